Context: an optimization exercise on an open-source flow, tuned for a short achievable clock period and few clock cycles. The choices shown serve that exercise and are no tape-out recipe.
Only simulation tests tie the RTL to the original design; equivalence was not proved.
The runs stand in the order in which they began. Some may have run side by side, so a run need not build on the results above it, and the first need not be the original design.
The series may have gaps, and a smaller design here may also do less where the tests do not look.

<file path="flow/run.sh">
#!/bin/bash
# The standard layout (standard.sh: standard synthesis, floorplan,
# placement, CTS, routing, finish), with the resizer's setup repair aimed at
# a slack margin instead of zero. The SDC is the standard flow's, unchanged.
set -euo pipefail
bash standard.sh SETUP_SLACK_MARGIN=11.3 finish > standard_flow.log 2>&1
</file>
<file path="standard.sh">
#!/bin/bash
# synth_recipe.tcl (not shown) runs the flow's synth.tcl, then flattens the netlist and writes it again
# the make line also repeats each setting of config.mk as NAME=value (left out here)
make -C /OpenROAD-flow-scripts/flow DESIGN_CONFIG=/design/flow/config.mk WORK_HOME=/design/flow/orfs CLKGATE_MAP_FILE= SYNTH_SCRIPT=/design/flow/synth_recipe.tcl "${@:-finish}"
</file>
<file path="config.mk">
export PLATFORM = sky130hd
export DESIGN_NAME = conv_top
export DESIGN_NICKNAME = conv_top
export VERILOG_FILES = /design/flow/design.v
export SDC_FILE = /design/flow/constraint.sdc
export NUM_CORES = 4
export LEC_CHECK = 0
export CAP_MARGIN = 20
export CORE_MARGIN = 2
export CORE_UTILIZATION = 60
export SLEW_MARGIN = 20
</file>
<file path="constraint.sdc">
create_clock -name core_clock -period 15.0 [get_ports {clk}]
set_input_delay 3.0000 -clock core_clock [delete_from_list [all_inputs] [get_ports {clk}]]
set_output_delay 3.0000 -clock core_clock [all_outputs]
set_load 0.01 [all_outputs]
</file>
<file path="design.v">
`timescale 1ns/10ps
module conv_ctrl (
  input  logic clk,
  input  logic reset,
  input  logic ready,
  input  logic done,
  output logic busy,
  output logic start
);
  always_ff @(posedge clk or posedge reset) begin
    if (reset) begin
      busy  <= 1'b0;
      start <= 1'b0;
    end else begin
      start <= ready && !busy;
      if (ready && !busy) busy <= 1'b1;
      else if (done)      busy <= 1'b0;
    end
  end
endmodule
`timescale 1ns/10ps
module window_fetch (
  input  logic         clk,
  input  logic         reset,
  input  logic         start,
  input  logic [19:0]  idata,
  output logic [11:0]  iaddr,
  output logic [179:0] window,
  output logic         win_valid,
  output logic [1:0]   win_tag
);
  logic       ract;
  logic [3:0] rs;
  logic [4:0] rR;
  logic [4:0] rbc;
  logic       rpro;
  logic       ract_n;
  logic [3:0] rs_n;
  logic [4:0] rR_n;
  logic [4:0] rbc_n;
  logic       rpro_n;
  always_comb begin
    ract_n = ract;
    rs_n   = rs;
    rR_n   = rR;
    rbc_n  = rbc;
    rpro_n = rpro;
    if (start) begin
      ract_n = 1'b1;
      rs_n   = 4'd4;
      rR_n   = 5'd31;
      rbc_n  = 5'd31;
      rpro_n = 1'b1;
    end else if (ract) begin
      if (rs == 4'd9 || (rs == 4'd7 && rpro)) begin
        rs_n   = 4'd0;
        rpro_n = 1'b0;
        rbc_n  = rbc + 5'd1;
        if (rbc == 5'd31) rR_n = rR + 5'd1;
        if (rR == 5'd31 && rbc == 5'd31 && !rpro) ract_n = 1'b0;
      end else begin
        rs_n = rs + 4'd1;
      end
    end
  end
  logic       n_b;
  logic       n_wrap;
  logic [4:0] n_rr;
  logic [5:0] n_row;
  logic [5:0] n_col;
  always_comb begin
    n_b    = rs_n[2];
    n_wrap = n_b && (rbc_n == 5'd31);
    n_rr   = n_wrap ? (rR_n + 5'd1) : rR_n;
    n_row  = {n_rr, 1'b0} + {4'd0, rs_n[1:0]} - 6'd1;
    n_col  = n_wrap ? 6'd0 : ({rbc_n, 1'b0} + (n_b ? 6'd2 : 6'd1));
  end
  always_ff @(posedge clk or posedge reset) begin
    if (reset) begin
      ract <= 1'b0;
      rs   <= '0;
      rR   <= '0;
      rbc  <= '0;
      rpro <= 1'b0;
    end else begin
      ract <= ract_n;
      rs   <= rs_n;
      rR   <= rR_n;
      rbc  <= rbc_n;
      rpro <= rpro_n;
    end
  end
  always_ff @(posedge clk) begin
    iaddr <= {n_row, n_col};
  end
  logic        cur_valid;
  logic        cur_b;
  logic        cur_wrap;
  logic [5:0]  cur_rr;
  logic        cur_pad;
  assign cur_valid = ract && !rs[3];
  assign cur_b     = rs[2];
  assign cur_wrap  = cur_b && (rbc == 5'd31);
  assign cur_rr    = cur_wrap ? ({1'b0, rR} + 6'd1) : {1'b0, rR};
  assign cur_pad   = (rs[1:0] == 2'd0 && cur_rr[4:0] == 5'd0) || (rs[1:0] == 2'd3 && cur_rr[4:0] == 5'd31);
  logic [19:0] pix_q;
  logic        i_valid;
  logic [1:0]  i_k;
  logic        i_pad;
  logic        i_first;    
  logic        i_wrap;     
  logic        i_launch;
  always_ff @(posedge clk) begin
    pix_q <= idata;
  end
  always_ff @(posedge clk or posedge reset) begin
    if (reset) begin
      i_valid <= 1'b0;
    end else begin
      i_valid <= cur_valid;
    end
  end
  always_ff @(posedge clk) begin
    i_k      <= rs[1:0];
    i_pad    <= cur_pad;
    i_first  <= !cur_b && (rbc == 5'd0);
    i_wrap   <= cur_wrap;
    i_launch <= !rpro;
  end
  logic [19:0] pix_v;
  logic [19:0] colbuf [0:2];
  logic [79:0] newcol;
  logic [79:0] wl;
  logic [79:0] wm;
  logic [79:0] wr;
  logic [79:0] pre;
  logic        l1;
  logic        l2;
  logic        l3;
  logic        l4;
  assign pix_v  = i_pad ? 20'd0 : pix_q;
  assign newcol = {pix_v, colbuf[2], colbuf[1], colbuf[0]};
  always_ff @(posedge clk) begin
    if (i_valid && i_k != 2'd3) colbuf[i_k] <= pix_v;
    if (i_valid && i_k == 2'd3) begin
      if (i_first) begin
        wl <= '0;
        wm <= pre;
        wr <= newcol;
      end else if (i_wrap) begin
        wl  <= wm;
        wm  <= wr;
        wr  <= '0;
        pre <= newcol;
      end else begin
        wl <= wm;
        wm <= wr;
        wr <= newcol;
      end
    end
  end
  always_ff @(posedge clk or posedge reset) begin
    if (reset) begin
      l1 <= 1'b0;
      l2 <= 1'b0;
      l3 <= 1'b0;
      l4 <= 1'b0;
    end else begin
      l1 <= i_valid && (i_k == 2'd3) && i_launch;
      l2 <= l1;
      l3 <= l2;
      l4 <= l3;
    end
  end
  logic lower;
  assign lower = l3 || l4;
  always_ff @(posedge clk) begin
    for (int dr = 0; dr < 3; dr++) begin
      window[(dr*3+0)*20 +: 20] <= lower ? wl[(dr+1)*20 +: 20] : wl[dr*20 +: 20];
      window[(dr*3+1)*20 +: 20] <= lower ? wm[(dr+1)*20 +: 20] : wm[dr*20 +: 20];
      window[(dr*3+2)*20 +: 20] <= lower ? wr[(dr+1)*20 +: 20] : wr[dr*20 +: 20];
    end
    win_tag <= {lower, l2 || l4};
  end
  always_ff @(posedge clk or posedge reset) begin
    if (reset) win_valid <= 1'b0;
    else       win_valid <= l1 || l2 || l3 || l4;
  end
endmodule
`timescale 1ns/10ps
module conv_mac (
  input  logic         clk,
  input  logic         reset,
  input  logic         valid_in,
  input  logic [1:0]   tag_in,    
  output logic         valid_out,
  output logic [1:0]   tag_out,
  input  logic [179:0] window,
  output logic [19:0]  result
);
  logic [179:0] u;
  logic sel;
  assign sel = tag_in[0];
  always_comb begin
    u = window;
    for (int i = 0; i < 9; i++) u[i*20+19] = ~window[i*20+19];
  end
  logic n1;
  logic n2;
  logic n3;
  logic n4;
  logic n5;
  logic n6;
  logic n7;
  logic n8;
  logic n9;
  logic n10;
  logic n11;
  logic n12;
  logic n13;
  logic n14;
  logic n15;
  logic n16;
  logic n17;
  logic n18;
  logic n19;
  logic n20;
  logic n21;
  logic n22;
  logic n23;
  logic n24;
  logic n25;
  logic n26;
  logic n27;
  logic n28;
  logic n29;
  logic n30;
  logic n31;
  logic n32;
  logic n33;
  logic n34;
  logic n35;
  logic n36;
  logic n37;
  logic n38;
  logic n39;
  logic n40;
  logic n41;
  logic n42;
  logic n43;
  logic n44;
  logic n45;
  logic n46;
  logic n47;
  logic n48;
  logic n49;
  logic n50;
  logic n51;
  logic n52;
  logic n53;
  logic n54;
  logic n55;
  logic n56;
  logic n57;
  logic n58;
  logic n59;
  logic n60;
  logic n61;
  logic n62;
  logic n63;
  logic n64;
  logic n65;
  logic n66;
  logic n67;
  logic n68;
  logic n69;
  logic n70;
  logic n71;
  logic n72;
  logic n73;
  logic n74;
  logic n75;
  logic n76;
  logic n77;
  logic n78;
  logic n79;
  logic n80;
  logic n81;
  logic n82;
  logic n83;
  logic n84;
  logic n85;
  logic n86;
  logic n87;
  logic n88;
  logic n89;
  logic n90;
  logic n91;
  logic n92;
  logic n93;
  logic n94;
  logic n95;
  logic n96;
  logic n97;
  logic n98;
  logic n99;
  logic n100;
  logic n101;
  logic n102;
  logic n103;
  logic n104;
  logic n105;
  logic n106;
  logic n107;
  logic n108;
  logic n109;
  logic n110;
  logic n111;
  logic n112;
  logic n113;
  logic n114;
  logic n115;
  logic n116;
  logic n117;
  logic n118;
  logic n119;
  logic n120;
  logic n121;
  logic n122;
  logic n123;
  logic n124;
  logic n125;
  logic n126;
  logic n127;
  logic n128;
  logic n129;
  logic n130;
  logic n131;
  logic n132;
  logic n133;
  logic n134;
  logic n135;
  logic n136;
  logic n137;
  logic n138;
  logic n139;
  logic n140;
  logic n141;
  logic n142;
  logic n143;
  logic n144;
  logic n145;
  logic n146;
  logic n147;
  logic n148;
  logic n149;
  logic n150;
  logic n151;
  logic n152;
  logic n153;
  logic n154;
  logic n155;
  logic n156;
  logic n157;
  logic n158;
  logic n159;
  logic n160;
  logic n161;
  logic n162;
  logic n163;
  logic n164;
  logic n165;
  logic n166;
  logic n167;
  logic n168;
  logic n169;
  logic n170;
  logic n171;
  logic n172;
  logic n173;
  logic n174;
  logic n175;
  logic n176;
  logic n177;
  logic n178;
  logic n179;
  logic n180;
  logic n181;
  logic n182;
  logic n183;
  logic n184;
  logic n185;
  logic n186;
  logic n187;
  logic n188;
  logic n189;
  logic n190;
  logic n191;
  logic n192;
  logic n193;
  logic n194;
  logic n195;
  logic n196;
  logic n197;
  logic n198;
  logic n199;
  logic n200;
  logic n201;
  logic n202;
  logic n203;
  logic n204;
  logic n205;
  logic n206;
  logic n207;
  logic n208;
  logic n209;
  logic n210;
  logic n211;
  logic n212;
  logic n213;
  logic n214;
  logic n215;
  logic n216;
  logic n217;
  logic n218;
  logic n219;
  logic n220;
  logic n221;
  logic n222;
  logic n223;
  logic n224;
  logic n225;
  logic n226;
  logic n227;
  logic n228;
  logic n229;
  logic n230;
  logic n231;
  logic n232;
  logic n233;
  logic n234;
  logic n235;
  logic n236;
  logic n237;
  logic n238;
  logic n239;
  logic n240;
  logic n241;
  logic n242;
  logic n243;
  logic n244;
  logic n245;
  logic n246;
  logic n247;
  logic n248;
  logic n249;
  logic n250;
  logic n251;
  logic n252;
  logic n253;
  logic n254;
  logic n255;
  logic n256;
  logic n257;
  logic n258;
  logic n259;
  logic n260;
  logic n261;
  logic n262;
  logic n263;
  logic n264;
  logic n265;
  logic n266;
  logic n267;
  logic n268;
  logic n269;
  logic n270;
  logic n271;
  logic n272;
  logic n273;
  logic n274;
  logic n275;
  logic n276;
  logic n277;
  logic n278;
  logic n279;
  logic n280;
  logic n281;
  logic n282;
  logic n283;
  logic n284;
  logic n285;
  logic n286;
  logic n287;
  logic n288;
  logic n289;
  logic n290;
  logic n291;
  logic n292;
  logic n293;
  logic n294;
  logic n295;
  logic n296;
  logic n297;
  logic n298;
  logic n299;
  logic n300;
  logic n301;
  logic n302;
  logic n303;
  logic n304;
  logic n305;
  logic n306;
  logic n307;
  logic n308;
  logic n309;
  logic n310;
  logic n311;
  logic n312;
  logic n313;
  logic n314;
  logic n315;
  logic n316;
  logic n317;
  logic n318;
  logic n319;
  logic n320;
  logic n321;
  logic n322;
  logic n323;
  logic n324;
  logic n325;
  logic n326;
  logic n327;
  logic n328;
  logic n329;
  logic n330;
  logic n331;
  logic n332;
  logic n333;
  logic n334;
  logic n335;
  logic n336;
  logic n337;
  logic n338;
  logic n339;
  logic n340;
  logic n341;
  logic n342;
  logic n343;
  logic n344;
  logic n345;
  logic n346;
  logic n347;
  logic n348;
  logic n349;
  logic n350;
  logic n351;
  logic n352;
  logic n353;
  logic n354;
  logic n355;
  logic n356;
  logic n357;
  logic n358;
  logic n359;
  logic n360;
  logic n361;
  logic n362;
  logic n363;
  logic n364;
  logic n365;
  logic n366;
  logic n367;
  logic n368;
  logic n369;
  logic n370;
  logic n371;
  logic n372;
  logic n373;
  logic n374;
  logic n375;
  logic n376;
  logic n377;
  logic n378;
  logic n379;
  logic n380;
  logic n381;
  logic n382;
  logic n383;
  logic n384;
  logic n385;
  logic n386;
  logic n387;
  logic n388;
  logic n389;
  logic n390;
  logic n391;
  logic n392;
  logic n393;
  logic n394;
  logic n395;
  logic n396;
  logic n397;
  logic n398;
  logic n399;
  logic n400;
  logic n401;
  logic n402;
  logic n403;
  logic n404;
  logic n405;
  logic n406;
  logic n407;
  logic n408;
  logic n409;
  logic n410;
  logic n411;
  logic n412;
  logic n413;
  logic n414;
  logic n415;
  logic n416;
  logic n417;
  logic n418;
  logic n419;
  logic n420;
  logic n421;
  logic n422;
  logic n423;
  logic n424;
  logic n425;
  logic n426;
  logic n427;
  logic n428;
  logic n429;
  logic n430;
  logic n431;
  logic n432;
  logic n433;
  logic n434;
  logic n435;
  logic n436;
  logic n437;
  logic n438;
  logic n439;
  logic n440;
  logic n441;
  logic n442;
  logic n443;
  logic n444;
  logic n445;
  logic n446;
  logic n447;
  logic n448;
  logic n449;
  logic n450;
  logic n451;
  logic n452;
  logic n453;
  logic n454;
  logic n455;
  logic n456;
  logic n457;
  logic n458;
  logic n459;
  logic n460;
  logic n461;
  logic n462;
  logic n463;
  logic n464;
  logic n465;
  logic n466;
  logic n467;
  logic n468;
  logic n469;
  logic n470;
  logic n471;
  logic n472;
  logic n473;
  logic n474;
  logic n475;
  logic n476;
  logic n477;
  logic n478;
  logic n479;
  logic n480;
  logic n481;
  logic n482;
  logic n483;
  logic n484;
  logic n485;
  logic n486;
  logic n487;
  logic n488;
  logic n489;
  logic n490;
  logic n491;
  logic n492;
  logic n493;
  logic n494;
  logic n495;
  logic n496;
  logic n497;
  logic n498;
  logic n499;
  logic n500;
  logic n501;
  logic n502;
  logic n503;
  logic n504;
  logic n505;
  logic n506;
  logic n507;
  logic n508;
  logic n509;
  logic n510;
  logic n511;
  logic n512;
  logic n513;
  logic n514;
  logic n515;
  logic n516;
  logic n517;
  logic n518;
  logic n519;
  logic n520;
  logic n521;
  logic n522;
  logic n523;
  logic n524;
  logic n525;
  logic n526;
  logic n527;
  logic n528;
  logic n529;
  logic n530;
  logic n531;
  logic n532;
  logic n533;
  logic n534;
  logic n535;
  logic n536;
  logic n537;
  logic n538;
  logic n539;
  logic n540;
  logic n541;
  logic n542;
  logic n543;
  logic n544;
  logic n545;
  logic n546;
  logic n547;
  logic n548;
  logic n549;
  logic n550;
  logic n551;
  logic n552;
  logic n553;
  logic n554;
  logic n555;
  logic n556;
  logic n557;
  logic n558;
  logic n559;
  logic n560;
  logic n561;
  logic n562;
  logic n563;
  logic n564;
  logic n565;
  logic n566;
  logic n567;
  logic n568;
  logic n569;
  logic n570;
  logic n571;
  logic n572;
  logic n573;
  logic n574;
  logic n575;
  logic n576;
  logic n577;
  logic n578;
  logic n579;
  logic n580;
  logic n581;
  logic n582;
  logic n583;
  logic n584;
  logic n585;
  logic n586;
  logic n587;
  logic n588;
  logic n589;
  logic n590;
  logic n591;
  logic n592;
  logic n593;
  logic n594;
  logic n595;
  logic n596;
  logic n597;
  logic n598;
  logic n599;
  logic n600;
  logic n601;
  logic n602;
  logic n603;
  logic n604;
  logic n605;
  logic n606;
  logic n607;
  logic n608;
  logic n609;
  logic n610;
  logic n611;
  logic n612;
  logic n613;
  logic n614;
  logic n615;
  logic n616;
  logic n617;
  logic n618;
  logic n619;
  logic n620;
  logic n621;
  logic n622;
  logic n623;
  logic n624;
  logic n625;
  logic n626;
  logic n627;
  logic n628;
  logic n629;
  logic n630;
  logic n631;
  logic n632;
  logic n633;
  logic n634;
  logic n635;
  logic n636;
  logic n637;
  logic n638;
  logic n639;
  logic n640;
  logic n641;
  logic n642;
  logic n643;
  logic n644;
  logic n645;
  logic n646;
  logic n647;
  logic n648;
  logic n649;
  logic n650;
  logic n651;
  logic n652;
  logic n653;
  logic n654;
  logic n655;
  logic n656;
  logic n657;
  logic n658;
  logic n659;
  logic n660;
  logic n661;
  logic n662;
  logic n663;
  logic n664;
  logic n665;
  logic n666;
  logic n667;
  logic n668;
  logic n669;
  logic n670;
  logic n671;
  logic n672;
  logic n673;
  logic n674;
  logic n675;
  logic n676;
  logic n677;
  logic n678;
  logic n679;
  logic n680;
  logic n681;
  logic n682;
  logic n683;
  logic n684;
  logic n685;
  logic n686;
  logic n687;
  logic n688;
  logic n689;
  logic n690;
  logic n691;
  logic n692;
  logic n693;
  logic n694;
  logic n695;
  logic n696;
  logic n697;
  logic n698;
  logic n699;
  logic n700;
  logic n701;
  logic n702;
  logic n703;
  logic n704;
  logic n705;
  logic n706;
  logic n707;
  logic n708;
  logic n709;
  logic n710;
  logic n711;
  logic n712;
  logic n713;
  logic n714;
  logic n715;
  logic n716;
  logic n717;
  logic n718;
  logic n719;
  logic n720;
  logic n721;
  logic n722;
  logic n723;
  logic n724;
  logic n725;
  logic n726;
  logic n727;
  logic n728;
  logic n729;
  logic n730;
  logic n731;
  logic n732;
  logic n733;
  logic n734;
  logic n735;
  logic n736;
  logic n737;
  logic n738;
  logic n739;
  logic n740;
  logic n741;
  logic n742;
  logic n743;
  logic n744;
  logic n745;
  logic n746;
  logic n747;
  logic n748;
  logic n749;
  logic n750;
  logic n751;
  logic n752;
  logic n753;
  logic n754;
  logic n755;
  logic n756;
  logic n757;
  logic n758;
  logic n759;
  logic n760;
  logic n761;
  logic n762;
  logic n763;
  logic n764;
  logic n765;
  logic n766;
  logic n767;
  logic n768;
  logic n769;
  logic n770;
  logic n771;
  logic n772;
  logic n773;
  logic n774;
  logic n775;
  logic n776;
  logic n777;
  logic n778;
  logic n779;
  logic n780;
  logic n781;
  logic n782;
  logic n783;
  logic n784;
  logic n785;
  logic n786;
  logic n787;
  logic n788;
  logic n789;
  logic n790;
  logic n791;
  logic n792;
  logic n793;
  logic n794;
  logic n795;
  logic n796;
  logic n797;
  logic n798;
  logic n799;
  logic n800;
  logic n801;
  logic n802;
  logic n803;
  logic n804;
  logic n805;
  logic n806;
  logic n807;
  logic n808;
  logic n809;
  logic n810;
  logic n811;
  logic n812;
  logic n813;
  logic n814;
  logic n815;
  logic n816;
  logic n817;
  logic n818;
  logic n819;
  logic n820;
  logic n821;
  logic n822;
  logic n823;
  logic n824;
  logic n825;
  logic n826;
  logic n827;
  logic n828;
  logic n829;
  logic n830;
  logic n831;
  logic n832;
  logic n833;
  logic n834;
  logic n835;
  logic n836;
  logic n837;
  logic n838;
  logic n839;
  logic n840;
  logic n841;
  logic n842;
  logic n843;
  logic n844;
  logic n845;
  logic n846;
  logic n847;
  logic n848;
  logic n849;
  logic n850;
  logic n851;
  logic n852;
  logic n853;
  logic n854;
  logic n855;
  logic n856;
  logic n857;
  logic n858;
  logic n859;
  logic n860;
  logic n861;
  logic n862;
  logic n863;
  logic n864;
  logic n865;
  logic n866;
  logic n867;
  logic n868;
  logic n869;
  logic n870;
  logic n871;
  logic n872;
  logic n873;
  logic n874;
  logic n875;
  logic n876;
  logic n877;
  logic n878;
  logic n879;
  logic n880;
  logic n881;
  logic n882;
  logic n883;
  logic n884;
  logic n885;
  logic n886;
  logic n887;
  logic n888;
  logic n889;
  logic n890;
  logic n891;
  logic n892;
  logic n893;
  logic n894;
  logic n895;
  logic n896;
  logic n897;
  logic n898;
  logic n899;
  logic n900;
  logic n901;
  logic n902;
  logic n903;
  logic n904;
  logic n905;
  logic n906;
  logic n907;
  logic n908;
  logic n909;
  logic n910;
  logic n911;
  logic n912;
  logic n913;
  logic n914;
  logic n915;
  logic n916;
  logic n917;
  logic n918;
  logic n919;
  logic n920;
  logic n921;
  logic n922;
  logic n923;
  logic n924;
  logic n925;
  logic n926;
  logic n927;
  logic n928;
  logic n929;
  logic n930;
  logic n931;
  logic n932;
  logic n933;
  logic n934;
  logic n935;
  logic n936;
  logic n937;
  logic n938;
  logic n939;
  logic n940;
  logic n941;
  logic n942;
  logic n943;
  logic n944;
  logic n945;
  logic n946;
  logic n947;
  logic n948;
  logic n949;
  logic n950;
  logic n951;
  logic n952;
  logic n953;
  logic n954;
  logic n955;
  logic n956;
  logic n957;
  logic n958;
  logic n959;
  logic n960;
  logic n961;
  logic n962;
  logic n963;
  logic n964;
  logic n965;
  logic n966;
  logic n967;
  logic n968;
  logic n969;
  logic n970;
  logic n971;
  logic n972;
  logic n973;
  logic n974;
  logic n975;
  logic n976;
  logic n977;
  logic n978;
  logic n979;
  logic n980;
  logic n981;
  logic n982;
  logic n983;
  logic n984;
  logic n985;
  logic n986;
  logic n987;
  logic n988;
  logic n989;
  logic n990;
  logic n991;
  logic n992;
  logic n993;
  logic n994;
  logic n995;
  logic n996;
  logic n997;
  logic n998;
  logic n999;
  logic n1000;
  logic n1001;
  logic n1002;
  logic n1003;
  logic n1004;
  logic n1005;
  logic n1006;
  logic n1007;
  logic n1008;
  logic n1009;
  logic n1010;
  logic n1011;
  logic n1012;
  logic n1013;
  logic n1014;
  logic n1015;
  logic n1016;
  logic n1017;
  logic n1018;
  logic n1019;
  logic n1020;
  logic n1021;
  logic n1022;
  logic n1023;
  logic n1024;
  logic n1025;
  logic n1026;
  logic n1027;
  logic n1028;
  logic n1029;
  logic n1030;
  logic n1031;
  logic n1032;
  logic n1033;
  logic n1034;
  logic n1035;
  logic n1036;
  logic n1037;
  logic n1038;
  logic n1039;
  logic n1040;
  logic n1041;
  logic n1042;
  logic n1043;
  logic n1044;
  logic n1045;
  logic n1046;
  logic n1047;
  logic n1048;
  logic n1049;
  logic n1050;
  logic n1051;
  logic n1052;
  logic n1053;
  logic n1054;
  logic n1055;
  logic n1056;
  logic n1057;
  logic n1058;
  logic n1059;
  logic n1060;
  logic n1061;
  logic n1062;
  logic n1063;
  logic n1064;
  logic n1065;
  logic n1066;
  logic n1067;
  logic n1068;
  logic n1069;
  logic n1070;
  logic n1071;
  logic n1072;
  logic n1073;
  logic n1074;
  logic n1075;
  logic n1076;
  logic n1077;
  logic n1078;
  logic n1079;
  logic n1080;
  logic n1081;
  logic n1082;
  logic n1083;
  logic n1084;
  logic n1085;
  logic n1086;
  logic n1087;
  logic n1088;
  logic n1089;
  logic n1090;
  logic n1091;
  logic n1092;
  logic n1093;
  logic n1094;
  logic n1095;
  logic n1096;
  logic n1097;
  logic n1098;
  logic n1099;
  logic n1100;
  logic n1101;
  logic n1102;
  logic n1103;
  logic n1104;
  logic n1105;
  logic n1106;
  logic n1107;
  logic n1108;
  logic n1109;
  logic n1110;
  logic n1111;
  logic n1112;
  logic n1113;
  logic n1114;
  logic n1115;
  logic n1116;
  logic n1117;
  logic n1118;
  logic n1119;
  logic n1120;
  logic n1121;
  logic n1122;
  logic n1123;
  logic n1124;
  logic n1125;
  logic n1126;
  logic n1127;
  logic n1128;
  logic n1129;
  logic n1130;
  logic n1131;
  logic n1132;
  logic n1133;
  logic n1134;
  logic n1135;
  logic n1136;
  logic n1137;
  logic n1138;
  logic n1139;
  logic n1140;
  logic n1141;
  logic n1142;
  logic n1143;
  logic n1144;
  logic n1145;
  logic n1146;
  logic n1147;
  logic n1148;
  logic n1149;
  logic n1150;
  logic n1151;
  logic n1152;
  logic n1153;
  logic n1154;
  logic n1155;
  logic n1156;
  logic n1157;
  logic n1158;
  logic n1159;
  logic n1160;
  logic n1161;
  logic n1162;
  logic n1163;
  logic n1164;
  logic n1165;
  logic n1166;
  logic n1167;
  logic n1168;
  logic n1169;
  logic n1170;
  logic n1171;
  logic n1172;
  logic n1173;
  logic n1174;
  logic n1175;
  logic n1176;
  logic n1177;
  logic n1178;
  logic n1179;
  logic n1180;
  logic n1181;
  logic n1182;
  logic n1183;
  logic n1184;
  logic n1185;
  logic n1186;
  logic n1187;
  logic n1188;
  logic n1189;
  logic n1190;
  logic n1191;
  logic n1192;
  logic n1193;
  logic n1194;
  logic n1195;
  logic n1196;
  logic n1197;
  logic n1198;
  logic n1199;
  logic n1200;
  logic n1201;
  logic n1202;
  logic n1203;
  logic n1204;
  logic n1205;
  logic n1206;
  logic n1207;
  logic n1208;
  logic n1209;
  logic n1210;
  logic n1211;
  logic n1212;
  logic n1213;
  logic n1214;
  logic n1215;
  logic n1216;
  logic n1217;
  logic n1218;
  logic n1219;
  logic n1220;
  logic n1221;
  logic n1222;
  logic n1223;
  logic n1224;
  logic n1225;
  logic n1226;
  logic n1227;
  logic n1228;
  logic n1229;
  logic n1230;
  logic n1231;
  logic n1232;
  logic n1233;
  logic n1234;
  logic n1235;
  logic n1236;
  logic n1237;
  logic n1238;
  logic n1239;
  logic n1240;
  logic n1241;
  logic n1242;
  logic n1243;
  logic n1244;
  logic n1245;
  logic n1246;
  logic n1247;
  logic n1248;
  logic n1249;
  logic n1250;
  logic n1251;
  logic n1252;
  logic n1253;
  logic n1254;
  logic n1255;
  logic n1256;
  logic n1257;
  logic n1258;
  logic n1259;
  logic n1260;
  logic n1261;
  logic n1262;
  logic n1263;
  logic n1264;
  logic n1265;
  logic n1266;
  logic n1267;
  logic n1268;
  logic n1269;
  logic n1270;
  logic n1271;
  logic n1272;
  logic n1273;
  logic n1274;
  logic n1275;
  logic n1276;
  logic n1277;
  logic n1278;
  logic n1279;
  logic n1280;
  logic n1281;
  logic n1282;
  logic n1283;
  logic n1284;
  logic n1285;
  logic n1286;
  logic n1287;
  logic n1288;
  logic n1289;
  logic n1290;
  logic n1291;
  logic n1292;
  logic n1293;
  logic n1294;
  logic n1295;
  logic n1296;
  logic n1297;
  logic n1298;
  logic n1299;
  logic n1300;
  logic n1301;
  logic n1302;
  logic n1303;
  logic n1304;
  logic n1305;
  logic n1306;
  logic n1307;
  logic n1308;
  logic n1309;
  logic n1310;
  logic n1311;
  logic n1312;
  logic n1313;
  logic n1314;
  logic n1315;
  logic n1316;
  logic n1317;
  logic n1318;
  logic n1319;
  logic n1320;
  logic n1321;
  logic n1322;
  logic n1323;
  logic n1324;
  logic n1325;
  logic n1326;
  logic n1327;
  logic n1328;
  logic n1329;
  logic n1330;
  logic n1331;
  logic n1332;
  logic n1333;
  logic n1334;
  logic n1335;
  logic n1336;
  logic n1337;
  logic n1338;
  logic n1339;
  logic n1340;
  logic n1341;
  logic n1342;
  logic n1343;
  logic n1344;
  logic n1345;
  logic n1346;
  logic n1347;
  logic n1348;
  logic n1349;
  logic n1350;
  logic n1351;
  logic n1352;
  logic n1353;
  logic n1354;
  logic n1355;
  logic n1356;
  logic n1357;
  logic n1358;
  logic n1359;
  logic n1360;
  logic n1361;
  logic n1362;
  logic n1363;
  logic n1364;
  logic n1365;
  logic n1366;
  logic n1367;
  logic n1368;
  logic n1369;
  logic n1370;
  logic n1371;
  logic n1372;
  logic n1373;
  logic n1374;
  logic n1375;
  logic n1376;
  logic n1377;
  logic n1378;
  logic n1379;
  logic n1380;
  logic n1381;
  logic n1382;
  logic n1383;
  logic n1384;
  logic n1385;
  logic n1386;
  logic n1387;
  logic n1388;
  logic n1389;
  logic n1390;
  logic n1391;
  logic n1392;
  logic n1393;
  logic n1394;
  logic n1395;
  logic n1396;
  logic n1397;
  logic n1398;
  logic n1399;
  logic n1400;
  logic n1401;
  logic n1402;
  logic n1403;
  logic n1404;
  logic n1405;
  logic n1406;
  logic n1407;
  logic n1408;
  logic n1409;
  logic n1410;
  logic n1411;
  logic n1412;
  logic n1413;
  logic n1414;
  logic n1415;
  logic n1416;
  logic n1417;
  logic n1418;
  logic n1419;
  logic n1420;
  logic n1421;
  logic n1422;
  logic n1423;
  logic n1424;
  logic n1425;
  logic n1426;
  logic n1427;
  logic n1428;
  logic n1429;
  logic n1430;
  logic n1431;
  logic n1432;
  logic n1433;
  logic n1434;
  logic n1435;
  logic n1436;
  logic n1437;
  logic n1438;
  logic n1439;
  logic n1440;
  logic n1441;
  logic n1442;
  logic n1443;
  logic n1444;
  logic n1445;
  logic n1446;
  logic n1447;
  logic n1448;
  logic n1449;
  logic n1450;
  logic n1451;
  logic n1452;
  logic n1453;
  logic n1454;
  logic n1455;
  logic n1456;
  logic n1457;
  logic n1458;
  logic n1459;
  logic n1460;
  logic n1461;
  logic n1462;
  logic n1463;
  logic n1464;
  logic n1465;
  logic n1466;
  logic n1467;
  logic n1468;
  logic n1469;
  logic n1470;
  logic n1471;
  logic n1472;
  logic n1473;
  logic n1474;
  logic n1475;
  logic n1476;
  logic n1477;
  logic n1478;
  logic n1479;
  logic n1480;
  logic n1481;
  logic n1482;
  logic n1483;
  logic n1484;
  logic n1485;
  logic n1486;
  logic n1487;
  logic n1488;
  logic n1489;
  logic n1490;
  logic n1491;
  logic n1492;
  logic n1493;
  logic n1494;
  logic n1495;
  logic n1496;
  logic n1497;
  logic n1498;
  logic n1499;
  logic n1500;
  logic n1501;
  logic n1502;
  logic n1503;
  logic n1504;
  logic n1505;
  logic n1506;
  logic n1507;
  logic n1508;
  logic n1509;
  logic n1510;
  logic n1511;
  logic n1512;
  logic n1513;
  logic n1514;
  logic n1515;
  logic n1516;
  logic n1517;
  logic n1518;
  logic n1519;
  logic n1520;
  logic n1521;
  logic n1522;
  logic n1523;
  logic n1524;
  logic n1525;
  logic n1526;
  logic n1527;
  logic n1528;
  logic n1529;
  logic n1530;
  logic n1531;
  logic n1532;
  logic n1533;
  logic n1534;
  logic n1535;
  logic n1536;
  logic n1537;
  logic n1538;
  logic n1539;
  logic n1540;
  logic n1541;
  logic n1542;
  logic n1543;
  logic n1544;
  logic n1545;
  logic n1546;
  logic n1547;
  logic n1548;
  logic n1549;
  logic n1550;
  logic n1551;
  logic n1552;
  logic n1553;
  logic n1554;
  logic n1555;
  logic n1556;
  logic n1557;
  logic n1558;
  logic n1559;
  logic n1560;
  logic n1561;
  logic n1562;
  logic n1563;
  logic n1564;
  logic n1565;
  logic n1566;
  logic n1567;
  logic n1568;
  logic n1569;
  logic n1570;
  logic n1571;
  logic n1572;
  logic n1573;
  logic n1574;
  logic n1575;
  logic n1576;
  logic n1577;
  logic n1578;
  logic n1579;
  logic n1580;
  logic n1581;
  logic n1582;
  logic n1583;
  logic n1584;
  logic n1585;
  logic n1586;
  logic n1587;
  logic n1588;
  logic n1589;
  logic n1590;
  logic n1591;
  logic n1592;
  logic n1593;
  logic n1594;
  logic n1595;
  logic n1596;
  logic n1597;
  logic n1598;
  logic n1599;
  logic n1600;
  logic n1601;
  logic n1602;
  logic n1603;
  logic n1604;
  logic n1605;
  logic n1606;
  logic n1607;
  logic n1608;
  logic n1609;
  logic n1610;
  logic n1611;
  logic n1612;
  logic n1613;
  logic n1614;
  logic n1615;
  logic n1616;
  logic n1617;
  logic n1618;
  logic n1619;
  logic n1620;
  logic n1621;
  logic n1622;
  logic n1623;
  logic n1624;
  logic n1625;
  logic n1626;
  logic n1627;
  logic n1628;
  logic n1629;
  logic n1630;
  logic n1631;
  logic n1632;
  logic n1633;
  logic n1634;
  logic n1635;
  logic n1636;
  logic n1637;
  logic n1638;
  logic n1639;
  logic n1640;
  logic n1641;
  logic n1642;
  logic n1643;
  logic n1644;
  logic n1645;
  logic n1646;
  logic n1647;
  logic n1648;
  logic n1649;
  logic n1650;
  logic n1651;
  logic n1652;
  logic n1653;
  logic n1654;
  logic n1655;
  logic n1656;
  logic n1657;
  logic n1658;
  logic n1659;
  logic n1660;
  logic n1661;
  logic n1662;
  logic n1663;
  logic n1664;
  logic n1665;
  logic n1666;
  logic n1667;
  logic n1668;
  logic n1669;
  logic n1670;
  logic n1671;
  logic n1672;
  logic n1673;
  logic n1674;
  logic n1675;
  logic n1676;
  logic n1677;
  logic n1678;
  logic n1679;
  logic n1680;
  logic n1681;
  logic n1682;
  logic n1683;
  logic n1684;
  logic n1685;
  logic n1686;
  logic n1687;
  logic n1688;
  logic n1689;
  logic n1690;
  logic n1691;
  logic n1692;
  logic n1693;
  logic n1694;
  logic n1695;
  logic n1696;
  logic n1697;
  logic n1698;
  logic n1699;
  logic n1700;
  logic n1701;
  logic n1702;
  logic n1703;
  logic n1704;
  logic n1705;
  logic n1706;
  logic n1707;
  logic n1708;
  logic n1709;
  logic n1710;
  logic n1711;
  logic n1712;
  logic n1713;
  logic n1714;
  logic n1715;
  logic n1716;
  logic n1717;
  logic n1718;
  logic n1719;
  logic n1720;
  logic n1721;
  logic n1722;
  logic n1723;
  logic n1724;
  logic n1725;
  logic n1726;
  logic n1727;
  logic n1728;
  logic n1729;
  logic n1730;
  logic n1731;
  logic n1732;
  logic n1733;
  logic n1734;
  logic n1735;
  logic n1736;
  logic n1737;
  logic n1738;
  logic n1739;
  logic n1740;
  logic n1741;
  logic n1742;
  logic n1743;
  logic n1744;
  logic n1745;
  logic n1746;
  logic n1747;
  logic n1748;
  logic n1749;
  logic n1750;
  logic n1751;
  logic n1752;
  logic n1753;
  logic n1754;
  logic n1755;
  logic n1756;
  logic n1757;
  logic n1758;
  logic n1759;
  logic n1760;
  logic n1761;
  logic n1762;
  logic n1763;
  logic n1764;
  logic n1765;
  logic n1766;
  logic n1767;
  logic n1768;
  logic n1769;
  logic n1770;
  logic n1771;
  logic n1772;
  logic n1773;
  logic n1774;
  logic n1775;
  logic n1776;
  logic n1777;
  logic n1778;
  logic n1779;
  logic n1780;
  logic n1781;
  logic n1782;
  logic n1783;
  logic n1784;
  logic n1785;
  logic n1786;
  logic n1787;
  logic n1788;
  logic n1789;
  logic n1790;
  logic n1791;
  logic n1792;
  logic n1793;
  logic n1794;
  logic n1795;
  logic n1796;
  logic n1797;
  logic n1798;
  logic n1799;
  logic n1800;
  logic n1801;
  logic n1802;
  logic n1803;
  logic n1804;
  logic n1805;
  logic n1806;
  logic n1807;
  logic n1808;
  logic n1809;
  logic n1810;
  logic n1811;
  logic n1812;
  logic n1813;
  logic n1814;
  logic n1815;
  logic n1816;
  logic n1817;
  logic n1818;
  logic n1819;
  logic n1820;
  logic n1821;
  logic n1822;
  logic n1823;
  logic n1824;
  logic n1825;
  logic n1826;
  logic n1827;
  logic n1828;
  logic n1829;
  logic n1830;
  logic n1831;
  logic n1832;
  logic n1833;
  logic n1834;
  logic n1835;
  logic n1836;
  logic n1837;
  logic n1838;
  logic n1839;
  logic n1840;
  logic n1841;
  logic n1842;
  logic n1843;
  logic n1844;
  logic n1845;
  logic n1846;
  logic n1847;
  logic n1848;
  logic n1849;
  logic n1850;
  logic n1851;
  logic n1852;
  logic n1853;
  logic n1854;
  logic n1855;
  logic n1856;
  logic n1857;
  logic n1858;
  logic n1859;
  logic n1860;
  logic n1861;
  logic n1862;
  logic n1863;
  logic n1864;
  logic n1865;
  logic n1866;
  logic n1867;
  logic n1868;
  logic n1869;
  logic n1870;
  logic n1871;
  logic n1872;
  logic n1873;
  logic n1874;
  logic n1875;
  logic n1876;
  logic n1877;
  logic n1878;
  logic n1879;
  logic n1880;
  logic n1881;
  logic n1882;
  logic n1883;
  logic n1884;
  logic n1885;
  logic n1886;
  logic n1887;
  logic n1888;
  logic n1889;
  logic n1890;
  logic n1891;
  logic n1892;
  logic n1893;
  logic n1894;
  logic n1895;
  logic n1896;
  logic n1897;
  logic n1898;
  logic n1899;
  logic n1900;
  logic n1901;
  logic n1902;
  logic n1903;
  logic n1904;
  logic n1905;
  logic n1906;
  logic n1907;
  logic n1908;
  logic n1909;
  logic n1910;
  logic n1911;
  logic n1912;
  logic n1913;
  logic n1914;
  logic n1915;
  logic n1916;
  logic n1917;
  logic n1918;
  logic n1919;
  logic n1920;
  logic n1921;
  logic n1922;
  logic n1923;
  logic n1924;
  logic n1925;
  logic n1926;
  logic n1927;
  logic n1928;
  logic n1929;
  logic n1930;
  logic n1931;
  logic n1932;
  logic n1933;
  logic n1934;
  logic n1935;
  logic n1936;
  logic n1937;
  logic n1938;
  logic n1939;
  logic n1940;
  logic n1941;
  logic n1942;
  logic n1943;
  logic n1944;
  logic n1945;
  logic n1946;
  logic n1947;
  logic n1948;
  logic n1949;
  logic n1950;
  logic n1951;
  logic n1952;
  logic n1953;
  logic n1954;
  logic n1955;
  logic n1956;
  logic n1957;
  logic n1958;
  logic n1959;
  logic n1960;
  logic n1961;
  logic n1962;
  logic n1963;
  logic n1964;
  logic n1965;
  logic n1966;
  logic n1967;
  logic n1968;
  logic n1969;
  logic n1970;
  logic n1971;
  logic n1972;
  logic n1973;
  logic n1974;
  logic n1975;
  logic n1976;
  logic n1977;
  logic n1978;
  logic n1979;
  logic n1980;
  logic n1981;
  logic n1982;
  logic n1983;
  logic n1984;
  logic n1985;
  logic n1986;
  logic n1987;
  logic n1988;
  logic n1989;
  logic n1990;
  logic n1991;
  logic n1992;
  logic n1993;
  logic n1994;
  logic n1995;
  logic n1996;
  logic n1997;
  logic n1998;
  logic n1999;
  logic n2000;
  logic n2001;
  logic n2002;
  logic n2003;
  logic n2004;
  logic n2005;
  logic n2006;
  logic n2007;
  logic n2008;
  logic n2009;
  logic n2010;
  logic n2011;
  logic n2012;
  logic n2013;
  logic n2014;
  logic n2015;
  logic n2016;
  logic n2017;
  logic n2018;
  logic n2019;
  logic n2020;
  logic n2021;
  logic n2022;
  logic n2023;
  logic n2024;
  logic n2025;
  logic n2026;
  logic n2027;
  logic n2028;
  logic n2029;
  logic n2030;
  logic n2031;
  logic n2032;
  logic n2033;
  logic n2034;
  logic n2035;
  logic n2036;
  logic n2037;
  logic n2038;
  logic n2039;
  logic n2040;
  logic n2041;
  logic n2042;
  logic n2043;
  logic n2044;
  logic n2045;
  logic n2046;
  logic n2047;
  logic n2048;
  logic n2049;
  logic n2050;
  logic n2051;
  logic n2052;
  logic n2053;
  logic n2054;
  logic n2055;
  logic n2056;
  logic n2057;
  logic n2058;
  logic n2059;
  logic n2060;
  logic n2061;
  logic n2062;
  logic n2063;
  logic n2064;
  logic n2065;
  logic n2066;
  logic n2067;
  logic n2068;
  logic n2069;
  logic n2070;
  logic n2071;
  logic n2072;
  logic n2073;
  logic n2074;
  logic n2075;
  logic n2076;
  logic n2077;
  logic n2078;
  logic n2079;
  logic n2080;
  logic n2081;
  logic n2082;
  logic n2083;
  logic n2084;
  logic n2085;
  logic n2086;
  logic n2087;
  logic n2088;
  logic n2089;
  logic n2090;
  logic n2091;
  logic n2092;
  logic n2093;
  logic n2094;
  logic n2095;
  logic n2096;
  logic n2097;
  logic n2098;
  logic n2099;
  logic n2100;
  logic n2101;
  logic n2102;
  logic n2103;
  logic n2104;
  logic n2105;
  logic n2106;
  logic n2107;
  logic n2108;
  logic n2109;
  logic n2110;
  logic n2111;
  logic n2112;
  logic n2113;
  logic n2114;
  logic n2115;
  logic n2116;
  logic n2117;
  logic n2118;
  logic n2119;
  logic n2120;
  logic n2121;
  logic n2122;
  logic n2123;
  logic n2124;
  logic n2125;
  logic n2126;
  logic n2127;
  logic n2128;
  logic n2129;
  logic n2130;
  logic n2131;
  logic n2132;
  logic n2133;
  logic n2134;
  logic n2135;
  logic n2136;
  logic n2137;
  logic n2138;
  logic n2139;
  logic n2140;
  logic n2141;
  logic n2142;
  logic n2143;
  logic n2144;
  logic n2145;
  logic n2146;
  logic n2147;
  logic n2148;
  logic n2149;
  logic n2150;
  logic n2151;
  logic n2152;
  logic n2153;
  logic n2154;
  logic n2155;
  logic n2156;
  logic n2157;
  logic n2158;
  logic n2159;
  logic n2160;
  logic n2161;
  logic n2162;
  logic n2163;
  logic n2164;
  logic n2165;
  logic n2166;
  logic n2167;
  logic n2168;
  logic n2169;
  logic n2170;
  logic n2171;
  logic n2172;
  logic n2173;
  logic n2174;
  logic n2175;
  logic n2176;
  logic n2177;
  logic n2178;
  logic n2179;
  logic n2180;
  logic n2181;
  logic n2182;
  logic n2183;
  logic n2184;
  logic n2185;
  logic n2186;
  logic n2187;
  logic n2188;
  logic n2189;
  logic n2190;
  logic n2191;
  logic n2192;
  logic n2193;
  logic n2194;
  logic n2195;
  logic n2196;
  logic n2197;
  logic n2198;
  logic n2199;
  logic n2200;
  logic n2201;
  logic n2202;
  logic n2203;
  logic n2204;
  logic n2205;
  logic n2206;
  logic n2207;
  logic n2208;
  logic n2209;
  logic n2210;
  logic n2211;
  logic n2212;
  logic n2213;
  logic n2214;
  logic n2215;
  logic n2216;
  logic n2217;
  logic n2218;
  logic n2219;
  logic n2220;
  logic n2221;
  logic n2222;
  logic n2223;
  logic n2224;
  logic n2225;
  logic n2226;
  logic n2227;
  logic n2228;
  logic n2229;
  logic n2230;
  logic n2231;
  logic n2232;
  logic n2233;
  logic n2234;
  logic n2235;
  logic n2236;
  logic n2237;
  logic n2238;
  logic n2239;
  logic n2240;
  logic n2241;
  logic n2242;
  logic n2243;
  logic n2244;
  logic n2245;
  logic n2246;
  logic n2247;
  logic n2248;
  logic n2249;
  logic n2250;
  logic n2251;
  logic n2252;
  logic n2253;
  logic n2254;
  logic n2255;
  logic n2256;
  logic n2257;
  logic n2258;
  logic n2259;
  logic n2260;
  logic n2261;
  logic n2262;
  logic n2263;
  logic n2264;
  logic n2265;
  logic n2266;
  logic n2267;
  logic n2268;
  logic n2269;
  logic n2270;
  logic n2271;
  logic n2272;
  logic n2273;
  logic n2274;
  logic n2275;
  logic n2276;
  logic n2277;
  logic n2278;
  logic n2279;
  logic n2280;
  logic n2281;
  logic n2282;
  logic n2283;
  logic n2284;
  logic n2285;
  logic n2286;
  logic n2287;
  logic n2288;
  logic n2289;
  logic n2290;
  logic n2291;
  logic n2292;
  logic n2293;
  logic n2294;
  logic n2295;
  logic n2296;
  logic n2297;
  logic n2298;
  logic n2299;
  logic n2300;
  logic n2301;
  logic n2302;
  logic n2303;
  logic n2304;
  logic n2305;
  logic n2306;
  logic n2307;
  logic n2308;
  logic n2309;
  logic n2310;
  logic n2311;
  logic n2312;
  logic n2313;
  logic n2314;
  logic n2315;
  logic n2316;
  logic n2317;
  logic n2318;
  logic n2319;
  logic n2320;
  logic n2321;
  logic n2322;
  logic n2323;
  logic n2324;
  logic n2325;
  logic n2326;
  logic n2327;
  logic n2328;
  logic n2329;
  logic n2330;
  logic n2331;
  logic n2332;
  logic n2333;
  logic n2334;
  logic n2335;
  logic n2336;
  logic n2337;
  logic n2338;
  logic n2339;
  logic n2340;
  logic n2341;
  logic n2342;
  logic n2343;
  logic n2344;
  logic n2345;
  logic n2346;
  logic n2347;
  logic n2348;
  logic n2349;
  logic n2350;
  logic n2351;
  logic n2352;
  logic n2353;
  logic n2354;
  logic n2355;
  logic n2356;
  logic n2357;
  logic n2358;
  logic n2359;
  logic n2360;
  logic n2361;
  logic n2362;
  logic n2363;
  logic n2364;
  logic n2365;
  logic n2366;
  logic n2367;
  logic n2368;
  logic n2369;
  logic n2370;
  logic n2371;
  logic n2372;
  logic n2373;
  logic n2374;
  logic n2375;
  logic n2376;
  logic n2377;
  logic n2378;
  logic n2379;
  logic n2380;
  logic n2381;
  logic n2382;
  logic n2383;
  logic n2384;
  logic n2385;
  logic n2386;
  logic n2387;
  logic n2388;
  logic n2389;
  logic n2390;
  logic n2391;
  logic n2392;
  logic n2393;
  logic n2394;
  logic n2395;
  logic n2396;
  logic n2397;
  logic n2398;
  logic n2399;
  logic n2400;
  logic n2401;
  logic n2402;
  logic n2403;
  logic n2404;
  logic n2405;
  logic n2406;
  logic n2407;
  logic n2408;
  logic n2409;
  logic n2410;
  logic n2411;
  logic n2412;
  logic n2413;
  logic n2414;
  logic n2415;
  logic n2416;
  logic n2417;
  logic n2418;
  logic n2419;
  logic n2420;
  logic n2421;
  logic n2422;
  logic n2423;
  logic n2424;
  logic n2425;
  logic n2426;
  logic n2427;
  logic n2428;
  logic n2429;
  logic n2430;
  logic n2431;
  logic n2432;
  logic n2433;
  logic n2434;
  logic n2435;
  logic n2436;
  logic n2437;
  logic n2438;
  logic n2439;
  logic n2440;
  logic n2441;
  logic n2442;
  logic n2443;
  logic n2444;
  logic n2445;
  logic n2446;
  logic n2447;
  logic n2448;
  logic n2449;
  logic n2450;
  logic n2451;
  logic n2452;
  logic n2453;
  logic n2454;
  logic n2455;
  logic n2456;
  logic n2457;
  logic n2458;
  logic n2459;
  logic n2460;
  logic n2461;
  logic n2462;
  logic n2463;
  logic n2464;
  logic n2465;
  logic n2466;
  logic n2467;
  logic n2468;
  logic n2469;
  logic n2470;
  logic n2471;
  logic n2472;
  logic n2473;
  logic n2474;
  logic n2475;
  logic n2476;
  logic n2477;
  logic n2478;
  logic n2479;
  logic n2480;
  logic n2481;
  logic n2482;
  logic n2483;
  logic n2484;
  logic n2485;
  logic n2486;
  logic n2487;
  logic n2488;
  logic n2489;
  logic n2490;
  logic n2491;
  logic n2492;
  logic n2493;
  logic n2494;
  logic n2495;
  logic n2496;
  logic n2497;
  logic n2498;
  logic n2499;
  logic n2500;
  logic n2501;
  logic n2502;
  logic n2503;
  logic n2504;
  logic n2505;
  logic n2506;
  logic n2507;
  logic n2508;
  logic n2509;
  logic n2510;
  logic n2511;
  logic n2512;
  logic n2513;
  logic n2514;
  logic n2515;
  logic n2516;
  logic n2517;
  logic n2518;
  logic n2519;
  logic n2520;
  logic n2521;
  logic n2522;
  logic n2523;
  logic n2524;
  logic n2525;
  logic n2526;
  logic n2527;
  logic n2528;
  logic n2529;
  logic n2530;
  logic n2531;
  logic n2532;
  logic n2533;
  logic n2534;
  logic n2535;
  logic n2536;
  logic n2537;
  logic n2538;
  logic n2539;
  logic n2540;
  logic n2541;
  logic n2542;
  logic n2543;
  logic n2544;
  logic n2545;
  logic n2546;
  logic n2547;
  logic n2548;
  logic n2549;
  logic n2550;
  logic n2551;
  logic n2552;
  logic n2553;
  logic n2554;
  logic n2555;
  logic n2556;
  logic n2557;
  logic n2558;
  logic n2559;
  logic n2560;
  logic n2561;
  logic n2562;
  logic n2563;
  logic n2564;
  logic n2565;
  logic n2566;
  logic n2567;
  logic n2568;
  logic n2569;
  logic n2570;
  logic n2571;
  logic n2572;
  logic n2573;
  logic n2574;
  logic n2575;
  logic n2576;
  logic n2577;
  logic n2578;
  logic n2579;
  logic n2580;
  logic n2581;
  logic n2582;
  logic n2583;
  logic n2584;
  logic n2585;
  logic n2586;
  logic n2587;
  logic n2588;
  logic n2589;
  logic n2590;
  logic n2591;
  logic n2592;
  logic n2593;
  logic n2594;
  logic n2595;
  logic n2596;
  logic n2597;
  logic n2598;
  logic n2599;
  logic n2600;
  logic n2601;
  logic n2602;
  logic n2603;
  logic n2604;
  logic n2605;
  logic n2606;
  logic n2607;
  logic n2608;
  logic n2609;
  logic n2610;
  logic n2611;
  logic n2612;
  logic n2613;
  logic n2614;
  logic n2615;
  logic n2616;
  logic n2617;
  logic n2618;
  logic n2619;
  logic n2620;
  logic n2621;
  logic n2622;
  logic n2623;
  logic n2624;
  logic n2625;
  logic n2626;
  logic n2627;
  logic n2628;
  logic n2629;
  logic n2630;
  logic n2631;
  logic n2632;
  logic n2633;
  logic n2634;
  logic n2635;
  logic n2636;
  logic n2637;
  logic n2638;
  logic n2639;
  logic n2640;
  logic n2641;
  logic n2642;
  logic n2643;
  logic n2644;
  logic n2645;
  logic n2646;
  logic n2647;
  logic n2648;
  logic n2649;
  logic n2650;
  logic n2651;
  logic n2652;
  logic n2653;
  logic n2654;
  logic n2655;
  logic n2656;
  logic n2657;
  logic n2658;
  logic n2659;
  logic n2660;
  logic n2661;
  logic n2662;
  logic n2663;
  logic n2664;
  logic n2665;
  logic n2666;
  logic n2667;
  logic n2668;
  logic n2669;
  logic n2670;
  logic n2671;
  logic n2672;
  logic n2673;
  logic n2674;
  logic n2675;
  logic n2676;
  logic n2677;
  logic n2678;
  logic n2679;
  logic n2680;
  logic n2681;
  logic n2682;
  logic n2683;
  logic n2684;
  logic n2685;
  logic n2686;
  logic n2687;
  logic n2688;
  logic n2689;
  logic n2690;
  logic n2691;
  logic n2692;
  logic n2693;
  logic n2694;
  logic n2695;
  logic n2696;
  logic n2697;
  logic n2698;
  logic n2699;
  logic n2700;
  logic n2701;
  logic n2702;
  logic n2703;
  logic n2704;
  logic n2705;
  logic n2706;
  logic n2707;
  logic n2708;
  logic n2709;
  logic n2710;
  logic n2711;
  logic n2712;
  logic n2713;
  logic n2714;
  logic n2715;
  logic n2716;
  logic n2717;
  logic n2718;
  logic n2719;
  logic n2720;
  logic n2721;
  logic n2722;
  logic n2723;
  logic n2724;
  logic n2725;
  logic n2726;
  logic n2727;
  logic n2728;
  logic n2729;
  logic n2730;
  logic n2731;
  logic n2732;
  logic n2733;
  logic n2734;
  logic n2735;
  logic n2736;
  logic n2737;
  logic n2738;
  logic n2739;
  logic n2740;
  logic n2741;
  logic n2742;
  logic n2743;
  logic n2744;
  logic n2745;
  logic n2746;
  logic n2747;
  logic n2748;
  logic n2749;
  logic n2750;
  logic n2751;
  logic n2752;
  logic n2753;
  logic n2754;
  logic n2755;
  logic n2756;
  logic n2757;
  logic n2758;
  logic n2759;
  logic n2760;
  logic n2761;
  logic n2762;
  logic n2763;
  logic n2764;
  logic n2765;
  logic n2766;
  logic n2767;
  logic n2768;
  logic n2769;
  logic n2770;
  logic n2771;
  logic n2772;
  logic n2773;
  logic n2774;
  logic n2775;
  logic n2776;
  logic n2777;
  logic n2778;
  logic n2779;
  logic n2780;
  logic n2781;
  logic n2782;
  logic n2783;
  logic n2784;
  logic n2785;
  logic n2786;
  logic n2787;
  logic n2788;
  logic n2789;
  logic n2790;
  logic n2791;
  logic n2792;
  logic n2793;
  logic n2794;
  logic n2795;
  logic n2796;
  logic n2797;
  logic n2798;
  logic n2799;
  logic n2800;
  logic n2801;
  logic n2802;
  logic n2803;
  logic n2804;
  logic n2805;
  logic n2806;
  logic n2807;
  logic n2808;
  logic n2809;
  logic n2810;
  logic n2811;
  logic n2812;
  logic n2813;
  logic n2814;
  logic n2815;
  logic n2816;
  logic n2817;
  logic n2818;
  logic n2819;
  logic n2820;
  logic n2821;
  logic n2822;
  logic n2823;
  logic n2824;
  logic n2825;
  logic n2826;
  logic n2827;
  logic n2828;
  logic n2829;
  logic n2830;
  logic n2831;
  logic n2832;
  logic n2833;
  logic n2834;
  logic n2835;
  logic n2836;
  logic n2837;
  logic n2838;
  logic n2839;
  logic n2840;
  logic n2841;
  logic n2842;
  logic n2843;
  logic n2844;
  logic n2845;
  logic n2846;
  logic n2847;
  logic n2848;
  logic n2849;
  logic n2850;
  logic n2851;
  logic n2852;
  logic n2853;
  logic n2854;
  logic n2855;
  logic n2856;
  logic n2857;
  logic n2858;
  logic n2859;
  logic n2860;
  logic n2861;
  logic n2862;
  logic n2863;
  logic n2864;
  logic n2865;
  logic n2866;
  logic n2867;
  logic n2868;
  logic n2869;
  logic n2870;
  logic n2871;
  logic n2872;
  logic n2873;
  logic n2874;
  logic n2875;
  logic n2876;
  logic n2877;
  logic n2878;
  logic n2879;
  logic n2880;
  logic n2881;
  logic n2882;
  logic n2883;
  logic n2884;
  logic n2885;
  logic n2886;
  logic n2887;
  logic n2888;
  logic n2889;
  logic n2890;
  logic n2891;
  logic n2892;
  logic n2893;
  logic n2894;
  logic n2895;
  logic n2896;
  logic n2897;
  logic n2898;
  logic n2899;
  logic n2900;
  logic n2901;
  logic n2902;
  logic n2903;
  logic n2904;
  logic n2905;
  logic n2906;
  logic n2907;
  logic n2908;
  logic n2909;
  logic n2910;
  logic n2911;
  logic n2912;
  logic n2913;
  logic n2914;
  logic n2915;
  logic n2916;
  logic n2917;
  logic n2918;
  logic n2919;
  logic n2920;
  logic n2921;
  logic n2922;
  logic n2923;
  logic n2924;
  logic n2925;
  logic n2926;
  logic n2927;
  logic n2928;
  logic n2929;
  logic n2930;
  logic n2931;
  logic n2932;
  logic n2933;
  logic n2934;
  logic n2935;
  logic n2936;
  logic n2937;
  logic n2938;
  logic n2939;
  logic n2940;
  logic n2941;
  logic n2942;
  logic n2943;
  logic n2944;
  logic n2945;
  logic n2946;
  logic n2947;
  logic n2948;
  logic n2949;
  logic n2950;
  logic n2951;
  logic n2952;
  logic n2953;
  logic n2954;
  logic n2955;
  logic n2956;
  logic n2957;
  logic n2958;
  logic n2959;
  logic n2960;
  logic n2961;
  logic n2962;
  logic n2963;
  logic n2964;
  logic n2965;
  logic n2966;
  logic n2967;
  logic n2968;
  logic n2969;
  logic n2970;
  logic n2971;
  logic n2972;
  logic n2973;
  logic n2974;
  logic n2975;
  logic n2976;
  logic n2977;
  logic n2978;
  logic n2979;
  logic n2980;
  logic n2981;
  logic n2982;
  logic n2983;
  logic n2984;
  logic n2985;
  logic n2986;
  logic n2987;
  logic n2988;
  logic n2989;
  logic n2990;
  logic n2991;
  logic n2992;
  logic n2993;
  logic n2994;
  logic n2995;
  logic n2996;
  logic n2997;
  logic n2998;
  logic n2999;
  logic n3000;
  logic n3001;
  logic n3002;
  logic n3003;
  logic n3004;
  logic n3005;
  logic n3006;
  logic n3007;
  logic n3008;
  logic n3009;
  logic n3010;
  logic n3011;
  logic n3012;
  logic n3013;
  logic n3014;
  logic n3015;
  logic n3016;
  logic n3017;
  logic n3018;
  logic n3019;
  logic n3020;
  logic n3021;
  logic n3022;
  logic n3023;
  logic n3024;
  logic n3025;
  logic n3026;
  logic n3027;
  logic n3028;
  logic n3029;
  logic n3030;
  logic n3031;
  logic n3032;
  logic n3033;
  logic n3034;
  logic n3035;
  logic n3036;
  logic n3037;
  logic n3038;
  logic n3039;
  logic n3040;
  logic n3041;
  logic n3042;
  logic n3043;
  logic n3044;
  logic n3045;
  logic n3046;
  logic n3047;
  logic n3048;
  logic n3049;
  logic n3050;
  logic n3051;
  logic n3052;
  logic n3053;
  logic n3054;
  logic n3055;
  logic n3056;
  logic n3057;
  logic n3058;
  logic n3059;
  logic n3060;
  logic n3061;
  logic n3062;
  logic n3063;
  logic n3064;
  logic n3065;
  logic n3066;
  logic n3067;
  logic n3068;
  logic n3069;
  logic n3070;
  logic n3071;
  logic n3072;
  logic n3073;
  logic n3074;
  logic n3075;
  logic n3076;
  logic n3077;
  logic n3078;
  logic n3079;
  logic n3080;
  logic n3081;
  logic n3082;
  logic n3083;
  logic n3084;
  logic n3085;
  logic n3086;
  logic n3087;
  logic n3088;
  logic n3089;
  logic n3090;
  logic n3091;
  logic n3092;
  logic n3093;
  logic n3094;
  logic n3095;
  logic n3096;
  logic n3097;
  logic n3098;
  logic n3099;
  logic n3100;
  logic n3101;
  logic n3102;
  logic n3103;
  logic n3104;
  logic n3105;
  logic n3106;
  logic n3107;
  logic n3108;
  logic n3109;
  logic n3110;
  logic n3111;
  logic n3112;
  logic n3113;
  logic n3114;
  logic n3115;
  logic n3116;
  logic n3117;
  logic n3118;
  logic n3119;
  logic n3120;
  logic n3121;
  logic n3122;
  logic n3123;
  logic n3124;
  logic n3125;
  logic n3126;
  logic n3127;
  logic n3128;
  logic n3129;
  logic n3130;
  logic n3131;
  logic n3132;
  logic n3133;
  logic n3134;
  logic n3135;
  logic n3136;
  logic n3137;
  logic n3138;
  logic n3139;
  logic n3140;
  logic n3141;
  logic n3142;
  logic n3143;
  logic n3144;
  logic n3145;
  logic n3146;
  logic n3147;
  logic n3148;
  logic n3149;
  logic n3150;
  logic n3151;
  logic n3152;
  logic n3153;
  logic n3154;
  logic n3155;
  logic n3156;
  logic n3157;
  logic n3158;
  logic n3159;
  logic n3160;
  logic n3161;
  logic n3162;
  logic n3163;
  logic n3164;
  logic n3165;
  logic n3166;
  logic n3167;
  logic n3168;
  logic n3169;
  logic n3170;
  logic n3171;
  logic n3172;
  logic n3173;
  logic n3174;
  logic n3175;
  logic n3176;
  logic n3177;
  logic n3178;
  logic n3179;
  logic n3180;
  logic n3181;
  logic n3182;
  logic n3183;
  logic n3184;
  logic n3185;
  logic n3186;
  logic n3187;
  logic n3188;
  logic n3189;
  logic n3190;
  logic n3191;
  logic n3192;
  logic n3193;
  logic n3194;
  logic n3195;
  logic n3196;
  logic n3197;
  logic n3198;
  logic n3199;
  logic n3200;
  logic n3201;
  logic n3202;
  logic n3203;
  logic n3204;
  logic n3205;
  logic n3206;
  logic n3207;
  logic n3208;
  logic n3209;
  logic n3210;
  logic n3211;
  logic n3212;
  logic n3213;
  logic n3214;
  logic n3215;
  logic n3216;
  logic n3217;
  logic n3218;
  logic n3219;
  logic n3220;
  logic n3221;
  logic n3222;
  logic n3223;
  logic n3224;
  logic n3225;
  logic n3226;
  logic n3227;
  logic n3228;
  logic n3229;
  logic n3230;
  logic n3231;
  logic n3232;
  logic n3233;
  logic n3234;
  logic n3235;
  logic n3236;
  logic n3237;
  logic n3238;
  logic n3239;
  logic n3240;
  logic n3241;
  logic n3242;
  logic n3243;
  logic n3244;
  logic n3245;
  logic n3246;
  logic n3247;
  logic n3248;
  logic n3249;
  logic n3250;
  logic n3251;
  logic n3252;
  logic n3253;
  logic n3254;
  logic n3255;
  logic n3256;
  logic n3257;
  logic n3258;
  logic n3259;
  logic n3260;
  logic n3261;
  logic n3262;
  logic n3263;
  logic n3264;
  logic n3265;
  logic n3266;
  logic n3267;
  logic n3268;
  logic n3269;
  logic n3270;
  logic n3271;
  logic n3272;
  logic n3273;
  logic n3274;
  logic n3275;
  logic n3276;
  logic n3277;
  logic n3278;
  logic n3279;
  logic n3280;
  logic n3281;
  logic n3282;
  logic n3283;
  logic n3284;
  logic n3285;
  logic n3286;
  logic n3287;
  logic n3288;
  logic n3289;
  logic n3290;
  logic n3291;
  logic n3292;
  logic n3293;
  logic n3294;
  logic n3295;
  logic n3296;
  logic n3297;
  logic n3298;
  logic n3299;
  logic n3300;
  logic n3301;
  logic n3302;
  logic n3303;
  logic n3304;
  logic n3305;
  logic n3306;
  logic n3307;
  logic n3308;
  logic n3309;
  logic n3310;
  logic n3311;
  logic n3312;
  logic n3313;
  logic n3314;
  logic n3315;
  logic n3316;
  logic n3317;
  logic n3318;
  logic n3319;
  logic n3320;
  logic n3321;
  logic n3322;
  logic n3323;
  logic n3324;
  logic n3325;
  logic n3326;
  logic n3327;
  logic n3328;
  logic n3329;
  logic n3330;
  logic n3331;
  logic n3332;
  logic n3333;
  logic n3334;
  logic n3335;
  logic n3336;
  logic n3337;
  logic n3338;
  logic n3339;
  logic n3340;
  logic n3341;
  logic n3342;
  logic n3343;
  logic n3344;
  logic n3345;
  logic n3346;
  logic n3347;
  logic n3348;
  logic n3349;
  logic n3350;
  logic n3351;
  logic n3352;
  logic n3353;
  logic n3354;
  logic n3355;
  logic n3356;
  logic n3357;
  logic n3358;
  logic n3359;
  logic n3360;
  logic n3361;
  logic n3362;
  logic n3363;
  logic n3364;
  logic n3365;
  logic n3366;
  logic n3367;
  logic n3368;
  logic n3369;
  logic n3370;
  logic n3371;
  logic n3372;
  logic n3373;
  logic n3374;
  logic n3375;
  logic n3376;
  logic n3377;
  logic n3378;
  logic n3379;
  logic n3380;
  logic n3381;
  logic n3382;
  logic n3383;
  logic n3384;
  logic n3385;
  logic n3386;
  logic n3387;
  logic n3388;
  logic n3389;
  logic n3390;
  logic n3391;
  logic n3392;
  logic n3393;
  logic n3394;
  logic n3395;
  logic n3396;
  logic n3397;
  logic n3398;
  logic n3399;
  logic n3400;
  logic n3401;
  logic n3402;
  logic n3403;
  logic n3404;
  logic n3405;
  logic n3406;
  logic n3407;
  logic n3408;
  logic n3409;
  logic n3410;
  logic n3411;
  logic n3412;
  logic n3413;
  logic n3414;
  logic n3415;
  logic n3416;
  logic n3417;
  logic n3418;
  logic n3419;
  logic n3420;
  logic n3421;
  logic n3422;
  logic n3423;
  logic n3424;
  logic n3425;
  logic n3426;
  logic n3427;
  logic n3428;
  logic n3429;
  logic n3430;
  logic n3431;
  logic n3432;
  logic n3433;
  logic n3434;
  logic n3435;
  logic n3436;
  logic n3437;
  logic n3438;
  logic n3439;
  logic n3440;
  logic n3441;
  logic n3442;
  logic n3443;
  logic n3444;
  logic n3445;
  logic n3446;
  logic n3447;
  logic n3448;
  logic n3449;
  logic n3450;
  logic n3451;
  logic n3452;
  logic n3453;
  logic n3454;
  logic n3455;
  logic n3456;
  logic n3457;
  logic n3458;
  logic n3459;
  logic n3460;
  logic n3461;
  logic n3462;
  logic n3463;
  logic n3464;
  logic n3465;
  logic n3466;
  logic n3467;
  logic n3468;
  logic n3469;
  logic n3470;
  logic n3471;
  logic n3472;
  logic n3473;
  logic n3474;
  logic n3475;
  logic n3476;
  logic n3477;
  logic n3478;
  logic n3479;
  logic n3480;
  logic n3481;
  logic n3482;
  logic n3483;
  logic n3484;
  logic n3485;
  logic n3486;
  logic n3487;
  logic n3488;
  logic n3489;
  logic n3490;
  logic n3491;
  logic n3492;
  logic n3493;
  logic n3494;
  logic n3495;
  logic n3496;
  logic n3497;
  logic n3498;
  logic n3499;
  logic n3500;
  logic n3501;
  logic n3502;
  logic n3503;
  logic n3504;
  logic n3505;
  logic n3506;
  logic n3507;
  logic n3508;
  logic n3509;
  logic n3510;
  logic n3511;
  logic n3512;
  logic n3513;
  logic n3514;
  logic n3515;
  logic n3516;
  logic n3517;
  logic n3518;
  logic n3519;
  logic n3520;
  logic n3521;
  logic n3522;
  logic n3523;
  logic n3524;
  logic n3525;
  logic n3526;
  logic n3527;
  logic n3528;
  logic n3529;
  logic n3530;
  logic n3531;
  logic n3532;
  logic n3533;
  logic n3534;
  logic n3535;
  logic n3536;
  logic n3537;
  logic n3538;
  logic n3539;
  logic n3540;
  logic n3541;
  logic n3542;
  logic n3543;
  logic n3544;
  logic n3545;
  logic n3546;
  logic n3547;
  logic n3548;
  logic n3549;
  logic n3550;
  logic n3551;
  logic n3552;
  logic n3553;
  logic n3554;
  logic n3555;
  logic n3556;
  logic n3557;
  logic n3558;
  logic n3559;
  logic n3560;
  logic n3561;
  logic n3562;
  logic n3563;
  logic n3564;
  logic n3565;
  logic n3566;
  logic n3567;
  logic n3568;
  logic n3569;
  logic n3570;
  logic n3571;
  logic n3572;
  logic n3573;
  logic n3574;
  logic n3575;
  logic n3576;
  logic n3577;
  logic n3578;
  logic n3579;
  logic n3580;
  logic n3581;
  logic n3582;
  logic n3583;
  logic n3584;
  logic n3585;
  logic n3586;
  logic n3587;
  logic n3588;
  logic n3589;
  logic n3590;
  logic n3591;
  logic n3592;
  logic n3593;
  logic n3594;
  logic n3595;
  logic n3596;
  logic n3597;
  logic n3598;
  logic n3599;
  logic n3600;
  logic n3601;
  logic n3602;
  logic n3603;
  logic n3604;
  logic n3605;
  logic n3606;
  logic n3607;
  logic n3608;
  logic n3609;
  logic n3610;
  logic n3611;
  logic n3612;
  logic n3613;
  logic n3614;
  logic n3615;
  logic n3616;
  logic n3617;
  logic n3618;
  logic n3619;
  logic n3620;
  logic n3621;
  logic n3622;
  logic n3623;
  logic n3624;
  logic n3625;
  logic n3626;
  logic n3627;
  logic n3628;
  logic n3629;
  logic n3630;
  logic n3631;
  logic n3632;
  logic n3633;
  logic n3634;
  logic n3635;
  logic n3636;
  logic n3637;
  logic n3638;
  logic n3639;
  logic n3640;
  logic n3641;
  logic n3642;
  logic n3643;
  logic n3644;
  logic n3645;
  logic n3646;
  logic n3647;
  logic n3648;
  logic n3649;
  logic n3650;
  logic n3651;
  logic n3652;
  logic n3653;
  logic n3654;
  logic n3655;
  logic n3656;
  logic n3657;
  logic n3658;
  logic n3659;
  logic n3660;
  logic n3661;
  logic n3662;
  logic n3663;
  logic n3664;
  logic n3665;
  logic n3666;
  logic n3667;
  logic n3668;
  logic n3669;
  logic n3670;
  logic n3671;
  logic n3672;
  logic n3673;
  logic n3674;
  logic n3675;
  logic n3676;
  logic n3677;
  logic n3678;
  logic n3679;
  logic n3680;
  logic n3681;
  logic n3682;
  logic n3683;
  logic n3684;
  logic n3685;
  logic n3686;
  logic n3687;
  logic n3688;
  logic n3689;
  logic n3690;
  logic n3691;
  logic n3692;
  logic n3693;
  logic n3694;
  logic n3695;
  logic n3696;
  logic n3697;
  logic n3698;
  logic n3699;
  logic n3700;
  logic n3701;
  logic n3702;
  logic n3703;
  logic n3704;
  logic n3705;
  logic n3706;
  logic n3707;
  logic n3708;
  logic n3709;
  logic n3710;
  logic n3711;
  logic n3712;
  logic n3713;
  logic n3714;
  logic n3715;
  logic n3716;
  logic n3717;
  logic n3718;
  logic n3719;
  logic n3720;
  logic n3721;
  logic n3722;
  logic n3723;
  logic n3724;
  logic n3725;
  logic n3726;
  logic n3727;
  logic n3728;
  logic n3729;
  logic n3730;
  logic n3731;
  logic n3732;
  logic n3733;
  logic n3734;
  logic n3735;
  logic n3736;
  logic n3737;
  logic n3738;
  logic n3739;
  logic n3740;
  logic n3741;
  logic n3742;
  logic n3743;
  logic n3744;
  logic n3745;
  logic n3746;
  logic n3747;
  logic n3748;
  logic n3749;
  logic n3750;
  logic n3751;
  logic n3752;
  logic n3753;
  logic n3754;
  logic n3755;
  logic n3756;
  logic n3757;
  logic n3758;
  logic n3759;
  logic n3760;
  logic n3761;
  logic n3762;
  logic n3763;
  logic n3764;
  logic n3765;
  logic n3766;
  logic n3767;
  logic n3768;
  logic n3769;
  logic n3770;
  logic n3771;
  logic n3772;
  logic n3773;
  logic n3774;
  logic n3775;
  logic n3776;
  logic n3777;
  logic n3778;
  logic n3779;
  logic n3780;
  logic n3781;
  logic n3782;
  logic n3783;
  logic n3784;
  logic n3785;
  logic n3786;
  logic n3787;
  logic n3788;
  logic n3789;
  logic n3790;
  logic n3791;
  logic n3792;
  logic n3793;
  assign n1 = (sel & u[0]);
  assign n2 = (sel ? u[1] : ~u[0]);
  assign n3 = (sel ? u[2] : ~u[1]);
  assign n4 = (sel ? u[3] : ~u[2]);
  assign n5 = (sel ? u[4] : ~u[3]);
  assign n6 = (sel ? u[5] : ~u[4]);
  assign n7 = (sel ? u[6] : ~u[5]);
  assign n8 = (sel ? u[7] : ~u[6]);
  assign n9 = (sel ? u[8] : ~u[7]);
  assign n10 = (sel ? u[9] : ~u[8]);
  assign n11 = (sel ? u[10] : ~u[9]);
  assign n12 = (sel ? u[11] : ~u[10]);
  assign n13 = (sel ? u[12] : ~u[11]);
  assign n14 = (sel ? u[13] : ~u[12]);
  assign n15 = (sel ? u[14] : ~u[13]);
  assign n16 = (sel ? u[15] : ~u[14]);
  assign n17 = (sel ? u[16] : ~u[15]);
  assign n18 = (sel ? u[17] : ~u[16]);
  assign n19 = (sel ? u[18] : ~u[17]);
  assign n20 = (sel ? u[19] : ~u[18]);
  assign n21 = (~sel & ~u[19]);
  assign n22 = (sel & u[0]);
  assign n23 = (sel & u[1]);
  assign n24 = (sel & u[2]);
  assign n25 = (sel ? u[3] : u[0]);
  assign n26 = (sel ? u[4] : u[1]);
  assign n27 = (sel ? u[5] : u[2]);
  assign n28 = (sel ? u[6] : u[3]);
  assign n29 = (sel ? u[7] : u[4]);
  assign n30 = (sel ? u[8] : u[5]);
  assign n31 = (sel ? u[9] : u[6]);
  assign n32 = (sel ? u[10] : u[7]);
  assign n33 = (sel ? u[11] : u[8]);
  assign n34 = (sel ? u[12] : u[9]);
  assign n35 = (sel ? u[13] : u[10]);
  assign n36 = (sel ? u[14] : u[11]);
  assign n37 = (sel ? u[15] : u[12]);
  assign n38 = (sel ? u[16] : u[13]);
  assign n39 = (sel ? u[17] : u[14]);
  assign n40 = (sel ? u[18] : u[15]);
  assign n41 = (sel ? u[19] : u[16]);
  assign n42 = (~sel & u[17]);
  assign n43 = (~sel & u[18]);
  assign n44 = (~sel & u[19]);
  assign n45 = (sel & u[0]);
  assign n46 = (sel & u[1]);
  assign n47 = (sel & u[2]);
  assign n48 = (sel ? u[3] : u[0]);
  assign n49 = (sel ? u[4] : u[1]);
  assign n50 = (sel ? u[5] : u[2]);
  assign n51 = (sel ? u[6] : u[3]);
  assign n52 = (sel ? u[7] : u[4]);
  assign n53 = (sel ? u[8] : u[5]);
  assign n54 = (sel ? u[9] : u[6]);
  assign n55 = (sel ? u[10] : u[7]);
  assign n56 = (sel ? u[11] : u[8]);
  assign n57 = (sel ? u[12] : u[9]);
  assign n58 = (sel ? u[13] : u[10]);
  assign n59 = (sel ? u[14] : u[11]);
  assign n60 = (sel ? u[15] : u[12]);
  assign n61 = (sel ? u[16] : u[13]);
  assign n62 = (sel ? u[17] : u[14]);
  assign n63 = (sel ? u[18] : u[15]);
  assign n64 = (sel ? u[19] : u[16]);
  assign n65 = (~sel & u[17]);
  assign n66 = (~sel & u[18]);
  assign n67 = (~sel & u[19]);
  assign n68 = (sel & u[0]);
  assign n69 = (sel & u[1]);
  assign n70 = (sel & u[2]);
  assign n71 = (sel & u[3]);
  assign n72 = (sel & u[4]);
  assign n73 = (sel ? u[5] : u[0]);
  assign n74 = (sel ? u[6] : u[1]);
  assign n75 = (sel ? u[7] : u[2]);
  assign n76 = (sel ? u[8] : u[3]);
  assign n77 = (sel ? u[9] : u[4]);
  assign n78 = (sel ? u[10] : u[5]);
  assign n79 = (sel ? u[11] : u[6]);
  assign n80 = (sel ? u[12] : u[7]);
  assign n81 = (sel ? u[13] : u[8]);
  assign n82 = (sel ? u[14] : u[9]);
  assign n83 = (sel ? u[15] : u[10]);
  assign n84 = (sel ? u[16] : u[11]);
  assign n85 = (sel ? u[17] : u[12]);
  assign n86 = (sel ? u[18] : u[13]);
  assign n87 = (sel ? u[19] : u[14]);
  assign n88 = (~sel & u[15]);
  assign n89 = (~sel & u[16]);
  assign n90 = (~sel & u[17]);
  assign n91 = (~sel & u[18]);
  assign n92 = (~sel & u[19]);
  assign n93 = (sel & ~u[0]);
  assign n94 = (sel & ~u[1]);
  assign n95 = (sel & ~u[2]);
  assign n96 = (sel & ~u[3]);
  assign n97 = (sel & ~u[4]);
  assign n98 = (sel ? ~u[5] : u[0]);
  assign n99 = (sel ? ~u[6] : u[1]);
  assign n100 = (sel ? ~u[7] : u[2]);
  assign n101 = (sel ? ~u[8] : u[3]);
  assign n102 = (sel ? ~u[9] : u[4]);
  assign n103 = (sel ? ~u[10] : u[5]);
  assign n104 = (sel ? ~u[11] : u[6]);
  assign n105 = (sel ? ~u[12] : u[7]);
  assign n106 = (sel ? ~u[13] : u[8]);
  assign n107 = (sel ? ~u[14] : u[9]);
  assign n108 = (sel ? ~u[15] : u[10]);
  assign n109 = (sel ? ~u[16] : u[11]);
  assign n110 = (sel ? ~u[17] : u[12]);
  assign n111 = (sel ? ~u[18] : u[13]);
  assign n112 = (sel ? ~u[19] : u[14]);
  assign n113 = (~sel & u[15]);
  assign n114 = (~sel & u[16]);
  assign n115 = (~sel & u[17]);
  assign n116 = (~sel & u[18]);
  assign n117 = (~sel & u[19]);
  assign n118 = (sel & ~u[0]);
  assign n119 = (sel & ~u[1]);
  assign n120 = (sel & ~u[2]);
  assign n121 = (sel & ~u[3]);
  assign n122 = (sel & ~u[4]);
  assign n123 = (sel ? ~u[5] : u[0]);
  assign n124 = (sel ? ~u[6] : u[1]);
  assign n125 = (sel ? ~u[7] : u[2]);
  assign n126 = (sel ? ~u[8] : u[3]);
  assign n127 = (sel ? ~u[9] : u[4]);
  assign n128 = (sel ? ~u[10] : u[5]);
  assign n129 = (sel ? ~u[11] : u[6]);
  assign n130 = (sel ? ~u[12] : u[7]);
  assign n131 = (sel ? ~u[13] : u[8]);
  assign n132 = (sel ? ~u[14] : u[9]);
  assign n133 = (sel ? ~u[15] : u[10]);
  assign n134 = (sel ? ~u[16] : u[11]);
  assign n135 = (sel ? ~u[17] : u[12]);
  assign n136 = (sel ? ~u[18] : u[13]);
  assign n137 = (sel ? ~u[19] : u[14]);
  assign n138 = (~sel & u[15]);
  assign n139 = (~sel & u[16]);
  assign n140 = (~sel & u[17]);
  assign n141 = (~sel & u[18]);
  assign n142 = (~sel & u[19]);
  assign n143 = (sel & ~u[0]);
  assign n144 = (sel & ~u[1]);
  assign n145 = (sel & ~u[2]);
  assign n146 = (sel & ~u[3]);
  assign n147 = (sel & ~u[4]);
  assign n148 = (sel & ~u[5]);
  assign n149 = (sel & ~u[6]);
  assign n150 = (sel & ~u[7]);
  assign n151 = (sel & ~u[8]);
  assign n152 = (sel & ~u[9]);
  assign n153 = (sel & ~u[10]);
  assign n154 = (sel & ~u[11]);
  assign n155 = (sel & ~u[12]);
  assign n156 = (sel & ~u[13]);
  assign n157 = (sel & ~u[14]);
  assign n158 = (sel & ~u[15]);
  assign n159 = (sel & ~u[16]);
  assign n160 = (sel & ~u[17]);
  assign n161 = (sel & ~u[18]);
  assign n162 = (sel & ~u[19]);
  assign n163 = (~sel & u[20]);
  assign n164 = (sel ? u[20] : u[21]);
  assign n165 = (sel ? u[21] : u[22]);
  assign n166 = (sel ? u[22] : u[23]);
  assign n167 = (sel ? u[23] : u[24]);
  assign n168 = (sel ? u[24] : u[25]);
  assign n169 = (sel ? u[25] : u[26]);
  assign n170 = (sel ? u[26] : u[27]);
  assign n171 = (sel ? u[27] : u[28]);
  assign n172 = (sel ? u[28] : u[29]);
  assign n173 = (sel ? u[29] : u[30]);
  assign n174 = (sel ? u[30] : u[31]);
  assign n175 = (sel ? u[31] : u[32]);
  assign n176 = (sel ? u[32] : u[33]);
  assign n177 = (sel ? u[33] : u[34]);
  assign n178 = (sel ? u[34] : u[35]);
  assign n179 = (sel ? u[35] : u[36]);
  assign n180 = (sel ? u[36] : u[37]);
  assign n181 = (sel ? u[37] : u[38]);
  assign n182 = (sel ? u[38] : u[39]);
  assign n183 = (sel & u[39]);
  assign n184 = (~sel & u[20]);
  assign n185 = (~sel & u[21]);
  assign n186 = (sel ? u[20] : u[22]);
  assign n187 = (sel ? u[21] : u[23]);
  assign n188 = (sel ? u[22] : u[24]);
  assign n189 = (sel ? u[23] : u[25]);
  assign n190 = (sel ? u[24] : u[26]);
  assign n191 = (sel ? u[25] : u[27]);
  assign n192 = (sel ? u[26] : u[28]);
  assign n193 = (sel ? u[27] : u[29]);
  assign n194 = (sel ? u[28] : u[30]);
  assign n195 = (sel ? u[29] : u[31]);
  assign n196 = (sel ? u[30] : u[32]);
  assign n197 = (sel ? u[31] : u[33]);
  assign n198 = (sel ? u[32] : u[34]);
  assign n199 = (sel ? u[33] : u[35]);
  assign n200 = (sel ? u[34] : u[36]);
  assign n201 = (sel ? u[35] : u[37]);
  assign n202 = (sel ? u[36] : u[38]);
  assign n203 = (sel ? u[37] : u[39]);
  assign n204 = (sel & u[38]);
  assign n205 = (sel & u[39]);
  assign n206 = (~sel & u[20]);
  assign n207 = (~sel & u[21]);
  assign n208 = (~sel & u[22]);
  assign n209 = (sel ? ~u[20] : u[23]);
  assign n210 = (sel ? ~u[21] : u[24]);
  assign n211 = (sel ? ~u[22] : u[25]);
  assign n212 = (sel ? ~u[23] : u[26]);
  assign n213 = (sel ? ~u[24] : u[27]);
  assign n214 = (sel ? ~u[25] : u[28]);
  assign n215 = (sel ? ~u[26] : u[29]);
  assign n216 = (sel ? ~u[27] : u[30]);
  assign n217 = (sel ? ~u[28] : u[31]);
  assign n218 = (sel ? ~u[29] : u[32]);
  assign n219 = (sel ? ~u[30] : u[33]);
  assign n220 = (sel ? ~u[31] : u[34]);
  assign n221 = (sel ? ~u[32] : u[35]);
  assign n222 = (sel ? ~u[33] : u[36]);
  assign n223 = (sel ? ~u[34] : u[37]);
  assign n224 = (sel ? ~u[35] : u[38]);
  assign n225 = (sel ? ~u[36] : u[39]);
  assign n226 = (sel & ~u[37]);
  assign n227 = (sel & ~u[38]);
  assign n228 = (sel & ~u[39]);
  assign n229 = (~sel & ~u[20]);
  assign n230 = (~sel & ~u[21]);
  assign n231 = (~sel & ~u[22]);
  assign n232 = (sel ? u[20] : ~u[23]);
  assign n233 = (sel ? u[21] : ~u[24]);
  assign n234 = (sel ? u[22] : ~u[25]);
  assign n235 = (sel ? u[23] : ~u[26]);
  assign n236 = (sel ? u[24] : ~u[27]);
  assign n237 = (sel ? u[25] : ~u[28]);
  assign n238 = (sel ? u[26] : ~u[29]);
  assign n239 = (sel ? u[27] : ~u[30]);
  assign n240 = (sel ? u[28] : ~u[31]);
  assign n241 = (sel ? u[29] : ~u[32]);
  assign n242 = (sel ? u[30] : ~u[33]);
  assign n243 = (sel ? u[31] : ~u[34]);
  assign n244 = (sel ? u[32] : ~u[35]);
  assign n245 = (sel ? u[33] : ~u[36]);
  assign n246 = (sel ? u[34] : ~u[37]);
  assign n247 = (sel ? u[35] : ~u[38]);
  assign n248 = (sel ? u[36] : ~u[39]);
  assign n249 = (sel & u[37]);
  assign n250 = (sel & u[38]);
  assign n251 = (sel & u[39]);
  assign n252 = (~sel & ~u[20]);
  assign n253 = (~sel & ~u[21]);
  assign n254 = (~sel & ~u[22]);
  assign n255 = (sel ? u[20] : ~u[23]);
  assign n256 = (sel ? u[21] : ~u[24]);
  assign n257 = (sel ? u[22] : ~u[25]);
  assign n258 = (sel ? u[23] : ~u[26]);
  assign n259 = (sel ? u[24] : ~u[27]);
  assign n260 = (sel ? u[25] : ~u[28]);
  assign n261 = (sel ? u[26] : ~u[29]);
  assign n262 = (sel ? u[27] : ~u[30]);
  assign n263 = (sel ? u[28] : ~u[31]);
  assign n264 = (sel ? u[29] : ~u[32]);
  assign n265 = (sel ? u[30] : ~u[33]);
  assign n266 = (sel ? u[31] : ~u[34]);
  assign n267 = (sel ? u[32] : ~u[35]);
  assign n268 = (sel ? u[33] : ~u[36]);
  assign n269 = (sel ? u[34] : ~u[37]);
  assign n270 = (sel ? u[35] : ~u[38]);
  assign n271 = (sel ? u[36] : ~u[39]);
  assign n272 = (sel & u[37]);
  assign n273 = (sel & u[38]);
  assign n274 = (sel & u[39]);
  assign n275 = (~sel & u[20]);
  assign n276 = (~sel & u[21]);
  assign n277 = (~sel & u[22]);
  assign n278 = (sel ? u[20] : u[23]);
  assign n279 = (sel ? u[21] : u[24]);
  assign n280 = (sel ? u[22] : u[25]);
  assign n281 = (sel ? u[23] : u[26]);
  assign n282 = (sel ? u[24] : u[27]);
  assign n283 = (sel ? u[25] : u[28]);
  assign n284 = (sel ? u[26] : u[29]);
  assign n285 = (sel ? u[27] : u[30]);
  assign n286 = (sel ? u[28] : u[31]);
  assign n287 = (sel ? u[29] : u[32]);
  assign n288 = (sel ? u[30] : u[33]);
  assign n289 = (sel ? u[31] : u[34]);
  assign n290 = (sel ? u[32] : u[35]);
  assign n291 = (sel ? u[33] : u[36]);
  assign n292 = (sel ? u[34] : u[37]);
  assign n293 = (sel ? u[35] : u[38]);
  assign n294 = (sel ? u[36] : u[39]);
  assign n295 = (sel & u[37]);
  assign n296 = (sel & u[38]);
  assign n297 = (sel & u[39]);
  assign n298 = (~sel & u[20]);
  assign n299 = (~sel & u[21]);
  assign n300 = (~sel & u[22]);
  assign n301 = (~sel & u[23]);
  assign n302 = (~sel & u[24]);
  assign n303 = (~sel & u[25]);
  assign n304 = (~sel & u[26]);
  assign n305 = (~sel & u[27]);
  assign n306 = (~sel & u[28]);
  assign n307 = (~sel & u[29]);
  assign n308 = (~sel & u[30]);
  assign n309 = (~sel & u[31]);
  assign n310 = (~sel & u[32]);
  assign n311 = (~sel & u[33]);
  assign n312 = (~sel & u[34]);
  assign n313 = (~sel & u[35]);
  assign n314 = (~sel & u[36]);
  assign n315 = (~sel & u[37]);
  assign n316 = (~sel & u[38]);
  assign n317 = (~sel & u[39]);
  assign n318 = (~sel & u[20]);
  assign n319 = (~sel & u[21]);
  assign n320 = (~sel & u[22]);
  assign n321 = (~sel & u[23]);
  assign n322 = (~sel & u[24]);
  assign n323 = (~sel & u[25]);
  assign n324 = (~sel & u[26]);
  assign n325 = (~sel & u[27]);
  assign n326 = (~sel & u[28]);
  assign n327 = (~sel & u[29]);
  assign n328 = (~sel & u[30]);
  assign n329 = (~sel & u[31]);
  assign n330 = (~sel & u[32]);
  assign n331 = (~sel & u[33]);
  assign n332 = (~sel & u[34]);
  assign n333 = (~sel & u[35]);
  assign n334 = (~sel & u[36]);
  assign n335 = (~sel & u[37]);
  assign n336 = (~sel & u[38]);
  assign n337 = (~sel & u[39]);
  assign n338 = (~sel & ~u[40]);
  assign n339 = (~sel & ~u[41]);
  assign n340 = (sel ? u[40] : ~u[42]);
  assign n341 = (sel ? u[41] : ~u[43]);
  assign n342 = (sel ? u[42] : ~u[44]);
  assign n343 = (sel ? u[43] : ~u[45]);
  assign n344 = (sel ? u[44] : ~u[46]);
  assign n345 = (sel ? u[45] : ~u[47]);
  assign n346 = (sel ? u[46] : ~u[48]);
  assign n347 = (sel ? u[47] : ~u[49]);
  assign n348 = (sel ? u[48] : ~u[50]);
  assign n349 = (sel ? u[49] : ~u[51]);
  assign n350 = (sel ? u[50] : ~u[52]);
  assign n351 = (sel ? u[51] : ~u[53]);
  assign n352 = (sel ? u[52] : ~u[54]);
  assign n353 = (sel ? u[53] : ~u[55]);
  assign n354 = (sel ? u[54] : ~u[56]);
  assign n355 = (sel ? u[55] : ~u[57]);
  assign n356 = (sel ? u[56] : ~u[58]);
  assign n357 = (sel ? u[57] : ~u[59]);
  assign n358 = (sel & u[58]);
  assign n359 = (sel & u[59]);
  assign n360 = (~sel & u[40]);
  assign n361 = (~sel & u[41]);
  assign n362 = (sel ? u[40] : u[42]);
  assign n363 = (sel ? u[41] : u[43]);
  assign n364 = (sel ? u[42] : u[44]);
  assign n365 = (sel ? u[43] : u[45]);
  assign n366 = (sel ? u[44] : u[46]);
  assign n367 = (sel ? u[45] : u[47]);
  assign n368 = (sel ? u[46] : u[48]);
  assign n369 = (sel ? u[47] : u[49]);
  assign n370 = (sel ? u[48] : u[50]);
  assign n371 = (sel ? u[49] : u[51]);
  assign n372 = (sel ? u[50] : u[52]);
  assign n373 = (sel ? u[51] : u[53]);
  assign n374 = (sel ? u[52] : u[54]);
  assign n375 = (sel ? u[53] : u[55]);
  assign n376 = (sel ? u[54] : u[56]);
  assign n377 = (sel ? u[55] : u[57]);
  assign n378 = (sel ? u[56] : u[58]);
  assign n379 = (sel ? u[57] : u[59]);
  assign n380 = (sel & u[58]);
  assign n381 = (sel & u[59]);
  assign n382 = (~sel & u[40]);
  assign n383 = (sel ? ~u[40] : u[41]);
  assign n384 = (sel ? ~u[41] : u[42]);
  assign n385 = (sel ? ~u[42] : u[43]);
  assign n386 = (sel ? ~u[43] : u[44]);
  assign n387 = (sel ? ~u[44] : u[45]);
  assign n388 = (sel ? ~u[45] : u[46]);
  assign n389 = (sel ? ~u[46] : u[47]);
  assign n390 = (sel ? ~u[47] : u[48]);
  assign n391 = (sel ? ~u[48] : u[49]);
  assign n392 = (sel ? ~u[49] : u[50]);
  assign n393 = (sel ? ~u[50] : u[51]);
  assign n394 = (sel ? ~u[51] : u[52]);
  assign n395 = (sel ? ~u[52] : u[53]);
  assign n396 = (sel ? ~u[53] : u[54]);
  assign n397 = (sel ? ~u[54] : u[55]);
  assign n398 = (sel ? ~u[55] : u[56]);
  assign n399 = (sel ? ~u[56] : u[57]);
  assign n400 = (sel ? ~u[57] : u[58]);
  assign n401 = (sel ? ~u[58] : u[59]);
  assign n402 = (sel & ~u[59]);
  assign n403 = (~sel & u[40]);
  assign n404 = (sel ? u[40] : u[41]);
  assign n405 = (sel ? u[41] : u[42]);
  assign n406 = (sel ? u[42] : u[43]);
  assign n407 = (sel ? u[43] : u[44]);
  assign n408 = (sel ? u[44] : u[45]);
  assign n409 = (sel ? u[45] : u[46]);
  assign n410 = (sel ? u[46] : u[47]);
  assign n411 = (sel ? u[47] : u[48]);
  assign n412 = (sel ? u[48] : u[49]);
  assign n413 = (sel ? u[49] : u[50]);
  assign n414 = (sel ? u[50] : u[51]);
  assign n415 = (sel ? u[51] : u[52]);
  assign n416 = (sel ? u[52] : u[53]);
  assign n417 = (sel ? u[53] : u[54]);
  assign n418 = (sel ? u[54] : u[55]);
  assign n419 = (sel ? u[55] : u[56]);
  assign n420 = (sel ? u[56] : u[57]);
  assign n421 = (sel ? u[57] : u[58]);
  assign n422 = (sel ? u[58] : u[59]);
  assign n423 = (sel & u[59]);
  assign n424 = (~sel & ~u[40]);
  assign n425 = (sel ? u[40] : ~u[41]);
  assign n426 = (sel ? u[41] : ~u[42]);
  assign n427 = (sel ? u[42] : ~u[43]);
  assign n428 = (sel ? u[43] : ~u[44]);
  assign n429 = (sel ? u[44] : ~u[45]);
  assign n430 = (sel ? u[45] : ~u[46]);
  assign n431 = (sel ? u[46] : ~u[47]);
  assign n432 = (sel ? u[47] : ~u[48]);
  assign n433 = (sel ? u[48] : ~u[49]);
  assign n434 = (sel ? u[49] : ~u[50]);
  assign n435 = (sel ? u[50] : ~u[51]);
  assign n436 = (sel ? u[51] : ~u[52]);
  assign n437 = (sel ? u[52] : ~u[53]);
  assign n438 = (sel ? u[53] : ~u[54]);
  assign n439 = (sel ? u[54] : ~u[55]);
  assign n440 = (sel ? u[55] : ~u[56]);
  assign n441 = (sel ? u[56] : ~u[57]);
  assign n442 = (sel ? u[57] : ~u[58]);
  assign n443 = (sel ? u[58] : ~u[59]);
  assign n444 = (sel & u[59]);
  assign n445 = (~sel & ~u[40]);
  assign n446 = (~sel & ~u[41]);
  assign n447 = (sel ? ~u[40] : ~u[42]);
  assign n448 = (sel ? ~u[41] : ~u[43]);
  assign n449 = (sel ? ~u[42] : ~u[44]);
  assign n450 = (sel ? ~u[43] : ~u[45]);
  assign n451 = (sel ? ~u[44] : ~u[46]);
  assign n452 = (sel ? ~u[45] : ~u[47]);
  assign n453 = (sel ? ~u[46] : ~u[48]);
  assign n454 = (sel ? ~u[47] : ~u[49]);
  assign n455 = (sel ? ~u[48] : ~u[50]);
  assign n456 = (sel ? ~u[49] : ~u[51]);
  assign n457 = (sel ? ~u[50] : ~u[52]);
  assign n458 = (sel ? ~u[51] : ~u[53]);
  assign n459 = (sel ? ~u[52] : ~u[54]);
  assign n460 = (sel ? ~u[53] : ~u[55]);
  assign n461 = (sel ? ~u[54] : ~u[56]);
  assign n462 = (sel ? ~u[55] : ~u[57]);
  assign n463 = (sel ? ~u[56] : ~u[58]);
  assign n464 = (sel ? ~u[57] : ~u[59]);
  assign n465 = (sel & ~u[58]);
  assign n466 = (sel & ~u[59]);
  assign n467 = (~sel & u[40]);
  assign n468 = (~sel & u[41]);
  assign n469 = (~sel & u[42]);
  assign n470 = (~sel & u[43]);
  assign n471 = (~sel & u[44]);
  assign n472 = (~sel & u[45]);
  assign n473 = (~sel & u[46]);
  assign n474 = (~sel & u[47]);
  assign n475 = (~sel & u[48]);
  assign n476 = (~sel & u[49]);
  assign n477 = (~sel & u[50]);
  assign n478 = (~sel & u[51]);
  assign n479 = (~sel & u[52]);
  assign n480 = (~sel & u[53]);
  assign n481 = (~sel & u[54]);
  assign n482 = (~sel & u[55]);
  assign n483 = (~sel & u[56]);
  assign n484 = (~sel & u[57]);
  assign n485 = (~sel & u[58]);
  assign n486 = (~sel & u[59]);
  assign n487 = (sel & u[60]);
  assign n488 = (sel & u[61]);
  assign n489 = (sel ? u[62] : u[60]);
  assign n490 = (sel ? u[63] : u[61]);
  assign n491 = (sel ? u[64] : u[62]);
  assign n492 = (sel ? u[65] : u[63]);
  assign n493 = (sel ? u[66] : u[64]);
  assign n494 = (sel ? u[67] : u[65]);
  assign n495 = (sel ? u[68] : u[66]);
  assign n496 = (sel ? u[69] : u[67]);
  assign n497 = (sel ? u[70] : u[68]);
  assign n498 = (sel ? u[71] : u[69]);
  assign n499 = (sel ? u[72] : u[70]);
  assign n500 = (sel ? u[73] : u[71]);
  assign n501 = (sel ? u[74] : u[72]);
  assign n502 = (sel ? u[75] : u[73]);
  assign n503 = (sel ? u[76] : u[74]);
  assign n504 = (sel ? u[77] : u[75]);
  assign n505 = (sel ? u[78] : u[76]);
  assign n506 = (sel ? u[79] : u[77]);
  assign n507 = (~sel & u[78]);
  assign n508 = (~sel & u[79]);
  assign n509 = (sel & ~u[60]);
  assign n510 = (sel & ~u[61]);
  assign n511 = (sel & ~u[62]);
  assign n512 = (sel & ~u[63]);
  assign n513 = (sel & ~u[64]);
  assign n514 = (sel & ~u[65]);
  assign n515 = (sel & ~u[66]);
  assign n516 = (sel & ~u[67]);
  assign n517 = (sel & ~u[68]);
  assign n518 = (sel & ~u[69]);
  assign n519 = (sel ? ~u[70] : u[60]);
  assign n520 = (sel ? ~u[71] : u[61]);
  assign n521 = (sel ? ~u[72] : u[62]);
  assign n522 = (sel ? ~u[73] : u[63]);
  assign n523 = (sel ? ~u[74] : u[64]);
  assign n524 = (sel ? ~u[75] : u[65]);
  assign n525 = (sel ? ~u[76] : u[66]);
  assign n526 = (sel ? ~u[77] : u[67]);
  assign n527 = (sel ? ~u[78] : u[68]);
  assign n528 = (sel ? ~u[79] : u[69]);
  assign n529 = (~sel & u[70]);
  assign n530 = (~sel & u[71]);
  assign n531 = (~sel & u[72]);
  assign n532 = (~sel & u[73]);
  assign n533 = (~sel & u[74]);
  assign n534 = (~sel & u[75]);
  assign n535 = (~sel & u[76]);
  assign n536 = (~sel & u[77]);
  assign n537 = (~sel & u[78]);
  assign n538 = (~sel & u[79]);
  assign n539 = (sel & u[60]);
  assign n540 = (sel & u[61]);
  assign n541 = (sel & u[62]);
  assign n542 = (sel & u[63]);
  assign n543 = (sel & u[64]);
  assign n544 = (sel & u[65]);
  assign n545 = (sel & u[66]);
  assign n546 = (sel & u[67]);
  assign n547 = (sel & u[68]);
  assign n548 = (sel & u[69]);
  assign n549 = (sel & u[70]);
  assign n550 = (sel & u[71]);
  assign n551 = (sel & u[72]);
  assign n552 = (sel & u[73]);
  assign n553 = (sel & u[74]);
  assign n554 = (sel & u[75]);
  assign n555 = (sel & u[76]);
  assign n556 = (sel & u[77]);
  assign n557 = (sel & u[78]);
  assign n558 = (sel & u[79]);
  assign n559 = (sel & u[60]);
  assign n560 = (sel & u[61]);
  assign n561 = (sel & u[62]);
  assign n562 = (sel & u[63]);
  assign n563 = (sel & u[64]);
  assign n564 = (sel & u[65]);
  assign n565 = (sel & u[66]);
  assign n566 = (sel & u[67]);
  assign n567 = (sel & u[68]);
  assign n568 = (sel & u[69]);
  assign n569 = (sel & u[70]);
  assign n570 = (sel & u[71]);
  assign n571 = (sel & u[72]);
  assign n572 = (sel & u[73]);
  assign n573 = (sel & u[74]);
  assign n574 = (sel & u[75]);
  assign n575 = (sel & u[76]);
  assign n576 = (sel & u[77]);
  assign n577 = (sel & u[78]);
  assign n578 = (sel & u[79]);
  assign n579 = (sel & u[60]);
  assign n580 = (sel & u[61]);
  assign n581 = (sel & u[62]);
  assign n582 = (sel & u[63]);
  assign n583 = (sel & u[64]);
  assign n584 = (sel & u[65]);
  assign n585 = (sel & u[66]);
  assign n586 = (sel & u[67]);
  assign n587 = (sel & u[68]);
  assign n588 = (sel & u[69]);
  assign n589 = (sel & u[70]);
  assign n590 = (sel & u[71]);
  assign n591 = (sel & u[72]);
  assign n592 = (sel & u[73]);
  assign n593 = (sel & u[74]);
  assign n594 = (sel & u[75]);
  assign n595 = (sel & u[76]);
  assign n596 = (sel & u[77]);
  assign n597 = (sel & u[78]);
  assign n598 = (sel & u[79]);
  assign n599 = (~sel & u[80]);
  assign n600 = (~sel & u[81]);
  assign n601 = (~sel & u[82]);
  assign n602 = (~sel & u[83]);
  assign n603 = (~sel & u[84]);
  assign n604 = (sel ? u[80] : u[85]);
  assign n605 = (sel ? u[81] : u[86]);
  assign n606 = (sel ? u[82] : u[87]);
  assign n607 = (sel ? u[83] : u[88]);
  assign n608 = (sel ? u[84] : u[89]);
  assign n609 = (sel ? u[85] : u[90]);
  assign n610 = (sel ? u[86] : u[91]);
  assign n611 = (sel ? u[87] : u[92]);
  assign n612 = (sel ? u[88] : u[93]);
  assign n613 = (sel ? u[89] : u[94]);
  assign n614 = (sel ? u[90] : u[95]);
  assign n615 = (sel ? u[91] : u[96]);
  assign n616 = (sel ? u[92] : u[97]);
  assign n617 = (sel ? u[93] : u[98]);
  assign n618 = (sel ? u[94] : u[99]);
  assign n619 = (sel & u[95]);
  assign n620 = (sel & u[96]);
  assign n621 = (sel & u[97]);
  assign n622 = (sel & u[98]);
  assign n623 = (sel & u[99]);
  assign n624 = (~sel & ~u[80]);
  assign n625 = (~sel & ~u[81]);
  assign n626 = (~sel & ~u[82]);
  assign n627 = (~sel & ~u[83]);
  assign n628 = (sel ? ~u[80] : ~u[84]);
  assign n629 = (sel ? ~u[81] : ~u[85]);
  assign n630 = (sel ? ~u[82] : ~u[86]);
  assign n631 = (sel ? ~u[83] : ~u[87]);
  assign n632 = (sel ? ~u[84] : ~u[88]);
  assign n633 = (sel ? ~u[85] : ~u[89]);
  assign n634 = (sel ? ~u[86] : ~u[90]);
  assign n635 = (sel ? ~u[87] : ~u[91]);
  assign n636 = (sel ? ~u[88] : ~u[92]);
  assign n637 = (sel ? ~u[89] : ~u[93]);
  assign n638 = (sel ? ~u[90] : ~u[94]);
  assign n639 = (sel ? ~u[91] : ~u[95]);
  assign n640 = (sel ? ~u[92] : ~u[96]);
  assign n641 = (sel ? ~u[93] : ~u[97]);
  assign n642 = (sel ? ~u[94] : ~u[98]);
  assign n643 = (sel ? ~u[95] : ~u[99]);
  assign n644 = (sel & ~u[96]);
  assign n645 = (sel & ~u[97]);
  assign n646 = (sel & ~u[98]);
  assign n647 = (sel & ~u[99]);
  assign n648 = (~sel & ~u[80]);
  assign n649 = (~sel & ~u[81]);
  assign n650 = (~sel & ~u[82]);
  assign n651 = (~sel & ~u[83]);
  assign n652 = (~sel & ~u[84]);
  assign n653 = (sel ? ~u[80] : ~u[85]);
  assign n654 = (sel ? ~u[81] : ~u[86]);
  assign n655 = (sel ? ~u[82] : ~u[87]);
  assign n656 = (sel ? ~u[83] : ~u[88]);
  assign n657 = (sel ? ~u[84] : ~u[89]);
  assign n658 = (sel ? ~u[85] : ~u[90]);
  assign n659 = (sel ? ~u[86] : ~u[91]);
  assign n660 = (sel ? ~u[87] : ~u[92]);
  assign n661 = (sel ? ~u[88] : ~u[93]);
  assign n662 = (sel ? ~u[89] : ~u[94]);
  assign n663 = (sel ? ~u[90] : ~u[95]);
  assign n664 = (sel ? ~u[91] : ~u[96]);
  assign n665 = (sel ? ~u[92] : ~u[97]);
  assign n666 = (sel ? ~u[93] : ~u[98]);
  assign n667 = (sel ? ~u[94] : ~u[99]);
  assign n668 = (sel & ~u[95]);
  assign n669 = (sel & ~u[96]);
  assign n670 = (sel & ~u[97]);
  assign n671 = (sel & ~u[98]);
  assign n672 = (sel & ~u[99]);
  assign n673 = (~sel & u[80]);
  assign n674 = (~sel & u[81]);
  assign n675 = (sel ? u[80] : u[82]);
  assign n676 = (sel ? u[81] : u[83]);
  assign n677 = (sel ? u[82] : u[84]);
  assign n678 = (sel ? u[83] : u[85]);
  assign n679 = (sel ? u[84] : u[86]);
  assign n680 = (sel ? u[85] : u[87]);
  assign n681 = (sel ? u[86] : u[88]);
  assign n682 = (sel ? u[87] : u[89]);
  assign n683 = (sel ? u[88] : u[90]);
  assign n684 = (sel ? u[89] : u[91]);
  assign n685 = (sel ? u[90] : u[92]);
  assign n686 = (sel ? u[91] : u[93]);
  assign n687 = (sel ? u[92] : u[94]);
  assign n688 = (sel ? u[93] : u[95]);
  assign n689 = (sel ? u[94] : u[96]);
  assign n690 = (sel ? u[95] : u[97]);
  assign n691 = (sel ? u[96] : u[98]);
  assign n692 = (sel ? u[97] : u[99]);
  assign n693 = (sel & u[98]);
  assign n694 = (sel & u[99]);
  assign n695 = (~sel & ~u[80]);
  assign n696 = (~sel & ~u[81]);
  assign n697 = (~sel & ~u[82]);
  assign n698 = (~sel & ~u[83]);
  assign n699 = (~sel & ~u[84]);
  assign n700 = (~sel & ~u[85]);
  assign n701 = (~sel & ~u[86]);
  assign n702 = (~sel & ~u[87]);
  assign n703 = (~sel & ~u[88]);
  assign n704 = (~sel & ~u[89]);
  assign n705 = (~sel & ~u[90]);
  assign n706 = (~sel & ~u[91]);
  assign n707 = (~sel & ~u[92]);
  assign n708 = (~sel & ~u[93]);
  assign n709 = (~sel & ~u[94]);
  assign n710 = (~sel & ~u[95]);
  assign n711 = (~sel & ~u[96]);
  assign n712 = (~sel & ~u[97]);
  assign n713 = (~sel & ~u[98]);
  assign n714 = (~sel & ~u[99]);
  assign n715 = (sel & u[100]);
  assign n716 = (sel & u[101]);
  assign n717 = (sel ? u[102] : u[100]);
  assign n718 = (sel ? u[103] : u[101]);
  assign n719 = (sel ? u[104] : u[102]);
  assign n720 = (sel ? u[105] : u[103]);
  assign n721 = (sel ? u[106] : u[104]);
  assign n722 = (sel ? u[107] : u[105]);
  assign n723 = (sel ? u[108] : u[106]);
  assign n724 = (sel ? u[109] : u[107]);
  assign n725 = (sel ? u[110] : u[108]);
  assign n726 = (sel ? u[111] : u[109]);
  assign n727 = (sel ? u[112] : u[110]);
  assign n728 = (sel ? u[113] : u[111]);
  assign n729 = (sel ? u[114] : u[112]);
  assign n730 = (sel ? u[115] : u[113]);
  assign n731 = (sel ? u[116] : u[114]);
  assign n732 = (sel ? u[117] : u[115]);
  assign n733 = (sel ? u[118] : u[116]);
  assign n734 = (sel ? u[119] : u[117]);
  assign n735 = (~sel & u[118]);
  assign n736 = (~sel & u[119]);
  assign n737 = (sel & ~u[100]);
  assign n738 = (sel & ~u[101]);
  assign n739 = (sel ? ~u[102] : u[100]);
  assign n740 = (sel ? ~u[103] : u[101]);
  assign n741 = (sel ? ~u[104] : u[102]);
  assign n742 = (sel ? ~u[105] : u[103]);
  assign n743 = (sel ? ~u[106] : u[104]);
  assign n744 = (sel ? ~u[107] : u[105]);
  assign n745 = (sel ? ~u[108] : u[106]);
  assign n746 = (sel ? ~u[109] : u[107]);
  assign n747 = (sel ? ~u[110] : u[108]);
  assign n748 = (sel ? ~u[111] : u[109]);
  assign n749 = (sel ? ~u[112] : u[110]);
  assign n750 = (sel ? ~u[113] : u[111]);
  assign n751 = (sel ? ~u[114] : u[112]);
  assign n752 = (sel ? ~u[115] : u[113]);
  assign n753 = (sel ? ~u[116] : u[114]);
  assign n754 = (sel ? ~u[117] : u[115]);
  assign n755 = (sel ? ~u[118] : u[116]);
  assign n756 = (sel ? ~u[119] : u[117]);
  assign n757 = (~sel & u[118]);
  assign n758 = (~sel & u[119]);
  assign n759 = (sel & ~u[100]);
  assign n760 = (sel & ~u[101]);
  assign n761 = (sel ? ~u[102] : u[100]);
  assign n762 = (sel ? ~u[103] : u[101]);
  assign n763 = (sel ? ~u[104] : u[102]);
  assign n764 = (sel ? ~u[105] : u[103]);
  assign n765 = (sel ? ~u[106] : u[104]);
  assign n766 = (sel ? ~u[107] : u[105]);
  assign n767 = (sel ? ~u[108] : u[106]);
  assign n768 = (sel ? ~u[109] : u[107]);
  assign n769 = (sel ? ~u[110] : u[108]);
  assign n770 = (sel ? ~u[111] : u[109]);
  assign n771 = (sel ? ~u[112] : u[110]);
  assign n772 = (sel ? ~u[113] : u[111]);
  assign n773 = (sel ? ~u[114] : u[112]);
  assign n774 = (sel ? ~u[115] : u[113]);
  assign n775 = (sel ? ~u[116] : u[114]);
  assign n776 = (sel ? ~u[117] : u[115]);
  assign n777 = (sel ? ~u[118] : u[116]);
  assign n778 = (sel ? ~u[119] : u[117]);
  assign n779 = (~sel & u[118]);
  assign n780 = (~sel & u[119]);
  assign n781 = (sel & u[100]);
  assign n782 = (sel & u[101]);
  assign n783 = (sel & u[102]);
  assign n784 = (sel ? u[103] : ~u[100]);
  assign n785 = (sel ? u[104] : ~u[101]);
  assign n786 = (sel ? u[105] : ~u[102]);
  assign n787 = (sel ? u[106] : ~u[103]);
  assign n788 = (sel ? u[107] : ~u[104]);
  assign n789 = (sel ? u[108] : ~u[105]);
  assign n790 = (sel ? u[109] : ~u[106]);
  assign n791 = (sel ? u[110] : ~u[107]);
  assign n792 = (sel ? u[111] : ~u[108]);
  assign n793 = (sel ? u[112] : ~u[109]);
  assign n794 = (sel ? u[113] : ~u[110]);
  assign n795 = (sel ? u[114] : ~u[111]);
  assign n796 = (sel ? u[115] : ~u[112]);
  assign n797 = (sel ? u[116] : ~u[113]);
  assign n798 = (sel ? u[117] : ~u[114]);
  assign n799 = (sel ? u[118] : ~u[115]);
  assign n800 = (sel ? u[119] : ~u[116]);
  assign n801 = (~sel & ~u[117]);
  assign n802 = (~sel & ~u[118]);
  assign n803 = (~sel & ~u[119]);
  assign n804 = (~sel & ~u[100]);
  assign n805 = (sel ? u[100] : ~u[101]);
  assign n806 = (sel ? u[101] : ~u[102]);
  assign n807 = (sel ? u[102] : ~u[103]);
  assign n808 = (sel ? u[103] : ~u[104]);
  assign n809 = (sel ? u[104] : ~u[105]);
  assign n810 = (sel ? u[105] : ~u[106]);
  assign n811 = (sel ? u[106] : ~u[107]);
  assign n812 = (sel ? u[107] : ~u[108]);
  assign n813 = (sel ? u[108] : ~u[109]);
  assign n814 = (sel ? u[109] : ~u[110]);
  assign n815 = (sel ? u[110] : ~u[111]);
  assign n816 = (sel ? u[111] : ~u[112]);
  assign n817 = (sel ? u[112] : ~u[113]);
  assign n818 = (sel ? u[113] : ~u[114]);
  assign n819 = (sel ? u[114] : ~u[115]);
  assign n820 = (sel ? u[115] : ~u[116]);
  assign n821 = (sel ? u[116] : ~u[117]);
  assign n822 = (sel ? u[117] : ~u[118]);
  assign n823 = (sel ? u[118] : ~u[119]);
  assign n824 = (sel & u[119]);
  assign n825 = (~sel & ~u[100]);
  assign n826 = (~sel & ~u[101]);
  assign n827 = (~sel & ~u[102]);
  assign n828 = (~sel & ~u[103]);
  assign n829 = (~sel & ~u[104]);
  assign n830 = (~sel & ~u[105]);
  assign n831 = (~sel & ~u[106]);
  assign n832 = (~sel & ~u[107]);
  assign n833 = (~sel & ~u[108]);
  assign n834 = (~sel & ~u[109]);
  assign n835 = (~sel & ~u[110]);
  assign n836 = (~sel & ~u[111]);
  assign n837 = (~sel & ~u[112]);
  assign n838 = (~sel & ~u[113]);
  assign n839 = (~sel & ~u[114]);
  assign n840 = (~sel & ~u[115]);
  assign n841 = (~sel & ~u[116]);
  assign n842 = (~sel & ~u[117]);
  assign n843 = (~sel & ~u[118]);
  assign n844 = (~sel & ~u[119]);
  assign n845 = ~u[120];
  assign n846 = ~u[121];
  assign n847 = ~u[122];
  assign n848 = ~u[123];
  assign n849 = ~u[124];
  assign n850 = ~u[125];
  assign n851 = ~u[126];
  assign n852 = ~u[127];
  assign n853 = ~u[128];
  assign n854 = ~u[129];
  assign n855 = ~u[130];
  assign n856 = ~u[131];
  assign n857 = ~u[132];
  assign n858 = ~u[133];
  assign n859 = ~u[134];
  assign n860 = ~u[135];
  assign n861 = ~u[136];
  assign n862 = ~u[137];
  assign n863 = ~u[138];
  assign n864 = ~u[139];
  assign n865 = ~u[120];
  assign n866 = ~u[121];
  assign n867 = ~u[122];
  assign n868 = ~u[123];
  assign n869 = ~u[124];
  assign n870 = ~u[125];
  assign n871 = ~u[126];
  assign n872 = ~u[127];
  assign n873 = ~u[128];
  assign n874 = ~u[129];
  assign n875 = ~u[130];
  assign n876 = ~u[131];
  assign n877 = ~u[132];
  assign n878 = ~u[133];
  assign n879 = ~u[134];
  assign n880 = ~u[135];
  assign n881 = ~u[136];
  assign n882 = ~u[137];
  assign n883 = ~u[138];
  assign n884 = ~u[139];
  assign n885 = ~u[120];
  assign n886 = ~u[121];
  assign n887 = ~u[122];
  assign n888 = ~u[123];
  assign n889 = ~u[124];
  assign n890 = ~u[125];
  assign n891 = ~u[126];
  assign n892 = ~u[127];
  assign n893 = ~u[128];
  assign n894 = ~u[129];
  assign n895 = ~u[130];
  assign n896 = ~u[131];
  assign n897 = ~u[132];
  assign n898 = ~u[133];
  assign n899 = ~u[134];
  assign n900 = ~u[135];
  assign n901 = ~u[136];
  assign n902 = ~u[137];
  assign n903 = ~u[138];
  assign n904 = ~u[139];
  assign n905 = (~sel & ~u[120]);
  assign n906 = (~sel & ~u[121]);
  assign n907 = (sel ? ~u[120] : ~u[122]);
  assign n908 = (sel ? ~u[121] : ~u[123]);
  assign n909 = (sel ? ~u[122] : ~u[124]);
  assign n910 = (sel ? ~u[123] : ~u[125]);
  assign n911 = (sel ? ~u[124] : ~u[126]);
  assign n912 = (sel ? ~u[125] : ~u[127]);
  assign n913 = (sel ? ~u[126] : ~u[128]);
  assign n914 = (sel ? ~u[127] : ~u[129]);
  assign n915 = (sel ? ~u[128] : ~u[130]);
  assign n916 = (sel ? ~u[129] : ~u[131]);
  assign n917 = (sel ? ~u[130] : ~u[132]);
  assign n918 = (sel ? ~u[131] : ~u[133]);
  assign n919 = (sel ? ~u[132] : ~u[134]);
  assign n920 = (sel ? ~u[133] : ~u[135]);
  assign n921 = (sel ? ~u[134] : ~u[136]);
  assign n922 = (sel ? ~u[135] : ~u[137]);
  assign n923 = (sel ? ~u[136] : ~u[138]);
  assign n924 = (sel ? ~u[137] : ~u[139]);
  assign n925 = (sel & ~u[138]);
  assign n926 = (sel & ~u[139]);
  assign n927 = (~sel & u[120]);
  assign n928 = (~sel & u[121]);
  assign n929 = (~sel & u[122]);
  assign n930 = (sel ? u[120] : u[123]);
  assign n931 = (sel ? u[121] : u[124]);
  assign n932 = (sel ? u[122] : u[125]);
  assign n933 = (sel ? u[123] : u[126]);
  assign n934 = (sel ? u[124] : u[127]);
  assign n935 = (sel ? u[125] : u[128]);
  assign n936 = (sel ? u[126] : u[129]);
  assign n937 = (sel ? u[127] : u[130]);
  assign n938 = (sel ? u[128] : u[131]);
  assign n939 = (sel ? u[129] : u[132]);
  assign n940 = (sel ? u[130] : u[133]);
  assign n941 = (sel ? u[131] : u[134]);
  assign n942 = (sel ? u[132] : u[135]);
  assign n943 = (sel ? u[133] : u[136]);
  assign n944 = (sel ? u[134] : u[137]);
  assign n945 = (sel ? u[135] : u[138]);
  assign n946 = (sel ? u[136] : u[139]);
  assign n947 = (sel & u[137]);
  assign n948 = (sel & u[138]);
  assign n949 = (sel & u[139]);
  assign n950 = (~sel & u[120]);
  assign n951 = (~sel & u[121]);
  assign n952 = (~sel & u[122]);
  assign n953 = (~sel & u[123]);
  assign n954 = (~sel & u[124]);
  assign n955 = (~sel & u[125]);
  assign n956 = (~sel & u[126]);
  assign n957 = (~sel & u[127]);
  assign n958 = (~sel & u[128]);
  assign n959 = (~sel & u[129]);
  assign n960 = (~sel & u[130]);
  assign n961 = (~sel & u[131]);
  assign n962 = (~sel & u[132]);
  assign n963 = (~sel & u[133]);
  assign n964 = (~sel & u[134]);
  assign n965 = (~sel & u[135]);
  assign n966 = (~sel & u[136]);
  assign n967 = (~sel & u[137]);
  assign n968 = (~sel & u[138]);
  assign n969 = (~sel & u[139]);
  assign n970 = (~sel & ~u[120]);
  assign n971 = (~sel & ~u[121]);
  assign n972 = (~sel & ~u[122]);
  assign n973 = (~sel & ~u[123]);
  assign n974 = (~sel & ~u[124]);
  assign n975 = (~sel & ~u[125]);
  assign n976 = (~sel & ~u[126]);
  assign n977 = (~sel & ~u[127]);
  assign n978 = (~sel & ~u[128]);
  assign n979 = (~sel & ~u[129]);
  assign n980 = (~sel & ~u[130]);
  assign n981 = (~sel & ~u[131]);
  assign n982 = (~sel & ~u[132]);
  assign n983 = (~sel & ~u[133]);
  assign n984 = (~sel & ~u[134]);
  assign n985 = (~sel & ~u[135]);
  assign n986 = (~sel & ~u[136]);
  assign n987 = (~sel & ~u[137]);
  assign n988 = (~sel & ~u[138]);
  assign n989 = (~sel & ~u[139]);
  assign n990 = (sel & u[140]);
  assign n991 = (sel & u[141]);
  assign n992 = (sel ? u[142] : u[140]);
  assign n993 = (sel ? u[143] : u[141]);
  assign n994 = (sel ? u[144] : u[142]);
  assign n995 = (sel ? u[145] : u[143]);
  assign n996 = (sel ? u[146] : u[144]);
  assign n997 = (sel ? u[147] : u[145]);
  assign n998 = (sel ? u[148] : u[146]);
  assign n999 = (sel ? u[149] : u[147]);
  assign n1000 = (sel ? u[150] : u[148]);
  assign n1001 = (sel ? u[151] : u[149]);
  assign n1002 = (sel ? u[152] : u[150]);
  assign n1003 = (sel ? u[153] : u[151]);
  assign n1004 = (sel ? u[154] : u[152]);
  assign n1005 = (sel ? u[155] : u[153]);
  assign n1006 = (sel ? u[156] : u[154]);
  assign n1007 = (sel ? u[157] : u[155]);
  assign n1008 = (sel ? u[158] : u[156]);
  assign n1009 = (sel ? u[159] : u[157]);
  assign n1010 = (~sel & u[158]);
  assign n1011 = (~sel & u[159]);
  assign n1012 = (sel & u[140]);
  assign n1013 = (sel ? u[141] : ~u[140]);
  assign n1014 = (sel ? u[142] : ~u[141]);
  assign n1015 = (sel ? u[143] : ~u[142]);
  assign n1016 = (sel ? u[144] : ~u[143]);
  assign n1017 = (sel ? u[145] : ~u[144]);
  assign n1018 = (sel ? u[146] : ~u[145]);
  assign n1019 = (sel ? u[147] : ~u[146]);
  assign n1020 = (sel ? u[148] : ~u[147]);
  assign n1021 = (sel ? u[149] : ~u[148]);
  assign n1022 = (sel ? u[150] : ~u[149]);
  assign n1023 = (sel ? u[151] : ~u[150]);
  assign n1024 = (sel ? u[152] : ~u[151]);
  assign n1025 = (sel ? u[153] : ~u[152]);
  assign n1026 = (sel ? u[154] : ~u[153]);
  assign n1027 = (sel ? u[155] : ~u[154]);
  assign n1028 = (sel ? u[156] : ~u[155]);
  assign n1029 = (sel ? u[157] : ~u[156]);
  assign n1030 = (sel ? u[158] : ~u[157]);
  assign n1031 = (sel ? u[159] : ~u[158]);
  assign n1032 = (~sel & ~u[159]);
  assign n1033 = (sel & ~u[140]);
  assign n1034 = (sel ? ~u[141] : u[140]);
  assign n1035 = (sel ? ~u[142] : u[141]);
  assign n1036 = (sel ? ~u[143] : u[142]);
  assign n1037 = (sel ? ~u[144] : u[143]);
  assign n1038 = (sel ? ~u[145] : u[144]);
  assign n1039 = (sel ? ~u[146] : u[145]);
  assign n1040 = (sel ? ~u[147] : u[146]);
  assign n1041 = (sel ? ~u[148] : u[147]);
  assign n1042 = (sel ? ~u[149] : u[148]);
  assign n1043 = (sel ? ~u[150] : u[149]);
  assign n1044 = (sel ? ~u[151] : u[150]);
  assign n1045 = (sel ? ~u[152] : u[151]);
  assign n1046 = (sel ? ~u[153] : u[152]);
  assign n1047 = (sel ? ~u[154] : u[153]);
  assign n1048 = (sel ? ~u[155] : u[154]);
  assign n1049 = (sel ? ~u[156] : u[155]);
  assign n1050 = (sel ? ~u[157] : u[156]);
  assign n1051 = (sel ? ~u[158] : u[157]);
  assign n1052 = (sel ? ~u[159] : u[158]);
  assign n1053 = (~sel & u[159]);
  assign n1054 = (sel & ~u[140]);
  assign n1055 = (sel & ~u[141]);
  assign n1056 = (sel & ~u[142]);
  assign n1057 = (sel & ~u[143]);
  assign n1058 = (sel ? ~u[144] : u[140]);
  assign n1059 = (sel ? ~u[145] : u[141]);
  assign n1060 = (sel ? ~u[146] : u[142]);
  assign n1061 = (sel ? ~u[147] : u[143]);
  assign n1062 = (sel ? ~u[148] : u[144]);
  assign n1063 = (sel ? ~u[149] : u[145]);
  assign n1064 = (sel ? ~u[150] : u[146]);
  assign n1065 = (sel ? ~u[151] : u[147]);
  assign n1066 = (sel ? ~u[152] : u[148]);
  assign n1067 = (sel ? ~u[153] : u[149]);
  assign n1068 = (sel ? ~u[154] : u[150]);
  assign n1069 = (sel ? ~u[155] : u[151]);
  assign n1070 = (sel ? ~u[156] : u[152]);
  assign n1071 = (sel ? ~u[157] : u[153]);
  assign n1072 = (sel ? ~u[158] : u[154]);
  assign n1073 = (sel ? ~u[159] : u[155]);
  assign n1074 = (~sel & u[156]);
  assign n1075 = (~sel & u[157]);
  assign n1076 = (~sel & u[158]);
  assign n1077 = (~sel & u[159]);
  assign n1078 = (sel & u[140]);
  assign n1079 = (sel & u[141]);
  assign n1080 = (sel & u[142]);
  assign n1081 = (sel & u[143]);
  assign n1082 = (sel ? u[144] : ~u[140]);
  assign n1083 = (sel ? u[145] : ~u[141]);
  assign n1084 = (sel ? u[146] : ~u[142]);
  assign n1085 = (sel ? u[147] : ~u[143]);
  assign n1086 = (sel ? u[148] : ~u[144]);
  assign n1087 = (sel ? u[149] : ~u[145]);
  assign n1088 = (sel ? u[150] : ~u[146]);
  assign n1089 = (sel ? u[151] : ~u[147]);
  assign n1090 = (sel ? u[152] : ~u[148]);
  assign n1091 = (sel ? u[153] : ~u[149]);
  assign n1092 = (sel ? u[154] : ~u[150]);
  assign n1093 = (sel ? u[155] : ~u[151]);
  assign n1094 = (sel ? u[156] : ~u[152]);
  assign n1095 = (sel ? u[157] : ~u[153]);
  assign n1096 = (sel ? u[158] : ~u[154]);
  assign n1097 = (sel ? u[159] : ~u[155]);
  assign n1098 = (~sel & ~u[156]);
  assign n1099 = (~sel & ~u[157]);
  assign n1100 = (~sel & ~u[158]);
  assign n1101 = (~sel & ~u[159]);
  assign n1102 = (sel & u[140]);
  assign n1103 = (sel & u[141]);
  assign n1104 = (sel & u[142]);
  assign n1105 = (sel & u[143]);
  assign n1106 = (sel & u[144]);
  assign n1107 = (sel & u[145]);
  assign n1108 = (sel & u[146]);
  assign n1109 = (sel & u[147]);
  assign n1110 = (sel & u[148]);
  assign n1111 = (sel & u[149]);
  assign n1112 = (sel & u[150]);
  assign n1113 = (sel & u[151]);
  assign n1114 = (sel & u[152]);
  assign n1115 = (sel & u[153]);
  assign n1116 = (sel & u[154]);
  assign n1117 = (sel & u[155]);
  assign n1118 = (sel & u[156]);
  assign n1119 = (sel & u[157]);
  assign n1120 = (sel & u[158]);
  assign n1121 = (sel & u[159]);
  assign n1122 = (sel & ~u[140]);
  assign n1123 = (sel & ~u[141]);
  assign n1124 = (sel & ~u[142]);
  assign n1125 = (sel & ~u[143]);
  assign n1126 = (sel & ~u[144]);
  assign n1127 = (sel & ~u[145]);
  assign n1128 = (sel & ~u[146]);
  assign n1129 = (sel & ~u[147]);
  assign n1130 = (sel & ~u[148]);
  assign n1131 = (sel & ~u[149]);
  assign n1132 = (sel & ~u[150]);
  assign n1133 = (sel & ~u[151]);
  assign n1134 = (sel & ~u[152]);
  assign n1135 = (sel & ~u[153]);
  assign n1136 = (sel & ~u[154]);
  assign n1137 = (sel & ~u[155]);
  assign n1138 = (sel & ~u[156]);
  assign n1139 = (sel & ~u[157]);
  assign n1140 = (sel & ~u[158]);
  assign n1141 = (sel & ~u[159]);
  assign n1142 = (~sel & u[160]);
  assign n1143 = (~sel & u[161]);
  assign n1144 = (~sel & u[162]);
  assign n1145 = (sel ? u[160] : u[163]);
  assign n1146 = (sel ? u[161] : u[164]);
  assign n1147 = (sel ? u[162] : u[165]);
  assign n1148 = (sel ? u[163] : u[166]);
  assign n1149 = (sel ? u[164] : u[167]);
  assign n1150 = (sel ? u[165] : u[168]);
  assign n1151 = (sel ? u[166] : u[169]);
  assign n1152 = (sel ? u[167] : u[170]);
  assign n1153 = (sel ? u[168] : u[171]);
  assign n1154 = (sel ? u[169] : u[172]);
  assign n1155 = (sel ? u[170] : u[173]);
  assign n1156 = (sel ? u[171] : u[174]);
  assign n1157 = (sel ? u[172] : u[175]);
  assign n1158 = (sel ? u[173] : u[176]);
  assign n1159 = (sel ? u[174] : u[177]);
  assign n1160 = (sel ? u[175] : u[178]);
  assign n1161 = (sel ? u[176] : u[179]);
  assign n1162 = (sel & u[177]);
  assign n1163 = (sel & u[178]);
  assign n1164 = (sel & u[179]);
  assign n1165 = (~sel & ~u[160]);
  assign n1166 = (~sel & ~u[161]);
  assign n1167 = (sel ? ~u[160] : ~u[162]);
  assign n1168 = (sel ? ~u[161] : ~u[163]);
  assign n1169 = (sel ? ~u[162] : ~u[164]);
  assign n1170 = (sel ? ~u[163] : ~u[165]);
  assign n1171 = (sel ? ~u[164] : ~u[166]);
  assign n1172 = (sel ? ~u[165] : ~u[167]);
  assign n1173 = (sel ? ~u[166] : ~u[168]);
  assign n1174 = (sel ? ~u[167] : ~u[169]);
  assign n1175 = (sel ? ~u[168] : ~u[170]);
  assign n1176 = (sel ? ~u[169] : ~u[171]);
  assign n1177 = (sel ? ~u[170] : ~u[172]);
  assign n1178 = (sel ? ~u[171] : ~u[173]);
  assign n1179 = (sel ? ~u[172] : ~u[174]);
  assign n1180 = (sel ? ~u[173] : ~u[175]);
  assign n1181 = (sel ? ~u[174] : ~u[176]);
  assign n1182 = (sel ? ~u[175] : ~u[177]);
  assign n1183 = (sel ? ~u[176] : ~u[178]);
  assign n1184 = (sel ? ~u[177] : ~u[179]);
  assign n1185 = (sel & ~u[178]);
  assign n1186 = (sel & ~u[179]);
  assign n1187 = (~sel & u[160]);
  assign n1188 = (~sel & u[161]);
  assign n1189 = (sel ? u[160] : u[162]);
  assign n1190 = (sel ? u[161] : u[163]);
  assign n1191 = (sel ? u[162] : u[164]);
  assign n1192 = (sel ? u[163] : u[165]);
  assign n1193 = (sel ? u[164] : u[166]);
  assign n1194 = (sel ? u[165] : u[167]);
  assign n1195 = (sel ? u[166] : u[168]);
  assign n1196 = (sel ? u[167] : u[169]);
  assign n1197 = (sel ? u[168] : u[170]);
  assign n1198 = (sel ? u[169] : u[171]);
  assign n1199 = (sel ? u[170] : u[172]);
  assign n1200 = (sel ? u[171] : u[173]);
  assign n1201 = (sel ? u[172] : u[174]);
  assign n1202 = (sel ? u[173] : u[175]);
  assign n1203 = (sel ? u[174] : u[176]);
  assign n1204 = (sel ? u[175] : u[177]);
  assign n1205 = (sel ? u[176] : u[178]);
  assign n1206 = (sel ? u[177] : u[179]);
  assign n1207 = (sel & u[178]);
  assign n1208 = (sel & u[179]);
  assign n1209 = (sel & ~u[160]);
  assign n1210 = (sel ? ~u[161] : ~u[160]);
  assign n1211 = (sel ? ~u[162] : ~u[161]);
  assign n1212 = (sel ? ~u[163] : ~u[162]);
  assign n1213 = (sel ? ~u[164] : ~u[163]);
  assign n1214 = (sel ? ~u[165] : ~u[164]);
  assign n1215 = (sel ? ~u[166] : ~u[165]);
  assign n1216 = (sel ? ~u[167] : ~u[166]);
  assign n1217 = (sel ? ~u[168] : ~u[167]);
  assign n1218 = (sel ? ~u[169] : ~u[168]);
  assign n1219 = (sel ? ~u[170] : ~u[169]);
  assign n1220 = (sel ? ~u[171] : ~u[170]);
  assign n1221 = (sel ? ~u[172] : ~u[171]);
  assign n1222 = (sel ? ~u[173] : ~u[172]);
  assign n1223 = (sel ? ~u[174] : ~u[173]);
  assign n1224 = (sel ? ~u[175] : ~u[174]);
  assign n1225 = (sel ? ~u[176] : ~u[175]);
  assign n1226 = (sel ? ~u[177] : ~u[176]);
  assign n1227 = (sel ? ~u[178] : ~u[177]);
  assign n1228 = (sel ? ~u[179] : ~u[178]);
  assign n1229 = (~sel & ~u[179]);
  assign n1230 = (~sel & ~u[160]);
  assign n1231 = (sel ? ~u[160] : ~u[161]);
  assign n1232 = (sel ? ~u[161] : ~u[162]);
  assign n1233 = (sel ? ~u[162] : ~u[163]);
  assign n1234 = (sel ? ~u[163] : ~u[164]);
  assign n1235 = (sel ? ~u[164] : ~u[165]);
  assign n1236 = (sel ? ~u[165] : ~u[166]);
  assign n1237 = (sel ? ~u[166] : ~u[167]);
  assign n1238 = (sel ? ~u[167] : ~u[168]);
  assign n1239 = (sel ? ~u[168] : ~u[169]);
  assign n1240 = (sel ? ~u[169] : ~u[170]);
  assign n1241 = (sel ? ~u[170] : ~u[171]);
  assign n1242 = (sel ? ~u[171] : ~u[172]);
  assign n1243 = (sel ? ~u[172] : ~u[173]);
  assign n1244 = (sel ? ~u[173] : ~u[174]);
  assign n1245 = (sel ? ~u[174] : ~u[175]);
  assign n1246 = (sel ? ~u[175] : ~u[176]);
  assign n1247 = (sel ? ~u[176] : ~u[177]);
  assign n1248 = (sel ? ~u[177] : ~u[178]);
  assign n1249 = (sel ? ~u[178] : ~u[179]);
  assign n1250 = (sel & ~u[179]);
  assign n1251 = (~sel & ~u[160]);
  assign n1252 = (sel ? u[160] : ~u[161]);
  assign n1253 = (sel ? u[161] : ~u[162]);
  assign n1254 = (sel ? u[162] : ~u[163]);
  assign n1255 = (sel ? u[163] : ~u[164]);
  assign n1256 = (sel ? u[164] : ~u[165]);
  assign n1257 = (sel ? u[165] : ~u[166]);
  assign n1258 = (sel ? u[166] : ~u[167]);
  assign n1259 = (sel ? u[167] : ~u[168]);
  assign n1260 = (sel ? u[168] : ~u[169]);
  assign n1261 = (sel ? u[169] : ~u[170]);
  assign n1262 = (sel ? u[170] : ~u[171]);
  assign n1263 = (sel ? u[171] : ~u[172]);
  assign n1264 = (sel ? u[172] : ~u[173]);
  assign n1265 = (sel ? u[173] : ~u[174]);
  assign n1266 = (sel ? u[174] : ~u[175]);
  assign n1267 = (sel ? u[175] : ~u[176]);
  assign n1268 = (sel ? u[176] : ~u[177]);
  assign n1269 = (sel ? u[177] : ~u[178]);
  assign n1270 = (sel ? u[178] : ~u[179]);
  assign n1271 = (sel & u[179]);
  assign n1272 = sel;
  assign n1273 = ~sel;
  assign n1274 = ~sel;
  assign n1275 = ~sel;
  assign n1276 = sel;
  assign n1277 = ~sel;
  assign n1278 = sel;
  assign n1279 = ~sel;
  assign n1280 = sel;
  assign n1281 = ~sel;
  assign n1282 = ~sel;
  assign n1283 = sel;
  assign n1284 = sel;
  assign n1285 = sel;
  assign n1286 = ~sel;
  assign n1287 = ~sel;
  assign n1288 = sel;
  assign n1289 = ~sel;
  assign n1290 = n13 ^ n32 ^ n53;
  assign n1291 = (n13 & n32) | (n13 & n53) | (n32 & n53);
  assign n1292 = n74 ^ n97 ^ n120;
  assign n1293 = (n74 & n97) | (n74 & n120) | (n97 & n120);
  assign n1294 = n175 ^ n194 ^ n214;
  assign n1295 = (n175 & n194) | (n175 & n214) | (n194 & n214);
  assign n1296 = n235 ^ n256;
  assign n1297 = n235 & n256;
  assign n1298 = n14 ^ n33 ^ n54;
  assign n1299 = (n14 & n33) | (n14 & n54) | (n33 & n54);
  assign n1300 = n75 ^ n98 ^ n121;
  assign n1301 = (n75 & n98) | (n75 & n121) | (n98 & n121);
  assign n1302 = n143 ^ n176 ^ n195;
  assign n1303 = (n143 & n176) | (n143 & n195) | (n176 & n195);
  assign n1304 = n215 ^ n236 ^ n257;
  assign n1305 = (n215 & n236) | (n215 & n257) | (n236 & n257);
  assign n1306 = n278 ^ n299 ^ n351;
  assign n1307 = (n278 & n299) | (n278 & n351) | (n299 & n351);
  assign n1308 = n371 ^ n389 ^ n408;
  assign n1309 = (n371 & n389) | (n371 & n408) | (n389 & n408);
  assign n1310 = n427 ^ n446;
  assign n1311 = n427 & n446;
  assign n1312 = n15 ^ n34 ^ n55;
  assign n1313 = (n15 & n34) | (n15 & n55) | (n34 & n55);
  assign n1314 = n76 ^ n99 ^ n122;
  assign n1315 = (n76 & n99) | (n76 & n122) | (n99 & n122);
  assign n1316 = n144 ^ n177 ^ n196;
  assign n1317 = (n144 & n177) | (n144 & n196) | (n177 & n196);
  assign n1318 = n216 ^ n237 ^ n258;
  assign n1319 = (n216 & n237) | (n216 & n258) | (n237 & n258);
  assign n1320 = n279 ^ n300 ^ n352;
  assign n1321 = (n279 & n300) | (n279 & n352) | (n300 & n352);
  assign n1322 = n372 ^ n390 ^ n409;
  assign n1323 = (n372 & n390) | (n372 & n409) | (n390 & n409);
  assign n1324 = n428 ^ n447 ^ n501;
  assign n1325 = (n428 & n447) | (n428 & n501) | (n447 & n501);
  assign n1326 = n521 ^ n545 ^ n561;
  assign n1327 = (n521 & n545) | (n521 & n561) | (n545 & n561);
  assign n1328 = n579 ^ n613 ^ n634;
  assign n1329 = (n579 & n613) | (n579 & n634) | (n613 & n634);
  assign n1330 = n655 ^ n675;
  assign n1331 = n655 & n675;
  assign n1332 = n16 ^ n35 ^ n56;
  assign n1333 = (n16 & n35) | (n16 & n56) | (n35 & n56);
  assign n1334 = n77 ^ n100 ^ n123;
  assign n1335 = (n77 & n100) | (n77 & n123) | (n100 & n123);
  assign n1336 = n145 ^ n178 ^ n197;
  assign n1337 = (n145 & n178) | (n145 & n197) | (n178 & n197);
  assign n1338 = n217 ^ n238 ^ n259;
  assign n1339 = (n217 & n238) | (n217 & n259) | (n238 & n259);
  assign n1340 = n280 ^ n301 ^ n318;
  assign n1341 = (n280 & n301) | (n280 & n318) | (n301 & n318);
  assign n1342 = n353 ^ n373 ^ n391;
  assign n1343 = (n353 & n373) | (n353 & n391) | (n373 & n391);
  assign n1344 = n410 ^ n429 ^ n448;
  assign n1345 = (n410 & n429) | (n410 & n448) | (n429 & n448);
  assign n1346 = n467 ^ n502 ^ n522;
  assign n1347 = (n467 & n502) | (n467 & n522) | (n502 & n522);
  assign n1348 = n546 ^ n562 ^ n580;
  assign n1349 = (n546 & n562) | (n546 & n580) | (n562 & n580);
  assign n1350 = n614 ^ n635 ^ n656;
  assign n1351 = (n614 & n635) | (n614 & n656) | (n635 & n656);
  assign n1352 = n676 ^ n695 ^ n730;
  assign n1353 = (n676 & n695) | (n676 & n730) | (n695 & n730);
  assign n1354 = n750 ^ n770 ^ n790;
  assign n1355 = (n750 & n770) | (n750 & n790) | (n770 & n790);
  assign n1356 = n807 ^ n825 ^ n860;
  assign n1357 = (n807 & n825) | (n807 & n860) | (n825 & n860);
  assign n1358 = n877 ^ n895;
  assign n1359 = n877 & n895;
  assign n1360 = n17 ^ n36 ^ n57;
  assign n1361 = (n17 & n36) | (n17 & n57) | (n36 & n57);
  assign n1362 = n78 ^ n101 ^ n124;
  assign n1363 = (n78 & n101) | (n78 & n124) | (n101 & n124);
  assign n1364 = n146 ^ n179 ^ n198;
  assign n1365 = (n146 & n179) | (n146 & n198) | (n179 & n198);
  assign n1366 = n218 ^ n239 ^ n260;
  assign n1367 = (n218 & n239) | (n218 & n260) | (n239 & n260);
  assign n1368 = n281 ^ n302 ^ n319;
  assign n1369 = (n281 & n302) | (n281 & n319) | (n302 & n319);
  assign n1370 = n354 ^ n374 ^ n392;
  assign n1371 = (n354 & n374) | (n354 & n392) | (n374 & n392);
  assign n1372 = n411 ^ n430 ^ n449;
  assign n1373 = (n411 & n430) | (n411 & n449) | (n430 & n449);
  assign n1374 = n468 ^ n503 ^ n523;
  assign n1375 = (n468 & n503) | (n468 & n523) | (n503 & n523);
  assign n1376 = n547 ^ n563 ^ n581;
  assign n1377 = (n547 & n563) | (n547 & n581) | (n563 & n581);
  assign n1378 = n615 ^ n636 ^ n657;
  assign n1379 = (n615 & n636) | (n615 & n657) | (n636 & n657);
  assign n1380 = n677 ^ n696 ^ n731;
  assign n1381 = (n677 & n696) | (n677 & n731) | (n696 & n731);
  assign n1382 = n751 ^ n771 ^ n791;
  assign n1383 = (n751 & n771) | (n751 & n791) | (n771 & n791);
  assign n1384 = n808 ^ n826 ^ n861;
  assign n1385 = (n808 & n826) | (n808 & n861) | (n826 & n861);
  assign n1386 = n878 ^ n896 ^ n913;
  assign n1387 = (n878 & n896) | (n878 & n913) | (n896 & n913);
  assign n1388 = n932 ^ n953 ^ n971;
  assign n1389 = (n932 & n953) | (n932 & n971) | (n953 & n971);
  assign n1390 = n18 ^ n37 ^ n58;
  assign n1391 = (n18 & n37) | (n18 & n58) | (n37 & n58);
  assign n1392 = n79 ^ n102 ^ n125;
  assign n1393 = (n79 & n102) | (n79 & n125) | (n102 & n125);
  assign n1394 = n147 ^ n180 ^ n199;
  assign n1395 = (n147 & n180) | (n147 & n199) | (n180 & n199);
  assign n1396 = n219 ^ n240 ^ n261;
  assign n1397 = (n219 & n240) | (n219 & n261) | (n240 & n261);
  assign n1398 = n282 ^ n303 ^ n320;
  assign n1399 = (n282 & n303) | (n282 & n320) | (n303 & n320);
  assign n1400 = n355 ^ n375 ^ n393;
  assign n1401 = (n355 & n375) | (n355 & n393) | (n375 & n393);
  assign n1402 = n412 ^ n431 ^ n450;
  assign n1403 = (n412 & n431) | (n412 & n450) | (n431 & n450);
  assign n1404 = n469 ^ n504 ^ n524;
  assign n1405 = (n469 & n504) | (n469 & n524) | (n504 & n524);
  assign n1406 = n548 ^ n564 ^ n582;
  assign n1407 = (n548 & n564) | (n548 & n582) | (n564 & n582);
  assign n1408 = n616 ^ n637 ^ n658;
  assign n1409 = (n616 & n637) | (n616 & n658) | (n637 & n658);
  assign n1410 = n678 ^ n697 ^ n732;
  assign n1411 = (n678 & n697) | (n678 & n732) | (n697 & n732);
  assign n1412 = n752 ^ n772 ^ n792;
  assign n1413 = (n752 & n772) | (n752 & n792) | (n772 & n792);
  assign n1414 = n809 ^ n827 ^ n862;
  assign n1415 = (n809 & n827) | (n809 & n862) | (n827 & n862);
  assign n1416 = n879 ^ n897 ^ n914;
  assign n1417 = (n879 & n897) | (n879 & n914) | (n897 & n914);
  assign n1418 = n933 ^ n954 ^ n972;
  assign n1419 = (n933 & n954) | (n933 & n972) | (n954 & n972);
  assign n1420 = n1007 ^ n1026 ^ n1045;
  assign n1421 = (n1007 & n1026) | (n1007 & n1045) | (n1026 & n1045);
  assign n1422 = n19 ^ n38 ^ n59;
  assign n1423 = (n19 & n38) | (n19 & n59) | (n38 & n59);
  assign n1424 = n80 ^ n103 ^ n126;
  assign n1425 = (n80 & n103) | (n80 & n126) | (n103 & n126);
  assign n1426 = n148 ^ n181 ^ n200;
  assign n1427 = (n148 & n181) | (n148 & n200) | (n181 & n200);
  assign n1428 = n220 ^ n241 ^ n262;
  assign n1429 = (n220 & n241) | (n220 & n262) | (n241 & n262);
  assign n1430 = n283 ^ n304 ^ n321;
  assign n1431 = (n283 & n304) | (n283 & n321) | (n304 & n321);
  assign n1432 = n356 ^ n376 ^ n394;
  assign n1433 = (n356 & n376) | (n356 & n394) | (n376 & n394);
  assign n1434 = n413 ^ n432 ^ n451;
  assign n1435 = (n413 & n432) | (n413 & n451) | (n432 & n451);
  assign n1436 = n470 ^ n505 ^ n525;
  assign n1437 = (n470 & n505) | (n470 & n525) | (n505 & n525);
  assign n1438 = n549 ^ n565 ^ n583;
  assign n1439 = (n549 & n565) | (n549 & n583) | (n565 & n583);
  assign n1440 = n617 ^ n638 ^ n659;
  assign n1441 = (n617 & n638) | (n617 & n659) | (n638 & n659);
  assign n1442 = n679 ^ n698 ^ n733;
  assign n1443 = (n679 & n698) | (n679 & n733) | (n698 & n733);
  assign n1444 = n753 ^ n773 ^ n793;
  assign n1445 = (n753 & n773) | (n753 & n793) | (n773 & n793);
  assign n1446 = n810 ^ n828 ^ n863;
  assign n1447 = (n810 & n828) | (n810 & n863) | (n828 & n863);
  assign n1448 = n880 ^ n898 ^ n915;
  assign n1449 = (n880 & n898) | (n880 & n915) | (n898 & n915);
  assign n1450 = n934 ^ n955 ^ n973;
  assign n1451 = (n934 & n955) | (n934 & n973) | (n955 & n973);
  assign n1452 = n1008 ^ n1027 ^ n1046;
  assign n1453 = (n1008 & n1027) | (n1008 & n1046) | (n1027 & n1046);
  assign n1454 = n1065 ^ n1086;
  assign n1455 = n1065 & n1086;
  assign n1456 = n20 ^ n39 ^ n60;
  assign n1457 = (n20 & n39) | (n20 & n60) | (n39 & n60);
  assign n1458 = n81 ^ n104 ^ n127;
  assign n1459 = (n81 & n104) | (n81 & n127) | (n104 & n127);
  assign n1460 = n149 ^ n182 ^ n201;
  assign n1461 = (n149 & n182) | (n149 & n201) | (n182 & n201);
  assign n1462 = n221 ^ n242 ^ n263;
  assign n1463 = (n221 & n242) | (n221 & n263) | (n242 & n263);
  assign n1464 = n284 ^ n305 ^ n322;
  assign n1465 = (n284 & n305) | (n284 & n322) | (n305 & n322);
  assign n1466 = n357 ^ n377 ^ n395;
  assign n1467 = (n357 & n377) | (n357 & n395) | (n377 & n395);
  assign n1468 = n414 ^ n433 ^ n452;
  assign n1469 = (n414 & n433) | (n414 & n452) | (n433 & n452);
  assign n1470 = n471 ^ n506 ^ n526;
  assign n1471 = (n471 & n506) | (n471 & n526) | (n506 & n526);
  assign n1472 = n550 ^ n566 ^ n584;
  assign n1473 = (n550 & n566) | (n550 & n584) | (n566 & n584);
  assign n1474 = n618 ^ n639 ^ n660;
  assign n1475 = (n618 & n639) | (n618 & n660) | (n639 & n660);
  assign n1476 = n680 ^ n699 ^ n734;
  assign n1477 = (n680 & n699) | (n680 & n734) | (n699 & n734);
  assign n1478 = n754 ^ n774 ^ n794;
  assign n1479 = (n754 & n774) | (n754 & n794) | (n774 & n794);
  assign n1480 = n811 ^ n829 ^ n864;
  assign n1481 = (n811 & n829) | (n811 & n864) | (n829 & n864);
  assign n1482 = n881 ^ n899 ^ n916;
  assign n1483 = (n881 & n899) | (n881 & n916) | (n899 & n916);
  assign n1484 = n935 ^ n956 ^ n974;
  assign n1485 = (n935 & n956) | (n935 & n974) | (n956 & n974);
  assign n1486 = n1009 ^ n1028 ^ n1047;
  assign n1487 = (n1009 & n1028) | (n1009 & n1047) | (n1028 & n1047);
  assign n1488 = n1066 ^ n1087 ^ n1109;
  assign n1489 = (n1066 & n1087) | (n1066 & n1109) | (n1087 & n1109);
  assign n1490 = n21 ^ n40 ^ n61;
  assign n1491 = (n21 & n40) | (n21 & n61) | (n40 & n61);
  assign n1492 = n82 ^ n105 ^ n128;
  assign n1493 = (n82 & n105) | (n82 & n128) | (n105 & n128);
  assign n1494 = n150 ^ n183 ^ n202;
  assign n1495 = (n150 & n183) | (n150 & n202) | (n183 & n202);
  assign n1496 = n222 ^ n243 ^ n264;
  assign n1497 = (n222 & n243) | (n222 & n264) | (n243 & n264);
  assign n1498 = n285 ^ n306 ^ n323;
  assign n1499 = (n285 & n306) | (n285 & n323) | (n306 & n323);
  assign n1500 = n358 ^ n378 ^ n396;
  assign n1501 = (n358 & n378) | (n358 & n396) | (n378 & n396);
  assign n1502 = n415 ^ n434 ^ n453;
  assign n1503 = (n415 & n434) | (n415 & n453) | (n434 & n453);
  assign n1504 = n472 ^ n507 ^ n527;
  assign n1505 = (n472 & n507) | (n472 & n527) | (n507 & n527);
  assign n1506 = n551 ^ n567 ^ n585;
  assign n1507 = (n551 & n567) | (n551 & n585) | (n567 & n585);
  assign n1508 = n619 ^ n640 ^ n661;
  assign n1509 = (n619 & n640) | (n619 & n661) | (n640 & n661);
  assign n1510 = n681 ^ n700 ^ n735;
  assign n1511 = (n681 & n700) | (n681 & n735) | (n700 & n735);
  assign n1512 = n755 ^ n775 ^ n795;
  assign n1513 = (n755 & n775) | (n755 & n795) | (n775 & n795);
  assign n1514 = n812 ^ n830 ^ n882;
  assign n1515 = (n812 & n830) | (n812 & n882) | (n830 & n882);
  assign n1516 = n900 ^ n917 ^ n936;
  assign n1517 = (n900 & n917) | (n900 & n936) | (n917 & n936);
  assign n1518 = n957 ^ n975 ^ n1010;
  assign n1519 = (n957 & n975) | (n957 & n1010) | (n975 & n1010);
  assign n1520 = n1029 ^ n1048 ^ n1067;
  assign n1521 = (n1029 & n1048) | (n1029 & n1067) | (n1048 & n1067);
  assign n1522 = n1088 ^ n1110;
  assign n1523 = n1088 & n1110;
  assign n1524 = n41 ^ n62 ^ n83;
  assign n1525 = (n41 & n62) | (n41 & n83) | (n62 & n83);
  assign n1526 = n106 ^ n129 ^ n151;
  assign n1527 = (n106 & n129) | (n106 & n151) | (n129 & n151);
  assign n1528 = n203 ^ n223 ^ n244;
  assign n1529 = (n203 & n223) | (n203 & n244) | (n223 & n244);
  assign n1530 = n265 ^ n286 ^ n307;
  assign n1531 = (n265 & n286) | (n265 & n307) | (n286 & n307);
  assign n1532 = n324 ^ n359 ^ n379;
  assign n1533 = (n324 & n359) | (n324 & n379) | (n359 & n379);
  assign n1534 = n397 ^ n416 ^ n435;
  assign n1535 = (n397 & n416) | (n397 & n435) | (n416 & n435);
  assign n1536 = n454 ^ n473 ^ n508;
  assign n1537 = (n454 & n473) | (n454 & n508) | (n473 & n508);
  assign n1538 = n528 ^ n552 ^ n568;
  assign n1539 = (n528 & n552) | (n528 & n568) | (n552 & n568);
  assign n1540 = n586 ^ n620 ^ n641;
  assign n1541 = (n586 & n620) | (n586 & n641) | (n620 & n641);
  assign n1542 = n662 ^ n682 ^ n701;
  assign n1543 = (n662 & n682) | (n662 & n701) | (n682 & n701);
  assign n1544 = n736 ^ n756 ^ n776;
  assign n1545 = (n736 & n756) | (n736 & n776) | (n756 & n776);
  assign n1546 = n796 ^ n813 ^ n831;
  assign n1547 = (n796 & n813) | (n796 & n831) | (n813 & n831);
  assign n1548 = n883 ^ n901 ^ n918;
  assign n1549 = (n883 & n901) | (n883 & n918) | (n901 & n918);
  assign n1550 = n937 ^ n958 ^ n976;
  assign n1551 = (n937 & n958) | (n937 & n976) | (n958 & n976);
  assign n1552 = n1011 ^ n1030 ^ n1049;
  assign n1553 = (n1011 & n1030) | (n1011 & n1049) | (n1030 & n1049);
  assign n1554 = n1068 ^ n1089;
  assign n1555 = n1068 & n1089;
  assign n1556 = n42 ^ n63 ^ n84;
  assign n1557 = (n42 & n63) | (n42 & n84) | (n63 & n84);
  assign n1558 = n107 ^ n130 ^ n152;
  assign n1559 = (n107 & n130) | (n107 & n152) | (n130 & n152);
  assign n1560 = n204 ^ n224 ^ n245;
  assign n1561 = (n204 & n224) | (n204 & n245) | (n224 & n245);
  assign n1562 = n266 ^ n287 ^ n308;
  assign n1563 = (n266 & n287) | (n266 & n308) | (n287 & n308);
  assign n1564 = n325 ^ n380 ^ n398;
  assign n1565 = (n325 & n380) | (n325 & n398) | (n380 & n398);
  assign n1566 = n417 ^ n436 ^ n455;
  assign n1567 = (n417 & n436) | (n417 & n455) | (n436 & n455);
  assign n1568 = n474 ^ n529 ^ n553;
  assign n1569 = (n474 & n529) | (n474 & n553) | (n529 & n553);
  assign n1570 = n569 ^ n587 ^ n621;
  assign n1571 = (n569 & n587) | (n569 & n621) | (n587 & n621);
  assign n1572 = n642 ^ n663 ^ n683;
  assign n1573 = (n642 & n663) | (n642 & n683) | (n663 & n683);
  assign n1574 = n702 ^ n757 ^ n777;
  assign n1575 = (n702 & n757) | (n702 & n777) | (n757 & n777);
  assign n1576 = n797 ^ n814 ^ n832;
  assign n1577 = (n797 & n814) | (n797 & n832) | (n814 & n832);
  assign n1578 = n884 ^ n902 ^ n919;
  assign n1579 = (n884 & n902) | (n884 & n919) | (n902 & n919);
  assign n1580 = n938 ^ n959;
  assign n1581 = n938 & n959;
  assign n1582 = n43 ^ n64 ^ n85;
  assign n1583 = (n43 & n64) | (n43 & n85) | (n64 & n85);
  assign n1584 = n108 ^ n131 ^ n153;
  assign n1585 = (n108 & n131) | (n108 & n153) | (n131 & n153);
  assign n1586 = n205 ^ n225 ^ n246;
  assign n1587 = (n205 & n225) | (n205 & n246) | (n225 & n246);
  assign n1588 = n267 ^ n288 ^ n309;
  assign n1589 = (n267 & n288) | (n267 & n309) | (n288 & n309);
  assign n1590 = n326 ^ n381 ^ n399;
  assign n1591 = (n326 & n381) | (n326 & n399) | (n381 & n399);
  assign n1592 = n418 ^ n437 ^ n456;
  assign n1593 = (n418 & n437) | (n418 & n456) | (n437 & n456);
  assign n1594 = n475 ^ n530 ^ n554;
  assign n1595 = (n475 & n530) | (n475 & n554) | (n530 & n554);
  assign n1596 = n570 ^ n588 ^ n622;
  assign n1597 = (n570 & n588) | (n570 & n622) | (n588 & n622);
  assign n1598 = n643 ^ n664 ^ n684;
  assign n1599 = (n643 & n664) | (n643 & n684) | (n664 & n684);
  assign n1600 = n703 ^ n758 ^ n778;
  assign n1601 = (n703 & n758) | (n703 & n778) | (n758 & n778);
  assign n1602 = n798 ^ n815;
  assign n1603 = n798 & n815;
  assign n1604 = n44 ^ n65 ^ n86;
  assign n1605 = (n44 & n65) | (n44 & n86) | (n65 & n86);
  assign n1606 = n109 ^ n132 ^ n154;
  assign n1607 = (n109 & n132) | (n109 & n154) | (n132 & n154);
  assign n1608 = n226 ^ n247 ^ n268;
  assign n1609 = (n226 & n247) | (n226 & n268) | (n247 & n268);
  assign n1610 = n289 ^ n310 ^ n327;
  assign n1611 = (n289 & n310) | (n289 & n327) | (n310 & n327);
  assign n1612 = n400 ^ n419 ^ n438;
  assign n1613 = (n400 & n419) | (n400 & n438) | (n419 & n438);
  assign n1614 = n457 ^ n476 ^ n531;
  assign n1615 = (n457 & n476) | (n457 & n531) | (n476 & n531);
  assign n1616 = n555 ^ n571 ^ n589;
  assign n1617 = (n555 & n571) | (n555 & n589) | (n571 & n589);
  assign n1618 = n623 ^ n644;
  assign n1619 = n623 & n644;
  assign n1620 = n66 ^ n87 ^ n110;
  assign n1621 = (n66 & n87) | (n66 & n110) | (n87 & n110);
  assign n1622 = n133 ^ n155 ^ n227;
  assign n1623 = (n133 & n155) | (n133 & n227) | (n155 & n227);
  assign n1624 = n248 ^ n269 ^ n290;
  assign n1625 = (n248 & n269) | (n248 & n290) | (n269 & n290);
  assign n1626 = n311 ^ n328 ^ n401;
  assign n1627 = (n311 & n328) | (n311 & n401) | (n328 & n401);
  assign n1628 = n67 ^ n88 ^ n111;
  assign n1629 = (n67 & n88) | (n67 & n111) | (n88 & n111);
  assign n1630 = n8 ^ n27 ^ n48;
  assign n1631 = (n8 & n27) | (n8 & n48) | (n27 & n48);
  assign n1632 = n9 ^ n28 ^ n49;
  assign n1633 = (n9 & n28) | (n9 & n49) | (n28 & n49);
  assign n1634 = n70 ^ n93 ^ n171;
  assign n1635 = (n70 & n93) | (n70 & n171) | (n93 & n171);
  assign n1636 = n190 ^ n210 ^ n231;
  assign n1637 = (n190 & n210) | (n190 & n231) | (n210 & n231);
  assign n1638 = n252 ^ n346 ^ n366;
  assign n1639 = (n252 & n346) | (n252 & n366) | (n346 & n366);
  assign n1640 = n384 ^ n403;
  assign n1641 = n384 & n403;
  assign n1642 = n10 ^ n29 ^ n50;
  assign n1643 = (n10 & n29) | (n10 & n50) | (n29 & n50);
  assign n1644 = n71 ^ n94 ^ n172;
  assign n1645 = (n71 & n94) | (n71 & n172) | (n94 & n172);
  assign n1646 = n191 ^ n211 ^ n232;
  assign n1647 = (n191 & n211) | (n191 & n232) | (n211 & n232);
  assign n1648 = n253 ^ n347 ^ n367;
  assign n1649 = (n253 & n347) | (n253 & n367) | (n347 & n367);
  assign n1650 = n385 ^ n404 ^ n496;
  assign n1651 = (n385 & n404) | (n385 & n496) | (n404 & n496);
  assign n1652 = n516 ^ n540 ^ n608;
  assign n1653 = (n516 & n540) | (n516 & n608) | (n540 & n608);
  assign n1654 = n629 ^ n650 ^ n724;
  assign n1655 = (n629 & n650) | (n629 & n724) | (n650 & n724);
  assign n1656 = n11 ^ n30 ^ n51;
  assign n1657 = (n11 & n30) | (n11 & n51) | (n30 & n51);
  assign n1658 = n72 ^ n95 ^ n118;
  assign n1659 = (n72 & n95) | (n72 & n118) | (n95 & n118);
  assign n1660 = n173 ^ n192 ^ n212;
  assign n1661 = (n173 & n192) | (n173 & n212) | (n192 & n212);
  assign n1662 = n233 ^ n254 ^ n275;
  assign n1663 = (n233 & n254) | (n233 & n275) | (n254 & n275);
  assign n1664 = n348 ^ n368 ^ n386;
  assign n1665 = (n348 & n368) | (n348 & n386) | (n368 & n386);
  assign n1666 = n405 ^ n424 ^ n497;
  assign n1667 = (n405 & n424) | (n405 & n497) | (n424 & n497);
  assign n1668 = n517 ^ n541 ^ n609;
  assign n1669 = (n517 & n541) | (n517 & n609) | (n541 & n609);
  assign n1670 = n630 ^ n651 ^ n725;
  assign n1671 = (n630 & n651) | (n630 & n725) | (n651 & n725);
  assign n1672 = n745 ^ n765 ^ n785;
  assign n1673 = (n745 & n765) | (n745 & n785) | (n765 & n785);
  assign n1674 = n855 ^ n872 ^ n890;
  assign n1675 = (n855 & n872) | (n855 & n890) | (n872 & n890);
  assign n1676 = n12 ^ n31 ^ n52;
  assign n1677 = (n12 & n31) | (n12 & n52) | (n31 & n52);
  assign n1678 = n73 ^ n96 ^ n119;
  assign n1679 = (n73 & n96) | (n73 & n119) | (n96 & n119);
  assign n1680 = n174 ^ n193 ^ n213;
  assign n1681 = (n174 & n193) | (n174 & n213) | (n193 & n213);
  assign n1682 = n234 ^ n255 ^ n276;
  assign n1683 = (n234 & n255) | (n234 & n276) | (n255 & n276);
  assign n1684 = n349 ^ n369 ^ n387;
  assign n1685 = (n349 & n369) | (n349 & n387) | (n369 & n387);
  assign n1686 = n406 ^ n425 ^ n498;
  assign n1687 = (n406 & n425) | (n406 & n498) | (n425 & n498);
  assign n1688 = n518 ^ n542 ^ n610;
  assign n1689 = (n518 & n542) | (n518 & n610) | (n542 & n610);
  assign n1690 = n631 ^ n652 ^ n726;
  assign n1691 = (n631 & n652) | (n631 & n726) | (n652 & n726);
  assign n1692 = n746 ^ n766 ^ n786;
  assign n1693 = (n746 & n766) | (n746 & n786) | (n766 & n786);
  assign n1694 = n856 ^ n873 ^ n891;
  assign n1695 = (n856 & n873) | (n856 & n891) | (n873 & n891);
  assign n1696 = n908 ^ n927 ^ n1001;
  assign n1697 = (n908 & n927) | (n908 & n1001) | (n927 & n1001);
  assign n1698 = n1020 ^ n1039 ^ n1058;
  assign n1699 = (n1020 & n1039) | (n1020 & n1058) | (n1039 & n1058);
  assign n1700 = n277 ^ n298 ^ n350;
  assign n1701 = (n277 & n298) | (n277 & n350) | (n298 & n350);
  assign n1702 = n370 ^ n388 ^ n407;
  assign n1703 = (n370 & n388) | (n370 & n407) | (n388 & n407);
  assign n1704 = n426 ^ n445 ^ n499;
  assign n1705 = (n426 & n445) | (n426 & n499) | (n445 & n499);
  assign n1706 = n519 ^ n543 ^ n559;
  assign n1707 = (n519 & n543) | (n519 & n559) | (n543 & n559);
  assign n1708 = n611 ^ n632 ^ n653;
  assign n1709 = (n611 & n632) | (n611 & n653) | (n632 & n653);
  assign n1710 = n673 ^ n727 ^ n747;
  assign n1711 = (n673 & n727) | (n673 & n747) | (n727 & n747);
  assign n1712 = n767 ^ n787 ^ n804;
  assign n1713 = (n767 & n787) | (n767 & n804) | (n787 & n804);
  assign n1714 = n857 ^ n874 ^ n892;
  assign n1715 = (n857 & n874) | (n857 & n892) | (n874 & n892);
  assign n1716 = n909 ^ n928 ^ n1002;
  assign n1717 = (n909 & n928) | (n909 & n1002) | (n928 & n1002);
  assign n1718 = n1021 ^ n1040 ^ n1059;
  assign n1719 = (n1021 & n1040) | (n1021 & n1059) | (n1040 & n1059);
  assign n1720 = n1080 ^ n1102 ^ n1154;
  assign n1721 = (n1080 & n1102) | (n1080 & n1154) | (n1102 & n1154);
  assign n1722 = n1174 ^ n1194 ^ n1212;
  assign n1723 = (n1174 & n1194) | (n1174 & n1212) | (n1194 & n1212);
  assign n1724 = n1230 ^ 1'b1 ^ n1290;
  assign n1725 = (n1230 & 1'b1) | (n1230 & n1290) | (1'b1 & n1290);
  assign n1726 = n500 ^ n520 ^ n544;
  assign n1727 = (n500 & n520) | (n500 & n544) | (n520 & n544);
  assign n1728 = n560 ^ n612 ^ n633;
  assign n1729 = (n560 & n612) | (n560 & n633) | (n612 & n633);
  assign n1730 = n654 ^ n674 ^ n728;
  assign n1731 = (n654 & n674) | (n654 & n728) | (n674 & n728);
  assign n1732 = n748 ^ n768 ^ n788;
  assign n1733 = (n748 & n768) | (n748 & n788) | (n768 & n788);
  assign n1734 = n805 ^ n858 ^ n875;
  assign n1735 = (n805 & n858) | (n805 & n875) | (n858 & n875);
  assign n1736 = n893 ^ n910 ^ n929;
  assign n1737 = (n893 & n910) | (n893 & n929) | (n910 & n929);
  assign n1738 = n950 ^ n1003 ^ n1022;
  assign n1739 = (n950 & n1003) | (n950 & n1022) | (n1003 & n1022);
  assign n1740 = n1041 ^ n1060 ^ n1081;
  assign n1741 = (n1041 & n1060) | (n1041 & n1081) | (n1060 & n1081);
  assign n1742 = n1103 ^ n1155 ^ n1175;
  assign n1743 = (n1103 & n1155) | (n1103 & n1175) | (n1155 & n1175);
  assign n1744 = n1195 ^ n1213 ^ n1231;
  assign n1745 = (n1195 & n1213) | (n1195 & n1231) | (n1213 & n1231);
  assign n1746 = n1277 ^ n1291 ^ n1293;
  assign n1747 = (n1277 & n1291) | (n1277 & n1293) | (n1291 & n1293);
  assign n1748 = n1295 ^ n1297 ^ n1298;
  assign n1749 = (n1295 & n1297) | (n1295 & n1298) | (n1297 & n1298);
  assign n1750 = n1300 ^ n1302 ^ n1304;
  assign n1751 = (n1300 & n1302) | (n1300 & n1304) | (n1302 & n1304);
  assign n1752 = n1306 ^ n1308;
  assign n1753 = n1306 & n1308;
  assign n1754 = n729 ^ n749 ^ n769;
  assign n1755 = (n729 & n749) | (n729 & n769) | (n749 & n769);
  assign n1756 = n789 ^ n806 ^ n859;
  assign n1757 = (n789 & n806) | (n789 & n859) | (n806 & n859);
  assign n1758 = n876 ^ n894 ^ n911;
  assign n1759 = (n876 & n894) | (n876 & n911) | (n894 & n911);
  assign n1760 = n930 ^ n951 ^ n1004;
  assign n1761 = (n930 & n951) | (n930 & n1004) | (n951 & n1004);
  assign n1762 = n1023 ^ n1042 ^ n1061;
  assign n1763 = (n1023 & n1042) | (n1023 & n1061) | (n1042 & n1061);
  assign n1764 = n1082 ^ n1104 ^ n1122;
  assign n1765 = (n1082 & n1104) | (n1082 & n1122) | (n1104 & n1122);
  assign n1766 = n1156 ^ n1176 ^ n1196;
  assign n1767 = (n1156 & n1176) | (n1156 & n1196) | (n1176 & n1196);
  assign n1768 = n1214 ^ n1232 ^ n1251;
  assign n1769 = (n1214 & n1232) | (n1214 & n1251) | (n1232 & n1251);
  assign n1770 = n1278 ^ n1299 ^ n1301;
  assign n1771 = (n1278 & n1299) | (n1278 & n1301) | (n1299 & n1301);
  assign n1772 = n1303 ^ n1305 ^ n1307;
  assign n1773 = (n1303 & n1305) | (n1303 & n1307) | (n1305 & n1307);
  assign n1774 = n1309 ^ n1311 ^ n1312;
  assign n1775 = (n1309 & n1311) | (n1309 & n1312) | (n1311 & n1312);
  assign n1776 = n1314 ^ n1316 ^ n1318;
  assign n1777 = (n1314 & n1316) | (n1314 & n1318) | (n1316 & n1318);
  assign n1778 = n1320 ^ n1322 ^ n1324;
  assign n1779 = (n1320 & n1322) | (n1320 & n1324) | (n1322 & n1324);
  assign n1780 = n1326 ^ n1328 ^ n1330;
  assign n1781 = (n1326 & n1328) | (n1326 & n1330) | (n1328 & n1330);
  assign n1782 = n912 ^ n931 ^ n952;
  assign n1783 = (n912 & n931) | (n912 & n952) | (n931 & n952);
  assign n1784 = n970 ^ n1005 ^ n1024;
  assign n1785 = (n970 & n1005) | (n970 & n1024) | (n1005 & n1024);
  assign n1786 = n1043 ^ n1062 ^ n1083;
  assign n1787 = (n1043 & n1062) | (n1043 & n1083) | (n1062 & n1083);
  assign n1788 = n1105 ^ n1123 ^ n1157;
  assign n1789 = (n1105 & n1123) | (n1105 & n1157) | (n1123 & n1157);
  assign n1790 = n1177 ^ n1197 ^ n1215;
  assign n1791 = (n1177 & n1197) | (n1177 & n1215) | (n1197 & n1215);
  assign n1792 = n1233 ^ n1252 ^ n1279;
  assign n1793 = (n1233 & n1252) | (n1233 & n1279) | (n1252 & n1279);
  assign n1794 = n1313 ^ n1315 ^ n1317;
  assign n1795 = (n1313 & n1315) | (n1313 & n1317) | (n1315 & n1317);
  assign n1796 = n1319 ^ n1321 ^ n1323;
  assign n1797 = (n1319 & n1321) | (n1319 & n1323) | (n1321 & n1323);
  assign n1798 = n1325 ^ n1327 ^ n1329;
  assign n1799 = (n1325 & n1327) | (n1325 & n1329) | (n1327 & n1329);
  assign n1800 = n1331 ^ n1332 ^ n1334;
  assign n1801 = (n1331 & n1332) | (n1331 & n1334) | (n1332 & n1334);
  assign n1802 = n1336 ^ n1338 ^ n1340;
  assign n1803 = (n1336 & n1338) | (n1336 & n1340) | (n1338 & n1340);
  assign n1804 = n1342 ^ n1344 ^ n1346;
  assign n1805 = (n1342 & n1344) | (n1342 & n1346) | (n1344 & n1346);
  assign n1806 = n1348 ^ n1350 ^ n1352;
  assign n1807 = (n1348 & n1350) | (n1348 & n1352) | (n1350 & n1352);
  assign n1808 = n1354 ^ n1356 ^ n1358;
  assign n1809 = (n1354 & n1356) | (n1354 & n1358) | (n1356 & n1358);
  assign n1810 = n1006 ^ n1025 ^ n1044;
  assign n1811 = (n1006 & n1025) | (n1006 & n1044) | (n1025 & n1044);
  assign n1812 = n1063 ^ n1084 ^ n1106;
  assign n1813 = (n1063 & n1084) | (n1063 & n1106) | (n1084 & n1106);
  assign n1814 = n1124 ^ n1158 ^ n1178;
  assign n1815 = (n1124 & n1158) | (n1124 & n1178) | (n1158 & n1178);
  assign n1816 = n1198 ^ n1216 ^ n1234;
  assign n1817 = (n1198 & n1216) | (n1198 & n1234) | (n1216 & n1234);
  assign n1818 = n1253 ^ n1333 ^ n1335;
  assign n1819 = (n1253 & n1333) | (n1253 & n1335) | (n1333 & n1335);
  assign n1820 = n1337 ^ n1339 ^ n1341;
  assign n1821 = (n1337 & n1339) | (n1337 & n1341) | (n1339 & n1341);
  assign n1822 = n1343 ^ n1345 ^ n1347;
  assign n1823 = (n1343 & n1345) | (n1343 & n1347) | (n1345 & n1347);
  assign n1824 = n1349 ^ n1351 ^ n1353;
  assign n1825 = (n1349 & n1351) | (n1349 & n1353) | (n1351 & n1353);
  assign n1826 = n1355 ^ n1357 ^ n1359;
  assign n1827 = (n1355 & n1357) | (n1355 & n1359) | (n1357 & n1359);
  assign n1828 = n1360 ^ n1362 ^ n1364;
  assign n1829 = (n1360 & n1362) | (n1360 & n1364) | (n1362 & n1364);
  assign n1830 = n1366 ^ n1368 ^ n1370;
  assign n1831 = (n1366 & n1368) | (n1366 & n1370) | (n1368 & n1370);
  assign n1832 = n1372 ^ n1374 ^ n1376;
  assign n1833 = (n1372 & n1374) | (n1372 & n1376) | (n1374 & n1376);
  assign n1834 = n1378 ^ n1380 ^ n1382;
  assign n1835 = (n1378 & n1380) | (n1378 & n1382) | (n1380 & n1382);
  assign n1836 = n1384 ^ n1386 ^ n1388;
  assign n1837 = (n1384 & n1386) | (n1384 & n1388) | (n1386 & n1388);
  assign n1838 = n1064 ^ n1085 ^ n1107;
  assign n1839 = (n1064 & n1085) | (n1064 & n1107) | (n1085 & n1107);
  assign n1840 = n1125 ^ n1159 ^ n1179;
  assign n1841 = (n1125 & n1159) | (n1125 & n1179) | (n1159 & n1179);
  assign n1842 = n1199 ^ n1217 ^ n1235;
  assign n1843 = (n1199 & n1217) | (n1199 & n1235) | (n1217 & n1235);
  assign n1844 = n1254 ^ 1'b1 ^ n1361;
  assign n1845 = (n1254 & 1'b1) | (n1254 & n1361) | (1'b1 & n1361);
  assign n1846 = n1363 ^ n1365 ^ n1367;
  assign n1847 = (n1363 & n1365) | (n1363 & n1367) | (n1365 & n1367);
  assign n1848 = n1369 ^ n1371 ^ n1373;
  assign n1849 = (n1369 & n1371) | (n1369 & n1373) | (n1371 & n1373);
  assign n1850 = n1375 ^ n1377 ^ n1379;
  assign n1851 = (n1375 & n1377) | (n1375 & n1379) | (n1377 & n1379);
  assign n1852 = n1381 ^ n1383 ^ n1385;
  assign n1853 = (n1381 & n1383) | (n1381 & n1385) | (n1383 & n1385);
  assign n1854 = n1387 ^ n1389 ^ n1390;
  assign n1855 = (n1387 & n1389) | (n1387 & n1390) | (n1389 & n1390);
  assign n1856 = n1392 ^ n1394 ^ n1396;
  assign n1857 = (n1392 & n1394) | (n1392 & n1396) | (n1394 & n1396);
  assign n1858 = n1398 ^ n1400 ^ n1402;
  assign n1859 = (n1398 & n1400) | (n1398 & n1402) | (n1400 & n1402);
  assign n1860 = n1404 ^ n1406 ^ n1408;
  assign n1861 = (n1404 & n1406) | (n1404 & n1408) | (n1406 & n1408);
  assign n1862 = n1410 ^ n1412 ^ n1414;
  assign n1863 = (n1410 & n1412) | (n1410 & n1414) | (n1412 & n1414);
  assign n1864 = n1416 ^ n1418 ^ n1420;
  assign n1865 = (n1416 & n1418) | (n1416 & n1420) | (n1418 & n1420);
  assign n1866 = n1108 ^ n1126 ^ n1160;
  assign n1867 = (n1108 & n1126) | (n1108 & n1160) | (n1126 & n1160);
  assign n1868 = n1180 ^ n1200 ^ n1218;
  assign n1869 = (n1180 & n1200) | (n1180 & n1218) | (n1200 & n1218);
  assign n1870 = n1236 ^ n1255 ^ n1280;
  assign n1871 = (n1236 & n1255) | (n1236 & n1280) | (n1255 & n1280);
  assign n1872 = n1391 ^ n1393 ^ n1395;
  assign n1873 = (n1391 & n1393) | (n1391 & n1395) | (n1393 & n1395);
  assign n1874 = n1397 ^ n1399 ^ n1401;
  assign n1875 = (n1397 & n1399) | (n1397 & n1401) | (n1399 & n1401);
  assign n1876 = n1403 ^ n1405 ^ n1407;
  assign n1877 = (n1403 & n1405) | (n1403 & n1407) | (n1405 & n1407);
  assign n1878 = n1409 ^ n1411 ^ n1413;
  assign n1879 = (n1409 & n1411) | (n1409 & n1413) | (n1411 & n1413);
  assign n1880 = n1415 ^ n1417 ^ n1419;
  assign n1881 = (n1415 & n1417) | (n1415 & n1419) | (n1417 & n1419);
  assign n1882 = n1421 ^ n1422 ^ n1424;
  assign n1883 = (n1421 & n1422) | (n1421 & n1424) | (n1422 & n1424);
  assign n1884 = n1426 ^ n1428 ^ n1430;
  assign n1885 = (n1426 & n1428) | (n1426 & n1430) | (n1428 & n1430);
  assign n1886 = n1432 ^ n1434 ^ n1436;
  assign n1887 = (n1432 & n1434) | (n1432 & n1436) | (n1434 & n1436);
  assign n1888 = n1438 ^ n1440 ^ n1442;
  assign n1889 = (n1438 & n1440) | (n1438 & n1442) | (n1440 & n1442);
  assign n1890 = n1444 ^ n1446 ^ n1448;
  assign n1891 = (n1444 & n1446) | (n1444 & n1448) | (n1446 & n1448);
  assign n1892 = n1450 ^ n1452 ^ n1454;
  assign n1893 = (n1450 & n1452) | (n1450 & n1454) | (n1452 & n1454);
  assign n1894 = n1127 ^ n1161 ^ n1181;
  assign n1895 = (n1127 & n1161) | (n1127 & n1181) | (n1161 & n1181);
  assign n1896 = n1201 ^ n1219 ^ n1237;
  assign n1897 = (n1201 & n1219) | (n1201 & n1237) | (n1219 & n1237);
  assign n1898 = n1256 ^ 1'b1 ^ n1423;
  assign n1899 = (n1256 & 1'b1) | (n1256 & n1423) | (1'b1 & n1423);
  assign n1900 = n1425 ^ n1427 ^ n1429;
  assign n1901 = (n1425 & n1427) | (n1425 & n1429) | (n1427 & n1429);
  assign n1902 = n1431 ^ n1433 ^ n1435;
  assign n1903 = (n1431 & n1433) | (n1431 & n1435) | (n1433 & n1435);
  assign n1904 = n1437 ^ n1439 ^ n1441;
  assign n1905 = (n1437 & n1439) | (n1437 & n1441) | (n1439 & n1441);
  assign n1906 = n1443 ^ n1445 ^ n1447;
  assign n1907 = (n1443 & n1445) | (n1443 & n1447) | (n1445 & n1447);
  assign n1908 = n1449 ^ n1451 ^ n1453;
  assign n1909 = (n1449 & n1451) | (n1449 & n1453) | (n1451 & n1453);
  assign n1910 = n1455 ^ n1456 ^ n1458;
  assign n1911 = (n1455 & n1456) | (n1455 & n1458) | (n1456 & n1458);
  assign n1912 = n1460 ^ n1462 ^ n1464;
  assign n1913 = (n1460 & n1462) | (n1460 & n1464) | (n1462 & n1464);
  assign n1914 = n1466 ^ n1468 ^ n1470;
  assign n1915 = (n1466 & n1468) | (n1466 & n1470) | (n1468 & n1470);
  assign n1916 = n1472 ^ n1474 ^ n1476;
  assign n1917 = (n1472 & n1474) | (n1472 & n1476) | (n1474 & n1476);
  assign n1918 = n1478 ^ n1480 ^ n1482;
  assign n1919 = (n1478 & n1480) | (n1478 & n1482) | (n1480 & n1482);
  assign n1920 = n1484 ^ n1486 ^ n1488;
  assign n1921 = (n1484 & n1486) | (n1484 & n1488) | (n1486 & n1488);
  assign n1922 = n1128 ^ n1162 ^ n1182;
  assign n1923 = (n1128 & n1162) | (n1128 & n1182) | (n1162 & n1182);
  assign n1924 = n1202 ^ n1220 ^ n1238;
  assign n1925 = (n1202 & n1220) | (n1202 & n1238) | (n1220 & n1238);
  assign n1926 = n1257 ^ 1'b1 ^ n1457;
  assign n1927 = (n1257 & 1'b1) | (n1257 & n1457) | (1'b1 & n1457);
  assign n1928 = n1459 ^ n1461 ^ n1463;
  assign n1929 = (n1459 & n1461) | (n1459 & n1463) | (n1461 & n1463);
  assign n1930 = n1465 ^ n1467 ^ n1469;
  assign n1931 = (n1465 & n1467) | (n1465 & n1469) | (n1467 & n1469);
  assign n1932 = n1471 ^ n1473 ^ n1475;
  assign n1933 = (n1471 & n1473) | (n1471 & n1475) | (n1473 & n1475);
  assign n1934 = n1477 ^ n1479 ^ n1481;
  assign n1935 = (n1477 & n1479) | (n1477 & n1481) | (n1479 & n1481);
  assign n1936 = n1483 ^ n1485 ^ n1487;
  assign n1937 = (n1483 & n1485) | (n1483 & n1487) | (n1485 & n1487);
  assign n1938 = n1489 ^ n1490 ^ n1492;
  assign n1939 = (n1489 & n1490) | (n1489 & n1492) | (n1490 & n1492);
  assign n1940 = n1494 ^ n1496 ^ n1498;
  assign n1941 = (n1494 & n1496) | (n1494 & n1498) | (n1496 & n1498);
  assign n1942 = n1500 ^ n1502 ^ n1504;
  assign n1943 = (n1500 & n1502) | (n1500 & n1504) | (n1502 & n1504);
  assign n1944 = n1506 ^ n1508 ^ n1510;
  assign n1945 = (n1506 & n1508) | (n1506 & n1510) | (n1508 & n1510);
  assign n1946 = n1512 ^ n1514 ^ n1516;
  assign n1947 = (n1512 & n1514) | (n1512 & n1516) | (n1514 & n1516);
  assign n1948 = n1518 ^ n1520 ^ n1522;
  assign n1949 = (n1518 & n1520) | (n1518 & n1522) | (n1520 & n1522);
  assign n1950 = n1111 ^ n1129 ^ n1163;
  assign n1951 = (n1111 & n1129) | (n1111 & n1163) | (n1129 & n1163);
  assign n1952 = n1183 ^ n1203 ^ n1221;
  assign n1953 = (n1183 & n1203) | (n1183 & n1221) | (n1203 & n1221);
  assign n1954 = n1239 ^ n1258 ^ n1281;
  assign n1955 = (n1239 & n1258) | (n1239 & n1281) | (n1258 & n1281);
  assign n1956 = n1491 ^ n1493 ^ n1495;
  assign n1957 = (n1491 & n1493) | (n1491 & n1495) | (n1493 & n1495);
  assign n1958 = n1497 ^ n1499 ^ n1501;
  assign n1959 = (n1497 & n1499) | (n1497 & n1501) | (n1499 & n1501);
  assign n1960 = n1503 ^ n1505 ^ n1507;
  assign n1961 = (n1503 & n1505) | (n1503 & n1507) | (n1505 & n1507);
  assign n1962 = n1509 ^ n1511 ^ n1513;
  assign n1963 = (n1509 & n1511) | (n1509 & n1513) | (n1511 & n1513);
  assign n1964 = n1515 ^ n1517 ^ n1519;
  assign n1965 = (n1515 & n1517) | (n1515 & n1519) | (n1517 & n1519);
  assign n1966 = n1521 ^ n1523 ^ n1524;
  assign n1967 = (n1521 & n1523) | (n1521 & n1524) | (n1523 & n1524);
  assign n1968 = n1526 ^ n1528 ^ n1530;
  assign n1969 = (n1526 & n1528) | (n1526 & n1530) | (n1528 & n1530);
  assign n1970 = n1532 ^ n1534 ^ n1536;
  assign n1971 = (n1532 & n1534) | (n1532 & n1536) | (n1534 & n1536);
  assign n1972 = n1538 ^ n1540 ^ n1542;
  assign n1973 = (n1538 & n1540) | (n1538 & n1542) | (n1540 & n1542);
  assign n1974 = n1544 ^ n1546 ^ n1548;
  assign n1975 = (n1544 & n1546) | (n1544 & n1548) | (n1546 & n1548);
  assign n1976 = n1550 ^ n1552 ^ n1554;
  assign n1977 = (n1550 & n1552) | (n1550 & n1554) | (n1552 & n1554);
  assign n1978 = n977 ^ n1031 ^ n1050;
  assign n1979 = (n977 & n1031) | (n977 & n1050) | (n1031 & n1050);
  assign n1980 = n1069 ^ n1090 ^ n1112;
  assign n1981 = (n1069 & n1090) | (n1069 & n1112) | (n1090 & n1112);
  assign n1982 = n1130 ^ n1164 ^ n1184;
  assign n1983 = (n1130 & n1164) | (n1130 & n1184) | (n1164 & n1184);
  assign n1984 = n1204 ^ n1222 ^ n1240;
  assign n1985 = (n1204 & n1222) | (n1204 & n1240) | (n1222 & n1240);
  assign n1986 = n1259 ^ n1525 ^ n1527;
  assign n1987 = (n1259 & n1525) | (n1259 & n1527) | (n1525 & n1527);
  assign n1988 = n1529 ^ n1531 ^ n1533;
  assign n1989 = (n1529 & n1531) | (n1529 & n1533) | (n1531 & n1533);
  assign n1990 = n1535 ^ n1537 ^ n1539;
  assign n1991 = (n1535 & n1537) | (n1535 & n1539) | (n1537 & n1539);
  assign n1992 = n1541 ^ n1543 ^ n1545;
  assign n1993 = (n1541 & n1543) | (n1541 & n1545) | (n1543 & n1545);
  assign n1994 = n1547 ^ n1549 ^ n1551;
  assign n1995 = (n1547 & n1549) | (n1547 & n1551) | (n1549 & n1551);
  assign n1996 = n1553 ^ n1555 ^ n1556;
  assign n1997 = (n1553 & n1555) | (n1553 & n1556) | (n1555 & n1556);
  assign n1998 = n1558 ^ n1560 ^ n1562;
  assign n1999 = (n1558 & n1560) | (n1558 & n1562) | (n1560 & n1562);
  assign n2000 = n1564 ^ n1566 ^ n1568;
  assign n2001 = (n1564 & n1566) | (n1564 & n1568) | (n1566 & n1568);
  assign n2002 = n1570 ^ n1572 ^ n1574;
  assign n2003 = (n1570 & n1572) | (n1570 & n1574) | (n1572 & n1574);
  assign n2004 = n1576 ^ n1578 ^ n1580;
  assign n2005 = (n1576 & n1578) | (n1576 & n1580) | (n1578 & n1580);
  assign n2006 = n833 ^ n903 ^ n920;
  assign n2007 = (n833 & n903) | (n833 & n920) | (n903 & n920);
  assign n2008 = n939 ^ n960 ^ n978;
  assign n2009 = (n939 & n960) | (n939 & n978) | (n960 & n978);
  assign n2010 = n1032 ^ n1051 ^ n1070;
  assign n2011 = (n1032 & n1051) | (n1032 & n1070) | (n1051 & n1070);
  assign n2012 = n1091 ^ n1113 ^ n1131;
  assign n2013 = (n1091 & n1113) | (n1091 & n1131) | (n1113 & n1131);
  assign n2014 = n1185 ^ n1205 ^ n1223;
  assign n2015 = (n1185 & n1205) | (n1185 & n1223) | (n1205 & n1223);
  assign n2016 = n1241 ^ n1260 ^ n1282;
  assign n2017 = (n1241 & n1260) | (n1241 & n1282) | (n1260 & n1282);
  assign n2018 = n1557 ^ n1559 ^ n1561;
  assign n2019 = (n1557 & n1559) | (n1557 & n1561) | (n1559 & n1561);
  assign n2020 = n1563 ^ n1565 ^ n1567;
  assign n2021 = (n1563 & n1565) | (n1563 & n1567) | (n1565 & n1567);
  assign n2022 = n1569 ^ n1571 ^ n1573;
  assign n2023 = (n1569 & n1571) | (n1569 & n1573) | (n1571 & n1573);
  assign n2024 = n1575 ^ n1577 ^ n1579;
  assign n2025 = (n1575 & n1577) | (n1575 & n1579) | (n1577 & n1579);
  assign n2026 = n1581 ^ n1582 ^ n1584;
  assign n2027 = (n1581 & n1582) | (n1581 & n1584) | (n1582 & n1584);
  assign n2028 = n1586 ^ n1588 ^ n1590;
  assign n2029 = (n1586 & n1588) | (n1586 & n1590) | (n1588 & n1590);
  assign n2030 = n1592 ^ n1594 ^ n1596;
  assign n2031 = (n1592 & n1594) | (n1592 & n1596) | (n1594 & n1596);
  assign n2032 = n1598 ^ n1600 ^ n1602;
  assign n2033 = (n1598 & n1600) | (n1598 & n1602) | (n1600 & n1602);
  assign n2034 = n665 ^ n685 ^ n704;
  assign n2035 = (n665 & n685) | (n665 & n704) | (n685 & n704);
  assign n2036 = n779 ^ n799 ^ n816;
  assign n2037 = (n779 & n799) | (n779 & n816) | (n799 & n816);
  assign n2038 = n834 ^ n904 ^ n921;
  assign n2039 = (n834 & n904) | (n834 & n921) | (n904 & n921);
  assign n2040 = n940 ^ n961 ^ n979;
  assign n2041 = (n940 & n961) | (n940 & n979) | (n961 & n979);
  assign n2042 = n1052 ^ n1071 ^ n1092;
  assign n2043 = (n1052 & n1071) | (n1052 & n1092) | (n1071 & n1092);
  assign n2044 = n1114 ^ n1132 ^ n1186;
  assign n2045 = (n1114 & n1132) | (n1114 & n1186) | (n1132 & n1186);
  assign n2046 = n1206 ^ n1224 ^ n1242;
  assign n2047 = (n1206 & n1224) | (n1206 & n1242) | (n1224 & n1242);
  assign n2048 = n1261 ^ n1283 ^ n1583;
  assign n2049 = (n1261 & n1283) | (n1261 & n1583) | (n1283 & n1583);
  assign n2050 = n1585 ^ n1587 ^ n1589;
  assign n2051 = (n1585 & n1587) | (n1585 & n1589) | (n1587 & n1589);
  assign n2052 = n1591 ^ n1593 ^ n1595;
  assign n2053 = (n1591 & n1593) | (n1591 & n1595) | (n1593 & n1595);
  assign n2054 = n1597 ^ n1599 ^ n1601;
  assign n2055 = (n1597 & n1599) | (n1597 & n1601) | (n1599 & n1601);
  assign n2056 = n1603 ^ n1604 ^ n1606;
  assign n2057 = (n1603 & n1604) | (n1603 & n1606) | (n1604 & n1606);
  assign n2058 = n1608 ^ n1610 ^ n1612;
  assign n2059 = (n1608 & n1610) | (n1608 & n1612) | (n1610 & n1612);
  assign n2060 = n1614 ^ n1616 ^ n1618;
  assign n2061 = (n1614 & n1616) | (n1614 & n1618) | (n1616 & n1618);
  assign n2062 = n420 ^ n439 ^ n458;
  assign n2063 = (n420 & n439) | (n420 & n458) | (n439 & n458);
  assign n2064 = n477 ^ n532 ^ n556;
  assign n2065 = (n477 & n532) | (n477 & n556) | (n532 & n556);
  assign n2066 = n572 ^ n590 ^ n645;
  assign n2067 = (n572 & n590) | (n572 & n645) | (n590 & n645);
  assign n2068 = n666 ^ n686 ^ n705;
  assign n2069 = (n666 & n686) | (n666 & n705) | (n686 & n705);
  assign n2070 = n780 ^ n800 ^ n817;
  assign n2071 = (n780 & n800) | (n780 & n817) | (n800 & n817);
  assign n2072 = n835 ^ n922 ^ n941;
  assign n2073 = (n835 & n922) | (n835 & n941) | (n922 & n941);
  assign n2074 = n962 ^ n980 ^ n1053;
  assign n2075 = (n962 & n980) | (n962 & n1053) | (n980 & n1053);
  assign n2076 = n1072 ^ n1093 ^ n1115;
  assign n2077 = (n1072 & n1093) | (n1072 & n1115) | (n1093 & n1115);
  assign n2078 = n1133 ^ n1207 ^ n1225;
  assign n2079 = (n1133 & n1207) | (n1133 & n1225) | (n1207 & n1225);
  assign n2080 = n1243 ^ n1262 ^ n1284;
  assign n2081 = (n1243 & n1262) | (n1243 & n1284) | (n1262 & n1284);
  assign n2082 = n1605 ^ n1607 ^ n1609;
  assign n2083 = (n1605 & n1607) | (n1605 & n1609) | (n1607 & n1609);
  assign n2084 = n1611 ^ n1613 ^ n1615;
  assign n2085 = (n1611 & n1613) | (n1611 & n1615) | (n1613 & n1615);
  assign n2086 = n1617 ^ n1619 ^ n1620;
  assign n2087 = (n1617 & n1619) | (n1617 & n1620) | (n1619 & n1620);
  assign n2088 = n1622 ^ n1624 ^ n1626;
  assign n2089 = (n1622 & n1624) | (n1622 & n1626) | (n1624 & n1626);
  assign n2090 = n134 ^ n156 ^ n228;
  assign n2091 = (n134 & n156) | (n134 & n228) | (n156 & n228);
  assign n2092 = n249 ^ n270 ^ n291;
  assign n2093 = (n249 & n270) | (n249 & n291) | (n270 & n291);
  assign n2094 = n312 ^ n329 ^ n402;
  assign n2095 = (n312 & n329) | (n312 & n402) | (n329 & n402);
  assign n2096 = n421 ^ n440 ^ n459;
  assign n2097 = (n421 & n440) | (n421 & n459) | (n440 & n459);
  assign n2098 = n478 ^ n533 ^ n557;
  assign n2099 = (n478 & n533) | (n478 & n557) | (n533 & n557);
  assign n2100 = n573 ^ n591 ^ n646;
  assign n2101 = (n573 & n591) | (n573 & n646) | (n591 & n646);
  assign n2102 = n667 ^ n687 ^ n706;
  assign n2103 = (n667 & n687) | (n667 & n706) | (n687 & n706);
  assign n2104 = n801 ^ n818 ^ n836;
  assign n2105 = (n801 & n818) | (n801 & n836) | (n818 & n836);
  assign n2106 = n923 ^ n942 ^ n963;
  assign n2107 = (n923 & n942) | (n923 & n963) | (n942 & n963);
  assign n2108 = n981 ^ n1073 ^ n1094;
  assign n2109 = (n981 & n1073) | (n981 & n1094) | (n1073 & n1094);
  assign n2110 = n1116 ^ n1134 ^ n1208;
  assign n2111 = (n1116 & n1134) | (n1116 & n1208) | (n1134 & n1208);
  assign n2112 = n1226 ^ n1244 ^ n1263;
  assign n2113 = (n1226 & n1244) | (n1226 & n1263) | (n1244 & n1263);
  assign n2114 = 1'b1 ^ n1621 ^ n1623;
  assign n2115 = (1'b1 & n1621) | (1'b1 & n1623) | (n1621 & n1623);
  assign n2116 = n1625 ^ n1627 ^ n1628;
  assign n2117 = (n1625 & n1627) | (n1625 & n1628) | (n1627 & n1628);
  assign n2118 = n89 ^ n112 ^ n135;
  assign n2119 = (n89 & n112) | (n89 & n135) | (n112 & n135);
  assign n2120 = n157 ^ n250 ^ n271;
  assign n2121 = (n157 & n250) | (n157 & n271) | (n250 & n271);
  assign n2122 = n292 ^ n313 ^ n330;
  assign n2123 = (n292 & n313) | (n292 & n330) | (n313 & n330);
  assign n2124 = n422 ^ n441 ^ n460;
  assign n2125 = (n422 & n441) | (n422 & n460) | (n441 & n460);
  assign n2126 = n479 ^ n534 ^ n558;
  assign n2127 = (n479 & n534) | (n479 & n558) | (n534 & n558);
  assign n2128 = n574 ^ n592 ^ n647;
  assign n2129 = (n574 & n592) | (n574 & n647) | (n592 & n647);
  assign n2130 = n668 ^ n688 ^ n707;
  assign n2131 = (n668 & n688) | (n668 & n707) | (n688 & n707);
  assign n2132 = n802 ^ n819 ^ n837;
  assign n2133 = (n802 & n819) | (n802 & n837) | (n819 & n837);
  assign n2134 = n924 ^ n943 ^ n964;
  assign n2135 = (n924 & n943) | (n924 & n964) | (n943 & n964);
  assign n2136 = n982 ^ n1074 ^ n1095;
  assign n2137 = (n982 & n1074) | (n982 & n1095) | (n1074 & n1095);
  assign n2138 = n1117 ^ n1135 ^ n1227;
  assign n2139 = (n1117 & n1135) | (n1117 & n1227) | (n1135 & n1227);
  assign n2140 = n1245 ^ n1264;
  assign n2141 = n1245 & n1264;
  assign n2142 = n90 ^ n113 ^ n136;
  assign n2143 = (n90 & n113) | (n90 & n136) | (n113 & n136);
  assign n2144 = n158 ^ n251 ^ n272;
  assign n2145 = (n158 & n251) | (n158 & n272) | (n251 & n272);
  assign n2146 = n293 ^ n314 ^ n331;
  assign n2147 = (n293 & n314) | (n293 & n331) | (n314 & n331);
  assign n2148 = n423 ^ n442 ^ n461;
  assign n2149 = (n423 & n442) | (n423 & n461) | (n442 & n461);
  assign n2150 = n480 ^ n535 ^ n575;
  assign n2151 = (n480 & n535) | (n480 & n575) | (n535 & n575);
  assign n2152 = n593 ^ n669 ^ n689;
  assign n2153 = (n593 & n669) | (n593 & n689) | (n669 & n689);
  assign n2154 = n708 ^ n803 ^ n820;
  assign n2155 = (n708 & n803) | (n708 & n820) | (n803 & n820);
  assign n2156 = n838 ^ n925 ^ n944;
  assign n2157 = (n838 & n925) | (n838 & n944) | (n925 & n944);
  assign n2158 = n965 ^ n983 ^ n1075;
  assign n2159 = (n965 & n983) | (n965 & n1075) | (n983 & n1075);
  assign n2160 = n91 ^ n114 ^ n137;
  assign n2161 = (n91 & n114) | (n91 & n137) | (n114 & n137);
  assign n2162 = n159 ^ n273 ^ n294;
  assign n2163 = (n159 & n273) | (n159 & n294) | (n273 & n294);
  assign n2164 = n315 ^ n332 ^ n443;
  assign n2165 = (n315 & n332) | (n315 & n443) | (n332 & n443);
  assign n2166 = n462 ^ n481 ^ n536;
  assign n2167 = (n462 & n481) | (n462 & n536) | (n481 & n536);
  assign n2168 = n576 ^ n594 ^ n670;
  assign n2169 = (n576 & n594) | (n576 & n670) | (n594 & n670);
  assign n2170 = n690 ^ n709 ^ n821;
  assign n2171 = (n690 & n709) | (n690 & n821) | (n709 & n821);
  assign n2172 = n92 ^ n115 ^ n138;
  assign n2173 = (n92 & n115) | (n92 & n138) | (n115 & n138);
  assign n2174 = n160 ^ n274 ^ n295;
  assign n2175 = (n160 & n274) | (n160 & n295) | (n274 & n295);
  assign n2176 = n316 ^ n333 ^ n444;
  assign n2177 = (n316 & n333) | (n316 & n444) | (n333 & n444);
  assign n2178 = n5 ^ n24 ^ n45;
  assign n2179 = (n5 & n24) | (n5 & n45) | (n24 & n45);
  assign n2180 = n167 ^ n186;
  assign n2181 = n167 & n186;
  assign n2182 = n6 ^ n25 ^ n46;
  assign n2183 = (n6 & n25) | (n6 & n46) | (n25 & n46);
  assign n2184 = n168 ^ n187 ^ n207;
  assign n2185 = (n168 & n187) | (n168 & n207) | (n187 & n207);
  assign n2186 = n343 ^ n363 ^ n492;
  assign n2187 = (n343 & n363) | (n343 & n492) | (n363 & n492);
  assign n2188 = n512 ^ n604;
  assign n2189 = n512 & n604;
  assign n2190 = n7 ^ n26 ^ n47;
  assign n2191 = (n7 & n26) | (n7 & n47) | (n26 & n47);
  assign n2192 = n68 ^ n169 ^ n188;
  assign n2193 = (n68 & n169) | (n68 & n188) | (n169 & n188);
  assign n2194 = n208 ^ n229 ^ n344;
  assign n2195 = (n208 & n229) | (n208 & n344) | (n229 & n344);
  assign n2196 = n364 ^ n382 ^ n493;
  assign n2197 = (n364 & n382) | (n364 & n493) | (n382 & n493);
  assign n2198 = n513 ^ n605 ^ n626;
  assign n2199 = (n513 & n605) | (n513 & n626) | (n605 & n626);
  assign n2200 = n721 ^ n741 ^ n761;
  assign n2201 = (n721 & n741) | (n721 & n761) | (n741 & n761);
  assign n2202 = n781 ^ n851;
  assign n2203 = n781 & n851;
  assign n2204 = n69 ^ n170 ^ n189;
  assign n2205 = (n69 & n170) | (n69 & n189) | (n170 & n189);
  assign n2206 = n209 ^ n230 ^ n345;
  assign n2207 = (n209 & n230) | (n209 & n345) | (n230 & n345);
  assign n2208 = n365 ^ n383 ^ n494;
  assign n2209 = (n365 & n383) | (n365 & n494) | (n383 & n494);
  assign n2210 = n514 ^ n606 ^ n627;
  assign n2211 = (n514 & n606) | (n514 & n627) | (n606 & n627);
  assign n2212 = n648 ^ n722 ^ n742;
  assign n2213 = (n648 & n722) | (n648 & n742) | (n722 & n742);
  assign n2214 = n762 ^ n782 ^ n852;
  assign n2215 = (n762 & n782) | (n762 & n852) | (n782 & n852);
  assign n2216 = n869 ^ n887 ^ n997;
  assign n2217 = (n869 & n887) | (n869 & n997) | (n887 & n997);
  assign n2218 = n1016 ^ n1035 ^ n1054;
  assign n2219 = (n1016 & n1035) | (n1016 & n1054) | (n1035 & n1054);
  assign n2220 = n495 ^ n515 ^ n539;
  assign n2221 = (n495 & n515) | (n495 & n539) | (n515 & n539);
  assign n2222 = n607 ^ n628 ^ n649;
  assign n2223 = (n607 & n628) | (n607 & n649) | (n628 & n649);
  assign n2224 = n723 ^ n743 ^ n763;
  assign n2225 = (n723 & n743) | (n723 & n763) | (n743 & n763);
  assign n2226 = n783 ^ n853 ^ n870;
  assign n2227 = (n783 & n853) | (n783 & n870) | (n853 & n870);
  assign n2228 = n888 ^ n905 ^ n998;
  assign n2229 = (n888 & n905) | (n888 & n998) | (n905 & n998);
  assign n2230 = n1017 ^ n1036 ^ n1055;
  assign n2231 = (n1017 & n1036) | (n1017 & n1055) | (n1036 & n1055);
  assign n2232 = n1150 ^ n1170 ^ n1190;
  assign n2233 = (n1150 & n1170) | (n1150 & n1190) | (n1170 & n1190);
  assign n2234 = n1275 ^ n1631 ^ n1632;
  assign n2235 = (n1275 & n1631) | (n1275 & n1632) | (n1631 & n1632);
  assign n2236 = n1634 ^ n1636;
  assign n2237 = n1634 & n1636;
  assign n2238 = n744 ^ n764 ^ n784;
  assign n2239 = (n744 & n764) | (n744 & n784) | (n764 & n784);
  assign n2240 = n854 ^ n871 ^ n889;
  assign n2241 = (n854 & n871) | (n854 & n889) | (n871 & n889);
  assign n2242 = n906 ^ n999 ^ n1018;
  assign n2243 = (n906 & n999) | (n906 & n1018) | (n999 & n1018);
  assign n2244 = n1037 ^ n1056 ^ n1151;
  assign n2245 = (n1037 & n1056) | (n1037 & n1151) | (n1056 & n1151);
  assign n2246 = n1171 ^ n1191 ^ n1209;
  assign n2247 = (n1171 & n1191) | (n1171 & n1209) | (n1191 & n1209);
  assign n2248 = n1276 ^ n1633 ^ n1635;
  assign n2249 = (n1276 & n1633) | (n1276 & n1635) | (n1633 & n1635);
  assign n2250 = n1637 ^ n1639 ^ n1641;
  assign n2251 = (n1637 & n1639) | (n1637 & n1641) | (n1639 & n1641);
  assign n2252 = n1642 ^ n1644 ^ n1646;
  assign n2253 = (n1642 & n1644) | (n1642 & n1646) | (n1644 & n1646);
  assign n2254 = n1648 ^ n1650 ^ n1652;
  assign n2255 = (n1648 & n1650) | (n1648 & n1652) | (n1650 & n1652);
  assign n2256 = n907 ^ n1000 ^ n1019;
  assign n2257 = (n907 & n1000) | (n907 & n1019) | (n1000 & n1019);
  assign n2258 = n1038 ^ n1057 ^ n1078;
  assign n2259 = (n1038 & n1057) | (n1038 & n1078) | (n1057 & n1078);
  assign n2260 = n1152 ^ n1172 ^ n1192;
  assign n2261 = (n1152 & n1172) | (n1152 & n1192) | (n1172 & n1192);
  assign n2262 = n1210 ^ 1'b1 ^ n1643;
  assign n2263 = (n1210 & 1'b1) | (n1210 & n1643) | (1'b1 & n1643);
  assign n2264 = n1645 ^ n1647 ^ n1649;
  assign n2265 = (n1645 & n1647) | (n1645 & n1649) | (n1647 & n1649);
  assign n2266 = n1651 ^ n1653 ^ n1655;
  assign n2267 = (n1651 & n1653) | (n1651 & n1655) | (n1653 & n1655);
  assign n2268 = n1656 ^ n1658 ^ n1660;
  assign n2269 = (n1656 & n1658) | (n1656 & n1660) | (n1658 & n1660);
  assign n2270 = n1662 ^ n1664 ^ n1666;
  assign n2271 = (n1662 & n1664) | (n1662 & n1666) | (n1664 & n1666);
  assign n2272 = n1668 ^ n1670 ^ n1672;
  assign n2273 = (n1668 & n1670) | (n1668 & n1672) | (n1670 & n1672);
  assign n2274 = n1079 ^ n1153 ^ n1173;
  assign n2275 = (n1079 & n1153) | (n1079 & n1173) | (n1153 & n1173);
  assign n2276 = n1193 ^ n1211 ^ 1'b1;
  assign n2277 = (n1193 & n1211) | (n1193 & 1'b1) | (n1211 & 1'b1);
  assign n2278 = n1657 ^ n1659 ^ n1661;
  assign n2279 = (n1657 & n1659) | (n1657 & n1661) | (n1659 & n1661);
  assign n2280 = n1663 ^ n1665 ^ n1667;
  assign n2281 = (n1663 & n1665) | (n1663 & n1667) | (n1665 & n1667);
  assign n2282 = n1669 ^ n1671 ^ n1673;
  assign n2283 = (n1669 & n1671) | (n1669 & n1673) | (n1671 & n1673);
  assign n2284 = n1675 ^ n1676 ^ n1678;
  assign n2285 = (n1675 & n1676) | (n1675 & n1678) | (n1676 & n1678);
  assign n2286 = n1680 ^ n1682 ^ n1684;
  assign n2287 = (n1680 & n1682) | (n1680 & n1684) | (n1682 & n1684);
  assign n2288 = n1686 ^ n1688 ^ n1690;
  assign n2289 = (n1686 & n1688) | (n1686 & n1690) | (n1688 & n1690);
  assign n2290 = n1692 ^ n1694 ^ n1696;
  assign n2291 = (n1692 & n1694) | (n1692 & n1696) | (n1694 & n1696);
  assign n2292 = n1292 ^ n1294 ^ n1296;
  assign n2293 = (n1292 & n1294) | (n1292 & n1296) | (n1294 & n1296);
  assign n2294 = n1677 ^ n1679 ^ n1681;
  assign n2295 = (n1677 & n1679) | (n1677 & n1681) | (n1679 & n1681);
  assign n2296 = n1683 ^ n1685 ^ n1687;
  assign n2297 = (n1683 & n1685) | (n1683 & n1687) | (n1685 & n1687);
  assign n2298 = n1689 ^ n1691 ^ n1693;
  assign n2299 = (n1689 & n1691) | (n1689 & n1693) | (n1691 & n1693);
  assign n2300 = n1695 ^ n1697 ^ n1699;
  assign n2301 = (n1695 & n1697) | (n1695 & n1699) | (n1697 & n1699);
  assign n2302 = n1700 ^ n1702 ^ n1704;
  assign n2303 = (n1700 & n1702) | (n1700 & n1704) | (n1702 & n1704);
  assign n2304 = n1706 ^ n1708 ^ n1710;
  assign n2305 = (n1706 & n1708) | (n1706 & n1710) | (n1708 & n1710);
  assign n2306 = n1712 ^ n1714 ^ n1716;
  assign n2307 = (n1712 & n1714) | (n1712 & n1716) | (n1714 & n1716);
  assign n2308 = n1718 ^ n1720 ^ n1722;
  assign n2309 = (n1718 & n1720) | (n1718 & n1722) | (n1720 & n1722);
  assign n2310 = n1310 ^ n1701 ^ n1703;
  assign n2311 = (n1310 & n1701) | (n1310 & n1703) | (n1701 & n1703);
  assign n2312 = n1705 ^ n1707 ^ n1709;
  assign n2313 = (n1705 & n1707) | (n1705 & n1709) | (n1707 & n1709);
  assign n2314 = n1711 ^ n1713 ^ n1715;
  assign n2315 = (n1711 & n1713) | (n1711 & n1715) | (n1713 & n1715);
  assign n2316 = n1717 ^ n1719 ^ n1721;
  assign n2317 = (n1717 & n1719) | (n1717 & n1721) | (n1719 & n1721);
  assign n2318 = n1723 ^ n1725 ^ n1726;
  assign n2319 = (n1723 & n1725) | (n1723 & n1726) | (n1725 & n1726);
  assign n2320 = n1728 ^ n1730 ^ n1732;
  assign n2321 = (n1728 & n1730) | (n1728 & n1732) | (n1730 & n1732);
  assign n2322 = n1734 ^ n1736 ^ n1738;
  assign n2323 = (n1734 & n1736) | (n1734 & n1738) | (n1736 & n1738);
  assign n2324 = n1740 ^ n1742 ^ n1744;
  assign n2325 = (n1740 & n1742) | (n1740 & n1744) | (n1742 & n1744);
  assign n2326 = n1746 ^ n1748 ^ n1750;
  assign n2327 = (n1746 & n1748) | (n1746 & n1750) | (n1748 & n1750);
  assign n2328 = n1727 ^ n1729 ^ n1731;
  assign n2329 = (n1727 & n1729) | (n1727 & n1731) | (n1729 & n1731);
  assign n2330 = n1733 ^ n1735 ^ n1737;
  assign n2331 = (n1733 & n1735) | (n1733 & n1737) | (n1735 & n1737);
  assign n2332 = n1739 ^ n1741 ^ n1743;
  assign n2333 = (n1739 & n1741) | (n1739 & n1743) | (n1741 & n1743);
  assign n2334 = n1745 ^ n1747 ^ n1749;
  assign n2335 = (n1745 & n1747) | (n1745 & n1749) | (n1747 & n1749);
  assign n2336 = n1751 ^ n1753 ^ n1754;
  assign n2337 = (n1751 & n1753) | (n1751 & n1754) | (n1753 & n1754);
  assign n2338 = n1756 ^ n1758 ^ n1760;
  assign n2339 = (n1756 & n1758) | (n1756 & n1760) | (n1758 & n1760);
  assign n2340 = n1762 ^ n1764 ^ n1766;
  assign n2341 = (n1762 & n1764) | (n1762 & n1766) | (n1764 & n1766);
  assign n2342 = n1768 ^ n1770 ^ n1772;
  assign n2343 = (n1768 & n1770) | (n1768 & n1772) | (n1770 & n1772);
  assign n2344 = n1774 ^ n1776 ^ n1778;
  assign n2345 = (n1774 & n1776) | (n1774 & n1778) | (n1776 & n1778);
  assign n2346 = n1755 ^ n1757 ^ n1759;
  assign n2347 = (n1755 & n1757) | (n1755 & n1759) | (n1757 & n1759);
  assign n2348 = n1761 ^ n1763 ^ n1765;
  assign n2349 = (n1761 & n1763) | (n1761 & n1765) | (n1763 & n1765);
  assign n2350 = n1767 ^ n1769 ^ n1771;
  assign n2351 = (n1767 & n1769) | (n1767 & n1771) | (n1769 & n1771);
  assign n2352 = n1773 ^ n1775 ^ n1777;
  assign n2353 = (n1773 & n1775) | (n1773 & n1777) | (n1775 & n1777);
  assign n2354 = n1779 ^ n1781 ^ n1782;
  assign n2355 = (n1779 & n1781) | (n1779 & n1782) | (n1781 & n1782);
  assign n2356 = n1784 ^ n1786 ^ n1788;
  assign n2357 = (n1784 & n1786) | (n1784 & n1788) | (n1786 & n1788);
  assign n2358 = n1790 ^ n1792 ^ n1794;
  assign n2359 = (n1790 & n1792) | (n1790 & n1794) | (n1792 & n1794);
  assign n2360 = n1796 ^ n1798 ^ n1800;
  assign n2361 = (n1796 & n1798) | (n1796 & n1800) | (n1798 & n1800);
  assign n2362 = n1802 ^ n1804 ^ n1806;
  assign n2363 = (n1802 & n1804) | (n1802 & n1806) | (n1804 & n1806);
  assign n2364 = n1783 ^ n1785 ^ n1787;
  assign n2365 = (n1783 & n1785) | (n1783 & n1787) | (n1785 & n1787);
  assign n2366 = n1789 ^ n1791 ^ n1793;
  assign n2367 = (n1789 & n1791) | (n1789 & n1793) | (n1791 & n1793);
  assign n2368 = n1795 ^ n1797 ^ n1799;
  assign n2369 = (n1795 & n1797) | (n1795 & n1799) | (n1797 & n1799);
  assign n2370 = n1801 ^ n1803 ^ n1805;
  assign n2371 = (n1801 & n1803) | (n1801 & n1805) | (n1803 & n1805);
  assign n2372 = n1807 ^ n1809 ^ n1810;
  assign n2373 = (n1807 & n1809) | (n1807 & n1810) | (n1809 & n1810);
  assign n2374 = n1812 ^ n1814 ^ n1816;
  assign n2375 = (n1812 & n1814) | (n1812 & n1816) | (n1814 & n1816);
  assign n2376 = n1818 ^ n1820 ^ n1822;
  assign n2377 = (n1818 & n1820) | (n1818 & n1822) | (n1820 & n1822);
  assign n2378 = n1824 ^ n1826 ^ n1828;
  assign n2379 = (n1824 & n1826) | (n1824 & n1828) | (n1826 & n1828);
  assign n2380 = n1830 ^ n1832 ^ n1834;
  assign n2381 = (n1830 & n1832) | (n1830 & n1834) | (n1832 & n1834);
  assign n2382 = n1811 ^ n1813 ^ n1815;
  assign n2383 = (n1811 & n1813) | (n1811 & n1815) | (n1813 & n1815);
  assign n2384 = n1817 ^ n1819 ^ n1821;
  assign n2385 = (n1817 & n1819) | (n1817 & n1821) | (n1819 & n1821);
  assign n2386 = n1823 ^ n1825 ^ n1827;
  assign n2387 = (n1823 & n1825) | (n1823 & n1827) | (n1825 & n1827);
  assign n2388 = n1829 ^ n1831 ^ n1833;
  assign n2389 = (n1829 & n1831) | (n1829 & n1833) | (n1831 & n1833);
  assign n2390 = n1835 ^ n1837 ^ n1838;
  assign n2391 = (n1835 & n1837) | (n1835 & n1838) | (n1837 & n1838);
  assign n2392 = n1840 ^ n1842 ^ n1844;
  assign n2393 = (n1840 & n1842) | (n1840 & n1844) | (n1842 & n1844);
  assign n2394 = n1846 ^ n1848 ^ n1850;
  assign n2395 = (n1846 & n1848) | (n1846 & n1850) | (n1848 & n1850);
  assign n2396 = n1852 ^ n1854 ^ n1856;
  assign n2397 = (n1852 & n1854) | (n1852 & n1856) | (n1854 & n1856);
  assign n2398 = n1858 ^ n1860 ^ n1862;
  assign n2399 = (n1858 & n1860) | (n1858 & n1862) | (n1860 & n1862);
  assign n2400 = n1839 ^ n1841 ^ n1843;
  assign n2401 = (n1839 & n1841) | (n1839 & n1843) | (n1841 & n1843);
  assign n2402 = n1845 ^ n1847 ^ n1849;
  assign n2403 = (n1845 & n1847) | (n1845 & n1849) | (n1847 & n1849);
  assign n2404 = n1851 ^ n1853 ^ n1855;
  assign n2405 = (n1851 & n1853) | (n1851 & n1855) | (n1853 & n1855);
  assign n2406 = n1857 ^ n1859 ^ n1861;
  assign n2407 = (n1857 & n1859) | (n1857 & n1861) | (n1859 & n1861);
  assign n2408 = n1863 ^ n1865 ^ n1866;
  assign n2409 = (n1863 & n1865) | (n1863 & n1866) | (n1865 & n1866);
  assign n2410 = n1868 ^ n1870 ^ n1872;
  assign n2411 = (n1868 & n1870) | (n1868 & n1872) | (n1870 & n1872);
  assign n2412 = n1874 ^ n1876 ^ n1878;
  assign n2413 = (n1874 & n1876) | (n1874 & n1878) | (n1876 & n1878);
  assign n2414 = n1880 ^ n1882 ^ n1884;
  assign n2415 = (n1880 & n1882) | (n1880 & n1884) | (n1882 & n1884);
  assign n2416 = n1886 ^ n1888 ^ n1890;
  assign n2417 = (n1886 & n1888) | (n1886 & n1890) | (n1888 & n1890);
  assign n2418 = n1867 ^ n1869 ^ n1871;
  assign n2419 = (n1867 & n1869) | (n1867 & n1871) | (n1869 & n1871);
  assign n2420 = n1873 ^ n1875 ^ n1877;
  assign n2421 = (n1873 & n1875) | (n1873 & n1877) | (n1875 & n1877);
  assign n2422 = n1879 ^ n1881 ^ n1883;
  assign n2423 = (n1879 & n1881) | (n1879 & n1883) | (n1881 & n1883);
  assign n2424 = n1885 ^ n1887 ^ n1889;
  assign n2425 = (n1885 & n1887) | (n1885 & n1889) | (n1887 & n1889);
  assign n2426 = n1891 ^ n1893 ^ n1894;
  assign n2427 = (n1891 & n1893) | (n1891 & n1894) | (n1893 & n1894);
  assign n2428 = n1896 ^ n1898 ^ n1900;
  assign n2429 = (n1896 & n1898) | (n1896 & n1900) | (n1898 & n1900);
  assign n2430 = n1902 ^ n1904 ^ n1906;
  assign n2431 = (n1902 & n1904) | (n1902 & n1906) | (n1904 & n1906);
  assign n2432 = n1908 ^ n1910 ^ n1912;
  assign n2433 = (n1908 & n1910) | (n1908 & n1912) | (n1910 & n1912);
  assign n2434 = n1914 ^ n1916 ^ n1918;
  assign n2435 = (n1914 & n1916) | (n1914 & n1918) | (n1916 & n1918);
  assign n2436 = n1895 ^ n1897 ^ n1899;
  assign n2437 = (n1895 & n1897) | (n1895 & n1899) | (n1897 & n1899);
  assign n2438 = n1901 ^ n1903 ^ n1905;
  assign n2439 = (n1901 & n1903) | (n1901 & n1905) | (n1903 & n1905);
  assign n2440 = n1907 ^ n1909 ^ n1911;
  assign n2441 = (n1907 & n1909) | (n1907 & n1911) | (n1909 & n1911);
  assign n2442 = n1913 ^ n1915 ^ n1917;
  assign n2443 = (n1913 & n1915) | (n1913 & n1917) | (n1915 & n1917);
  assign n2444 = n1919 ^ n1921 ^ n1922;
  assign n2445 = (n1919 & n1921) | (n1919 & n1922) | (n1921 & n1922);
  assign n2446 = n1924 ^ n1926 ^ n1928;
  assign n2447 = (n1924 & n1926) | (n1924 & n1928) | (n1926 & n1928);
  assign n2448 = n1930 ^ n1932 ^ n1934;
  assign n2449 = (n1930 & n1932) | (n1930 & n1934) | (n1932 & n1934);
  assign n2450 = n1936 ^ n1938 ^ n1940;
  assign n2451 = (n1936 & n1938) | (n1936 & n1940) | (n1938 & n1940);
  assign n2452 = n1942 ^ n1944 ^ n1946;
  assign n2453 = (n1942 & n1944) | (n1942 & n1946) | (n1944 & n1946);
  assign n2454 = n1923 ^ n1925 ^ n1927;
  assign n2455 = (n1923 & n1925) | (n1923 & n1927) | (n1925 & n1927);
  assign n2456 = n1929 ^ n1931 ^ n1933;
  assign n2457 = (n1929 & n1931) | (n1929 & n1933) | (n1931 & n1933);
  assign n2458 = n1935 ^ n1937 ^ n1939;
  assign n2459 = (n1935 & n1937) | (n1935 & n1939) | (n1937 & n1939);
  assign n2460 = n1941 ^ n1943 ^ n1945;
  assign n2461 = (n1941 & n1943) | (n1941 & n1945) | (n1943 & n1945);
  assign n2462 = n1947 ^ n1949 ^ n1950;
  assign n2463 = (n1947 & n1949) | (n1947 & n1950) | (n1949 & n1950);
  assign n2464 = n1952 ^ n1954 ^ n1956;
  assign n2465 = (n1952 & n1954) | (n1952 & n1956) | (n1954 & n1956);
  assign n2466 = n1958 ^ n1960 ^ n1962;
  assign n2467 = (n1958 & n1960) | (n1958 & n1962) | (n1960 & n1962);
  assign n2468 = n1964 ^ n1966 ^ n1968;
  assign n2469 = (n1964 & n1966) | (n1964 & n1968) | (n1966 & n1968);
  assign n2470 = n1970 ^ n1972 ^ n1974;
  assign n2471 = (n1970 & n1972) | (n1970 & n1974) | (n1972 & n1974);
  assign n2472 = n1951 ^ n1953 ^ n1955;
  assign n2473 = (n1951 & n1953) | (n1951 & n1955) | (n1953 & n1955);
  assign n2474 = n1957 ^ n1959 ^ n1961;
  assign n2475 = (n1957 & n1959) | (n1957 & n1961) | (n1959 & n1961);
  assign n2476 = n1963 ^ n1965 ^ n1967;
  assign n2477 = (n1963 & n1965) | (n1963 & n1967) | (n1965 & n1967);
  assign n2478 = n1969 ^ n1971 ^ n1973;
  assign n2479 = (n1969 & n1971) | (n1969 & n1973) | (n1971 & n1973);
  assign n2480 = n1975 ^ n1977 ^ n1978;
  assign n2481 = (n1975 & n1977) | (n1975 & n1978) | (n1977 & n1978);
  assign n2482 = n1980 ^ n1982 ^ n1984;
  assign n2483 = (n1980 & n1982) | (n1980 & n1984) | (n1982 & n1984);
  assign n2484 = n1986 ^ n1988 ^ n1990;
  assign n2485 = (n1986 & n1988) | (n1986 & n1990) | (n1988 & n1990);
  assign n2486 = n1992 ^ n1994 ^ n1996;
  assign n2487 = (n1992 & n1994) | (n1992 & n1996) | (n1994 & n1996);
  assign n2488 = n1998 ^ n2000 ^ n2002;
  assign n2489 = (n1998 & n2000) | (n1998 & n2002) | (n2000 & n2002);
  assign n2490 = n1979 ^ n1981 ^ n1983;
  assign n2491 = (n1979 & n1981) | (n1979 & n1983) | (n1981 & n1983);
  assign n2492 = n1985 ^ n1987 ^ n1989;
  assign n2493 = (n1985 & n1987) | (n1985 & n1989) | (n1987 & n1989);
  assign n2494 = n1991 ^ n1993 ^ n1995;
  assign n2495 = (n1991 & n1993) | (n1991 & n1995) | (n1993 & n1995);
  assign n2496 = n1997 ^ n1999 ^ n2001;
  assign n2497 = (n1997 & n1999) | (n1997 & n2001) | (n1999 & n2001);
  assign n2498 = n2003 ^ n2005 ^ n2006;
  assign n2499 = (n2003 & n2005) | (n2003 & n2006) | (n2005 & n2006);
  assign n2500 = n2008 ^ n2010 ^ n2012;
  assign n2501 = (n2008 & n2010) | (n2008 & n2012) | (n2010 & n2012);
  assign n2502 = n2014 ^ n2016 ^ n2018;
  assign n2503 = (n2014 & n2016) | (n2014 & n2018) | (n2016 & n2018);
  assign n2504 = n2020 ^ n2022 ^ n2024;
  assign n2505 = (n2020 & n2022) | (n2020 & n2024) | (n2022 & n2024);
  assign n2506 = n2026 ^ n2028 ^ n2030;
  assign n2507 = (n2026 & n2028) | (n2026 & n2030) | (n2028 & n2030);
  assign n2508 = n2007 ^ n2009 ^ n2011;
  assign n2509 = (n2007 & n2009) | (n2007 & n2011) | (n2009 & n2011);
  assign n2510 = n2013 ^ n2015 ^ n2017;
  assign n2511 = (n2013 & n2015) | (n2013 & n2017) | (n2015 & n2017);
  assign n2512 = n2019 ^ n2021 ^ n2023;
  assign n2513 = (n2019 & n2021) | (n2019 & n2023) | (n2021 & n2023);
  assign n2514 = n2025 ^ n2027 ^ n2029;
  assign n2515 = (n2025 & n2027) | (n2025 & n2029) | (n2027 & n2029);
  assign n2516 = n2031 ^ n2033 ^ n2034;
  assign n2517 = (n2031 & n2033) | (n2031 & n2034) | (n2033 & n2034);
  assign n2518 = n2036 ^ n2038 ^ n2040;
  assign n2519 = (n2036 & n2038) | (n2036 & n2040) | (n2038 & n2040);
  assign n2520 = n2042 ^ n2044 ^ n2046;
  assign n2521 = (n2042 & n2044) | (n2042 & n2046) | (n2044 & n2046);
  assign n2522 = n2048 ^ n2050 ^ n2052;
  assign n2523 = (n2048 & n2050) | (n2048 & n2052) | (n2050 & n2052);
  assign n2524 = n2054 ^ n2056 ^ n2058;
  assign n2525 = (n2054 & n2056) | (n2054 & n2058) | (n2056 & n2058);
  assign n2526 = n2035 ^ n2037 ^ n2039;
  assign n2527 = (n2035 & n2037) | (n2035 & n2039) | (n2037 & n2039);
  assign n2528 = n2041 ^ n2043 ^ n2045;
  assign n2529 = (n2041 & n2043) | (n2041 & n2045) | (n2043 & n2045);
  assign n2530 = n2047 ^ n2049 ^ n2051;
  assign n2531 = (n2047 & n2049) | (n2047 & n2051) | (n2049 & n2051);
  assign n2532 = n2053 ^ n2055 ^ n2057;
  assign n2533 = (n2053 & n2055) | (n2053 & n2057) | (n2055 & n2057);
  assign n2534 = n2059 ^ n2061 ^ n2062;
  assign n2535 = (n2059 & n2061) | (n2059 & n2062) | (n2061 & n2062);
  assign n2536 = n2064 ^ n2066 ^ n2068;
  assign n2537 = (n2064 & n2066) | (n2064 & n2068) | (n2066 & n2068);
  assign n2538 = n2070 ^ n2072 ^ n2074;
  assign n2539 = (n2070 & n2072) | (n2070 & n2074) | (n2072 & n2074);
  assign n2540 = n2076 ^ n2078 ^ n2080;
  assign n2541 = (n2076 & n2078) | (n2076 & n2080) | (n2078 & n2080);
  assign n2542 = n2082 ^ n2084 ^ n2086;
  assign n2543 = (n2082 & n2084) | (n2082 & n2086) | (n2084 & n2086);
  assign n2544 = n2063 ^ n2065 ^ n2067;
  assign n2545 = (n2063 & n2065) | (n2063 & n2067) | (n2065 & n2067);
  assign n2546 = n2069 ^ n2071 ^ n2073;
  assign n2547 = (n2069 & n2071) | (n2069 & n2073) | (n2071 & n2073);
  assign n2548 = n2075 ^ n2077 ^ n2079;
  assign n2549 = (n2075 & n2077) | (n2075 & n2079) | (n2077 & n2079);
  assign n2550 = n2081 ^ n2083 ^ n2085;
  assign n2551 = (n2081 & n2083) | (n2081 & n2085) | (n2083 & n2085);
  assign n2552 = n2087 ^ n2089 ^ n2090;
  assign n2553 = (n2087 & n2089) | (n2087 & n2090) | (n2089 & n2090);
  assign n2554 = n2092 ^ n2094 ^ n2096;
  assign n2555 = (n2092 & n2094) | (n2092 & n2096) | (n2094 & n2096);
  assign n2556 = n2098 ^ n2100 ^ n2102;
  assign n2557 = (n2098 & n2100) | (n2098 & n2102) | (n2100 & n2102);
  assign n2558 = n2104 ^ n2106 ^ n2108;
  assign n2559 = (n2104 & n2106) | (n2104 & n2108) | (n2106 & n2108);
  assign n2560 = n2110 ^ n2112 ^ n2114;
  assign n2561 = (n2110 & n2112) | (n2110 & n2114) | (n2112 & n2114);
  assign n2562 = n1285 ^ n1629 ^ n2091;
  assign n2563 = (n1285 & n1629) | (n1285 & n2091) | (n1629 & n2091);
  assign n2564 = n2093 ^ n2095 ^ n2097;
  assign n2565 = (n2093 & n2095) | (n2093 & n2097) | (n2095 & n2097);
  assign n2566 = n2099 ^ n2101 ^ n2103;
  assign n2567 = (n2099 & n2101) | (n2099 & n2103) | (n2101 & n2103);
  assign n2568 = n2105 ^ n2107 ^ n2109;
  assign n2569 = (n2105 & n2107) | (n2105 & n2109) | (n2107 & n2109);
  assign n2570 = n2111 ^ n2113 ^ n2115;
  assign n2571 = (n2111 & n2113) | (n2111 & n2115) | (n2113 & n2115);
  assign n2572 = n2117 ^ n2118 ^ n2120;
  assign n2573 = (n2117 & n2118) | (n2117 & n2120) | (n2118 & n2120);
  assign n2574 = n2122 ^ n2124 ^ n2126;
  assign n2575 = (n2122 & n2124) | (n2122 & n2126) | (n2124 & n2126);
  assign n2576 = n2128 ^ n2130 ^ n2132;
  assign n2577 = (n2128 & n2130) | (n2128 & n2132) | (n2130 & n2132);
  assign n2578 = n2134 ^ n2136 ^ n2138;
  assign n2579 = (n2134 & n2136) | (n2134 & n2138) | (n2136 & n2138);
  assign n2580 = n1096 ^ n1118 ^ n1136;
  assign n2581 = (n1096 & n1118) | (n1096 & n1136) | (n1118 & n1136);
  assign n2582 = n1228 ^ n1246 ^ n1265;
  assign n2583 = (n1228 & n1246) | (n1228 & n1265) | (n1246 & n1265);
  assign n2584 = n1286 ^ n2119 ^ n2121;
  assign n2585 = (n1286 & n2119) | (n1286 & n2121) | (n2119 & n2121);
  assign n2586 = n2123 ^ n2125 ^ n2127;
  assign n2587 = (n2123 & n2125) | (n2123 & n2127) | (n2125 & n2127);
  assign n2588 = n2129 ^ n2131 ^ n2133;
  assign n2589 = (n2129 & n2131) | (n2129 & n2133) | (n2131 & n2133);
  assign n2590 = n2135 ^ n2137 ^ n2139;
  assign n2591 = (n2135 & n2137) | (n2135 & n2139) | (n2137 & n2139);
  assign n2592 = n2141 ^ n2142 ^ n2144;
  assign n2593 = (n2141 & n2142) | (n2141 & n2144) | (n2142 & n2144);
  assign n2594 = n2146 ^ n2148 ^ n2150;
  assign n2595 = (n2146 & n2148) | (n2146 & n2150) | (n2148 & n2150);
  assign n2596 = n2152 ^ n2154 ^ n2156;
  assign n2597 = (n2152 & n2154) | (n2152 & n2156) | (n2154 & n2156);
  assign n2598 = n839 ^ n926 ^ n945;
  assign n2599 = (n839 & n926) | (n839 & n945) | (n926 & n945);
  assign n2600 = n966 ^ n984 ^ n1076;
  assign n2601 = (n966 & n984) | (n966 & n1076) | (n984 & n1076);
  assign n2602 = n1097 ^ n1119 ^ n1137;
  assign n2603 = (n1097 & n1119) | (n1097 & n1137) | (n1119 & n1137);
  assign n2604 = n1229 ^ n1247 ^ n1266;
  assign n2605 = (n1229 & n1247) | (n1229 & n1266) | (n1247 & n1266);
  assign n2606 = 1'b1 ^ n2143 ^ n2145;
  assign n2607 = (1'b1 & n2143) | (1'b1 & n2145) | (n2143 & n2145);
  assign n2608 = n2147 ^ n2149 ^ n2151;
  assign n2609 = (n2147 & n2149) | (n2147 & n2151) | (n2149 & n2151);
  assign n2610 = n2153 ^ n2155 ^ n2157;
  assign n2611 = (n2153 & n2155) | (n2153 & n2157) | (n2155 & n2157);
  assign n2612 = n2159 ^ n2160 ^ n2162;
  assign n2613 = (n2159 & n2160) | (n2159 & n2162) | (n2160 & n2162);
  assign n2614 = n2164 ^ n2166 ^ n2168;
  assign n2615 = (n2164 & n2166) | (n2164 & n2168) | (n2166 & n2168);
  assign n2616 = n463 ^ n482 ^ n537;
  assign n2617 = (n463 & n482) | (n463 & n537) | (n482 & n537);
  assign n2618 = n577 ^ n595 ^ n671;
  assign n2619 = (n577 & n595) | (n577 & n671) | (n595 & n671);
  assign n2620 = n691 ^ n710 ^ n822;
  assign n2621 = (n691 & n710) | (n691 & n822) | (n710 & n822);
  assign n2622 = n840 ^ n946 ^ n967;
  assign n2623 = (n840 & n946) | (n840 & n967) | (n946 & n967);
  assign n2624 = n985 ^ n1077 ^ n1098;
  assign n2625 = (n985 & n1077) | (n985 & n1098) | (n1077 & n1098);
  assign n2626 = n1120 ^ n1138 ^ n1248;
  assign n2627 = (n1120 & n1138) | (n1120 & n1248) | (n1138 & n1248);
  assign n2628 = n1267 ^ n2161 ^ n2163;
  assign n2629 = (n1267 & n2161) | (n1267 & n2163) | (n2161 & n2163);
  assign n2630 = n2165 ^ n2167 ^ n2169;
  assign n2631 = (n2165 & n2167) | (n2165 & n2169) | (n2167 & n2169);
  assign n2632 = n2171 ^ n2172 ^ n2174;
  assign n2633 = (n2171 & n2172) | (n2171 & n2174) | (n2172 & n2174);
  assign n2634 = n116 ^ n139 ^ n161;
  assign n2635 = (n116 & n139) | (n116 & n161) | (n139 & n161);
  assign n2636 = n296 ^ n317 ^ n334;
  assign n2637 = (n296 & n317) | (n296 & n334) | (n317 & n334);
  assign n2638 = n464 ^ n483 ^ n538;
  assign n2639 = (n464 & n483) | (n464 & n538) | (n483 & n538);
  assign n2640 = n578 ^ n596 ^ n672;
  assign n2641 = (n578 & n596) | (n578 & n672) | (n596 & n672);
  assign n2642 = n692 ^ n711 ^ n823;
  assign n2643 = (n692 & n711) | (n692 & n823) | (n711 & n823);
  assign n2644 = n841 ^ n947 ^ n968;
  assign n2645 = (n841 & n947) | (n841 & n968) | (n947 & n968);
  assign n2646 = n986 ^ n1099 ^ n1121;
  assign n2647 = (n986 & n1099) | (n986 & n1121) | (n1099 & n1121);
  assign n2648 = n1139 ^ n1249 ^ n1268;
  assign n2649 = (n1139 & n1249) | (n1139 & n1268) | (n1249 & n1268);
  assign n2650 = 1'b1 ^ n2173 ^ n2175;
  assign n2651 = (1'b1 & n2173) | (1'b1 & n2175) | (n2173 & n2175);
  assign n2652 = n117 ^ n140 ^ n162;
  assign n2653 = (n117 & n140) | (n117 & n162) | (n140 & n162);
  assign n2654 = n297 ^ n335 ^ n465;
  assign n2655 = (n297 & n335) | (n297 & n465) | (n335 & n465);
  assign n2656 = n484 ^ n597 ^ n693;
  assign n2657 = (n484 & n597) | (n484 & n693) | (n597 & n693);
  assign n2658 = n712 ^ n824 ^ n842;
  assign n2659 = (n712 & n824) | (n712 & n842) | (n824 & n842);
  assign n2660 = n948 ^ n969 ^ n987;
  assign n2661 = (n948 & n969) | (n948 & n987) | (n969 & n987);
  assign n2662 = n3 ^ n22 ^ n165;
  assign n2663 = (n3 & n22) | (n3 & n165) | (n22 & n165);
  assign n2664 = n4 ^ n23 ^ n166;
  assign n2665 = (n4 & n23) | (n4 & n166) | (n23 & n166);
  assign n2666 = n185 ^ n341 ^ n361;
  assign n2667 = (n185 & n341) | (n185 & n361) | (n341 & n361);
  assign n2668 = n490 ^ n510;
  assign n2669 = n490 & n510;
  assign n2670 = n206 ^ n342 ^ n362;
  assign n2671 = (n206 & n342) | (n206 & n362) | (n342 & n362);
  assign n2672 = n491 ^ n511 ^ n603;
  assign n2673 = (n491 & n511) | (n491 & n603) | (n511 & n603);
  assign n2674 = n624 ^ n719 ^ n739;
  assign n2675 = (n624 & n719) | (n624 & n739) | (n719 & n739);
  assign n2676 = n759 ^ n849 ^ n866;
  assign n2677 = (n759 & n849) | (n759 & n866) | (n849 & n866);
  assign n2678 = n994 ^ n1013;
  assign n2679 = n994 & n1013;
  assign n2680 = n625 ^ n720 ^ n740;
  assign n2681 = (n625 & n720) | (n625 & n740) | (n720 & n740);
  assign n2682 = n760 ^ n850 ^ n867;
  assign n2683 = (n760 & n850) | (n760 & n867) | (n850 & n867);
  assign n2684 = n885 ^ n995 ^ n1014;
  assign n2685 = (n885 & n995) | (n885 & n1014) | (n995 & n1014);
  assign n2686 = n1033 ^ n1147 ^ n1167;
  assign n2687 = (n1033 & n1147) | (n1033 & n1167) | (n1147 & n1167);
  assign n2688 = n1187 ^ n2179 ^ n2181;
  assign n2689 = (n1187 & n2179) | (n1187 & n2181) | (n2179 & n2181);
  assign n2690 = n2182 ^ n2184;
  assign n2691 = n2182 & n2184;
  assign n2692 = n868 ^ n886 ^ n996;
  assign n2693 = (n868 & n886) | (n868 & n996) | (n886 & n996);
  assign n2694 = n1015 ^ n1034 ^ n1148;
  assign n2695 = (n1015 & n1034) | (n1015 & n1148) | (n1034 & n1148);
  assign n2696 = n1168 ^ n1188 ^ n2183;
  assign n2697 = (n1168 & n1188) | (n1168 & n2183) | (n1188 & n2183);
  assign n2698 = n2185 ^ n2187 ^ n2189;
  assign n2699 = (n2185 & n2187) | (n2185 & n2189) | (n2187 & n2189);
  assign n2700 = n2190 ^ n2192 ^ n2194;
  assign n2701 = (n2190 & n2192) | (n2190 & n2194) | (n2192 & n2194);
  assign n2702 = n2196 ^ n2198 ^ n2200;
  assign n2703 = (n2196 & n2198) | (n2196 & n2200) | (n2198 & n2200);
  assign n2704 = n1149 ^ n1169 ^ n1189;
  assign n2705 = (n1149 & n1169) | (n1149 & n1189) | (n1169 & n1189);
  assign n2706 = n1630 ^ n2191 ^ n2193;
  assign n2707 = (n1630 & n2191) | (n1630 & n2193) | (n2191 & n2193);
  assign n2708 = n2195 ^ n2197 ^ n2199;
  assign n2709 = (n2195 & n2197) | (n2195 & n2199) | (n2197 & n2199);
  assign n2710 = n2201 ^ n2203 ^ n2204;
  assign n2711 = (n2201 & n2203) | (n2201 & n2204) | (n2203 & n2204);
  assign n2712 = n2206 ^ n2208 ^ n2210;
  assign n2713 = (n2206 & n2208) | (n2206 & n2210) | (n2208 & n2210);
  assign n2714 = n2212 ^ n2214 ^ n2216;
  assign n2715 = (n2212 & n2214) | (n2212 & n2216) | (n2214 & n2216);
  assign n2716 = n1638 ^ n1640 ^ n2205;
  assign n2717 = (n1638 & n1640) | (n1638 & n2205) | (n1640 & n2205);
  assign n2718 = n2207 ^ n2209 ^ n2211;
  assign n2719 = (n2207 & n2209) | (n2207 & n2211) | (n2209 & n2211);
  assign n2720 = n2213 ^ n2215 ^ n2217;
  assign n2721 = (n2213 & n2215) | (n2213 & n2217) | (n2215 & n2217);
  assign n2722 = n2219 ^ n2220 ^ n2222;
  assign n2723 = (n2219 & n2220) | (n2219 & n2222) | (n2220 & n2222);
  assign n2724 = n2224 ^ n2226 ^ n2228;
  assign n2725 = (n2224 & n2226) | (n2224 & n2228) | (n2226 & n2228);
  assign n2726 = n2230 ^ n2232 ^ n2234;
  assign n2727 = (n2230 & n2232) | (n2230 & n2234) | (n2232 & n2234);
  assign n2728 = n1654 ^ n2221 ^ n2223;
  assign n2729 = (n1654 & n2221) | (n1654 & n2223) | (n2221 & n2223);
  assign n2730 = n2225 ^ n2227 ^ n2229;
  assign n2731 = (n2225 & n2227) | (n2225 & n2229) | (n2227 & n2229);
  assign n2732 = n2231 ^ n2233 ^ n2235;
  assign n2733 = (n2231 & n2233) | (n2231 & n2235) | (n2233 & n2235);
  assign n2734 = n2237 ^ n2238 ^ n2240;
  assign n2735 = (n2237 & n2238) | (n2237 & n2240) | (n2238 & n2240);
  assign n2736 = n2242 ^ n2244 ^ n2246;
  assign n2737 = (n2242 & n2244) | (n2242 & n2246) | (n2244 & n2246);
  assign n2738 = n2248 ^ n2250 ^ n2252;
  assign n2739 = (n2248 & n2250) | (n2248 & n2252) | (n2250 & n2252);
  assign n2740 = n1674 ^ n2239 ^ n2241;
  assign n2741 = (n1674 & n2239) | (n1674 & n2241) | (n2239 & n2241);
  assign n2742 = n2243 ^ n2245 ^ n2247;
  assign n2743 = (n2243 & n2245) | (n2243 & n2247) | (n2245 & n2247);
  assign n2744 = n2249 ^ n2251 ^ n2253;
  assign n2745 = (n2249 & n2251) | (n2249 & n2253) | (n2251 & n2253);
  assign n2746 = n2255 ^ n2256 ^ n2258;
  assign n2747 = (n2255 & n2256) | (n2255 & n2258) | (n2256 & n2258);
  assign n2748 = n2260 ^ n2262 ^ n2264;
  assign n2749 = (n2260 & n2262) | (n2260 & n2264) | (n2262 & n2264);
  assign n2750 = n2266 ^ n2268 ^ n2270;
  assign n2751 = (n2266 & n2268) | (n2266 & n2270) | (n2268 & n2270);
  assign n2752 = n1698 ^ n2257 ^ n2259;
  assign n2753 = (n1698 & n2257) | (n1698 & n2259) | (n2257 & n2259);
  assign n2754 = n2261 ^ n2263 ^ n2265;
  assign n2755 = (n2261 & n2263) | (n2261 & n2265) | (n2263 & n2265);
  assign n2756 = n2267 ^ n2269 ^ n2271;
  assign n2757 = (n2267 & n2269) | (n2267 & n2271) | (n2269 & n2271);
  assign n2758 = n2273 ^ n2274 ^ n2276;
  assign n2759 = (n2273 & n2274) | (n2273 & n2276) | (n2274 & n2276);
  assign n2760 = n2278 ^ n2280 ^ n2282;
  assign n2761 = (n2278 & n2280) | (n2278 & n2282) | (n2280 & n2282);
  assign n2762 = n2284 ^ n2286 ^ n2288;
  assign n2763 = (n2284 & n2286) | (n2284 & n2288) | (n2286 & n2288);
  assign n2764 = n1724 ^ n2275 ^ n2277;
  assign n2765 = (n1724 & n2275) | (n1724 & n2277) | (n2275 & n2277);
  assign n2766 = n2279 ^ n2281 ^ n2283;
  assign n2767 = (n2279 & n2281) | (n2279 & n2283) | (n2281 & n2283);
  assign n2768 = n2285 ^ n2287 ^ n2289;
  assign n2769 = (n2285 & n2287) | (n2285 & n2289) | (n2287 & n2289);
  assign n2770 = n2291 ^ n2292 ^ n2294;
  assign n2771 = (n2291 & n2292) | (n2291 & n2294) | (n2292 & n2294);
  assign n2772 = n2296 ^ n2298 ^ n2300;
  assign n2773 = (n2296 & n2298) | (n2296 & n2300) | (n2298 & n2300);
  assign n2774 = n2302 ^ n2304 ^ n2306;
  assign n2775 = (n2302 & n2304) | (n2302 & n2306) | (n2304 & n2306);
  assign n2776 = n1752 ^ n2293 ^ n2295;
  assign n2777 = (n1752 & n2293) | (n1752 & n2295) | (n2293 & n2295);
  assign n2778 = n2297 ^ n2299 ^ n2301;
  assign n2779 = (n2297 & n2299) | (n2297 & n2301) | (n2299 & n2301);
  assign n2780 = n2303 ^ n2305 ^ n2307;
  assign n2781 = (n2303 & n2305) | (n2303 & n2307) | (n2305 & n2307);
  assign n2782 = n2309 ^ n2310 ^ n2312;
  assign n2783 = (n2309 & n2310) | (n2309 & n2312) | (n2310 & n2312);
  assign n2784 = n2314 ^ n2316 ^ n2318;
  assign n2785 = (n2314 & n2316) | (n2314 & n2318) | (n2316 & n2318);
  assign n2786 = n2320 ^ n2322 ^ n2324;
  assign n2787 = (n2320 & n2322) | (n2320 & n2324) | (n2322 & n2324);
  assign n2788 = n1780 ^ n2311 ^ n2313;
  assign n2789 = (n1780 & n2311) | (n1780 & n2313) | (n2311 & n2313);
  assign n2790 = n2315 ^ n2317 ^ n2319;
  assign n2791 = (n2315 & n2317) | (n2315 & n2319) | (n2317 & n2319);
  assign n2792 = n2321 ^ n2323 ^ n2325;
  assign n2793 = (n2321 & n2323) | (n2321 & n2325) | (n2323 & n2325);
  assign n2794 = n2327 ^ n2328 ^ n2330;
  assign n2795 = (n2327 & n2328) | (n2327 & n2330) | (n2328 & n2330);
  assign n2796 = n2332 ^ n2334 ^ n2336;
  assign n2797 = (n2332 & n2334) | (n2332 & n2336) | (n2334 & n2336);
  assign n2798 = n2338 ^ n2340 ^ n2342;
  assign n2799 = (n2338 & n2340) | (n2338 & n2342) | (n2340 & n2342);
  assign n2800 = n1808 ^ n2329 ^ n2331;
  assign n2801 = (n1808 & n2329) | (n1808 & n2331) | (n2329 & n2331);
  assign n2802 = n2333 ^ n2335 ^ n2337;
  assign n2803 = (n2333 & n2335) | (n2333 & n2337) | (n2335 & n2337);
  assign n2804 = n2339 ^ n2341 ^ n2343;
  assign n2805 = (n2339 & n2341) | (n2339 & n2343) | (n2341 & n2343);
  assign n2806 = n2345 ^ n2346 ^ n2348;
  assign n2807 = (n2345 & n2346) | (n2345 & n2348) | (n2346 & n2348);
  assign n2808 = n2350 ^ n2352 ^ n2354;
  assign n2809 = (n2350 & n2352) | (n2350 & n2354) | (n2352 & n2354);
  assign n2810 = n2356 ^ n2358 ^ n2360;
  assign n2811 = (n2356 & n2358) | (n2356 & n2360) | (n2358 & n2360);
  assign n2812 = n1836 ^ n2347 ^ n2349;
  assign n2813 = (n1836 & n2347) | (n1836 & n2349) | (n2347 & n2349);
  assign n2814 = n2351 ^ n2353 ^ n2355;
  assign n2815 = (n2351 & n2353) | (n2351 & n2355) | (n2353 & n2355);
  assign n2816 = n2357 ^ n2359 ^ n2361;
  assign n2817 = (n2357 & n2359) | (n2357 & n2361) | (n2359 & n2361);
  assign n2818 = n2363 ^ n2364 ^ n2366;
  assign n2819 = (n2363 & n2364) | (n2363 & n2366) | (n2364 & n2366);
  assign n2820 = n2368 ^ n2370 ^ n2372;
  assign n2821 = (n2368 & n2370) | (n2368 & n2372) | (n2370 & n2372);
  assign n2822 = n2374 ^ n2376 ^ n2378;
  assign n2823 = (n2374 & n2376) | (n2374 & n2378) | (n2376 & n2378);
  assign n2824 = n1864 ^ n2365 ^ n2367;
  assign n2825 = (n1864 & n2365) | (n1864 & n2367) | (n2365 & n2367);
  assign n2826 = n2369 ^ n2371 ^ n2373;
  assign n2827 = (n2369 & n2371) | (n2369 & n2373) | (n2371 & n2373);
  assign n2828 = n2375 ^ n2377 ^ n2379;
  assign n2829 = (n2375 & n2377) | (n2375 & n2379) | (n2377 & n2379);
  assign n2830 = n2381 ^ n2382 ^ n2384;
  assign n2831 = (n2381 & n2382) | (n2381 & n2384) | (n2382 & n2384);
  assign n2832 = n2386 ^ n2388 ^ n2390;
  assign n2833 = (n2386 & n2388) | (n2386 & n2390) | (n2388 & n2390);
  assign n2834 = n2392 ^ n2394 ^ n2396;
  assign n2835 = (n2392 & n2394) | (n2392 & n2396) | (n2394 & n2396);
  assign n2836 = n1892 ^ n2383 ^ n2385;
  assign n2837 = (n1892 & n2383) | (n1892 & n2385) | (n2383 & n2385);
  assign n2838 = n2387 ^ n2389 ^ n2391;
  assign n2839 = (n2387 & n2389) | (n2387 & n2391) | (n2389 & n2391);
  assign n2840 = n2393 ^ n2395 ^ n2397;
  assign n2841 = (n2393 & n2395) | (n2393 & n2397) | (n2395 & n2397);
  assign n2842 = n2399 ^ n2400 ^ n2402;
  assign n2843 = (n2399 & n2400) | (n2399 & n2402) | (n2400 & n2402);
  assign n2844 = n2404 ^ n2406 ^ n2408;
  assign n2845 = (n2404 & n2406) | (n2404 & n2408) | (n2406 & n2408);
  assign n2846 = n2410 ^ n2412 ^ n2414;
  assign n2847 = (n2410 & n2412) | (n2410 & n2414) | (n2412 & n2414);
  assign n2848 = n1920 ^ n2401 ^ n2403;
  assign n2849 = (n1920 & n2401) | (n1920 & n2403) | (n2401 & n2403);
  assign n2850 = n2405 ^ n2407 ^ n2409;
  assign n2851 = (n2405 & n2407) | (n2405 & n2409) | (n2407 & n2409);
  assign n2852 = n2411 ^ n2413 ^ n2415;
  assign n2853 = (n2411 & n2413) | (n2411 & n2415) | (n2413 & n2415);
  assign n2854 = n2417 ^ n2418 ^ n2420;
  assign n2855 = (n2417 & n2418) | (n2417 & n2420) | (n2418 & n2420);
  assign n2856 = n2422 ^ n2424 ^ n2426;
  assign n2857 = (n2422 & n2424) | (n2422 & n2426) | (n2424 & n2426);
  assign n2858 = n2428 ^ n2430 ^ n2432;
  assign n2859 = (n2428 & n2430) | (n2428 & n2432) | (n2430 & n2432);
  assign n2860 = n1948 ^ n2419 ^ n2421;
  assign n2861 = (n1948 & n2419) | (n1948 & n2421) | (n2419 & n2421);
  assign n2862 = n2423 ^ n2425 ^ n2427;
  assign n2863 = (n2423 & n2425) | (n2423 & n2427) | (n2425 & n2427);
  assign n2864 = n2429 ^ n2431 ^ n2433;
  assign n2865 = (n2429 & n2431) | (n2429 & n2433) | (n2431 & n2433);
  assign n2866 = n2435 ^ n2436 ^ n2438;
  assign n2867 = (n2435 & n2436) | (n2435 & n2438) | (n2436 & n2438);
  assign n2868 = n2440 ^ n2442 ^ n2444;
  assign n2869 = (n2440 & n2442) | (n2440 & n2444) | (n2442 & n2444);
  assign n2870 = n2446 ^ n2448 ^ n2450;
  assign n2871 = (n2446 & n2448) | (n2446 & n2450) | (n2448 & n2450);
  assign n2872 = n1976 ^ n2437 ^ n2439;
  assign n2873 = (n1976 & n2437) | (n1976 & n2439) | (n2437 & n2439);
  assign n2874 = n2441 ^ n2443 ^ n2445;
  assign n2875 = (n2441 & n2443) | (n2441 & n2445) | (n2443 & n2445);
  assign n2876 = n2447 ^ n2449 ^ n2451;
  assign n2877 = (n2447 & n2449) | (n2447 & n2451) | (n2449 & n2451);
  assign n2878 = n2453 ^ n2454 ^ n2456;
  assign n2879 = (n2453 & n2454) | (n2453 & n2456) | (n2454 & n2456);
  assign n2880 = n2458 ^ n2460 ^ n2462;
  assign n2881 = (n2458 & n2460) | (n2458 & n2462) | (n2460 & n2462);
  assign n2882 = n2464 ^ n2466 ^ n2468;
  assign n2883 = (n2464 & n2466) | (n2464 & n2468) | (n2466 & n2468);
  assign n2884 = n2004 ^ n2455 ^ n2457;
  assign n2885 = (n2004 & n2455) | (n2004 & n2457) | (n2455 & n2457);
  assign n2886 = n2459 ^ n2461 ^ n2463;
  assign n2887 = (n2459 & n2461) | (n2459 & n2463) | (n2461 & n2463);
  assign n2888 = n2465 ^ n2467 ^ n2469;
  assign n2889 = (n2465 & n2467) | (n2465 & n2469) | (n2467 & n2469);
  assign n2890 = n2471 ^ n2472 ^ n2474;
  assign n2891 = (n2471 & n2472) | (n2471 & n2474) | (n2472 & n2474);
  assign n2892 = n2476 ^ n2478 ^ n2480;
  assign n2893 = (n2476 & n2478) | (n2476 & n2480) | (n2478 & n2480);
  assign n2894 = n2482 ^ n2484 ^ n2486;
  assign n2895 = (n2482 & n2484) | (n2482 & n2486) | (n2484 & n2486);
  assign n2896 = n2032 ^ n2473 ^ n2475;
  assign n2897 = (n2032 & n2473) | (n2032 & n2475) | (n2473 & n2475);
  assign n2898 = n2477 ^ n2479 ^ n2481;
  assign n2899 = (n2477 & n2479) | (n2477 & n2481) | (n2479 & n2481);
  assign n2900 = n2483 ^ n2485 ^ n2487;
  assign n2901 = (n2483 & n2485) | (n2483 & n2487) | (n2485 & n2487);
  assign n2902 = n2489 ^ n2490 ^ n2492;
  assign n2903 = (n2489 & n2490) | (n2489 & n2492) | (n2490 & n2492);
  assign n2904 = n2494 ^ n2496 ^ n2498;
  assign n2905 = (n2494 & n2496) | (n2494 & n2498) | (n2496 & n2498);
  assign n2906 = n2500 ^ n2502 ^ n2504;
  assign n2907 = (n2500 & n2502) | (n2500 & n2504) | (n2502 & n2504);
  assign n2908 = n2060 ^ n2491 ^ n2493;
  assign n2909 = (n2060 & n2491) | (n2060 & n2493) | (n2491 & n2493);
  assign n2910 = n2495 ^ n2497 ^ n2499;
  assign n2911 = (n2495 & n2497) | (n2495 & n2499) | (n2497 & n2499);
  assign n2912 = n2501 ^ n2503 ^ n2505;
  assign n2913 = (n2501 & n2503) | (n2501 & n2505) | (n2503 & n2505);
  assign n2914 = n2507 ^ n2508 ^ n2510;
  assign n2915 = (n2507 & n2508) | (n2507 & n2510) | (n2508 & n2510);
  assign n2916 = n2512 ^ n2514 ^ n2516;
  assign n2917 = (n2512 & n2514) | (n2512 & n2516) | (n2514 & n2516);
  assign n2918 = n2518 ^ n2520 ^ n2522;
  assign n2919 = (n2518 & n2520) | (n2518 & n2522) | (n2520 & n2522);
  assign n2920 = n2088 ^ n2509 ^ n2511;
  assign n2921 = (n2088 & n2509) | (n2088 & n2511) | (n2509 & n2511);
  assign n2922 = n2513 ^ n2515 ^ n2517;
  assign n2923 = (n2513 & n2515) | (n2513 & n2517) | (n2515 & n2517);
  assign n2924 = n2519 ^ n2521 ^ n2523;
  assign n2925 = (n2519 & n2521) | (n2519 & n2523) | (n2521 & n2523);
  assign n2926 = n2525 ^ n2526 ^ n2528;
  assign n2927 = (n2525 & n2526) | (n2525 & n2528) | (n2526 & n2528);
  assign n2928 = n2530 ^ n2532 ^ n2534;
  assign n2929 = (n2530 & n2532) | (n2530 & n2534) | (n2532 & n2534);
  assign n2930 = n2536 ^ n2538 ^ n2540;
  assign n2931 = (n2536 & n2538) | (n2536 & n2540) | (n2538 & n2540);
  assign n2932 = n2116 ^ n2527 ^ n2529;
  assign n2933 = (n2116 & n2527) | (n2116 & n2529) | (n2527 & n2529);
  assign n2934 = n2531 ^ n2533 ^ n2535;
  assign n2935 = (n2531 & n2533) | (n2531 & n2535) | (n2533 & n2535);
  assign n2936 = n2537 ^ n2539 ^ n2541;
  assign n2937 = (n2537 & n2539) | (n2537 & n2541) | (n2539 & n2541);
  assign n2938 = n2543 ^ n2544 ^ n2546;
  assign n2939 = (n2543 & n2544) | (n2543 & n2546) | (n2544 & n2546);
  assign n2940 = n2548 ^ n2550 ^ n2552;
  assign n2941 = (n2548 & n2550) | (n2548 & n2552) | (n2550 & n2552);
  assign n2942 = n2554 ^ n2556 ^ n2558;
  assign n2943 = (n2554 & n2556) | (n2554 & n2558) | (n2556 & n2558);
  assign n2944 = n2140 ^ n2545 ^ n2547;
  assign n2945 = (n2140 & n2545) | (n2140 & n2547) | (n2545 & n2547);
  assign n2946 = n2549 ^ n2551 ^ n2553;
  assign n2947 = (n2549 & n2551) | (n2549 & n2553) | (n2551 & n2553);
  assign n2948 = n2555 ^ n2557 ^ n2559;
  assign n2949 = (n2555 & n2557) | (n2555 & n2559) | (n2557 & n2559);
  assign n2950 = n2561 ^ n2562 ^ n2564;
  assign n2951 = (n2561 & n2562) | (n2561 & n2564) | (n2562 & n2564);
  assign n2952 = n2566 ^ n2568 ^ n2570;
  assign n2953 = (n2566 & n2568) | (n2566 & n2570) | (n2568 & n2570);
  assign n2954 = n2572 ^ n2574 ^ n2576;
  assign n2955 = (n2572 & n2574) | (n2572 & n2576) | (n2574 & n2576);
  assign n2956 = n2158 ^ n2563 ^ n2565;
  assign n2957 = (n2158 & n2563) | (n2158 & n2565) | (n2563 & n2565);
  assign n2958 = n2567 ^ n2569 ^ n2571;
  assign n2959 = (n2567 & n2569) | (n2567 & n2571) | (n2569 & n2571);
  assign n2960 = n2573 ^ n2575 ^ n2577;
  assign n2961 = (n2573 & n2575) | (n2573 & n2577) | (n2575 & n2577);
  assign n2962 = n2579 ^ n2580 ^ n2582;
  assign n2963 = (n2579 & n2580) | (n2579 & n2582) | (n2580 & n2582);
  assign n2964 = n2584 ^ n2586 ^ n2588;
  assign n2965 = (n2584 & n2586) | (n2584 & n2588) | (n2586 & n2588);
  assign n2966 = n2590 ^ n2592 ^ n2594;
  assign n2967 = (n2590 & n2592) | (n2590 & n2594) | (n2592 & n2594);
  assign n2968 = n2170 ^ n2581 ^ n2583;
  assign n2969 = (n2170 & n2581) | (n2170 & n2583) | (n2581 & n2583);
  assign n2970 = n2585 ^ n2587 ^ n2589;
  assign n2971 = (n2585 & n2587) | (n2585 & n2589) | (n2587 & n2589);
  assign n2972 = n2591 ^ n2593 ^ n2595;
  assign n2973 = (n2591 & n2593) | (n2591 & n2595) | (n2593 & n2595);
  assign n2974 = n2597 ^ n2598 ^ n2600;
  assign n2975 = (n2597 & n2598) | (n2597 & n2600) | (n2598 & n2600);
  assign n2976 = n2602 ^ n2604 ^ n2606;
  assign n2977 = (n2602 & n2604) | (n2602 & n2606) | (n2604 & n2606);
  assign n2978 = n2608 ^ n2610 ^ n2612;
  assign n2979 = (n2608 & n2610) | (n2608 & n2612) | (n2610 & n2612);
  assign n2980 = n2176 ^ n2599 ^ n2601;
  assign n2981 = (n2176 & n2599) | (n2176 & n2601) | (n2599 & n2601);
  assign n2982 = n2603 ^ n2605 ^ n2607;
  assign n2983 = (n2603 & n2605) | (n2603 & n2607) | (n2605 & n2607);
  assign n2984 = n2609 ^ n2611 ^ n2613;
  assign n2985 = (n2609 & n2611) | (n2609 & n2613) | (n2611 & n2613);
  assign n2986 = n2615 ^ n2616 ^ n2618;
  assign n2987 = (n2615 & n2616) | (n2615 & n2618) | (n2616 & n2618);
  assign n2988 = n2620 ^ n2622 ^ n2624;
  assign n2989 = (n2620 & n2622) | (n2620 & n2624) | (n2622 & n2624);
  assign n2990 = n2626 ^ n2628 ^ n2630;
  assign n2991 = (n2626 & n2628) | (n2626 & n2630) | (n2628 & n2630);
  assign n2992 = n2177 ^ n2617 ^ n2619;
  assign n2993 = (n2177 & n2617) | (n2177 & n2619) | (n2617 & n2619);
  assign n2994 = n2621 ^ n2623 ^ n2625;
  assign n2995 = (n2621 & n2623) | (n2621 & n2625) | (n2623 & n2625);
  assign n2996 = n2627 ^ n2629 ^ n2631;
  assign n2997 = (n2627 & n2629) | (n2627 & n2631) | (n2629 & n2631);
  assign n2998 = n2633 ^ n2634 ^ n2636;
  assign n2999 = (n2633 & n2634) | (n2633 & n2636) | (n2634 & n2636);
  assign n3000 = n2638 ^ n2640 ^ n2642;
  assign n3001 = (n2638 & n2640) | (n2638 & n2642) | (n2640 & n2642);
  assign n3002 = n2644 ^ n2646 ^ n2648;
  assign n3003 = (n2644 & n2646) | (n2644 & n2648) | (n2646 & n2648);
  assign n3004 = n1100 ^ n1140 ^ n1250;
  assign n3005 = (n1100 & n1140) | (n1100 & n1250) | (n1140 & n1250);
  assign n3006 = n1269 ^ n1287 ^ n2635;
  assign n3007 = (n1269 & n1287) | (n1269 & n2635) | (n1287 & n2635);
  assign n3008 = n2637 ^ n2639 ^ n2641;
  assign n3009 = (n2637 & n2639) | (n2637 & n2641) | (n2639 & n2641);
  assign n3010 = n2643 ^ n2645 ^ n2647;
  assign n3011 = (n2643 & n2645) | (n2643 & n2647) | (n2645 & n2647);
  assign n3012 = n2649 ^ n2651 ^ n2652;
  assign n3013 = (n2649 & n2651) | (n2649 & n2652) | (n2651 & n2652);
  assign n3014 = n2654 ^ n2656 ^ n2658;
  assign n3015 = (n2654 & n2656) | (n2654 & n2658) | (n2656 & n2658);
  assign n3016 = n141 ^ n336 ^ n466;
  assign n3017 = (n141 & n336) | (n141 & n466) | (n336 & n466);
  assign n3018 = n485 ^ n598 ^ n694;
  assign n3019 = (n485 & n598) | (n485 & n694) | (n598 & n694);
  assign n3020 = n713 ^ n843 ^ n949;
  assign n3021 = (n713 & n843) | (n713 & n949) | (n843 & n949);
  assign n3022 = n988 ^ n1101 ^ n1141;
  assign n3023 = (n988 & n1101) | (n988 & n1141) | (n1101 & n1141);
  assign n3024 = n1270 ^ n1288 ^ n2653;
  assign n3025 = (n1270 & n1288) | (n1270 & n2653) | (n1288 & n2653);
  assign n3026 = n2655 ^ n2657 ^ n2659;
  assign n3027 = (n2655 & n2657) | (n2655 & n2659) | (n2657 & n2659);
  assign n3028 = n142 ^ n337;
  assign n3029 = n142 & n337;
  assign n3030 = n1 ^ n163;
  assign n3031 = n1 & n163;
  assign n3032 = n2 ^ n164;
  assign n3033 = n2 & n164;
  assign n3034 = n184 ^ n340 ^ n360;
  assign n3035 = (n184 & n340) | (n184 & n360) | (n340 & n360);
  assign n3036 = n489 ^ n509 ^ n601;
  assign n3037 = (n489 & n509) | (n489 & n601) | (n509 & n601);
  assign n3038 = n717 ^ n737;
  assign n3039 = n717 & n737;
  assign n3040 = n602 ^ n718 ^ n738;
  assign n3041 = (n602 & n718) | (n602 & n738) | (n718 & n738);
  assign n3042 = n848 ^ n865 ^ n993;
  assign n3043 = (n848 & n865) | (n848 & n993) | (n865 & n993);
  assign n3044 = n1012 ^ n1145 ^ n1165;
  assign n3045 = (n1012 & n1145) | (n1012 & n1165) | (n1145 & n1165);
  assign n3046 = n2663 ^ n2664;
  assign n3047 = n2663 & n2664;
  assign n3048 = n1146 ^ n1166 ^ n1274;
  assign n3049 = (n1146 & n1166) | (n1146 & n1274) | (n1166 & n1274);
  assign n3050 = n2178 ^ n2180 ^ n2665;
  assign n3051 = (n2178 & n2180) | (n2178 & n2665) | (n2180 & n2665);
  assign n3052 = n2667 ^ n2669 ^ n2670;
  assign n3053 = (n2667 & n2669) | (n2667 & n2670) | (n2669 & n2670);
  assign n3054 = n2672 ^ n2674 ^ n2676;
  assign n3055 = (n2672 & n2674) | (n2672 & n2676) | (n2674 & n2676);
  assign n3056 = n2186 ^ n2188 ^ n2671;
  assign n3057 = (n2186 & n2188) | (n2186 & n2671) | (n2188 & n2671);
  assign n3058 = n2673 ^ n2675 ^ n2677;
  assign n3059 = (n2673 & n2675) | (n2673 & n2677) | (n2675 & n2677);
  assign n3060 = n2679 ^ n2680 ^ n2682;
  assign n3061 = (n2679 & n2680) | (n2679 & n2682) | (n2680 & n2682);
  assign n3062 = n2684 ^ n2686 ^ n2688;
  assign n3063 = (n2684 & n2686) | (n2684 & n2688) | (n2686 & n2688);
  assign n3064 = n2202 ^ n2681 ^ n2683;
  assign n3065 = (n2202 & n2681) | (n2202 & n2683) | (n2681 & n2683);
  assign n3066 = n2685 ^ n2687 ^ n2689;
  assign n3067 = (n2685 & n2687) | (n2685 & n2689) | (n2687 & n2689);
  assign n3068 = n2691 ^ n2692 ^ n2694;
  assign n3069 = (n2691 & n2692) | (n2691 & n2694) | (n2692 & n2694);
  assign n3070 = n2696 ^ n2698 ^ n2700;
  assign n3071 = (n2696 & n2698) | (n2696 & n2700) | (n2698 & n2700);
  assign n3072 = n2218 ^ n2693 ^ n2695;
  assign n3073 = (n2218 & n2693) | (n2218 & n2695) | (n2693 & n2695);
  assign n3074 = n2697 ^ n2699 ^ n2701;
  assign n3075 = (n2697 & n2699) | (n2697 & n2701) | (n2699 & n2701);
  assign n3076 = n2703 ^ n2704 ^ n2706;
  assign n3077 = (n2703 & n2704) | (n2703 & n2706) | (n2704 & n2706);
  assign n3078 = n2708 ^ n2710 ^ n2712;
  assign n3079 = (n2708 & n2710) | (n2708 & n2712) | (n2710 & n2712);
  assign n3080 = n2236 ^ n2705 ^ n2707;
  assign n3081 = (n2236 & n2705) | (n2236 & n2707) | (n2705 & n2707);
  assign n3082 = n2709 ^ n2711 ^ n2713;
  assign n3083 = (n2709 & n2711) | (n2709 & n2713) | (n2711 & n2713);
  assign n3084 = n2715 ^ n2716 ^ n2718;
  assign n3085 = (n2715 & n2716) | (n2715 & n2718) | (n2716 & n2718);
  assign n3086 = n2720 ^ n2722 ^ n2724;
  assign n3087 = (n2720 & n2722) | (n2720 & n2724) | (n2722 & n2724);
  assign n3088 = n2254 ^ n2717 ^ n2719;
  assign n3089 = (n2254 & n2717) | (n2254 & n2719) | (n2717 & n2719);
  assign n3090 = n2721 ^ n2723 ^ n2725;
  assign n3091 = (n2721 & n2723) | (n2721 & n2725) | (n2723 & n2725);
  assign n3092 = n2727 ^ n2728 ^ n2730;
  assign n3093 = (n2727 & n2728) | (n2727 & n2730) | (n2728 & n2730);
  assign n3094 = n2732 ^ n2734 ^ n2736;
  assign n3095 = (n2732 & n2734) | (n2732 & n2736) | (n2734 & n2736);
  assign n3096 = n2272 ^ n2729 ^ n2731;
  assign n3097 = (n2272 & n2729) | (n2272 & n2731) | (n2729 & n2731);
  assign n3098 = n2733 ^ n2735 ^ n2737;
  assign n3099 = (n2733 & n2735) | (n2733 & n2737) | (n2735 & n2737);
  assign n3100 = n2739 ^ n2740 ^ n2742;
  assign n3101 = (n2739 & n2740) | (n2739 & n2742) | (n2740 & n2742);
  assign n3102 = n2744 ^ n2746 ^ n2748;
  assign n3103 = (n2744 & n2746) | (n2744 & n2748) | (n2746 & n2748);
  assign n3104 = n2290 ^ n2741 ^ n2743;
  assign n3105 = (n2290 & n2741) | (n2290 & n2743) | (n2741 & n2743);
  assign n3106 = n2745 ^ n2747 ^ n2749;
  assign n3107 = (n2745 & n2747) | (n2745 & n2749) | (n2747 & n2749);
  assign n3108 = n2751 ^ n2752 ^ n2754;
  assign n3109 = (n2751 & n2752) | (n2751 & n2754) | (n2752 & n2754);
  assign n3110 = n2756 ^ n2758 ^ n2760;
  assign n3111 = (n2756 & n2758) | (n2756 & n2760) | (n2758 & n2760);
  assign n3112 = n2308 ^ n2753 ^ n2755;
  assign n3113 = (n2308 & n2753) | (n2308 & n2755) | (n2753 & n2755);
  assign n3114 = n2757 ^ n2759 ^ n2761;
  assign n3115 = (n2757 & n2759) | (n2757 & n2761) | (n2759 & n2761);
  assign n3116 = n2763 ^ n2764 ^ n2766;
  assign n3117 = (n2763 & n2764) | (n2763 & n2766) | (n2764 & n2766);
  assign n3118 = n2768 ^ n2770 ^ n2772;
  assign n3119 = (n2768 & n2770) | (n2768 & n2772) | (n2770 & n2772);
  assign n3120 = n2326 ^ n2765 ^ n2767;
  assign n3121 = (n2326 & n2765) | (n2326 & n2767) | (n2765 & n2767);
  assign n3122 = n2769 ^ n2771 ^ n2773;
  assign n3123 = (n2769 & n2771) | (n2769 & n2773) | (n2771 & n2773);
  assign n3124 = n2775 ^ n2776 ^ n2778;
  assign n3125 = (n2775 & n2776) | (n2775 & n2778) | (n2776 & n2778);
  assign n3126 = n2780 ^ n2782 ^ n2784;
  assign n3127 = (n2780 & n2782) | (n2780 & n2784) | (n2782 & n2784);
  assign n3128 = n2344 ^ n2777 ^ n2779;
  assign n3129 = (n2344 & n2777) | (n2344 & n2779) | (n2777 & n2779);
  assign n3130 = n2781 ^ n2783 ^ n2785;
  assign n3131 = (n2781 & n2783) | (n2781 & n2785) | (n2783 & n2785);
  assign n3132 = n2787 ^ n2788 ^ n2790;
  assign n3133 = (n2787 & n2788) | (n2787 & n2790) | (n2788 & n2790);
  assign n3134 = n2792 ^ n2794 ^ n2796;
  assign n3135 = (n2792 & n2794) | (n2792 & n2796) | (n2794 & n2796);
  assign n3136 = n2362 ^ n2789 ^ n2791;
  assign n3137 = (n2362 & n2789) | (n2362 & n2791) | (n2789 & n2791);
  assign n3138 = n2793 ^ n2795 ^ n2797;
  assign n3139 = (n2793 & n2795) | (n2793 & n2797) | (n2795 & n2797);
  assign n3140 = n2799 ^ n2800 ^ n2802;
  assign n3141 = (n2799 & n2800) | (n2799 & n2802) | (n2800 & n2802);
  assign n3142 = n2804 ^ n2806 ^ n2808;
  assign n3143 = (n2804 & n2806) | (n2804 & n2808) | (n2806 & n2808);
  assign n3144 = n2380 ^ n2801 ^ n2803;
  assign n3145 = (n2380 & n2801) | (n2380 & n2803) | (n2801 & n2803);
  assign n3146 = n2805 ^ n2807 ^ n2809;
  assign n3147 = (n2805 & n2807) | (n2805 & n2809) | (n2807 & n2809);
  assign n3148 = n2811 ^ n2812 ^ n2814;
  assign n3149 = (n2811 & n2812) | (n2811 & n2814) | (n2812 & n2814);
  assign n3150 = n2816 ^ n2818 ^ n2820;
  assign n3151 = (n2816 & n2818) | (n2816 & n2820) | (n2818 & n2820);
  assign n3152 = n2398 ^ n2813 ^ n2815;
  assign n3153 = (n2398 & n2813) | (n2398 & n2815) | (n2813 & n2815);
  assign n3154 = n2817 ^ n2819 ^ n2821;
  assign n3155 = (n2817 & n2819) | (n2817 & n2821) | (n2819 & n2821);
  assign n3156 = n2823 ^ n2824 ^ n2826;
  assign n3157 = (n2823 & n2824) | (n2823 & n2826) | (n2824 & n2826);
  assign n3158 = n2828 ^ n2830 ^ n2832;
  assign n3159 = (n2828 & n2830) | (n2828 & n2832) | (n2830 & n2832);
  assign n3160 = n2416 ^ n2825 ^ n2827;
  assign n3161 = (n2416 & n2825) | (n2416 & n2827) | (n2825 & n2827);
  assign n3162 = n2829 ^ n2831 ^ n2833;
  assign n3163 = (n2829 & n2831) | (n2829 & n2833) | (n2831 & n2833);
  assign n3164 = n2835 ^ n2836 ^ n2838;
  assign n3165 = (n2835 & n2836) | (n2835 & n2838) | (n2836 & n2838);
  assign n3166 = n2840 ^ n2842 ^ n2844;
  assign n3167 = (n2840 & n2842) | (n2840 & n2844) | (n2842 & n2844);
  assign n3168 = n2434 ^ n2837 ^ n2839;
  assign n3169 = (n2434 & n2837) | (n2434 & n2839) | (n2837 & n2839);
  assign n3170 = n2841 ^ n2843 ^ n2845;
  assign n3171 = (n2841 & n2843) | (n2841 & n2845) | (n2843 & n2845);
  assign n3172 = n2847 ^ n2848 ^ n2850;
  assign n3173 = (n2847 & n2848) | (n2847 & n2850) | (n2848 & n2850);
  assign n3174 = n2852 ^ n2854 ^ n2856;
  assign n3175 = (n2852 & n2854) | (n2852 & n2856) | (n2854 & n2856);
  assign n3176 = n2452 ^ n2849 ^ n2851;
  assign n3177 = (n2452 & n2849) | (n2452 & n2851) | (n2849 & n2851);
  assign n3178 = n2853 ^ n2855 ^ n2857;
  assign n3179 = (n2853 & n2855) | (n2853 & n2857) | (n2855 & n2857);
  assign n3180 = n2859 ^ n2860 ^ n2862;
  assign n3181 = (n2859 & n2860) | (n2859 & n2862) | (n2860 & n2862);
  assign n3182 = n2864 ^ n2866 ^ n2868;
  assign n3183 = (n2864 & n2866) | (n2864 & n2868) | (n2866 & n2868);
  assign n3184 = n2470 ^ n2861 ^ n2863;
  assign n3185 = (n2470 & n2861) | (n2470 & n2863) | (n2861 & n2863);
  assign n3186 = n2865 ^ n2867 ^ n2869;
  assign n3187 = (n2865 & n2867) | (n2865 & n2869) | (n2867 & n2869);
  assign n3188 = n2871 ^ n2872 ^ n2874;
  assign n3189 = (n2871 & n2872) | (n2871 & n2874) | (n2872 & n2874);
  assign n3190 = n2876 ^ n2878 ^ n2880;
  assign n3191 = (n2876 & n2878) | (n2876 & n2880) | (n2878 & n2880);
  assign n3192 = n2488 ^ n2873 ^ n2875;
  assign n3193 = (n2488 & n2873) | (n2488 & n2875) | (n2873 & n2875);
  assign n3194 = n2877 ^ n2879 ^ n2881;
  assign n3195 = (n2877 & n2879) | (n2877 & n2881) | (n2879 & n2881);
  assign n3196 = n2883 ^ n2884 ^ n2886;
  assign n3197 = (n2883 & n2884) | (n2883 & n2886) | (n2884 & n2886);
  assign n3198 = n2888 ^ n2890 ^ n2892;
  assign n3199 = (n2888 & n2890) | (n2888 & n2892) | (n2890 & n2892);
  assign n3200 = n2506 ^ n2885 ^ n2887;
  assign n3201 = (n2506 & n2885) | (n2506 & n2887) | (n2885 & n2887);
  assign n3202 = n2889 ^ n2891 ^ n2893;
  assign n3203 = (n2889 & n2891) | (n2889 & n2893) | (n2891 & n2893);
  assign n3204 = n2895 ^ n2896 ^ n2898;
  assign n3205 = (n2895 & n2896) | (n2895 & n2898) | (n2896 & n2898);
  assign n3206 = n2900 ^ n2902 ^ n2904;
  assign n3207 = (n2900 & n2902) | (n2900 & n2904) | (n2902 & n2904);
  assign n3208 = n2524 ^ n2897 ^ n2899;
  assign n3209 = (n2524 & n2897) | (n2524 & n2899) | (n2897 & n2899);
  assign n3210 = n2901 ^ n2903 ^ n2905;
  assign n3211 = (n2901 & n2903) | (n2901 & n2905) | (n2903 & n2905);
  assign n3212 = n2907 ^ n2908 ^ n2910;
  assign n3213 = (n2907 & n2908) | (n2907 & n2910) | (n2908 & n2910);
  assign n3214 = n2912 ^ n2914 ^ n2916;
  assign n3215 = (n2912 & n2914) | (n2912 & n2916) | (n2914 & n2916);
  assign n3216 = n2542 ^ n2909 ^ n2911;
  assign n3217 = (n2542 & n2909) | (n2542 & n2911) | (n2909 & n2911);
  assign n3218 = n2913 ^ n2915 ^ n2917;
  assign n3219 = (n2913 & n2915) | (n2913 & n2917) | (n2915 & n2917);
  assign n3220 = n2919 ^ n2920 ^ n2922;
  assign n3221 = (n2919 & n2920) | (n2919 & n2922) | (n2920 & n2922);
  assign n3222 = n2924 ^ n2926 ^ n2928;
  assign n3223 = (n2924 & n2926) | (n2924 & n2928) | (n2926 & n2928);
  assign n3224 = n2560 ^ n2921 ^ n2923;
  assign n3225 = (n2560 & n2921) | (n2560 & n2923) | (n2921 & n2923);
  assign n3226 = n2925 ^ n2927 ^ n2929;
  assign n3227 = (n2925 & n2927) | (n2925 & n2929) | (n2927 & n2929);
  assign n3228 = n2931 ^ n2932 ^ n2934;
  assign n3229 = (n2931 & n2932) | (n2931 & n2934) | (n2932 & n2934);
  assign n3230 = n2936 ^ n2938 ^ n2940;
  assign n3231 = (n2936 & n2938) | (n2936 & n2940) | (n2938 & n2940);
  assign n3232 = n2578 ^ n2933 ^ n2935;
  assign n3233 = (n2578 & n2933) | (n2578 & n2935) | (n2933 & n2935);
  assign n3234 = n2937 ^ n2939 ^ n2941;
  assign n3235 = (n2937 & n2939) | (n2937 & n2941) | (n2939 & n2941);
  assign n3236 = n2943 ^ n2944 ^ n2946;
  assign n3237 = (n2943 & n2944) | (n2943 & n2946) | (n2944 & n2946);
  assign n3238 = n2948 ^ n2950 ^ n2952;
  assign n3239 = (n2948 & n2950) | (n2948 & n2952) | (n2950 & n2952);
  assign n3240 = n2596 ^ n2945 ^ n2947;
  assign n3241 = (n2596 & n2945) | (n2596 & n2947) | (n2945 & n2947);
  assign n3242 = n2949 ^ n2951 ^ n2953;
  assign n3243 = (n2949 & n2951) | (n2949 & n2953) | (n2951 & n2953);
  assign n3244 = n2955 ^ n2956 ^ n2958;
  assign n3245 = (n2955 & n2956) | (n2955 & n2958) | (n2956 & n2958);
  assign n3246 = n2960 ^ n2962 ^ n2964;
  assign n3247 = (n2960 & n2962) | (n2960 & n2964) | (n2962 & n2964);
  assign n3248 = n2614 ^ n2957 ^ n2959;
  assign n3249 = (n2614 & n2957) | (n2614 & n2959) | (n2957 & n2959);
  assign n3250 = n2961 ^ n2963 ^ n2965;
  assign n3251 = (n2961 & n2963) | (n2961 & n2965) | (n2963 & n2965);
  assign n3252 = n2967 ^ n2968 ^ n2970;
  assign n3253 = (n2967 & n2968) | (n2967 & n2970) | (n2968 & n2970);
  assign n3254 = n2972 ^ n2974 ^ n2976;
  assign n3255 = (n2972 & n2974) | (n2972 & n2976) | (n2974 & n2976);
  assign n3256 = n2632 ^ n2969 ^ n2971;
  assign n3257 = (n2632 & n2969) | (n2632 & n2971) | (n2969 & n2971);
  assign n3258 = n2973 ^ n2975 ^ n2977;
  assign n3259 = (n2973 & n2975) | (n2973 & n2977) | (n2975 & n2977);
  assign n3260 = n2979 ^ n2980 ^ n2982;
  assign n3261 = (n2979 & n2980) | (n2979 & n2982) | (n2980 & n2982);
  assign n3262 = n2984 ^ n2986 ^ n2988;
  assign n3263 = (n2984 & n2986) | (n2984 & n2988) | (n2986 & n2988);
  assign n3264 = n2650 ^ n2981 ^ n2983;
  assign n3265 = (n2650 & n2981) | (n2650 & n2983) | (n2981 & n2983);
  assign n3266 = n2985 ^ n2987 ^ n2989;
  assign n3267 = (n2985 & n2987) | (n2985 & n2989) | (n2987 & n2989);
  assign n3268 = n2991 ^ n2992 ^ n2994;
  assign n3269 = (n2991 & n2992) | (n2991 & n2994) | (n2992 & n2994);
  assign n3270 = n2996 ^ n2998 ^ n3000;
  assign n3271 = (n2996 & n2998) | (n2996 & n3000) | (n2998 & n3000);
  assign n3272 = n2660 ^ n2993 ^ n2995;
  assign n3273 = (n2660 & n2993) | (n2660 & n2995) | (n2993 & n2995);
  assign n3274 = n2997 ^ n2999 ^ n3001;
  assign n3275 = (n2997 & n2999) | (n2997 & n3001) | (n2999 & n3001);
  assign n3276 = n3003 ^ n3004 ^ n3006;
  assign n3277 = (n3003 & n3004) | (n3003 & n3006) | (n3004 & n3006);
  assign n3278 = n3008 ^ n3010 ^ n3012;
  assign n3279 = (n3008 & n3010) | (n3008 & n3012) | (n3010 & n3012);
  assign n3280 = n2661 ^ n3005 ^ n3007;
  assign n3281 = (n2661 & n3005) | (n2661 & n3007) | (n3005 & n3007);
  assign n3282 = n3009 ^ n3011 ^ n3013;
  assign n3283 = (n3009 & n3011) | (n3009 & n3013) | (n3011 & n3013);
  assign n3284 = n3015 ^ n3016 ^ n3018;
  assign n3285 = (n3015 & n3016) | (n3015 & n3018) | (n3016 & n3018);
  assign n3286 = n3020 ^ n3022 ^ n3024;
  assign n3287 = (n3020 & n3022) | (n3020 & n3024) | (n3022 & n3024);
  assign n3288 = n486 ^ n714 ^ n844;
  assign n3289 = (n486 & n714) | (n486 & n844) | (n714 & n844);
  assign n3290 = n989 ^ n1271 ^ n1289;
  assign n3291 = (n989 & n1271) | (n989 & n1289) | (n1271 & n1289);
  assign n3292 = n3017 ^ n3019 ^ n3021;
  assign n3293 = (n3017 & n3019) | (n3017 & n3021) | (n3019 & n3021);
  assign n3294 = n3023 ^ n3025 ^ n3027;
  assign n3295 = (n3023 & n3025) | (n3023 & n3027) | (n3025 & n3027);
  logic r1;
  always_ff @(posedge clk) r1 <= n338;
  logic r2;
  always_ff @(posedge clk) r2 <= n487;
  logic r3;
  always_ff @(posedge clk) r3 <= n599;
  logic r4;
  always_ff @(posedge clk) r4 <= n715;
  logic r5;
  always_ff @(posedge clk) r5 <= n845;
  logic r6;
  always_ff @(posedge clk) r6 <= n990;
  logic r7;
  always_ff @(posedge clk) r7 <= n1142;
  logic r8;
  always_ff @(posedge clk) r8 <= n1272;
  logic r9;
  always_ff @(posedge clk) r9 <= n3030;
  logic r10;
  always_ff @(posedge clk) r10 <= n339;
  logic r11;
  always_ff @(posedge clk) r11 <= n488;
  logic r12;
  always_ff @(posedge clk) r12 <= n600;
  logic r13;
  always_ff @(posedge clk) r13 <= n716;
  logic r14;
  always_ff @(posedge clk) r14 <= n846;
  logic r15;
  always_ff @(posedge clk) r15 <= n991;
  logic r16;
  always_ff @(posedge clk) r16 <= n1143;
  logic r17;
  always_ff @(posedge clk) r17 <= n3031;
  logic r18;
  always_ff @(posedge clk) r18 <= n3032;
  logic r19;
  always_ff @(posedge clk) r19 <= n847;
  logic r20;
  always_ff @(posedge clk) r20 <= n992;
  logic r21;
  always_ff @(posedge clk) r21 <= n1144;
  logic r22;
  always_ff @(posedge clk) r22 <= n1273;
  logic r23;
  always_ff @(posedge clk) r23 <= n2662;
  logic r24;
  always_ff @(posedge clk) r24 <= n3033;
  logic r25;
  always_ff @(posedge clk) r25 <= n3034;
  logic r26;
  always_ff @(posedge clk) r26 <= n3036;
  logic r27;
  always_ff @(posedge clk) r27 <= n3038;
  logic r28;
  always_ff @(posedge clk) r28 <= n2666;
  logic r29;
  always_ff @(posedge clk) r29 <= n2668;
  logic r30;
  always_ff @(posedge clk) r30 <= n3035;
  logic r31;
  always_ff @(posedge clk) r31 <= n3037;
  logic r32;
  always_ff @(posedge clk) r32 <= n3039;
  logic r33;
  always_ff @(posedge clk) r33 <= n3040;
  logic r34;
  always_ff @(posedge clk) r34 <= n3042;
  logic r35;
  always_ff @(posedge clk) r35 <= n3044;
  logic r36;
  always_ff @(posedge clk) r36 <= n3046;
  logic r37;
  always_ff @(posedge clk) r37 <= n2678;
  logic r38;
  always_ff @(posedge clk) r38 <= n3041;
  logic r39;
  always_ff @(posedge clk) r39 <= n3043;
  logic r40;
  always_ff @(posedge clk) r40 <= n3045;
  logic r41;
  always_ff @(posedge clk) r41 <= n3047;
  logic r42;
  always_ff @(posedge clk) r42 <= n3048;
  logic r43;
  always_ff @(posedge clk) r43 <= n3050;
  logic r44;
  always_ff @(posedge clk) r44 <= n3052;
  logic r45;
  always_ff @(posedge clk) r45 <= n3054;
  logic r46;
  always_ff @(posedge clk) r46 <= n2690;
  logic r47;
  always_ff @(posedge clk) r47 <= n3049;
  logic r48;
  always_ff @(posedge clk) r48 <= n3051;
  logic r49;
  always_ff @(posedge clk) r49 <= n3053;
  logic r50;
  always_ff @(posedge clk) r50 <= n3055;
  logic r51;
  always_ff @(posedge clk) r51 <= n3056;
  logic r52;
  always_ff @(posedge clk) r52 <= n3058;
  logic r53;
  always_ff @(posedge clk) r53 <= n3060;
  logic r54;
  always_ff @(posedge clk) r54 <= n3062;
  logic r55;
  always_ff @(posedge clk) r55 <= n2702;
  logic r56;
  always_ff @(posedge clk) r56 <= n3057;
  logic r57;
  always_ff @(posedge clk) r57 <= n3059;
  logic r58;
  always_ff @(posedge clk) r58 <= n3061;
  logic r59;
  always_ff @(posedge clk) r59 <= n3063;
  logic r60;
  always_ff @(posedge clk) r60 <= n3064;
  logic r61;
  always_ff @(posedge clk) r61 <= n3066;
  logic r62;
  always_ff @(posedge clk) r62 <= n3068;
  logic r63;
  always_ff @(posedge clk) r63 <= n3070;
  logic r64;
  always_ff @(posedge clk) r64 <= n2714;
  logic r65;
  always_ff @(posedge clk) r65 <= n3065;
  logic r66;
  always_ff @(posedge clk) r66 <= n3067;
  logic r67;
  always_ff @(posedge clk) r67 <= n3069;
  logic r68;
  always_ff @(posedge clk) r68 <= n3071;
  logic r69;
  always_ff @(posedge clk) r69 <= n3072;
  logic r70;
  always_ff @(posedge clk) r70 <= n3074;
  logic r71;
  always_ff @(posedge clk) r71 <= n3076;
  logic r72;
  always_ff @(posedge clk) r72 <= n3078;
  logic r73;
  always_ff @(posedge clk) r73 <= n2726;
  logic r74;
  always_ff @(posedge clk) r74 <= n3073;
  logic r75;
  always_ff @(posedge clk) r75 <= n3075;
  logic r76;
  always_ff @(posedge clk) r76 <= n3077;
  logic r77;
  always_ff @(posedge clk) r77 <= n3079;
  logic r78;
  always_ff @(posedge clk) r78 <= n3080;
  logic r79;
  always_ff @(posedge clk) r79 <= n3082;
  logic r80;
  always_ff @(posedge clk) r80 <= n3084;
  logic r81;
  always_ff @(posedge clk) r81 <= n3086;
  logic r82;
  always_ff @(posedge clk) r82 <= n2738;
  logic r83;
  always_ff @(posedge clk) r83 <= n3081;
  logic r84;
  always_ff @(posedge clk) r84 <= n3083;
  logic r85;
  always_ff @(posedge clk) r85 <= n3085;
  logic r86;
  always_ff @(posedge clk) r86 <= n3087;
  logic r87;
  always_ff @(posedge clk) r87 <= n3088;
  logic r88;
  always_ff @(posedge clk) r88 <= n3090;
  logic r89;
  always_ff @(posedge clk) r89 <= n3092;
  logic r90;
  always_ff @(posedge clk) r90 <= n3094;
  logic r91;
  always_ff @(posedge clk) r91 <= n2750;
  logic r92;
  always_ff @(posedge clk) r92 <= n3089;
  logic r93;
  always_ff @(posedge clk) r93 <= n3091;
  logic r94;
  always_ff @(posedge clk) r94 <= n3093;
  logic r95;
  always_ff @(posedge clk) r95 <= n3095;
  logic r96;
  always_ff @(posedge clk) r96 <= n3096;
  logic r97;
  always_ff @(posedge clk) r97 <= n3098;
  logic r98;
  always_ff @(posedge clk) r98 <= n3100;
  logic r99;
  always_ff @(posedge clk) r99 <= n3102;
  logic r100;
  always_ff @(posedge clk) r100 <= n2762;
  logic r101;
  always_ff @(posedge clk) r101 <= n3097;
  logic r102;
  always_ff @(posedge clk) r102 <= n3099;
  logic r103;
  always_ff @(posedge clk) r103 <= n3101;
  logic r104;
  always_ff @(posedge clk) r104 <= n3103;
  logic r105;
  always_ff @(posedge clk) r105 <= n3104;
  logic r106;
  always_ff @(posedge clk) r106 <= n3106;
  logic r107;
  always_ff @(posedge clk) r107 <= n3108;
  logic r108;
  always_ff @(posedge clk) r108 <= n3110;
  logic r109;
  always_ff @(posedge clk) r109 <= n2774;
  logic r110;
  always_ff @(posedge clk) r110 <= n3105;
  logic r111;
  always_ff @(posedge clk) r111 <= n3107;
  logic r112;
  always_ff @(posedge clk) r112 <= n3109;
  logic r113;
  always_ff @(posedge clk) r113 <= n3111;
  logic r114;
  always_ff @(posedge clk) r114 <= n3112;
  logic r115;
  always_ff @(posedge clk) r115 <= n3114;
  logic r116;
  always_ff @(posedge clk) r116 <= n3116;
  logic r117;
  always_ff @(posedge clk) r117 <= n3118;
  logic r118;
  always_ff @(posedge clk) r118 <= n2786;
  logic r119;
  always_ff @(posedge clk) r119 <= n3113;
  logic r120;
  always_ff @(posedge clk) r120 <= n3115;
  logic r121;
  always_ff @(posedge clk) r121 <= n3117;
  logic r122;
  always_ff @(posedge clk) r122 <= n3119;
  logic r123;
  always_ff @(posedge clk) r123 <= n3120;
  logic r124;
  always_ff @(posedge clk) r124 <= n3122;
  logic r125;
  always_ff @(posedge clk) r125 <= n3124;
  logic r126;
  always_ff @(posedge clk) r126 <= n3126;
  logic r127;
  always_ff @(posedge clk) r127 <= n2798;
  logic r128;
  always_ff @(posedge clk) r128 <= n3121;
  logic r129;
  always_ff @(posedge clk) r129 <= n3123;
  logic r130;
  always_ff @(posedge clk) r130 <= n3125;
  logic r131;
  always_ff @(posedge clk) r131 <= n3127;
  logic r132;
  always_ff @(posedge clk) r132 <= n3128;
  logic r133;
  always_ff @(posedge clk) r133 <= n3130;
  logic r134;
  always_ff @(posedge clk) r134 <= n3132;
  logic r135;
  always_ff @(posedge clk) r135 <= n3134;
  logic r136;
  always_ff @(posedge clk) r136 <= n2810;
  logic r137;
  always_ff @(posedge clk) r137 <= n3129;
  logic r138;
  always_ff @(posedge clk) r138 <= n3131;
  logic r139;
  always_ff @(posedge clk) r139 <= n3133;
  logic r140;
  always_ff @(posedge clk) r140 <= n3135;
  logic r141;
  always_ff @(posedge clk) r141 <= n3136;
  logic r142;
  always_ff @(posedge clk) r142 <= n3138;
  logic r143;
  always_ff @(posedge clk) r143 <= n3140;
  logic r144;
  always_ff @(posedge clk) r144 <= n3142;
  logic r145;
  always_ff @(posedge clk) r145 <= n2822;
  logic r146;
  always_ff @(posedge clk) r146 <= n3137;
  logic r147;
  always_ff @(posedge clk) r147 <= n3139;
  logic r148;
  always_ff @(posedge clk) r148 <= n3141;
  logic r149;
  always_ff @(posedge clk) r149 <= n3143;
  logic r150;
  always_ff @(posedge clk) r150 <= n3144;
  logic r151;
  always_ff @(posedge clk) r151 <= n3146;
  logic r152;
  always_ff @(posedge clk) r152 <= n3148;
  logic r153;
  always_ff @(posedge clk) r153 <= n3150;
  logic r154;
  always_ff @(posedge clk) r154 <= n2834;
  logic r155;
  always_ff @(posedge clk) r155 <= n3145;
  logic r156;
  always_ff @(posedge clk) r156 <= n3147;
  logic r157;
  always_ff @(posedge clk) r157 <= n3149;
  logic r158;
  always_ff @(posedge clk) r158 <= n3151;
  logic r159;
  always_ff @(posedge clk) r159 <= n3152;
  logic r160;
  always_ff @(posedge clk) r160 <= n3154;
  logic r161;
  always_ff @(posedge clk) r161 <= n3156;
  logic r162;
  always_ff @(posedge clk) r162 <= n3158;
  logic r163;
  always_ff @(posedge clk) r163 <= n2846;
  logic r164;
  always_ff @(posedge clk) r164 <= n3153;
  logic r165;
  always_ff @(posedge clk) r165 <= n3155;
  logic r166;
  always_ff @(posedge clk) r166 <= n3157;
  logic r167;
  always_ff @(posedge clk) r167 <= n3159;
  logic r168;
  always_ff @(posedge clk) r168 <= n3160;
  logic r169;
  always_ff @(posedge clk) r169 <= n3162;
  logic r170;
  always_ff @(posedge clk) r170 <= n3164;
  logic r171;
  always_ff @(posedge clk) r171 <= n3166;
  logic r172;
  always_ff @(posedge clk) r172 <= n2858;
  logic r173;
  always_ff @(posedge clk) r173 <= n3161;
  logic r174;
  always_ff @(posedge clk) r174 <= n3163;
  logic r175;
  always_ff @(posedge clk) r175 <= n3165;
  logic r176;
  always_ff @(posedge clk) r176 <= n3167;
  logic r177;
  always_ff @(posedge clk) r177 <= n3168;
  logic r178;
  always_ff @(posedge clk) r178 <= n3170;
  logic r179;
  always_ff @(posedge clk) r179 <= n3172;
  logic r180;
  always_ff @(posedge clk) r180 <= n3174;
  logic r181;
  always_ff @(posedge clk) r181 <= n2870;
  logic r182;
  always_ff @(posedge clk) r182 <= n3169;
  logic r183;
  always_ff @(posedge clk) r183 <= n3171;
  logic r184;
  always_ff @(posedge clk) r184 <= n3173;
  logic r185;
  always_ff @(posedge clk) r185 <= n3175;
  logic r186;
  always_ff @(posedge clk) r186 <= n3176;
  logic r187;
  always_ff @(posedge clk) r187 <= n3178;
  logic r188;
  always_ff @(posedge clk) r188 <= n3180;
  logic r189;
  always_ff @(posedge clk) r189 <= n3182;
  logic r190;
  always_ff @(posedge clk) r190 <= n2882;
  logic r191;
  always_ff @(posedge clk) r191 <= n3177;
  logic r192;
  always_ff @(posedge clk) r192 <= n3179;
  logic r193;
  always_ff @(posedge clk) r193 <= n3181;
  logic r194;
  always_ff @(posedge clk) r194 <= n3183;
  logic r195;
  always_ff @(posedge clk) r195 <= n3184;
  logic r196;
  always_ff @(posedge clk) r196 <= n3186;
  logic r197;
  always_ff @(posedge clk) r197 <= n3188;
  logic r198;
  always_ff @(posedge clk) r198 <= n3190;
  logic r199;
  always_ff @(posedge clk) r199 <= n2894;
  logic r200;
  always_ff @(posedge clk) r200 <= n3185;
  logic r201;
  always_ff @(posedge clk) r201 <= n3187;
  logic r202;
  always_ff @(posedge clk) r202 <= n3189;
  logic r203;
  always_ff @(posedge clk) r203 <= n3191;
  logic r204;
  always_ff @(posedge clk) r204 <= n3192;
  logic r205;
  always_ff @(posedge clk) r205 <= n3194;
  logic r206;
  always_ff @(posedge clk) r206 <= n3196;
  logic r207;
  always_ff @(posedge clk) r207 <= n3198;
  logic r208;
  always_ff @(posedge clk) r208 <= n2906;
  logic r209;
  always_ff @(posedge clk) r209 <= n3193;
  logic r210;
  always_ff @(posedge clk) r210 <= n3195;
  logic r211;
  always_ff @(posedge clk) r211 <= n3197;
  logic r212;
  always_ff @(posedge clk) r212 <= n3199;
  logic r213;
  always_ff @(posedge clk) r213 <= n3200;
  logic r214;
  always_ff @(posedge clk) r214 <= n3202;
  logic r215;
  always_ff @(posedge clk) r215 <= n3204;
  logic r216;
  always_ff @(posedge clk) r216 <= n3206;
  logic r217;
  always_ff @(posedge clk) r217 <= n2918;
  logic r218;
  always_ff @(posedge clk) r218 <= n3201;
  logic r219;
  always_ff @(posedge clk) r219 <= n3203;
  logic r220;
  always_ff @(posedge clk) r220 <= n3205;
  logic r221;
  always_ff @(posedge clk) r221 <= n3207;
  logic r222;
  always_ff @(posedge clk) r222 <= n3208;
  logic r223;
  always_ff @(posedge clk) r223 <= n3210;
  logic r224;
  always_ff @(posedge clk) r224 <= n3212;
  logic r225;
  always_ff @(posedge clk) r225 <= n3214;
  logic r226;
  always_ff @(posedge clk) r226 <= n2930;
  logic r227;
  always_ff @(posedge clk) r227 <= n3209;
  logic r228;
  always_ff @(posedge clk) r228 <= n3211;
  logic r229;
  always_ff @(posedge clk) r229 <= n3213;
  logic r230;
  always_ff @(posedge clk) r230 <= n3215;
  logic r231;
  always_ff @(posedge clk) r231 <= n3216;
  logic r232;
  always_ff @(posedge clk) r232 <= n3218;
  logic r233;
  always_ff @(posedge clk) r233 <= n3220;
  logic r234;
  always_ff @(posedge clk) r234 <= n3222;
  logic r235;
  always_ff @(posedge clk) r235 <= n2942;
  logic r236;
  always_ff @(posedge clk) r236 <= n3217;
  logic r237;
  always_ff @(posedge clk) r237 <= n3219;
  logic r238;
  always_ff @(posedge clk) r238 <= n3221;
  logic r239;
  always_ff @(posedge clk) r239 <= n3223;
  logic r240;
  always_ff @(posedge clk) r240 <= n3224;
  logic r241;
  always_ff @(posedge clk) r241 <= n3226;
  logic r242;
  always_ff @(posedge clk) r242 <= n3228;
  logic r243;
  always_ff @(posedge clk) r243 <= n3230;
  logic r244;
  always_ff @(posedge clk) r244 <= n2954;
  logic r245;
  always_ff @(posedge clk) r245 <= n3225;
  logic r246;
  always_ff @(posedge clk) r246 <= n3227;
  logic r247;
  always_ff @(posedge clk) r247 <= n3229;
  logic r248;
  always_ff @(posedge clk) r248 <= n3231;
  logic r249;
  always_ff @(posedge clk) r249 <= n3232;
  logic r250;
  always_ff @(posedge clk) r250 <= n3234;
  logic r251;
  always_ff @(posedge clk) r251 <= n3236;
  logic r252;
  always_ff @(posedge clk) r252 <= n3238;
  logic r253;
  always_ff @(posedge clk) r253 <= n2966;
  logic r254;
  always_ff @(posedge clk) r254 <= n3233;
  logic r255;
  always_ff @(posedge clk) r255 <= n3235;
  logic r256;
  always_ff @(posedge clk) r256 <= n3237;
  logic r257;
  always_ff @(posedge clk) r257 <= n3239;
  logic r258;
  always_ff @(posedge clk) r258 <= n3240;
  logic r259;
  always_ff @(posedge clk) r259 <= n3242;
  logic r260;
  always_ff @(posedge clk) r260 <= n3244;
  logic r261;
  always_ff @(posedge clk) r261 <= n3246;
  logic r262;
  always_ff @(posedge clk) r262 <= n2978;
  logic r263;
  always_ff @(posedge clk) r263 <= n3241;
  logic r264;
  always_ff @(posedge clk) r264 <= n3243;
  logic r265;
  always_ff @(posedge clk) r265 <= n3245;
  logic r266;
  always_ff @(posedge clk) r266 <= n3247;
  logic r267;
  always_ff @(posedge clk) r267 <= n3248;
  logic r268;
  always_ff @(posedge clk) r268 <= n3250;
  logic r269;
  always_ff @(posedge clk) r269 <= n3252;
  logic r270;
  always_ff @(posedge clk) r270 <= n3254;
  logic r271;
  always_ff @(posedge clk) r271 <= n2990;
  logic r272;
  always_ff @(posedge clk) r272 <= n3249;
  logic r273;
  always_ff @(posedge clk) r273 <= n3251;
  logic r274;
  always_ff @(posedge clk) r274 <= n3253;
  logic r275;
  always_ff @(posedge clk) r275 <= n3255;
  logic r276;
  always_ff @(posedge clk) r276 <= n3256;
  logic r277;
  always_ff @(posedge clk) r277 <= n3258;
  logic r278;
  always_ff @(posedge clk) r278 <= n3260;
  logic r279;
  always_ff @(posedge clk) r279 <= n3262;
  logic r280;
  always_ff @(posedge clk) r280 <= n3002;
  logic r281;
  always_ff @(posedge clk) r281 <= n3257;
  logic r282;
  always_ff @(posedge clk) r282 <= n3259;
  logic r283;
  always_ff @(posedge clk) r283 <= n3261;
  logic r284;
  always_ff @(posedge clk) r284 <= n3263;
  logic r285;
  always_ff @(posedge clk) r285 <= n3264;
  logic r286;
  always_ff @(posedge clk) r286 <= n3266;
  logic r287;
  always_ff @(posedge clk) r287 <= n3268;
  logic r288;
  always_ff @(posedge clk) r288 <= n3270;
  logic r289;
  always_ff @(posedge clk) r289 <= n3014;
  logic r290;
  always_ff @(posedge clk) r290 <= n3265;
  logic r291;
  always_ff @(posedge clk) r291 <= n3267;
  logic r292;
  always_ff @(posedge clk) r292 <= n3269;
  logic r293;
  always_ff @(posedge clk) r293 <= n3271;
  logic r294;
  always_ff @(posedge clk) r294 <= n3272;
  logic r295;
  always_ff @(posedge clk) r295 <= n3274;
  logic r296;
  always_ff @(posedge clk) r296 <= n3276;
  logic r297;
  always_ff @(posedge clk) r297 <= n3278;
  logic r298;
  always_ff @(posedge clk) r298 <= n3026;
  logic r299;
  always_ff @(posedge clk) r299 <= n3273;
  logic r300;
  always_ff @(posedge clk) r300 <= n3275;
  logic r301;
  always_ff @(posedge clk) r301 <= n3277;
  logic r302;
  always_ff @(posedge clk) r302 <= n3279;
  logic r303;
  always_ff @(posedge clk) r303 <= n3280;
  logic r304;
  always_ff @(posedge clk) r304 <= n3282;
  logic r305;
  always_ff @(posedge clk) r305 <= n3284;
  logic r306;
  always_ff @(posedge clk) r306 <= n3286;
  logic r307;
  always_ff @(posedge clk) r307 <= n3028;
  logic r308;
  always_ff @(posedge clk) r308 <= n3281;
  logic r309;
  always_ff @(posedge clk) r309 <= n3283;
  logic r310;
  always_ff @(posedge clk) r310 <= n3285;
  logic r311;
  always_ff @(posedge clk) r311 <= n3287;
  logic r312;
  always_ff @(posedge clk) r312 <= n3288;
  logic r313;
  always_ff @(posedge clk) r313 <= n3290;
  logic r314;
  always_ff @(posedge clk) r314 <= n3292;
  logic r315;
  always_ff @(posedge clk) r315 <= n3294;
  logic r316;
  always_ff @(posedge clk) r316 <= n3029;
  logic r317;
  always_ff @(posedge clk) r317 <= n3289;
  logic r318;
  always_ff @(posedge clk) r318 <= n3291;
  logic r319;
  always_ff @(posedge clk) r319 <= n3293;
  logic r320;
  always_ff @(posedge clk) r320 <= n3295;
  assign n3296 = r1 ^ r2 ^ r3;
  assign n3297 = (r1 & r2) | (r1 & r3) | (r2 & r3);
  assign n3298 = r4 ^ r5;
  assign n3299 = r4 & r5;
  assign n3300 = r10 ^ r11 ^ r12;
  assign n3301 = (r10 & r11) | (r10 & r12) | (r11 & r12);
  assign n3302 = r13 ^ r14 ^ r15;
  assign n3303 = (r13 & r14) | (r13 & r15) | (r14 & r15);
  assign n3304 = r16 ^ r17;
  assign n3305 = r16 & r17;
  assign n3306 = r19 ^ r20 ^ r21;
  assign n3307 = (r19 & r20) | (r19 & r21) | (r20 & r21);
  assign n3308 = r22 ^ r23 ^ r24;
  assign n3309 = (r22 & r23) | (r22 & r24) | (r23 & r24);
  assign n3310 = r25 ^ r26 ^ r27;
  assign n3311 = (r25 & r26) | (r25 & r27) | (r26 & r27);
  assign n3312 = r28 ^ r29 ^ r30;
  assign n3313 = (r28 & r29) | (r28 & r30) | (r29 & r30);
  assign n3314 = r31 ^ r32 ^ r33;
  assign n3315 = (r31 & r32) | (r31 & r33) | (r32 & r33);
  assign n3316 = r34 ^ r35 ^ r36;
  assign n3317 = (r34 & r35) | (r34 & r36) | (r35 & r36);
  assign n3318 = r37 ^ r38 ^ r39;
  assign n3319 = (r37 & r38) | (r37 & r39) | (r38 & r39);
  assign n3320 = r40 ^ r41 ^ r42;
  assign n3321 = (r40 & r41) | (r40 & r42) | (r41 & r42);
  assign n3322 = r43 ^ r44 ^ r45;
  assign n3323 = (r43 & r44) | (r43 & r45) | (r44 & r45);
  assign n3324 = r46 ^ r47 ^ r48;
  assign n3325 = (r46 & r47) | (r46 & r48) | (r47 & r48);
  assign n3326 = r49 ^ r50 ^ r51;
  assign n3327 = (r49 & r50) | (r49 & r51) | (r50 & r51);
  assign n3328 = r52 ^ r53 ^ r54;
  assign n3329 = (r52 & r53) | (r52 & r54) | (r53 & r54);
  assign n3330 = r55 ^ r56 ^ r57;
  assign n3331 = (r55 & r56) | (r55 & r57) | (r56 & r57);
  assign n3332 = r58 ^ r59 ^ r60;
  assign n3333 = (r58 & r59) | (r58 & r60) | (r59 & r60);
  assign n3334 = r61 ^ r62 ^ r63;
  assign n3335 = (r61 & r62) | (r61 & r63) | (r62 & r63);
  assign n3336 = r64 ^ r65 ^ r66;
  assign n3337 = (r64 & r65) | (r64 & r66) | (r65 & r66);
  assign n3338 = r67 ^ r68 ^ r69;
  assign n3339 = (r67 & r68) | (r67 & r69) | (r68 & r69);
  assign n3340 = r70 ^ r71 ^ r72;
  assign n3341 = (r70 & r71) | (r70 & r72) | (r71 & r72);
  assign n3342 = r73 ^ r74 ^ r75;
  assign n3343 = (r73 & r74) | (r73 & r75) | (r74 & r75);
  assign n3344 = r76 ^ r77 ^ r78;
  assign n3345 = (r76 & r77) | (r76 & r78) | (r77 & r78);
  assign n3346 = r79 ^ r80 ^ r81;
  assign n3347 = (r79 & r80) | (r79 & r81) | (r80 & r81);
  assign n3348 = r82 ^ r83 ^ r84;
  assign n3349 = (r82 & r83) | (r82 & r84) | (r83 & r84);
  assign n3350 = r85 ^ r86 ^ r87;
  assign n3351 = (r85 & r86) | (r85 & r87) | (r86 & r87);
  assign n3352 = r88 ^ r89 ^ r90;
  assign n3353 = (r88 & r89) | (r88 & r90) | (r89 & r90);
  assign n3354 = r91 ^ r92 ^ r93;
  assign n3355 = (r91 & r92) | (r91 & r93) | (r92 & r93);
  assign n3356 = r94 ^ r95 ^ r96;
  assign n3357 = (r94 & r95) | (r94 & r96) | (r95 & r96);
  assign n3358 = r97 ^ r98 ^ r99;
  assign n3359 = (r97 & r98) | (r97 & r99) | (r98 & r99);
  assign n3360 = r100 ^ r101 ^ r102;
  assign n3361 = (r100 & r101) | (r100 & r102) | (r101 & r102);
  assign n3362 = r103 ^ r104 ^ r105;
  assign n3363 = (r103 & r104) | (r103 & r105) | (r104 & r105);
  assign n3364 = r106 ^ r107 ^ r108;
  assign n3365 = (r106 & r107) | (r106 & r108) | (r107 & r108);
  assign n3366 = r109 ^ r110 ^ r111;
  assign n3367 = (r109 & r110) | (r109 & r111) | (r110 & r111);
  assign n3368 = r112 ^ r113 ^ r114;
  assign n3369 = (r112 & r113) | (r112 & r114) | (r113 & r114);
  assign n3370 = r115 ^ r116 ^ r117;
  assign n3371 = (r115 & r116) | (r115 & r117) | (r116 & r117);
  assign n3372 = r118 ^ r119 ^ r120;
  assign n3373 = (r118 & r119) | (r118 & r120) | (r119 & r120);
  assign n3374 = r121 ^ r122 ^ r123;
  assign n3375 = (r121 & r122) | (r121 & r123) | (r122 & r123);
  assign n3376 = r124 ^ r125 ^ r126;
  assign n3377 = (r124 & r125) | (r124 & r126) | (r125 & r126);
  assign n3378 = r127 ^ r128 ^ r129;
  assign n3379 = (r127 & r128) | (r127 & r129) | (r128 & r129);
  assign n3380 = r130 ^ r131 ^ r132;
  assign n3381 = (r130 & r131) | (r130 & r132) | (r131 & r132);
  assign n3382 = r133 ^ r134 ^ r135;
  assign n3383 = (r133 & r134) | (r133 & r135) | (r134 & r135);
  assign n3384 = r136 ^ r137 ^ r138;
  assign n3385 = (r136 & r137) | (r136 & r138) | (r137 & r138);
  assign n3386 = r139 ^ r140 ^ r141;
  assign n3387 = (r139 & r140) | (r139 & r141) | (r140 & r141);
  assign n3388 = r142 ^ r143 ^ r144;
  assign n3389 = (r142 & r143) | (r142 & r144) | (r143 & r144);
  assign n3390 = r145 ^ r146 ^ r147;
  assign n3391 = (r145 & r146) | (r145 & r147) | (r146 & r147);
  assign n3392 = r148 ^ r149 ^ r150;
  assign n3393 = (r148 & r149) | (r148 & r150) | (r149 & r150);
  assign n3394 = r151 ^ r152 ^ r153;
  assign n3395 = (r151 & r152) | (r151 & r153) | (r152 & r153);
  assign n3396 = r154 ^ r155 ^ r156;
  assign n3397 = (r154 & r155) | (r154 & r156) | (r155 & r156);
  assign n3398 = r157 ^ r158 ^ r159;
  assign n3399 = (r157 & r158) | (r157 & r159) | (r158 & r159);
  assign n3400 = r160 ^ r161 ^ r162;
  assign n3401 = (r160 & r161) | (r160 & r162) | (r161 & r162);
  assign n3402 = r163 ^ r164 ^ r165;
  assign n3403 = (r163 & r164) | (r163 & r165) | (r164 & r165);
  assign n3404 = r166 ^ r167 ^ r168;
  assign n3405 = (r166 & r167) | (r166 & r168) | (r167 & r168);
  assign n3406 = r169 ^ r170 ^ r171;
  assign n3407 = (r169 & r170) | (r169 & r171) | (r170 & r171);
  assign n3408 = r172 ^ r173 ^ r174;
  assign n3409 = (r172 & r173) | (r172 & r174) | (r173 & r174);
  assign n3410 = r175 ^ r176 ^ r177;
  assign n3411 = (r175 & r176) | (r175 & r177) | (r176 & r177);
  assign n3412 = r178 ^ r179 ^ r180;
  assign n3413 = (r178 & r179) | (r178 & r180) | (r179 & r180);
  assign n3414 = r181 ^ r182 ^ r183;
  assign n3415 = (r181 & r182) | (r181 & r183) | (r182 & r183);
  assign n3416 = r184 ^ r185 ^ r186;
  assign n3417 = (r184 & r185) | (r184 & r186) | (r185 & r186);
  assign n3418 = r187 ^ r188 ^ r189;
  assign n3419 = (r187 & r188) | (r187 & r189) | (r188 & r189);
  assign n3420 = r190 ^ r191 ^ r192;
  assign n3421 = (r190 & r191) | (r190 & r192) | (r191 & r192);
  assign n3422 = r193 ^ r194 ^ r195;
  assign n3423 = (r193 & r194) | (r193 & r195) | (r194 & r195);
  assign n3424 = r196 ^ r197 ^ r198;
  assign n3425 = (r196 & r197) | (r196 & r198) | (r197 & r198);
  assign n3426 = r199 ^ r200 ^ r201;
  assign n3427 = (r199 & r200) | (r199 & r201) | (r200 & r201);
  assign n3428 = r202 ^ r203 ^ r204;
  assign n3429 = (r202 & r203) | (r202 & r204) | (r203 & r204);
  assign n3430 = r205 ^ r206 ^ r207;
  assign n3431 = (r205 & r206) | (r205 & r207) | (r206 & r207);
  assign n3432 = r208 ^ r209 ^ r210;
  assign n3433 = (r208 & r209) | (r208 & r210) | (r209 & r210);
  assign n3434 = r211 ^ r212 ^ r213;
  assign n3435 = (r211 & r212) | (r211 & r213) | (r212 & r213);
  assign n3436 = r214 ^ r215 ^ r216;
  assign n3437 = (r214 & r215) | (r214 & r216) | (r215 & r216);
  assign n3438 = r217 ^ r218 ^ r219;
  assign n3439 = (r217 & r218) | (r217 & r219) | (r218 & r219);
  assign n3440 = r220 ^ r221 ^ r222;
  assign n3441 = (r220 & r221) | (r220 & r222) | (r221 & r222);
  assign n3442 = r223 ^ r224 ^ r225;
  assign n3443 = (r223 & r224) | (r223 & r225) | (r224 & r225);
  assign n3444 = r226 ^ r227 ^ r228;
  assign n3445 = (r226 & r227) | (r226 & r228) | (r227 & r228);
  assign n3446 = r229 ^ r230 ^ r231;
  assign n3447 = (r229 & r230) | (r229 & r231) | (r230 & r231);
  assign n3448 = r232 ^ r233 ^ r234;
  assign n3449 = (r232 & r233) | (r232 & r234) | (r233 & r234);
  assign n3450 = r235 ^ r236 ^ r237;
  assign n3451 = (r235 & r236) | (r235 & r237) | (r236 & r237);
  assign n3452 = r238 ^ r239 ^ r240;
  assign n3453 = (r238 & r239) | (r238 & r240) | (r239 & r240);
  assign n3454 = r241 ^ r242 ^ r243;
  assign n3455 = (r241 & r242) | (r241 & r243) | (r242 & r243);
  assign n3456 = r244 ^ r245 ^ r246;
  assign n3457 = (r244 & r245) | (r244 & r246) | (r245 & r246);
  assign n3458 = r247 ^ r248 ^ r249;
  assign n3459 = (r247 & r248) | (r247 & r249) | (r248 & r249);
  assign n3460 = r250 ^ r251 ^ r252;
  assign n3461 = (r250 & r251) | (r250 & r252) | (r251 & r252);
  assign n3462 = r253 ^ r254 ^ r255;
  assign n3463 = (r253 & r254) | (r253 & r255) | (r254 & r255);
  assign n3464 = r256 ^ r257 ^ r258;
  assign n3465 = (r256 & r257) | (r256 & r258) | (r257 & r258);
  assign n3466 = r259 ^ r260 ^ r261;
  assign n3467 = (r259 & r260) | (r259 & r261) | (r260 & r261);
  assign n3468 = r262 ^ r263 ^ r264;
  assign n3469 = (r262 & r263) | (r262 & r264) | (r263 & r264);
  assign n3470 = r265 ^ r266 ^ r267;
  assign n3471 = (r265 & r266) | (r265 & r267) | (r266 & r267);
  assign n3472 = r268 ^ r269 ^ r270;
  assign n3473 = (r268 & r269) | (r268 & r270) | (r269 & r270);
  assign n3474 = r271 ^ r272 ^ r273;
  assign n3475 = (r271 & r272) | (r271 & r273) | (r272 & r273);
  assign n3476 = r274 ^ r275 ^ r276;
  assign n3477 = (r274 & r275) | (r274 & r276) | (r275 & r276);
  assign n3478 = r277 ^ r278 ^ r279;
  assign n3479 = (r277 & r278) | (r277 & r279) | (r278 & r279);
  assign n3480 = r280 ^ r281 ^ r282;
  assign n3481 = (r280 & r281) | (r280 & r282) | (r281 & r282);
  assign n3482 = r283 ^ r284 ^ r285;
  assign n3483 = (r283 & r284) | (r283 & r285) | (r284 & r285);
  assign n3484 = r286 ^ r287 ^ r288;
  assign n3485 = (r286 & r287) | (r286 & r288) | (r287 & r288);
  assign n3486 = r289 ^ r290 ^ r291;
  assign n3487 = (r289 & r290) | (r289 & r291) | (r290 & r291);
  assign n3488 = r292 ^ r293 ^ r294;
  assign n3489 = (r292 & r293) | (r292 & r294) | (r293 & r294);
  assign n3490 = r295 ^ r296 ^ r297;
  assign n3491 = (r295 & r296) | (r295 & r297) | (r296 & r297);
  assign n3492 = r298 ^ r299 ^ r300;
  assign n3493 = (r298 & r299) | (r298 & r300) | (r299 & r300);
  assign n3494 = r301 ^ r302 ^ r303;
  assign n3495 = (r301 & r302) | (r301 & r303) | (r302 & r303);
  assign n3496 = r304 ^ r305 ^ r306;
  assign n3497 = (r304 & r305) | (r304 & r306) | (r305 & r306);
  assign n3498 = r307 ^ r308 ^ r309;
  assign n3499 = (r307 & r308) | (r307 & r309) | (r308 & r309);
  assign n3500 = r310 ^ r311 ^ r312;
  assign n3501 = (r310 & r311) | (r310 & r312) | (r311 & r312);
  assign n3502 = r313 ^ r314 ^ r315;
  assign n3503 = (r313 & r314) | (r313 & r315) | (r314 & r315);
  assign n3504 = 1'b1 ^ r316 ^ r317;
  assign n3505 = (1'b1 & r316) | (1'b1 & r317) | (r316 & r317);
  assign n3506 = r318 ^ r319;
  assign n3507 = r318 & r319;
  assign n3508 = r6 ^ r7 ^ r8;
  assign n3509 = (r6 & r7) | (r6 & r8) | (r7 & r8);
  assign n3510 = r18 ^ n3297 ^ n3299;
  assign n3511 = (r18 & n3297) | (r18 & n3299) | (n3297 & n3299);
  assign n3512 = n3300 ^ n3302;
  assign n3513 = n3300 & n3302;
  assign n3514 = n3301 ^ n3303 ^ n3305;
  assign n3515 = (n3301 & n3303) | (n3301 & n3305) | (n3303 & n3305);
  assign n3516 = n3306 ^ n3308 ^ n3310;
  assign n3517 = (n3306 & n3308) | (n3306 & n3310) | (n3308 & n3310);
  assign n3518 = n3307 ^ n3309 ^ n3311;
  assign n3519 = (n3307 & n3309) | (n3307 & n3311) | (n3309 & n3311);
  assign n3520 = n3312 ^ n3314 ^ n3316;
  assign n3521 = (n3312 & n3314) | (n3312 & n3316) | (n3314 & n3316);
  assign n3522 = n3313 ^ n3315 ^ n3317;
  assign n3523 = (n3313 & n3315) | (n3313 & n3317) | (n3315 & n3317);
  assign n3524 = n3318 ^ n3320 ^ n3322;
  assign n3525 = (n3318 & n3320) | (n3318 & n3322) | (n3320 & n3322);
  assign n3526 = n3319 ^ n3321 ^ n3323;
  assign n3527 = (n3319 & n3321) | (n3319 & n3323) | (n3321 & n3323);
  assign n3528 = n3324 ^ n3326 ^ n3328;
  assign n3529 = (n3324 & n3326) | (n3324 & n3328) | (n3326 & n3328);
  assign n3530 = n3325 ^ n3327 ^ n3329;
  assign n3531 = (n3325 & n3327) | (n3325 & n3329) | (n3327 & n3329);
  assign n3532 = n3330 ^ n3332 ^ n3334;
  assign n3533 = (n3330 & n3332) | (n3330 & n3334) | (n3332 & n3334);
  assign n3534 = n3331 ^ n3333 ^ n3335;
  assign n3535 = (n3331 & n3333) | (n3331 & n3335) | (n3333 & n3335);
  assign n3536 = n3336 ^ n3338 ^ n3340;
  assign n3537 = (n3336 & n3338) | (n3336 & n3340) | (n3338 & n3340);
  assign n3538 = n3337 ^ n3339 ^ n3341;
  assign n3539 = (n3337 & n3339) | (n3337 & n3341) | (n3339 & n3341);
  assign n3540 = n3342 ^ n3344 ^ n3346;
  assign n3541 = (n3342 & n3344) | (n3342 & n3346) | (n3344 & n3346);
  assign n3542 = n3343 ^ n3345 ^ n3347;
  assign n3543 = (n3343 & n3345) | (n3343 & n3347) | (n3345 & n3347);
  assign n3544 = n3348 ^ n3350 ^ n3352;
  assign n3545 = (n3348 & n3350) | (n3348 & n3352) | (n3350 & n3352);
  assign n3546 = n3349 ^ n3351 ^ n3353;
  assign n3547 = (n3349 & n3351) | (n3349 & n3353) | (n3351 & n3353);
  assign n3548 = n3354 ^ n3356 ^ n3358;
  assign n3549 = (n3354 & n3356) | (n3354 & n3358) | (n3356 & n3358);
  assign n3550 = n3355 ^ n3357 ^ n3359;
  assign n3551 = (n3355 & n3357) | (n3355 & n3359) | (n3357 & n3359);
  assign n3552 = n3360 ^ n3362 ^ n3364;
  assign n3553 = (n3360 & n3362) | (n3360 & n3364) | (n3362 & n3364);
  assign n3554 = n3361 ^ n3363 ^ n3365;
  assign n3555 = (n3361 & n3363) | (n3361 & n3365) | (n3363 & n3365);
  assign n3556 = n3366 ^ n3368 ^ n3370;
  assign n3557 = (n3366 & n3368) | (n3366 & n3370) | (n3368 & n3370);
  assign n3558 = n3367 ^ n3369 ^ n3371;
  assign n3559 = (n3367 & n3369) | (n3367 & n3371) | (n3369 & n3371);
  assign n3560 = n3372 ^ n3374 ^ n3376;
  assign n3561 = (n3372 & n3374) | (n3372 & n3376) | (n3374 & n3376);
  assign n3562 = n3373 ^ n3375 ^ n3377;
  assign n3563 = (n3373 & n3375) | (n3373 & n3377) | (n3375 & n3377);
  assign n3564 = n3378 ^ n3380 ^ n3382;
  assign n3565 = (n3378 & n3380) | (n3378 & n3382) | (n3380 & n3382);
  assign n3566 = n3379 ^ n3381 ^ n3383;
  assign n3567 = (n3379 & n3381) | (n3379 & n3383) | (n3381 & n3383);
  assign n3568 = n3384 ^ n3386 ^ n3388;
  assign n3569 = (n3384 & n3386) | (n3384 & n3388) | (n3386 & n3388);
  assign n3570 = n3385 ^ n3387 ^ n3389;
  assign n3571 = (n3385 & n3387) | (n3385 & n3389) | (n3387 & n3389);
  assign n3572 = n3390 ^ n3392 ^ n3394;
  assign n3573 = (n3390 & n3392) | (n3390 & n3394) | (n3392 & n3394);
  assign n3574 = n3391 ^ n3393 ^ n3395;
  assign n3575 = (n3391 & n3393) | (n3391 & n3395) | (n3393 & n3395);
  assign n3576 = n3396 ^ n3398 ^ n3400;
  assign n3577 = (n3396 & n3398) | (n3396 & n3400) | (n3398 & n3400);
  assign n3578 = n3397 ^ n3399 ^ n3401;
  assign n3579 = (n3397 & n3399) | (n3397 & n3401) | (n3399 & n3401);
  assign n3580 = n3402 ^ n3404 ^ n3406;
  assign n3581 = (n3402 & n3404) | (n3402 & n3406) | (n3404 & n3406);
  assign n3582 = n3403 ^ n3405 ^ n3407;
  assign n3583 = (n3403 & n3405) | (n3403 & n3407) | (n3405 & n3407);
  assign n3584 = n3408 ^ n3410 ^ n3412;
  assign n3585 = (n3408 & n3410) | (n3408 & n3412) | (n3410 & n3412);
  assign n3586 = n3409 ^ n3411 ^ n3413;
  assign n3587 = (n3409 & n3411) | (n3409 & n3413) | (n3411 & n3413);
  assign n3588 = n3414 ^ n3416 ^ n3418;
  assign n3589 = (n3414 & n3416) | (n3414 & n3418) | (n3416 & n3418);
  assign n3590 = n3415 ^ n3417 ^ n3419;
  assign n3591 = (n3415 & n3417) | (n3415 & n3419) | (n3417 & n3419);
  assign n3592 = n3420 ^ n3422 ^ n3424;
  assign n3593 = (n3420 & n3422) | (n3420 & n3424) | (n3422 & n3424);
  assign n3594 = n3421 ^ n3423 ^ n3425;
  assign n3595 = (n3421 & n3423) | (n3421 & n3425) | (n3423 & n3425);
  assign n3596 = n3426 ^ n3428 ^ n3430;
  assign n3597 = (n3426 & n3428) | (n3426 & n3430) | (n3428 & n3430);
  assign n3598 = n3427 ^ n3429 ^ n3431;
  assign n3599 = (n3427 & n3429) | (n3427 & n3431) | (n3429 & n3431);
  assign n3600 = n3432 ^ n3434 ^ n3436;
  assign n3601 = (n3432 & n3434) | (n3432 & n3436) | (n3434 & n3436);
  assign n3602 = n3433 ^ n3435 ^ n3437;
  assign n3603 = (n3433 & n3435) | (n3433 & n3437) | (n3435 & n3437);
  assign n3604 = n3438 ^ n3440 ^ n3442;
  assign n3605 = (n3438 & n3440) | (n3438 & n3442) | (n3440 & n3442);
  assign n3606 = n3439 ^ n3441 ^ n3443;
  assign n3607 = (n3439 & n3441) | (n3439 & n3443) | (n3441 & n3443);
  assign n3608 = n3444 ^ n3446 ^ n3448;
  assign n3609 = (n3444 & n3446) | (n3444 & n3448) | (n3446 & n3448);
  assign n3610 = n3445 ^ n3447 ^ n3449;
  assign n3611 = (n3445 & n3447) | (n3445 & n3449) | (n3447 & n3449);
  assign n3612 = n3450 ^ n3452 ^ n3454;
  assign n3613 = (n3450 & n3452) | (n3450 & n3454) | (n3452 & n3454);
  assign n3614 = n3451 ^ n3453 ^ n3455;
  assign n3615 = (n3451 & n3453) | (n3451 & n3455) | (n3453 & n3455);
  assign n3616 = n3456 ^ n3458 ^ n3460;
  assign n3617 = (n3456 & n3458) | (n3456 & n3460) | (n3458 & n3460);
  assign n3618 = n3457 ^ n3459 ^ n3461;
  assign n3619 = (n3457 & n3459) | (n3457 & n3461) | (n3459 & n3461);
  assign n3620 = n3462 ^ n3464 ^ n3466;
  assign n3621 = (n3462 & n3464) | (n3462 & n3466) | (n3464 & n3466);
  assign n3622 = n3463 ^ n3465 ^ n3467;
  assign n3623 = (n3463 & n3465) | (n3463 & n3467) | (n3465 & n3467);
  assign n3624 = n3468 ^ n3470 ^ n3472;
  assign n3625 = (n3468 & n3470) | (n3468 & n3472) | (n3470 & n3472);
  assign n3626 = n3469 ^ n3471 ^ n3473;
  assign n3627 = (n3469 & n3471) | (n3469 & n3473) | (n3471 & n3473);
  assign n3628 = n3474 ^ n3476 ^ n3478;
  assign n3629 = (n3474 & n3476) | (n3474 & n3478) | (n3476 & n3478);
  assign n3630 = n3475 ^ n3477 ^ n3479;
  assign n3631 = (n3475 & n3477) | (n3475 & n3479) | (n3477 & n3479);
  assign n3632 = n3480 ^ n3482 ^ n3484;
  assign n3633 = (n3480 & n3482) | (n3480 & n3484) | (n3482 & n3484);
  assign n3634 = n3481 ^ n3483 ^ n3485;
  assign n3635 = (n3481 & n3483) | (n3481 & n3485) | (n3483 & n3485);
  assign n3636 = n3486 ^ n3488 ^ n3490;
  assign n3637 = (n3486 & n3488) | (n3486 & n3490) | (n3488 & n3490);
  assign n3638 = n3487 ^ n3489 ^ n3491;
  assign n3639 = (n3487 & n3489) | (n3487 & n3491) | (n3489 & n3491);
  assign n3640 = n3492 ^ n3494 ^ n3496;
  assign n3641 = (n3492 & n3494) | (n3492 & n3496) | (n3494 & n3496);
  assign n3642 = n3493 ^ n3495 ^ n3497;
  assign n3643 = (n3493 & n3495) | (n3493 & n3497) | (n3495 & n3497);
  assign n3644 = n3498 ^ n3500 ^ n3502;
  assign n3645 = (n3498 & n3500) | (n3498 & n3502) | (n3500 & n3502);
  assign n3646 = r320 ^ n3499 ^ n3501;
  assign n3647 = (r320 & n3499) | (r320 & n3501) | (n3499 & n3501);
  assign n3648 = n3503 ^ n3504 ^ n3506;
  assign n3649 = (n3503 & n3504) | (n3503 & n3506) | (n3504 & n3506);
  assign n3650 = r9 ^ n3296;
  assign n3651 = r9 & n3296;
  assign n3652 = n3304 ^ n3509 ^ n3510;
  assign n3653 = (n3304 & n3509) | (n3304 & n3510) | (n3509 & n3510);
  assign n3654 = n3511 ^ n3513 ^ n3514;
  assign n3655 = (n3511 & n3513) | (n3511 & n3514) | (n3513 & n3514);
  assign n3656 = n3515 ^ n3517 ^ n3518;
  assign n3657 = (n3515 & n3517) | (n3515 & n3518) | (n3517 & n3518);
  assign n3658 = n3519 ^ n3521 ^ n3522;
  assign n3659 = (n3519 & n3521) | (n3519 & n3522) | (n3521 & n3522);
  assign n3660 = n3523 ^ n3525 ^ n3526;
  assign n3661 = (n3523 & n3525) | (n3523 & n3526) | (n3525 & n3526);
  assign n3662 = n3527 ^ n3529 ^ n3530;
  assign n3663 = (n3527 & n3529) | (n3527 & n3530) | (n3529 & n3530);
  assign n3664 = n3531 ^ n3533 ^ n3534;
  assign n3665 = (n3531 & n3533) | (n3531 & n3534) | (n3533 & n3534);
  assign n3666 = n3535 ^ n3537 ^ n3538;
  assign n3667 = (n3535 & n3537) | (n3535 & n3538) | (n3537 & n3538);
  assign n3668 = n3539 ^ n3541 ^ n3542;
  assign n3669 = (n3539 & n3541) | (n3539 & n3542) | (n3541 & n3542);
  assign n3670 = n3543 ^ n3545 ^ n3546;
  assign n3671 = (n3543 & n3545) | (n3543 & n3546) | (n3545 & n3546);
  assign n3672 = n3547 ^ n3549 ^ n3550;
  assign n3673 = (n3547 & n3549) | (n3547 & n3550) | (n3549 & n3550);
  assign n3674 = n3551 ^ n3553 ^ n3554;
  assign n3675 = (n3551 & n3553) | (n3551 & n3554) | (n3553 & n3554);
  assign n3676 = n3555 ^ n3557 ^ n3558;
  assign n3677 = (n3555 & n3557) | (n3555 & n3558) | (n3557 & n3558);
  assign n3678 = n3559 ^ n3561 ^ n3562;
  assign n3679 = (n3559 & n3561) | (n3559 & n3562) | (n3561 & n3562);
  assign n3680 = n3563 ^ n3565 ^ n3566;
  assign n3681 = (n3563 & n3565) | (n3563 & n3566) | (n3565 & n3566);
  assign n3682 = n3567 ^ n3569 ^ n3570;
  assign n3683 = (n3567 & n3569) | (n3567 & n3570) | (n3569 & n3570);
  assign n3684 = n3571 ^ n3573 ^ n3574;
  assign n3685 = (n3571 & n3573) | (n3571 & n3574) | (n3573 & n3574);
  assign n3686 = n3575 ^ n3577 ^ n3578;
  assign n3687 = (n3575 & n3577) | (n3575 & n3578) | (n3577 & n3578);
  assign n3688 = n3579 ^ n3581 ^ n3582;
  assign n3689 = (n3579 & n3581) | (n3579 & n3582) | (n3581 & n3582);
  assign n3690 = n3583 ^ n3585 ^ n3586;
  assign n3691 = (n3583 & n3585) | (n3583 & n3586) | (n3585 & n3586);
  assign n3692 = n3587 ^ n3589 ^ n3590;
  assign n3693 = (n3587 & n3589) | (n3587 & n3590) | (n3589 & n3590);
  assign n3694 = n3591 ^ n3593 ^ n3594;
  assign n3695 = (n3591 & n3593) | (n3591 & n3594) | (n3593 & n3594);
  assign n3696 = n3595 ^ n3597 ^ n3598;
  assign n3697 = (n3595 & n3597) | (n3595 & n3598) | (n3597 & n3598);
  assign n3698 = n3599 ^ n3601 ^ n3602;
  assign n3699 = (n3599 & n3601) | (n3599 & n3602) | (n3601 & n3602);
  assign n3700 = n3603 ^ n3605 ^ n3606;
  assign n3701 = (n3603 & n3605) | (n3603 & n3606) | (n3605 & n3606);
  assign n3702 = n3607 ^ n3609 ^ n3610;
  assign n3703 = (n3607 & n3609) | (n3607 & n3610) | (n3609 & n3610);
  assign n3704 = n3611 ^ n3613 ^ n3614;
  assign n3705 = (n3611 & n3613) | (n3611 & n3614) | (n3613 & n3614);
  assign n3706 = n3615 ^ n3617 ^ n3618;
  assign n3707 = (n3615 & n3617) | (n3615 & n3618) | (n3617 & n3618);
  assign n3708 = n3619 ^ n3621 ^ n3622;
  assign n3709 = (n3619 & n3621) | (n3619 & n3622) | (n3621 & n3622);
  assign n3710 = n3623 ^ n3625 ^ n3626;
  assign n3711 = (n3623 & n3625) | (n3623 & n3626) | (n3625 & n3626);
  assign n3712 = n3627 ^ n3629 ^ n3630;
  assign n3713 = (n3627 & n3629) | (n3627 & n3630) | (n3629 & n3630);
  assign n3714 = n3631 ^ n3633 ^ n3634;
  assign n3715 = (n3631 & n3633) | (n3631 & n3634) | (n3633 & n3634);
  assign n3716 = n3635 ^ n3637 ^ n3638;
  assign n3717 = (n3635 & n3637) | (n3635 & n3638) | (n3637 & n3638);
  assign n3718 = n3639 ^ n3641 ^ n3642;
  assign n3719 = (n3639 & n3641) | (n3639 & n3642) | (n3641 & n3642);
  assign n3720 = n3643 ^ n3645 ^ n3646;
  assign n3721 = (n3643 & n3645) | (n3643 & n3646) | (n3645 & n3646);
  assign n3722 = n3298 ^ n3508;
  assign n3723 = n3298 & n3508;
  assign n3724 = n3512 ^ n3651 ^ n3652;
  assign n3725 = (n3512 & n3651) | (n3512 & n3652) | (n3651 & n3652);
  assign n3726 = n3516 ^ n3653 ^ n3654;
  assign n3727 = (n3516 & n3653) | (n3516 & n3654) | (n3653 & n3654);
  assign n3728 = n3520 ^ n3655 ^ n3656;
  assign n3729 = (n3520 & n3655) | (n3520 & n3656) | (n3655 & n3656);
  assign n3730 = n3524 ^ n3657 ^ n3658;
  assign n3731 = (n3524 & n3657) | (n3524 & n3658) | (n3657 & n3658);
  assign n3732 = n3528 ^ n3659 ^ n3660;
  assign n3733 = (n3528 & n3659) | (n3528 & n3660) | (n3659 & n3660);
  assign n3734 = n3532 ^ n3661 ^ n3662;
  assign n3735 = (n3532 & n3661) | (n3532 & n3662) | (n3661 & n3662);
  assign n3736 = n3536 ^ n3663 ^ n3664;
  assign n3737 = (n3536 & n3663) | (n3536 & n3664) | (n3663 & n3664);
  assign n3738 = n3540 ^ n3665 ^ n3666;
  assign n3739 = (n3540 & n3665) | (n3540 & n3666) | (n3665 & n3666);
  assign n3740 = n3544 ^ n3667 ^ n3668;
  assign n3741 = (n3544 & n3667) | (n3544 & n3668) | (n3667 & n3668);
  assign n3742 = n3548 ^ n3669 ^ n3670;
  assign n3743 = (n3548 & n3669) | (n3548 & n3670) | (n3669 & n3670);
  assign n3744 = n3552 ^ n3671 ^ n3672;
  assign n3745 = (n3552 & n3671) | (n3552 & n3672) | (n3671 & n3672);
  assign n3746 = n3556 ^ n3673 ^ n3674;
  assign n3747 = (n3556 & n3673) | (n3556 & n3674) | (n3673 & n3674);
  assign n3748 = n3560 ^ n3675 ^ n3676;
  assign n3749 = (n3560 & n3675) | (n3560 & n3676) | (n3675 & n3676);
  assign n3750 = n3564 ^ n3677 ^ n3678;
  assign n3751 = (n3564 & n3677) | (n3564 & n3678) | (n3677 & n3678);
  assign n3752 = n3568 ^ n3679 ^ n3680;
  assign n3753 = (n3568 & n3679) | (n3568 & n3680) | (n3679 & n3680);
  assign n3754 = n3572 ^ n3681 ^ n3682;
  assign n3755 = (n3572 & n3681) | (n3572 & n3682) | (n3681 & n3682);
  assign n3756 = n3576 ^ n3683 ^ n3684;
  assign n3757 = (n3576 & n3683) | (n3576 & n3684) | (n3683 & n3684);
  assign n3758 = n3580 ^ n3685 ^ n3686;
  assign n3759 = (n3580 & n3685) | (n3580 & n3686) | (n3685 & n3686);
  assign n3760 = n3584 ^ n3687 ^ n3688;
  assign n3761 = (n3584 & n3687) | (n3584 & n3688) | (n3687 & n3688);
  assign n3762 = n3588 ^ n3689 ^ n3690;
  assign n3763 = (n3588 & n3689) | (n3588 & n3690) | (n3689 & n3690);
  assign n3764 = n3592 ^ n3691 ^ n3692;
  assign n3765 = (n3592 & n3691) | (n3592 & n3692) | (n3691 & n3692);
  assign n3766 = n3596 ^ n3693 ^ n3694;
  assign n3767 = (n3596 & n3693) | (n3596 & n3694) | (n3693 & n3694);
  assign n3768 = n3600 ^ n3695 ^ n3696;
  assign n3769 = (n3600 & n3695) | (n3600 & n3696) | (n3695 & n3696);
  assign n3770 = n3604 ^ n3697 ^ n3698;
  assign n3771 = (n3604 & n3697) | (n3604 & n3698) | (n3697 & n3698);
  assign n3772 = n3608 ^ n3699 ^ n3700;
  assign n3773 = (n3608 & n3699) | (n3608 & n3700) | (n3699 & n3700);
  assign n3774 = n3612 ^ n3701 ^ n3702;
  assign n3775 = (n3612 & n3701) | (n3612 & n3702) | (n3701 & n3702);
  assign n3776 = n3616 ^ n3703 ^ n3704;
  assign n3777 = (n3616 & n3703) | (n3616 & n3704) | (n3703 & n3704);
  assign n3778 = n3620 ^ n3705 ^ n3706;
  assign n3779 = (n3620 & n3705) | (n3620 & n3706) | (n3705 & n3706);
  assign n3780 = n3624 ^ n3707 ^ n3708;
  assign n3781 = (n3624 & n3707) | (n3624 & n3708) | (n3707 & n3708);
  assign n3782 = n3628 ^ n3709 ^ n3710;
  assign n3783 = (n3628 & n3709) | (n3628 & n3710) | (n3709 & n3710);
  assign n3784 = n3632 ^ n3711 ^ n3712;
  assign n3785 = (n3632 & n3711) | (n3632 & n3712) | (n3711 & n3712);
  assign n3786 = n3636 ^ n3713 ^ n3714;
  assign n3787 = (n3636 & n3713) | (n3636 & n3714) | (n3713 & n3714);
  assign n3788 = n3640 ^ n3715 ^ n3716;
  assign n3789 = (n3640 & n3715) | (n3640 & n3716) | (n3715 & n3716);
  assign n3790 = n3644 ^ n3717 ^ n3718;
  assign n3791 = (n3644 & n3717) | (n3644 & n3718) | (n3717 & n3718);
  assign n3792 = n3648 ^ n3719 ^ n3720;
  assign n3793 = (n3648 & n3719) | (n3648 & n3720) | (n3719 & n3720);
  logic [35:0] sa, sb, saq, sbq, s;
  assign sa = {n3791, n3789, n3787, n3785, n3783, n3781, n3779, n3777, n3775, n3773, n3771, n3769, n3767, n3765, n3763, n3761, n3759, n3757, n3755, n3753, n3751, n3749, n3747, n3745, n3743, n3741, n3739, n3737, n3735, n3733, n3731, n3729, n3727, n3725, n3723, n3650};
  assign sb = {n3792, n3790, n3788, n3786, n3784, n3782, n3780, n3778, n3776, n3774, n3772, n3770, n3768, n3766, n3764, n3762, n3760, n3758, n3756, n3754, n3752, n3750, n3748, n3746, n3744, n3742, n3740, n3738, n3736, n3734, n3732, n3730, n3728, n3726, n3724, n3722};
  always_ff @(posedge clk) begin
    saq <= sa;
    sbq <= sb;
  end
  assign s = saq + sbq;
  always_ff @(posedge clk) result <= s[35] ? 20'd0 : s[35:16];
  logic [1:0] tag_q, tag_q2;
  always_ff @(posedge clk) begin
    tag_q   <= tag_in;
    tag_q2  <= tag_q;
    tag_out <= tag_q2;
  end
  logic valid_q, valid_q2;
  always_ff @(posedge clk or posedge reset) begin
    if (reset) begin
      valid_q   <= 1'b0;
      valid_q2  <= 1'b0;
      valid_out <= 1'b0;
    end else begin
      valid_q   <= valid_in;
      valid_q2  <= valid_q;
      valid_out <= valid_q2;
    end
  end
endmodule
`timescale 1ns/10ps
module maxpool_unit (
  input  logic        clk,
  input  logic        reset,
  input  logic        res_valid,
  input  logic [1:0]  res_tag,
  input  logic [19:0] res,
  output logic        done,
  output logic [2:0]  csel,
  output logic        cwr,
  output logic [11:0] caddr_wr,
  output logic [19:0] cdata_wr
);
  logic [19:0] m0, m1;
  logic [4:0]  wR;
  logic [5:0]  wc;
  logic        w4, w5;
  logic        col_end;
  logic        advance;
  logic        last;
  logic        fresh;
  assign col_end = res_valid && (res_tag == 2'b11);
  assign last    = (wR == 5'd31) && (wc == 6'd63);
  assign advance = (col_end && !wc[0]) || w5;
  assign fresh   = !wc[0] && !res_tag[1];
  always_ff @(posedge clk or posedge reset) begin
    if (reset) begin
      w4   <= 1'b0;
      w5   <= 1'b0;
      done <= 1'b0;
      cwr  <= 1'b0;
      csel <= 3'd0;
      wR   <= '0;
      wc   <= '0;
    end else begin
      w4   <= col_end && wc[0];
      w5   <= w4;
      done <= w5 && last;
      cwr  <= res_valid || w4 || w5;
      csel <= res_valid ? (res_tag[0] ? 3'd2 : 3'd1) : w4 ? 3'd3 : w5 ? 3'd4 : 3'd0;
      if (advance) begin
        wc <= wc + 6'd1;
        if (wc == 6'd63) wR <= wR + 5'd1;
      end
    end
  end
  always_ff @(posedge clk) begin
    if (res_valid && !res_tag[0]) m0 <= (!fresh && m0 > res) ? m0 : res;
    if (res_valid &&  res_tag[0]) m1 <= (!fresh && m1 > res) ? m1 : res;
    caddr_wr <= (w4 || w5) ? {2'b00, wR, wc[5:1]} : {wR, res_tag[1], wc};
    cdata_wr <= res_valid ? res : w4 ? m0 : m1;
  end
endmodule
`timescale 1ns/10ps
module conv_top #(
  parameter int img_side_log2 = 6
) (
  input  logic        clk,
  input  logic        reset,
  input  logic        ready,
  input  logic [19:0] idata,
  input  logic [19:0] cdata_rd,
  output logic        busy,
  output logic [11:0] iaddr,
  output logic [2:0]  csel,
  output logic        cwr,
  output logic [11:0] caddr_wr,
  output logic [19:0] cdata_wr,
  output logic        crd,
  output logic [11:0] caddr_rd
);
  logic         start;
  logic         done;
  logic [179:0] window;
  logic         win_valid;
  logic [1:0]   win_tag;
  logic         res_valid;
  logic [1:0]   res_tag;
  logic [19:0]  res;
  assign crd      = 1'b0;
  assign caddr_rd = 12'd0;
  conv_ctrl u_ctrl (
    .clk  (clk),
    .reset(reset),
    .ready(ready),
    .done (done),
    .busy (busy),
    .start(start)
  );
  window_fetch u_fetch (
    .clk      (clk),
    .reset    (reset),
    .start    (start),
    .idata    (idata),
    .iaddr    (iaddr),
    .window   (window),
    .win_valid(win_valid),
    .win_tag  (win_tag)
  );
  conv_mac u_mac (
    .clk       (clk),
    .reset     (reset),
    .valid_in  (win_valid),
    .tag_in    (win_tag),
    .valid_out (res_valid),
    .tag_out   (res_tag),
    .window    (window),
    .result    (res)
  );
  maxpool_unit u_pool (
    .clk      (clk),
    .reset    (reset),
    .res_valid(res_valid),
    .res_tag  (res_tag),
    .res      (res),
    .done     (done),
    .csel     (csel),
    .cwr      (cwr),
    .caddr_wr (caddr_wr),
    .cdata_wr (cdata_wr)
  );
endmodule
</file>
==> flow_summary.html, run 1 <==
<table>
<tr><th>Metric</th><th>Value</th></tr>
<tr><th colspan="2">Drt</th></tr>
<tr><td>Via count</td><td>46,400</td></tr>
<tr><td>Pre-antenna DRT Iters</td><td>7</td></tr>
<tr><td>Post-detailed-route via-to-cell ratio</td><td>5.82</td></tr>
<tr><td>Number of nets with antenna violations after detailed routing</td><td>0</td></tr>
<tr><td>Detailed Route Iter0 Violations</td><td>5,675</td></tr>
<tr><td>Wire length per cell</td><td>31.2 um</td></tr>
<tr><td>Number of remaining DRC errors</td><td>0</td></tr>
<tr><td>Post-detailed-routing wire length</td><td>249,000 um</td></tr>
<tr><th colspan="2">Global route</th></tr>
<tr><td>Largest net degree at the start of global routing</td><td>82</td></tr>
<tr><td>Number of global-route vias before repair</td><td>48,100</td></tr>
<tr><td>Global-route wire length before repair</td><td>345,000 um</td></tr>
<tr><td>GRT Residual Overflow</td><td>0</td></tr>
<tr><td>Antenna violations before repair</td><td>14</td></tr>
<tr><td>Overall global routing resource usage</td><td>41.6%</td></tr>
<tr><th colspan="2">Worst setup path</th></tr>
<tr><td>Cell family contributing the most delay on the critical path</td><td>flip-flops</td></tr>
<tr><td>Crit-path cells</td><td>buf_2</td></tr>
<tr><td>CP Buf/Inv Count</td><td>1</td></tr>
<tr><td>Required time of the critical path</td><td>12.00 ns</td></tr>
<tr><td>Highest cell delay on the worst timing path</td><td>0.37 ns</td></tr>
<tr><td>Kind of start point of the critical path</td><td>register</td></tr>
<tr><td>Critical path class</td><td>register to primary output</td></tr>
<tr><td>CP max stage cell</td><td>dfrtp_1</td></tr>
<tr><td>Arrival time worst endpoint</td><td>1.27 ns</td></tr>
<tr><td>Endpoint type of the worst setup path</td><td>primary output</td></tr>
<tr><td>Critical path peak fanout</td><td>2</td></tr>
<tr><th colspan="2">Floorplan</th></tr>
<tr><td>Number of ports placed on the die boundary</td><td>105</td></tr>
<tr><td>Width of the chip</td><td>347 um</td></tr>
<tr><td>Area of the core</td><td>117,000 sq um</td></tr>
<tr><td>Die ar.</td><td>121,000 sq um</td></tr>
<tr><td>Y dimension of the die</td><td>347 um</td></tr>
<tr><td>Initial cell density of the core</td><td>60.7%</td></tr>
<tr><td>Count of standard-cell rows</td><td>125</td></tr>
<tr><th colspan="2">Logic synthesis</th></tr>
<tr><td>Post-synth top cells</td><td>inv_1, fa_1, dfxtp_1</td></tr>
<tr><td>Number of warning messages in the yosys log</td><td>4</td></tr>
<tr><td>Most common cell in the netlist</td><td>inv_1</td></tr>
<tr><td>Synth area leader</td><td>fa_1</td></tr>
<tr><td>Post-synthesis sequential element count</td><td>1,130</td></tr>
<tr><td>Dominant combinational cell family by area after synthesis</td><td>adder cells</td></tr>
<tr><td>Number of enable flip-flop cells after synthesis</td><td>418</td></tr>
<tr><td>Commonest register cell after synthesis</td><td>dfxtp_1</td></tr>
<tr><td>Mux cell area share after synthesis</td><td>4.77%</td></tr>
<tr><td>Synth area leaders</td><td>fa_1, dfxtp_1, edfxtp_1</td></tr>
<tr><td>XOR/XNOR share of the synthesized area</td><td>0.817%</td></tr>
<tr><td>Mapped Cells</td><td>6,014</td></tr>
<tr><td>Async set-or-reset flop fraction in the synthesized netlist</td><td>3.98%</td></tr>
<tr><td>Number of library cell types mapped by synthesis</td><td>71</td></tr>
<tr><td>Post-synthesis instance area</td><td>70,800 sq um</td></tr>
<tr><td>Proportion of netlist area held by the largest area contributor</td><td>33.6%</td></tr>
<tr><td>Share of the synthesized area in compound gates (AO/OA/AOI/OAI)</td><td>4.56%</td></tr>
<tr><td>Basic-gate share of the synthesized area counting and, or, nand and nor cells</td><td>7.54%</td></tr>
<tr><td>Adder and majority gate portion of the synthesized area</td><td>36.0%</td></tr>
<tr><td>Average footprint of a synthesized cell</td><td>11.8 sq um</td></tr>
<tr><td>Sequential-to-total area share from yosys stat</td><td>38.2%</td></tr>
<tr><th colspan="2">Timing</th></tr>
<tr><td>Number of slew-limit violations in the final report</td><td>0</td></tr>
<tr><td>Setup repair after global routing missed its margin</td><td>yes</td></tr>
<tr><td>Max transition margin</td><td>28.2%</td></tr>
<tr><td>Fmax achieved</td><td>234 MHz</td></tr>
<tr><td>Total Neg Setup Slack</td><td>0 ns</td></tr>
<tr><td>Number of failing setup endpoints in the final timing report</td><td>0</td></tr>
<tr><td>Period Utilization, post-route</td><td>28.5%</td></tr>
<tr><td>Hold Vio Cnt, Final</td><td>0</td></tr>
<tr><td>Worst setup margin</td><td>10.73 ns</td></tr>
<tr><td>Minimum clock period</td><td>4.27 ns</td></tr>
<tr><td>Worst Clk Skew</td><td>0.0462 ns</td></tr>
<tr><td>Worst-Margin Slew</td><td>1.08 ns</td></tr>
<tr><th colspan="2">CTS</th></tr>
<tr><td>CTS Root Buffer Type</td><td>clkbuf_16</td></tr>
<tr><td>Clk latency of the worst-skew pair</td><td>0.77 ns</td></tr>
<tr><td>Clock transition at the registers of the reported paths</td><td>0.06 ns</td></tr>
<tr><td>Buffer depth of the longest clock path</td><td>3</td></tr>
<tr><td>Sinks on the clock net</td><td>1,130</td></tr>
<tr><td>Inserted Clock Buffers</td><td>111</td></tr>
<tr><td>Cts-stage hold buffer count</td><td>0</td></tr>
<tr><td>CTS H-tree lvls</td><td>3</td></tr>
<tr><td>Clock tree from TritonCTS</td><td>built</td></tr>
<tr><th colspan="2">Layout</th></tr>
<tr><td>Share of cells above drive strength 1</td><td>29.9%</td></tr>
<tr><td>Synth-to-layout area growth</td><td>19.5%</td></tr>
<tr><td>Layout Nets</td><td>7,709</td></tr>
<tr><td>Number of standard cells in the final layout excluding fillers</td><td>7,979</td></tr>
<tr><th colspan="2">Run status</th></tr>
<tr><td>Outcome</td><td>complete, no violations</td></tr>
<tr><th colspan="2">Place</th></tr>
<tr><td>IO buf count</td><td>70</td></tr>
<tr><td>Dpl hpwl</td><td>191,000 um</td></tr>
<tr><td>Total instance count after detailed placement</td><td>7,465</td></tr>
<tr><td>Global placer's final weighted congestion</td><td>1.09</td></tr>
<tr><td>Post-placement setup slack</td><td>8.77 ns</td></tr>
<tr><th colspan="2">Min path</th></tr>
<tr><td>Worst hold path class</td><td>register to register</td></tr>
<tr><th colspan="2">Run</th></tr>
<tr><td>Max-Cap Viols</td><td>0</td></tr>
</table>
==> sequential cells by signal, indices dropped and copies added, names as in the netlist, 20 cells and up <==
signal and cells:
u_fetch.colbuf 60, u_fetch.wr 80, u_mac.saq 36, u_fetch.pix_q 20, u_mac.sbq 36, u_fetch.wl 80
u_fetch.pre 80, u_fetch.window 180, u_fetch.wm 80
==> path summary, 6_finish.rpt <==
| check | cells past startpoint | end | start | slack (ns) |
|---|---|---|---|---|
| setup / recovery | 1 | busy | u_ctrl.busy$_DFFE_PP0P_ | 10.73 |
| hold / removal | 0 | u_mac.tag_out[1]$_DFF_P_ | u_mac.tag_q2[1]$_DFF_P_ | 0.33 |
| max in group asynchronous | 3 | u_fetch.rs[0]$_DFF_PP0_ | reset | 11.88 |
| min in group asynchronous | 2 | u_pool.csel[2]$_DFF_PP0_ | reset | 2.59 |
| hold reg to reg | 0 | u_mac.tag_out[1]$_DFF_P_ | u_mac.tag_q2[1]$_DFF_P_ | 0.33 |
| setup reg to reg | 14 | u_mac.r207$_DFF_P_ | u_fetch.win_tag[0]$_DFF_P_ | 10.78 |
==> routing by layer <==
metal	vias to the layer above	routed length (um)	track usage, %
li1	19100	-	-
met1	23200	92900	54.6
met2	3177	103000	58.7
met3	914	35700	17.4
met4	6	18000	22.8
met5	-	41	0
==> layout by cell type, fill, tap and decap left out, drive strengths merged, types with 17 or more instances in the layout <==
cell / instances
inv: 1341
fa: 1189
dfxtp: 667
nand2: 494
edfxtp: 418
buf: 348
mux2: 277
a21oi: 245
nor2b: 172
nor2: 169
o21ai: 162
clkbuf: 157
ha: 132
and2: 123
nand2b: 54
xnor2: 48
dfrtp: 45
clkinv: 43
a21o: 41
o21a: 31
mux2i: 25
or2: 25
clkdlybuf4s50: 22
a21boi: 21
xor2: 18
nand3: 17
==> repair_timing <==
action | 4_1_cts | 5_1_grt
setup buffers | 144 | 80
pin swaps | 262 | 234
gates cloned | 58 | 8
endpoints found under the setup margin | 322 | 220
gates resized for setup | 1115 | 376
==> layout make-up <==
cell class | count | area, sq um
repair inverters | 4 | 42.5
well taps | 1524 | 1910
clock buffers | 150 | 3160
flip-flops and latches | 1130 | 27100
inverters | 1339 | 5080
multi-input cells | 3378 | 41600
diodes | 12 | 30.0
fillers | 7903 | 32000
clock inverters | 61 | 711
repair buffers | 381 | 4970
==> cells by family (layout without fill, tap and decap cells) <==
group                    Yosys count  count (layout)
buffers and inverters           1520            1935
adder cells (fa/ha/maj)         1321            1321
flip-flops                      1130            1130
AND/OR/NAND/NOR                 1114            1114
AO/OA/AOI/OAI                    560             560
multiplexers                     302             302
XOR/XNOR                          66              66
other                              1              27
==> worst reg2reg max path, delay by kind of cell, from the launching register on <==
| kind | cells | cell delay [ns] |
|---|---|---|
| DFF | 1 | 0.40 |
| muxes | 1 | 0.19 |
| adders and majority gates | 5 | 2.60 |
| buffers and inverters | 8 | 0.97 |
==> through the flow <==
step / area [sq um] / hold slack (ns) / utilization (%)
2_1_floorplan: 72200 / 0.310 / -
3_3_place_gp: 73600 / 0.313 / 63.2
3_5_place_dp: 73600 / 0.313 / 63.2
4_1_cts: 82600 / 0.329 / 70.9
5_1_grt: 84500 / 0.329 / 72.6
6_report: 84500 / 0.326 / 72.6
Testbench counts, summed over its fixed seeds: cycles 164,096.
Power of run 1 is not shown: default switching activity piles up to over one toggle a cycle in this logic, so the estimate is an artifact.
==> run 2, diff against run 1 <==
--- a/config.mk
+++ b/config.mk
@@ -9,3 +9,3 @@
 export CORE_MARGIN = 2
-export CORE_UTILIZATION = 60
+export CORE_UTILIZATION = 70
 export SLEW_MARGIN = 20
==> flow_summary.html, run 2 <==
<table>
<tr><th>Metric</th><th>Value</th></tr>
<tr><th colspan="2">Run status</th></tr>
<tr><td>Outcome</td><td>complete, but fails checks</td></tr>
<tr><td>Layout Check Failures</td><td>capacitance limit, slew limit</td></tr>
<tr><th colspan="2">Logic synthesis</th></tr>
<tr><td>Number of library cell types mapped by synthesis</td><td>71</td></tr>
<tr><td>Post-synthesis instance area</td><td>70,800 sq um</td></tr>
<tr><td>Synth area leaders</td><td>fa_1, dfxtp_1, edfxtp_1</td></tr>
<tr><td>Post-synth top cells</td><td>inv_1, fa_1, dfxtp_1</td></tr>
<tr><td>Average footprint of a synthesized cell</td><td>11.8 sq um</td></tr>
<tr><td>Mapped Cells</td><td>6,014</td></tr>
<tr><td>Async set-or-reset flop fraction in the synthesized netlist</td><td>3.98%</td></tr>
<tr><td>Post-synthesis sequential element count</td><td>1,130</td></tr>
<tr><td>Most common cell in the netlist</td><td>inv_1</td></tr>
<tr><td>Number of enable flip-flop cells after synthesis</td><td>418</td></tr>
<tr><td>Sequential-to-total area share from yosys stat</td><td>38.2%</td></tr>
<tr><td>Proportion of netlist area held by the largest area contributor</td><td>33.6%</td></tr>
<tr><td>Synth area leader</td><td>fa_1</td></tr>
<tr><td>Commonest register cell after synthesis</td><td>dfxtp_1</td></tr>
<tr><td>Number of warning messages in the yosys log</td><td>4</td></tr>
<tr><th colspan="2">Min path</th></tr>
<tr><td>Worst Hold End</td><td>u_mac.tag_q2[1]$_DFF_P_</td></tr>
<tr><td>Worst hold path class</td><td>register to register</td></tr>
<tr><td>Hold Path Cell Cnt</td><td>0</td></tr>
<tr><td>Hold path startpoint</td><td>u_mac.tag_q[1]$_DFF_P_</td></tr>
<tr><th colspan="2">Floorplan</th></tr>
<tr><td>Area of the core</td><td>100,000 sq um</td></tr>
<tr><td>Initial cell density of the core</td><td>70.7%</td></tr>
<tr><td>Number of ports placed on the die boundary</td><td>105</td></tr>
<tr><td>Y dimension of the die</td><td>322 um</td></tr>
<tr><td>Count of standard-cell rows</td><td>116</td></tr>
<tr><td>Die ar.</td><td>104,000 sq um</td></tr>
<tr><td>Width of the chip</td><td>322 um</td></tr>
<tr><th colspan="2">CTS</th></tr>
<tr><td>CTS H-tree lvls</td><td>3</td></tr>
<tr><td>Clk latency of the worst-skew pair</td><td>0.76 ns</td></tr>
<tr><td>Clock tree from TritonCTS</td><td>built</td></tr>
<tr><td>Buffer depth of the longest clock path</td><td>3</td></tr>
<tr><td>Sinks on the clock net</td><td>1,130</td></tr>
<tr><td>Inserted Clock Buffers</td><td>104</td></tr>
<tr><td>Clock transition at the registers of the reported paths</td><td>0.07 ns</td></tr>
<tr><td>Cts-stage hold buffer count</td><td>0</td></tr>
<tr><td>CTS Root Buffer Type</td><td>clkbuf_16</td></tr>
<tr><th colspan="2">Timing</th></tr>
<tr><td>Max transition margin</td><td>-18.0%</td></tr>
<tr><td>Minimum clock period</td><td>4.36 ns</td></tr>
<tr><td>Fmax achieved</td><td>229 MHz</td></tr>
<tr><td>Period Utilization, post-route</td><td>29.0%</td></tr>
<tr><td>Worst Hold Margin</td><td>0.328 ns</td></tr>
<tr><td>Hold Vio Cnt, Final</td><td>0</td></tr>
<tr><td>Number of failing setup endpoints in the final timing report</td><td>0</td></tr>
<tr><td>Worst Clk Skew</td><td>0.0718 ns</td></tr>
<tr><td>Total Neg Setup Slack</td><td>0 ns</td></tr>
<tr><td>Number of slew-limit violations in the final report</td><td>8</td></tr>
<tr><td>Worst-Margin Slew</td><td>1.76 ns</td></tr>
<tr><td>Setup repair after global routing missed its margin</td><td>yes</td></tr>
<tr><th colspan="2">Layout</th></tr>
<tr><td>Seq. cell area</td><td>27,100 sq um</td></tr>
<tr><td>Layout Nets</td><td>7,703</td></tr>
<tr><td>Total area of multi-input combinational cells</td><td>41,400 sq um</td></tr>
<tr><td>Most frequent standard cell in the layout excluding fill and tap cells</td><td>inv_1</td></tr>
<tr><td>FILL cells</td><td>4,715</td></tr>
<tr><td>Share of cells above drive strength 1</td><td>29.4%</td></tr>
<tr><td>Commonest cells after routing, fill and taps aside</td><td>inv_1, fa_1, dfxtp_1</td></tr>
<tr><td>Register containing the most flip-flops in the final layout</td><td>u_fetch.window</td></tr>
<tr><td>Synth-to-layout area growth</td><td>18.6%</td></tr>
<tr><td>Number of flip-flops under the largest register name</td><td>180</td></tr>
<tr><th colspan="2">Worst setup path</th></tr>
<tr><td>CP max stage cell</td><td>fa_2</td></tr>
<tr><td>Launch point of the critical path</td><td>u_fetch.win_tag[0]$_DFF_P_</td></tr>
<tr><td>Register-to-register path setup slack</td><td>10.64 ns</td></tr>
<tr><td>Kind of start point of the critical path</td><td>register</td></tr>
<tr><td>Arrival time worst endpoint</td><td>4.95 ns</td></tr>
<tr><td>Endpoint type of the worst setup path</td><td>register</td></tr>
<tr><td>Required time of the critical path</td><td>15.59 ns</td></tr>
<tr><td>Highest cell delay on the worst timing path</td><td>0.60 ns</td></tr>
<tr><td>Critical path class</td><td>register to register</td></tr>
<tr><td>Launch instance of the worst register-to-register path</td><td>u_fetch.win_tag[0]$_DFF_P_</td></tr>
<tr><td>Cell type with the highest occurrence count on the critical path</td><td>fa_2</td></tr>
<tr><td>End of the worst register-to-register path</td><td>u_mac.r144$_DFF_P_</td></tr>
<tr><td>Depth of the worst register-to-register path</td><td>11</td></tr>
<tr><td>Critical path peak fanout</td><td>10</td></tr>
<tr><td>Crit-path cells</td><td>buf_4 &gt; buf_12 &gt; buf_16 &gt; nor2b_4 &gt; a21oi_1 &gt; fa_1 &gt; fa_2 &gt; inv_1 &gt; fa_2 &gt; fa_2 &gt; fa_2</td></tr>
<tr><th colspan="2">Drt</th></tr>
<tr><td>Post-detailed-route via-to-cell ratio</td><td>6.86</td></tr>
<tr><td>Pre-antenna DRT Iters</td><td>10</td></tr>
<tr><td>Via count</td><td>53,100</td></tr>
<tr><td>Number of remaining DRC errors</td><td>0</td></tr>
<tr><td>Wire length per cell</td><td>39.1 um</td></tr>
<tr><td>Detailed Route Iter0 Violations</td><td>8,897</td></tr>
<tr><td>Number of nets with antenna violations after detailed routing</td><td>0</td></tr>
<tr><td>Post-detailed-routing wire length</td><td>302,000 um</td></tr>
<tr><th colspan="2">Global route</th></tr>
<tr><td>Number of global-route vias before repair</td><td>54,600</td></tr>
<tr><td>Overall global routing resource usage</td><td>56.7%</td></tr>
<tr><td>Largest net degree at the start of global routing</td><td>86</td></tr>
<tr><td>Global-route wire length before repair</td><td>399,000 um</td></tr>
<tr><td>Antenna violations before repair</td><td>23</td></tr>
<tr><td>GRT Residual Overflow</td><td>0</td></tr>
<tr><th colspan="2">Place</th></tr>
<tr><td>Dpl hpwl</td><td>199,000 um</td></tr>
<tr><td>IO buf count</td><td>70</td></tr>
<tr><td>Global placer's final weighted congestion</td><td>1.10</td></tr>
<tr><th colspan="2">Run</th></tr>
<tr><td>Max-Cap Viols</td><td>1</td></tr>
</table>
==> run 2: changes by cell type in the layout (fill, tap and decap cells not counted), sizes merged <==
cell,change
bufinv,-4
buf,-2
clkbuf,-4
clkinvlp,-4
diode,-3
clkinv,-4
bufbuf,+4
inv,+1
==> run 2: how the worst max path moves through the flow <==
stage / to / slack (ns) / cells after the start
after global routing: u_fetch.iaddr[10]$_DFF_P_ / 10.59 / 14
after global placement: u_mac.r207$_DFF_P_ / 8.49 / 14
final: u_mac.r144$_DFF_P_ / 10.64 / 11
after detailed placement: u_mac.r207$_DFF_P_ / 8.45 / 14
after CTS: busy / 10.70 / 1
after floorplan: u_fetch.pre[0]$_DFFE_PP_ / 10.06 / 2
==> run 2: worst max-delay path: cells and delay by family, from the launching register on <==
family	cells	cell delay [ns]
AOI/OAI and AO/OA	1	0.49
adders and majority gates	5	2.62
buffers and inverters	4	0.55
DFF	1	0.42
and+or+nand+nor	1	0.08
==> run 2: per-layer routing <==
metal	vias up	part of all wire, %	global-route usage [%]
li1	19000	-	-
met1	25900	31	66.7
met2	6069	41	81.3
met3	2073	18	27.9
met4	44	10	40.1
met5	-	0.25	1.32
==> run 2: kinds of logic (layout without fill, tap and decap cells) <==
family	Yosys count	count (layout)	share of synthesized area, %
fa+ha+maj	1321	1321	36.0
simple gates	1114	1114	7.54
other cells	1	24	0.00530
buf+inv	1520	1922	8.15
xor+xnor	66	66	0.817
compound gates	560	560	4.56
mux	302	302	4.77
flops	1130	1130	38.2
==> run 2: final cells by class <==
type | count | area share, %
timing repair inverter | 4 | 0.0566
tap | 1298 | 1.93
multi-input combinational | 3378 | 49.3
clock buffer | 147 | 3.66
inverter | 1339 | 6.08
antenna | 9 | 0.0268
timing repair buffer | 382 | 5.94
clock inverter | 50 | 0.705
sequential | 1130 | 32.3
==> run 2: timing repair <==
action | 4_1_cts | 5_1_grt
pin swaps | 262 | 201
cloned | 53 | 6
setup buffers | 164 | 65
gates resized for setup | 1159 | 309
endpoints found under the setup margin | 323 | 239
==> run 2: per-stage QoR <==
stage	std cells	setup slack, ns	utilization, %	cell area, sq um
floorplan	6028	10.06	-	72200
global placement	7241	8.49	73.2	73300
finish	7737	10.64	83.8	83900
CTS	7655	10.70	82.2	82300
global route	7729	10.59	83.8	83900
detailed placement	7241	8.45	73.2	73300
Power of run 2 is left out for the same reason.
==> run 3, diff against run 2 <==
--- a/config.mk
+++ b/config.mk
@@ -9,3 +9,5 @@
 export CORE_MARGIN = 2
-export CORE_UTILIZATION = 70
+export CORE_UTILIZATION = 60
+export CTS_CLUSTER_DIAMETER = 200
+export CTS_CLUSTER_SIZE = 20
 export SLEW_MARGIN = 20
==> flow_summary.html, run 3 <==
<table>
<tr><th>Metric</th><th>Value</th></tr>
<tr><th colspan="2">Layout</th></tr>
<tr><td>Number of flip-flops under the largest register name</td><td>180</td></tr>
<tr><td>Commonest cells after routing, fill and taps aside</td><td>inv_1, fa_1, dfxtp_1</td></tr>
<tr><td>Register containing the most flip-flops in the final layout</td><td>u_fetch.window</td></tr>
<tr><td>Layout Nets</td><td>7,650</td></tr>
<tr><td>Synth-to-layout area growth</td><td>16.5%</td></tr>
<tr><td>FILL cells</td><td>8,221</td></tr>
<tr><td>Most frequent standard cell in the layout excluding fill and tap cells</td><td>inv_1</td></tr>
<tr><td>Total area of multi-input combinational cells</td><td>41,500 sq um</td></tr>
<tr><td>Share of cells above drive strength 1</td><td>27.8%</td></tr>
<tr><td>Seq. cell area</td><td>27,100 sq um</td></tr>
<tr><th colspan="2">Place</th></tr>
<tr><td>Global placer's final weighted congestion</td><td>1.09</td></tr>
<tr><td>Dpl hpwl</td><td>191,000 um</td></tr>
<tr><td>IO buf count</td><td>70</td></tr>
<tr><th colspan="2">CTS</th></tr>
<tr><td>CTS H-tree lvls</td><td>3</td></tr>
<tr><td>Clock transition at the registers of the reported paths</td><td>0.08 ns</td></tr>
<tr><td>Clock tree from TritonCTS</td><td>built</td></tr>
<tr><td>CTS Root Buffer Type</td><td>clkbuf_16</td></tr>
<tr><td>Clk latency of the worst-skew pair</td><td>0.68 ns</td></tr>
<tr><td>Buffer depth of the longest clock path</td><td>3</td></tr>
<tr><td>Sinks on the clock net</td><td>1,130</td></tr>
<tr><td>Inserted Clock Buffers</td><td>66</td></tr>
<tr><th colspan="2">Logic synthesis</th></tr>
<tr><td>Mapped Cells</td><td>6,014</td></tr>
<tr><td>Synth area leaders</td><td>fa_1, dfxtp_1, edfxtp_1</td></tr>
<tr><td>Most common cell in the netlist</td><td>inv_1</td></tr>
<tr><td>Number of enable flip-flop cells after synthesis</td><td>418</td></tr>
<tr><td>Proportion of netlist area held by the largest area contributor</td><td>33.6%</td></tr>
<tr><td>Average footprint of a synthesized cell</td><td>11.8 sq um</td></tr>
<tr><td>Post-synthesis instance area</td><td>70,800 sq um</td></tr>
<tr><td>Sequential-to-total area share from yosys stat</td><td>38.2%</td></tr>
<tr><td>Number of warning messages in the yosys log</td><td>4</td></tr>
<tr><td>Synth area leader</td><td>fa_1</td></tr>
<tr><td>Number of library cell types mapped by synthesis</td><td>71</td></tr>
<tr><td>Commonest register cell after synthesis</td><td>dfxtp_1</td></tr>
<tr><td>Post-synthesis sequential element count</td><td>1,130</td></tr>
<tr><td>Post-synth top cells</td><td>inv_1, fa_1, dfxtp_1</td></tr>
<tr><td>Async set-or-reset flop fraction in the synthesized netlist</td><td>3.98%</td></tr>
<tr><th colspan="2">Floorplan</th></tr>
<tr><td>Y dimension of the die</td><td>347 um</td></tr>
<tr><td>Die ar.</td><td>121,000 sq um</td></tr>
<tr><td>Count of standard-cell rows</td><td>125</td></tr>
<tr><td>Width of the chip</td><td>347 um</td></tr>
<tr><td>Initial cell density of the core</td><td>60.7%</td></tr>
<tr><td>Number of ports placed on the die boundary</td><td>105</td></tr>
<tr><td>Area of the core</td><td>117,000 sq um</td></tr>
<tr><th colspan="2">Worst setup path</th></tr>
<tr><td>Critical path class</td><td>register to register</td></tr>
<tr><td>End of the worst register-to-register path</td><td>u_mac.r144$_DFF_P_</td></tr>
<tr><td>Critical path peak fanout</td><td>7</td></tr>
<tr><td>Required time of the critical path</td><td>15.59 ns</td></tr>
<tr><td>Kind of start point of the critical path</td><td>register</td></tr>
<tr><td>Launch instance of the worst register-to-register path</td><td>u_fetch.win_tag[0]$_DFF_P_</td></tr>
<tr><td>Arrival time worst endpoint</td><td>4.82 ns</td></tr>
<tr><td>Register-to-register path setup slack</td><td>10.77 ns</td></tr>
<tr><td>Endpoint type of the worst setup path</td><td>register</td></tr>
<tr><td>Depth of the worst register-to-register path</td><td>15</td></tr>
<tr><th colspan="2">Drt</th></tr>
<tr><td>Post-detailed-routing wire length</td><td>247,000 um</td></tr>
<tr><td>Wire length per cell</td><td>31.3 um</td></tr>
<tr><td>Number of remaining DRC errors</td><td>0</td></tr>
<tr><td>Number of nets with antenna violations after detailed routing</td><td>0</td></tr>
<tr><td>Post-detailed-route via-to-cell ratio</td><td>5.85</td></tr>
<tr><td>Detailed Route Iter0 Violations</td><td>5,647</td></tr>
<tr><td>Via count</td><td>46,000</td></tr>
<tr><td>Pre-antenna DRT Iters</td><td>8</td></tr>
<tr><th colspan="2">Timing</th></tr>
<tr><td>Fmax achieved</td><td>237 MHz</td></tr>
<tr><td>Number of slew-limit violations in the final report</td><td>0</td></tr>
<tr><td>Hold Vio Cnt, Final</td><td>0</td></tr>
<tr><td>Worst-Margin Slew</td><td>1.31 ns</td></tr>
<tr><td>Period Utilization, post-route</td><td>28.2%</td></tr>
<tr><td>Setup repair after global routing missed its margin</td><td>yes</td></tr>
<tr><td>Worst Clk Skew</td><td>0.0445 ns</td></tr>
<tr><td>Minimum clock period</td><td>4.23 ns</td></tr>
<tr><td>Number of failing setup endpoints in the final timing report</td><td>0</td></tr>
<tr><td>Total Neg Setup Slack</td><td>0 ns</td></tr>
<tr><td>Max transition margin</td><td>12.2%</td></tr>
<tr><th colspan="2">Global route</th></tr>
<tr><td>GR Util met2</td><td>58.1%</td></tr>
<tr><td>Met3 layer usage reported by global route</td><td>17.3%</td></tr>
<tr><td>Overall global routing resource usage</td><td>41.0%</td></tr>
<tr><td>Antenna violations before repair</td><td>15</td></tr>
<tr><td>Layer with the highest usage</td><td>met2</td></tr>
<tr><td>Largest net degree at the start of global routing</td><td>82</td></tr>
<tr><td>Met1 global-route usage</td><td>53.8%</td></tr>
<tr><td>GRT Residual Overflow</td><td>0</td></tr>
<tr><td>Global-route wire length before repair</td><td>341,000 um</td></tr>
<tr><td>Number of global-route vias before repair</td><td>47,600</td></tr>
<tr><th colspan="2">Min path</th></tr>
<tr><td>Worst hold path class</td><td>register to register</td></tr>
<tr><td>Hold path startpoint</td><td>u_mac.tag_q2[0]$_DFF_P_</td></tr>
<tr><td>Worst Hold End</td><td>u_mac.tag_out[0]$_DFF_P_</td></tr>
<tr><td>Hold Path Cell Cnt</td><td>0</td></tr>
<tr><th colspan="2">Run</th></tr>
<tr><td>Max-Cap Viols</td><td>0</td></tr>
<tr><th colspan="2">Run status</th></tr>
<tr><td>Outcome</td><td>complete, no violations</td></tr>
</table>
## run 3: cells by family (layout without fill, tap and decap cells)
group                    Yosys count  in the layout  synth area share, %
XOR/XNOR                          66             66                0.817
AND/OR/NAND/NOR                 1114           1114                 7.54
flip-flops                      1130           1130                 38.2
buffers and inverters           1520           1820                 8.15
multiplexers                     302            302                 4.77
AO/OA/AOI/OAI                    560            560                 4.56
other                              1             32              0.00530
adder cells (fa/ha/maj)         1321           1321                 36.0
## run 3: stage by stage
stage	setup WS, ns	hold WS, ns	util, %	area [sq um]	cells
4_1_cts	10.77	0.333	69.1	80600	7775
3_3_place_gp	8.77	0.313	63.2	73600	7465
5_1_grt	10.75	0.335	70.7	82400	7862
2_1_floorplan	10.06	0.310	-	72200	6028
3_5_place_dp	8.77	0.313	63.2	73600	7465
6_report	10.77	0.331	70.8	82400	7869
## run 3: worst max-delay path by stage
stage,depth (start not counted),start,endpoint
2_1_floorplan,2,u_fetch.i_valid$_DFF_PP0_,u_fetch.pre[0]$_DFFE_PP_
3_3_place_gp,13,u_fetch.win_tag[0]$_DFF_P_,u_mac.r171$_DFF_P_
3_5_place_dp,13,u_fetch.win_tag[0]$_DFF_P_,u_mac.r171$_DFF_P_
4_1_cts,1,u_ctrl.busy$_DFFE_PP0P_,busy
5_1_grt,15,u_fetch.win_tag[0]$_DFF_P_,u_mac.r144$_DFF_P_
6_report,15,u_fetch.win_tag[0]$_DFF_P_,u_mac.r144$_DFF_P_
## run 3: critical path: stages (launching register included)
cell	delay, ns
dfxtp_4	0.36
buf_12	0.15
buf_16	0.17
buf_6	0.13
buf_12	0.11
buf_16	0.15
nor2b_4	0.21
a21oi_4	0.07
fa_2	0.64
inv_2	0.05
fa_2	0.33
fa_2	0.57
inv_2	0.06
fa_2	0.53
inv_2	0.04
fa_2	0.53
## run 3: routing by layer
layer / share of wire [%] / routed length [um] / up-vias
li1: - / - / 18900
met1: 37 / 91900 / 23100
met2: 41 / 102000 / 3048
met3: 14 / 35200 / 912
met4: 7.2 / 17800 / 8
met5: 0.055 / 135 / -
## run 3: what timing repair did
action                     4_1_cts  5_1_grt
setup buffers                  142       66
pin swaps                      237      248
gates cloned                    58       10
hold endpoints to repair         0        0
hold buffers                     0        0
setup endpoints to repair      322      205
gates resized for setup       1043      398
## run 3: cell type report
cell class | instances | area share (%)
antenna | 17 | 0.0516
clock buffer | 103 | 2.20
clock inverter | 7 | 0.158
inverter | 1339 | 6.19
multi-input combinational | 3378 | 50.3
sequential | 1130 | 32.8
tap | 1524 | 2.31
timing repair buffer | 366 | 5.85
timing repair inverter | 5 | 0.0774
Power of run 3 is left out for the same reason.
--- run 4: outline of the changes from run 3 ---
design.v: 8583 -> 8841 lines; modules unchanged: 4
  conv_mac: edited, 8271 -> 8529 lines, shown in part
==> module conv_mac, changes in run 4, first 37 of 2198 lines <==
@@ -6839,1124 +6839,1382 @@
   assign n3029 = n142 & n337;
-  assign n3030 = n1 ^ n163;
-  assign n3031 = n1 & n163;
-  assign n3032 = n2 ^ n164;
-  assign n3033 = n2 & n164;
-  assign n3034 = n184 ^ n340 ^ n360;
-  assign n3035 = (n184 & n340) | (n184 & n360) | (n340 & n360);
-  assign n3036 = n489 ^ n509 ^ n601;
-  assign n3037 = (n489 & n509) | (n489 & n601) | (n509 & n601);
-  assign n3038 = n717 ^ n737;
-  assign n3039 = n717 & n737;
-  assign n3040 = n602 ^ n718 ^ n738;
-  assign n3041 = (n602 & n718) | (n602 & n738) | (n718 & n738);
-  assign n3042 = n848 ^ n865 ^ n993;
-  assign n3043 = (n848 & n865) | (n848 & n993) | (n865 & n993);
-  assign n3044 = n1012 ^ n1145 ^ n1165;
-  assign n3045 = (n1012 & n1145) | (n1012 & n1165) | (n1145 & n1165);
-  assign n3046 = n2663 ^ n2664;
-  assign n3047 = n2663 & n2664;
-  assign n3048 = n1146 ^ n1166 ^ n1274;
-  assign n3049 = (n1146 & n1166) | (n1146 & n1274) | (n1166 & n1274);
-  assign n3050 = n2178 ^ n2180 ^ n2665;
-  assign n3051 = (n2178 & n2180) | (n2178 & n2665) | (n2180 & n2665);
-  assign n3052 = n2667 ^ n2669 ^ n2670;
-  assign n3053 = (n2667 & n2669) | (n2667 & n2670) | (n2669 & n2670);
-  assign n3054 = n2672 ^ n2674 ^ n2676;
-  assign n3055 = (n2672 & n2674) | (n2672 & n2676) | (n2674 & n2676);
-  assign n3056 = n2186 ^ n2188 ^ n2671;
-  assign n3057 = (n2186 & n2188) | (n2186 & n2671) | (n2188 & n2671);
-  assign n3058 = n2673 ^ n2675 ^ n2677;
-  assign n3059 = (n2673 & n2675) | (n2673 & n2677) | (n2675 & n2677);
-  assign n3060 = n2679 ^ n2680 ^ n2682;
-  assign n3061 = (n2679 & n2680) | (n2679 & n2682) | (n2680 & n2682);
-  assign n3062 = n2684 ^ n2686 ^ n2688;
-  assign n3063 = (n2684 & n2686) | (n2684 & n2688) | (n2686 & n2688);
-  assign n3064 = n2202 ^ n2681 ^ n2683;
==> flow_summary.html, run 4 <==
<table>
<tr><th>Metric</th><th>Value</th></tr>
<tr><th colspan="2">Floorplan</th></tr>
<tr><td>Y dimension of the die</td><td>353 um</td></tr>
<tr><td>Width of the chip</td><td>353 um</td></tr>
<tr><td>Die ar.</td><td>125,000 sq um</td></tr>
<tr><td>Count of standard-cell rows</td><td>128</td></tr>
<tr><td>Initial cell density of the core</td><td>60.2%</td></tr>
<tr><td>Area of the core</td><td>121,000 sq um</td></tr>
<tr><td>Number of ports placed on the die boundary</td><td>105</td></tr>
<tr><th colspan="2">Worst setup path</th></tr>
<tr><td>CP Buf/Inv Count</td><td>1</td></tr>
<tr><td>Cell family contributing the most delay on the critical path</td><td>flip-flops</td></tr>
<tr><td>Required time of the critical path</td><td>12.00 ns</td></tr>
<tr><td>Launch point of the critical path</td><td>u_ctrl.busy$_DFFE_PP0P_</td></tr>
<tr><td>Critical path class</td><td>register to primary output</td></tr>
<tr><td>Arrival time worst endpoint</td><td>1.24 ns</td></tr>
<tr><td>Highest cell delay on the worst timing path</td><td>0.39 ns</td></tr>
<tr><td>Crit-path cells</td><td>buf_2</td></tr>
<tr><td>CP max stage cell</td><td>dfrtp_1</td></tr>
<tr><td>Critical path depth</td><td>1</td></tr>
<tr><td>Worst setup endpoint</td><td>busy</td></tr>
<tr><td>Register-to-register path setup slack</td><td>11.18 ns</td></tr>
<tr><td>Depth of the worst register-to-register path</td><td>14</td></tr>
<tr><td>Launch instance of the worst register-to-register path</td><td>u_fetch.win_tag[0]$_DFF_P_</td></tr>
<tr><td>Kind of start point of the critical path</td><td>register</td></tr>
<tr><td>Endpoint type of the worst setup path</td><td>primary output</td></tr>
<tr><td>End of the worst register-to-register path</td><td>u_mac.r227$_DFF_P_</td></tr>
<tr><td>Critical path peak fanout</td><td>2</td></tr>
<tr><th colspan="2">Logic synthesis</th></tr>
<tr><td>Synth area leaders</td><td>fa_1, dfxtp_1, edfxtp_1</td></tr>
<tr><td>Average footprint of a synthesized cell</td><td>12.0 sq um</td></tr>
<tr><td>Mapped Cells</td><td>6,112</td></tr>
<tr><td>Number of enable flip-flop cells after synthesis</td><td>418</td></tr>
<tr><td>Most common cell in the netlist</td><td>inv_1</td></tr>
<tr><td>Post-synthesis instance area</td><td>73,100 sq um</td></tr>
<tr><td>Proportion of netlist area held by the largest area contributor</td><td>32.6%</td></tr>
<tr><td>Commonest register cell after synthesis</td><td>dfxtp_1</td></tr>
<tr><td>Sequential-to-total area share from yosys stat</td><td>40.4%</td></tr>
<tr><td>Number of warning messages in the yosys log</td><td>4</td></tr>
<tr><td>Async set-or-reset flop fraction in the synthesized netlist</td><td>3.59%</td></tr>
<tr><td>Synth area leader</td><td>fa_1</td></tr>
<tr><td>Post-synth top cells</td><td>inv_1, fa_1, dfxtp_1</td></tr>
<tr><td>Number of library cell types mapped by synthesis</td><td>65</td></tr>
<tr><td>Post-synthesis sequential element count</td><td>1,254</td></tr>
<tr><th colspan="2">CTS</th></tr>
<tr><td>Sinks on the clock net</td><td>1,254</td></tr>
<tr><td>CTS H-tree lvls</td><td>3</td></tr>
<tr><td>Clock tree from TritonCTS</td><td>built</td></tr>
<tr><td>Cts-stage hold buffer count</td><td>0</td></tr>
<tr><td>CTS Root Buffer Type</td><td>clkbuf_16</td></tr>
<tr><td>Buffer depth of the longest clock path</td><td>3</td></tr>
<tr><td>Clock transition at the registers of the reported paths</td><td>0.08 ns</td></tr>
<tr><td>Inserted Clock Buffers</td><td>72</td></tr>
<tr><td>Clk latency of the worst-skew pair</td><td>0.71 ns</td></tr>
<tr><th colspan="2">Layout</th></tr>
<tr><td>Register containing the most flip-flops in the final layout</td><td>u_fetch.window</td></tr>
<tr><td>Number of flip-flops under the largest register name</td><td>180</td></tr>
<tr><td>Share of cells above drive strength 1</td><td>16.3%</td></tr>
<tr><td>Most frequent standard cell in the layout excluding fill and tap cells</td><td>inv_1</td></tr>
<tr><td>Commonest cells after routing, fill and taps aside</td><td>inv_1, fa_1, dfxtp_1</td></tr>
<tr><td>Layout Nets</td><td>7,642</td></tr>
<tr><td>Seq. cell area</td><td>29,500 sq um</td></tr>
<tr><td>Total area of multi-input combinational cells</td><td>39,200 sq um</td></tr>
<tr><td>Synth-to-layout area growth</td><td>11.2%</td></tr>
<tr><td>FILL cells</td><td>9,266</td></tr>
<tr><th colspan="2">Timing</th></tr>
<tr><td>Max transition margin</td><td>33.7%</td></tr>
<tr><td>Hold Vio Cnt, Final</td><td>0</td></tr>
<tr><td>Number of slew-limit violations in the final report</td><td>0</td></tr>
<tr><td>Number of failing setup endpoints in the final timing report</td><td>0</td></tr>
<tr><td>Worst-Margin Slew</td><td>0.994 ns</td></tr>
<tr><td>Minimum clock period</td><td>4.24 ns</td></tr>
<tr><td>Period Utilization, post-route</td><td>28.3%</td></tr>
<tr><td>Total Neg Setup Slack</td><td>0 ns</td></tr>
<tr><td>Setup repair after global routing missed its margin</td><td>yes</td></tr>
<tr><td>Worst Clk Skew</td><td>0.0577 ns</td></tr>
<tr><td>Fmax achieved</td><td>236 MHz</td></tr>
<tr><th colspan="2">Global route</th></tr>
<tr><td>GRT Residual Overflow</td><td>0</td></tr>
<tr><td>Antenna violations before repair</td><td>24</td></tr>
<tr><td>Global-route wire length before repair</td><td>329,000 um</td></tr>
<tr><td>Number of global-route vias before repair</td><td>46,800</td></tr>
<tr><td>Largest net degree at the start of global routing</td><td>82</td></tr>
<tr><td>Overall global routing resource usage</td><td>38.1%</td></tr>
<tr><th colspan="2">Drt</th></tr>
<tr><td>Pre-antenna DRT Iters</td><td>6</td></tr>
<tr><td>Via count</td><td>44,800</td></tr>
<tr><td>Post-Route M1 WL</td><td>92,100 um</td></tr>
<tr><td>Post-detailed-routing wire length</td><td>237,000 um</td></tr>
<tr><td>Detail Route met3 WL</td><td>30,700 um</td></tr>
<tr><td>Detailed Route Iter0 Violations</td><td>5,154</td></tr>
<tr><td>Number of remaining DRC errors</td><td>0</td></tr>
<tr><td>Highest signal layer in the routed design</td><td>met5</td></tr>
<tr><td>Wire length per cell</td><td>29.8 um</td></tr>
<tr><td>Post-detailed-route via-to-cell ratio</td><td>5.64</td></tr>
<tr><td>Number of nets with antenna violations after detailed routing</td><td>0</td></tr>
<tr><td>Met2 WL post-DR</td><td>99,100 um</td></tr>
<tr><th colspan="2">Min path</th></tr>
<tr><td>Worst hold path class</td><td>register to register</td></tr>
<tr><th colspan="2">Place</th></tr>
<tr><td>IO buf count</td><td>70</td></tr>
<tr><td>Global placer's final weighted congestion</td><td>1.08</td></tr>
<tr><td>Dpl hpwl</td><td>189,000 um</td></tr>
<tr><th colspan="2">Run</th></tr>
<tr><td>Max-Cap Viols</td><td>0</td></tr>
<tr><th colspan="2">Run status</th></tr>
<tr><td>Outcome</td><td>complete, no violations</td></tr>
</table>
[run 4: per-layer routing]
layer  up-vias  GRT usage [%]
met5         -              0
met2      2662           55.0
met1     22600           52.4
met3       712           12.8
met4        22           18.0
li1      18800              -
[run 4: how the worst min path moves through the flow]
stage | start | end | slack (ns) | cells after the start
2_1_floorplan | u_mac.tag_q2[0]$_DFF_P_ | u_mac.tag_out[0]$_DFF_P_ | 0.31 | 0
3_3_place_gp | u_mac.tag_q2[1]$_DFF_P_ | u_mac.tag_out[1]$_DFF_P_ | 0.31 | 0
3_5_place_dp | u_mac.tag_q2[0]$_DFF_P_ | u_mac.tag_out[0]$_DFF_P_ | 0.31 | 0
4_1_cts | u_mac.tag_q2[1]$_DFF_P_ | u_mac.tag_out[1]$_DFF_P_ | 0.33 | 0
5_1_grt | u_mac.tag_q2[1]$_DFF_P_ | u_mac.tag_out[1]$_DFF_P_ | 0.34 | 0
6_report | u_mac.tag_q2[1]$_DFF_P_ | u_mac.tag_out[1]$_DFF_P_ | 0.33 | 0
[run 4: worst reg2reg max path, stage by stage, from the launching register on]
cell	delay, ns
dfxtp_4	0.39
buf_16	0.16
buf_12	0.15
buf_12	0.13
clkbuf_16	0.17
buf_12	0.13
nor2b_4	0.14
a21oi_2	0.09
fa_1	0.54
inv_1	0.06
fa_1	0.51
inv_1	0.08
fa_1	0.54
inv_1	0.08
fa_2	0.56
[run 4: area by class of cell]
cell class	instances	share of cell area, %
clock inverter	6	0.114
multi-input combinational	3303	48.2
antenna	4	0.0123
timing repair buffer	261	3.89
sequential	1254	36.4
clock buffer	112	2.43
timing repair inverter	2	0.0216
inverter	1382	6.43
tap	1625	2.50
[run 4: kinds of logic (layout without fill, tap and decap cells)]
family,after synthesis,after routing,share of synthesized area (%)
buf+inv,1568,1763,8.14
fa+ha+maj,1323,1323,34.9
flops,1254,1254,40.4
simple gates,1058,1058,6.94
compound gates,539,539,4.22
mux,301,301,4.59
xor+xnor,68,68,0.841
other cells,1,18,0.00513
[run 4: through the flow]
step | setup WS [ns] | hold WS, ns | std cells | util (%) | instance area (sq um)
finish | 10.76 | 0.330 | 7949 | 66.9 | 81200
global route | 10.73 | 0.337 | 7945 | 66.9 | 81200
CTS | 10.73 | 0.327 | 7866 | 65.6 | 79600
detailed placement | 9.03 | 0.312 | 7663 | 62.1 | 75400
global placement | 9.05 | 0.313 | 7663 | 62.1 | 75400
floorplan | 10.06 | 0.310 | 6125 | - | 73200
[run 4: timing repair]
item	4_1_cts	5_1_grt
gates cloned	28	10
setup buffers	57	69
pin swaps	36	88
resized for setup	520	264
setup endpoints to repair	392	124
endpoints found under the hold margin	0	0
Testbench counts for the RTL of run 4, summed over its fixed seeds: cycles 164,096.
Power of run 4 is left out for the same reason.
==> run 5, diff against run 4 <==
--- a/design.v
+++ b/design.v
@@ -9,2 +9,5 @@
 );
+  logic idle;
+  logic busy_nxt;
+  assign busy_nxt = (ready && idle) || (!idle && !done);
   always_ff @(posedge clk or posedge reset) begin
@@ -12,7 +15,8 @@
       busy  <= 1'b0;
+      idle  <= 1'b1;
       start <= 1'b0;
     end else begin
-      start <= ready && !busy;
-      if (ready && !busy) busy <= 1'b1;
-      else if (done)      busy <= 1'b0;
+      start <= ready && idle;
+      busy  <= busy_nxt;
+      idle  <= !busy_nxt;
     end
==> flow_summary.html, run 5 <==
<table>
<tr><th>Metric</th><th>Value</th></tr>
<tr><th colspan="2">Run status</th></tr>
<tr><td>Outcome</td><td>complete, no violations</td></tr>
<tr><th colspan="2">Logic synthesis</th></tr>
<tr><td>Proportion of netlist area held by the largest area contributor</td><td>32.5%</td></tr>
<tr><td>Async set-or-reset flop fraction in the synthesized netlist</td><td>3.67%</td></tr>
<tr><td>Mapped Cells</td><td>6,171</td></tr>
<tr><td>Number of library cell types mapped by synthesis</td><td>66</td></tr>
<tr><td>Post-synthesis instance area</td><td>73,400 sq um</td></tr>
<tr><td>Post-synthesis sequential element count</td><td>1,255</td></tr>
<tr><td>Sequential-to-total area share from yosys stat</td><td>40.3%</td></tr>
<tr><td>Post-synth top cells</td><td>inv_1, fa_1, dfxtp_1</td></tr>
<tr><td>Number of enable flip-flop cells after synthesis</td><td>418</td></tr>
<tr><td>Most common cell in the netlist</td><td>inv_1</td></tr>
<tr><td>Commonest register cell after synthesis</td><td>dfxtp_1</td></tr>
<tr><td>Synth area leader</td><td>fa_1</td></tr>
<tr><td>Synth area leaders</td><td>fa_1, dfxtp_1, edfxtp_1</td></tr>
<tr><td>Number of warning messages in the yosys log</td><td>4</td></tr>
<tr><td>Average footprint of a synthesized cell</td><td>11.9 sq um</td></tr>
<tr><th colspan="2">Timing</th></tr>
<tr><td>Worst-Margin Slew</td><td>0.991 ns</td></tr>
<tr><td>Period Utilization, post-route</td><td>27.9%</td></tr>
<tr><td>Number of failing setup endpoints in the final timing report</td><td>0</td></tr>
<tr><td>Hold Vio Cnt, Final</td><td>0</td></tr>
<tr><td>Minimum clock period</td><td>4.18 ns</td></tr>
<tr><td>Max transition margin</td><td>33.8%</td></tr>
<tr><td>Fmax achieved</td><td>239 MHz</td></tr>
<tr><td>Total Neg Setup Slack</td><td>0 ns</td></tr>
<tr><td>Worst Clk Skew</td><td>0.0649 ns</td></tr>
<tr><td>Setup repair after global routing missed its margin</td><td>yes</td></tr>
<tr><td>Number of slew-limit violations in the final report</td><td>0</td></tr>
<tr><th colspan="2">CTS</th></tr>
<tr><td>Clock transition at the registers of the reported paths</td><td>0.08 ns</td></tr>
<tr><td>Inserted Clock Buffers</td><td>72</td></tr>
<tr><td>CTS H-tree lvls</td><td>3</td></tr>
<tr><td>CTS Root Buffer Type</td><td>clkbuf_16</td></tr>
<tr><td>Buffer depth of the longest clock path</td><td>3</td></tr>
<tr><td>Clock tree from TritonCTS</td><td>built</td></tr>
<tr><td>Clk latency of the worst-skew pair</td><td>0.73 ns</td></tr>
<tr><td>Sinks on the clock net</td><td>1,255</td></tr>
<tr><th colspan="2">Global route</th></tr>
<tr><td>Overall global routing resource usage</td><td>39.2%</td></tr>
<tr><td>Largest net degree at the start of global routing</td><td>82</td></tr>
<tr><td>Global-route wire length before repair</td><td>337,000 um</td></tr>
<tr><td>Number of global-route vias before repair</td><td>47,200</td></tr>
<tr><td>GRT Residual Overflow</td><td>0</td></tr>
<tr><td>Antenna violations before repair</td><td>10</td></tr>
<tr><th colspan="2">Layout</th></tr>
<tr><td>Most frequent standard cell in the layout excluding fill and tap cells</td><td>inv_1</td></tr>
<tr><td>Number of flip-flops under the largest register name</td><td>180</td></tr>
<tr><td>Commonest cells after routing, fill and taps aside</td><td>inv_1, fa_1, dfxtp_1</td></tr>
<tr><td>Register containing the most flip-flops in the final layout</td><td>u_fetch.window</td></tr>
<tr><td>Synth-to-layout area growth</td><td>9.10%</td></tr>
<tr><td>Share of cells above drive strength 1</td><td>12.4%</td></tr>
<tr><td>Layout Nets</td><td>7,621</td></tr>
<tr><th colspan="2">Floorplan</th></tr>
<tr><td>Width of the chip</td><td>354 um</td></tr>
<tr><td>Y dimension of the die</td><td>354 um</td></tr>
<tr><td>Area of the core</td><td>122,000 sq um</td></tr>
<tr><td>Die ar.</td><td>125,000 sq um</td></tr>
<tr><td>Count of standard-cell rows</td><td>128</td></tr>
<tr><td>Initial cell density of the core</td><td>60.4%</td></tr>
<tr><td>Number of ports placed on the die boundary</td><td>105</td></tr>
<tr><th colspan="2">Drt</th></tr>
<tr><td>Post-detailed-routing wire length</td><td>241,000 um</td></tr>
<tr><td>Pre-antenna DRT Iters</td><td>7</td></tr>
<tr><td>Via count</td><td>44,900</td></tr>
<tr><td>Post-detailed-route via-to-cell ratio</td><td>5.67</td></tr>
<tr><td>Number of remaining DRC errors</td><td>0</td></tr>
<tr><td>Detailed Route Iter0 Violations</td><td>5,234</td></tr>
<tr><td>Wire length per cell</td><td>30.4 um</td></tr>
<tr><td>Number of nets with antenna violations after detailed routing</td><td>0</td></tr>
<tr><th colspan="2">Worst setup path</th></tr>
<tr><td>Critical path peak fanout</td><td>1</td></tr>
<tr><td>Kind of start point of the critical path</td><td>register</td></tr>
<tr><td>Launch instance of the worst register-to-register path</td><td>u_fetch.win_tag[0]$_DFF_P_</td></tr>
<tr><td>Highest cell delay on the worst timing path</td><td>0.36 ns</td></tr>
<tr><td>Crit-path cells</td><td>buf_2</td></tr>
<tr><td>Launch point of the critical path</td><td>u_ctrl.busy$_DFF_PP0_</td></tr>
<tr><td>Endpoint type of the worst setup path</td><td>primary output</td></tr>
<tr><td>CP Buf/Inv Count</td><td>1</td></tr>
<tr><td>Depth of the worst register-to-register path</td><td>14</td></tr>
<tr><td>Required time of the critical path</td><td>12.00 ns</td></tr>
<tr><td>Critical path depth</td><td>1</td></tr>
<tr><td>CP max stage cell</td><td>dfrtp_1</td></tr>
<tr><td>Arrival time worst endpoint</td><td>1.18 ns</td></tr>
<tr><td>Cell family contributing the most delay on the critical path</td><td>flip-flops</td></tr>
<tr><td>Critical path class</td><td>register to primary output</td></tr>
<tr><th colspan="2">Place</th></tr>
<tr><td>Dpl hpwl</td><td>196,000 um</td></tr>
<tr><td>Global placer's final weighted congestion</td><td>1.08</td></tr>
<tr><td>IO buf count</td><td>70</td></tr>
<tr><th colspan="2">Min path</th></tr>
<tr><td>Worst hold path class</td><td>register to register</td></tr>
<tr><td>Hold path startpoint</td><td>u_mac.tag_q2[1]$_DFF_P_</td></tr>
<tr><td>Hold Path Cell Cnt</td><td>0</td></tr>
<tr><th colspan="2">Run</th></tr>
<tr><td>Max-Cap Viols</td><td>0</td></tr>
</table>
run 5: cell count changes after synthesis, moves of 5 or more:
cell | before | now
clkbuf_1 | 140 | 134
a21oi_1 | 264 | 285
nand2_1 | 410 | 416
a21o_1 | 47 | 38
nor3_1 | 10 | 22
o21a_1 | 23 | 31
mux2i_1 | 29 | 24
xnor2_1 | 46 | 38
nand3_1 | 12 | 17
and3_1 | 12 | 7
nor2_1 | 208 | 202
nor2b_1 | 174 | 180
o21ai_0 | 138 | 159
run 5: what timing repair did:
action	4_1_cts	5_1_grt
endpoints found under the setup margin	356	119
pin swaps	13	30
setup buffers	28	21
resized for setup	413	146
gates cloned	25	3
hold buffers	0	0
run 5: layer usage:
metal	up-vias	global-route usage [%]	wire, um
li1	18900	-	-
met1	22700	52.9	93200
met2	2643	55.8	101000
met3	642	14.7	31700
met4	6	19.8	15700
met5	-	0	69
run 5: per-stage QoR:
| step | utilization, % | instance area (sq um) | cells | setup slack, ns | hold WS (ns) |
|---|---|---|---|---|---|
| final | 65.9 | 80100 | 7926 | 10.82 | 0.334 |
| after global routing | 65.9 | 80000 | 7924 | 10.77 | 0.333 |
| after CTS | 65.3 | 79400 | 7900 | 10.78 | 0.333 |
| after detailed placement | 62.3 | 75700 | 7729 | 9.23 | 0.315 |
| after global placement | 62.3 | 75700 | 7728 | 9.29 | 0.312 |
| after floorplan | - | 73500 | 6184 | 10.07 | 0.310 |
run 5: cells by family after synthesis:
| family | share of synthesized area, % |
|---|---|
| buffers and inverters | 8.11 |
| adder cells (fa/ha/maj) | 34.7 |
| flip-flops | 40.3 |
| AND/OR/NAND/NOR | 7.10 |
| AO/OA/AOI/OAI | 4.48 |
| multiplexers | 4.58 |
| XOR/XNOR | 0.728 |
| other | 0.00511 |
run 5: cell type report:
cell class	count	area, sq um
timing repair buffer	178	2310
antenna	2	5.00
multi-input combinational	3361	38800
fill	9297	41500
tap	1625	2030
clock inverter	7	143
timing repair inverter	2	17.5
clock buffer	111	1970
inverter	1385	5240
sequential	1255	29600
run 5: path summary, 6_finish.rpt:
| check | to | slack, ns |
|---|---|---|
| worst min register to register | u_mac.tag_out[1]$_DFF_P_ | 0.33 |
| worst max register to register | u_mac.r214$_DFF_P_ | 11.26 |
| max in group asynchronous | u_ctrl.idle$_DFF_PP1_ | 11.74 |
| min in group asynchronous | u_fetch.rR[3]$_DFF_PP0_ | 2.69 |
| worst max-delay path | busy | 10.82 |
| worst min-delay path | u_mac.tag_out[1]$_DFF_P_ | 0.33 |
Testbench counts for the RTL of run 5, summed over its fixed seeds: cycles 164,096.
Power of run 5 is left out for the same reason.
==> run 6, diff against run 5 <==
--- a/config.mk
+++ b/config.mk
@@ -10,4 +10,4 @@
 export CORE_UTILIZATION = 60
-export CTS_CLUSTER_DIAMETER = 200
-export CTS_CLUSTER_SIZE = 20
+export CTS_CLUSTER_DIAMETER = 120
+export CTS_CLUSTER_SIZE = 16
 export SLEW_MARGIN = 20
==> flow_summary.html, run 6 <==
<table>
<tr><th>Metric</th><th>Value</th></tr>
<tr><th colspan="2">Worst setup path</th></tr>
<tr><td>CP Buf/Inv Count</td><td>1</td></tr>
<tr><td>Register-to-register path setup slack</td><td>11.12 ns</td></tr>
<tr><td>Depth of the worst register-to-register path</td><td>16</td></tr>
<tr><td>Required time of the critical path</td><td>12.00 ns</td></tr>
<tr><td>CP max stage cell</td><td>dfrtp_1</td></tr>
<tr><td>Crit-path cells</td><td>buf_2</td></tr>
<tr><td>End of the worst register-to-register path</td><td>u_mac.r214$_DFF_P_</td></tr>
<tr><td>Critical path peak fanout</td><td>1</td></tr>
<tr><td>Launch instance of the worst register-to-register path</td><td>u_fetch.win_tag[0]$_DFF_P_</td></tr>
<tr><td>Critical path class</td><td>register to primary output</td></tr>
<tr><td>Highest cell delay on the worst timing path</td><td>0.36 ns</td></tr>
<tr><td>Cell family contributing the most delay on the critical path</td><td>flip-flops</td></tr>
<tr><td>Kind of start point of the critical path</td><td>register</td></tr>
<tr><td>Endpoint type of the worst setup path</td><td>primary output</td></tr>
<tr><td>Arrival time worst endpoint</td><td>1.22 ns</td></tr>
<tr><th colspan="2">Global route</th></tr>
<tr><td>GRT Residual Overflow</td><td>0</td></tr>
<tr><td>Number of global-route vias before repair</td><td>47,600</td></tr>
<tr><td>Overall global routing resource usage</td><td>39.5%</td></tr>
<tr><td>Global-route wire length before repair</td><td>340,000 um</td></tr>
<tr><td>Antenna violations before repair</td><td>14</td></tr>
<tr><td>Largest net degree at the start of global routing</td><td>82</td></tr>
<tr><th colspan="2">Layout</th></tr>
<tr><td>Register containing the most flip-flops in the final layout</td><td>u_fetch.window</td></tr>
<tr><td>Commonest cells after routing, fill and taps aside</td><td>inv_1, fa_1, dfxtp_1</td></tr>
<tr><td>Layout Nets</td><td>7,719</td></tr>
<tr><td>Finished Cell Area</td><td>82,200 sq um</td></tr>
<tr><td>Number of flip-flops under the largest register name</td><td>180</td></tr>
<tr><td>Most frequent standard cell in the layout excluding fill and tap cells</td><td>inv_1</td></tr>
<tr><td>Synth-to-layout area growth</td><td>12.0%</td></tr>
<tr><td>FILL cells</td><td>9,052</td></tr>
<tr><td>Share of cells above drive strength 1</td><td>16.7%</td></tr>
<tr><td>Finished Core Util</td><td>67.6%</td></tr>
<tr><th colspan="2">Logic synthesis</th></tr>
<tr><td>Async set-or-reset flop fraction in the synthesized netlist</td><td>3.67%</td></tr>
<tr><td>Number of warning messages in the yosys log</td><td>4</td></tr>
<tr><td>Synth area leaders</td><td>fa_1, dfxtp_1, edfxtp_1</td></tr>
<tr><td>Most common cell in the netlist</td><td>inv_1</td></tr>
<tr><td>Post-synth top cells</td><td>inv_1, fa_1, dfxtp_1</td></tr>
<tr><td>Post-synthesis sequential element count</td><td>1,255</td></tr>
<tr><td>Proportion of netlist area held by the largest area contributor</td><td>32.5%</td></tr>
<tr><td>Number of library cell types mapped by synthesis</td><td>66</td></tr>
<tr><td>Average footprint of a synthesized cell</td><td>11.9 sq um</td></tr>
<tr><td>Number of enable flip-flop cells after synthesis</td><td>418</td></tr>
<tr><td>Sequential-to-total area share from yosys stat</td><td>40.3%</td></tr>
<tr><td>Commonest register cell after synthesis</td><td>dfxtp_1</td></tr>
<tr><td>Mapped Cells</td><td>6,171</td></tr>
<tr><td>Synth area leader</td><td>fa_1</td></tr>
<tr><td>Post-synthesis instance area</td><td>73,400 sq um</td></tr>
<tr><th colspan="2">Drt</th></tr>
<tr><td>Pre-antenna DRT Iters</td><td>6</td></tr>
<tr><td>Number of nets with antenna violations after detailed routing</td><td>0</td></tr>
<tr><td>Post-detailed-routing wire length</td><td>245,000 um</td></tr>
<tr><td>Detailed Route Iter0 Violations</td><td>5,651</td></tr>
<tr><td>Wire length per cell</td><td>30.4 um</td></tr>
<tr><td>Via count</td><td>45,700</td></tr>
<tr><td>Number of remaining DRC errors</td><td>0</td></tr>
<tr><td>Post-detailed-route via-to-cell ratio</td><td>5.69</td></tr>
<tr><th colspan="2">Min path</th></tr>
<tr><td>Hold Path Cell Cnt</td><td>0</td></tr>
<tr><td>Worst hold path class</td><td>register to register</td></tr>
<tr><td>Hold path startpoint</td><td>u_mac.tag_q2[1]$_DFF_P_</td></tr>
<tr><td>Worst Hold End</td><td>u_mac.tag_out[1]$_DFF_P_</td></tr>
<tr><th colspan="2">Run</th></tr>
<tr><td>Max-Cap Viols</td><td>0</td></tr>
<tr><th colspan="2">CTS</th></tr>
<tr><td>Buffer depth of the longest clock path</td><td>3</td></tr>
<tr><td>Clk latency of the worst-skew pair</td><td>0.74 ns</td></tr>
<tr><td>Clock transition at the registers of the reported paths</td><td>0.07 ns</td></tr>
<tr><td>CTS H-tree lvls</td><td>3</td></tr>
<tr><td>Clock tree from TritonCTS</td><td>built</td></tr>
<tr><td>CTS Root Buffer Type</td><td>clkbuf_16</td></tr>
<tr><td>Inserted Clock Buffers</td><td>90</td></tr>
<tr><td>Sinks on the clock net</td><td>1,255</td></tr>
<tr><th colspan="2">Timing</th></tr>
<tr><td>Hold Vio Cnt, Final</td><td>0</td></tr>
<tr><td>Setup repair after global routing missed its margin</td><td>yes</td></tr>
<tr><td>Total Neg Setup Slack</td><td>0 ns</td></tr>
<tr><td>Worst Hold Margin</td><td>0.332 ns</td></tr>
<tr><td>Number of failing setup endpoints in the final timing report</td><td>0</td></tr>
<tr><td>Period Utilization, post-route</td><td>28.1%</td></tr>
<tr><td>Number of slew-limit violations in the final report</td><td>0</td></tr>
<tr><td>Worst-Margin Slew</td><td>1.03 ns</td></tr>
<tr><td>Minimum clock period</td><td>4.22 ns</td></tr>
<tr><td>Max transition margin</td><td>31.2%</td></tr>
<tr><td>Worst Clk Skew</td><td>0.0315 ns</td></tr>
<tr><td>Fmax achieved</td><td>237 MHz</td></tr>
<tr><th colspan="2">Floorplan</th></tr>
<tr><td>Area of the core</td><td>122,000 sq um</td></tr>
<tr><td>Initial cell density of the core</td><td>60.4%</td></tr>
<tr><td>Count of standard-cell rows</td><td>128</td></tr>
<tr><td>Number of ports placed on the die boundary</td><td>105</td></tr>
<tr><td>Die ar.</td><td>125,000 sq um</td></tr>
<tr><td>Y dimension of the die</td><td>354 um</td></tr>
<tr><td>Width of the chip</td><td>354 um</td></tr>
<tr><th colspan="2">Run status</th></tr>
<tr><td>Outcome</td><td>complete, no violations</td></tr>
<tr><th colspan="2">Place</th></tr>
<tr><td>IO buf count</td><td>70</td></tr>
<tr><td>Global placer's final weighted congestion</td><td>1.08</td></tr>
<tr><td>Cell Area, Placed</td><td>75,700 sq um</td></tr>
<tr><td>Dpl hpwl</td><td>196,000 um</td></tr>
</table>
[run 6: how the worst max path moves through the flow]
stage,from,endpoint,slack (ns),cells past startpoint
after floorplan,u_fetch.i_valid$_DFF_PP0_,u_fetch.pre[0]$_DFFE_PP_,10.07,2
after global placement,u_fetch.win_tag[0]$_DFF_P_,u_mac.r265$_DFF_P_,9.29,13
after detailed placement,u_fetch.win_tag[0]$_DFF_P_,u_mac.r265$_DFF_P_,9.23,13
after CTS,u_pool.csel[2]$_DFF_PP0_,csel[2],10.73,1
after global routing,u_pool.csel[2]$_DFF_PP0_,csel[2],10.73,1
final,u_pool.csel[2]$_DFF_PP0_,csel[2],10.78,1
[run 6: cell families after synthesis]
logic type	Yosys count	share of synthesized area (%)
xor gates and xnor gates	61	0.728
adders and majority gates	1323	34.7
other	1	0.00511
and+or+nand+nor	1081	7.10
muxes	301	4.58
DFF	1255	40.3
buffers and inverters	1568	8.11
AOI/OAI and AO/OA	581	4.48
[run 6: final cells by class]
type,instances,area [sq um],share of cell area [%]
repair inverters,2,17.5,0.0213
multi-input cells,3361,39400,47.9
inverters,1385,5250,6.39
clock buffers,138,2450,2.99
diodes,5,12.5,0.0152
repair buffers,258,3220,3.92
well taps,1625,2030,2.47
flip-flops and latches,1255,29600,36.0
clock inverters,12,233,0.283
[run 6: metal layers]
layer | share of wire [%] | wire (um) | vias up | track usage, %
met2 | 42 | 102000 | 2713 | 56.0
met4 | 6.6 | 16000 | 6 | 19.9
met3 | 14 | 33100 | 705 | 15.5
met5 | 0.016 | 38 | - | 0
met1 | 38 | 93500 | 23200 | 53.1
li1 | - | - | 19100 | -
[run 6: per-stage QoR]
stage          setup WS, ns  instances
2_1_floorplan         10.07       6184
3_3_place_gp           9.29       7728
3_5_place_dp           9.23       7729
4_1_cts               10.73       7974
5_1_grt               10.73       8036
6_report              10.78       8041
[run 6: timing repair]
action,CTS,global route
pin swaps,65,115
endpoints found under the setup margin,358,133
cloned,27,7
setup buffers,68,55
hold buffers,0,0
gates resized for setup,563,271
Power of run 6 is left out for the same reason.

-- what the ideal ports hide --
No port has a modelled driver above. Below, the same layouts with a new extraction and two added sets of constraints.
Step 1 assumes that a clkbuf_16 drives the clock port and a buf_2 every other input.
Step 2 adds t to the input delays and takes it off the output delays; t is the mean of the earliest and latest rising clock arrival at the registers after step 1. Input paths then give back, and output paths get back, about the clock's delay inside the block.
a / b / c = ideal ports / drivers / drivers and shift; a / b = the first two.
| run | t, ns | setup WS [ns] | worst slew at a driven data input, ns |
|---|---|---|---|
| run 1 | 0.829 | 10.732 / 10.652 / 10.779 | 0.07 |
| run 2 | 0.810 | 10.643 / 10.622 / 10.643 | 0.07 |
| run 3 | 0.742 | 10.774 / 10.720 / 10.774 | 0.08 |
| run 4 | 0.768 | 10.761 / 10.675 / 10.898 | 0.07 |
| run 5 | 0.776 | 10.821 / 10.743 / 11.017 | 0.07 |
| run 6 | 0.803 | 10.782 / 10.703 / 11.028 | 0.07 |
Setup slack includes reset recovery checks.
